What follows belongs to an exercise in optimizing a design on an open flow for small area; a production flow would make more cautious choices. RTL that was checked went through simulation tests only; none was proved equivalent to the original. Runs are listed by start time; runs that overlapped did not see each other's results, and the first one shown may already differ from the original design. Some runs may be left out. An edit can pass the tests and still lose a function that they never use. For run 3, only the layout was checked, not whether the RTL still works.

==> design/flow/design.v <==
package datapath_pkg;
	localparam int WORD_W     = 32;
	localparam int REG_ADDR_W = 4;
	localparam int NUM_REGS   = 16;
endpackage
`timescale 1ns/1ps
module pc_unit (
	input  logic        clk,
	input  logic        rst_n,
	input  logic [1:0]  pc_src,
	input  logic [31:0] alu_z,
	input  logic [31:0] rf_a_data,
	output logic [31:0] pc_q,
	output logic        pc_v
);
	logic [31:0] pc_inc;
	logic [31:0] pc_next;
	logic [2:0]  sel;
	assign pc_inc[1:0]  = pc_q[1:0];
	assign pc_inc[31:2] = pc_q[31:2] + 30'd1;
	assign sel = {pc_src == 2'd3, pc_src == 2'd2, (pc_src == 2'd1) & pc_v};
	assign pc_next[1:0] = (pc_inc[1:0] & {2{sel[0]}}) | (alu_z[1:0] & {2{sel[1]}})
		| (rf_a_data[1:0] & {2{sel[2]}});
	assign pc_next[2] = ((~pc_q[2] | ~pc_v) & (pc_src == 2'd1)) | (alu_z[2] & sel[1])
		| (rf_a_data[2] & sel[2]);
	for (genvar k = 3; k < 32; k++) begin : g_bit
		ao3 pc_mux (.s(sel), .d({rf_a_data[k], alu_z[k], pc_inc[k]}), .y(pc_next[k]));
	end
	always_ff @(posedge clk) begin
		if (pc_src != 2'd0) begin
			pc_q <= pc_next;
		end
	end
	always_ff @(posedge clk or negedge rst_n) begin
		if (!rst_n) begin
			pc_v <= 1'b0;
		end else if (pc_src != 2'd0) begin
			pc_v <= 1'b1;
		end
	end
endmodule
`timescale 1ns/1ps
module memory_port (
	input  logic        clk,
	input  logic        rst_n,
	input  logic [1:0]  ma_src,
	input  logic [1:0]  md_src,
	input  logic        ir_en,
	input  logic [31:0] pc_q,
	input  logic        pc_v,
	input  logic [31:0] alu_z,
	input  logic [31:0] rf_b_data,
	input  logic [31:0] data_from_memory,
	output logic [31:0] address_to_memory,
	output logic [31:0] data_to_memory,
	output logic [31:0] md_q,
	output logic [31:0] ir_out
);
	logic [31:0] ma_q;
	logic [31:0] ma_next;
	logic [31:0] md_next;
	logic [2:0]  ma_sel;
	logic [2:0]  md_sel;
	assign ma_sel = {ma_src == 2'd2, (ma_src == 2'd1) & pc_v, (ma_src == 2'd0) | (ma_src == 2'd3)};
	assign md_sel = {md_src == 2'd2, md_src == 2'd1, (md_src == 2'd0) | (md_src == 2'd3)};
	for (genvar k = 0; k < 32; k++) begin : g_bit
		ao3 ma_mux (.s(ma_sel), .d({alu_z[k], pc_q[k], ma_q[k]}), .y(ma_next[k]));
		ao3 md_mux (.s(md_sel), .d({rf_b_data[k], data_from_memory[k], md_q[k]}), .y(md_next[k]));
	end
	always_ff @(posedge clk or negedge rst_n) begin
		if (!rst_n) begin
			ma_q   <= '0;
			md_q   <= '0;
			ir_out <= '0;
		end else begin
			ma_q <= ma_next;
			md_q <= md_next;
			if (ir_en) begin
				ir_out <= md_q;
			end
		end
	end
	assign address_to_memory = ma_q;
	assign data_to_memory    = md_q;
endmodule
module ao3 (
	input  logic [2:0] s,
	input  logic [2:0] d,
	output logic       y
);
	assign y = |(s & d);
endmodule
`timescale 1ns/1ps
module alu_unit (
	input  logic        clk,
	input  logic        rst_n,
	input  logic        alu_a_src,
	input  logic        alu_b_src,
	input  logic [3:0]  alu_op,
	input  logic        hilo_en,
	input  logic [31:0] pc_q,
	input  logic        pc_v,
	input  logic [31:0] rf_a_data,
	input  logic [31:0] rf_b_data,
	input  logic [31:0] constant_c,
	output logic [31:0] alu_z,
	output logic [31:0] hi_q,
	output logic [31:0] lo_q,
	output logic        hilo_v
);
	logic [31:0] x;
	logic [31:0] y;
	logic [63:0] product;
	logic        op_sub;
	logic        op_inv;
	logic        sel_sum;
	logic        sel_mul;
	logic        op_left;
	logic [31:0] add_a;
	logic [31:0] add_b;
	logic [31:0] sum;
	logic [31:0] add_p;
	logic [31:0] add_g;
	logic [4:0]  shamt;
	logic [4:0]  rot_amt;
	logic [31:0] shmask;
	assign x = alu_a_src ? (pc_q & {32{pc_v}}) : rf_a_data;
	assign y = alu_b_src ? constant_c : rf_b_data;
	mul_booth mul_i (
		.x (x),
		.y (y),
		.p (product)
	);
	assign op_sub  = (alu_op == 4'd1);
	assign op_inv  = (alu_op == 4'd9) || (alu_op == 4'd10);
	assign sel_sum = (alu_op == 4'd0) || (alu_op == 4'd1) || (alu_op == 4'd9);
	assign sel_mul = (alu_op == 4'd8);
	assign add_a   = op_inv ? 32'd0 : x;
	assign add_b   = op_inv ? ~x : (op_sub ? ~y : y);
	alu_add32 add_i (
		.a   (add_a),
		.b   (add_b),
		.cin (op_sub | (alu_op == 4'd9)),
		.s   (sum),
		.p   (add_p),
		.g   (add_g)
	);
	assign shamt   = y[4:0];
	assign op_left = (alu_op == 4'd5) || (alu_op == 4'd7);
	assign rot_amt = op_left ? (5'd0 - shamt) : shamt;
	logic [31:0] r0, r1, r2, r3, rot_n;
	for (genvar k = 0; k < 32; k++) begin : g_rot
		mux2i m0 (.s(rot_amt[0]), .a(x[k]),  .b(x[(k + 1) % 32]),   .y(r0[k]));
		mux2i m1 (.s(rot_amt[1]), .a(r0[k]), .b(r0[(k + 2) % 32]),  .y(r1[k]));
		mux2i m2 (.s(rot_amt[2]), .a(r1[k]), .b(r1[(k + 4) % 32]),  .y(r2[k]));
		mux2i m3 (.s(rot_amt[3]), .a(r2[k]), .b(r2[(k + 8) % 32]),  .y(r3[k]));
		mux2i m4 (.s(rot_amt[4]), .a(r3[k]), .b(r3[(k + 16) % 32]), .y(rot_n[k]));
	end
	always_comb begin
		for (int k = 0; k < 32; k++) begin
			case (alu_op)
				4'd4:       shmask[k] = (k + shamt <= 31);
				4'd5:       shmask[k] = (k >= shamt);
				4'd6, 4'd7: shmask[k] = 1'b1;
				default:    shmask[k] = 1'b0;
			endcase
		end
	end
	logic sel_g;
	logic sel_p;
	assign sel_g = (alu_op == 4'd2) || (alu_op == 4'd3) || (alu_op == 4'd10);
	assign sel_p = (alu_op == 4'd3) || (alu_op == 4'd10);
	for (genvar k = 0; k < 32; k++) begin : g_z
		alu_zsel zsel (
			.sum    (sum[k]),
			.g      (add_g[k]),
			.p      (add_p[k]),
			.prod   (product[k]),
			.rot_n  (rot_n[k]),
			.mask_n (~shmask[k]),
			.s_sum  (sel_sum),
			.s_g    (sel_g),
			.s_p    (sel_p),
			.s_mul  (sel_mul),
			.z      (alu_z[k])
		);
	end
	always_ff @(posedge clk) begin
		if (hilo_en) begin
			hi_q <= product[63:32];
			lo_q <= product[31:0];
		end
	end
	always_ff @(posedge clk or negedge rst_n) begin
		if (!rst_n) begin
			hilo_v <= 1'b0;
		end else if (hilo_en) begin
			hilo_v <= 1'b1;
		end
	end
endmodule
module mux2i (
	input  logic s,
	input  logic a,
	input  logic b,
	output logic y
);
	assign y = ~(s ? b : a);
endmodule
module alu_zsel (
	input  logic sum,
	input  logic g,
	input  logic p,
	input  logic prod,
	input  logic rot_n,
	input  logic mask_n,
	input  logic s_sum,
	input  logic s_g,
	input  logic s_p,
	input  logic s_mul,
	output logic z
);
	assign z = (sum & s_sum) | (g & s_g) | (p & s_p) | (prod & s_mul) | ~(rot_n | mask_n);
endmodule
module mul_booth (
	input  logic [31:0] x,
	input  logic [31:0] y,
	output logic [63:0] p
);
	logic [15:0] neg, one, two, ppsn;
	logic [31:0] pp0;
	logic [31:0] pp1;
	logic [31:0] pp2;
	logic [31:0] pp3;
	logic [31:0] pp4;
	logic [31:0] pp5;
	logic [31:0] pp6;
	logic [31:0] pp7;
	logic [31:0] pp8;
	logic [31:0] pp9;
	logic [31:0] pp10;
	logic [31:0] pp11;
	logic [31:0] pp12;
	logic [31:0] pp13;
	logic [31:0] pp14;
	logic [31:0] pp15;
	logic m0, m1, m2, m3, m4, m5, m6, m7, m8, m9, m10, m11, m12, m13, m14, m15;
	logic m16, m17, m18, m19, m20, m21, m22, m23, m24, m25, m26, m27, m28, m29, m30, m31;
	logic m32, m33, m34, m35, m36, m37, m38, m39, m40, m41, m42, m43, m44, m45, m46, m47;
	logic m48, m49, m50, m51, m52, m53, m54, m55, m56, m57, m58, m59, m60, m61, m62, m63;
	logic m64, m65, m66, m67, m68, m69, m70, m71, m72, m73, m74, m75, m76, m77, m78, m79;
	logic m80, m81, m82, m83, m84, m85, m86, m87, m88, m89, m90, m91, m92, m93, m94, m95;
	logic m96, m97, m98, m99, m100, m101, m102, m103, m104, m105, m106, m107, m108, m109, m110, m111;
	logic m112, m113, m114, m115, m116, m117, m118, m119, m120, m121, m122, m123, m124, m125, m126, m127;
	logic m128, m129, m130, m131, m132, m133, m134, m135, m136, m137, m138, m139, m140, m141, m142, m143;
	logic m144, m145, m146, m147, m148, m149, m150, m151, m152, m153, m154, m155, m156, m157, m158, m159;
	logic m160, m161, m162, m163, m164, m165, m166, m167, m168, m169, m170, m171, m172, m173, m174, m175;
	logic m176, m177, m178, m179, m180, m181, m182, m183, m184, m185, m186, m187, m188, m189, m190, m191;
	logic m192, m193, m194, m195, m196, m197, m198, m199, m200, m201, m202, m203, m204, m205, m206, m207;
	logic m208, m209, m210, m211, m212, m213, m214, m215, m216, m217, m218, m219, m220, m221, m222, m223;
	logic m224, m225, m226, m227, m228, m229, m230, m231, m232, m233, m234, m235, m236, m237, m238, m239;
	logic m240, m241, m242, m243, m244, m245, m246, m247, m248, m249, m250, m251, m252, m253, m254, m255;
	logic m256, m257, m258, m259, m260, m261, m262, m263, m264, m265, m266, m267, m268, m269, m270, m271;
	logic m272, m273, m274, m275, m276, m277, m278, m279, m280, m281, m282, m283, m284, m285, m286, m287;
	logic m288, m289, m290, m291, m292, m293, m294, m295, m296, m297, m298, m299, m300, m301, m302, m303;
	logic m304, m305, m306, m307, m308, m309, m310, m311, m312, m313, m314, m315, m316, m317, m318, m319;
	logic m320, m321, m322, m323, m324, m325, m326, m327, m328, m329, m330, m331, m332, m333, m334, m335;
	logic m336, m337, m338, m339, m340, m341, m342, m343, m344, m345, m346, m347, m348, m349, m350, m351;
	logic m352, m353, m354, m355, m356, m357, m358, m359, m360, m361, m362, m363, m364, m365, m366, m367;
	logic m368, m369, m370, m371, m372, m373, m374, m375, m376, m377, m378, m379, m380, m381, m382, m383;
	logic m384, m385, m386, m387, m388, m389, m390, m391, m392, m393, m394, m395, m396, m397, m398, m399;
	logic m400, m401, m402, m403, m404, m405, m406, m407, m408, m409, m410, m411, m412, m413, m414, m415;
	logic m416, m417, m418, m419, m420, m421, m422, m423, m424, m425, m426, m427, m428, m429, m430, m431;
	logic m432, m433, m434, m435, m436, m437, m438, m439, m440, m441, m442, m443, m444, m445, m446, m447;
	logic m448, m449, m450, m451, m452, m453, m454, m455, m456, m457, m458, m459, m460, m461, m462, m463;
	logic m464, m465, m466, m467, m468, m469, m470, m471, m472, m473, m474, m475, m476, m477, m478, m479;
	logic m480, m481, m482, m483, m484, m485, m486, m487, m488, m489, m490, m491, m492, m493, m494, m495;
	logic m496, m497, m498, m499, m500, m501, m502, m503, m504, m505, m506, m507, m508, m509, m510, m511;
	logic m512, m513, m514, m515, m516, m517, m518, m519, m520, m521, m522, m523, m524, m525, m526, m527;
	logic m528, m529, m530, m531, m532, m533, m534, m535, m536, m537, m538, m539, m540, m541, m542, m543;
	logic m544, m545, m546, m547, m548, m549, m550, m551, m552, m553, m554, m555, m556, m557, m558, m559;
	logic m560, m561, m562, m563, m564, m565, m566, m567, m568, m569, m570, m571, m572, m573, m574, m575;
	logic m576, m577, m578, m579, m580, m581, m582, m583, m584, m585, m586, m587, m588, m589, m590, m591;
	logic m592, m593, m594, m595, m596, m597, m598, m599, m600, m601, m602, m603, m604, m605, m606, m607;
	logic m608, m609, m610, m611, m612, m613, m614, m615, m616, m617, m618, m619, m620, m621, m622, m623;
	logic m624, m625, m626, m627, m628, m629, m630, m631, m632, m633, m634, m635, m636, m637, m638, m639;
	logic m640, m641, m642, m643, m644, m645, m646, m647, m648, m649, m650, m651, m652, m653, m654, m655;
	logic m656, m657, m658, m659, m660, m661, m662, m663, m664, m665, m666, m667, m668, m669, m670, m671;
	logic m672, m673, m674, m675, m676, m677, m678, m679, m680, m681, m682, m683, m684, m685, m686, m687;
	logic m688, m689, m690, m691, m692, m693, m694, m695, m696, m697, m698, m699, m700, m701, m702, m703;
	logic m704, m705, m706, m707, m708, m709, m710, m711, m712, m713, m714, m715, m716, m717, m718, m719;
	logic m720, m721, m722, m723, m724, m725, m726, m727, m728, m729, m730, m731, m732, m733, m734, m735;
	logic m736, m737, m738, m739, m740, m741, m742, m743, m744, m745, m746, m747, m748, m749, m750, m751;
	logic m752, m753, m754, m755, m756, m757, m758, m759, m760, m761, m762, m763, m764, m765, m766, m767;
	logic m768, m769, m770, m771, m772, m773, m774, m775, m776, m777, m778, m779, m780, m781, m782, m783;
	logic m784, m785, m786, m787, m788, m789, m790, m791, m792, m793, m794, m795, m796, m797, m798, m799;
	logic m800, m801, m802, m803, m804, m805, m806, m807, m808, m809, m810, m811, m812, m813, m814, m815;
	logic m816, m817, m818, m819, m820, m821, m822, m823, m824, m825, m826, m827, m828, m829, m830, m831;
	logic m832, m833, m834, m835, m836, m837, m838, m839, m840, m841, m842, m843, m844, m845, m846, m847;
	logic m848, m849, m850, m851, m852, m853, m854, m855, m856, m857, m858, m859, m860, m861, m862, m863;
	logic m864, m865, m866, m867, m868, m869, m870, m871, m872, m873, m874, m875, m876, m877, m878, m879;
	logic m880, m881, m882, m883, m884, m885, m886, m887, m888, m889, m890, m891, m892, m893, m894, m895;
	logic m896, m897, m898, m899, m900, m901, m902, m903, m904, m905, m906, m907, m908, m909, m910, m911;
	logic m912, m913, m914, m915, m916, m917, m918, m919, m920, m921, m922, m923, m924, m925, m926, m927;
	logic m928, m929, m930, m931, m932, m933, m934, m935, m936, m937, m938, m939, m940, m941, m942, m943;
	logic m944, m945, m946, m947, m948, m949, m950, m951, m952, m953, m954, m955, m956, m957, m958, m959;
	logic m960, m961, m962, m963, m964, m965, m966, m967, m968, m969, m970, m971, m972, m973, m974, m975;
	logic m976, m977, m978, m979, m980, m981, m982, m983, m984, m985, m986, m987, m988, m989, m990, m991;
	logic m992, m993, m994, m995, m996, m997, m998, m999, m1000, m1001, m1002, m1003, m1004, m1005, m1006, m1007;
	logic m1008, m1009, m1010, m1011, m1012, m1013, m1014, m1015, m1016, m1017, m1018, m1019, m1020, m1021, m1022, m1023;
	logic m1024, m1025, m1026, m1027, m1028, m1029, m1030, m1031, m1032, m1033, m1034, m1035, m1036, m1037, m1038, m1039;
	logic m1040, m1041, m1042, m1043, m1044, m1045, m1046, m1047, m1048, m1049, m1050, m1051, m1052, m1053, m1054, m1055;
	logic m1056, m1057, m1058, m1059, m1060, m1061, m1062, m1063, m1064, m1065, m1066, m1067, m1068, m1069, m1070, m1071;
	logic m1072, m1073, m1074, m1075, m1076, m1077, m1078, m1079, m1080, m1081, m1082, m1083, m1084, m1085, m1086, m1087;
	logic m1088, m1089, m1090, m1091, m1092, m1093, m1094, m1095, m1096, m1097, m1098, m1099, m1100, m1101, m1102, m1103;
	logic m1104, m1105, m1106, m1107, m1108, m1109, m1110, m1111, m1112, m1113, m1114, m1115, m1116, m1117, m1118, m1119;
	logic m1120, m1121, m1122, m1123, m1124, m1125, m1126, m1127, m1128, m1129, m1130, m1131, m1132, m1133, m1134, m1135;
	logic m1136, m1137, m1138, m1139, m1140, m1141, m1142, m1143, m1144, m1145, m1146, m1147, m1148, m1149, m1150, m1151;
	logic m1152, m1153, m1154, m1155, m1156, m1157, m1158, m1159, m1160, m1161, m1162, m1163, m1164, m1165, m1166, m1167;
	logic m1168, m1169, m1170, m1171, m1172, m1173, m1174, m1175, m1176, m1177, m1178, m1179, m1180, m1181, m1182, m1183;
	logic m1184, m1185, m1186, m1187, m1188, m1189, m1190, m1191, m1192, m1193, m1194, m1195, m1196, m1197, m1198, m1199;
	logic m1200, m1201, m1202, m1203, m1204, m1205, m1206, m1207, m1208, m1209, m1210, m1211, m1212, m1213, m1214, m1215;
	logic m1216, m1217, m1218, m1219, m1220, m1221, m1222, m1223, m1224, m1225, m1226, m1227, m1228, m1229, m1230, m1231;
	logic m1232, m1233, m1234, m1235, m1236, m1237, m1238, m1239, m1240, m1241, m1242, m1243, m1244, m1245, m1246, m1247;
	logic m1248, m1249, m1250, m1251, m1252, m1253, m1254, m1255, m1256, m1257, m1258, m1259, m1260, m1261, m1262, m1263;
	logic m1264, m1265, m1266, m1267, m1268, m1269, m1270, m1271, m1272, m1273, m1274, m1275, m1276, m1277, m1278, m1279;
	logic m1280, m1281, m1282, m1283, m1284, m1285, m1286, m1287, m1288, m1289, m1290, m1291, m1292, m1293, m1294, m1295;
	logic m1296, m1297, m1298, m1299, m1300, m1301, m1302, m1303, m1304, m1305, m1306, m1307, m1308, m1309, m1310, m1311;
	logic m1312, m1313, m1314, m1315, m1316, m1317, m1318, m1319, m1320, m1321, m1322, m1323, m1324, m1325, m1326, m1327;
	logic m1328, m1329, m1330, m1331, m1332, m1333, m1334, m1335, m1336, m1337, m1338, m1339, m1340, m1341, m1342, m1343;
	logic m1344, m1345, m1346, m1347, m1348, m1349, m1350, m1351, m1352, m1353, m1354, m1355, m1356, m1357, m1358, m1359;
	logic m1360, m1361, m1362, m1363, m1364, m1365, m1366, m1367, m1368, m1369, m1370, m1371, m1372, m1373, m1374, m1375;
	logic m1376, m1377, m1378, m1379, m1380, m1381, m1382, m1383, m1384, m1385, m1386, m1387, m1388, m1389, m1390, m1391;
	logic m1392, m1393, m1394, m1395, m1396, m1397, m1398, m1399, m1400, m1401, m1402, m1403, m1404, m1405, m1406, m1407;
	logic m1408, m1409, m1410, m1411, m1412, m1413, m1414, m1415, m1416, m1417, m1418, m1419, m1420, m1421, m1422, m1423;
	logic m1424, m1425, m1426, m1427, m1428, m1429, m1430, m1431, m1432, m1433, m1434, m1435, m1436, m1437, m1438, m1439;
	booth_enc enc0 (.y({y[1], y[0], 1'b0}), .one(one[0]), .two(two[0]), .neg(neg[0]));
	booth_sel2 sel0_0 (.one(one[0]), .two(two[0]), .neg(neg[0]), .x({x[1:0], 1'b0}), .pp(pp0[1:0]));
	booth_sel2 sel0_2 (.one(one[0]), .two(two[0]), .neg(neg[0]), .x(x[3:1]), .pp(pp0[3:2]));
	booth_sel2 sel0_4 (.one(one[0]), .two(two[0]), .neg(neg[0]), .x(x[5:3]), .pp(pp0[5:4]));
	booth_sel2 sel0_6 (.one(one[0]), .two(two[0]), .neg(neg[0]), .x(x[7:5]), .pp(pp0[7:6]));
	booth_sel2 sel0_8 (.one(one[0]), .two(two[0]), .neg(neg[0]), .x(x[9:7]), .pp(pp0[9:8]));
	booth_sel2 sel0_10 (.one(one[0]), .two(two[0]), .neg(neg[0]), .x(x[11:9]), .pp(pp0[11:10]));
	booth_sel2 sel0_12 (.one(one[0]), .two(two[0]), .neg(neg[0]), .x(x[13:11]), .pp(pp0[13:12]));
	booth_sel2 sel0_14 (.one(one[0]), .two(two[0]), .neg(neg[0]), .x(x[15:13]), .pp(pp0[15:14]));
	booth_sel2 sel0_16 (.one(one[0]), .two(two[0]), .neg(neg[0]), .x(x[17:15]), .pp(pp0[17:16]));
	booth_sel2 sel0_18 (.one(one[0]), .two(two[0]), .neg(neg[0]), .x(x[19:17]), .pp(pp0[19:18]));
	booth_sel2 sel0_20 (.one(one[0]), .two(two[0]), .neg(neg[0]), .x(x[21:19]), .pp(pp0[21:20]));
	booth_sel2 sel0_22 (.one(one[0]), .two(two[0]), .neg(neg[0]), .x(x[23:21]), .pp(pp0[23:22]));
	booth_sel2 sel0_24 (.one(one[0]), .two(two[0]), .neg(neg[0]), .x(x[25:23]), .pp(pp0[25:24]));
	booth_sel2 sel0_26 (.one(one[0]), .two(two[0]), .neg(neg[0]), .x(x[27:25]), .pp(pp0[27:26]));
	booth_sel2 sel0_28 (.one(one[0]), .two(two[0]), .neg(neg[0]), .x(x[29:27]), .pp(pp0[29:28]));
	booth_sel2 sel0_30 (.one(one[0]), .two(two[0]), .neg(neg[0]), .x(x[31:29]), .pp(pp0[31:30]));
	assign ppsn[0] = ~(((one[0] | two[0]) & x[31]) ^ neg[0]);
	booth_enc enc1 (.y({y[3], y[2], y[1]}), .one(one[1]), .two(two[1]), .neg(neg[1]));
	booth_sel2 sel1_0 (.one(one[1]), .two(two[1]), .neg(neg[1]), .x({x[1:0], 1'b0}), .pp(pp1[1:0]));
	booth_sel2 sel1_2 (.one(one[1]), .two(two[1]), .neg(neg[1]), .x(x[3:1]), .pp(pp1[3:2]));
	booth_sel2 sel1_4 (.one(one[1]), .two(two[1]), .neg(neg[1]), .x(x[5:3]), .pp(pp1[5:4]));
	booth_sel2 sel1_6 (.one(one[1]), .two(two[1]), .neg(neg[1]), .x(x[7:5]), .pp(pp1[7:6]));
	booth_sel2 sel1_8 (.one(one[1]), .two(two[1]), .neg(neg[1]), .x(x[9:7]), .pp(pp1[9:8]));
	booth_sel2 sel1_10 (.one(one[1]), .two(two[1]), .neg(neg[1]), .x(x[11:9]), .pp(pp1[11:10]));
	booth_sel2 sel1_12 (.one(one[1]), .two(two[1]), .neg(neg[1]), .x(x[13:11]), .pp(pp1[13:12]));
	booth_sel2 sel1_14 (.one(one[1]), .two(two[1]), .neg(neg[1]), .x(x[15:13]), .pp(pp1[15:14]));
	booth_sel2 sel1_16 (.one(one[1]), .two(two[1]), .neg(neg[1]), .x(x[17:15]), .pp(pp1[17:16]));
	booth_sel2 sel1_18 (.one(one[1]), .two(two[1]), .neg(neg[1]), .x(x[19:17]), .pp(pp1[19:18]));
	booth_sel2 sel1_20 (.one(one[1]), .two(two[1]), .neg(neg[1]), .x(x[21:19]), .pp(pp1[21:20]));
	booth_sel2 sel1_22 (.one(one[1]), .two(two[1]), .neg(neg[1]), .x(x[23:21]), .pp(pp1[23:22]));
	booth_sel2 sel1_24 (.one(one[1]), .two(two[1]), .neg(neg[1]), .x(x[25:23]), .pp(pp1[25:24]));
	booth_sel2 sel1_26 (.one(one[1]), .two(two[1]), .neg(neg[1]), .x(x[27:25]), .pp(pp1[27:26]));
	booth_sel2 sel1_28 (.one(one[1]), .two(two[1]), .neg(neg[1]), .x(x[29:27]), .pp(pp1[29:28]));
	booth_sel2 sel1_30 (.one(one[1]), .two(two[1]), .neg(neg[1]), .x(x[31:29]), .pp(pp1[31:30]));
	assign ppsn[1] = ~(((one[1] | two[1]) & x[31]) ^ neg[1]);
	booth_enc enc2 (.y({y[5], y[4], y[3]}), .one(one[2]), .two(two[2]), .neg(neg[2]));
	booth_sel2 sel2_0 (.one(one[2]), .two(two[2]), .neg(neg[2]), .x({x[1:0], 1'b0}), .pp(pp2[1:0]));
	booth_sel2 sel2_2 (.one(one[2]), .two(two[2]), .neg(neg[2]), .x(x[3:1]), .pp(pp2[3:2]));
	booth_sel2 sel2_4 (.one(one[2]), .two(two[2]), .neg(neg[2]), .x(x[5:3]), .pp(pp2[5:4]));
	booth_sel2 sel2_6 (.one(one[2]), .two(two[2]), .neg(neg[2]), .x(x[7:5]), .pp(pp2[7:6]));
	booth_sel2 sel2_8 (.one(one[2]), .two(two[2]), .neg(neg[2]), .x(x[9:7]), .pp(pp2[9:8]));
	booth_sel2 sel2_10 (.one(one[2]), .two(two[2]), .neg(neg[2]), .x(x[11:9]), .pp(pp2[11:10]));
	booth_sel2 sel2_12 (.one(one[2]), .two(two[2]), .neg(neg[2]), .x(x[13:11]), .pp(pp2[13:12]));
	booth_sel2 sel2_14 (.one(one[2]), .two(two[2]), .neg(neg[2]), .x(x[15:13]), .pp(pp2[15:14]));
	booth_sel2 sel2_16 (.one(one[2]), .two(two[2]), .neg(neg[2]), .x(x[17:15]), .pp(pp2[17:16]));
	booth_sel2 sel2_18 (.one(one[2]), .two(two[2]), .neg(neg[2]), .x(x[19:17]), .pp(pp2[19:18]));
	booth_sel2 sel2_20 (.one(one[2]), .two(two[2]), .neg(neg[2]), .x(x[21:19]), .pp(pp2[21:20]));
	booth_sel2 sel2_22 (.one(one[2]), .two(two[2]), .neg(neg[2]), .x(x[23:21]), .pp(pp2[23:22]));
	booth_sel2 sel2_24 (.one(one[2]), .two(two[2]), .neg(neg[2]), .x(x[25:23]), .pp(pp2[25:24]));
	booth_sel2 sel2_26 (.one(one[2]), .two(two[2]), .neg(neg[2]), .x(x[27:25]), .pp(pp2[27:26]));
	booth_sel2 sel2_28 (.one(one[2]), .two(two[2]), .neg(neg[2]), .x(x[29:27]), .pp(pp2[29:28]));
	booth_sel2 sel2_30 (.one(one[2]), .two(two[2]), .neg(neg[2]), .x(x[31:29]), .pp(pp2[31:30]));
	assign ppsn[2] = ~(((one[2] | two[2]) & x[31]) ^ neg[2]);
	booth_enc enc3 (.y({y[7], y[6], y[5]}), .one(one[3]), .two(two[3]), .neg(neg[3]));
	booth_sel2 sel3_0 (.one(one[3]), .two(two[3]), .neg(neg[3]), .x({x[1:0], 1'b0}), .pp(pp3[1:0]));
	booth_sel2 sel3_2 (.one(one[3]), .two(two[3]), .neg(neg[3]), .x(x[3:1]), .pp(pp3[3:2]));
	booth_sel2 sel3_4 (.one(one[3]), .two(two[3]), .neg(neg[3]), .x(x[5:3]), .pp(pp3[5:4]));
	booth_sel2 sel3_6 (.one(one[3]), .two(two[3]), .neg(neg[3]), .x(x[7:5]), .pp(pp3[7:6]));
	booth_sel2 sel3_8 (.one(one[3]), .two(two[3]), .neg(neg[3]), .x(x[9:7]), .pp(pp3[9:8]));
	booth_sel2 sel3_10 (.one(one[3]), .two(two[3]), .neg(neg[3]), .x(x[11:9]), .pp(pp3[11:10]));
	booth_sel2 sel3_12 (.one(one[3]), .two(two[3]), .neg(neg[3]), .x(x[13:11]), .pp(pp3[13:12]));
	booth_sel2 sel3_14 (.one(one[3]), .two(two[3]), .neg(neg[3]), .x(x[15:13]), .pp(pp3[15:14]));
	booth_sel2 sel3_16 (.one(one[3]), .two(two[3]), .neg(neg[3]), .x(x[17:15]), .pp(pp3[17:16]));
	booth_sel2 sel3_18 (.one(one[3]), .two(two[3]), .neg(neg[3]), .x(x[19:17]), .pp(pp3[19:18]));
	booth_sel2 sel3_20 (.one(one[3]), .two(two[3]), .neg(neg[3]), .x(x[21:19]), .pp(pp3[21:20]));
	booth_sel2 sel3_22 (.one(one[3]), .two(two[3]), .neg(neg[3]), .x(x[23:21]), .pp(pp3[23:22]));
	booth_sel2 sel3_24 (.one(one[3]), .two(two[3]), .neg(neg[3]), .x(x[25:23]), .pp(pp3[25:24]));
	booth_sel2 sel3_26 (.one(one[3]), .two(two[3]), .neg(neg[3]), .x(x[27:25]), .pp(pp3[27:26]));
	booth_sel2 sel3_28 (.one(one[3]), .two(two[3]), .neg(neg[3]), .x(x[29:27]), .pp(pp3[29:28]));
	booth_sel2 sel3_30 (.one(one[3]), .two(two[3]), .neg(neg[3]), .x(x[31:29]), .pp(pp3[31:30]));
	assign ppsn[3] = ~(((one[3] | two[3]) & x[31]) ^ neg[3]);
	booth_enc enc4 (.y({y[9], y[8], y[7]}), .one(one[4]), .two(two[4]), .neg(neg[4]));
	booth_sel2 sel4_0 (.one(one[4]), .two(two[4]), .neg(neg[4]), .x({x[1:0], 1'b0}), .pp(pp4[1:0]));
	booth_sel2 sel4_2 (.one(one[4]), .two(two[4]), .neg(neg[4]), .x(x[3:1]), .pp(pp4[3:2]));
	booth_sel2 sel4_4 (.one(one[4]), .two(two[4]), .neg(neg[4]), .x(x[5:3]), .pp(pp4[5:4]));
	booth_sel2 sel4_6 (.one(one[4]), .two(two[4]), .neg(neg[4]), .x(x[7:5]), .pp(pp4[7:6]));
	booth_sel2 sel4_8 (.one(one[4]), .two(two[4]), .neg(neg[4]), .x(x[9:7]), .pp(pp4[9:8]));
	booth_sel2 sel4_10 (.one(one[4]), .two(two[4]), .neg(neg[4]), .x(x[11:9]), .pp(pp4[11:10]));
	booth_sel2 sel4_12 (.one(one[4]), .two(two[4]), .neg(neg[4]), .x(x[13:11]), .pp(pp4[13:12]));
	booth_sel2 sel4_14 (.one(one[4]), .two(two[4]), .neg(neg[4]), .x(x[15:13]), .pp(pp4[15:14]));
	booth_sel2 sel4_16 (.one(one[4]), .two(two[4]), .neg(neg[4]), .x(x[17:15]), .pp(pp4[17:16]));
	booth_sel2 sel4_18 (.one(one[4]), .two(two[4]), .neg(neg[4]), .x(x[19:17]), .pp(pp4[19:18]));
	booth_sel2 sel4_20 (.one(one[4]), .two(two[4]), .neg(neg[4]), .x(x[21:19]), .pp(pp4[21:20]));
	booth_sel2 sel4_22 (.one(one[4]), .two(two[4]), .neg(neg[4]), .x(x[23:21]), .pp(pp4[23:22]));
	booth_sel2 sel4_24 (.one(one[4]), .two(two[4]), .neg(neg[4]), .x(x[25:23]), .pp(pp4[25:24]));
	booth_sel2 sel4_26 (.one(one[4]), .two(two[4]), .neg(neg[4]), .x(x[27:25]), .pp(pp4[27:26]));
	booth_sel2 sel4_28 (.one(one[4]), .two(two[4]), .neg(neg[4]), .x(x[29:27]), .pp(pp4[29:28]));
	booth_sel2 sel4_30 (.one(one[4]), .two(two[4]), .neg(neg[4]), .x(x[31:29]), .pp(pp4[31:30]));
	assign ppsn[4] = ~(((one[4] | two[4]) & x[31]) ^ neg[4]);
	booth_enc enc5 (.y({y[11], y[10], y[9]}), .one(one[5]), .two(two[5]), .neg(neg[5]));
	booth_sel2 sel5_0 (.one(one[5]), .two(two[5]), .neg(neg[5]), .x({x[1:0], 1'b0}), .pp(pp5[1:0]));
	booth_sel2 sel5_2 (.one(one[5]), .two(two[5]), .neg(neg[5]), .x(x[3:1]), .pp(pp5[3:2]));
	booth_sel2 sel5_4 (.one(one[5]), .two(two[5]), .neg(neg[5]), .x(x[5:3]), .pp(pp5[5:4]));
	booth_sel2 sel5_6 (.one(one[5]), .two(two[5]), .neg(neg[5]), .x(x[7:5]), .pp(pp5[7:6]));
	booth_sel2 sel5_8 (.one(one[5]), .two(two[5]), .neg(neg[5]), .x(x[9:7]), .pp(pp5[9:8]));
	booth_sel2 sel5_10 (.one(one[5]), .two(two[5]), .neg(neg[5]), .x(x[11:9]), .pp(pp5[11:10]));
	booth_sel2 sel5_12 (.one(one[5]), .two(two[5]), .neg(neg[5]), .x(x[13:11]), .pp(pp5[13:12]));
	booth_sel2 sel5_14 (.one(one[5]), .two(two[5]), .neg(neg[5]), .x(x[15:13]), .pp(pp5[15:14]));
	booth_sel2 sel5_16 (.one(one[5]), .two(two[5]), .neg(neg[5]), .x(x[17:15]), .pp(pp5[17:16]));
	booth_sel2 sel5_18 (.one(one[5]), .two(two[5]), .neg(neg[5]), .x(x[19:17]), .pp(pp5[19:18]));
	booth_sel2 sel5_20 (.one(one[5]), .two(two[5]), .neg(neg[5]), .x(x[21:19]), .pp(pp5[21:20]));
	booth_sel2 sel5_22 (.one(one[5]), .two(two[5]), .neg(neg[5]), .x(x[23:21]), .pp(pp5[23:22]));
	booth_sel2 sel5_24 (.one(one[5]), .two(two[5]), .neg(neg[5]), .x(x[25:23]), .pp(pp5[25:24]));
	booth_sel2 sel5_26 (.one(one[5]), .two(two[5]), .neg(neg[5]), .x(x[27:25]), .pp(pp5[27:26]));
	booth_sel2 sel5_28 (.one(one[5]), .two(two[5]), .neg(neg[5]), .x(x[29:27]), .pp(pp5[29:28]));
	booth_sel2 sel5_30 (.one(one[5]), .two(two[5]), .neg(neg[5]), .x(x[31:29]), .pp(pp5[31:30]));
	assign ppsn[5] = ~(((one[5] | two[5]) & x[31]) ^ neg[5]);
	booth_enc enc6 (.y({y[13], y[12], y[11]}), .one(one[6]), .two(two[6]), .neg(neg[6]));
	booth_sel2 sel6_0 (.one(one[6]), .two(two[6]), .neg(neg[6]), .x({x[1:0], 1'b0}), .pp(pp6[1:0]));
	booth_sel2 sel6_2 (.one(one[6]), .two(two[6]), .neg(neg[6]), .x(x[3:1]), .pp(pp6[3:2]));
	booth_sel2 sel6_4 (.one(one[6]), .two(two[6]), .neg(neg[6]), .x(x[5:3]), .pp(pp6[5:4]));
	booth_sel2 sel6_6 (.one(one[6]), .two(two[6]), .neg(neg[6]), .x(x[7:5]), .pp(pp6[7:6]));
	booth_sel2 sel6_8 (.one(one[6]), .two(two[6]), .neg(neg[6]), .x(x[9:7]), .pp(pp6[9:8]));
	booth_sel2 sel6_10 (.one(one[6]), .two(two[6]), .neg(neg[6]), .x(x[11:9]), .pp(pp6[11:10]));
	booth_sel2 sel6_12 (.one(one[6]), .two(two[6]), .neg(neg[6]), .x(x[13:11]), .pp(pp6[13:12]));
	booth_sel2 sel6_14 (.one(one[6]), .two(two[6]), .neg(neg[6]), .x(x[15:13]), .pp(pp6[15:14]));
	booth_sel2 sel6_16 (.one(one[6]), .two(two[6]), .neg(neg[6]), .x(x[17:15]), .pp(pp6[17:16]));
	booth_sel2 sel6_18 (.one(one[6]), .two(two[6]), .neg(neg[6]), .x(x[19:17]), .pp(pp6[19:18]));
	booth_sel2 sel6_20 (.one(one[6]), .two(two[6]), .neg(neg[6]), .x(x[21:19]), .pp(pp6[21:20]));
	booth_sel2 sel6_22 (.one(one[6]), .two(two[6]), .neg(neg[6]), .x(x[23:21]), .pp(pp6[23:22]));
	booth_sel2 sel6_24 (.one(one[6]), .two(two[6]), .neg(neg[6]), .x(x[25:23]), .pp(pp6[25:24]));
	booth_sel2 sel6_26 (.one(one[6]), .two(two[6]), .neg(neg[6]), .x(x[27:25]), .pp(pp6[27:26]));
	booth_sel2 sel6_28 (.one(one[6]), .two(two[6]), .neg(neg[6]), .x(x[29:27]), .pp(pp6[29:28]));
	booth_sel2 sel6_30 (.one(one[6]), .two(two[6]), .neg(neg[6]), .x(x[31:29]), .pp(pp6[31:30]));
	assign ppsn[6] = ~(((one[6] | two[6]) & x[31]) ^ neg[6]);
	booth_enc enc7 (.y({y[15], y[14], y[13]}), .one(one[7]), .two(two[7]), .neg(neg[7]));
	booth_sel2 sel7_0 (.one(one[7]), .two(two[7]), .neg(neg[7]), .x({x[1:0], 1'b0}), .pp(pp7[1:0]));
	booth_sel2 sel7_2 (.one(one[7]), .two(two[7]), .neg(neg[7]), .x(x[3:1]), .pp(pp7[3:2]));
	booth_sel2 sel7_4 (.one(one[7]), .two(two[7]), .neg(neg[7]), .x(x[5:3]), .pp(pp7[5:4]));
	booth_sel2 sel7_6 (.one(one[7]), .two(two[7]), .neg(neg[7]), .x(x[7:5]), .pp(pp7[7:6]));
	booth_sel2 sel7_8 (.one(one[7]), .two(two[7]), .neg(neg[7]), .x(x[9:7]), .pp(pp7[9:8]));
	booth_sel2 sel7_10 (.one(one[7]), .two(two[7]), .neg(neg[7]), .x(x[11:9]), .pp(pp7[11:10]));
	booth_sel2 sel7_12 (.one(one[7]), .two(two[7]), .neg(neg[7]), .x(x[13:11]), .pp(pp7[13:12]));
	booth_sel2 sel7_14 (.one(one[7]), .two(two[7]), .neg(neg[7]), .x(x[15:13]), .pp(pp7[15:14]));
	booth_sel2 sel7_16 (.one(one[7]), .two(two[7]), .neg(neg[7]), .x(x[17:15]), .pp(pp7[17:16]));
	booth_sel2 sel7_18 (.one(one[7]), .two(two[7]), .neg(neg[7]), .x(x[19:17]), .pp(pp7[19:18]));
	booth_sel2 sel7_20 (.one(one[7]), .two(two[7]), .neg(neg[7]), .x(x[21:19]), .pp(pp7[21:20]));
	booth_sel2 sel7_22 (.one(one[7]), .two(two[7]), .neg(neg[7]), .x(x[23:21]), .pp(pp7[23:22]));
	booth_sel2 sel7_24 (.one(one[7]), .two(two[7]), .neg(neg[7]), .x(x[25:23]), .pp(pp7[25:24]));
	booth_sel2 sel7_26 (.one(one[7]), .two(two[7]), .neg(neg[7]), .x(x[27:25]), .pp(pp7[27:26]));
	booth_sel2 sel7_28 (.one(one[7]), .two(two[7]), .neg(neg[7]), .x(x[29:27]), .pp(pp7[29:28]));
	booth_sel2 sel7_30 (.one(one[7]), .two(two[7]), .neg(neg[7]), .x(x[31:29]), .pp(pp7[31:30]));
	assign ppsn[7] = ~(((one[7] | two[7]) & x[31]) ^ neg[7]);
	booth_enc enc8 (.y({y[17], y[16], y[15]}), .one(one[8]), .two(two[8]), .neg(neg[8]));
	booth_sel2 sel8_0 (.one(one[8]), .two(two[8]), .neg(neg[8]), .x({x[1:0], 1'b0}), .pp(pp8[1:0]));
	booth_sel2 sel8_2 (.one(one[8]), .two(two[8]), .neg(neg[8]), .x(x[3:1]), .pp(pp8[3:2]));
	booth_sel2 sel8_4 (.one(one[8]), .two(two[8]), .neg(neg[8]), .x(x[5:3]), .pp(pp8[5:4]));
	booth_sel2 sel8_6 (.one(one[8]), .two(two[8]), .neg(neg[8]), .x(x[7:5]), .pp(pp8[7:6]));
	booth_sel2 sel8_8 (.one(one[8]), .two(two[8]), .neg(neg[8]), .x(x[9:7]), .pp(pp8[9:8]));
	booth_sel2 sel8_10 (.one(one[8]), .two(two[8]), .neg(neg[8]), .x(x[11:9]), .pp(pp8[11:10]));
	booth_sel2 sel8_12 (.one(one[8]), .two(two[8]), .neg(neg[8]), .x(x[13:11]), .pp(pp8[13:12]));
	booth_sel2 sel8_14 (.one(one[8]), .two(two[8]), .neg(neg[8]), .x(x[15:13]), .pp(pp8[15:14]));
	booth_sel2 sel8_16 (.one(one[8]), .two(two[8]), .neg(neg[8]), .x(x[17:15]), .pp(pp8[17:16]));
	booth_sel2 sel8_18 (.one(one[8]), .two(two[8]), .neg(neg[8]), .x(x[19:17]), .pp(pp8[19:18]));
	booth_sel2 sel8_20 (.one(one[8]), .two(two[8]), .neg(neg[8]), .x(x[21:19]), .pp(pp8[21:20]));
	booth_sel2 sel8_22 (.one(one[8]), .two(two[8]), .neg(neg[8]), .x(x[23:21]), .pp(pp8[23:22]));
	booth_sel2 sel8_24 (.one(one[8]), .two(two[8]), .neg(neg[8]), .x(x[25:23]), .pp(pp8[25:24]));
	booth_sel2 sel8_26 (.one(one[8]), .two(two[8]), .neg(neg[8]), .x(x[27:25]), .pp(pp8[27:26]));
	booth_sel2 sel8_28 (.one(one[8]), .two(two[8]), .neg(neg[8]), .x(x[29:27]), .pp(pp8[29:28]));
	booth_sel2 sel8_30 (.one(one[8]), .two(two[8]), .neg(neg[8]), .x(x[31:29]), .pp(pp8[31:30]));
	assign ppsn[8] = ~(((one[8] | two[8]) & x[31]) ^ neg[8]);
	booth_enc enc9 (.y({y[19], y[18], y[17]}), .one(one[9]), .two(two[9]), .neg(neg[9]));
	booth_sel2 sel9_0 (.one(one[9]), .two(two[9]), .neg(neg[9]), .x({x[1:0], 1'b0}), .pp(pp9[1:0]));
	booth_sel2 sel9_2 (.one(one[9]), .two(two[9]), .neg(neg[9]), .x(x[3:1]), .pp(pp9[3:2]));
	booth_sel2 sel9_4 (.one(one[9]), .two(two[9]), .neg(neg[9]), .x(x[5:3]), .pp(pp9[5:4]));
	booth_sel2 sel9_6 (.one(one[9]), .two(two[9]), .neg(neg[9]), .x(x[7:5]), .pp(pp9[7:6]));
	booth_sel2 sel9_8 (.one(one[9]), .two(two[9]), .neg(neg[9]), .x(x[9:7]), .pp(pp9[9:8]));
	booth_sel2 sel9_10 (.one(one[9]), .two(two[9]), .neg(neg[9]), .x(x[11:9]), .pp(pp9[11:10]));
	booth_sel2 sel9_12 (.one(one[9]), .two(two[9]), .neg(neg[9]), .x(x[13:11]), .pp(pp9[13:12]));
	booth_sel2 sel9_14 (.one(one[9]), .two(two[9]), .neg(neg[9]), .x(x[15:13]), .pp(pp9[15:14]));
	booth_sel2 sel9_16 (.one(one[9]), .two(two[9]), .neg(neg[9]), .x(x[17:15]), .pp(pp9[17:16]));
	booth_sel2 sel9_18 (.one(one[9]), .two(two[9]), .neg(neg[9]), .x(x[19:17]), .pp(pp9[19:18]));
	booth_sel2 sel9_20 (.one(one[9]), .two(two[9]), .neg(neg[9]), .x(x[21:19]), .pp(pp9[21:20]));
	booth_sel2 sel9_22 (.one(one[9]), .two(two[9]), .neg(neg[9]), .x(x[23:21]), .pp(pp9[23:22]));
	booth_sel2 sel9_24 (.one(one[9]), .two(two[9]), .neg(neg[9]), .x(x[25:23]), .pp(pp9[25:24]));
	booth_sel2 sel9_26 (.one(one[9]), .two(two[9]), .neg(neg[9]), .x(x[27:25]), .pp(pp9[27:26]));
	booth_sel2 sel9_28 (.one(one[9]), .two(two[9]), .neg(neg[9]), .x(x[29:27]), .pp(pp9[29:28]));
	booth_sel2 sel9_30 (.one(one[9]), .two(two[9]), .neg(neg[9]), .x(x[31:29]), .pp(pp9[31:30]));
	assign ppsn[9] = ~(((one[9] | two[9]) & x[31]) ^ neg[9]);
	booth_enc enc10 (.y({y[21], y[20], y[19]}), .one(one[10]), .two(two[10]), .neg(neg[10]));
	booth_sel2 sel10_0 (.one(one[10]), .two(two[10]), .neg(neg[10]), .x({x[1:0], 1'b0}), .pp(pp10[1:0]));
	booth_sel2 sel10_2 (.one(one[10]), .two(two[10]), .neg(neg[10]), .x(x[3:1]), .pp(pp10[3:2]));
	booth_sel2 sel10_4 (.one(one[10]), .two(two[10]), .neg(neg[10]), .x(x[5:3]), .pp(pp10[5:4]));
	booth_sel2 sel10_6 (.one(one[10]), .two(two[10]), .neg(neg[10]), .x(x[7:5]), .pp(pp10[7:6]));
	booth_sel2 sel10_8 (.one(one[10]), .two(two[10]), .neg(neg[10]), .x(x[9:7]), .pp(pp10[9:8]));
	booth_sel2 sel10_10 (.one(one[10]), .two(two[10]), .neg(neg[10]), .x(x[11:9]), .pp(pp10[11:10]));
	booth_sel2 sel10_12 (.one(one[10]), .two(two[10]), .neg(neg[10]), .x(x[13:11]), .pp(pp10[13:12]));
	booth_sel2 sel10_14 (.one(one[10]), .two(two[10]), .neg(neg[10]), .x(x[15:13]), .pp(pp10[15:14]));
	booth_sel2 sel10_16 (.one(one[10]), .two(two[10]), .neg(neg[10]), .x(x[17:15]), .pp(pp10[17:16]));
	booth_sel2 sel10_18 (.one(one[10]), .two(two[10]), .neg(neg[10]), .x(x[19:17]), .pp(pp10[19:18]));
	booth_sel2 sel10_20 (.one(one[10]), .two(two[10]), .neg(neg[10]), .x(x[21:19]), .pp(pp10[21:20]));
	booth_sel2 sel10_22 (.one(one[10]), .two(two[10]), .neg(neg[10]), .x(x[23:21]), .pp(pp10[23:22]));
	booth_sel2 sel10_24 (.one(one[10]), .two(two[10]), .neg(neg[10]), .x(x[25:23]), .pp(pp10[25:24]));
	booth_sel2 sel10_26 (.one(one[10]), .two(two[10]), .neg(neg[10]), .x(x[27:25]), .pp(pp10[27:26]));
	booth_sel2 sel10_28 (.one(one[10]), .two(two[10]), .neg(neg[10]), .x(x[29:27]), .pp(pp10[29:28]));
	booth_sel2 sel10_30 (.one(one[10]), .two(two[10]), .neg(neg[10]), .x(x[31:29]), .pp(pp10[31:30]));
	assign ppsn[10] = ~(((one[10] | two[10]) & x[31]) ^ neg[10]);
	booth_enc enc11 (.y({y[23], y[22], y[21]}), .one(one[11]), .two(two[11]), .neg(neg[11]));
	booth_sel2 sel11_0 (.one(one[11]), .two(two[11]), .neg(neg[11]), .x({x[1:0], 1'b0}), .pp(pp11[1:0]));
	booth_sel2 sel11_2 (.one(one[11]), .two(two[11]), .neg(neg[11]), .x(x[3:1]), .pp(pp11[3:2]));
	booth_sel2 sel11_4 (.one(one[11]), .two(two[11]), .neg(neg[11]), .x(x[5:3]), .pp(pp11[5:4]));
	booth_sel2 sel11_6 (.one(one[11]), .two(two[11]), .neg(neg[11]), .x(x[7:5]), .pp(pp11[7:6]));
	booth_sel2 sel11_8 (.one(one[11]), .two(two[11]), .neg(neg[11]), .x(x[9:7]), .pp(pp11[9:8]));
	booth_sel2 sel11_10 (.one(one[11]), .two(two[11]), .neg(neg[11]), .x(x[11:9]), .pp(pp11[11:10]));
	booth_sel2 sel11_12 (.one(one[11]), .two(two[11]), .neg(neg[11]), .x(x[13:11]), .pp(pp11[13:12]));
	booth_sel2 sel11_14 (.one(one[11]), .two(two[11]), .neg(neg[11]), .x(x[15:13]), .pp(pp11[15:14]));
	booth_sel2 sel11_16 (.one(one[11]), .two(two[11]), .neg(neg[11]), .x(x[17:15]), .pp(pp11[17:16]));
	booth_sel2 sel11_18 (.one(one[11]), .two(two[11]), .neg(neg[11]), .x(x[19:17]), .pp(pp11[19:18]));
	booth_sel2 sel11_20 (.one(one[11]), .two(two[11]), .neg(neg[11]), .x(x[21:19]), .pp(pp11[21:20]));
	booth_sel2 sel11_22 (.one(one[11]), .two(two[11]), .neg(neg[11]), .x(x[23:21]), .pp(pp11[23:22]));
	booth_sel2 sel11_24 (.one(one[11]), .two(two[11]), .neg(neg[11]), .x(x[25:23]), .pp(pp11[25:24]));
	booth_sel2 sel11_26 (.one(one[11]), .two(two[11]), .neg(neg[11]), .x(x[27:25]), .pp(pp11[27:26]));
	booth_sel2 sel11_28 (.one(one[11]), .two(two[11]), .neg(neg[11]), .x(x[29:27]), .pp(pp11[29:28]));
	booth_sel2 sel11_30 (.one(one[11]), .two(two[11]), .neg(neg[11]), .x(x[31:29]), .pp(pp11[31:30]));
	assign ppsn[11] = ~(((one[11] | two[11]) & x[31]) ^ neg[11]);
	booth_enc enc12 (.y({y[25], y[24], y[23]}), .one(one[12]), .two(two[12]), .neg(neg[12]));
	booth_sel2 sel12_0 (.one(one[12]), .two(two[12]), .neg(neg[12]), .x({x[1:0], 1'b0}), .pp(pp12[1:0]));
	booth_sel2 sel12_2 (.one(one[12]), .two(two[12]), .neg(neg[12]), .x(x[3:1]), .pp(pp12[3:2]));
	booth_sel2 sel12_4 (.one(one[12]), .two(two[12]), .neg(neg[12]), .x(x[5:3]), .pp(pp12[5:4]));
	booth_sel2 sel12_6 (.one(one[12]), .two(two[12]), .neg(neg[12]), .x(x[7:5]), .pp(pp12[7:6]));
	booth_sel2 sel12_8 (.one(one[12]), .two(two[12]), .neg(neg[12]), .x(x[9:7]), .pp(pp12[9:8]));
	booth_sel2 sel12_10 (.one(one[12]), .two(two[12]), .neg(neg[12]), .x(x[11:9]), .pp(pp12[11:10]));
	booth_sel2 sel12_12 (.one(one[12]), .two(two[12]), .neg(neg[12]), .x(x[13:11]), .pp(pp12[13:12]));
	booth_sel2 sel12_14 (.one(one[12]), .two(two[12]), .neg(neg[12]), .x(x[15:13]), .pp(pp12[15:14]));
	booth_sel2 sel12_16 (.one(one[12]), .two(two[12]), .neg(neg[12]), .x(x[17:15]), .pp(pp12[17:16]));
	booth_sel2 sel12_18 (.one(one[12]), .two(two[12]), .neg(neg[12]), .x(x[19:17]), .pp(pp12[19:18]));
	booth_sel2 sel12_20 (.one(one[12]), .two(two[12]), .neg(neg[12]), .x(x[21:19]), .pp(pp12[21:20]));
	booth_sel2 sel12_22 (.one(one[12]), .two(two[12]), .neg(neg[12]), .x(x[23:21]), .pp(pp12[23:22]));
	booth_sel2 sel12_24 (.one(one[12]), .two(two[12]), .neg(neg[12]), .x(x[25:23]), .pp(pp12[25:24]));
	booth_sel2 sel12_26 (.one(one[12]), .two(two[12]), .neg(neg[12]), .x(x[27:25]), .pp(pp12[27:26]));
	booth_sel2 sel12_28 (.one(one[12]), .two(two[12]), .neg(neg[12]), .x(x[29:27]), .pp(pp12[29:28]));
	booth_sel2 sel12_30 (.one(one[12]), .two(two[12]), .neg(neg[12]), .x(x[31:29]), .pp(pp12[31:30]));
	assign ppsn[12] = ~(((one[12] | two[12]) & x[31]) ^ neg[12]);
	booth_enc enc13 (.y({y[27], y[26], y[25]}), .one(one[13]), .two(two[13]), .neg(neg[13]));
	booth_sel2 sel13_0 (.one(one[13]), .two(two[13]), .neg(neg[13]), .x({x[1:0], 1'b0}), .pp(pp13[1:0]));
	booth_sel2 sel13_2 (.one(one[13]), .two(two[13]), .neg(neg[13]), .x(x[3:1]), .pp(pp13[3:2]));
	booth_sel2 sel13_4 (.one(one[13]), .two(two[13]), .neg(neg[13]), .x(x[5:3]), .pp(pp13[5:4]));
	booth_sel2 sel13_6 (.one(one[13]), .two(two[13]), .neg(neg[13]), .x(x[7:5]), .pp(pp13[7:6]));
	booth_sel2 sel13_8 (.one(one[13]), .two(two[13]), .neg(neg[13]), .x(x[9:7]), .pp(pp13[9:8]));
	booth_sel2 sel13_10 (.one(one[13]), .two(two[13]), .neg(neg[13]), .x(x[11:9]), .pp(pp13[11:10]));
	booth_sel2 sel13_12 (.one(one[13]), .two(two[13]), .neg(neg[13]), .x(x[13:11]), .pp(pp13[13:12]));
	booth_sel2 sel13_14 (.one(one[13]), .two(two[13]), .neg(neg[13]), .x(x[15:13]), .pp(pp13[15:14]));
	booth_sel2 sel13_16 (.one(one[13]), .two(two[13]), .neg(neg[13]), .x(x[17:15]), .pp(pp13[17:16]));
	booth_sel2 sel13_18 (.one(one[13]), .two(two[13]), .neg(neg[13]), .x(x[19:17]), .pp(pp13[19:18]));
	booth_sel2 sel13_20 (.one(one[13]), .two(two[13]), .neg(neg[13]), .x(x[21:19]), .pp(pp13[21:20]));
	booth_sel2 sel13_22 (.one(one[13]), .two(two[13]), .neg(neg[13]), .x(x[23:21]), .pp(pp13[23:22]));
	booth_sel2 sel13_24 (.one(one[13]), .two(two[13]), .neg(neg[13]), .x(x[25:23]), .pp(pp13[25:24]));
	booth_sel2 sel13_26 (.one(one[13]), .two(two[13]), .neg(neg[13]), .x(x[27:25]), .pp(pp13[27:26]));
	booth_sel2 sel13_28 (.one(one[13]), .two(two[13]), .neg(neg[13]), .x(x[29:27]), .pp(pp13[29:28]));
	booth_sel2 sel13_30 (.one(one[13]), .two(two[13]), .neg(neg[13]), .x(x[31:29]), .pp(pp13[31:30]));
	assign ppsn[13] = ~(((one[13] | two[13]) & x[31]) ^ neg[13]);
	booth_enc enc14 (.y({y[29], y[28], y[27]}), .one(one[14]), .two(two[14]), .neg(neg[14]));
	booth_sel2 sel14_0 (.one(one[14]), .two(two[14]), .neg(neg[14]), .x({x[1:0], 1'b0}), .pp(pp14[1:0]));
	booth_sel2 sel14_2 (.one(one[14]), .two(two[14]), .neg(neg[14]), .x(x[3:1]), .pp(pp14[3:2]));
	booth_sel2 sel14_4 (.one(one[14]), .two(two[14]), .neg(neg[14]), .x(x[5:3]), .pp(pp14[5:4]));
	booth_sel2 sel14_6 (.one(one[14]), .two(two[14]), .neg(neg[14]), .x(x[7:5]), .pp(pp14[7:6]));
	booth_sel2 sel14_8 (.one(one[14]), .two(two[14]), .neg(neg[14]), .x(x[9:7]), .pp(pp14[9:8]));
	booth_sel2 sel14_10 (.one(one[14]), .two(two[14]), .neg(neg[14]), .x(x[11:9]), .pp(pp14[11:10]));
	booth_sel2 sel14_12 (.one(one[14]), .two(two[14]), .neg(neg[14]), .x(x[13:11]), .pp(pp14[13:12]));
	booth_sel2 sel14_14 (.one(one[14]), .two(two[14]), .neg(neg[14]), .x(x[15:13]), .pp(pp14[15:14]));
	booth_sel2 sel14_16 (.one(one[14]), .two(two[14]), .neg(neg[14]), .x(x[17:15]), .pp(pp14[17:16]));
	booth_sel2 sel14_18 (.one(one[14]), .two(two[14]), .neg(neg[14]), .x(x[19:17]), .pp(pp14[19:18]));
	booth_sel2 sel14_20 (.one(one[14]), .two(two[14]), .neg(neg[14]), .x(x[21:19]), .pp(pp14[21:20]));
	booth_sel2 sel14_22 (.one(one[14]), .two(two[14]), .neg(neg[14]), .x(x[23:21]), .pp(pp14[23:22]));
	booth_sel2 sel14_24 (.one(one[14]), .two(two[14]), .neg(neg[14]), .x(x[25:23]), .pp(pp14[25:24]));
	booth_sel2 sel14_26 (.one(one[14]), .two(two[14]), .neg(neg[14]), .x(x[27:25]), .pp(pp14[27:26]));
	booth_sel2 sel14_28 (.one(one[14]), .two(two[14]), .neg(neg[14]), .x(x[29:27]), .pp(pp14[29:28]));
	booth_sel2 sel14_30 (.one(one[14]), .two(two[14]), .neg(neg[14]), .x(x[31:29]), .pp(pp14[31:30]));
	assign ppsn[14] = ~(((one[14] | two[14]) & x[31]) ^ neg[14]);
	booth_enc enc15 (.y({y[31], y[30], y[29]}), .one(one[15]), .two(two[15]), .neg(neg[15]));
	booth_sel2 sel15_0 (.one(one[15]), .two(two[15]), .neg(neg[15]), .x({x[1:0], 1'b0}), .pp(pp15[1:0]));
	booth_sel2 sel15_2 (.one(one[15]), .two(two[15]), .neg(neg[15]), .x(x[3:1]), .pp(pp15[3:2]));
	booth_sel2 sel15_4 (.one(one[15]), .two(two[15]), .neg(neg[15]), .x(x[5:3]), .pp(pp15[5:4]));
	booth_sel2 sel15_6 (.one(one[15]), .two(two[15]), .neg(neg[15]), .x(x[7:5]), .pp(pp15[7:6]));
	booth_sel2 sel15_8 (.one(one[15]), .two(two[15]), .neg(neg[15]), .x(x[9:7]), .pp(pp15[9:8]));
	booth_sel2 sel15_10 (.one(one[15]), .two(two[15]), .neg(neg[15]), .x(x[11:9]), .pp(pp15[11:10]));
	booth_sel2 sel15_12 (.one(one[15]), .two(two[15]), .neg(neg[15]), .x(x[13:11]), .pp(pp15[13:12]));
	booth_sel2 sel15_14 (.one(one[15]), .two(two[15]), .neg(neg[15]), .x(x[15:13]), .pp(pp15[15:14]));
	booth_sel2 sel15_16 (.one(one[15]), .two(two[15]), .neg(neg[15]), .x(x[17:15]), .pp(pp15[17:16]));
	booth_sel2 sel15_18 (.one(one[15]), .two(two[15]), .neg(neg[15]), .x(x[19:17]), .pp(pp15[19:18]));
	booth_sel2 sel15_20 (.one(one[15]), .two(two[15]), .neg(neg[15]), .x(x[21:19]), .pp(pp15[21:20]));
	booth_sel2 sel15_22 (.one(one[15]), .two(two[15]), .neg(neg[15]), .x(x[23:21]), .pp(pp15[23:22]));
	booth_sel2 sel15_24 (.one(one[15]), .two(two[15]), .neg(neg[15]), .x(x[25:23]), .pp(pp15[25:24]));
	booth_sel2 sel15_26 (.one(one[15]), .two(two[15]), .neg(neg[15]), .x(x[27:25]), .pp(pp15[27:26]));
	booth_sel2 sel15_28 (.one(one[15]), .two(two[15]), .neg(neg[15]), .x(x[29:27]), .pp(pp15[29:28]));
	booth_sel2 sel15_30 (.one(one[15]), .two(two[15]), .neg(neg[15]), .x(x[31:29]), .pp(pp15[31:30]));
	assign ppsn[15] = ~(((one[15] | two[15]) & x[31]) ^ neg[15]);
	add_ha ha_m0 (.a(pp0[24]), .b(pp1[22]), .s(m0), .co(m1));
	add_ha ha_m2 (.a(pp0[25]), .b(pp1[23]), .s(m2), .co(m3));
	add_fa fa_m4 (.a(pp0[26]), .b(pp1[24]), .c(pp2[22]), .s(m4), .co(m5));
	add_ha ha_m6 (.a(pp3[20]), .b(pp4[18]), .s(m6), .co(m7));
	add_fa fa_m8 (.a(pp0[27]), .b(pp1[25]), .c(pp2[23]), .s(m8), .co(m9));
	add_ha ha_m10 (.a(pp3[21]), .b(pp4[19]), .s(m10), .co(m11));
	add_fa fa_m12 (.a(pp0[28]), .b(pp1[26]), .c(pp2[24]), .s(m12), .co(m13));
	add_fa fa_m14 (.a(pp3[22]), .b(pp4[20]), .c(pp5[18]), .s(m14), .co(m15));
	add_ha ha_m16 (.a(pp6[16]), .b(pp7[14]), .s(m16), .co(m17));
	add_fa fa_m18 (.a(pp0[29]), .b(pp1[27]), .c(pp2[25]), .s(m18), .co(m19));
	add_fa fa_m20 (.a(pp3[23]), .b(pp4[21]), .c(pp5[19]), .s(m20), .co(m21));
	add_ha ha_m22 (.a(pp6[17]), .b(pp7[15]), .s(m22), .co(m23));
	add_fa fa_m24 (.a(pp0[30]), .b(pp1[28]), .c(pp2[26]), .s(m24), .co(m25));
	add_fa fa_m26 (.a(pp3[24]), .b(pp4[22]), .c(pp5[20]), .s(m26), .co(m27));
	add_fa fa_m28 (.a(pp6[18]), .b(pp7[16]), .c(pp8[14]), .s(m28), .co(m29));
	add_ha ha_m30 (.a(pp9[12]), .b(pp10[10]), .s(m30), .co(m31));
	add_fa fa_m32 (.a(pp0[31]), .b(pp1[29]), .c(pp2[27]), .s(m32), .co(m33));
	add_fa fa_m34 (.a(pp3[25]), .b(pp4[23]), .c(pp5[21]), .s(m34), .co(m35));
	add_fa fa_m36 (.a(pp6[19]), .b(pp7[17]), .c(pp8[15]), .s(m36), .co(m37));
	add_ha ha_m38 (.a(pp9[13]), .b(pp10[11]), .s(m38), .co(m39));
	assign m40 = ~(ppsn[0] ^ pp1[30]);
	assign m41 = ppsn[0] | pp1[30];
	add_fa fa_m42 (.a(pp2[28]), .b(pp3[26]), .c(pp4[24]), .s(m42), .co(m43));
	add_fa fa_m44 (.a(pp5[22]), .b(pp6[20]), .c(pp7[18]), .s(m44), .co(m45));
	add_fa fa_m46 (.a(pp8[16]), .b(pp9[14]), .c(pp10[12]), .s(m46), .co(m47));
	assign m48 = ~(pp1[31] ^ pp2[29]);
	assign m49 = pp1[31] | pp2[29];
	add_fa fa_m50 (.a(pp3[27]), .b(pp4[25]), .c(pp5[23]), .s(m50), .co(m51));
	add_fa fa_m52 (.a(pp6[21]), .b(pp7[19]), .c(pp8[17]), .s(m52), .co(m53));
	add_ha ha_m54 (.a(pp9[15]), .b(pp10[13]), .s(m54), .co(m55));
	add_fa fa_m56 (.a(ppsn[1]), .b(pp2[30]), .c(pp3[28]), .s(m56), .co(m57));
	add_fa fa_m58 (.a(pp4[26]), .b(pp5[24]), .c(pp6[22]), .s(m58), .co(m59));
	add_fa fa_m60 (.a(pp7[20]), .b(pp8[18]), .c(pp9[16]), .s(m60), .co(m61));
	assign m62 = ~(pp2[31] ^ pp3[29]);
	assign m63 = pp2[31] | pp3[29];
	add_fa fa_m64 (.a(pp4[27]), .b(pp5[25]), .c(pp6[23]), .s(m64), .co(m65));
	add_ha ha_m66 (.a(pp7[21]), .b(pp8[19]), .s(m66), .co(m67));
	add_fa fa_m68 (.a(ppsn[2]), .b(pp3[30]), .c(pp4[28]), .s(m68), .co(m69));
	add_fa fa_m70 (.a(pp5[26]), .b(pp6[24]), .c(pp7[22]), .s(m70), .co(m71));
	assign m72 = ~(pp3[31] ^ pp4[29]);
	assign m73 = pp3[31] | pp4[29];
	add_ha ha_m74 (.a(pp5[27]), .b(pp6[25]), .s(m74), .co(m75));
	add_fa fa_m76 (.a(ppsn[3]), .b(pp4[30]), .c(pp5[28]), .s(m76), .co(m77));
	assign m78 = ~pp4[31];
	assign m79 = pp4[31];
	add_ha ha_m80 (.a(pp0[16]), .b(pp1[14]), .s(m80), .co(m81));
	add_ha ha_m82 (.a(pp0[17]), .b(pp1[15]), .s(m82), .co(m83));
	add_fa fa_m84 (.a(pp0[18]), .b(pp1[16]), .c(pp2[14]), .s(m84), .co(m85));
	add_ha ha_m86 (.a(pp3[12]), .b(pp4[10]), .s(m86), .co(m87));
	add_fa fa_m88 (.a(pp0[19]), .b(pp1[17]), .c(pp2[15]), .s(m88), .co(m89));
	add_ha ha_m90 (.a(pp3[13]), .b(pp4[11]), .s(m90), .co(m91));
	add_fa fa_m92 (.a(pp0[20]), .b(pp1[18]), .c(pp2[16]), .s(m92), .co(m93));
	add_fa fa_m94 (.a(pp3[14]), .b(pp4[12]), .c(pp5[10]), .s(m94), .co(m95));
	add_ha ha_m96 (.a(pp6[8]), .b(pp7[6]), .s(m96), .co(m97));
	add_fa fa_m98 (.a(pp0[21]), .b(pp1[19]), .c(pp2[17]), .s(m98), .co(m99));
	add_fa fa_m100 (.a(pp3[15]), .b(pp4[13]), .c(pp5[11]), .s(m100), .co(m101));
	add_ha ha_m102 (.a(pp6[9]), .b(pp7[7]), .s(m102), .co(m103));
	add_fa fa_m104 (.a(pp0[22]), .b(pp1[20]), .c(pp2[18]), .s(m104), .co(m105));
	add_fa fa_m106 (.a(pp3[16]), .b(pp4[14]), .c(pp5[12]), .s(m106), .co(m107));
	add_fa fa_m108 (.a(pp6[10]), .b(pp7[8]), .c(pp8[6]), .s(m108), .co(m109));
	add_ha ha_m110 (.a(pp9[4]), .b(pp10[2]), .s(m110), .co(m111));
	add_fa fa_m112 (.a(pp0[23]), .b(pp1[21]), .c(pp2[19]), .s(m112), .co(m113));
	add_fa fa_m114 (.a(pp3[17]), .b(pp4[15]), .c(pp5[13]), .s(m114), .co(m115));
	add_fa fa_m116 (.a(pp6[11]), .b(pp7[9]), .c(pp8[7]), .s(m116), .co(m117));
	add_ha ha_m118 (.a(pp9[5]), .b(pp10[3]), .s(m118), .co(m119));
	add_fa fa_m120 (.a(pp2[20]), .b(pp3[18]), .c(pp4[16]), .s(m120), .co(m121));
	add_fa fa_m122 (.a(pp5[14]), .b(pp6[12]), .c(pp7[10]), .s(m122), .co(m123));
	add_fa fa_m124 (.a(pp8[8]), .b(pp9[6]), .c(pp10[4]), .s(m124), .co(m125));
	add_fa fa_m126 (.a(pp11[2]), .b(pp12[0]), .c(neg[12]), .s(m126), .co(m127));
	add_fa fa_m128 (.a(pp2[21]), .b(pp3[19]), .c(pp4[17]), .s(m128), .co(m129));
	add_fa fa_m130 (.a(pp5[15]), .b(pp6[13]), .c(pp7[11]), .s(m130), .co(m131));
	add_fa fa_m132 (.a(pp8[9]), .b(pp9[7]), .c(pp10[5]), .s(m132), .co(m133));
	add_fa fa_m134 (.a(pp11[3]), .b(pp12[1]), .c(m1), .s(m134), .co(m135));
	add_fa fa_m136 (.a(pp5[16]), .b(pp6[14]), .c(pp7[12]), .s(m136), .co(m137));
	add_fa fa_m138 (.a(pp8[10]), .b(pp9[8]), .c(pp10[6]), .s(m138), .co(m139));
	add_fa fa_m140 (.a(pp11[4]), .b(pp12[2]), .c(pp13[0]), .s(m140), .co(m141));
	add_fa fa_m142 (.a(neg[13]), .b(m3), .c(m4), .s(m142), .co(m143));
	add_fa fa_m144 (.a(pp5[17]), .b(pp6[15]), .c(pp7[13]), .s(m144), .co(m145));
	add_fa fa_m146 (.a(pp8[11]), .b(pp9[9]), .c(pp10[7]), .s(m146), .co(m147));
	add_fa fa_m148 (.a(pp11[5]), .b(pp12[3]), .c(pp13[1]), .s(m148), .co(m149));
	add_fa fa_m150 (.a(m5), .b(m7), .c(m8), .s(m150), .co(m151));
	add_fa fa_m152 (.a(pp8[12]), .b(pp9[10]), .c(pp10[8]), .s(m152), .co(m153));
	add_fa fa_m154 (.a(pp11[6]), .b(pp12[4]), .c(pp13[2]), .s(m154), .co(m155));
	add_fa fa_m156 (.a(pp14[0]), .b(neg[14]), .c(m9), .s(m156), .co(m157));
	add_fa fa_m158 (.a(m11), .b(m12), .c(m14), .s(m158), .co(m159));
	add_fa fa_m160 (.a(pp8[13]), .b(pp9[11]), .c(pp10[9]), .s(m160), .co(m161));
	add_fa fa_m162 (.a(pp11[7]), .b(pp12[5]), .c(pp13[3]), .s(m162), .co(m163));
	add_fa fa_m164 (.a(pp14[1]), .b(m13), .c(m15), .s(m164), .co(m165));
	add_fa fa_m166 (.a(m17), .b(m18), .c(m20), .s(m166), .co(m167));
	add_fa fa_m168 (.a(pp11[8]), .b(pp12[6]), .c(pp13[4]), .s(m168), .co(m169));
	add_fa fa_m170 (.a(pp14[2]), .b(pp15[0]), .c(neg[15]), .s(m170), .co(m171));
	add_fa fa_m172 (.a(m19), .b(m21), .c(m23), .s(m172), .co(m173));
	add_fa fa_m174 (.a(m24), .b(m26), .c(m28), .s(m174), .co(m175));
	add_fa fa_m176 (.a(pp11[9]), .b(pp12[7]), .c(pp13[5]), .s(m176), .co(m177));
	add_fa fa_m178 (.a(pp14[3]), .b(pp15[1]), .c(m25), .s(m178), .co(m179));
	add_fa fa_m180 (.a(m27), .b(m29), .c(m31), .s(m180), .co(m181));
	add_fa fa_m182 (.a(m32), .b(m34), .c(m36), .s(m182), .co(m183));
	add_fa fa_m184 (.a(pp11[10]), .b(pp12[8]), .c(pp13[6]), .s(m184), .co(m185));
	add_fa fa_m186 (.a(pp14[4]), .b(pp15[2]), .c(m33), .s(m186), .co(m187));
	add_fa fa_m188 (.a(m35), .b(m37), .c(m39), .s(m188), .co(m189));
	add_fa fa_m190 (.a(m40), .b(m42), .c(m44), .s(m190), .co(m191));
	add_fa fa_m192 (.a(pp11[11]), .b(pp12[9]), .c(pp13[7]), .s(m192), .co(m193));
	add_fa fa_m194 (.a(pp14[5]), .b(pp15[3]), .c(m41), .s(m194), .co(m195));
	add_fa fa_m196 (.a(m43), .b(m45), .c(m47), .s(m196), .co(m197));
	add_fa fa_m198 (.a(m48), .b(m50), .c(m52), .s(m198), .co(m199));
	add_fa fa_m200 (.a(pp10[14]), .b(pp11[12]), .c(pp12[10]), .s(m200), .co(m201));
	add_fa fa_m202 (.a(pp13[8]), .b(pp14[6]), .c(pp15[4]), .s(m202), .co(m203));
	add_fa fa_m204 (.a(m49), .b(m51), .c(m53), .s(m204), .co(m205));
	add_fa fa_m206 (.a(m55), .b(m56), .c(m58), .s(m206), .co(m207));
	add_fa fa_m208 (.a(pp9[17]), .b(pp10[15]), .c(pp11[13]), .s(m208), .co(m209));
	add_fa fa_m210 (.a(pp12[11]), .b(pp13[9]), .c(pp14[7]), .s(m210), .co(m211));
	add_fa fa_m212 (.a(pp15[5]), .b(m57), .c(m59), .s(m212), .co(m213));
	add_fa fa_m214 (.a(m61), .b(m62), .c(m64), .s(m214), .co(m215));
	add_fa fa_m216 (.a(pp8[20]), .b(pp9[18]), .c(pp10[16]), .s(m216), .co(m217));
	add_fa fa_m218 (.a(pp11[14]), .b(pp12[12]), .c(pp13[10]), .s(m218), .co(m219));
	add_fa fa_m220 (.a(pp14[8]), .b(pp15[6]), .c(m63), .s(m220), .co(m221));
	add_fa fa_m222 (.a(m65), .b(m67), .c(m68), .s(m222), .co(m223));
	add_fa fa_m224 (.a(pp7[23]), .b(pp8[21]), .c(pp9[19]), .s(m224), .co(m225));
	add_fa fa_m226 (.a(pp10[17]), .b(pp11[15]), .c(pp12[13]), .s(m226), .co(m227));
	add_fa fa_m228 (.a(pp13[11]), .b(pp14[9]), .c(pp15[7]), .s(m228), .co(m229));
	add_fa fa_m230 (.a(m69), .b(m71), .c(m72), .s(m230), .co(m231));
	add_fa fa_m232 (.a(pp6[26]), .b(pp7[24]), .c(pp8[22]), .s(m232), .co(m233));
	add_fa fa_m234 (.a(pp9[20]), .b(pp10[18]), .c(pp11[16]), .s(m234), .co(m235));
	add_fa fa_m236 (.a(pp12[14]), .b(pp13[12]), .c(pp14[10]), .s(m236), .co(m237));
	add_fa fa_m238 (.a(pp15[8]), .b(m73), .c(m75), .s(m238), .co(m239));
	add_fa fa_m240 (.a(pp5[29]), .b(pp6[27]), .c(pp7[25]), .s(m240), .co(m241));
	add_fa fa_m242 (.a(pp8[23]), .b(pp9[21]), .c(pp10[19]), .s(m242), .co(m243));
	add_fa fa_m244 (.a(pp11[17]), .b(pp12[15]), .c(pp13[13]), .s(m244), .co(m245));
	add_fa fa_m246 (.a(pp14[11]), .b(pp15[9]), .c(m77), .s(m246), .co(m247));
	add_fa fa_m248 (.a(ppsn[4]), .b(pp5[30]), .c(pp6[28]), .s(m248), .co(m249));
	add_fa fa_m250 (.a(pp7[26]), .b(pp8[24]), .c(pp9[22]), .s(m250), .co(m251));
	add_fa fa_m252 (.a(pp10[20]), .b(pp11[18]), .c(pp12[16]), .s(m252), .co(m253));
	add_fa fa_m254 (.a(pp13[14]), .b(pp14[12]), .c(pp15[10]), .s(m254), .co(m255));
	assign m256 = ~(pp5[31] ^ pp6[29]);
	assign m257 = pp5[31] | pp6[29];
	add_fa fa_m258 (.a(pp7[27]), .b(pp8[25]), .c(pp9[23]), .s(m258), .co(m259));
	add_fa fa_m260 (.a(pp10[21]), .b(pp11[19]), .c(pp12[17]), .s(m260), .co(m261));
	add_ha ha_m262 (.a(pp13[15]), .b(pp14[13]), .s(m262), .co(m263));
	add_fa fa_m264 (.a(ppsn[5]), .b(pp6[30]), .c(pp7[28]), .s(m264), .co(m265));
	add_fa fa_m266 (.a(pp8[26]), .b(pp9[24]), .c(pp10[22]), .s(m266), .co(m267));
	add_fa fa_m268 (.a(pp11[20]), .b(pp12[18]), .c(pp13[16]), .s(m268), .co(m269));
	assign m270 = ~(pp6[31] ^ pp7[29]);
	assign m271 = pp6[31] | pp7[29];
	add_fa fa_m272 (.a(pp8[27]), .b(pp9[25]), .c(pp10[23]), .s(m272), .co(m273));
	add_ha ha_m274 (.a(pp11[21]), .b(pp12[19]), .s(m274), .co(m275));
	add_fa fa_m276 (.a(ppsn[6]), .b(pp7[30]), .c(pp8[28]), .s(m276), .co(m277));
	add_fa fa_m278 (.a(pp9[26]), .b(pp10[24]), .c(pp11[22]), .s(m278), .co(m279));
	assign m280 = ~(pp7[31] ^ pp8[29]);
	assign m281 = pp7[31] | pp8[29];
	add_ha ha_m282 (.a(pp9[27]), .b(pp10[25]), .s(m282), .co(m283));
	add_fa fa_m284 (.a(ppsn[7]), .b(pp8[30]), .c(pp9[28]), .s(m284), .co(m285));
	assign m286 = ~pp8[31];
	assign m287 = pp8[31];
	add_ha ha_m288 (.a(pp0[10]), .b(pp1[8]), .s(m288), .co(m289));
	add_ha ha_m290 (.a(pp0[11]), .b(pp1[9]), .s(m290), .co(m291));
	add_fa fa_m292 (.a(pp0[12]), .b(pp1[10]), .c(pp2[8]), .s(m292), .co(m293));
	add_ha ha_m294 (.a(pp3[6]), .b(pp4[4]), .s(m294), .co(m295));
	add_fa fa_m296 (.a(pp0[13]), .b(pp1[11]), .c(pp2[9]), .s(m296), .co(m297));
	add_ha ha_m298 (.a(pp3[7]), .b(pp4[5]), .s(m298), .co(m299));
	add_fa fa_m300 (.a(pp0[14]), .b(pp1[12]), .c(pp2[10]), .s(m300), .co(m301));
	add_fa fa_m302 (.a(pp3[8]), .b(pp4[6]), .c(pp5[4]), .s(m302), .co(m303));
	add_ha ha_m304 (.a(pp6[2]), .b(pp7[0]), .s(m304), .co(m305));
	add_fa fa_m306 (.a(pp0[15]), .b(pp1[13]), .c(pp2[11]), .s(m306), .co(m307));
	add_fa fa_m308 (.a(pp3[9]), .b(pp4[7]), .c(pp5[5]), .s(m308), .co(m309));
	add_ha ha_m310 (.a(pp6[3]), .b(pp7[1]), .s(m310), .co(m311));
	add_fa fa_m312 (.a(pp2[12]), .b(pp3[10]), .c(pp4[8]), .s(m312), .co(m313));
	add_fa fa_m314 (.a(pp5[6]), .b(pp6[4]), .c(pp7[2]), .s(m314), .co(m315));
	add_fa fa_m316 (.a(pp8[0]), .b(neg[8]), .c(m80), .s(m316), .co(m317));
	add_fa fa_m318 (.a(pp2[13]), .b(pp3[11]), .c(pp4[9]), .s(m318), .co(m319));
	add_fa fa_m320 (.a(pp5[7]), .b(pp6[5]), .c(pp7[3]), .s(m320), .co(m321));
	add_fa fa_m322 (.a(pp8[1]), .b(m81), .c(m82), .s(m322), .co(m323));
	add_fa fa_m324 (.a(pp5[8]), .b(pp6[6]), .c(pp7[4]), .s(m324), .co(m325));
	add_fa fa_m326 (.a(pp8[2]), .b(pp9[0]), .c(neg[9]), .s(m326), .co(m327));
	add_fa fa_m328 (.a(m83), .b(m84), .c(m86), .s(m328), .co(m329));
	add_fa fa_m330 (.a(pp5[9]), .b(pp6[7]), .c(pp7[5]), .s(m330), .co(m331));
	add_fa fa_m332 (.a(pp8[3]), .b(pp9[1]), .c(m85), .s(m332), .co(m333));
	add_fa fa_m334 (.a(m87), .b(m88), .c(m90), .s(m334), .co(m335));
	add_fa fa_m336 (.a(pp8[4]), .b(pp9[2]), .c(pp10[0]), .s(m336), .co(m337));
	add_fa fa_m338 (.a(neg[10]), .b(m89), .c(m91), .s(m338), .co(m339));
	add_fa fa_m340 (.a(m92), .b(m94), .c(m96), .s(m340), .co(m341));
	add_fa fa_m342 (.a(pp8[5]), .b(pp9[3]), .c(pp10[1]), .s(m342), .co(m343));
	add_fa fa_m344 (.a(m93), .b(m95), .c(m97), .s(m344), .co(m345));
	add_fa fa_m346 (.a(m98), .b(m100), .c(m102), .s(m346), .co(m347));
	add_fa fa_m348 (.a(pp11[0]), .b(neg[11]), .c(m99), .s(m348), .co(m349));
	add_fa fa_m350 (.a(m101), .b(m103), .c(m104), .s(m350), .co(m351));
	add_fa fa_m352 (.a(m106), .b(m108), .c(m110), .s(m352), .co(m353));
	add_fa fa_m354 (.a(pp11[1]), .b(m105), .c(m107), .s(m354), .co(m355));
	add_fa fa_m356 (.a(m109), .b(m111), .c(m112), .s(m356), .co(m357));
	add_fa fa_m358 (.a(m114), .b(m116), .c(m118), .s(m358), .co(m359));
	add_fa fa_m360 (.a(m0), .b(m113), .c(m115), .s(m360), .co(m361));
	add_fa fa_m362 (.a(m117), .b(m119), .c(m120), .s(m362), .co(m363));
	add_fa fa_m364 (.a(m122), .b(m124), .c(m126), .s(m364), .co(m365));
	add_fa fa_m366 (.a(m2), .b(m121), .c(m123), .s(m366), .co(m367));
	add_fa fa_m368 (.a(m125), .b(m127), .c(m128), .s(m368), .co(m369));
	add_fa fa_m370 (.a(m130), .b(m132), .c(m134), .s(m370), .co(m371));
	add_fa fa_m372 (.a(m6), .b(m129), .c(m131), .s(m372), .co(m373));
	add_fa fa_m374 (.a(m133), .b(m135), .c(m136), .s(m374), .co(m375));
	add_fa fa_m376 (.a(m138), .b(m140), .c(m142), .s(m376), .co(m377));
	add_fa fa_m378 (.a(m10), .b(m137), .c(m139), .s(m378), .co(m379));
	add_fa fa_m380 (.a(m141), .b(m143), .c(m144), .s(m380), .co(m381));
	add_fa fa_m382 (.a(m146), .b(m148), .c(m150), .s(m382), .co(m383));
	add_fa fa_m384 (.a(m16), .b(m145), .c(m147), .s(m384), .co(m385));
	add_fa fa_m386 (.a(m149), .b(m151), .c(m152), .s(m386), .co(m387));
	add_fa fa_m388 (.a(m154), .b(m156), .c(m158), .s(m388), .co(m389));
	add_fa fa_m390 (.a(m22), .b(m153), .c(m155), .s(m390), .co(m391));
	add_fa fa_m392 (.a(m157), .b(m159), .c(m160), .s(m392), .co(m393));
	add_fa fa_m394 (.a(m162), .b(m164), .c(m166), .s(m394), .co(m395));
	add_fa fa_m396 (.a(m30), .b(m161), .c(m163), .s(m396), .co(m397));
	add_fa fa_m398 (.a(m165), .b(m167), .c(m168), .s(m398), .co(m399));
	add_fa fa_m400 (.a(m170), .b(m172), .c(m174), .s(m400), .co(m401));
	add_fa fa_m402 (.a(m38), .b(m169), .c(m171), .s(m402), .co(m403));
	add_fa fa_m404 (.a(m173), .b(m175), .c(m176), .s(m404), .co(m405));
	add_fa fa_m406 (.a(m178), .b(m180), .c(m182), .s(m406), .co(m407));
	add_fa fa_m408 (.a(m46), .b(m177), .c(m179), .s(m408), .co(m409));
	add_fa fa_m410 (.a(m181), .b(m183), .c(m184), .s(m410), .co(m411));
	add_fa fa_m412 (.a(m186), .b(m188), .c(m190), .s(m412), .co(m413));
	add_fa fa_m414 (.a(m54), .b(m185), .c(m187), .s(m414), .co(m415));
	add_fa fa_m416 (.a(m189), .b(m191), .c(m192), .s(m416), .co(m417));
	add_fa fa_m418 (.a(m194), .b(m196), .c(m198), .s(m418), .co(m419));
	add_fa fa_m420 (.a(m60), .b(m193), .c(m195), .s(m420), .co(m421));
	add_fa fa_m422 (.a(m197), .b(m199), .c(m200), .s(m422), .co(m423));
	add_fa fa_m424 (.a(m202), .b(m204), .c(m206), .s(m424), .co(m425));
	add_fa fa_m426 (.a(m66), .b(m201), .c(m203), .s(m426), .co(m427));
	add_fa fa_m428 (.a(m205), .b(m207), .c(m208), .s(m428), .co(m429));
	add_fa fa_m430 (.a(m210), .b(m212), .c(m214), .s(m430), .co(m431));
	add_fa fa_m432 (.a(m70), .b(m209), .c(m211), .s(m432), .co(m433));
	add_fa fa_m434 (.a(m213), .b(m215), .c(m216), .s(m434), .co(m435));
	add_fa fa_m436 (.a(m218), .b(m220), .c(m222), .s(m436), .co(m437));
	add_fa fa_m438 (.a(m74), .b(m217), .c(m219), .s(m438), .co(m439));
	add_fa fa_m440 (.a(m221), .b(m223), .c(m224), .s(m440), .co(m441));
	add_fa fa_m442 (.a(m226), .b(m228), .c(m230), .s(m442), .co(m443));
	add_fa fa_m444 (.a(m76), .b(m225), .c(m227), .s(m444), .co(m445));
	add_fa fa_m446 (.a(m229), .b(m231), .c(m232), .s(m446), .co(m447));
	add_fa fa_m448 (.a(m234), .b(m236), .c(m238), .s(m448), .co(m449));
	add_fa fa_m450 (.a(m78), .b(m233), .c(m235), .s(m450), .co(m451));
	add_fa fa_m452 (.a(m237), .b(m239), .c(m240), .s(m452), .co(m453));
	add_fa fa_m454 (.a(m242), .b(m244), .c(m246), .s(m454), .co(m455));
	add_fa fa_m456 (.a(m79), .b(m241), .c(m243), .s(m456), .co(m457));
	add_fa fa_m458 (.a(m245), .b(m247), .c(m248), .s(m458), .co(m459));
	add_fa fa_m460 (.a(m250), .b(m252), .c(m254), .s(m460), .co(m461));
	add_fa fa_m462 (.a(pp15[11]), .b(m249), .c(m251), .s(m462), .co(m463));
	add_fa fa_m464 (.a(m253), .b(m255), .c(m256), .s(m464), .co(m465));
	add_fa fa_m466 (.a(m258), .b(m260), .c(m262), .s(m466), .co(m467));
	add_fa fa_m468 (.a(pp14[14]), .b(pp15[12]), .c(m257), .s(m468), .co(m469));
	add_fa fa_m470 (.a(m259), .b(m261), .c(m263), .s(m470), .co(m471));
	add_fa fa_m472 (.a(m264), .b(m266), .c(m268), .s(m472), .co(m473));
	add_fa fa_m474 (.a(pp13[17]), .b(pp14[15]), .c(pp15[13]), .s(m474), .co(m475));
	add_fa fa_m476 (.a(m265), .b(m267), .c(m269), .s(m476), .co(m477));
	add_fa fa_m478 (.a(m270), .b(m272), .c(m274), .s(m478), .co(m479));
	add_fa fa_m480 (.a(pp12[20]), .b(pp13[18]), .c(pp14[16]), .s(m480), .co(m481));
	add_fa fa_m482 (.a(pp15[14]), .b(m271), .c(m273), .s(m482), .co(m483));
	add_fa fa_m484 (.a(m275), .b(m276), .c(m278), .s(m484), .co(m485));
	add_fa fa_m486 (.a(pp11[23]), .b(pp12[21]), .c(pp13[19]), .s(m486), .co(m487));
	add_fa fa_m488 (.a(pp14[17]), .b(pp15[15]), .c(m277), .s(m488), .co(m489));
	add_fa fa_m490 (.a(m279), .b(m280), .c(m282), .s(m490), .co(m491));
	add_fa fa_m492 (.a(pp10[26]), .b(pp11[24]), .c(pp12[22]), .s(m492), .co(m493));
	add_fa fa_m494 (.a(pp13[20]), .b(pp14[18]), .c(pp15[16]), .s(m494), .co(m495));
	add_fa fa_m496 (.a(m281), .b(m283), .c(m284), .s(m496), .co(m497));
	add_fa fa_m498 (.a(pp9[29]), .b(pp10[27]), .c(pp11[25]), .s(m498), .co(m499));
	add_fa fa_m500 (.a(pp12[23]), .b(pp13[21]), .c(pp14[19]), .s(m500), .co(m501));
	add_fa fa_m502 (.a(pp15[17]), .b(m285), .c(m286), .s(m502), .co(m503));
	add_fa fa_m504 (.a(ppsn[8]), .b(pp9[30]), .c(pp10[28]), .s(m504), .co(m505));
	add_fa fa_m506 (.a(pp11[26]), .b(pp12[24]), .c(pp13[22]), .s(m506), .co(m507));
	add_fa fa_m508 (.a(pp14[20]), .b(pp15[18]), .c(m287), .s(m508), .co(m509));
	assign m510 = ~(pp9[31] ^ pp10[29]);
	assign m511 = pp9[31] | pp10[29];
	add_fa fa_m512 (.a(pp11[27]), .b(pp12[25]), .c(pp13[23]), .s(m512), .co(m513));
	add_ha ha_m514 (.a(pp14[21]), .b(pp15[19]), .s(m514), .co(m515));
	add_fa fa_m516 (.a(ppsn[9]), .b(pp10[30]), .c(pp11[28]), .s(m516), .co(m517));
	add_fa fa_m518 (.a(pp12[26]), .b(pp13[24]), .c(pp14[22]), .s(m518), .co(m519));
	assign m520 = ~(pp10[31] ^ pp11[29]);
	assign m521 = pp10[31] | pp11[29];
	add_ha ha_m522 (.a(pp12[27]), .b(pp13[25]), .s(m522), .co(m523));
	add_fa fa_m524 (.a(ppsn[10]), .b(pp11[30]), .c(pp12[28]), .s(m524), .co(m525));
	assign m526 = ~pp11[31];
	assign m527 = pp11[31];
	add_ha ha_m528 (.a(pp0[6]), .b(pp1[4]), .s(m528), .co(m529));
	add_ha ha_m530 (.a(pp0[7]), .b(pp1[5]), .s(m530), .co(m531));
	add_fa fa_m532 (.a(pp0[8]), .b(pp1[6]), .c(pp2[4]), .s(m532), .co(m533));
	add_ha ha_m534 (.a(pp3[2]), .b(pp4[0]), .s(m534), .co(m535));
	add_fa fa_m536 (.a(pp0[9]), .b(pp1[7]), .c(pp2[5]), .s(m536), .co(m537));
	add_ha ha_m538 (.a(pp3[3]), .b(pp4[1]), .s(m538), .co(m539));
	add_fa fa_m540 (.a(pp2[6]), .b(pp3[4]), .c(pp4[2]), .s(m540), .co(m541));
	add_fa fa_m542 (.a(pp5[0]), .b(neg[5]), .c(m288), .s(m542), .co(m543));
	add_fa fa_m544 (.a(pp2[7]), .b(pp3[5]), .c(pp4[3]), .s(m544), .co(m545));
	add_fa fa_m546 (.a(pp5[1]), .b(m289), .c(m290), .s(m546), .co(m547));
	add_fa fa_m548 (.a(pp5[2]), .b(pp6[0]), .c(neg[6]), .s(m548), .co(m549));
	add_fa fa_m550 (.a(m291), .b(m292), .c(m294), .s(m550), .co(m551));
	add_fa fa_m552 (.a(pp5[3]), .b(pp6[1]), .c(m293), .s(m552), .co(m553));
	add_fa fa_m554 (.a(m295), .b(m296), .c(m298), .s(m554), .co(m555));
	add_fa fa_m556 (.a(neg[7]), .b(m297), .c(m299), .s(m556), .co(m557));
	add_fa fa_m558 (.a(m300), .b(m302), .c(m304), .s(m558), .co(m559));
	add_fa fa_m560 (.a(m301), .b(m303), .c(m305), .s(m560), .co(m561));
	add_fa fa_m562 (.a(m306), .b(m308), .c(m310), .s(m562), .co(m563));
	add_fa fa_m564 (.a(m307), .b(m309), .c(m311), .s(m564), .co(m565));
	add_fa fa_m566 (.a(m312), .b(m314), .c(m316), .s(m566), .co(m567));
	add_fa fa_m568 (.a(m313), .b(m315), .c(m317), .s(m568), .co(m569));
	add_fa fa_m570 (.a(m318), .b(m320), .c(m322), .s(m570), .co(m571));
	add_fa fa_m572 (.a(m319), .b(m321), .c(m323), .s(m572), .co(m573));
	add_fa fa_m574 (.a(m324), .b(m326), .c(m328), .s(m574), .co(m575));
	add_fa fa_m576 (.a(m325), .b(m327), .c(m329), .s(m576), .co(m577));
	add_fa fa_m578 (.a(m330), .b(m332), .c(m334), .s(m578), .co(m579));
	add_fa fa_m580 (.a(m331), .b(m333), .c(m335), .s(m580), .co(m581));
	add_fa fa_m582 (.a(m336), .b(m338), .c(m340), .s(m582), .co(m583));
	add_fa fa_m584 (.a(m337), .b(m339), .c(m341), .s(m584), .co(m585));
	add_fa fa_m586 (.a(m342), .b(m344), .c(m346), .s(m586), .co(m587));
	add_fa fa_m588 (.a(m343), .b(m345), .c(m347), .s(m588), .co(m589));
	add_fa fa_m590 (.a(m348), .b(m350), .c(m352), .s(m590), .co(m591));
	add_fa fa_m592 (.a(m349), .b(m351), .c(m353), .s(m592), .co(m593));
	add_fa fa_m594 (.a(m354), .b(m356), .c(m358), .s(m594), .co(m595));
	add_fa fa_m596 (.a(m355), .b(m357), .c(m359), .s(m596), .co(m597));
	add_fa fa_m598 (.a(m360), .b(m362), .c(m364), .s(m598), .co(m599));
	add_fa fa_m600 (.a(m361), .b(m363), .c(m365), .s(m600), .co(m601));
	add_fa fa_m602 (.a(m366), .b(m368), .c(m370), .s(m602), .co(m603));
	add_fa fa_m604 (.a(m367), .b(m369), .c(m371), .s(m604), .co(m605));
	add_fa fa_m606 (.a(m372), .b(m374), .c(m376), .s(m606), .co(m607));
	add_fa fa_m608 (.a(m373), .b(m375), .c(m377), .s(m608), .co(m609));
	add_fa fa_m610 (.a(m378), .b(m380), .c(m382), .s(m610), .co(m611));
	add_fa fa_m612 (.a(m379), .b(m381), .c(m383), .s(m612), .co(m613));
	add_fa fa_m614 (.a(m384), .b(m386), .c(m388), .s(m614), .co(m615));
	add_fa fa_m616 (.a(m385), .b(m387), .c(m389), .s(m616), .co(m617));
	add_fa fa_m618 (.a(m390), .b(m392), .c(m394), .s(m618), .co(m619));
	add_fa fa_m620 (.a(m391), .b(m393), .c(m395), .s(m620), .co(m621));
	add_fa fa_m622 (.a(m396), .b(m398), .c(m400), .s(m622), .co(m623));
	add_fa fa_m624 (.a(m397), .b(m399), .c(m401), .s(m624), .co(m625));
	add_fa fa_m626 (.a(m402), .b(m404), .c(m406), .s(m626), .co(m627));
	add_fa fa_m628 (.a(m403), .b(m405), .c(m407), .s(m628), .co(m629));
	add_fa fa_m630 (.a(m408), .b(m410), .c(m412), .s(m630), .co(m631));
	add_fa fa_m632 (.a(m409), .b(m411), .c(m413), .s(m632), .co(m633));
	add_fa fa_m634 (.a(m414), .b(m416), .c(m418), .s(m634), .co(m635));
	add_fa fa_m636 (.a(m415), .b(m417), .c(m419), .s(m636), .co(m637));
	add_fa fa_m638 (.a(m420), .b(m422), .c(m424), .s(m638), .co(m639));
	add_fa fa_m640 (.a(m421), .b(m423), .c(m425), .s(m640), .co(m641));
	add_fa fa_m642 (.a(m426), .b(m428), .c(m430), .s(m642), .co(m643));
	add_fa fa_m644 (.a(m427), .b(m429), .c(m431), .s(m644), .co(m645));
	add_fa fa_m646 (.a(m432), .b(m434), .c(m436), .s(m646), .co(m647));
	add_fa fa_m648 (.a(m433), .b(m435), .c(m437), .s(m648), .co(m649));
	add_fa fa_m650 (.a(m438), .b(m440), .c(m442), .s(m650), .co(m651));
	add_fa fa_m652 (.a(m439), .b(m441), .c(m443), .s(m652), .co(m653));
	add_fa fa_m654 (.a(m444), .b(m446), .c(m448), .s(m654), .co(m655));
	add_fa fa_m656 (.a(m445), .b(m447), .c(m449), .s(m656), .co(m657));
	add_fa fa_m658 (.a(m450), .b(m452), .c(m454), .s(m658), .co(m659));
	add_fa fa_m660 (.a(m451), .b(m453), .c(m455), .s(m660), .co(m661));
	add_fa fa_m662 (.a(m456), .b(m458), .c(m460), .s(m662), .co(m663));
	add_fa fa_m664 (.a(m457), .b(m459), .c(m461), .s(m664), .co(m665));
	add_fa fa_m666 (.a(m462), .b(m464), .c(m466), .s(m666), .co(m667));
	add_fa fa_m668 (.a(m463), .b(m465), .c(m467), .s(m668), .co(m669));
	add_fa fa_m670 (.a(m468), .b(m470), .c(m472), .s(m670), .co(m671));
	add_fa fa_m672 (.a(m469), .b(m471), .c(m473), .s(m672), .co(m673));
	add_fa fa_m674 (.a(m474), .b(m476), .c(m478), .s(m674), .co(m675));
	add_fa fa_m676 (.a(m475), .b(m477), .c(m479), .s(m676), .co(m677));
	add_fa fa_m678 (.a(m480), .b(m482), .c(m484), .s(m678), .co(m679));
	add_fa fa_m680 (.a(m481), .b(m483), .c(m485), .s(m680), .co(m681));
	add_fa fa_m682 (.a(m486), .b(m488), .c(m490), .s(m682), .co(m683));
	add_fa fa_m684 (.a(m487), .b(m489), .c(m491), .s(m684), .co(m685));
	add_fa fa_m686 (.a(m492), .b(m494), .c(m496), .s(m686), .co(m687));
	add_fa fa_m688 (.a(m493), .b(m495), .c(m497), .s(m688), .co(m689));
	add_fa fa_m690 (.a(m498), .b(m500), .c(m502), .s(m690), .co(m691));
	add_fa fa_m692 (.a(m499), .b(m501), .c(m503), .s(m692), .co(m693));
	add_fa fa_m694 (.a(m504), .b(m506), .c(m508), .s(m694), .co(m695));
	add_fa fa_m696 (.a(m505), .b(m507), .c(m509), .s(m696), .co(m697));
	add_fa fa_m698 (.a(m510), .b(m512), .c(m514), .s(m698), .co(m699));
	add_fa fa_m700 (.a(pp15[20]), .b(m511), .c(m513), .s(m700), .co(m701));
	add_fa fa_m702 (.a(m515), .b(m516), .c(m518), .s(m702), .co(m703));
	add_fa fa_m704 (.a(pp14[23]), .b(pp15[21]), .c(m517), .s(m704), .co(m705));
	add_fa fa_m706 (.a(m519), .b(m520), .c(m522), .s(m706), .co(m707));
	add_fa fa_m708 (.a(pp13[26]), .b(pp14[24]), .c(pp15[22]), .s(m708), .co(m709));
	add_fa fa_m710 (.a(m521), .b(m523), .c(m524), .s(m710), .co(m711));
	add_fa fa_m712 (.a(pp12[29]), .b(pp13[27]), .c(pp14[25]), .s(m712), .co(m713));
	add_fa fa_m714 (.a(pp15[23]), .b(m525), .c(m526), .s(m714), .co(m715));
	add_fa fa_m716 (.a(ppsn[11]), .b(pp12[30]), .c(pp13[28]), .s(m716), .co(m717));
	add_fa fa_m718 (.a(pp14[26]), .b(pp15[24]), .c(m527), .s(m718), .co(m719));
	assign m720 = ~(pp12[31] ^ pp13[29]);
	assign m721 = pp12[31] | pp13[29];
	add_ha ha_m722 (.a(pp14[27]), .b(pp15[25]), .s(m722), .co(m723));
	add_fa fa_m724 (.a(ppsn[12]), .b(pp13[30]), .c(pp14[28]), .s(m724), .co(m725));
	assign m726 = ~pp13[31];
	assign m727 = pp13[31];
	add_ha ha_m728 (.a(pp0[4]), .b(pp1[2]), .s(m728), .co(m729));
	add_ha ha_m730 (.a(pp0[5]), .b(pp1[3]), .s(m730), .co(m731));
	add_fa fa_m732 (.a(pp2[2]), .b(pp3[0]), .c(neg[3]), .s(m732), .co(m733));
	add_fa fa_m734 (.a(pp2[3]), .b(pp3[1]), .c(m529), .s(m734), .co(m735));
	add_fa fa_m736 (.a(neg[4]), .b(m531), .c(m532), .s(m736), .co(m737));
	add_fa fa_m738 (.a(m533), .b(m535), .c(m536), .s(m738), .co(m739));
	add_fa fa_m740 (.a(m537), .b(m539), .c(m540), .s(m740), .co(m741));
	add_fa fa_m742 (.a(m541), .b(m543), .c(m544), .s(m742), .co(m743));
	add_fa fa_m744 (.a(m545), .b(m547), .c(m548), .s(m744), .co(m745));
	add_fa fa_m746 (.a(m549), .b(m551), .c(m552), .s(m746), .co(m747));
	add_fa fa_m748 (.a(m553), .b(m555), .c(m556), .s(m748), .co(m749));
	add_fa fa_m750 (.a(m557), .b(m559), .c(m560), .s(m750), .co(m751));
	add_fa fa_m752 (.a(m561), .b(m563), .c(m564), .s(m752), .co(m753));
	add_fa fa_m754 (.a(m565), .b(m567), .c(m568), .s(m754), .co(m755));
	add_fa fa_m756 (.a(m569), .b(m571), .c(m572), .s(m756), .co(m757));
	add_fa fa_m758 (.a(m573), .b(m575), .c(m576), .s(m758), .co(m759));
	add_fa fa_m760 (.a(m577), .b(m579), .c(m580), .s(m760), .co(m761));
	add_fa fa_m762 (.a(m581), .b(m583), .c(m584), .s(m762), .co(m763));
	add_fa fa_m764 (.a(m585), .b(m587), .c(m588), .s(m764), .co(m765));
	add_fa fa_m766 (.a(m589), .b(m591), .c(m592), .s(m766), .co(m767));
	add_fa fa_m768 (.a(m593), .b(m595), .c(m596), .s(m768), .co(m769));
	add_fa fa_m770 (.a(m597), .b(m599), .c(m600), .s(m770), .co(m771));
	add_fa fa_m772 (.a(m601), .b(m603), .c(m604), .s(m772), .co(m773));
	add_fa fa_m774 (.a(m605), .b(m607), .c(m608), .s(m774), .co(m775));
	add_fa fa_m776 (.a(m609), .b(m611), .c(m612), .s(m776), .co(m777));
	add_fa fa_m778 (.a(m613), .b(m615), .c(m616), .s(m778), .co(m779));
	add_fa fa_m780 (.a(m617), .b(m619), .c(m620), .s(m780), .co(m781));
	add_fa fa_m782 (.a(m621), .b(m623), .c(m624), .s(m782), .co(m783));
	add_fa fa_m784 (.a(m625), .b(m627), .c(m628), .s(m784), .co(m785));
	add_fa fa_m786 (.a(m629), .b(m631), .c(m632), .s(m786), .co(m787));
	add_fa fa_m788 (.a(m633), .b(m635), .c(m636), .s(m788), .co(m789));
	add_fa fa_m790 (.a(m637), .b(m639), .c(m640), .s(m790), .co(m791));
	add_fa fa_m792 (.a(m641), .b(m643), .c(m644), .s(m792), .co(m793));
	add_fa fa_m794 (.a(m645), .b(m647), .c(m648), .s(m794), .co(m795));
	add_fa fa_m796 (.a(m649), .b(m651), .c(m652), .s(m796), .co(m797));
	add_fa fa_m798 (.a(m653), .b(m655), .c(m656), .s(m798), .co(m799));
	add_fa fa_m800 (.a(m657), .b(m659), .c(m660), .s(m800), .co(m801));
	add_fa fa_m802 (.a(m661), .b(m663), .c(m664), .s(m802), .co(m803));
	add_fa fa_m804 (.a(m665), .b(m667), .c(m668), .s(m804), .co(m805));
	add_fa fa_m806 (.a(m669), .b(m671), .c(m672), .s(m806), .co(m807));
	add_fa fa_m808 (.a(m673), .b(m675), .c(m676), .s(m808), .co(m809));
	add_fa fa_m810 (.a(m677), .b(m679), .c(m680), .s(m810), .co(m811));
	add_fa fa_m812 (.a(m681), .b(m683), .c(m684), .s(m812), .co(m813));
	add_fa fa_m814 (.a(m685), .b(m687), .c(m688), .s(m814), .co(m815));
	add_fa fa_m816 (.a(m689), .b(m691), .c(m692), .s(m816), .co(m817));
	add_fa fa_m818 (.a(m693), .b(m695), .c(m696), .s(m818), .co(m819));
	add_fa fa_m820 (.a(m697), .b(m699), .c(m700), .s(m820), .co(m821));
	add_fa fa_m822 (.a(m701), .b(m703), .c(m704), .s(m822), .co(m823));
	add_fa fa_m824 (.a(m705), .b(m707), .c(m708), .s(m824), .co(m825));
	add_fa fa_m826 (.a(m709), .b(m711), .c(m712), .s(m826), .co(m827));
	add_fa fa_m828 (.a(m713), .b(m715), .c(m716), .s(m828), .co(m829));
	add_fa fa_m830 (.a(m717), .b(m719), .c(m720), .s(m830), .co(m831));
	add_fa fa_m832 (.a(pp15[26]), .b(m721), .c(m723), .s(m832), .co(m833));
	add_fa fa_m834 (.a(pp14[29]), .b(pp15[27]), .c(m725), .s(m834), .co(m835));
	add_fa fa_m836 (.a(ppsn[13]), .b(pp14[30]), .c(pp15[28]), .s(m836), .co(m837));
	assign m838 = ~pp14[31];
	assign m839 = pp14[31];
	add_ha ha_m840 (.a(pp0[2]), .b(pp1[0]), .s(m840), .co(m841));
	add_ha ha_m842 (.a(pp0[3]), .b(pp1[1]), .s(m842), .co(m843));
	add_fa fa_m844 (.a(pp2[0]), .b(neg[2]), .c(m728), .s(m844), .co(m845));
	add_fa fa_m846 (.a(pp2[1]), .b(m729), .c(m730), .s(m846), .co(m847));
	add_fa fa_m848 (.a(m528), .b(m731), .c(m732), .s(m848), .co(m849));
	add_fa fa_m850 (.a(m530), .b(m733), .c(m734), .s(m850), .co(m851));
	add_fa fa_m852 (.a(m534), .b(m735), .c(m736), .s(m852), .co(m853));
	add_fa fa_m854 (.a(m538), .b(m737), .c(m738), .s(m854), .co(m855));
	add_fa fa_m856 (.a(m542), .b(m739), .c(m740), .s(m856), .co(m857));
	add_fa fa_m858 (.a(m546), .b(m741), .c(m742), .s(m858), .co(m859));
	add_fa fa_m860 (.a(m550), .b(m743), .c(m744), .s(m860), .co(m861));
	add_fa fa_m862 (.a(m554), .b(m745), .c(m746), .s(m862), .co(m863));
	add_fa fa_m864 (.a(m558), .b(m747), .c(m748), .s(m864), .co(m865));
	add_fa fa_m866 (.a(m562), .b(m749), .c(m750), .s(m866), .co(m867));
	add_fa fa_m868 (.a(m566), .b(m751), .c(m752), .s(m868), .co(m869));
	add_fa fa_m870 (.a(m570), .b(m753), .c(m754), .s(m870), .co(m871));
	add_fa fa_m872 (.a(m574), .b(m755), .c(m756), .s(m872), .co(m873));
	add_fa fa_m874 (.a(m578), .b(m757), .c(m758), .s(m874), .co(m875));
	add_fa fa_m876 (.a(m582), .b(m759), .c(m760), .s(m876), .co(m877));
	add_fa fa_m878 (.a(m586), .b(m761), .c(m762), .s(m878), .co(m879));
	add_fa fa_m880 (.a(m590), .b(m763), .c(m764), .s(m880), .co(m881));
	add_fa fa_m882 (.a(m594), .b(m765), .c(m766), .s(m882), .co(m883));
	add_fa fa_m884 (.a(m598), .b(m767), .c(m768), .s(m884), .co(m885));
	add_fa fa_m886 (.a(m602), .b(m769), .c(m770), .s(m886), .co(m887));
	add_fa fa_m888 (.a(m606), .b(m771), .c(m772), .s(m888), .co(m889));
	add_fa fa_m890 (.a(m610), .b(m773), .c(m774), .s(m890), .co(m891));
	add_fa fa_m892 (.a(m614), .b(m775), .c(m776), .s(m892), .co(m893));
	add_fa fa_m894 (.a(m618), .b(m777), .c(m778), .s(m894), .co(m895));
	add_fa fa_m896 (.a(m622), .b(m779), .c(m780), .s(m896), .co(m897));
	add_fa fa_m898 (.a(m626), .b(m781), .c(m782), .s(m898), .co(m899));
	add_fa fa_m900 (.a(m630), .b(m783), .c(m784), .s(m900), .co(m901));
	add_fa fa_m902 (.a(m634), .b(m785), .c(m786), .s(m902), .co(m903));
	add_fa fa_m904 (.a(m638), .b(m787), .c(m788), .s(m904), .co(m905));
	add_fa fa_m906 (.a(m642), .b(m789), .c(m790), .s(m906), .co(m907));
	add_fa fa_m908 (.a(m646), .b(m791), .c(m792), .s(m908), .co(m909));
	add_fa fa_m910 (.a(m650), .b(m793), .c(m794), .s(m910), .co(m911));
	add_fa fa_m912 (.a(m654), .b(m795), .c(m796), .s(m912), .co(m913));
	add_fa fa_m914 (.a(m658), .b(m797), .c(m798), .s(m914), .co(m915));
	add_fa fa_m916 (.a(m662), .b(m799), .c(m800), .s(m916), .co(m917));
	add_fa fa_m918 (.a(m666), .b(m801), .c(m802), .s(m918), .co(m919));
	add_fa fa_m920 (.a(m670), .b(m803), .c(m804), .s(m920), .co(m921));
	add_fa fa_m922 (.a(m674), .b(m805), .c(m806), .s(m922), .co(m923));
	add_fa fa_m924 (.a(m678), .b(m807), .c(m808), .s(m924), .co(m925));
	add_fa fa_m926 (.a(m682), .b(m809), .c(m810), .s(m926), .co(m927));
	add_fa fa_m928 (.a(m686), .b(m811), .c(m812), .s(m928), .co(m929));
	add_fa fa_m930 (.a(m690), .b(m813), .c(m814), .s(m930), .co(m931));
	add_fa fa_m932 (.a(m694), .b(m815), .c(m816), .s(m932), .co(m933));
	add_fa fa_m934 (.a(m698), .b(m817), .c(m818), .s(m934), .co(m935));
	add_fa fa_m936 (.a(m702), .b(m819), .c(m820), .s(m936), .co(m937));
	add_fa fa_m938 (.a(m706), .b(m821), .c(m822), .s(m938), .co(m939));
	add_fa fa_m940 (.a(m710), .b(m823), .c(m824), .s(m940), .co(m941));
	add_fa fa_m942 (.a(m714), .b(m825), .c(m826), .s(m942), .co(m943));
	add_fa fa_m944 (.a(m718), .b(m827), .c(m828), .s(m944), .co(m945));
	add_fa fa_m946 (.a(m722), .b(m829), .c(m830), .s(m946), .co(m947));
	add_fa fa_m948 (.a(m724), .b(m831), .c(m832), .s(m948), .co(m949));
	add_fa fa_m950 (.a(m726), .b(m833), .c(m834), .s(m950), .co(m951));
	add_fa fa_m952 (.a(m727), .b(m835), .c(m836), .s(m952), .co(m953));
	add_fa fa_m954 (.a(pp15[29]), .b(m837), .c(m838), .s(m954), .co(m955));
	add_fa fa_m956 (.a(ppsn[14]), .b(pp15[30]), .c(m839), .s(m956), .co(m957));
	assign m958 = ~pp15[31];
	assign m959 = pp15[31];
	add_ha ha_m960 (.a(pp0[0]), .b(neg[0]), .s(m960), .co(m961));
	add_ha ha_m962 (.a(neg[1]), .b(m840), .s(m962), .co(m963));
	add_ha ha_m964 (.a(m841), .b(m842), .s(m964), .co(m965));
	add_ha ha_m966 (.a(m843), .b(m844), .s(m966), .co(m967));
	add_ha ha_m968 (.a(m845), .b(m846), .s(m968), .co(m969));
	add_ha ha_m970 (.a(m847), .b(m848), .s(m970), .co(m971));
	add_ha ha_m972 (.a(m849), .b(m850), .s(m972), .co(m973));
	add_ha ha_m974 (.a(m851), .b(m852), .s(m974), .co(m975));
	add_ha ha_m976 (.a(m853), .b(m854), .s(m976), .co(m977));
	add_ha ha_m978 (.a(m855), .b(m856), .s(m978), .co(m979));
	add_ha ha_m980 (.a(m857), .b(m858), .s(m980), .co(m981));
	add_ha ha_m982 (.a(m859), .b(m860), .s(m982), .co(m983));
	add_ha ha_m984 (.a(m861), .b(m862), .s(m984), .co(m985));
	add_ha ha_m986 (.a(m863), .b(m864), .s(m986), .co(m987));
	add_ha ha_m988 (.a(m865), .b(m866), .s(m988), .co(m989));
	add_ha ha_m990 (.a(m867), .b(m868), .s(m990), .co(m991));
	add_ha ha_m992 (.a(m869), .b(m870), .s(m992), .co(m993));
	add_ha ha_m994 (.a(m871), .b(m872), .s(m994), .co(m995));
	add_ha ha_m996 (.a(m873), .b(m874), .s(m996), .co(m997));
	add_ha ha_m998 (.a(m875), .b(m876), .s(m998), .co(m999));
	add_ha ha_m1000 (.a(m877), .b(m878), .s(m1000), .co(m1001));
	add_ha ha_m1002 (.a(m879), .b(m880), .s(m1002), .co(m1003));
	add_ha ha_m1004 (.a(m881), .b(m882), .s(m1004), .co(m1005));
	add_ha ha_m1006 (.a(m883), .b(m884), .s(m1006), .co(m1007));
	add_ha ha_m1008 (.a(m885), .b(m886), .s(m1008), .co(m1009));
	add_ha ha_m1010 (.a(m887), .b(m888), .s(m1010), .co(m1011));
	add_ha ha_m1012 (.a(m889), .b(m890), .s(m1012), .co(m1013));
	add_ha ha_m1014 (.a(m891), .b(m892), .s(m1014), .co(m1015));
	add_ha ha_m1016 (.a(m893), .b(m894), .s(m1016), .co(m1017));
	add_ha ha_m1018 (.a(m895), .b(m896), .s(m1018), .co(m1019));
	add_ha ha_m1020 (.a(m897), .b(m898), .s(m1020), .co(m1021));
	add_ha ha_m1022 (.a(m899), .b(m900), .s(m1022), .co(m1023));
	add_ha ha_m1024 (.a(m901), .b(m902), .s(m1024), .co(m1025));
	add_ha ha_m1026 (.a(m903), .b(m904), .s(m1026), .co(m1027));
	add_ha ha_m1028 (.a(m905), .b(m906), .s(m1028), .co(m1029));
	add_ha ha_m1030 (.a(m907), .b(m908), .s(m1030), .co(m1031));
	add_ha ha_m1032 (.a(m909), .b(m910), .s(m1032), .co(m1033));
	add_ha ha_m1034 (.a(m911), .b(m912), .s(m1034), .co(m1035));
	add_ha ha_m1036 (.a(m913), .b(m914), .s(m1036), .co(m1037));
	add_ha ha_m1038 (.a(m915), .b(m916), .s(m1038), .co(m1039));
	add_ha ha_m1040 (.a(m917), .b(m918), .s(m1040), .co(m1041));
	add_ha ha_m1042 (.a(m919), .b(m920), .s(m1042), .co(m1043));
	add_ha ha_m1044 (.a(m921), .b(m922), .s(m1044), .co(m1045));
	add_ha ha_m1046 (.a(m923), .b(m924), .s(m1046), .co(m1047));
	add_ha ha_m1048 (.a(m925), .b(m926), .s(m1048), .co(m1049));
	add_ha ha_m1050 (.a(m927), .b(m928), .s(m1050), .co(m1051));
	add_ha ha_m1052 (.a(m929), .b(m930), .s(m1052), .co(m1053));
	add_ha ha_m1054 (.a(m931), .b(m932), .s(m1054), .co(m1055));
	add_ha ha_m1056 (.a(m933), .b(m934), .s(m1056), .co(m1057));
	add_ha ha_m1058 (.a(m935), .b(m936), .s(m1058), .co(m1059));
	add_ha ha_m1060 (.a(m937), .b(m938), .s(m1060), .co(m1061));
	add_ha ha_m1062 (.a(m939), .b(m940), .s(m1062), .co(m1063));
	add_ha ha_m1064 (.a(m941), .b(m942), .s(m1064), .co(m1065));
	add_ha ha_m1066 (.a(m943), .b(m944), .s(m1066), .co(m1067));
	add_ha ha_m1068 (.a(m945), .b(m946), .s(m1068), .co(m1069));
	add_ha ha_m1070 (.a(m947), .b(m948), .s(m1070), .co(m1071));
	add_ha ha_m1072 (.a(m949), .b(m950), .s(m1072), .co(m1073));
	add_ha ha_m1074 (.a(m951), .b(m952), .s(m1074), .co(m1075));
	add_ha ha_m1076 (.a(m953), .b(m954), .s(m1076), .co(m1077));
	add_ha ha_m1078 (.a(m955), .b(m956), .s(m1078), .co(m1079));
	add_ha ha_m1080 (.a(m957), .b(m958), .s(m1080), .co(m1081));
	add_ha ha_m1082 (.a(ppsn[15]), .b(m959), .s(m1082), .co(m1083));
	assign m1084 = pp0[1] & m961;
	assign m1085 = pp0[1] & m960;
	assign m1086 = m964 & m963;
	assign m1087 = m965 | m1086;
	assign m1088 = m964 & m962;
	assign m1089 = m968 & m967;
	assign m1090 = m969 | m1089;
	assign m1091 = m968 & m966;
	assign m1092 = m972 & m971;
	assign m1093 = m973 | m1092;
	assign m1094 = m972 & m970;
	assign m1095 = m976 & m975;
	assign m1096 = m977 | m1095;
	assign m1097 = m976 & m974;
	assign m1098 = m980 & m979;
	assign m1099 = m981 | m1098;
	assign m1100 = m980 & m978;
	assign m1101 = m984 & m983;
	assign m1102 = m985 | m1101;
	assign m1103 = m984 & m982;
	assign m1104 = m988 & m987;
	assign m1105 = m989 | m1104;
	assign m1106 = m988 & m986;
	assign m1107 = m992 & m991;
	assign m1108 = m993 | m1107;
	assign m1109 = m992 & m990;
	assign m1110 = m996 & m995;
	assign m1111 = m997 | m1110;
	assign m1112 = m996 & m994;
	assign m1113 = m1000 & m999;
	assign m1114 = m1001 | m1113;
	assign m1115 = m1000 & m998;
	assign m1116 = m1004 & m1003;
	assign m1117 = m1005 | m1116;
	assign m1118 = m1004 & m1002;
	assign m1119 = m1008 & m1007;
	assign m1120 = m1009 | m1119;
	assign m1121 = m1008 & m1006;
	assign m1122 = m1012 & m1011;
	assign m1123 = m1013 | m1122;
	assign m1124 = m1012 & m1010;
	assign m1125 = m1016 & m1015;
	assign m1126 = m1017 | m1125;
	assign m1127 = m1016 & m1014;
	assign m1128 = m1020 & m1019;
	assign m1129 = m1021 | m1128;
	assign m1130 = m1020 & m1018;
	assign m1131 = m1024 & m1023;
	assign m1132 = m1025 | m1131;
	assign m1133 = m1024 & m1022;
	assign m1134 = m1028 & m1027;
	assign m1135 = m1029 | m1134;
	assign m1136 = m1028 & m1026;
	assign m1137 = m1032 & m1031;
	assign m1138 = m1033 | m1137;
	assign m1139 = m1032 & m1030;
	assign m1140 = m1036 & m1035;
	assign m1141 = m1037 | m1140;
	assign m1142 = m1036 & m1034;
	assign m1143 = m1040 & m1039;
	assign m1144 = m1041 | m1143;
	assign m1145 = m1040 & m1038;
	assign m1146 = m1044 & m1043;
	assign m1147 = m1045 | m1146;
	assign m1148 = m1044 & m1042;
	assign m1149 = m1048 & m1047;
	assign m1150 = m1049 | m1149;
	assign m1151 = m1048 & m1046;
	assign m1152 = m1052 & m1051;
	assign m1153 = m1053 | m1152;
	assign m1154 = m1052 & m1050;
	assign m1155 = m1056 & m1055;
	assign m1156 = m1057 | m1155;
	assign m1157 = m1056 & m1054;
	assign m1158 = m1060 & m1059;
	assign m1159 = m1061 | m1158;
	assign m1160 = m1060 & m1058;
	assign m1161 = m1064 & m1063;
	assign m1162 = m1065 | m1161;
	assign m1163 = m1064 & m1062;
	assign m1164 = m1068 & m1067;
	assign m1165 = m1069 | m1164;
	assign m1166 = m1068 & m1066;
	assign m1167 = m1072 & m1071;
	assign m1168 = m1073 | m1167;
	assign m1169 = m1072 & m1070;
	assign m1170 = m1076 & m1075;
	assign m1171 = m1077 | m1170;
	assign m1172 = m1076 & m1074;
	assign m1173 = m1080 & m1079;
	assign m1174 = m1081 | m1173;
	assign m1175 = m1080 & m1078;
	assign m1176 = m1088 & m1084;
	assign m1177 = m1087 | m1176;
	assign m1178 = m1088 & m1085;
	assign m1179 = m1094 & m1090;
	assign m1180 = m1093 | m1179;
	assign m1181 = m1094 & m1091;
	assign m1182 = m1100 & m1096;
	assign m1183 = m1099 | m1182;
	assign m1184 = m1100 & m1097;
	assign m1185 = m1106 & m1102;
	assign m1186 = m1105 | m1185;
	assign m1187 = m1106 & m1103;
	assign m1188 = m1112 & m1108;
	assign m1189 = m1111 | m1188;
	assign m1190 = m1112 & m1109;
	assign m1191 = m1118 & m1114;
	assign m1192 = m1117 | m1191;
	assign m1193 = m1118 & m1115;
	assign m1194 = m1124 & m1120;
	assign m1195 = m1123 | m1194;
	assign m1196 = m1124 & m1121;
	assign m1197 = m1130 & m1126;
	assign m1198 = m1129 | m1197;
	assign m1199 = m1130 & m1127;
	assign m1200 = m1136 & m1132;
	assign m1201 = m1135 | m1200;
	assign m1202 = m1136 & m1133;
	assign m1203 = m1142 & m1138;
	assign m1204 = m1141 | m1203;
	assign m1205 = m1142 & m1139;
	assign m1206 = m1148 & m1144;
	assign m1207 = m1147 | m1206;
	assign m1208 = m1148 & m1145;
	assign m1209 = m1154 & m1150;
	assign m1210 = m1153 | m1209;
	assign m1211 = m1154 & m1151;
	assign m1212 = m1160 & m1156;
	assign m1213 = m1159 | m1212;
	assign m1214 = m1160 & m1157;
	assign m1215 = m1166 & m1162;
	assign m1216 = m1165 | m1215;
	assign m1217 = m1166 & m1163;
	assign m1218 = m1172 & m1168;
	assign m1219 = m1171 | m1218;
	assign m1220 = m1172 & m1169;
	assign m1221 = m1082 & m1174;
	assign m1222 = m1083 | m1221;
	assign m1223 = m1082 & m1175;
	assign m1224 = m1181 & m1177;
	assign m1225 = m1180 | m1224;
	assign m1226 = m1181 & m1178;
	assign m1227 = m1187 & m1183;
	assign m1228 = m1186 | m1227;
	assign m1229 = m1187 & m1184;
	assign m1230 = m1193 & m1189;
	assign m1231 = m1192 | m1230;
	assign m1232 = m1193 & m1190;
	assign m1233 = m1199 & m1195;
	assign m1234 = m1198 | m1233;
	assign m1235 = m1199 & m1196;
	assign m1236 = m1205 & m1201;
	assign m1237 = m1204 | m1236;
	assign m1238 = m1205 & m1202;
	assign m1239 = m1211 & m1207;
	assign m1240 = m1210 | m1239;
	assign m1241 = m1211 & m1208;
	assign m1242 = m1217 & m1213;
	assign m1243 = m1216 | m1242;
	assign m1244 = m1217 & m1214;
	assign m1245 = m1223 & m1219;
	assign m1246 = m1222 | m1245;
	assign m1247 = m1223 & m1220;
	assign m1248 = m1229 & m1225;
	assign m1249 = m1228 | m1248;
	assign m1250 = m1229 & m1226;
	assign m1251 = m1235 & m1231;
	assign m1252 = m1234 | m1251;
	assign m1253 = m1235 & m1232;
	assign m1254 = m1241 & m1237;
	assign m1255 = m1240 | m1254;
	assign m1256 = m1241 & m1238;
	assign m1257 = m1247 & m1243;
	assign m1258 = m1246 | m1257;
	assign m1259 = m1247 & m1244;
	assign m1260 = m1253 & m1249;
	assign m1261 = m1252 | m1260;
	assign m1262 = m1253 & m1250;
	assign m1263 = m1259 & m1255;
	assign m1264 = m1258 | m1263;
	assign m1265 = m1259 & m1256;
	assign m1266 = m1265 & m1261;
	assign m1267 = m1264 | m1266;
	assign m1268 = m1265 & m1262;
	assign m1269 = m1256 & m1261;
	assign m1270 = m1255 | m1269;
	assign m1271 = m1256 & m1262;
	assign m1272 = m1232 & m1249;
	assign m1273 = m1231 | m1272;
	assign m1274 = m1232 & m1250;
	assign m1275 = m1238 & m1261;
	assign m1276 = m1237 | m1275;
	assign m1277 = m1238 & m1262;
	assign m1278 = m1244 & m1270;
	assign m1279 = m1243 | m1278;
	assign m1280 = m1244 & m1271;
	assign m1281 = m1184 & m1225;
	assign m1282 = m1183 | m1281;
	assign m1283 = m1184 & m1226;
	assign m1284 = m1190 & m1249;
	assign m1285 = m1189 | m1284;
	assign m1286 = m1190 & m1250;
	assign m1287 = m1196 & m1273;
	assign m1288 = m1195 | m1287;
	assign m1289 = m1196 & m1274;
	assign m1290 = m1202 & m1261;
	assign m1291 = m1201 | m1290;
	assign m1292 = m1202 & m1262;
	assign m1293 = m1208 & m1276;
	assign m1294 = m1207 | m1293;
	assign m1295 = m1208 & m1277;
	assign m1296 = m1214 & m1270;
	assign m1297 = m1213 | m1296;
	assign m1298 = m1214 & m1271;
	assign m1299 = m1220 & m1279;
	assign m1300 = m1219 | m1299;
	assign m1301 = m1220 & m1280;
	assign m1302 = m1091 & m1177;
	assign m1303 = m1090 | m1302;
	assign m1304 = m1091 & m1178;
	assign m1305 = m1097 & m1225;
	assign m1306 = m1096 | m1305;
	assign m1307 = m1097 & m1226;
	assign m1308 = m1103 & m1282;
	assign m1309 = m1102 | m1308;
	assign m1310 = m1103 & m1283;
	assign m1311 = m1109 & m1249;
	assign m1312 = m1108 | m1311;
	assign m1313 = m1109 & m1250;
	assign m1314 = m1115 & m1285;
	assign m1315 = m1114 | m1314;
	assign m1316 = m1115 & m1286;
	assign m1317 = m1121 & m1273;
	assign m1318 = m1120 | m1317;
	assign m1319 = m1121 & m1274;
	assign m1320 = m1127 & m1288;
	assign m1321 = m1126 | m1320;
	assign m1322 = m1127 & m1289;
	assign m1323 = m1133 & m1261;
	assign m1324 = m1132 | m1323;
	assign m1325 = m1133 & m1262;
	assign m1326 = m1139 & m1291;
	assign m1327 = m1138 | m1326;
	assign m1328 = m1139 & m1292;
	assign m1329 = m1145 & m1276;
	assign m1330 = m1144 | m1329;
	assign m1331 = m1145 & m1277;
	assign m1332 = m1151 & m1294;
	assign m1333 = m1150 | m1332;
	assign m1334 = m1151 & m1295;
	assign m1335 = m1157 & m1270;
	assign m1336 = m1156 | m1335;
	assign m1337 = m1157 & m1271;
	assign m1338 = m1163 & m1297;
	assign m1339 = m1162 | m1338;
	assign m1340 = m1163 & m1298;
	assign m1341 = m1169 & m1279;
	assign m1342 = m1168 | m1341;
	assign m1343 = m1169 & m1280;
	assign m1344 = m1175 & m1300;
	assign m1345 = m1174 | m1344;
	assign m1346 = m1175 & m1301;
	assign m1347 = m962 & m1084;
	assign m1348 = m963 | m1347;
	assign m1349 = m962 & m1085;
	assign m1350 = m966 & m1177;
	assign m1351 = m967 | m1350;
	assign m1352 = m966 & m1178;
	assign m1353 = m970 & m1303;
	assign m1354 = m971 | m1353;
	assign m1355 = m970 & m1304;
	assign m1356 = m974 & m1225;
	assign m1357 = m975 | m1356;
	assign m1358 = m974 & m1226;
	assign m1359 = m978 & m1306;
	assign m1360 = m979 | m1359;
	assign m1361 = m978 & m1307;
	assign m1362 = m982 & m1282;
	assign m1363 = m983 | m1362;
	assign m1364 = m982 & m1283;
	assign m1365 = m986 & m1309;
	assign m1366 = m987 | m1365;
	assign m1367 = m986 & m1310;
	assign m1368 = m990 & m1249;
	assign m1369 = m991 | m1368;
	assign m1370 = m990 & m1250;
	assign m1371 = m994 & m1312;
	assign m1372 = m995 | m1371;
	assign m1373 = m994 & m1313;
	assign m1374 = m998 & m1285;
	assign m1375 = m999 | m1374;
	assign m1376 = m998 & m1286;
	assign m1377 = m1002 & m1315;
	assign m1378 = m1003 | m1377;
	assign m1379 = m1002 & m1316;
	assign m1380 = m1006 & m1273;
	assign m1381 = m1007 | m1380;
	assign m1382 = m1006 & m1274;
	assign m1383 = m1010 & m1318;
	assign m1384 = m1011 | m1383;
	assign m1385 = m1010 & m1319;
	assign m1386 = m1014 & m1288;
	assign m1387 = m1015 | m1386;
	assign m1388 = m1014 & m1289;
	assign m1389 = m1018 & m1321;
	assign m1390 = m1019 | m1389;
	assign m1391 = m1018 & m1322;
	assign m1392 = m1022 & m1261;
	assign m1393 = m1023 | m1392;
	assign m1394 = m1022 & m1262;
	assign m1395 = m1026 & m1324;
	assign m1396 = m1027 | m1395;
	assign m1397 = m1026 & m1325;
	assign m1398 = m1030 & m1291;
	assign m1399 = m1031 | m1398;
	assign m1400 = m1030 & m1292;
	assign m1401 = m1034 & m1327;
	assign m1402 = m1035 | m1401;
	assign m1403 = m1034 & m1328;
	assign m1404 = m1038 & m1276;
	assign m1405 = m1039 | m1404;
	assign m1406 = m1038 & m1277;
	assign m1407 = m1042 & m1330;
	assign m1408 = m1043 | m1407;
	assign m1409 = m1042 & m1331;
	assign m1410 = m1046 & m1294;
	assign m1411 = m1047 | m1410;
	assign m1412 = m1046 & m1295;
	assign m1413 = m1050 & m1333;
	assign m1414 = m1051 | m1413;
	assign m1415 = m1050 & m1334;
	assign m1416 = m1054 & m1270;
	assign m1417 = m1055 | m1416;
	assign m1418 = m1054 & m1271;
	assign m1419 = m1058 & m1336;
	assign m1420 = m1059 | m1419;
	assign m1421 = m1058 & m1337;
	assign m1422 = m1062 & m1297;
	assign m1423 = m1063 | m1422;
	assign m1424 = m1062 & m1298;
	assign m1425 = m1066 & m1339;
	assign m1426 = m1067 | m1425;
	assign m1427 = m1066 & m1340;
	assign m1428 = m1070 & m1279;
	assign m1429 = m1071 | m1428;
	assign m1430 = m1070 & m1280;
	assign m1431 = m1074 & m1342;
	assign m1432 = m1075 | m1431;
	assign m1433 = m1074 & m1343;
	assign m1434 = m1078 & m1300;
	assign m1435 = m1079 | m1434;
	assign m1436 = m1078 & m1301;
	assign m1437 = m1082 & m1345;
	assign m1438 = m1083 | m1437;
	assign m1439 = m1082 & m1346;
	assign p[0] = m960;
	add_x2 x_p_1 (.a(pp0[1]), .b(m961), .y(p[1]));
	add_x2 x_p_2 (.a(m962), .b(m1084), .y(p[2]));
	add_x2 x_p_3 (.a(m964), .b(m1348), .y(p[3]));
	add_x2 x_p_4 (.a(m966), .b(m1177), .y(p[4]));
	add_x2 x_p_5 (.a(m968), .b(m1351), .y(p[5]));
	add_x2 x_p_6 (.a(m970), .b(m1303), .y(p[6]));
	add_x2 x_p_7 (.a(m972), .b(m1354), .y(p[7]));
	add_x2 x_p_8 (.a(m974), .b(m1225), .y(p[8]));
	add_x2 x_p_9 (.a(m976), .b(m1357), .y(p[9]));
	add_x2 x_p_10 (.a(m978), .b(m1306), .y(p[10]));
	add_x2 x_p_11 (.a(m980), .b(m1360), .y(p[11]));
	add_x2 x_p_12 (.a(m982), .b(m1282), .y(p[12]));
	add_x2 x_p_13 (.a(m984), .b(m1363), .y(p[13]));
	add_x2 x_p_14 (.a(m986), .b(m1309), .y(p[14]));
	add_x2 x_p_15 (.a(m988), .b(m1366), .y(p[15]));
	add_x2 x_p_16 (.a(m990), .b(m1249), .y(p[16]));
	add_x2 x_p_17 (.a(m992), .b(m1369), .y(p[17]));
	add_x2 x_p_18 (.a(m994), .b(m1312), .y(p[18]));
	add_x2 x_p_19 (.a(m996), .b(m1372), .y(p[19]));
	add_x2 x_p_20 (.a(m998), .b(m1285), .y(p[20]));
	add_x2 x_p_21 (.a(m1000), .b(m1375), .y(p[21]));
	add_x2 x_p_22 (.a(m1002), .b(m1315), .y(p[22]));
	add_x2 x_p_23 (.a(m1004), .b(m1378), .y(p[23]));
	add_x2 x_p_24 (.a(m1006), .b(m1273), .y(p[24]));
	add_x2 x_p_25 (.a(m1008), .b(m1381), .y(p[25]));
	add_x2 x_p_26 (.a(m1010), .b(m1318), .y(p[26]));
	add_x2 x_p_27 (.a(m1012), .b(m1384), .y(p[27]));
	add_x2 x_p_28 (.a(m1014), .b(m1288), .y(p[28]));
	add_x2 x_p_29 (.a(m1016), .b(m1387), .y(p[29]));
	add_x2 x_p_30 (.a(m1018), .b(m1321), .y(p[30]));
	add_x2 x_p_31 (.a(m1020), .b(m1390), .y(p[31]));
	add_x2 x_p_32 (.a(m1022), .b(m1261), .y(p[32]));
	add_x2 x_p_33 (.a(m1024), .b(m1393), .y(p[33]));
	add_x2 x_p_34 (.a(m1026), .b(m1324), .y(p[34]));
	add_x2 x_p_35 (.a(m1028), .b(m1396), .y(p[35]));
	add_x2 x_p_36 (.a(m1030), .b(m1291), .y(p[36]));
	add_x2 x_p_37 (.a(m1032), .b(m1399), .y(p[37]));
	add_x2 x_p_38 (.a(m1034), .b(m1327), .y(p[38]));
	add_x2 x_p_39 (.a(m1036), .b(m1402), .y(p[39]));
	add_x2 x_p_40 (.a(m1038), .b(m1276), .y(p[40]));
	add_x2 x_p_41 (.a(m1040), .b(m1405), .y(p[41]));
	add_x2 x_p_42 (.a(m1042), .b(m1330), .y(p[42]));
	add_x2 x_p_43 (.a(m1044), .b(m1408), .y(p[43]));
	add_x2 x_p_44 (.a(m1046), .b(m1294), .y(p[44]));
	add_x2 x_p_45 (.a(m1048), .b(m1411), .y(p[45]));
	add_x2 x_p_46 (.a(m1050), .b(m1333), .y(p[46]));
	add_x2 x_p_47 (.a(m1052), .b(m1414), .y(p[47]));
	add_x2 x_p_48 (.a(m1054), .b(m1270), .y(p[48]));
	add_x2 x_p_49 (.a(m1056), .b(m1417), .y(p[49]));
	add_x2 x_p_50 (.a(m1058), .b(m1336), .y(p[50]));
	add_x2 x_p_51 (.a(m1060), .b(m1420), .y(p[51]));
	add_x2 x_p_52 (.a(m1062), .b(m1297), .y(p[52]));
	add_x2 x_p_53 (.a(m1064), .b(m1423), .y(p[53]));
	add_x2 x_p_54 (.a(m1066), .b(m1339), .y(p[54]));
	add_x2 x_p_55 (.a(m1068), .b(m1426), .y(p[55]));
	add_x2 x_p_56 (.a(m1070), .b(m1279), .y(p[56]));
	add_x2 x_p_57 (.a(m1072), .b(m1429), .y(p[57]));
	add_x2 x_p_58 (.a(m1074), .b(m1342), .y(p[58]));
	add_x2 x_p_59 (.a(m1076), .b(m1432), .y(p[59]));
	add_x2 x_p_60 (.a(m1078), .b(m1300), .y(p[60]));
	add_x2 x_p_61 (.a(m1080), .b(m1435), .y(p[61]));
	add_x2 x_p_62 (.a(m1082), .b(m1345), .y(p[62]));
	assign p[63] = ~m1438;
endmodule
module alu_add32 (
	input  logic [31:0] a,
	input  logic [31:0] b,
	input  logic        cin,
	output logic [31:0] s,
	output logic [31:0] p,
	output logic [31:0] g
);
	logic a0, a1, a2, a3, a4, a5, a6, a7, a8, a9, a10, a11, a12, a13, a14, a15;
	logic a16, a17, a18, a19, a20, a21, a22, a23, a24, a25, a26, a27, a28, a29, a30, a31;
	logic a32, a33, a34, a35, a36, a37, a38, a39, a40, a41, a42, a43, a44, a45, a46, a47;
	logic a48, a49, a50, a51, a52, a53, a54, a55, a56, a57, a58, a59, a60, a61, a62, a63;
	logic a64, a65, a66, a67, a68, a69, a70, a71, a72, a73, a74, a75, a76, a77, a78, a79;
	logic a80, a81, a82, a83, a84, a85, a86, a87, a88, a89, a90, a91, a92, a93, a94, a95;
	logic a96, a97, a98, a99, a100, a101, a102, a103, a104, a105, a106, a107, a108, a109, a110, a111;
	logic a112, a113, a114, a115, a116, a117, a118, a119, a120, a121, a122, a123, a124, a125, a126, a127;
	logic a128, a129, a130, a131, a132, a133, a134, a135, a136, a137, a138, a139, a140, a141, a142, a143;
	logic a144, a145, a146, a147, a148, a149, a150, a151, a152, a153, a154, a155, a156, a157, a158, a159;
	logic a160, a161, a162, a163, a164, a165, a166, a167, a168, a169, a170, a171, a172, a173, a174, a175;
	logic a176, a177, a178, a179, a180, a181, a182, a183, a184, a185, a186, a187, a188, a189, a190, a191;
	logic a192, a193, a194, a195, a196, a197, a198, a199, a200, a201, a202, a203, a204, a205, a206, a207;
	logic a208, a209, a210, a211, a212, a213, a214, a215, a216, a217, a218, a219, a220, a221, a222, a223;
	logic a224, a225, a226, a227, a228, a229, a230, a231, a232, a233, a234, a235, a236;
	add_ha ha_a0 (.a(a[0]), .b(b[0]), .s(a0), .co(a1));
	add_ha ha_a2 (.a(a[1]), .b(b[1]), .s(a2), .co(a3));
	add_ha ha_a4 (.a(a[2]), .b(b[2]), .s(a4), .co(a5));
	add_ha ha_a6 (.a(a[3]), .b(b[3]), .s(a6), .co(a7));
	add_ha ha_a8 (.a(a[4]), .b(b[4]), .s(a8), .co(a9));
	add_ha ha_a10 (.a(a[5]), .b(b[5]), .s(a10), .co(a11));
	add_ha ha_a12 (.a(a[6]), .b(b[6]), .s(a12), .co(a13));
	add_ha ha_a14 (.a(a[7]), .b(b[7]), .s(a14), .co(a15));
	add_ha ha_a16 (.a(a[8]), .b(b[8]), .s(a16), .co(a17));
	add_ha ha_a18 (.a(a[9]), .b(b[9]), .s(a18), .co(a19));
	add_ha ha_a20 (.a(a[10]), .b(b[10]), .s(a20), .co(a21));
	add_ha ha_a22 (.a(a[11]), .b(b[11]), .s(a22), .co(a23));
	add_ha ha_a24 (.a(a[12]), .b(b[12]), .s(a24), .co(a25));
	add_ha ha_a26 (.a(a[13]), .b(b[13]), .s(a26), .co(a27));
	add_ha ha_a28 (.a(a[14]), .b(b[14]), .s(a28), .co(a29));
	add_ha ha_a30 (.a(a[15]), .b(b[15]), .s(a30), .co(a31));
	add_ha ha_a32 (.a(a[16]), .b(b[16]), .s(a32), .co(a33));
	add_ha ha_a34 (.a(a[17]), .b(b[17]), .s(a34), .co(a35));
	add_ha ha_a36 (.a(a[18]), .b(b[18]), .s(a36), .co(a37));
	add_ha ha_a38 (.a(a[19]), .b(b[19]), .s(a38), .co(a39));
	add_ha ha_a40 (.a(a[20]), .b(b[20]), .s(a40), .co(a41));
	add_ha ha_a42 (.a(a[21]), .b(b[21]), .s(a42), .co(a43));
	add_ha ha_a44 (.a(a[22]), .b(b[22]), .s(a44), .co(a45));
	add_ha ha_a46 (.a(a[23]), .b(b[23]), .s(a46), .co(a47));
	add_ha ha_a48 (.a(a[24]), .b(b[24]), .s(a48), .co(a49));
	add_ha ha_a50 (.a(a[25]), .b(b[25]), .s(a50), .co(a51));
	add_ha ha_a52 (.a(a[26]), .b(b[26]), .s(a52), .co(a53));
	add_ha ha_a54 (.a(a[27]), .b(b[27]), .s(a54), .co(a55));
	add_ha ha_a56 (.a(a[28]), .b(b[28]), .s(a56), .co(a57));
	add_ha ha_a58 (.a(a[29]), .b(b[29]), .s(a58), .co(a59));
	add_ha ha_a60 (.a(a[30]), .b(b[30]), .s(a60), .co(a61));
	add_ha ha_a62 (.a(a[31]), .b(b[31]), .s(a62), .co(a63));
	assign a64 = a0 & cin;
	assign a65 = a1 | a64;
	assign a66 = a2 & a65;
	assign a67 = a3 | a66;
	assign a68 = a2 & a0;
	assign a69 = a6 & a5;
	assign a70 = a7 | a69;
	assign a71 = a6 & a4;
	assign a72 = a10 & a9;
	assign a73 = a11 | a72;
	assign a74 = a10 & a8;
	assign a75 = a14 & a13;
	assign a76 = a15 | a75;
	assign a77 = a14 & a12;
	assign a78 = a18 & a17;
	assign a79 = a19 | a78;
	assign a80 = a18 & a16;
	assign a81 = a22 & a21;
	assign a82 = a23 | a81;
	assign a83 = a22 & a20;
	assign a84 = a26 & a25;
	assign a85 = a27 | a84;
	assign a86 = a26 & a24;
	assign a87 = a30 & a29;
	assign a88 = a31 | a87;
	assign a89 = a30 & a28;
	assign a90 = a34 & a33;
	assign a91 = a35 | a90;
	assign a92 = a34 & a32;
	assign a93 = a38 & a37;
	assign a94 = a39 | a93;
	assign a95 = a38 & a36;
	assign a96 = a42 & a41;
	assign a97 = a43 | a96;
	assign a98 = a42 & a40;
	assign a99 = a46 & a45;
	assign a100 = a47 | a99;
	assign a101 = a46 & a44;
	assign a102 = a50 & a49;
	assign a103 = a51 | a102;
	assign a104 = a50 & a48;
	assign a105 = a54 & a53;
	assign a106 = a55 | a105;
	assign a107 = a54 & a52;
	assign a108 = a58 & a57;
	assign a109 = a59 | a108;
	assign a110 = a58 & a56;
	assign a111 = a62 & a61;
	assign a112 = a63 | a111;
	assign a113 = a62 & a60;
	assign a114 = a71 & a67;
	assign a115 = a70 | a114;
	assign a116 = a71 & a68;
	assign a117 = a77 & a73;
	assign a118 = a76 | a117;
	assign a119 = a77 & a74;
	assign a120 = a83 & a79;
	assign a121 = a82 | a120;
	assign a122 = a83 & a80;
	assign a123 = a89 & a85;
	assign a124 = a88 | a123;
	assign a125 = a89 & a86;
	assign a126 = a95 & a91;
	assign a127 = a94 | a126;
	assign a128 = a95 & a92;
	assign a129 = a101 & a97;
	assign a130 = a100 | a129;
	assign a131 = a101 & a98;
	assign a132 = a107 & a103;
	assign a133 = a106 | a132;
	assign a134 = a107 & a104;
	assign a135 = a113 & a109;
	assign a136 = a112 | a135;
	assign a137 = a113 & a110;
	assign a138 = a119 & a115;
	assign a139 = a118 | a138;
	assign a140 = a119 & a116;
	assign a141 = a125 & a121;
	assign a142 = a124 | a141;
	assign a143 = a125 & a122;
	assign a144 = a131 & a127;
	assign a145 = a130 | a144;
	assign a146 = a131 & a128;
	assign a147 = a137 & a133;
	assign a148 = a136 | a147;
	assign a149 = a137 & a134;
	assign a150 = a143 & a139;
	assign a151 = a142 | a150;
	assign a152 = a143 & a140;
	assign a153 = a149 & a145;
	assign a154 = a148 | a153;
	assign a155 = a149 & a146;
	assign a156 = a155 & a151;
	assign a157 = a154 | a156;
	assign a158 = a155 & a152;
	assign a159 = a146 & a151;
	assign a160 = a145 | a159;
	assign a161 = a146 & a152;
	assign a162 = a122 & a139;
	assign a163 = a121 | a162;
	assign a164 = a122 & a140;
	assign a165 = a128 & a151;
	assign a166 = a127 | a165;
	assign a167 = a128 & a152;
	assign a168 = a134 & a160;
	assign a169 = a133 | a168;
	assign a170 = a134 & a161;
	assign a171 = a74 & a115;
	assign a172 = a73 | a171;
	assign a173 = a74 & a116;
	assign a174 = a80 & a139;
	assign a175 = a79 | a174;
	assign a176 = a80 & a140;
	assign a177 = a86 & a163;
	assign a178 = a85 | a177;
	assign a179 = a86 & a164;
	assign a180 = a92 & a151;
	assign a181 = a91 | a180;
	assign a182 = a92 & a152;
	assign a183 = a98 & a166;
	assign a184 = a97 | a183;
	assign a185 = a98 & a167;
	assign a186 = a104 & a160;
	assign a187 = a103 | a186;
	assign a188 = a104 & a161;
	assign a189 = a110 & a169;
	assign a190 = a109 | a189;
	assign a191 = a110 & a170;
	assign a192 = a4 & a67;
	assign a193 = a5 | a192;
	assign a194 = a4 & a68;
	assign a195 = a8 & a115;
	assign a196 = a9 | a195;
	assign a197 = a8 & a116;
	assign a198 = a12 & a172;
	assign a199 = a13 | a198;
	assign a200 = a12 & a173;
	assign a201 = a16 & a139;
	assign a202 = a17 | a201;
	assign a203 = a16 & a140;
	assign a204 = a20 & a175;
	assign a205 = a21 | a204;
	assign a206 = a20 & a176;
	assign a207 = a24 & a163;
	assign a208 = a25 | a207;
	assign a209 = a24 & a164;
	assign a210 = a28 & a178;
	assign a211 = a29 | a210;
	assign a212 = a28 & a179;
	assign a213 = a32 & a151;
	assign a214 = a33 | a213;
	assign a215 = a32 & a152;
	assign a216 = a36 & a181;
	assign a217 = a37 | a216;
	assign a218 = a36 & a182;
	assign a219 = a40 & a166;
	assign a220 = a41 | a219;
	assign a221 = a40 & a167;
	assign a222 = a44 & a184;
	assign a223 = a45 | a222;
	assign a224 = a44 & a185;
	assign a225 = a48 & a160;
	assign a226 = a49 | a225;
	assign a227 = a48 & a161;
	assign a228 = a52 & a187;
	assign a229 = a53 | a228;
	assign a230 = a52 & a188;
	assign a231 = a56 & a169;
	assign a232 = a57 | a231;
	assign a233 = a56 & a170;
	assign a234 = a60 & a190;
	assign a235 = a61 | a234;
	assign a236 = a60 & a191;
	add_x2 x_s_0 (.a(a0), .b(cin), .y(s[0]));
	add_x2 x_s_1 (.a(a2), .b(a65), .y(s[1]));
	add_x2 x_s_2 (.a(a4), .b(a67), .y(s[2]));
	add_x2 x_s_3 (.a(a6), .b(a193), .y(s[3]));
	add_x2 x_s_4 (.a(a8), .b(a115), .y(s[4]));
	add_x2 x_s_5 (.a(a10), .b(a196), .y(s[5]));
	add_x2 x_s_6 (.a(a12), .b(a172), .y(s[6]));
	add_x2 x_s_7 (.a(a14), .b(a199), .y(s[7]));
	add_x2 x_s_8 (.a(a16), .b(a139), .y(s[8]));
	add_x2 x_s_9 (.a(a18), .b(a202), .y(s[9]));
	add_x2 x_s_10 (.a(a20), .b(a175), .y(s[10]));
	add_x2 x_s_11 (.a(a22), .b(a205), .y(s[11]));
	add_x2 x_s_12 (.a(a24), .b(a163), .y(s[12]));
	add_x2 x_s_13 (.a(a26), .b(a208), .y(s[13]));
	add_x2 x_s_14 (.a(a28), .b(a178), .y(s[14]));
	add_x2 x_s_15 (.a(a30), .b(a211), .y(s[15]));
	add_x2 x_s_16 (.a(a32), .b(a151), .y(s[16]));
	add_x2 x_s_17 (.a(a34), .b(a214), .y(s[17]));
	add_x2 x_s_18 (.a(a36), .b(a181), .y(s[18]));
	add_x2 x_s_19 (.a(a38), .b(a217), .y(s[19]));
	add_x2 x_s_20 (.a(a40), .b(a166), .y(s[20]));
	add_x2 x_s_21 (.a(a42), .b(a220), .y(s[21]));
	add_x2 x_s_22 (.a(a44), .b(a184), .y(s[22]));
	add_x2 x_s_23 (.a(a46), .b(a223), .y(s[23]));
	add_x2 x_s_24 (.a(a48), .b(a160), .y(s[24]));
	add_x2 x_s_25 (.a(a50), .b(a226), .y(s[25]));
	add_x2 x_s_26 (.a(a52), .b(a187), .y(s[26]));
	add_x2 x_s_27 (.a(a54), .b(a229), .y(s[27]));
	add_x2 x_s_28 (.a(a56), .b(a169), .y(s[28]));
	add_x2 x_s_29 (.a(a58), .b(a232), .y(s[29]));
	add_x2 x_s_30 (.a(a60), .b(a190), .y(s[30]));
	add_x2 x_s_31 (.a(a62), .b(a235), .y(s[31]));
	assign p[0] = a0;
	assign g[0] = a1;
	assign p[1] = a2;
	assign g[1] = a3;
	assign p[2] = a4;
	assign g[2] = a5;
	assign p[3] = a6;
	assign g[3] = a7;
	assign p[4] = a8;
	assign g[4] = a9;
	assign p[5] = a10;
	assign g[5] = a11;
	assign p[6] = a12;
	assign g[6] = a13;
	assign p[7] = a14;
	assign g[7] = a15;
	assign p[8] = a16;
	assign g[8] = a17;
	assign p[9] = a18;
	assign g[9] = a19;
	assign p[10] = a20;
	assign g[10] = a21;
	assign p[11] = a22;
	assign g[11] = a23;
	assign p[12] = a24;
	assign g[12] = a25;
	assign p[13] = a26;
	assign g[13] = a27;
	assign p[14] = a28;
	assign g[14] = a29;
	assign p[15] = a30;
	assign g[15] = a31;
	assign p[16] = a32;
	assign g[16] = a33;
	assign p[17] = a34;
	assign g[17] = a35;
	assign p[18] = a36;
	assign g[18] = a37;
	assign p[19] = a38;
	assign g[19] = a39;
	assign p[20] = a40;
	assign g[20] = a41;
	assign p[21] = a42;
	assign g[21] = a43;
	assign p[22] = a44;
	assign g[22] = a45;
	assign p[23] = a46;
	assign g[23] = a47;
	assign p[24] = a48;
	assign g[24] = a49;
	assign p[25] = a50;
	assign g[25] = a51;
	assign p[26] = a52;
	assign g[26] = a53;
	assign p[27] = a54;
	assign g[27] = a55;
	assign p[28] = a56;
	assign g[28] = a57;
	assign p[29] = a58;
	assign g[29] = a59;
	assign p[30] = a60;
	assign g[30] = a61;
	assign p[31] = a62;
	assign g[31] = a63;
endmodule
module add_fa (
	input  logic a,
	input  logic b,
	input  logic c,
	output logic s,
	output logic co
);
	assign s  = (a ^ b) ^ c;
	assign co = (a & (b | c)) | (b & c);
endmodule
module add_ha (
	input  logic a,
	input  logic b,
	output logic s,
	output logic co
);
	assign s  = a ^ b;
	assign co = a & b;
endmodule
module add_x2 (
	input  logic a,
	input  logic b,
	output logic y
);
	assign y = a ^ b;
endmodule
module booth_enc (
	input  logic [2:0] y,
	output logic       one,
	output logic       two,
	output logic       neg
);
	assign neg = y[2];
	assign one = y[1] ^ y[0];
	assign two = (y[2] & ~y[1] & ~y[0]) | (~y[2] & y[1] & y[0]);
endmodule
module booth_sel2 (
	input  logic       one,
	input  logic       two,
	input  logic       neg,
	input  logic [2:0] x,
	output logic [1:0] pp
);
	assign pp[0] = ((one & x[1]) | (two & x[0])) ^ neg;
	assign pp[1] = ((one & x[2]) | (two & x[1])) ^ neg;
endmodule
`timescale 1ns/1ps
module register_file (
	input  logic        clk,
	input  logic        rst_n,
	input  logic [2:0]  rf_src,
	input  logic [3:0]  rf_z_addr,
	input  logic [3:0]  rf_a_addr,
	input  logic [3:0]  rf_b_addr,
	input  logic [31:0] alu_z,
	input  logic [31:0] hi_q,
	input  logic [31:0] lo_q,
	input  logic        hilo_v,
	input  logic [31:0] md_q,
	output logic [31:0] rf_a_data,
	output logic [31:0] rf_b_data
);
	logic [31:0] regs [1:15];
	logic [15:1] vld;
	logic [31:0] wb_data;
	logic        wr_any;
	logic        wr_data;
	always_comb begin
		case (rf_src[1:0])
			2'd1:    wb_data = alu_z;
			2'd2:    wb_data = hi_q;
			2'd3:    wb_data = lo_q;
			default: wb_data = md_q;
		endcase
	end
	assign wr_any  = (rf_src != 3'd0);
	assign wr_data = (rf_src == 3'd1) || (rf_src == 3'd4)
		|| (((rf_src == 3'd2) || (rf_src == 3'd3)) && hilo_v);
	for (genvar i = 1; i < 16; i++) begin : g_reg
		always_ff @(posedge clk) begin
			if (wr_data && (rf_z_addr == i)) begin
				regs[i] <= wb_data;
			end
		end
		always_ff @(posedge clk or negedge rst_n) begin
			if (!rst_n) begin
				vld[i] <= 1'b0;
			end else if (wr_any && (rf_z_addr == i)) begin
				vld[i] <= wr_data;
			end
		end
	end
	logic [15:1] sel_a;
	logic [15:1] sel_b;
	for (genvar i = 1; i < 16; i++) begin : g_sel
		assign sel_a[i] = vld[i] && (rf_a_addr == i);
		assign sel_b[i] = vld[i] && (rf_b_addr == i);
	end
	for (genvar k = 0; k < 32; k++) begin : g_rd
		logic [15:1] col;
		for (genvar i = 1; i < 16; i++) begin : g_col
			assign col[i] = regs[i][k];
		end
		rf_read_bit rd_a (.sel(sel_a), .d(col), .y(rf_a_data[k]));
		rf_read_bit rd_b (.sel(sel_b), .d(col), .y(rf_b_data[k]));
	end
endmodule
module rf_read_bit (
	input  logic [15:1] sel,
	input  logic [15:1] d,
	output logic        y
);
	logic [4:0] t;
	for (genvar i = 0; i < 5; i++) begin : g_grp
		aoi3 aoi_i (.s(sel[3*i+3:3*i+1]), .d(d[3*i+3:3*i+1]), .y(t[i]));
	end
	nand5 nand_i (.a(t), .y(y));
endmodule
module aoi3 (
	input  logic [2:0] s,
	input  logic [2:0] d,
	output logic       y
);
	assign y = ~|(s & d);
endmodule
module nand5 (
	input  logic [4:0] a,
	output logic       y
);
	assign y = ~&a;
endmodule
`timescale 1ns/1ps
module datapath (
	input  logic                                clk,
	input  logic                                rst_n,
	input  logic [1:0]                          pc_src,
	input  logic [1:0]                          ma_src,
	input  logic [1:0]                          md_src,
	input  logic                                ir_en,
	input  logic                                alu_a_src,
	input  logic                                alu_b_src,
	input  logic [3:0]                          alu_op,
	input  logic                                hilo_en,
	input  logic [2:0]                          rf_src,
	input  logic [datapath_pkg::REG_ADDR_W-1:0] rf_a_addr,
	input  logic [datapath_pkg::REG_ADDR_W-1:0] rf_b_addr,
	input  logic [datapath_pkg::REG_ADDR_W-1:0] rf_z_addr,
	input  logic [datapath_pkg::WORD_W-1:0]     constant_c,
	input  logic [datapath_pkg::WORD_W-1:0]     data_from_memory,
	output logic [datapath_pkg::WORD_W-1:0]     address_to_memory,
	output logic [datapath_pkg::WORD_W-1:0]     data_to_memory,
	output logic [datapath_pkg::WORD_W-1:0]     ir_out
);
	logic [31:0] rf_a_data;
	logic [31:0] rf_b_data;
	logic [31:0] alu_z;
	logic [31:0] pc_q;
	logic        pc_v;
	logic [31:0] hi_q;
	logic [31:0] lo_q;
	logic        hilo_v;
	logic [31:0] md_q;
	pc_unit pc_unit_i (
		.clk       (clk),
		.rst_n     (rst_n),
		.pc_src    (pc_src),
		.alu_z     (alu_z),
		.rf_a_data (rf_a_data),
		.pc_q      (pc_q),
		.pc_v      (pc_v)
	);
	memory_port memory_port_i (
		.clk               (clk),
		.rst_n             (rst_n),
		.ma_src            (ma_src),
		.md_src            (md_src),
		.ir_en             (ir_en),
		.pc_q              (pc_q),
		.pc_v              (pc_v),
		.alu_z             (alu_z),
		.rf_b_data         (rf_b_data),
		.data_from_memory  (data_from_memory),
		.address_to_memory (address_to_memory),
		.data_to_memory    (data_to_memory),
		.md_q              (md_q),
		.ir_out            (ir_out)
	);
	alu_unit alu_unit_i (
		.clk        (clk),
		.rst_n      (rst_n),
		.alu_a_src  (alu_a_src),
		.alu_b_src  (alu_b_src),
		.alu_op     (alu_op),
		.hilo_en    (hilo_en),
		.pc_q       (pc_q),
		.pc_v       (pc_v),
		.rf_a_data  (rf_a_data),
		.rf_b_data  (rf_b_data),
		.constant_c (constant_c),
		.alu_z      (alu_z),
		.hi_q       (hi_q),
		.lo_q       (lo_q),
		.hilo_v     (hilo_v)
	);
	register_file register_file_i (
		.clk       (clk),
		.rst_n     (rst_n),
		.rf_src    (rf_src),
		.rf_z_addr (rf_z_addr),
		.rf_a_addr (rf_a_addr),
		.rf_b_addr (rf_b_addr),
		.alu_z     (alu_z),
		.hi_q      (hi_q),
		.lo_q      (lo_q),
		.hilo_v    (hilo_v),
		.md_q      (md_q),
		.rf_a_data (rf_a_data),
		.rf_b_data (rf_b_data)
	);
endmodule
==> design/flow/run.sh <==
#!/bin/bash
# synth_recipe.tcl (not shown) runs the flow's synth.tcl, then flattens the netlist and writes it again
# the make line also repeats each setting of config.mk as NAME=value (left out here)
make -C /OpenROAD-flow-scripts/flow DESIGN_CONFIG=/design/flow/config.mk WORK_HOME=/design/flow/orfs CLKGATE_MAP_FILE= SYNTH_SCRIPT=/design/flow/synth_recipe.tcl finish
==> design/flow/config.mk <==
export PLATFORM = sky130hd
export DESIGN_NAME = datapath
export DESIGN_NICKNAME = datapath
export VERILOG_FILES = /design/flow/design.v
export SDC_FILE = /design/flow/constraint.sdc
export NUM_CORES = 4
export LEC_CHECK = 0
export CAP_MARGIN = 20
export CORE_MARGIN = 2
export CORE_UTILIZATION = 50
export GPL_TIMING_DRIVEN = 0
export SETUP_SLACK_MARGIN = 0.4
export SLEW_MARGIN = 20
export SYNTH_HIERARCHICAL = 1
==> design/flow/constraint.sdc <==
create_clock -name core_clock -period 13.0 [get_ports {clk}]
set_input_delay 2.6000 -clock core_clock [delete_from_list [all_inputs] [get_ports {clk}]]
set_output_delay 2.6000 -clock core_clock [all_outputs]
set_load 0.01 [all_outputs]
==> flow_metrics.py, run 1 <==
metrics = {
    "status": {
        "status": "timing/DRC/antenna clean",
    },
    "timing": {
        "layout_worst_path_cycle_share_pct": 95.8,
        "final-setup-viol-count": 0,
        "fmaxAchievable_ghz": 0.0803,
        "timing_hold_violations_final": 0,
        "fin_worst_hold_slack_ns": 0.475,
        "slew_headroom_pct": 28.3,
        "period_needed_ns": 12.45,
        "timing_worst_slew_pin_value_ns": 1.07,
        "timing_max_transition_violations_final": 0,
        "fin_ws_ns": 0.548,
        "finClkSkew_ns": 0.0247,
        "final.setup.tns_ns": 0,
        "grt_setup_unrepaired": "false",
    },
    "synthesis": {
        "synth_flop_cell": "sky130_fd_sc_hd__edfxtp_1",
        "area_of_the_mapped_netlist_sq_um": 56600,
        "postSynthCellCount": 4622,
        "syn_avg_cell_area_sq_um": 12.3,
        "synth-seq-cells": 689,
        "yosys_synthesis_warning_count": 11,
        "synth_seq_area_share_pct": 35.5,
        "synth-edff-count": 576,
        "netlist-cell-type-count": 102,
        "postSynth.asyncResetShare_pct": 16.4,
    },
    "place": {
        "detailedPlacementHpwl_microns": 180000,
        "port-buffer-count": 184,
        "pre_cts_ws_ns": -0.931,
        "gpl.final_weighted_congestion": 0.974,
    },
    "clocking": {
        "cts_max_level": 3,
        "cts.hold.buffers_added": 0,
        "cts.reportedPaths.clkPinSlew_ns": 0.06,
        "worstSkewPairLatency_ns": 0.63,
        "cts-root-buf": "sky130_fd_sc_hd__clkbuf_16",
        "cts_buffers": 70,
        "cts_max_path_buffers": 3,
        "numClockSinks": 689,
        "cts_tree": "built",
    },
    "setup_path": {
        "max_fo_critical_path": 22,
        "timing.critical_path.max_delay_family": "adder cells",
        "worst_path_largest_cell_delay_ns": 0.68,
        "critical_path_arrival_ns": 12.86,
        "slowest_stage": "sky130_fd_sc_hd__clkdlybuf4s50_1",
        "critPathMostFrequentCell": "sky130_fd_sc_hd__fa_1",
        "setup.worst_path.start_class": "input port",
        "critical_path_buf_inv_count": 6,
        "instance_count_on_the_critical_path": 30,
        "timing.critical_path.required_ns": 13.41,
        "worst-r2r-cell-count": 32,
        "timing.critical_path.to_type": "flop",
        "crit_type": "in2reg",
    },
    "global_routing": {
        "grt_util_all_layers_pct": 41.4,
        "first_pass_grt_wire_length_microns": 349000,
        "overflow": 0,
        "grt_max_degree": 67,
        "number_of_antenna_violations_at_the_first_check_in_global_routing": 15,
        "grt_pass1_vias": 48500,
    },
    "final_layout": {
        "layout.nets": 5807,
        "fillerInstances": 8904,
        "fin_util_pct": 61.0,
        "multi_input_comb_area_sq_um": 35800,
        "ff_latch_area_sq_um": 20100,
        "post_route_cells_drive_above_1_share_pct": 15.1,
        "area_growth_pct": 21.1,
    },
    "flow_run": {
        "drv_cap": 0,
    },
    "route": {
        "detailroute.via_count": 48600,
        "detail_route.iter0.violations": 8452,
        "detail_route.first_pass.iterations": 11,
        "post_drt_wl_per_cell_microns": 36.7,
        "totalWireLength_microns": 246000,
        "avgViaCountPerCell": 7.26,
        "detail_route.drc_violations": 0,
        "drt.antenna.violating_nets": 0,
    },
    "floorplan": {
        "core-area_sq_um": 112000,
        "io_pins": 191,
        "placementRows": 123,
        "die_area_sq_um": 116000,
        "die-height_microns": 341,
        "die_w_microns": 341,
        "initial_standard_cell_utilization_of_the_core_pct": 50.4,
    },
    "worst_hold_path": {
        "min_path_type": "reg2reg",
        "number_of_cells_on_the_worst_hold_path": 1,
    },
}
kinds of logic after synthesis:
| logic type | Yosys count | synth area share (%) |
|---|---|---|
| multiplexers | 273 | 5.90 |
| AND/OR/NAND/NOR | 557 | 5.40 |
| XOR/XNOR | 703 | 10.9 |
| AO/OA/AOI/OAI | 1426 | 20.2 |
| adder cells (fa/ha/maj) | 585 | 18.6 |
| other | 1 | 0.00662 |
| buffers and inverters | 388 | 3.56 |
| flip-flops | 689 | 35.5 |
state kept, by name, summed over array words and instances (netlist names):
signal and count:
alu_unit_i.hi_q 32, alu_unit_i.hilo_v 1, alu_unit_i.lo_q 32, memory_port_i.ir_out 32, memory_port_i.ma_q 32, memory_port_i.md_q 32
pc_unit_i.pc_q 32, pc_unit_i.pc_v 1, register_file_i.regs 480, register_file_i.vld 15
area by class of cell:
class	count	area share [%]
Multi-Input combinational cell	3563	52.2
Clock buffer	100	2.82
Clock inverter	28	0.403
Tap cell	1500	2.74
Timing Repair Buffer	415	9.54
Buffer	181	1.81
Sequential cell	689	29.3
Antenna cell	9	0.0328
Inverter	207	1.15
modules after synthesis (local to each module, per instance), a selection:
module	area, sq um	copies in the design	cells inside
aoi3	10.0	320	1
alu_add32	1080	1	161
mul_booth	1950	1	317
mux2i	10.0	160	1
booth_enc	38.8	16	5
alu_unit	4900	1	540
nand5	11.3	64	2
add_x2	8.76	94	1
pc_unit	1660	1	126
ao3	13.8	93	2
booth_sel2	32.5	256	4
add_fa	20.0	425	1
memory_port	3260	1	173
add_ha	12.5	133	1
stage by stage:
stage               instance area (sq um)  instances
finish                              68600       6692
detailed placement                  66000       6522
global route                        68600       6683
global placement                    60500       6324
CTS                                 68300       6658
floorplan                           56800       4640
cell usage after synthesis (6+ instances only):
| cell type | number | area share, % |
|---|---|---|
| sky130_fd_sc_hd__a211oi_1 | 8 | 0.11 |
| sky130_fd_sc_hd__a21o_1 | 45 | 0.60 |
| sky130_fd_sc_hd__a21oi_1 | 101 | 0.89 |
| sky130_fd_sc_hd__a21oi_2 | 8 | 0.12 |
| sky130_fd_sc_hd__a222oi_1 | 413 | 7.3 |
| sky130_fd_sc_hd__a22oi_1 | 577 | 7.6 |
| sky130_fd_sc_hd__a31oi_1 | 11 | 0.12 |
| sky130_fd_sc_hd__and2_1 | 10 | 0.11 |
| sky130_fd_sc_hd__and3_1 | 90 | 0.99 |
| sky130_fd_sc_hd__and4_1 | 7 | 0.11 |
| sky130_fd_sc_hd__buf_2 | 22 | 0.19 |
| sky130_fd_sc_hd__buf_4 | 123 | 1.6 |
| sky130_fd_sc_hd__clkbuf_1 | 28 | 0.19 |
| sky130_fd_sc_hd__dfrtp_1 | 113 | 5.0 |
| sky130_fd_sc_hd__edfxtp_1 | 576 | 31 |
| sky130_fd_sc_hd__fa_1 | 425 | 15 |
| sky130_fd_sc_hd__ha_1 | 160 | 3.5 |
| sky130_fd_sc_hd__inv_1 | 202 | 1.3 |
| sky130_fd_sc_hd__mux2_2 | 30 | 0.60 |
| sky130_fd_sc_hd__mux2_4 | 30 | 0.80 |
| sky130_fd_sc_hd__mux2i_1 | 178 | 3.1 |
| sky130_fd_sc_hd__mux4_2 | 32 | 1.3 |
| sky130_fd_sc_hd__nand2_1 | 112 | 0.74 |
| sky130_fd_sc_hd__nand2b_1 | 26 | 0.29 |
| sky130_fd_sc_hd__nand3_1 | 89 | 0.79 |
| sky130_fd_sc_hd__nand4_1 | 18 | 0.20 |
| sky130_fd_sc_hd__nor2_1 | 91 | 0.60 |
| sky130_fd_sc_hd__nor2b_1 | 40 | 0.44 |
| sky130_fd_sc_hd__nor3_1 | 21 | 0.19 |
| sky130_fd_sc_hd__o211ai_1 | 34 | 0.45 |
| sky130_fd_sc_hd__o21a_1 | 8 | 0.11 |
| sky130_fd_sc_hd__o21ai_0 | 98 | 0.87 |
| sky130_fd_sc_hd__o21ai_1 | 28 | 0.25 |
| sky130_fd_sc_hd__o22ai_1 | 6 | 0.066 |
| sky130_fd_sc_hd__o22ai_2 | 16 | 0.35 |
| sky130_fd_sc_hd__o31ai_1 | 12 | 0.16 |
| sky130_fd_sc_hd__or2_2 | 10 | 0.11 |
| sky130_fd_sc_hd__or3_1 | 6 | 0.066 |
| sky130_fd_sc_hd__xnor2_1 | 559 | 8.6 |
| sky130_fd_sc_hd__xor2_1 | 144 | 2.2 |
worst paths after layout:
check / end / from / slack [ns]
min in group asynchronous: memory_port_i.md_q[20] / rst_n / 1.88
max reg2reg: register_file_i.regs[9][26] / register_file_i.vld[6] / 3.07
min reg2reg: alu_unit_i.hilo_v / alu_unit_i.hilo_v / 0.47
max: register_file_i.regs[9][26] / rf_b_addr[0] / 0.55
min: alu_unit_i.hilo_v / alu_unit_i.hilo_v / 0.47
max in group asynchronous: memory_port_i.md_q[4] / rst_n / 10.31
cells in the final DEF (no fill, tap or decap), types with 73 or more instances in the layout:
cell and instances:
sky130_fd_sc_hd__a22oi_1 577, sky130_fd_sc_hd__buf_4 163, sky130_fd_sc_hd__buf_16 107, sky130_fd_sc_hd__fa_1 425, sky130_fd_sc_hd__nor2_1 73, sky130_fd_sc_hd__mux2i_1 177
sky130_fd_sc_hd__xnor2_1 557, sky130_fd_sc_hd__a222oi_1 413, sky130_fd_sc_hd__inv_1 200, sky130_fd_sc_hd__edfxtp_1 576, sky130_fd_sc_hd__xor2_1 117, sky130_fd_sc_hd__dfrtp_1 113
sky130_fd_sc_hd__clkdlybuf4s50_1 182, sky130_fd_sc_hd__ha_1 157, sky130_fd_sc_hd__nand3_1 89, sky130_fd_sc_hd__a21oi_1 97, sky130_fd_sc_hd__nand2_1 112
worst reg2reg max path, delay by kind of cell (launching register included):
| family | cells | cell delay [ns] |
|---|---|---|
| xor gates and xnor gates | 2 | 0.79 |
| AOI/OAI and AO/OA | 8 | 2.06 |
| adders and majority gates | 6 | 2.80 |
| and+or+nand+nor | 6 | 1.08 |
| DFF | 1 | 0.41 |
| buffers and inverters | 8 | 1.53 |
| muxes | 2 | 1.01 |
layer usage:
| metal | global-route usage, % | vias up | part of all wire (%) | wire length, microns |
|---|---|---|---|---|
| met5 | 0.123 | - | 0.050 | 124 |
| met4 | 23.9 | 16 | 6.8 | 16700 |
| met3 | 9.67 | 887 | 12 | 29300 |
| met2 | 65.9 | 3748 | 46 | 112000 |
| met1 | 51.8 | 24500 | 36 | 87500 |
| li1 | - | 19400 | - | - |
repair_timing:
action                                 4_1_cts  5_1_grt
setup buffers                                8       25
endpoints found under the hold margin        0        0
setup endpoints to repair                  209      205
resized for setup                            5       14
pin swaps                                    4        5
Power of run 1 is left out: the tool's default activity adds up to more than one toggle a clock period on the data nets, which glitch-free logic cannot reach.
==> inputs of run 2 (changes only) <==
==> design/flow/flow/run.sh (new file) <==
#!/bin/bash
# The standard layout with two changes: the port buffers are the
# smallest buffer cell, and after global routing the resizer downsizes gates
# that have slack to spare (ORFS's RECOVER_POWER step). Synthesis is the
# standard one, unchanged. Each step's full output goes to its own log here.
set -euo pipefail
bash standard.sh synth > std_synth.log 2>&1
bash standard.sh "BUFFER_PORTS_ARGS=-buffer_cell sky130_fd_sc_hd__buf_1" RECOVER_POWER=100 finish > std_layout.log 2>&1
==> design/flow/standard.sh (new file) <==
#!/bin/bash
# synth_recipe.tcl (not shown) runs the flow's synth.tcl, then flattens the netlist and writes it again
# the make line also repeats each setting of config.mk as NAME=value (left out here)
make -C /OpenROAD-flow-scripts/flow DESIGN_CONFIG=/design/flow/config.mk WORK_HOME=/design/flow/orfs CLKGATE_MAP_FILE= SYNTH_SCRIPT=/design/flow/synth_recipe.tcl "${@:-finish}"
removed: design/flow/run.sh
==> flow_metrics.py, run 2 <==
metrics = {
    "global_routing": {
        "grt_max_degree": 35,
        "first_pass_grt_wire_length_microns": 343000,
        "overflow": 0,
        "grt_pass1_vias": 47800,
        "grt_util_all_layers_pct": 40.8,
        "number_of_antenna_violations_at_the_first_check_in_global_routing": 13,
    },
    "synthesis": {
        "synthMostInstantiatedCell": "sky130_fd_sc_hd__a22oi_1",
        "synth_xor_area_share_pct": 10.9,
        "yosys_synthesis_warning_count": 11,
        "synth-seq-cells": 689,
        "synth_compound_gate_area_share_pct": 20.2,
        "postSynth.asyncResetShare_pct": 16.4,
        "ys_top_cells_by_area": "sky130_fd_sc_hd__edfxtp_1, sky130_fd_sc_hd__fa_1, sky130_fd_sc_hd__xnor2_1, sky130_fd_sc_hd__a22oi_1, sky130_fd_sc_hd__a222oi_1",
        "netlist-cell-type-count": 102,
        "synth_seq_area_share_pct": 35.5,
        "synth.mux.area_fraction_pct": 5.90,
        "syn_avg_cell_area_sq_um": 12.3,
        "synth_simple_gate_area_share_pct": 5.40,
        "synth_top_area_share_pct": 30.5,
        "synth_flop_cell": "sky130_fd_sc_hd__edfxtp_1",
        "synthTopCellsByCount": "sky130_fd_sc_hd__a22oi_1, sky130_fd_sc_hd__edfxtp_1, sky130_fd_sc_hd__xnor2_1",
        "dominant_combinational_cell_family_by_area_after_synthesis": "compound AO/OA/AOI/OAI gates",
        "area_of_the_mapped_netlist_sq_um": 56600,
        "postSynthCellCount": 4622,
        "post_synth_fa_ha_maj_area_fraction_pct": 18.6,
        "synth-edff-count": 576,
        "netlist.top_cell.by_area": "sky130_fd_sc_hd__edfxtp_1",
    },
    "final_layout": {
        "largest_register": "register_file_i.regs",
        "post_route_cells_drive_above_1_share_pct": 12.9,
        "layout.nets": 5794,
        "final_common_cell": "sky130_fd_sc_hd__a22oi_1",
        "largest_reg_flops": 480,
        "area_growth_pct": 17.5,
        "mostFrequentLayoutCells": "sky130_fd_sc_hd__a22oi_1, sky130_fd_sc_hd__edfxtp_1, sky130_fd_sc_hd__xnor2_1, sky130_fd_sc_hd__fa_1, sky130_fd_sc_hd__a222oi_1",
    },
    "timing": {
        "fmaxAchievable_ghz": 0.0800,
        "finClkSkew_ns": 0.0252,
        "timing_hold_violations_final": 0,
        "period_needed_ns": 12.51,
        "grt_setup_unrepaired": "false",
        "timing_worst_slew_pin_value_ns": 2.73,
        "final.setup.tns_ns": 0,
        "timing_max_transition_violations_final": 520,
        "final-setup-viol-count": 0,
        "slew_headroom_pct": -82.0,
        "layout_worst_path_cycle_share_pct": 96.2,
    },
    "clocking": {
        "cts-root-buf": "sky130_fd_sc_hd__clkbuf_16",
        "worstSkewPairLatency_ns": 0.64,
        "cts.hold.buffers_added": 0,
        "cts_tree": "built",
        "cts_buffers": 70,
        "cts_max_path_buffers": 3,
        "cts_max_level": 3,
        "numClockSinks": 689,
        "cts.reportedPaths.clkPinSlew_ns": 0.06,
    },
    "route": {
        "top_signal_layer_used": "met5",
        "detail_route.first_pass.iterations": 10,
        "totalWireLength_microns": 242000,
        "avgViaCountPerCell": 7.26,
        "detailroute.via_count": 48500,
        "drt.antenna.violating_nets": 0,
        "met1_length_microns": 85300,
        "detail_route.drc_violations": 0,
        "detailroute.wirelength.met3_microns": 29200,
        "post_drt_wl_per_cell_microns": 36.3,
        "detailroute.wirelength.met2_microns": 111000,
        "detail_route.iter0.violations": 8649,
    },
    "place": {
        "detailedPlacementHpwl_microns": 178000,
        "gpl.final_weighted_congestion": 0.977,
        "port-buffer-count": 184,
    },
    "floorplan": {
        "placementRows": 123,
        "io_pins": 191,
        "die-height_microns": 341,
        "initial_standard_cell_utilization_of_the_core_pct": 50.4,
        "die_w_microns": 341,
        "core-area_sq_um": 112000,
        "die_area_sq_um": 116000,
    },
    "setup_path": {
        "critPathMostFrequentCell": "sky130_fd_sc_hd__fa_1",
        "slowest_stage": "sky130_fd_sc_hd__mux4_2",
        "timing.critical_path.to_type": "flop",
        "worst_path_largest_cell_delay_ns": 0.66,
        "worst-r2r-cell-count": 28,
        "critical_path_arrival_ns": 12.91,
        "timing.critical_path.required_ns": 13.40,
        "max_fo_critical_path": 22,
        "setup.worst_path.start_class": "input port",
        "crit_type": "in2reg",
    },
    "status": {
        "status": "finished with violations",
        "violations": "capacitance limit, slew limit",
    },
    "worst_hold_path": {
        "number_of_cells_on_the_worst_hold_path": 1,
        "min_path_type": "reg2reg",
    },
    "flow_run": {
        "drv_cap": 27,
    },
}
run 2: cell counts after synthesis:
Identical to the previous run, type by type.
run 2: critical path, delay by kind of cell:
family | cells | cell delay [ns]
multiplexers | 2 | 0.99
buffers and inverters | 6 | 1.85
XOR/XNOR | 2 | 0.73
adder cells (fa/ha/maj) | 6 | 2.79
AND/OR/NAND/NOR | 6 | 1.46
AO/OA/AOI/OAI | 8 | 2.41
run 2: cell families after synthesis:
group                      count (synthesis)
AOI/OAI and AO/OA                       1426
xor gates and xnor gates                 703
DFF                                      689
adders and majority gates                585
and+or+nand+nor                          557
buffers and inverters                    388
muxes                                    273
other                                      1
run 2: what timing repair did:
| item | 4_1_cts | 5_1_grt |
|---|---|---|
| pin swaps | 0 | 6 |
| cloned | 0 | 0 |
| resized for setup | 1 | 9 |
| setup buffers | 0 | 18 |
| endpoints found under the setup margin | 50 | 146 |
| hold endpoints to repair | 0 | 0 |
run 2: area by class of cell:
type	count	area [sq um]
antenna	6	15.0
buffer	181	1180
clock buffer	90	1970
clock inverter	38	353
fill	9148	45900
inverter	207	783
multi-input combinational	3563	35400
sequential	689	20100
tap	1500	1880
timing repair buffer	402	4880
run 2: path summary, 6_finish.rpt:
check / slack, ns / start / to
min in group asynchronous: 2.18 / rst_n / register_file_i.vld[7]
worst min register to register: 0.48 / alu_unit_i.hilo_v / alu_unit_i.hilo_v
worst min-delay path: 0.48 / alu_unit_i.hilo_v / alu_unit_i.hilo_v
max in group asynchronous: 7.29 / rst_n / memory_port_i.ir_out[1]
worst max-delay path: 0.49 / rf_b_addr[1] / register_file_i.regs[13][30]
worst max register to register: 2.62 / register_file_i.vld[1] / register_file_i.regs[13][30]
run 2: per-layer routing:
| metal | GRT usage [%] | vias to the layer above |
|---|---|---|
| met3 | 9.53 | 905 |
| met5 | 0 | - |
| li1 | - | 19400 |
| met2 | 65.1 | 3728 |
| met4 | 22.6 | 10 |
| met1 | 51.2 | 24500 |
run 2: modules after synthesis (local to each module, per instance), a selection:
| module | flops+latches | cell area [sq um] | copies in the design |
|---|---|---|---|
| register_file | 495 | 16300 | 1 |
| memory_port | 96 | 3260 | 1 |
| mul_booth | 0 | 1950 | 1 |
| pc_unit | 33 | 1660 | 1 |
| alu_add32 | 0 | 1080 | 1 |
| booth_enc | 0 | 38.8 | 16 |
| booth_sel2 | 0 | 32.5 | 256 |
| alu_zsel | 0 | 22.5 | 32 |
| add_fa | 0 | 20.0 | 425 |
| ao3 | 0 | 13.8 | 93 |
| add_ha | 0 | 12.5 | 133 |
| nand5 | 0 | 11.3 | 64 |
| aoi3 | 0 | 10.0 | 320 |
| mux2i | 0 | 10.0 | 160 |
| add_x2 | 0 | 8.76 | 94 |
run 2: metrics by stage:
| step | area [sq um] | utilization [%] | hold slack [ns] | cells | setup slack (ns) |
|---|---|---|---|---|---|
| 3_3_place_gp | 59400 | 52.8 | 0.458 | 6324 | -5.35 |
| 6_report | 66600 | 59.2 | 0.479 | 6676 | 0.494 |
| 4_1_cts | 67200 | 59.7 | 0.478 | 6652 | 0.423 |
| 2_1_floorplan | 56800 | - | 0.440 | 4640 | 0.832 |
| 3_5_place_dp | 64900 | 57.7 | 0.464 | 6524 | -0.492 |
| 5_1_grt | 66600 | 59.2 | 0.502 | 6670 | 0.258 |
Power of run 2 is left out for the same reason.
==> inputs of run 3 (changes only) <==
--- a/design/flow/design.v
+++ b/design/flow/design.v
@@ -117,2 +117,4 @@
 	logic        sel_mul;
+	logic        sel_lg;
+	logic        sel_p;
 	logic        op_left;
@@ -121,4 +123,3 @@
 	logic [31:0] sum;
-	logic [31:0] add_p;
-	logic [31:0] add_g;
+	logic [31:0] lg;
 	logic [4:0]  shamt;
@@ -137,2 +138,4 @@
 	assign sel_mul = (alu_op == 4'd8);
+	assign sel_lg  = (alu_op == 4'd2) || (alu_op == 4'd3) || (alu_op == 4'd10);
+	assign sel_p   = (alu_op == 4'd3) || (alu_op == 4'd10);
 	assign add_a   = op_inv ? 32'd0 : x;
@@ -143,5 +146,5 @@
 		.cin (op_sub | (alu_op == 4'd9)),
+		.lg_or (sel_p),
 		.s   (sum),
-		.p   (add_p),
-		.g   (add_g)
+		.lg  (lg)
 	);
@@ -168,6 +171,2 @@
 	end
-	logic sel_g;
-	logic sel_p;
-	assign sel_g = (alu_op == 4'd2) || (alu_op == 4'd3) || (alu_op == 4'd10);
-	assign sel_p = (alu_op == 4'd3) || (alu_op == 4'd10);
 	for (genvar k = 0; k < 32; k++) begin : g_z
@@ -175,4 +174,3 @@
 			.sum    (sum[k]),
-			.g      (add_g[k]),
-			.p      (add_p[k]),
+			.lg     (lg[k]),
 			.prod   (product[k]),
@@ -181,4 +179,3 @@
 			.s_sum  (sel_sum),
-			.s_g    (sel_g),
-			.s_p    (sel_p),
+			.s_lg   (sel_lg),
 			.s_mul  (sel_mul),
@@ -211,4 +208,3 @@
 	input  logic sum,
-	input  logic g,
-	input  logic p,
+	input  logic lg,
 	input  logic prod,
@@ -217,4 +213,3 @@
 	input  logic s_sum,
-	input  logic s_g,
-	input  logic s_p,
+	input  logic s_lg,
 	input  logic s_mul,
@@ -222,3 +217,3 @@
 );
-	assign z = (sum & s_sum) | (g & s_g) | (p & s_p) | (prod & s_mul) | ~(rot_n | mask_n);
+	assign z = (sum & s_sum) | (lg & s_lg) | (prod & s_mul) | ~(rot_n | mask_n);
 endmodule
@@ -229,3 +224,3 @@
 );
-	logic [15:0] neg, one, two, ppsn;
+	logic [15:0] neg, one, two, negh, oneh, twoh, ppsn;
 	logic [31:0] pp0;
@@ -337,2 +332,3 @@
 	booth_enc enc0 (.y({y[1], y[0], 1'b0}), .one(one[0]), .two(two[0]), .neg(neg[0]));
+	booth_enc enc0h (.y({y[1], y[0], 1'b0}), .one(oneh[0]), .two(twoh[0]), .neg(negh[0]));
 	booth_sel2 sel0_0 (.one(one[0]), .two(two[0]), .neg(neg[0]), .x({x[1:0], 1'b0}), .pp(pp0[1:0]));
@@ -345,12 +341,13 @@
 	booth_sel2 sel0_14 (.one(one[0]), .two(two[0]), .neg(neg[0]), .x(x[15:13]), .pp(pp0[15:14]));
-	booth_sel2 sel0_16 (.one(one[0]), .two(two[0]), .neg(neg[0]), .x(x[17:15]), .pp(pp0[17:16]));
-	booth_sel2 sel0_18 (.one(one[0]), .two(two[0]), .neg(neg[0]), .x(x[19:17]), .pp(pp0[19:18]));
-	booth_sel2 sel0_20 (.one(one[0]), .two(two[0]), .neg(neg[0]), .x(x[21:19]), .pp(pp0[21:20]));
-	booth_sel2 sel0_22 (.one(one[0]), .two(two[0]), .neg(neg[0]), .x(x[23:21]), .pp(pp0[23:22]));
-	booth_sel2 sel0_24 (.one(one[0]), .two(two[0]), .neg(neg[0]), .x(x[25:23]), .pp(pp0[25:24]));
-	booth_sel2 sel0_26 (.one(one[0]), .two(two[0]), .neg(neg[0]), .x(x[27:25]), .pp(pp0[27:26]));
-	booth_sel2 sel0_28 (.one(one[0]), .two(two[0]), .neg(neg[0]), .x(x[29:27]), .pp(pp0[29:28]));
-	booth_sel2 sel0_30 (.one(one[0]), .two(two[0]), .neg(neg[0]), .x(x[31:29]), .pp(pp0[31:30]));
-	assign ppsn[0] = ~(((one[0] | two[0]) & x[31]) ^ neg[0]);
+	booth_sel2 sel0_16 (.one(oneh[0]), .two(twoh[0]), .neg(negh[0]), .x(x[17:15]), .pp(pp0[17:16]));
+	booth_sel2 sel0_18 (.one(oneh[0]), .two(twoh[0]), .neg(negh[0]), .x(x[19:17]), .pp(pp0[19:18]));
+	booth_sel2 sel0_20 (.one(oneh[0]), .two(twoh[0]), .neg(negh[0]), .x(x[21:19]), .pp(pp0[21:20]));
+	booth_sel2 sel0_22 (.one(oneh[0]), .two(twoh[0]), .neg(negh[0]), .x(x[23:21]), .pp(pp0[23:22]));
+	booth_sel2 sel0_24 (.one(oneh[0]), .two(twoh[0]), .neg(negh[0]), .x(x[25:23]), .pp(pp0[25:24]));
+	booth_sel2 sel0_26 (.one(oneh[0]), .two(twoh[0]), .neg(negh[0]), .x(x[27:25]), .pp(pp0[27:26]));
+	booth_sel2 sel0_28 (.one(oneh[0]), .two(twoh[0]), .neg(negh[0]), .x(x[29:27]), .pp(pp0[29:28]));
+	booth_sel2 sel0_30 (.one(oneh[0]), .two(twoh[0]), .neg(negh[0]), .x(x[31:29]), .pp(pp0[31:30]));
+	assign ppsn[0] = ~(((oneh[0] | twoh[0]) & x[31]) ^ negh[0]);
 	booth_enc enc1 (.y({y[3], y[2], y[1]}), .one(one[1]), .two(two[1]), .neg(neg[1]));
+	booth_enc enc1h (.y({y[3], y[2], y[1]}), .one(oneh[1]), .two(twoh[1]), .neg(negh[1]));
 	booth_sel2 sel1_0 (.one(one[1]), .two(two[1]), .neg(neg[1]), .x({x[1:0], 1'b0}), .pp(pp1[1:0]));
@@ -363,12 +360,13 @@
 	booth_sel2 sel1_14 (.one(one[1]), .two(two[1]), .neg(neg[1]), .x(x[15:13]), .pp(pp1[15:14]));
-	booth_sel2 sel1_16 (.one(one[1]), .two(two[1]), .neg(neg[1]), .x(x[17:15]), .pp(pp1[17:16]));
-	booth_sel2 sel1_18 (.one(one[1]), .two(two[1]), .neg(neg[1]), .x(x[19:17]), .pp(pp1[19:18]));
-	booth_sel2 sel1_20 (.one(one[1]), .two(two[1]), .neg(neg[1]), .x(x[21:19]), .pp(pp1[21:20]));
-	booth_sel2 sel1_22 (.one(one[1]), .two(two[1]), .neg(neg[1]), .x(x[23:21]), .pp(pp1[23:22]));
-	booth_sel2 sel1_24 (.one(one[1]), .two(two[1]), .neg(neg[1]), .x(x[25:23]), .pp(pp1[25:24]));
-	booth_sel2 sel1_26 (.one(one[1]), .two(two[1]), .neg(neg[1]), .x(x[27:25]), .pp(pp1[27:26]));
-	booth_sel2 sel1_28 (.one(one[1]), .two(two[1]), .neg(neg[1]), .x(x[29:27]), .pp(pp1[29:28]));
-	booth_sel2 sel1_30 (.one(one[1]), .two(two[1]), .neg(neg[1]), .x(x[31:29]), .pp(pp1[31:30]));
-	assign ppsn[1] = ~(((one[1] | two[1]) & x[31]) ^ neg[1]);
+	booth_sel2 sel1_16 (.one(oneh[1]), .two(twoh[1]), .neg(negh[1]), .x(x[17:15]), .pp(pp1[17:16]));
+	booth_sel2 sel1_18 (.one(oneh[1]), .two(twoh[1]), .neg(negh[1]), .x(x[19:17]), .pp(pp1[19:18]));
+	booth_sel2 sel1_20 (.one(oneh[1]), .two(twoh[1]), .neg(negh[1]), .x(x[21:19]), .pp(pp1[21:20]));
+	booth_sel2 sel1_22 (.one(oneh[1]), .two(twoh[1]), .neg(negh[1]), .x(x[23:21]), .pp(pp1[23:22]));
+	booth_sel2 sel1_24 (.one(oneh[1]), .two(twoh[1]), .neg(negh[1]), .x(x[25:23]), .pp(pp1[25:24]));
+	booth_sel2 sel1_26 (.one(oneh[1]), .two(twoh[1]), .neg(negh[1]), .x(x[27:25]), .pp(pp1[27:26]));
+	booth_sel2 sel1_28 (.one(oneh[1]), .two(twoh[1]), .neg(negh[1]), .x(x[29:27]), .pp(pp1[29:28]));
+	booth_sel2 sel1_30 (.one(oneh[1]), .two(twoh[1]), .neg(negh[1]), .x(x[31:29]), .pp(pp1[31:30]));
+	assign ppsn[1] = ~(((oneh[1] | twoh[1]) & x[31]) ^ negh[1]);
 	booth_enc enc2 (.y({y[5], y[4], y[3]}), .one(one[2]), .two(two[2]), .neg(neg[2]));
+	booth_enc enc2h (.y({y[5], y[4], y[3]}), .one(oneh[2]), .two(twoh[2]), .neg(negh[2]));
 	booth_sel2 sel2_0 (.one(one[2]), .two(two[2]), .neg(neg[2]), .x({x[1:0], 1'b0}), .pp(pp2[1:0]));
@@ -381,12 +379,13 @@
 	booth_sel2 sel2_14 (.one(one[2]), .two(two[2]), .neg(neg[2]), .x(x[15:13]), .pp(pp2[15:14]));
-	booth_sel2 sel2_16 (.one(one[2]), .two(two[2]), .neg(neg[2]), .x(x[17:15]), .pp(pp2[17:16]));
-	booth_sel2 sel2_18 (.one(one[2]), .two(two[2]), .neg(neg[2]), .x(x[19:17]), .pp(pp2[19:18]));
-	booth_sel2 sel2_20 (.one(one[2]), .two(two[2]), .neg(neg[2]), .x(x[21:19]), .pp(pp2[21:20]));
-	booth_sel2 sel2_22 (.one(one[2]), .two(two[2]), .neg(neg[2]), .x(x[23:21]), .pp(pp2[23:22]));
-	booth_sel2 sel2_24 (.one(one[2]), .two(two[2]), .neg(neg[2]), .x(x[25:23]), .pp(pp2[25:24]));
-	booth_sel2 sel2_26 (.one(one[2]), .two(two[2]), .neg(neg[2]), .x(x[27:25]), .pp(pp2[27:26]));
-	booth_sel2 sel2_28 (.one(one[2]), .two(two[2]), .neg(neg[2]), .x(x[29:27]), .pp(pp2[29:28]));
-	booth_sel2 sel2_30 (.one(one[2]), .two(two[2]), .neg(neg[2]), .x(x[31:29]), .pp(pp2[31:30]));
-	assign ppsn[2] = ~(((one[2] | two[2]) & x[31]) ^ neg[2]);
+	booth_sel2 sel2_16 (.one(oneh[2]), .two(twoh[2]), .neg(negh[2]), .x(x[17:15]), .pp(pp2[17:16]));
+	booth_sel2 sel2_18 (.one(oneh[2]), .two(twoh[2]), .neg(negh[2]), .x(x[19:17]), .pp(pp2[19:18]));
+	booth_sel2 sel2_20 (.one(oneh[2]), .two(twoh[2]), .neg(negh[2]), .x(x[21:19]), .pp(pp2[21:20]));
+	booth_sel2 sel2_22 (.one(oneh[2]), .two(twoh[2]), .neg(negh[2]), .x(x[23:21]), .pp(pp2[23:22]));
+	booth_sel2 sel2_24 (.one(oneh[2]), .two(twoh[2]), .neg(negh[2]), .x(x[25:23]), .pp(pp2[25:24]));
+	booth_sel2 sel2_26 (.one(oneh[2]), .two(twoh[2]), .neg(negh[2]), .x(x[27:25]), .pp(pp2[27:26]));
+	booth_sel2 sel2_28 (.one(oneh[2]), .two(twoh[2]), .neg(negh[2]), .x(x[29:27]), .pp(pp2[29:28]));
+	booth_sel2 sel2_30 (.one(oneh[2]), .two(twoh[2]), .neg(negh[2]), .x(x[31:29]), .pp(pp2[31:30]));
+	assign ppsn[2] = ~(((oneh[2] | twoh[2]) & x[31]) ^ negh[2]);
 	booth_enc enc3 (.y({y[7], y[6], y[5]}), .one(one[3]), .two(two[3]), .neg(neg[3]));
+	booth_enc enc3h (.y({y[7], y[6], y[5]}), .one(oneh[3]), .two(twoh[3]), .neg(negh[3]));
 	booth_sel2 sel3_0 (.one(one[3]), .two(two[3]), .neg(neg[3]), .x({x[1:0], 1'b0}), .pp(pp3[1:0]));
@@ -399,12 +398,13 @@
 	booth_sel2 sel3_14 (.one(one[3]), .two(two[3]), .neg(neg[3]), .x(x[15:13]), .pp(pp3[15:14]));
-	booth_sel2 sel3_16 (.one(one[3]), .two(two[3]), .neg(neg[3]), .x(x[17:15]), .pp(pp3[17:16]));
-	booth_sel2 sel3_18 (.one(one[3]), .two(two[3]), .neg(neg[3]), .x(x[19:17]), .pp(pp3[19:18]));
-	booth_sel2 sel3_20 (.one(one[3]), .two(two[3]), .neg(neg[3]), .x(x[21:19]), .pp(pp3[21:20]));
-	booth_sel2 sel3_22 (.one(one[3]), .two(two[3]), .neg(neg[3]), .x(x[23:21]), .pp(pp3[23:22]));
-	booth_sel2 sel3_24 (.one(one[3]), .two(two[3]), .neg(neg[3]), .x(x[25:23]), .pp(pp3[25:24]));
-	booth_sel2 sel3_26 (.one(one[3]), .two(two[3]), .neg(neg[3]), .x(x[27:25]), .pp(pp3[27:26]));
-	booth_sel2 sel3_28 (.one(one[3]), .two(two[3]), .neg(neg[3]), .x(x[29:27]), .pp(pp3[29:28]));
-	booth_sel2 sel3_30 (.one(one[3]), .two(two[3]), .neg(neg[3]), .x(x[31:29]), .pp(pp3[31:30]));
-	assign ppsn[3] = ~(((one[3] | two[3]) & x[31]) ^ neg[3]);
+	booth_sel2 sel3_16 (.one(oneh[3]), .two(twoh[3]), .neg(negh[3]), .x(x[17:15]), .pp(pp3[17:16]));
+	booth_sel2 sel3_18 (.one(oneh[3]), .two(twoh[3]), .neg(negh[3]), .x(x[19:17]), .pp(pp3[19:18]));
+	booth_sel2 sel3_20 (.one(oneh[3]), .two(twoh[3]), .neg(negh[3]), .x(x[21:19]), .pp(pp3[21:20]));
+	booth_sel2 sel3_22 (.one(oneh[3]), .two(twoh[3]), .neg(negh[3]), .x(x[23:21]), .pp(pp3[23:22]));
+	booth_sel2 sel3_24 (.one(oneh[3]), .two(twoh[3]), .neg(negh[3]), .x(x[25:23]), .pp(pp3[25:24]));
+	booth_sel2 sel3_26 (.one(oneh[3]), .two(twoh[3]), .neg(negh[3]), .x(x[27:25]), .pp(pp3[27:26]));
+	booth_sel2 sel3_28 (.one(oneh[3]), .two(twoh[3]), .neg(negh[3]), .x(x[29:27]), .pp(pp3[29:28]));
+	booth_sel2 sel3_30 (.one(oneh[3]), .two(twoh[3]), .neg(negh[3]), .x(x[31:29]), .pp(pp3[31:30]));
+	assign ppsn[3] = ~(((oneh[3] | twoh[3]) & x[31]) ^ negh[3]);
 	booth_enc enc4 (.y({y[9], y[8], y[7]}), .one(one[4]), .two(two[4]), .neg(neg[4]));
+	booth_enc enc4h (.y({y[9], y[8], y[7]}), .one(oneh[4]), .two(twoh[4]), .neg(negh[4]));
 	booth_sel2 sel4_0 (.one(one[4]), .two(two[4]), .neg(neg[4]), .x({x[1:0], 1'b0}), .pp(pp4[1:0]));
@@ -417,12 +417,13 @@
 	booth_sel2 sel4_14 (.one(one[4]), .two(two[4]), .neg(neg[4]), .x(x[15:13]), .pp(pp4[15:14]));
-	booth_sel2 sel4_16 (.one(one[4]), .two(two[4]), .neg(neg[4]), .x(x[17:15]), .pp(pp4[17:16]));
-	booth_sel2 sel4_18 (.one(one[4]), .two(two[4]), .neg(neg[4]), .x(x[19:17]), .pp(pp4[19:18]));
-	booth_sel2 sel4_20 (.one(one[4]), .two(two[4]), .neg(neg[4]), .x(x[21:19]), .pp(pp4[21:20]));
-	booth_sel2 sel4_22 (.one(one[4]), .two(two[4]), .neg(neg[4]), .x(x[23:21]), .pp(pp4[23:22]));
-	booth_sel2 sel4_24 (.one(one[4]), .two(two[4]), .neg(neg[4]), .x(x[25:23]), .pp(pp4[25:24]));
-	booth_sel2 sel4_26 (.one(one[4]), .two(two[4]), .neg(neg[4]), .x(x[27:25]), .pp(pp4[27:26]));
-	booth_sel2 sel4_28 (.one(one[4]), .two(two[4]), .neg(neg[4]), .x(x[29:27]), .pp(pp4[29:28]));
-	booth_sel2 sel4_30 (.one(one[4]), .two(two[4]), .neg(neg[4]), .x(x[31:29]), .pp(pp4[31:30]));
-	assign ppsn[4] = ~(((one[4] | two[4]) & x[31]) ^ neg[4]);
+	booth_sel2 sel4_16 (.one(oneh[4]), .two(twoh[4]), .neg(negh[4]), .x(x[17:15]), .pp(pp4[17:16]));
+	booth_sel2 sel4_18 (.one(oneh[4]), .two(twoh[4]), .neg(negh[4]), .x(x[19:17]), .pp(pp4[19:18]));
+	booth_sel2 sel4_20 (.one(oneh[4]), .two(twoh[4]), .neg(negh[4]), .x(x[21:19]), .pp(pp4[21:20]));
+	booth_sel2 sel4_22 (.one(oneh[4]), .two(twoh[4]), .neg(negh[4]), .x(x[23:21]), .pp(pp4[23:22]));
+	booth_sel2 sel4_24 (.one(oneh[4]), .two(twoh[4]), .neg(negh[4]), .x(x[25:23]), .pp(pp4[25:24]));
+	booth_sel2 sel4_26 (.one(oneh[4]), .two(twoh[4]), .neg(negh[4]), .x(x[27:25]), .pp(pp4[27:26]));
+	booth_sel2 sel4_28 (.one(oneh[4]), .two(twoh[4]), .neg(negh[4]), .x(x[29:27]), .pp(pp4[29:28]));
+	booth_sel2 sel4_30 (.one(oneh[4]), .two(twoh[4]), .neg(negh[4]), .x(x[31:29]), .pp(pp4[31:30]));
+	assign ppsn[4] = ~(((oneh[4] | twoh[4]) & x[31]) ^ negh[4]);
 	booth_enc enc5 (.y({y[11], y[10], y[9]}), .one(one[5]), .two(two[5]), .neg(neg[5]));
+	booth_enc enc5h (.y({y[11], y[10], y[9]}), .one(oneh[5]), .two(twoh[5]), .neg(negh[5]));
 	booth_sel2 sel5_0 (.one(one[5]), .two(two[5]), .neg(neg[5]), .x({x[1:0], 1'b0}), .pp(pp5[1:0]));
@@ -435,12 +436,13 @@
 	booth_sel2 sel5_14 (.one(one[5]), .two(two[5]), .neg(neg[5]), .x(x[15:13]), .pp(pp5[15:14]));
-	booth_sel2 sel5_16 (.one(one[5]), .two(two[5]), .neg(neg[5]), .x(x[17:15]), .pp(pp5[17:16]));
-	booth_sel2 sel5_18 (.one(one[5]), .two(two[5]), .neg(neg[5]), .x(x[19:17]), .pp(pp5[19:18]));
-	booth_sel2 sel5_20 (.one(one[5]), .two(two[5]), .neg(neg[5]), .x(x[21:19]), .pp(pp5[21:20]));
-	booth_sel2 sel5_22 (.one(one[5]), .two(two[5]), .neg(neg[5]), .x(x[23:21]), .pp(pp5[23:22]));
-	booth_sel2 sel5_24 (.one(one[5]), .two(two[5]), .neg(neg[5]), .x(x[25:23]), .pp(pp5[25:24]));
-	booth_sel2 sel5_26 (.one(one[5]), .two(two[5]), .neg(neg[5]), .x(x[27:25]), .pp(pp5[27:26]));
-	booth_sel2 sel5_28 (.one(one[5]), .two(two[5]), .neg(neg[5]), .x(x[29:27]), .pp(pp5[29:28]));
-	booth_sel2 sel5_30 (.one(one[5]), .two(two[5]), .neg(neg[5]), .x(x[31:29]), .pp(pp5[31:30]));
-	assign ppsn[5] = ~(((one[5] | two[5]) & x[31]) ^ neg[5]);
+	booth_sel2 sel5_16 (.one(oneh[5]), .two(twoh[5]), .neg(negh[5]), .x(x[17:15]), .pp(pp5[17:16]));
+	booth_sel2 sel5_18 (.one(oneh[5]), .two(twoh[5]), .neg(negh[5]), .x(x[19:17]), .pp(pp5[19:18]));
+	booth_sel2 sel5_20 (.one(oneh[5]), .two(twoh[5]), .neg(negh[5]), .x(x[21:19]), .pp(pp5[21:20]));
+	booth_sel2 sel5_22 (.one(oneh[5]), .two(twoh[5]), .neg(negh[5]), .x(x[23:21]), .pp(pp5[23:22]));
+	booth_sel2 sel5_24 (.one(oneh[5]), .two(twoh[5]), .neg(negh[5]), .x(x[25:23]), .pp(pp5[25:24]));
+	booth_sel2 sel5_26 (.one(oneh[5]), .two(twoh[5]), .neg(negh[5]), .x(x[27:25]), .pp(pp5[27:26]));
+	booth_sel2 sel5_28 (.one(oneh[5]), .two(twoh[5]), .neg(negh[5]), .x(x[29:27]), .pp(pp5[29:28]));
+	booth_sel2 sel5_30 (.one(oneh[5]), .two(twoh[5]), .neg(negh[5]), .x(x[31:29]), .pp(pp5[31:30]));
+	assign ppsn[5] = ~(((oneh[5] | twoh[5]) & x[31]) ^ negh[5]);
 	booth_enc enc6 (.y({y[13], y[12], y[11]}), .one(one[6]), .two(two[6]), .neg(neg[6]));
+	booth_enc enc6h (.y({y[13], y[12], y[11]}), .one(oneh[6]), .two(twoh[6]), .neg(negh[6]));
 	booth_sel2 sel6_0 (.one(one[6]), .two(two[6]), .neg(neg[6]), .x({x[1:0], 1'b0}), .pp(pp6[1:0]));
@@ -453,12 +455,13 @@
 	booth_sel2 sel6_14 (.one(one[6]), .two(two[6]), .neg(neg[6]), .x(x[15:13]), .pp(pp6[15:14]));
-	booth_sel2 sel6_16 (.one(one[6]), .two(two[6]), .neg(neg[6]), .x(x[17:15]), .pp(pp6[17:16]));
-	booth_sel2 sel6_18 (.one(one[6]), .two(two[6]), .neg(neg[6]), .x(x[19:17]), .pp(pp6[19:18]));
-	booth_sel2 sel6_20 (.one(one[6]), .two(two[6]), .neg(neg[6]), .x(x[21:19]), .pp(pp6[21:20]));
-	booth_sel2 sel6_22 (.one(one[6]), .two(two[6]), .neg(neg[6]), .x(x[23:21]), .pp(pp6[23:22]));
-	booth_sel2 sel6_24 (.one(one[6]), .two(two[6]), .neg(neg[6]), .x(x[25:23]), .pp(pp6[25:24]));
-	booth_sel2 sel6_26 (.one(one[6]), .two(two[6]), .neg(neg[6]), .x(x[27:25]), .pp(pp6[27:26]));
-	booth_sel2 sel6_28 (.one(one[6]), .two(two[6]), .neg(neg[6]), .x(x[29:27]), .pp(pp6[29:28]));
-	booth_sel2 sel6_30 (.one(one[6]), .two(two[6]), .neg(neg[6]), .x(x[31:29]), .pp(pp6[31:30]));
-	assign ppsn[6] = ~(((one[6] | two[6]) & x[31]) ^ neg[6]);
+	booth_sel2 sel6_16 (.one(oneh[6]), .two(twoh[6]), .neg(negh[6]), .x(x[17:15]), .pp(pp6[17:16]));
+	booth_sel2 sel6_18 (.one(oneh[6]), .two(twoh[6]), .neg(negh[6]), .x(x[19:17]), .pp(pp6[19:18]));
+	booth_sel2 sel6_20 (.one(oneh[6]), .two(twoh[6]), .neg(negh[6]), .x(x[21:19]), .pp(pp6[21:20]));
+	booth_sel2 sel6_22 (.one(oneh[6]), .two(twoh[6]), .neg(negh[6]), .x(x[23:21]), .pp(pp6[23:22]));
+	booth_sel2 sel6_24 (.one(oneh[6]), .two(twoh[6]), .neg(negh[6]), .x(x[25:23]), .pp(pp6[25:24]));
+	booth_sel2 sel6_26 (.one(oneh[6]), .two(twoh[6]), .neg(negh[6]), .x(x[27:25]), .pp(pp6[27:26]));
+	booth_sel2 sel6_28 (.one(oneh[6]), .two(twoh[6]), .neg(negh[6]), .x(x[29:27]), .pp(pp6[29:28]));
+	booth_sel2 sel6_30 (.one(oneh[6]), .two(twoh[6]), .neg(negh[6]), .x(x[31:29]), .pp(pp6[31:30]));
+	assign ppsn[6] = ~(((oneh[6] | twoh[6]) & x[31]) ^ negh[6]);
 	booth_enc enc7 (.y({y[15], y[14], y[13]}), .one(one[7]), .two(two[7]), .neg(neg[7]));
+	booth_enc enc7h (.y({y[15], y[14], y[13]}), .one(oneh[7]), .two(twoh[7]), .neg(negh[7]));
 	booth_sel2 sel7_0 (.one(one[7]), .two(two[7]), .neg(neg[7]), .x({x[1:0], 1'b0}), .pp(pp7[1:0]));
@@ -471,12 +474,13 @@
 	booth_sel2 sel7_14 (.one(one[7]), .two(two[7]), .neg(neg[7]), .x(x[15:13]), .pp(pp7[15:14]));
-	booth_sel2 sel7_16 (.one(one[7]), .two(two[7]), .neg(neg[7]), .x(x[17:15]), .pp(pp7[17:16]));
-	booth_sel2 sel7_18 (.one(one[7]), .two(two[7]), .neg(neg[7]), .x(x[19:17]), .pp(pp7[19:18]));
-	booth_sel2 sel7_20 (.one(one[7]), .two(two[7]), .neg(neg[7]), .x(x[21:19]), .pp(pp7[21:20]));
-	booth_sel2 sel7_22 (.one(one[7]), .two(two[7]), .neg(neg[7]), .x(x[23:21]), .pp(pp7[23:22]));
-	booth_sel2 sel7_24 (.one(one[7]), .two(two[7]), .neg(neg[7]), .x(x[25:23]), .pp(pp7[25:24]));
-	booth_sel2 sel7_26 (.one(one[7]), .two(two[7]), .neg(neg[7]), .x(x[27:25]), .pp(pp7[27:26]));
-	booth_sel2 sel7_28 (.one(one[7]), .two(two[7]), .neg(neg[7]), .x(x[29:27]), .pp(pp7[29:28]));
-	booth_sel2 sel7_30 (.one(one[7]), .two(two[7]), .neg(neg[7]), .x(x[31:29]), .pp(pp7[31:30]));
-	assign ppsn[7] = ~(((one[7] | two[7]) & x[31]) ^ neg[7]);
+	booth_sel2 sel7_16 (.one(oneh[7]), .two(twoh[7]), .neg(negh[7]), .x(x[17:15]), .pp(pp7[17:16]));
+	booth_sel2 sel7_18 (.one(oneh[7]), .two(twoh[7]), .neg(negh[7]), .x(x[19:17]), .pp(pp7[19:18]));
+	booth_sel2 sel7_20 (.one(oneh[7]), .two(twoh[7]), .neg(negh[7]), .x(x[21:19]), .pp(pp7[21:20]));
+	booth_sel2 sel7_22 (.one(oneh[7]), .two(twoh[7]), .neg(negh[7]), .x(x[23:21]), .pp(pp7[23:22]));
+	booth_sel2 sel7_24 (.one(oneh[7]), .two(twoh[7]), .neg(negh[7]), .x(x[25:23]), .pp(pp7[25:24]));
+	booth_sel2 sel7_26 (.one(oneh[7]), .two(twoh[7]), .neg(negh[7]), .x(x[27:25]), .pp(pp7[27:26]));
+	booth_sel2 sel7_28 (.one(oneh[7]), .two(twoh[7]), .neg(negh[7]), .x(x[29:27]), .pp(pp7[29:28]));
+	booth_sel2 sel7_30 (.one(oneh[7]), .two(twoh[7]), .neg(negh[7]), .x(x[31:29]), .pp(pp7[31:30]));
+	assign ppsn[7] = ~(((oneh[7] | twoh[7]) & x[31]) ^ negh[7]);
 	booth_enc enc8 (.y({y[17], y[16], y[15]}), .one(one[8]), .two(two[8]), .neg(neg[8]));
+	booth_enc enc8h (.y({y[17], y[16], y[15]}), .one(oneh[8]), .two(twoh[8]), .neg(negh[8]));
 	booth_sel2 sel8_0 (.one(one[8]), .two(two[8]), .neg(neg[8]), .x({x[1:0], 1'b0}), .pp(pp8[1:0]));
@@ -489,12 +493,13 @@
 	booth_sel2 sel8_14 (.one(one[8]), .two(two[8]), .neg(neg[8]), .x(x[15:13]), .pp(pp8[15:14]));
-	booth_sel2 sel8_16 (.one(one[8]), .two(two[8]), .neg(neg[8]), .x(x[17:15]), .pp(pp8[17:16]));
-	booth_sel2 sel8_18 (.one(one[8]), .two(two[8]), .neg(neg[8]), .x(x[19:17]), .pp(pp8[19:18]));
-	booth_sel2 sel8_20 (.one(one[8]), .two(two[8]), .neg(neg[8]), .x(x[21:19]), .pp(pp8[21:20]));
-	booth_sel2 sel8_22 (.one(one[8]), .two(two[8]), .neg(neg[8]), .x(x[23:21]), .pp(pp8[23:22]));
-	booth_sel2 sel8_24 (.one(one[8]), .two(two[8]), .neg(neg[8]), .x(x[25:23]), .pp(pp8[25:24]));
-	booth_sel2 sel8_26 (.one(one[8]), .two(two[8]), .neg(neg[8]), .x(x[27:25]), .pp(pp8[27:26]));
-	booth_sel2 sel8_28 (.one(one[8]), .two(two[8]), .neg(neg[8]), .x(x[29:27]), .pp(pp8[29:28]));
-	booth_sel2 sel8_30 (.one(one[8]), .two(two[8]), .neg(neg[8]), .x(x[31:29]), .pp(pp8[31:30]));
-	assign ppsn[8] = ~(((one[8] | two[8]) & x[31]) ^ neg[8]);
+	booth_sel2 sel8_16 (.one(oneh[8]), .two(twoh[8]), .neg(negh[8]), .x(x[17:15]), .pp(pp8[17:16]));
+	booth_sel2 sel8_18 (.one(oneh[8]), .two(twoh[8]), .neg(negh[8]), .x(x[19:17]), .pp(pp8[19:18]));
+	booth_sel2 sel8_20 (.one(oneh[8]), .two(twoh[8]), .neg(negh[8]), .x(x[21:19]), .pp(pp8[21:20]));
+	booth_sel2 sel8_22 (.one(oneh[8]), .two(twoh[8]), .neg(negh[8]), .x(x[23:21]), .pp(pp8[23:22]));
+	booth_sel2 sel8_24 (.one(oneh[8]), .two(twoh[8]), .neg(negh[8]), .x(x[25:23]), .pp(pp8[25:24]));
+	booth_sel2 sel8_26 (.one(oneh[8]), .two(twoh[8]), .neg(negh[8]), .x(x[27:25]), .pp(pp8[27:26]));
+	booth_sel2 sel8_28 (.one(oneh[8]), .two(twoh[8]), .neg(negh[8]), .x(x[29:27]), .pp(pp8[29:28]));
+	booth_sel2 sel8_30 (.one(oneh[8]), .two(twoh[8]), .neg(negh[8]), .x(x[31:29]), .pp(pp8[31:30]));
+	assign ppsn[8] = ~(((oneh[8] | twoh[8]) & x[31]) ^ negh[8]);
 	booth_enc enc9 (.y({y[19], y[18], y[17]}), .one(one[9]), .two(two[9]), .neg(neg[9]));
+	booth_enc enc9h (.y({y[19], y[18], y[17]}), .one(oneh[9]), .two(twoh[9]), .neg(negh[9]));
 	booth_sel2 sel9_0 (.one(one[9]), .two(two[9]), .neg(neg[9]), .x({x[1:0], 1'b0}), .pp(pp9[1:0]));
@@ -507,12 +512,13 @@
 	booth_sel2 sel9_14 (.one(one[9]), .two(two[9]), .neg(neg[9]), .x(x[15:13]), .pp(pp9[15:14]));
-	booth_sel2 sel9_16 (.one(one[9]), .two(two[9]), .neg(neg[9]), .x(x[17:15]), .pp(pp9[17:16]));
-	booth_sel2 sel9_18 (.one(one[9]), .two(two[9]), .neg(neg[9]), .x(x[19:17]), .pp(pp9[19:18]));
-	booth_sel2 sel9_20 (.one(one[9]), .two(two[9]), .neg(neg[9]), .x(x[21:19]), .pp(pp9[21:20]));
-	booth_sel2 sel9_22 (.one(one[9]), .two(two[9]), .neg(neg[9]), .x(x[23:21]), .pp(pp9[23:22]));
-	booth_sel2 sel9_24 (.one(one[9]), .two(two[9]), .neg(neg[9]), .x(x[25:23]), .pp(pp9[25:24]));
-	booth_sel2 sel9_26 (.one(one[9]), .two(two[9]), .neg(neg[9]), .x(x[27:25]), .pp(pp9[27:26]));
-	booth_sel2 sel9_28 (.one(one[9]), .two(two[9]), .neg(neg[9]), .x(x[29:27]), .pp(pp9[29:28]));
-	booth_sel2 sel9_30 (.one(one[9]), .two(two[9]), .neg(neg[9]), .x(x[31:29]), .pp(pp9[31:30]));
-	assign ppsn[9] = ~(((one[9] | two[9]) & x[31]) ^ neg[9]);
+	booth_sel2 sel9_16 (.one(oneh[9]), .two(twoh[9]), .neg(negh[9]), .x(x[17:15]), .pp(pp9[17:16]));
+	booth_sel2 sel9_18 (.one(oneh[9]), .two(twoh[9]), .neg(negh[9]), .x(x[19:17]), .pp(pp9[19:18]));
+	booth_sel2 sel9_20 (.one(oneh[9]), .two(twoh[9]), .neg(negh[9]), .x(x[21:19]), .pp(pp9[21:20]));
+	booth_sel2 sel9_22 (.one(oneh[9]), .two(twoh[9]), .neg(negh[9]), .x(x[23:21]), .pp(pp9[23:22]));
+	booth_sel2 sel9_24 (.one(oneh[9]), .two(twoh[9]), .neg(negh[9]), .x(x[25:23]), .pp(pp9[25:24]));
+	booth_sel2 sel9_26 (.one(oneh[9]), .two(twoh[9]), .neg(negh[9]), .x(x[27:25]), .pp(pp9[27:26]));
+	booth_sel2 sel9_28 (.one(oneh[9]), .two(twoh[9]), .neg(negh[9]), .x(x[29:27]), .pp(pp9[29:28]));
+	booth_sel2 sel9_30 (.one(oneh[9]), .two(twoh[9]), .neg(negh[9]), .x(x[31:29]), .pp(pp9[31:30]));
+	assign ppsn[9] = ~(((oneh[9] | twoh[9]) & x[31]) ^ negh[9]);
 	booth_enc enc10 (.y({y[21], y[20], y[19]}), .one(one[10]), .two(two[10]), .neg(neg[10]));
+	booth_enc enc10h (.y({y[21], y[20], y[19]}), .one(oneh[10]), .two(twoh[10]), .neg(negh[10]));
 	booth_sel2 sel10_0 (.one(one[10]), .two(two[10]), .neg(neg[10]), .x({x[1:0], 1'b0}), .pp(pp10[1:0]));
@@ -525,12 +531,13 @@
 	booth_sel2 sel10_14 (.one(one[10]), .two(two[10]), .neg(neg[10]), .x(x[15:13]), .pp(pp10[15:14]));
-	booth_sel2 sel10_16 (.one(one[10]), .two(two[10]), .neg(neg[10]), .x(x[17:15]), .pp(pp10[17:16]));
-	booth_sel2 sel10_18 (.one(one[10]), .two(two[10]), .neg(neg[10]), .x(x[19:17]), .pp(pp10[19:18]));
-	booth_sel2 sel10_20 (.one(one[10]), .two(two[10]), .neg(neg[10]), .x(x[21:19]), .pp(pp10[21:20]));
-	booth_sel2 sel10_22 (.one(one[10]), .two(two[10]), .neg(neg[10]), .x(x[23:21]), .pp(pp10[23:22]));
-	booth_sel2 sel10_24 (.one(one[10]), .two(two[10]), .neg(neg[10]), .x(x[25:23]), .pp(pp10[25:24]));
-	booth_sel2 sel10_26 (.one(one[10]), .two(two[10]), .neg(neg[10]), .x(x[27:25]), .pp(pp10[27:26]));
-	booth_sel2 sel10_28 (.one(one[10]), .two(two[10]), .neg(neg[10]), .x(x[29:27]), .pp(pp10[29:28]));
-	booth_sel2 sel10_30 (.one(one[10]), .two(two[10]), .neg(neg[10]), .x(x[31:29]), .pp(pp10[31:30]));
-	assign ppsn[10] = ~(((one[10] | two[10]) & x[31]) ^ neg[10]);
+	booth_sel2 sel10_16 (.one(oneh[10]), .two(twoh[10]), .neg(negh[10]), .x(x[17:15]), .pp(pp10[17:16]));
+	booth_sel2 sel10_18 (.one(oneh[10]), .two(twoh[10]), .neg(negh[10]), .x(x[19:17]), .pp(pp10[19:18]));
+	booth_sel2 sel10_20 (.one(oneh[10]), .two(twoh[10]), .neg(negh[10]), .x(x[21:19]), .pp(pp10[21:20]));
+	booth_sel2 sel10_22 (.one(oneh[10]), .two(twoh[10]), .neg(negh[10]), .x(x[23:21]), .pp(pp10[23:22]));
+	booth_sel2 sel10_24 (.one(oneh[10]), .two(twoh[10]), .neg(negh[10]), .x(x[25:23]), .pp(pp10[25:24]));
+	booth_sel2 sel10_26 (.one(oneh[10]), .two(twoh[10]), .neg(negh[10]), .x(x[27:25]), .pp(pp10[27:26]));
+	booth_sel2 sel10_28 (.one(oneh[10]), .two(twoh[10]), .neg(negh[10]), .x(x[29:27]), .pp(pp10[29:28]));
+	booth_sel2 sel10_30 (.one(oneh[10]), .two(twoh[10]), .neg(negh[10]), .x(x[31:29]), .pp(pp10[31:30]));
+	assign ppsn[10] = ~(((oneh[10] | twoh[10]) & x[31]) ^ negh[10]);
 	booth_enc enc11 (.y({y[23], y[22], y[21]}), .one(one[11]), .two(two[11]), .neg(neg[11]));
+	booth_enc enc11h (.y({y[23], y[22], y[21]}), .one(oneh[11]), .two(twoh[11]), .neg(negh[11]));
 	booth_sel2 sel11_0 (.one(one[11]), .two(two[11]), .neg(neg[11]), .x({x[1:0], 1'b0}), .pp(pp11[1:0]));
@@ -543,12 +550,13 @@
 	booth_sel2 sel11_14 (.one(one[11]), .two(two[11]), .neg(neg[11]), .x(x[15:13]), .pp(pp11[15:14]));
-	booth_sel2 sel11_16 (.one(one[11]), .two(two[11]), .neg(neg[11]), .x(x[17:15]), .pp(pp11[17:16]));
-	booth_sel2 sel11_18 (.one(one[11]), .two(two[11]), .neg(neg[11]), .x(x[19:17]), .pp(pp11[19:18]));
-	booth_sel2 sel11_20 (.one(one[11]), .two(two[11]), .neg(neg[11]), .x(x[21:19]), .pp(pp11[21:20]));
-	booth_sel2 sel11_22 (.one(one[11]), .two(two[11]), .neg(neg[11]), .x(x[23:21]), .pp(pp11[23:22]));
-	booth_sel2 sel11_24 (.one(one[11]), .two(two[11]), .neg(neg[11]), .x(x[25:23]), .pp(pp11[25:24]));
-	booth_sel2 sel11_26 (.one(one[11]), .two(two[11]), .neg(neg[11]), .x(x[27:25]), .pp(pp11[27:26]));
-	booth_sel2 sel11_28 (.one(one[11]), .two(two[11]), .neg(neg[11]), .x(x[29:27]), .pp(pp11[29:28]));
-	booth_sel2 sel11_30 (.one(one[11]), .two(two[11]), .neg(neg[11]), .x(x[31:29]), .pp(pp11[31:30]));
-	assign ppsn[11] = ~(((one[11] | two[11]) & x[31]) ^ neg[11]);
+	booth_sel2 sel11_16 (.one(oneh[11]), .two(twoh[11]), .neg(negh[11]), .x(x[17:15]), .pp(pp11[17:16]));
+	booth_sel2 sel11_18 (.one(oneh[11]), .two(twoh[11]), .neg(negh[11]), .x(x[19:17]), .pp(pp11[19:18]));
+	booth_sel2 sel11_20 (.one(oneh[11]), .two(twoh[11]), .neg(negh[11]), .x(x[21:19]), .pp(pp11[21:20]));
+	booth_sel2 sel11_22 (.one(oneh[11]), .two(twoh[11]), .neg(negh[11]), .x(x[23:21]), .pp(pp11[23:22]));
+	booth_sel2 sel11_24 (.one(oneh[11]), .two(twoh[11]), .neg(negh[11]), .x(x[25:23]), .pp(pp11[25:24]));
+	booth_sel2 sel11_26 (.one(oneh[11]), .two(twoh[11]), .neg(negh[11]), .x(x[27:25]), .pp(pp11[27:26]));
+	booth_sel2 sel11_28 (.one(oneh[11]), .two(twoh[11]), .neg(negh[11]), .x(x[29:27]), .pp(pp11[29:28]));
+	booth_sel2 sel11_30 (.one(oneh[11]), .two(twoh[11]), .neg(negh[11]), .x(x[31:29]), .pp(pp11[31:30]));
+	assign ppsn[11] = ~(((oneh[11] | twoh[11]) & x[31]) ^ negh[11]);
 	booth_enc enc12 (.y({y[25], y[24], y[23]}), .one(one[12]), .two(two[12]), .neg(neg[12]));
+	booth_enc enc12h (.y({y[25], y[24], y[23]}), .one(oneh[12]), .two(twoh[12]), .neg(negh[12]));
 	booth_sel2 sel12_0 (.one(one[12]), .two(two[12]), .neg(neg[12]), .x({x[1:0], 1'b0}), .pp(pp12[1:0]));
@@ -561,12 +569,13 @@
 	booth_sel2 sel12_14 (.one(one[12]), .two(two[12]), .neg(neg[12]), .x(x[15:13]), .pp(pp12[15:14]));
-	booth_sel2 sel12_16 (.one(one[12]), .two(two[12]), .neg(neg[12]), .x(x[17:15]), .pp(pp12[17:16]));
-	booth_sel2 sel12_18 (.one(one[12]), .two(two[12]), .neg(neg[12]), .x(x[19:17]), .pp(pp12[19:18]));
-	booth_sel2 sel12_20 (.one(one[12]), .two(two[12]), .neg(neg[12]), .x(x[21:19]), .pp(pp12[21:20]));
-	booth_sel2 sel12_22 (.one(one[12]), .two(two[12]), .neg(neg[12]), .x(x[23:21]), .pp(pp12[23:22]));
-	booth_sel2 sel12_24 (.one(one[12]), .two(two[12]), .neg(neg[12]), .x(x[25:23]), .pp(pp12[25:24]));
-	booth_sel2 sel12_26 (.one(one[12]), .two(two[12]), .neg(neg[12]), .x(x[27:25]), .pp(pp12[27:26]));
-	booth_sel2 sel12_28 (.one(one[12]), .two(two[12]), .neg(neg[12]), .x(x[29:27]), .pp(pp12[29:28]));
-	booth_sel2 sel12_30 (.one(one[12]), .two(two[12]), .neg(neg[12]), .x(x[31:29]), .pp(pp12[31:30]));
-	assign ppsn[12] = ~(((one[12] | two[12]) & x[31]) ^ neg[12]);
+	booth_sel2 sel12_16 (.one(oneh[12]), .two(twoh[12]), .neg(negh[12]), .x(x[17:15]), .pp(pp12[17:16]));
+	booth_sel2 sel12_18 (.one(oneh[12]), .two(twoh[12]), .neg(negh[12]), .x(x[19:17]), .pp(pp12[19:18]));
+	booth_sel2 sel12_20 (.one(oneh[12]), .two(twoh[12]), .neg(negh[12]), .x(x[21:19]), .pp(pp12[21:20]));
+	booth_sel2 sel12_22 (.one(oneh[12]), .two(twoh[12]), .neg(negh[12]), .x(x[23:21]), .pp(pp12[23:22]));
+	booth_sel2 sel12_24 (.one(oneh[12]), .two(twoh[12]), .neg(negh[12]), .x(x[25:23]), .pp(pp12[25:24]));
+	booth_sel2 sel12_26 (.one(oneh[12]), .two(twoh[12]), .neg(negh[12]), .x(x[27:25]), .pp(pp12[27:26]));
+	booth_sel2 sel12_28 (.one(oneh[12]), .two(twoh[12]), .neg(negh[12]), .x(x[29:27]), .pp(pp12[29:28]));
+	booth_sel2 sel12_30 (.one(oneh[12]), .two(twoh[12]), .neg(negh[12]), .x(x[31:29]), .pp(pp12[31:30]));
+	assign ppsn[12] = ~(((oneh[12] | twoh[12]) & x[31]) ^ negh[12]);
 	booth_enc enc13 (.y({y[27], y[26], y[25]}), .one(one[13]), .two(two[13]), .neg(neg[13]));
+	booth_enc enc13h (.y({y[27], y[26], y[25]}), .one(oneh[13]), .two(twoh[13]), .neg(negh[13]));
 	booth_sel2 sel13_0 (.one(one[13]), .two(two[13]), .neg(neg[13]), .x({x[1:0], 1'b0}), .pp(pp13[1:0]));
@@ -579,12 +588,13 @@
 	booth_sel2 sel13_14 (.one(one[13]), .two(two[13]), .neg(neg[13]), .x(x[15:13]), .pp(pp13[15:14]));
-	booth_sel2 sel13_16 (.one(one[13]), .two(two[13]), .neg(neg[13]), .x(x[17:15]), .pp(pp13[17:16]));
-	booth_sel2 sel13_18 (.one(one[13]), .two(two[13]), .neg(neg[13]), .x(x[19:17]), .pp(pp13[19:18]));
-	booth_sel2 sel13_20 (.one(one[13]), .two(two[13]), .neg(neg[13]), .x(x[21:19]), .pp(pp13[21:20]));
-	booth_sel2 sel13_22 (.one(one[13]), .two(two[13]), .neg(neg[13]), .x(x[23:21]), .pp(pp13[23:22]));
-	booth_sel2 sel13_24 (.one(one[13]), .two(two[13]), .neg(neg[13]), .x(x[25:23]), .pp(pp13[25:24]));
-	booth_sel2 sel13_26 (.one(one[13]), .two(two[13]), .neg(neg[13]), .x(x[27:25]), .pp(pp13[27:26]));
-	booth_sel2 sel13_28 (.one(one[13]), .two(two[13]), .neg(neg[13]), .x(x[29:27]), .pp(pp13[29:28]));
-	booth_sel2 sel13_30 (.one(one[13]), .two(two[13]), .neg(neg[13]), .x(x[31:29]), .pp(pp13[31:30]));
-	assign ppsn[13] = ~(((one[13] | two[13]) & x[31]) ^ neg[13]);
+	booth_sel2 sel13_16 (.one(oneh[13]), .two(twoh[13]), .neg(negh[13]), .x(x[17:15]), .pp(pp13[17:16]));
+	booth_sel2 sel13_18 (.one(oneh[13]), .two(twoh[13]), .neg(negh[13]), .x(x[19:17]), .pp(pp13[19:18]));
+	booth_sel2 sel13_20 (.one(oneh[13]), .two(twoh[13]), .neg(negh[13]), .x(x[21:19]), .pp(pp13[21:20]));
+	booth_sel2 sel13_22 (.one(oneh[13]), .two(twoh[13]), .neg(negh[13]), .x(x[23:21]), .pp(pp13[23:22]));
+	booth_sel2 sel13_24 (.one(oneh[13]), .two(twoh[13]), .neg(negh[13]), .x(x[25:23]), .pp(pp13[25:24]));
+	booth_sel2 sel13_26 (.one(oneh[13]), .two(twoh[13]), .neg(negh[13]), .x(x[27:25]), .pp(pp13[27:26]));
+	booth_sel2 sel13_28 (.one(oneh[13]), .two(twoh[13]), .neg(negh[13]), .x(x[29:27]), .pp(pp13[29:28]));
+	booth_sel2 sel13_30 (.one(oneh[13]), .two(twoh[13]), .neg(negh[13]), .x(x[31:29]), .pp(pp13[31:30]));
+	assign ppsn[13] = ~(((oneh[13] | twoh[13]) & x[31]) ^ negh[13]);
 	booth_enc enc14 (.y({y[29], y[28], y[27]}), .one(one[14]), .two(two[14]), .neg(neg[14]));
+	booth_enc enc14h (.y({y[29], y[28], y[27]}), .one(oneh[14]), .two(twoh[14]), .neg(negh[14]));
 	booth_sel2 sel14_0 (.one(one[14]), .two(two[14]), .neg(neg[14]), .x({x[1:0], 1'b0}), .pp(pp14[1:0]));
@@ -597,12 +607,13 @@
 	booth_sel2 sel14_14 (.one(one[14]), .two(two[14]), .neg(neg[14]), .x(x[15:13]), .pp(pp14[15:14]));
-	booth_sel2 sel14_16 (.one(one[14]), .two(two[14]), .neg(neg[14]), .x(x[17:15]), .pp(pp14[17:16]));
-	booth_sel2 sel14_18 (.one(one[14]), .two(two[14]), .neg(neg[14]), .x(x[19:17]), .pp(pp14[19:18]));
-	booth_sel2 sel14_20 (.one(one[14]), .two(two[14]), .neg(neg[14]), .x(x[21:19]), .pp(pp14[21:20]));
-	booth_sel2 sel14_22 (.one(one[14]), .two(two[14]), .neg(neg[14]), .x(x[23:21]), .pp(pp14[23:22]));
-	booth_sel2 sel14_24 (.one(one[14]), .two(two[14]), .neg(neg[14]), .x(x[25:23]), .pp(pp14[25:24]));
-	booth_sel2 sel14_26 (.one(one[14]), .two(two[14]), .neg(neg[14]), .x(x[27:25]), .pp(pp14[27:26]));
-	booth_sel2 sel14_28 (.one(one[14]), .two(two[14]), .neg(neg[14]), .x(x[29:27]), .pp(pp14[29:28]));
-	booth_sel2 sel14_30 (.one(one[14]), .two(two[14]), .neg(neg[14]), .x(x[31:29]), .pp(pp14[31:30]));
-	assign ppsn[14] = ~(((one[14] | two[14]) & x[31]) ^ neg[14]);
+	booth_sel2 sel14_16 (.one(oneh[14]), .two(twoh[14]), .neg(negh[14]), .x(x[17:15]), .pp(pp14[17:16]));
+	booth_sel2 sel14_18 (.one(oneh[14]), .two(twoh[14]), .neg(negh[14]), .x(x[19:17]), .pp(pp14[19:18]));
+	booth_sel2 sel14_20 (.one(oneh[14]), .two(twoh[14]), .neg(negh[14]), .x(x[21:19]), .pp(pp14[21:20]));
+	booth_sel2 sel14_22 (.one(oneh[14]), .two(twoh[14]), .neg(negh[14]), .x(x[23:21]), .pp(pp14[23:22]));
+	booth_sel2 sel14_24 (.one(oneh[14]), .two(twoh[14]), .neg(negh[14]), .x(x[25:23]), .pp(pp14[25:24]));
+	booth_sel2 sel14_26 (.one(oneh[14]), .two(twoh[14]), .neg(negh[14]), .x(x[27:25]), .pp(pp14[27:26]));
+	booth_sel2 sel14_28 (.one(oneh[14]), .two(twoh[14]), .neg(negh[14]), .x(x[29:27]), .pp(pp14[29:28]));
+	booth_sel2 sel14_30 (.one(oneh[14]), .two(twoh[14]), .neg(negh[14]), .x(x[31:29]), .pp(pp14[31:30]));
+	assign ppsn[14] = ~(((oneh[14] | twoh[14]) & x[31]) ^ negh[14]);
 	booth_enc enc15 (.y({y[31], y[30], y[29]}), .one(one[15]), .two(two[15]), .neg(neg[15]));
+	booth_enc enc15h (.y({y[31], y[30], y[29]}), .one(oneh[15]), .two(twoh[15]), .neg(negh[15]));
 	booth_sel2 sel15_0 (.one(one[15]), .two(two[15]), .neg(neg[15]), .x({x[1:0], 1'b0}), .pp(pp15[1:0]));
@@ -615,11 +626,11 @@
 	booth_sel2 sel15_14 (.one(one[15]), .two(two[15]), .neg(neg[15]), .x(x[15:13]), .pp(pp15[15:14]));
-	booth_sel2 sel15_16 (.one(one[15]), .two(two[15]), .neg(neg[15]), .x(x[17:15]), .pp(pp15[17:16]));
-	booth_sel2 sel15_18 (.one(one[15]), .two(two[15]), .neg(neg[15]), .x(x[19:17]), .pp(pp15[19:18]));
-	booth_sel2 sel15_20 (.one(one[15]), .two(two[15]), .neg(neg[15]), .x(x[21:19]), .pp(pp15[21:20]));
-	booth_sel2 sel15_22 (.one(one[15]), .two(two[15]), .neg(neg[15]), .x(x[23:21]), .pp(pp15[23:22]));
-	booth_sel2 sel15_24 (.one(one[15]), .two(two[15]), .neg(neg[15]), .x(x[25:23]), .pp(pp15[25:24]));
-	booth_sel2 sel15_26 (.one(one[15]), .two(two[15]), .neg(neg[15]), .x(x[27:25]), .pp(pp15[27:26]));
-	booth_sel2 sel15_28 (.one(one[15]), .two(two[15]), .neg(neg[15]), .x(x[29:27]), .pp(pp15[29:28]));
-	booth_sel2 sel15_30 (.one(one[15]), .two(two[15]), .neg(neg[15]), .x(x[31:29]), .pp(pp15[31:30]));
-	assign ppsn[15] = ~(((one[15] | two[15]) & x[31]) ^ neg[15]);
+	booth_sel2 sel15_16 (.one(oneh[15]), .two(twoh[15]), .neg(negh[15]), .x(x[17:15]), .pp(pp15[17:16]));
+	booth_sel2 sel15_18 (.one(oneh[15]), .two(twoh[15]), .neg(negh[15]), .x(x[19:17]), .pp(pp15[19:18]));
+	booth_sel2 sel15_20 (.one(oneh[15]), .two(twoh[15]), .neg(negh[15]), .x(x[21:19]), .pp(pp15[21:20]));
+	booth_sel2 sel15_22 (.one(oneh[15]), .two(twoh[15]), .neg(negh[15]), .x(x[23:21]), .pp(pp15[23:22]));
+	booth_sel2 sel15_24 (.one(oneh[15]), .two(twoh[15]), .neg(negh[15]), .x(x[25:23]), .pp(pp15[25:24]));
+	booth_sel2 sel15_26 (.one(oneh[15]), .two(twoh[15]), .neg(negh[15]), .x(x[27:25]), .pp(pp15[27:26]));
+	booth_sel2 sel15_28 (.one(oneh[15]), .two(twoh[15]), .neg(negh[15]), .x(x[29:27]), .pp(pp15[29:28]));
+	booth_sel2 sel15_30 (.one(oneh[15]), .two(twoh[15]), .neg(negh[15]), .x(x[31:29]), .pp(pp15[31:30]));
+	assign ppsn[15] = ~(((oneh[15] | twoh[15]) & x[31]) ^ negh[15]);
 	add_ha ha_m0 (.a(pp0[24]), .b(pp1[22]), .s(m0), .co(m1));
@@ -1607,5 +1618,5 @@
 	input  logic        cin,
+	input  logic        lg_or,
 	output logic [31:0] s,
-	output logic [31:0] p,
-	output logic [31:0] g
+	output logic [31:0] lg
 );
@@ -1863,66 +1874,34 @@
 	add_x2 x_s_31 (.a(a62), .b(a235), .y(s[31]));
-	assign p[0] = a0;
-	assign g[0] = a1;
-	assign p[1] = a2;
-	assign g[1] = a3;
-	assign p[2] = a4;
-	assign g[2] = a5;
-	assign p[3] = a6;
-	assign g[3] = a7;
-	assign p[4] = a8;
-	assign g[4] = a9;
-	assign p[5] = a10;
-	assign g[5] = a11;
-	assign p[6] = a12;
-	assign g[6] = a13;
-	assign p[7] = a14;
-	assign g[7] = a15;
-	assign p[8] = a16;
-	assign g[8] = a17;
-	assign p[9] = a18;
-	assign g[9] = a19;
-	assign p[10] = a20;
-	assign g[10] = a21;
-	assign p[11] = a22;
-	assign g[11] = a23;
-	assign p[12] = a24;
-	assign g[12] = a25;
-	assign p[13] = a26;
-	assign g[13] = a27;
-	assign p[14] = a28;
-	assign g[14] = a29;
-	assign p[15] = a30;
-	assign g[15] = a31;
-	assign p[16] = a32;
-	assign g[16] = a33;
-	assign p[17] = a34;
-	assign g[17] = a35;
-	assign p[18] = a36;
-	assign g[18] = a37;
-	assign p[19] = a38;
-	assign g[19] = a39;
-	assign p[20] = a40;
-	assign g[20] = a41;
-	assign p[21] = a42;
-	assign g[21] = a43;
-	assign p[22] = a44;
-	assign g[22] = a45;
-	assign p[23] = a46;
-	assign g[23] = a47;
-	assign p[24] = a48;
-	assign g[24] = a49;
-	assign p[25] = a50;
-	assign g[25] = a51;
-	assign p[26] = a52;
-	assign g[26] = a53;
-	assign p[27] = a54;
-	assign g[27] = a55;
-	assign p[28] = a56;
-	assign g[28] = a57;
-	assign p[29] = a58;
-	assign g[29] = a59;
-	assign p[30] = a60;
-	assign g[30] = a61;
-	assign p[31] = a62;
-	assign g[31] = a63;
+	assign lg[0] = a1 | (a0 & lg_or);
+	assign lg[1] = a3 | (a2 & lg_or);
+	assign lg[2] = a5 | (a4 & lg_or);
+	assign lg[3] = a7 | (a6 & lg_or);
+	assign lg[4] = a9 | (a8 & lg_or);
+	assign lg[5] = a11 | (a10 & lg_or);
+	assign lg[6] = a13 | (a12 & lg_or);
+	assign lg[7] = a15 | (a14 & lg_or);
+	assign lg[8] = a17 | (a16 & lg_or);
+	assign lg[9] = a19 | (a18 & lg_or);
+	assign lg[10] = a21 | (a20 & lg_or);
+	assign lg[11] = a23 | (a22 & lg_or);
+	assign lg[12] = a25 | (a24 & lg_or);
+	assign lg[13] = a27 | (a26 & lg_or);
+	assign lg[14] = a29 | (a28 & lg_or);
+	assign lg[15] = a31 | (a30 & lg_or);
+	assign lg[16] = a33 | (a32 & lg_or);
+	assign lg[17] = a35 | (a34 & lg_or);
+	assign lg[18] = a37 | (a36 & lg_or);
+	assign lg[19] = a39 | (a38 & lg_or);
+	assign lg[20] = a41 | (a40 & lg_or);
+	assign lg[21] = a43 | (a42 & lg_or);
+	assign lg[22] = a45 | (a44 & lg_or);
+	assign lg[23] = a47 | (a46 & lg_or);
+	assign lg[24] = a49 | (a48 & lg_or);
+	assign lg[25] = a51 | (a50 & lg_or);
+	assign lg[26] = a53 | (a52 & lg_or);
+	assign lg[27] = a55 | (a54 & lg_or);
+	assign lg[28] = a57 | (a56 & lg_or);
+	assign lg[29] = a59 | (a58 & lg_or);
+	assign lg[30] = a61 | (a60 & lg_or);
+	assign lg[31] = a63 | (a62 & lg_or);
 endmodule
@@ -2020,7 +1999,7 @@
 	end
-	logic [15:1] sel_a;
-	logic [15:1] sel_b;
-	for (genvar i = 1; i < 16; i++) begin : g_sel
-		assign sel_a[i] = vld[i] && (rf_a_addr == i);
-		assign sel_b[i] = vld[i] && (rf_b_addr == i);
+	logic [15:1] sel_a [0:1];
+	logic [15:1] sel_b [0:1];
+	for (genvar h = 0; h < 2; h++) begin : g_dec
+		rf_dec dec_a (.addr(rf_a_addr), .vld(vld), .sel(sel_a[h]));
+		rf_dec dec_b (.addr(rf_b_addr), .vld(vld), .sel(sel_b[h]));
 	end
@@ -2031,4 +2010,13 @@
 		end
-		rf_read_bit rd_a (.sel(sel_a), .d(col), .y(rf_a_data[k]));
-		rf_read_bit rd_b (.sel(sel_b), .d(col), .y(rf_b_data[k]));
+		rf_read_bit rd_a (.sel(sel_a[k / 16]), .d(col), .y(rf_a_data[k]));
+		rf_read_bit rd_b (.sel(sel_b[k / 16]), .d(col), .y(rf_b_data[k]));
+	end
+endmodule
+module rf_dec (
+	input  logic [3:0]  addr,
+	input  logic [15:1] vld,
+	output logic [15:1] sel
+);
+	for (genvar i = 1; i < 16; i++) begin : g_sel
+		assign sel[i] = vld[i] && (addr == i);
 	end
==> design/flow/flow/run.sh (replaced) <==
#!/bin/bash
# The standard layout with three changes after the standard synthesis
# (which runs unchanged first): the port buffers are the smallest buffer
# cell, and the resizer may not use the large buffers (buf_6 and up) when
# it repairs slew, capacitance and timing. Each step's full output goes to
# its own log here; ORFS's own logs are under orfs/logs.
set -euo pipefail
bash standard.sh synth > std_synth.log 2>&1
du=$(make -s -C "$FLOW_HOME" DESIGN_CONFIG="$PWD/config.mk" WORK_HOME="$PWD/orfs" print-DONT_USE_CELLS | sed 's/^DONT_USE_CELLS: //')
big="sky130_fd_sc_hd__buf_6 sky130_fd_sc_hd__buf_8 sky130_fd_sc_hd__buf_12 sky130_fd_sc_hd__buf_16 sky130_fd_sc_hd__bufbuf_8 sky130_fd_sc_hd__bufbuf_16"
bash standard.sh "DONT_USE_CELLS=$du $big" "BUFFER_PORTS_ARGS=-buffer_cell sky130_fd_sc_hd__buf_1" finish > std_layout.log 2>&1
==> flow_metrics.py, run 3 <==
metrics = {
    "worst_hold_path": {
        "min_path_type": "reg2reg",
    },
    "route": {
        "detail_route.iter0.violations": 8481,
        "totalWireLength_microns": 229000,
        "post_drt_wl_per_cell_microns": 34.3,
        "detailroute.via_count": 47500,
        "avgViaCountPerCell": 7.10,
        "drt.antenna.violating_nets": 0,
        "detail_route.first_pass.iterations": 13,
        "detail_route.drc_violations": 0,
    },
    "global_routing": {
        "grt_pass1_vias": 46700,
        "grt_util_all_layers_pct": 38.5,
        "overflow": 0,
        "first_pass_grt_wire_length_microns": 330000,
        "number_of_antenna_violations_at_the_first_check_in_global_routing": 26,
        "grt_max_degree": 35,
    },
    "synthesis": {
        "area_of_the_mapped_netlist_sq_um": 57100,
        "ys_top_cells_by_area": "sky130_fd_sc_hd__edfxtp_1, sky130_fd_sc_hd__fa_1, sky130_fd_sc_hd__xnor2_1, sky130_fd_sc_hd__a222oi_1, sky130_fd_sc_hd__a22oi_1",
        "yosys_synthesis_warning_count": 14,
        "postSynthCellCount": 4716,
        "synth-seq-cells": 689,
        "synth-edff-count": 576,
        "netlist.top_cell.by_area": "sky130_fd_sc_hd__edfxtp_1",
        "synthMostInstantiatedCell": "sky130_fd_sc_hd__edfxtp_1",
        "postSynth.asyncResetShare_pct": 16.4,
        "netlist-cell-type-count": 96,
        "synth_flop_cell": "sky130_fd_sc_hd__edfxtp_1",
        "syn_avg_cell_area_sq_um": 12.1,
        "synth_seq_area_share_pct": 35.2,
        "synth_top_area_share_pct": 30.3,
        "synthTopCellsByCount": "sky130_fd_sc_hd__edfxtp_1, sky130_fd_sc_hd__a22oi_1, sky130_fd_sc_hd__xnor2_1",
    },
    "timing": {
        "period_needed_ns": 12.45,
        "timing_hold_violations_final": 0,
        "grt_setup_unrepaired": "false",
        "finClkSkew_ns": 0.0312,
        "final.setup.tns_ns": 0,
        "fmaxAchievable_ghz": 0.0803,
        "slew_headroom_pct": 18.9,
        "fin_ws_ns": 0.553,
        "timing_worst_slew_pin_value_ns": 1.22,
        "layout_worst_path_cycle_share_pct": 95.7,
        "final-setup-viol-count": 0,
        "timing_max_transition_violations_final": 0,
    },
    "place": {
        "dpl_cell_area_sq_um": 61400,
        "port-buffer-count": 186,
        "gpl.final_weighted_congestion": 1.03,
        "pre_cts_ws_ns": -1.05,
        "detailedPlacementHpwl_microns": 170000,
        "post-place-cells": 6547,
    },
    "floorplan": {
        "core-area_sq_um": 114000,
        "placementRows": 124,
        "die_w_microns": 342,
        "die_area_sq_um": 117000,
        "die-height_microns": 342,
        "initial_standard_cell_utilization_of_the_core_pct": 50.2,
        "io_pins": 191,
    },
    "clocking": {
        "cts.hold.buffers_added": 0,
        "cts-root-buf": "sky130_fd_sc_hd__clkbuf_16",
        "worstSkewPairLatency_ns": 0.63,
        "numClockSinks": 689,
        "cts.reportedPaths.clkPinSlew_ns": 0.07,
        "cts_max_path_buffers": 3,
        "cts_tree": "built",
        "cts_buffers": 67,
        "cts_max_level": 3,
    },
    "final_layout": {
        "instances_no_fill": 6694,
        "fillerInstances": 9754,
        "layout.nets": 5799,
        "final_common_cell": "sky130_fd_sc_hd__edfxtp_1",
        "fin_area_sq_um": 63900,
        "largest_reg_flops": 480,
        "mostFrequentLayoutCells": "sky130_fd_sc_hd__edfxtp_1, sky130_fd_sc_hd__a22oi_1, sky130_fd_sc_hd__xnor2_1, sky130_fd_sc_hd__fa_1, sky130_fd_sc_hd__a222oi_1",
        "largest_register": "register_file_i.regs",
        "post_route_cells_drive_above_1_share_pct": 12.4,
        "area_growth_pct": 11.8,
    },
    "setup_path": {
        "timing.critical_path.required_ns": 13.32,
        "critical_path_arrival_ns": 12.76,
        "timing.critical_path.to_type": "flop",
        "crit_type": "in2reg",
        "setup.worst_path.start_class": "input port",
        "max_fo_critical_path": 21,
    },
    "status": {
        "status": "timing/DRC/antenna clean",
    },
    "flow_run": {
        "drv_cap": 0,
    },
}
## run 3: changes by cell type in the layout (fill, tap and decap cells not counted), moves of 29 or more
cell and delta:
sky130_fd_sc_hd__buf_16 -105, sky130_fd_sc_hd__and3_1 +49, sky130_fd_sc_hd__clkbuf_1 -48, sky130_fd_sc_hd__nand2_1 +46, sky130_fd_sc_hd__buf_4 +38, sky130_fd_sc_hd__xor2_2 +37
sky130_fd_sc_hd__a22oi_1 -32, sky130_fd_sc_hd__a21o_1 +29
## run 3: layout make-up
cell class | count | area, sq um | area share (%)
Multi-Input combinational cell | 3712 | 36400 | 57.1
Sequential cell | 689 | 20100 | 31.5
Tap cell | 1512 | 1890 | 2.96
Clock buffer | 90 | 1870 | 2.92
Timing Repair Buffer | 313 | 1590 | 2.49
Buffer | 133 | 900 | 1.41
Inverter | 203 | 769 | 1.21
Clock inverter | 28 | 248 | 0.388
Antenna cell | 14 | 35.0 | 0.0549
## run 3: metal layers
layer,vias up,GRT usage [%],share of wire [%]
met3,679,9.89,13
li1,19600,-,-
met4,18,18.6,5.6
met1,23900,50.9,37
met2,3319,59.3,45
met5,-,0,0.050
## run 3: cells by family (layout without fill, tap and decap cells)
| logic type | after synthesis | in the layout | synth area share, % |
|---|---|---|---|
| other cells | 1 | 36 | 0.00656 |
| buf+inv | 336 | 767 | 2.90 |
| flops | 689 | 689 | 35.2 |
| compound gates | 1434 | 1434 | 20.3 |
| mux | 259 | 259 | 5.61 |
| xor+xnor | 718 | 718 | 11.0 |
| simple gates | 694 | 694 | 6.56 |
| fa+ha+maj | 585 | 585 | 18.4 |
## run 3: timing repair
item	CTS	global route
pin swaps	0	1
setup buffers	6	9
endpoints found under the setup margin	203	195
gates resized for setup	13	23
## run 3: critical path: stages
cell                       delay [ns]
sky130_fd_sc_hd__buf_1           0.46
sky130_fd_sc_hd__nor2b_4         0.28
sky130_fd_sc_hd__and3_1          0.73
sky130_fd_sc_hd__a222oi_1        0.25
sky130_fd_sc_hd__nand3_1         0.47
sky130_fd_sc_hd__mux2i_1         0.26
sky130_fd_sc_hd__inv_1           0.17
sky130_fd_sc_hd__clkbuf_4        0.43
sky130_fd_sc_hd__nand2b_1        0.17
sky130_fd_sc_hd__o22ai_4         0.53
sky130_fd_sc_hd__a22oi_1         0.23
sky130_fd_sc_hd__xnor2_1         0.24
sky130_fd_sc_hd__fa_1            0.51
sky130_fd_sc_hd__fa_1            0.54
sky130_fd_sc_hd__fa_1            0.44
sky130_fd_sc_hd__fa_1            0.40
sky130_fd_sc_hd__fa_1            0.55
sky130_fd_sc_hd__fa_1            0.45
sky130_fd_sc_hd__ha_1            0.43
sky130_fd_sc_hd__nand4_1         0.33
sky130_fd_sc_hd__nor4_1          0.41
sky130_fd_sc_hd__nand3_1         0.17
sky130_fd_sc_hd__a21oi_4         0.43
sky130_fd_sc_hd__o211ai_4        0.23
sky130_fd_sc_hd__a31oi_4         0.25
sky130_fd_sc_hd__a31o_1          0.18
sky130_fd_sc_hd__xor2_1          0.54
## run 3: final timing paths
path,start,endpoint,slack [ns],cells past startpoint
hold / removal,alu_unit_i.hilo_v,alu_unit_i.hilo_v,0.48,1
setup / recovery,rf_b_addr[3],alu_unit_i.hi_q[7],0.55,27
setup reg to reg,register_file_i.vld[15],alu_unit_i.hi_q[7],2.75,26
max in group asynchronous,rst_n,memory_port_i.ir_out[25],9.38,4
min in group asynchronous,rst_n,memory_port_i.md_q[4],1.94,1
hold reg to reg,alu_unit_i.hilo_v,alu_unit_i.hilo_v,0.48,1
## run 3: stage by stage
| stage | utilization [%] | hold slack, ns |
|---|---|---|
| after floorplan | - | 0.440 |
| after global placement | 52.5 | 0.457 |
| after detailed placement | 53.9 | 0.467 |
| after CTS | 55.9 | 0.482 |
| after global routing | 56.1 | 0.497 |
| final | 56.1 | 0.483 |
## run 3: modules after synthesis, one instance, submodules excluded, a selection
| module | cells | area, sq um |
|---|---|---|
| alu_add32 | 134 | 852 |
| ao3 | 2 | 13.8 |
| booth_enc | 5 | 38.8 |
| add_fa | 1 | 20.0 |
| mul_booth | 317 | 1950 |
| alu_unit | 536 | 4820 |
| register_file | 608 | 16000 |
| pc_unit | 130 | 1660 |
Power of run 3 is left out for the same reason.
==> inputs of run 4 (changes only) <==
--- a/design/flow/design.v
+++ b/design/flow/design.v
@@ -127,3 +127,9 @@
 	logic [31:0] shmask;
-	assign x = alu_a_src ? (pc_q & {32{pc_v}}) : rf_a_data;
+	logic [31:0] x2;
+	logic        s_pc;
+	assign s_pc = alu_a_src & pc_v;
+	for (genvar k = 0; k < 32; k++) begin : g_x
+		opnd_x xm  (.pc(pc_q[k]), .a(rf_a_data[k]), .s_pc(s_pc), .s_a(~alu_a_src), .x(x[k]));
+		opnd_x xm2 (.pc(pc_q[k]), .a(rf_a_data[k]), .s_pc(s_pc), .s_a(~alu_a_src), .x(x2[k]));
+	end
 	assign y = alu_b_src ? constant_c : rf_b_data;
@@ -131,2 +137,3 @@
 		.x (x),
+		.x2 (x2),
 		.y (y),
@@ -219,4 +226,14 @@
 endmodule
+module opnd_x (
+	input  logic pc,
+	input  logic a,
+	input  logic s_pc,
+	input  logic s_a,
+	output logic x
+);
+	assign x = (pc & s_pc) | (a & s_a);
+endmodule
 module mul_booth (
 	input  logic [31:0] x,
+	input  logic [31:0] x2,
 	input  logic [31:0] y,
@@ -224,3 +241,3 @@
 );
-	logic [15:0] neg, one, two, negh, oneh, twoh, ppsn;
+	logic [15:0] neg, one, two, oneh, twoh, ppsn;
 	logic [31:0] pp0;
@@ -331,4 +348,5 @@
 	logic m1424, m1425, m1426, m1427, m1428, m1429, m1430, m1431, m1432, m1433, m1434, m1435, m1436, m1437, m1438, m1439;
-	booth_enc enc0 (.y({y[1], y[0], 1'b0}), .one(one[0]), .two(two[0]), .neg(neg[0]));
-	booth_enc enc0h (.y({y[1], y[0], 1'b0}), .one(oneh[0]), .two(twoh[0]), .neg(negh[0]));
+	assign neg[0] = y[1];
+	booth_enc enc0 (.y({y[1], y[0], 1'b0}), .one(one[0]), .two(two[0]));
+	booth_enc enc0h (.y({y[1], y[0], 1'b0}), .one(oneh[0]), .two(twoh[0]));
 	booth_sel2 sel0_0 (.one(one[0]), .two(two[0]), .neg(neg[0]), .x({x[1:0], 1'b0}), .pp(pp0[1:0]));
@@ -341,13 +359,14 @@
 	booth_sel2 sel0_14 (.one(one[0]), .two(two[0]), .neg(neg[0]), .x(x[15:13]), .pp(pp0[15:14]));
-	booth_sel2 sel0_16 (.one(oneh[0]), .two(twoh[0]), .neg(negh[0]), .x(x[17:15]), .pp(pp0[17:16]));
-	booth_sel2 sel0_18 (.one(oneh[0]), .two(twoh[0]), .neg(negh[0]), .x(x[19:17]), .pp(pp0[19:18]));
-	booth_sel2 sel0_20 (.one(oneh[0]), .two(twoh[0]), .neg(negh[0]), .x(x[21:19]), .pp(pp0[21:20]));
-	booth_sel2 sel0_22 (.one(oneh[0]), .two(twoh[0]), .neg(negh[0]), .x(x[23:21]), .pp(pp0[23:22]));
-	booth_sel2 sel0_24 (.one(oneh[0]), .two(twoh[0]), .neg(negh[0]), .x(x[25:23]), .pp(pp0[25:24]));
-	booth_sel2 sel0_26 (.one(oneh[0]), .two(twoh[0]), .neg(negh[0]), .x(x[27:25]), .pp(pp0[27:26]));
-	booth_sel2 sel0_28 (.one(oneh[0]), .two(twoh[0]), .neg(negh[0]), .x(x[29:27]), .pp(pp0[29:28]));
-	booth_sel2 sel0_30 (.one(oneh[0]), .two(twoh[0]), .neg(negh[0]), .x(x[31:29]), .pp(pp0[31:30]));
-	assign ppsn[0] = ~(((oneh[0] | twoh[0]) & x[31]) ^ negh[0]);
-	booth_enc enc1 (.y({y[3], y[2], y[1]}), .one(one[1]), .two(two[1]), .neg(neg[1]));
-	booth_enc enc1h (.y({y[3], y[2], y[1]}), .one(oneh[1]), .two(twoh[1]), .neg(negh[1]));
+	booth_sel2 sel0_16 (.one(oneh[0]), .two(twoh[0]), .neg(neg[0]), .x(x[17:15]), .pp(pp0[17:16]));
+	booth_sel2 sel0_18 (.one(oneh[0]), .two(twoh[0]), .neg(neg[0]), .x(x[19:17]), .pp(pp0[19:18]));
+	booth_sel2 sel0_20 (.one(oneh[0]), .two(twoh[0]), .neg(neg[0]), .x(x[21:19]), .pp(pp0[21:20]));
+	booth_sel2 sel0_22 (.one(oneh[0]), .two(twoh[0]), .neg(neg[0]), .x(x[23:21]), .pp(pp0[23:22]));
+	booth_sel2 sel0_24 (.one(oneh[0]), .two(twoh[0]), .neg(neg[0]), .x(x[25:23]), .pp(pp0[25:24]));
+	booth_sel2 sel0_26 (.one(oneh[0]), .two(twoh[0]), .neg(neg[0]), .x(x[27:25]), .pp(pp0[27:26]));
+	booth_sel2 sel0_28 (.one(oneh[0]), .two(twoh[0]), .neg(neg[0]), .x(x[29:27]), .pp(pp0[29:28]));
+	booth_sel2 sel0_30 (.one(oneh[0]), .two(twoh[0]), .neg(neg[0]), .x(x[31:29]), .pp(pp0[31:30]));
+	assign ppsn[0] = ~(((oneh[0] | twoh[0]) & x[31]) ^ neg[0]);
+	assign neg[1] = y[3];
+	booth_enc enc1 (.y({y[3], y[2], y[1]}), .one(one[1]), .two(two[1]));
+	booth_enc enc1h (.y({y[3], y[2], y[1]}), .one(oneh[1]), .two(twoh[1]));
 	booth_sel2 sel1_0 (.one(one[1]), .two(two[1]), .neg(neg[1]), .x({x[1:0], 1'b0}), .pp(pp1[1:0]));
@@ -360,13 +379,14 @@
 	booth_sel2 sel1_14 (.one(one[1]), .two(two[1]), .neg(neg[1]), .x(x[15:13]), .pp(pp1[15:14]));
-	booth_sel2 sel1_16 (.one(oneh[1]), .two(twoh[1]), .neg(negh[1]), .x(x[17:15]), .pp(pp1[17:16]));
-	booth_sel2 sel1_18 (.one(oneh[1]), .two(twoh[1]), .neg(negh[1]), .x(x[19:17]), .pp(pp1[19:18]));
-	booth_sel2 sel1_20 (.one(oneh[1]), .two(twoh[1]), .neg(negh[1]), .x(x[21:19]), .pp(pp1[21:20]));
-	booth_sel2 sel1_22 (.one(oneh[1]), .two(twoh[1]), .neg(negh[1]), .x(x[23:21]), .pp(pp1[23:22]));
-	booth_sel2 sel1_24 (.one(oneh[1]), .two(twoh[1]), .neg(negh[1]), .x(x[25:23]), .pp(pp1[25:24]));
-	booth_sel2 sel1_26 (.one(oneh[1]), .two(twoh[1]), .neg(negh[1]), .x(x[27:25]), .pp(pp1[27:26]));
-	booth_sel2 sel1_28 (.one(oneh[1]), .two(twoh[1]), .neg(negh[1]), .x(x[29:27]), .pp(pp1[29:28]));
-	booth_sel2 sel1_30 (.one(oneh[1]), .two(twoh[1]), .neg(negh[1]), .x(x[31:29]), .pp(pp1[31:30]));
-	assign ppsn[1] = ~(((oneh[1] | twoh[1]) & x[31]) ^ negh[1]);
-	booth_enc enc2 (.y({y[5], y[4], y[3]}), .one(one[2]), .two(two[2]), .neg(neg[2]));
-	booth_enc enc2h (.y({y[5], y[4], y[3]}), .one(oneh[2]), .two(twoh[2]), .neg(negh[2]));
+	booth_sel2 sel1_16 (.one(oneh[1]), .two(twoh[1]), .neg(neg[1]), .x(x[17:15]), .pp(pp1[17:16]));
+	booth_sel2 sel1_18 (.one(oneh[1]), .two(twoh[1]), .neg(neg[1]), .x(x[19:17]), .pp(pp1[19:18]));
+	booth_sel2 sel1_20 (.one(oneh[1]), .two(twoh[1]), .neg(neg[1]), .x(x[21:19]), .pp(pp1[21:20]));
+	booth_sel2 sel1_22 (.one(oneh[1]), .two(twoh[1]), .neg(neg[1]), .x(x[23:21]), .pp(pp1[23:22]));
+	booth_sel2 sel1_24 (.one(oneh[1]), .two(twoh[1]), .neg(neg[1]), .x(x[25:23]), .pp(pp1[25:24]));
+	booth_sel2 sel1_26 (.one(oneh[1]), .two(twoh[1]), .neg(neg[1]), .x(x[27:25]), .pp(pp1[27:26]));
+	booth_sel2 sel1_28 (.one(oneh[1]), .two(twoh[1]), .neg(neg[1]), .x(x[29:27]), .pp(pp1[29:28]));
+	booth_sel2 sel1_30 (.one(oneh[1]), .two(twoh[1]), .neg(neg[1]), .x(x[31:29]), .pp(pp1[31:30]));
+	assign ppsn[1] = ~(((oneh[1] | twoh[1]) & x[31]) ^ neg[1]);
+	assign neg[2] = y[5];
+	booth_enc enc2 (.y({y[5], y[4], y[3]}), .one(one[2]), .two(two[2]));
+	booth_enc enc2h (.y({y[5], y[4], y[3]}), .one(oneh[2]), .two(twoh[2]));
 	booth_sel2 sel2_0 (.one(one[2]), .two(two[2]), .neg(neg[2]), .x({x[1:0], 1'b0}), .pp(pp2[1:0]));
@@ -379,13 +399,14 @@
 	booth_sel2 sel2_14 (.one(one[2]), .two(two[2]), .neg(neg[2]), .x(x[15:13]), .pp(pp2[15:14]));
-	booth_sel2 sel2_16 (.one(oneh[2]), .two(twoh[2]), .neg(negh[2]), .x(x[17:15]), .pp(pp2[17:16]));
-	booth_sel2 sel2_18 (.one(oneh[2]), .two(twoh[2]), .neg(negh[2]), .x(x[19:17]), .pp(pp2[19:18]));
-	booth_sel2 sel2_20 (.one(oneh[2]), .two(twoh[2]), .neg(negh[2]), .x(x[21:19]), .pp(pp2[21:20]));
-	booth_sel2 sel2_22 (.one(oneh[2]), .two(twoh[2]), .neg(negh[2]), .x(x[23:21]), .pp(pp2[23:22]));
-	booth_sel2 sel2_24 (.one(oneh[2]), .two(twoh[2]), .neg(negh[2]), .x(x[25:23]), .pp(pp2[25:24]));
-	booth_sel2 sel2_26 (.one(oneh[2]), .two(twoh[2]), .neg(negh[2]), .x(x[27:25]), .pp(pp2[27:26]));
-	booth_sel2 sel2_28 (.one(oneh[2]), .two(twoh[2]), .neg(negh[2]), .x(x[29:27]), .pp(pp2[29:28]));
-	booth_sel2 sel2_30 (.one(oneh[2]), .two(twoh[2]), .neg(negh[2]), .x(x[31:29]), .pp(pp2[31:30]));
-	assign ppsn[2] = ~(((oneh[2] | twoh[2]) & x[31]) ^ negh[2]);
-	booth_enc enc3 (.y({y[7], y[6], y[5]}), .one(one[3]), .two(two[3]), .neg(neg[3]));
-	booth_enc enc3h (.y({y[7], y[6], y[5]}), .one(oneh[3]), .two(twoh[3]), .neg(negh[3]));
+	booth_sel2 sel2_16 (.one(oneh[2]), .two(twoh[2]), .neg(neg[2]), .x(x[17:15]), .pp(pp2[17:16]));
+	booth_sel2 sel2_18 (.one(oneh[2]), .two(twoh[2]), .neg(neg[2]), .x(x[19:17]), .pp(pp2[19:18]));
+	booth_sel2 sel2_20 (.one(oneh[2]), .two(twoh[2]), .neg(neg[2]), .x(x[21:19]), .pp(pp2[21:20]));
+	booth_sel2 sel2_22 (.one(oneh[2]), .two(twoh[2]), .neg(neg[2]), .x(x[23:21]), .pp(pp2[23:22]));
+	booth_sel2 sel2_24 (.one(oneh[2]), .two(twoh[2]), .neg(neg[2]), .x(x[25:23]), .pp(pp2[25:24]));
+	booth_sel2 sel2_26 (.one(oneh[2]), .two(twoh[2]), .neg(neg[2]), .x(x[27:25]), .pp(pp2[27:26]));
+	booth_sel2 sel2_28 (.one(oneh[2]), .two(twoh[2]), .neg(neg[2]), .x(x[29:27]), .pp(pp2[29:28]));
+	booth_sel2 sel2_30 (.one(oneh[2]), .two(twoh[2]), .neg(neg[2]), .x(x[31:29]), .pp(pp2[31:30]));
+	assign ppsn[2] = ~(((oneh[2] | twoh[2]) & x[31]) ^ neg[2]);
+	assign neg[3] = y[7];
+	booth_enc enc3 (.y({y[7], y[6], y[5]}), .one(one[3]), .two(two[3]));
+	booth_enc enc3h (.y({y[7], y[6], y[5]}), .one(oneh[3]), .two(twoh[3]));
 	booth_sel2 sel3_0 (.one(one[3]), .two(two[3]), .neg(neg[3]), .x({x[1:0], 1'b0}), .pp(pp3[1:0]));
@@ -398,13 +419,14 @@
 	booth_sel2 sel3_14 (.one(one[3]), .two(two[3]), .neg(neg[3]), .x(x[15:13]), .pp(pp3[15:14]));
-	booth_sel2 sel3_16 (.one(oneh[3]), .two(twoh[3]), .neg(negh[3]), .x(x[17:15]), .pp(pp3[17:16]));
-	booth_sel2 sel3_18 (.one(oneh[3]), .two(twoh[3]), .neg(negh[3]), .x(x[19:17]), .pp(pp3[19:18]));
-	booth_sel2 sel3_20 (.one(oneh[3]), .two(twoh[3]), .neg(negh[3]), .x(x[21:19]), .pp(pp3[21:20]));
-	booth_sel2 sel3_22 (.one(oneh[3]), .two(twoh[3]), .neg(negh[3]), .x(x[23:21]), .pp(pp3[23:22]));
-	booth_sel2 sel3_24 (.one(oneh[3]), .two(twoh[3]), .neg(negh[3]), .x(x[25:23]), .pp(pp3[25:24]));
-	booth_sel2 sel3_26 (.one(oneh[3]), .two(twoh[3]), .neg(negh[3]), .x(x[27:25]), .pp(pp3[27:26]));
-	booth_sel2 sel3_28 (.one(oneh[3]), .two(twoh[3]), .neg(negh[3]), .x(x[29:27]), .pp(pp3[29:28]));
-	booth_sel2 sel3_30 (.one(oneh[3]), .two(twoh[3]), .neg(negh[3]), .x(x[31:29]), .pp(pp3[31:30]));
-	assign ppsn[3] = ~(((oneh[3] | twoh[3]) & x[31]) ^ negh[3]);
-	booth_enc enc4 (.y({y[9], y[8], y[7]}), .one(one[4]), .two(two[4]), .neg(neg[4]));
-	booth_enc enc4h (.y({y[9], y[8], y[7]}), .one(oneh[4]), .two(twoh[4]), .neg(negh[4]));
+	booth_sel2 sel3_16 (.one(oneh[3]), .two(twoh[3]), .neg(neg[3]), .x(x[17:15]), .pp(pp3[17:16]));
+	booth_sel2 sel3_18 (.one(oneh[3]), .two(twoh[3]), .neg(neg[3]), .x(x[19:17]), .pp(pp3[19:18]));
+	booth_sel2 sel3_20 (.one(oneh[3]), .two(twoh[3]), .neg(neg[3]), .x(x[21:19]), .pp(pp3[21:20]));
+	booth_sel2 sel3_22 (.one(oneh[3]), .two(twoh[3]), .neg(neg[3]), .x(x[23:21]), .pp(pp3[23:22]));
+	booth_sel2 sel3_24 (.one(oneh[3]), .two(twoh[3]), .neg(neg[3]), .x(x[25:23]), .pp(pp3[25:24]));
+	booth_sel2 sel3_26 (.one(oneh[3]), .two(twoh[3]), .neg(neg[3]), .x(x[27:25]), .pp(pp3[27:26]));
+	booth_sel2 sel3_28 (.one(oneh[3]), .two(twoh[3]), .neg(neg[3]), .x(x[29:27]), .pp(pp3[29:28]));
+	booth_sel2 sel3_30 (.one(oneh[3]), .two(twoh[3]), .neg(neg[3]), .x(x[31:29]), .pp(pp3[31:30]));
+	assign ppsn[3] = ~(((oneh[3] | twoh[3]) & x[31]) ^ neg[3]);
+	assign neg[4] = y[9];
+	booth_enc enc4 (.y({y[9], y[8], y[7]}), .one(one[4]), .two(two[4]));
+	booth_enc enc4h (.y({y[9], y[8], y[7]}), .one(oneh[4]), .two(twoh[4]));
 	booth_sel2 sel4_0 (.one(one[4]), .two(two[4]), .neg(neg[4]), .x({x[1:0], 1'b0}), .pp(pp4[1:0]));
@@ -417,13 +439,14 @@
 	booth_sel2 sel4_14 (.one(one[4]), .two(two[4]), .neg(neg[4]), .x(x[15:13]), .pp(pp4[15:14]));
-	booth_sel2 sel4_16 (.one(oneh[4]), .two(twoh[4]), .neg(negh[4]), .x(x[17:15]), .pp(pp4[17:16]));
-	booth_sel2 sel4_18 (.one(oneh[4]), .two(twoh[4]), .neg(negh[4]), .x(x[19:17]), .pp(pp4[19:18]));
-	booth_sel2 sel4_20 (.one(oneh[4]), .two(twoh[4]), .neg(negh[4]), .x(x[21:19]), .pp(pp4[21:20]));
-	booth_sel2 sel4_22 (.one(oneh[4]), .two(twoh[4]), .neg(negh[4]), .x(x[23:21]), .pp(pp4[23:22]));
-	booth_sel2 sel4_24 (.one(oneh[4]), .two(twoh[4]), .neg(negh[4]), .x(x[25:23]), .pp(pp4[25:24]));
-	booth_sel2 sel4_26 (.one(oneh[4]), .two(twoh[4]), .neg(negh[4]), .x(x[27:25]), .pp(pp4[27:26]));
-	booth_sel2 sel4_28 (.one(oneh[4]), .two(twoh[4]), .neg(negh[4]), .x(x[29:27]), .pp(pp4[29:28]));
-	booth_sel2 sel4_30 (.one(oneh[4]), .two(twoh[4]), .neg(negh[4]), .x(x[31:29]), .pp(pp4[31:30]));
-	assign ppsn[4] = ~(((oneh[4] | twoh[4]) & x[31]) ^ negh[4]);
-	booth_enc enc5 (.y({y[11], y[10], y[9]}), .one(one[5]), .two(two[5]), .neg(neg[5]));
-	booth_enc enc5h (.y({y[11], y[10], y[9]}), .one(oneh[5]), .two(twoh[5]), .neg(negh[5]));
+	booth_sel2 sel4_16 (.one(oneh[4]), .two(twoh[4]), .neg(neg[4]), .x(x[17:15]), .pp(pp4[17:16]));
+	booth_sel2 sel4_18 (.one(oneh[4]), .two(twoh[4]), .neg(neg[4]), .x(x[19:17]), .pp(pp4[19:18]));
+	booth_sel2 sel4_20 (.one(oneh[4]), .two(twoh[4]), .neg(neg[4]), .x(x[21:19]), .pp(pp4[21:20]));
+	booth_sel2 sel4_22 (.one(oneh[4]), .two(twoh[4]), .neg(neg[4]), .x(x[23:21]), .pp(pp4[23:22]));
+	booth_sel2 sel4_24 (.one(oneh[4]), .two(twoh[4]), .neg(neg[4]), .x(x[25:23]), .pp(pp4[25:24]));
+	booth_sel2 sel4_26 (.one(oneh[4]), .two(twoh[4]), .neg(neg[4]), .x(x[27:25]), .pp(pp4[27:26]));
+	booth_sel2 sel4_28 (.one(oneh[4]), .two(twoh[4]), .neg(neg[4]), .x(x[29:27]), .pp(pp4[29:28]));
+	booth_sel2 sel4_30 (.one(oneh[4]), .two(twoh[4]), .neg(neg[4]), .x(x[31:29]), .pp(pp4[31:30]));
+	assign ppsn[4] = ~(((oneh[4] | twoh[4]) & x[31]) ^ neg[4]);
+	assign neg[5] = y[11];
+	booth_enc enc5 (.y({y[11], y[10], y[9]}), .one(one[5]), .two(two[5]));
+	booth_enc enc5h (.y({y[11], y[10], y[9]}), .one(oneh[5]), .two(twoh[5]));
 	booth_sel2 sel5_0 (.one(one[5]), .two(two[5]), .neg(neg[5]), .x({x[1:0], 1'b0}), .pp(pp5[1:0]));
@@ -436,13 +459,14 @@
 	booth_sel2 sel5_14 (.one(one[5]), .two(two[5]), .neg(neg[5]), .x(x[15:13]), .pp(pp5[15:14]));
-	booth_sel2 sel5_16 (.one(oneh[5]), .two(twoh[5]), .neg(negh[5]), .x(x[17:15]), .pp(pp5[17:16]));
-	booth_sel2 sel5_18 (.one(oneh[5]), .two(twoh[5]), .neg(negh[5]), .x(x[19:17]), .pp(pp5[19:18]));
-	booth_sel2 sel5_20 (.one(oneh[5]), .two(twoh[5]), .neg(negh[5]), .x(x[21:19]), .pp(pp5[21:20]));
-	booth_sel2 sel5_22 (.one(oneh[5]), .two(twoh[5]), .neg(negh[5]), .x(x[23:21]), .pp(pp5[23:22]));
-	booth_sel2 sel5_24 (.one(oneh[5]), .two(twoh[5]), .neg(negh[5]), .x(x[25:23]), .pp(pp5[25:24]));
-	booth_sel2 sel5_26 (.one(oneh[5]), .two(twoh[5]), .neg(negh[5]), .x(x[27:25]), .pp(pp5[27:26]));
-	booth_sel2 sel5_28 (.one(oneh[5]), .two(twoh[5]), .neg(negh[5]), .x(x[29:27]), .pp(pp5[29:28]));
-	booth_sel2 sel5_30 (.one(oneh[5]), .two(twoh[5]), .neg(negh[5]), .x(x[31:29]), .pp(pp5[31:30]));
-	assign ppsn[5] = ~(((oneh[5] | twoh[5]) & x[31]) ^ negh[5]);
-	booth_enc enc6 (.y({y[13], y[12], y[11]}), .one(one[6]), .two(two[6]), .neg(neg[6]));
-	booth_enc enc6h (.y({y[13], y[12], y[11]}), .one(oneh[6]), .two(twoh[6]), .neg(negh[6]));
+	booth_sel2 sel5_16 (.one(oneh[5]), .two(twoh[5]), .neg(neg[5]), .x(x[17:15]), .pp(pp5[17:16]));
+	booth_sel2 sel5_18 (.one(oneh[5]), .two(twoh[5]), .neg(neg[5]), .x(x[19:17]), .pp(pp5[19:18]));
+	booth_sel2 sel5_20 (.one(oneh[5]), .two(twoh[5]), .neg(neg[5]), .x(x[21:19]), .pp(pp5[21:20]));
+	booth_sel2 sel5_22 (.one(oneh[5]), .two(twoh[5]), .neg(neg[5]), .x(x[23:21]), .pp(pp5[23:22]));
+	booth_sel2 sel5_24 (.one(oneh[5]), .two(twoh[5]), .neg(neg[5]), .x(x[25:23]), .pp(pp5[25:24]));
+	booth_sel2 sel5_26 (.one(oneh[5]), .two(twoh[5]), .neg(neg[5]), .x(x[27:25]), .pp(pp5[27:26]));
+	booth_sel2 sel5_28 (.one(oneh[5]), .two(twoh[5]), .neg(neg[5]), .x(x[29:27]), .pp(pp5[29:28]));
+	booth_sel2 sel5_30 (.one(oneh[5]), .two(twoh[5]), .neg(neg[5]), .x(x[31:29]), .pp(pp5[31:30]));
+	assign ppsn[5] = ~(((oneh[5] | twoh[5]) & x[31]) ^ neg[5]);
+	assign neg[6] = y[13];
+	booth_enc enc6 (.y({y[13], y[12], y[11]}), .one(one[6]), .two(two[6]));
+	booth_enc enc6h (.y({y[13], y[12], y[11]}), .one(oneh[6]), .two(twoh[6]));
 	booth_sel2 sel6_0 (.one(one[6]), .two(two[6]), .neg(neg[6]), .x({x[1:0], 1'b0}), .pp(pp6[1:0]));
@@ -455,13 +479,14 @@
 	booth_sel2 sel6_14 (.one(one[6]), .two(two[6]), .neg(neg[6]), .x(x[15:13]), .pp(pp6[15:14]));
-	booth_sel2 sel6_16 (.one(oneh[6]), .two(twoh[6]), .neg(negh[6]), .x(x[17:15]), .pp(pp6[17:16]));
-	booth_sel2 sel6_18 (.one(oneh[6]), .two(twoh[6]), .neg(negh[6]), .x(x[19:17]), .pp(pp6[19:18]));
-	booth_sel2 sel6_20 (.one(oneh[6]), .two(twoh[6]), .neg(negh[6]), .x(x[21:19]), .pp(pp6[21:20]));
-	booth_sel2 sel6_22 (.one(oneh[6]), .two(twoh[6]), .neg(negh[6]), .x(x[23:21]), .pp(pp6[23:22]));
-	booth_sel2 sel6_24 (.one(oneh[6]), .two(twoh[6]), .neg(negh[6]), .x(x[25:23]), .pp(pp6[25:24]));
-	booth_sel2 sel6_26 (.one(oneh[6]), .two(twoh[6]), .neg(negh[6]), .x(x[27:25]), .pp(pp6[27:26]));
-	booth_sel2 sel6_28 (.one(oneh[6]), .two(twoh[6]), .neg(negh[6]), .x(x[29:27]), .pp(pp6[29:28]));
-	booth_sel2 sel6_30 (.one(oneh[6]), .two(twoh[6]), .neg(negh[6]), .x(x[31:29]), .pp(pp6[31:30]));
-	assign ppsn[6] = ~(((oneh[6] | twoh[6]) & x[31]) ^ negh[6]);
-	booth_enc enc7 (.y({y[15], y[14], y[13]}), .one(one[7]), .two(two[7]), .neg(neg[7]));
-	booth_enc enc7h (.y({y[15], y[14], y[13]}), .one(oneh[7]), .two(twoh[7]), .neg(negh[7]));
+	booth_sel2 sel6_16 (.one(oneh[6]), .two(twoh[6]), .neg(neg[6]), .x(x[17:15]), .pp(pp6[17:16]));
+	booth_sel2 sel6_18 (.one(oneh[6]), .two(twoh[6]), .neg(neg[6]), .x(x[19:17]), .pp(pp6[19:18]));
+	booth_sel2 sel6_20 (.one(oneh[6]), .two(twoh[6]), .neg(neg[6]), .x(x[21:19]), .pp(pp6[21:20]));
+	booth_sel2 sel6_22 (.one(oneh[6]), .two(twoh[6]), .neg(neg[6]), .x(x[23:21]), .pp(pp6[23:22]));
+	booth_sel2 sel6_24 (.one(oneh[6]), .two(twoh[6]), .neg(neg[6]), .x(x[25:23]), .pp(pp6[25:24]));
+	booth_sel2 sel6_26 (.one(oneh[6]), .two(twoh[6]), .neg(neg[6]), .x(x[27:25]), .pp(pp6[27:26]));
+	booth_sel2 sel6_28 (.one(oneh[6]), .two(twoh[6]), .neg(neg[6]), .x(x[29:27]), .pp(pp6[29:28]));
+	booth_sel2 sel6_30 (.one(oneh[6]), .two(twoh[6]), .neg(neg[6]), .x(x[31:29]), .pp(pp6[31:30]));
+	assign ppsn[6] = ~(((oneh[6] | twoh[6]) & x[31]) ^ neg[6]);
+	assign neg[7] = y[15];
+	booth_enc enc7 (.y({y[15], y[14], y[13]}), .one(one[7]), .two(two[7]));
+	booth_enc enc7h (.y({y[15], y[14], y[13]}), .one(oneh[7]), .two(twoh[7]));
 	booth_sel2 sel7_0 (.one(one[7]), .two(two[7]), .neg(neg[7]), .x({x[1:0], 1'b0}), .pp(pp7[1:0]));
@@ -474,163 +499,171 @@
 	booth_sel2 sel7_14 (.one(one[7]), .two(two[7]), .neg(neg[7]), .x(x[15:13]), .pp(pp7[15:14]));
-	booth_sel2 sel7_16 (.one(oneh[7]), .two(twoh[7]), .neg(negh[7]), .x(x[17:15]), .pp(pp7[17:16]));
-	booth_sel2 sel7_18 (.one(oneh[7]), .two(twoh[7]), .neg(negh[7]), .x(x[19:17]), .pp(pp7[19:18]));
-	booth_sel2 sel7_20 (.one(oneh[7]), .two(twoh[7]), .neg(negh[7]), .x(x[21:19]), .pp(pp7[21:20]));
-	booth_sel2 sel7_22 (.one(oneh[7]), .two(twoh[7]), .neg(negh[7]), .x(x[23:21]), .pp(pp7[23:22]));
-	booth_sel2 sel7_24 (.one(oneh[7]), .two(twoh[7]), .neg(negh[7]), .x(x[25:23]), .pp(pp7[25:24]));
-	booth_sel2 sel7_26 (.one(oneh[7]), .two(twoh[7]), .neg(negh[7]), .x(x[27:25]), .pp(pp7[27:26]));
-	booth_sel2 sel7_28 (.one(oneh[7]), .two(twoh[7]), .neg(negh[7]), .x(x[29:27]), .pp(pp7[29:28]));
-	booth_sel2 sel7_30 (.one(oneh[7]), .two(twoh[7]), .neg(negh[7]), .x(x[31:29]), .pp(pp7[31:30]));
-	assign ppsn[7] = ~(((oneh[7] | twoh[7]) & x[31]) ^ negh[7]);
-	booth_enc enc8 (.y({y[17], y[16], y[15]}), .one(one[8]), .two(two[8]), .neg(neg[8]));
-	booth_enc enc8h (.y({y[17], y[16], y[15]}), .one(oneh[8]), .two(twoh[8]), .neg(negh[8]));
-	booth_sel2 sel8_0 (.one(one[8]), .two(two[8]), .neg(neg[8]), .x({x[1:0], 1'b0}), .pp(pp8[1:0]));
-	booth_sel2 sel8_2 (.one(one[8]), .two(two[8]), .neg(neg[8]), .x(x[3:1]), .pp(pp8[3:2]));
-	booth_sel2 sel8_4 (.one(one[8]), .two(two[8]), .neg(neg[8]), .x(x[5:3]), .pp(pp8[5:4]));
-	booth_sel2 sel8_6 (.one(one[8]), .two(two[8]), .neg(neg[8]), .x(x[7:5]), .pp(pp8[7:6]));
-	booth_sel2 sel8_8 (.one(one[8]), .two(two[8]), .neg(neg[8]), .x(x[9:7]), .pp(pp8[9:8]));
-	booth_sel2 sel8_10 (.one(one[8]), .two(two[8]), .neg(neg[8]), .x(x[11:9]), .pp(pp8[11:10]));
-	booth_sel2 sel8_12 (.one(one[8]), .two(two[8]), .neg(neg[8]), .x(x[13:11]), .pp(pp8[13:12]));
-	booth_sel2 sel8_14 (.one(one[8]), .two(two[8]), .neg(neg[8]), .x(x[15:13]), .pp(pp8[15:14]));
-	booth_sel2 sel8_16 (.one(oneh[8]), .two(twoh[8]), .neg(negh[8]), .x(x[17:15]), .pp(pp8[17:16]));
-	booth_sel2 sel8_18 (.one(oneh[8]), .two(twoh[8]), .neg(negh[8]), .x(x[19:17]), .pp(pp8[19:18]));
-	booth_sel2 sel8_20 (.one(oneh[8]), .two(twoh[8]), .neg(negh[8]), .x(x[21:19]), .pp(pp8[21:20]));
-	booth_sel2 sel8_22 (.one(oneh[8]), .two(twoh[8]), .neg(negh[8]), .x(x[23:21]), .pp(pp8[23:22]));
-	booth_sel2 sel8_24 (.one(oneh[8]), .two(twoh[8]), .neg(negh[8]), .x(x[25:23]), .pp(pp8[25:24]));
-	booth_sel2 sel8_26 (.one(oneh[8]), .two(twoh[8]), .neg(negh[8]), .x(x[27:25]), .pp(pp8[27:26]));
-	booth_sel2 sel8_28 (.one(oneh[8]), .two(twoh[8]), .neg(negh[8]), .x(x[29:27]), .pp(pp8[29:28]));
-	booth_sel2 sel8_30 (.one(oneh[8]), .two(twoh[8]), .neg(negh[8]), .x(x[31:29]), .pp(pp8[31:30]));
-	assign ppsn[8] = ~(((oneh[8] | twoh[8]) & x[31]) ^ negh[8]);
-	booth_enc enc9 (.y({y[19], y[18], y[17]}), .one(one[9]), .two(two[9]), .neg(neg[9]));
-	booth_enc enc9h (.y({y[19], y[18], y[17]}), .one(oneh[9]), .two(twoh[9]), .neg(negh[9]));
-	booth_sel2 sel9_0 (.one(one[9]), .two(two[9]), .neg(neg[9]), .x({x[1:0], 1'b0}), .pp(pp9[1:0]));
-	booth_sel2 sel9_2 (.one(one[9]), .two(two[9]), .neg(neg[9]), .x(x[3:1]), .pp(pp9[3:2]));
-	booth_sel2 sel9_4 (.one(one[9]), .two(two[9]), .neg(neg[9]), .x(x[5:3]), .pp(pp9[5:4]));
-	booth_sel2 sel9_6 (.one(one[9]), .two(two[9]), .neg(neg[9]), .x(x[7:5]), .pp(pp9[7:6]));
-	booth_sel2 sel9_8 (.one(one[9]), .two(two[9]), .neg(neg[9]), .x(x[9:7]), .pp(pp9[9:8]));
-	booth_sel2 sel9_10 (.one(one[9]), .two(two[9]), .neg(neg[9]), .x(x[11:9]), .pp(pp9[11:10]));
-	booth_sel2 sel9_12 (.one(one[9]), .two(two[9]), .neg(neg[9]), .x(x[13:11]), .pp(pp9[13:12]));
-	booth_sel2 sel9_14 (.one(one[9]), .two(two[9]), .neg(neg[9]), .x(x[15:13]), .pp(pp9[15:14]));
-	booth_sel2 sel9_16 (.one(oneh[9]), .two(twoh[9]), .neg(negh[9]), .x(x[17:15]), .pp(pp9[17:16]));
-	booth_sel2 sel9_18 (.one(oneh[9]), .two(twoh[9]), .neg(negh[9]), .x(x[19:17]), .pp(pp9[19:18]));
-	booth_sel2 sel9_20 (.one(oneh[9]), .two(twoh[9]), .neg(negh[9]), .x(x[21:19]), .pp(pp9[21:20]));
-	booth_sel2 sel9_22 (.one(oneh[9]), .two(twoh[9]), .neg(negh[9]), .x(x[23:21]), .pp(pp9[23:22]));
-	booth_sel2 sel9_24 (.one(oneh[9]), .two(twoh[9]), .neg(negh[9]), .x(x[25:23]), .pp(pp9[25:24]));
-	booth_sel2 sel9_26 (.one(oneh[9]), .two(twoh[9]), .neg(negh[9]), .x(x[27:25]), .pp(pp9[27:26]));
-	booth_sel2 sel9_28 (.one(oneh[9]), .two(twoh[9]), .neg(negh[9]), .x(x[29:27]), .pp(pp9[29:28]));
-	booth_sel2 sel9_30 (.one(oneh[9]), .two(twoh[9]), .neg(negh[9]), .x(x[31:29]), .pp(pp9[31:30]));
-	assign ppsn[9] = ~(((oneh[9] | twoh[9]) & x[31]) ^ negh[9]);
-	booth_enc enc10 (.y({y[21], y[20], y[19]}), .one(one[10]), .two(two[10]), .neg(neg[10]));
-	booth_enc enc10h (.y({y[21], y[20], y[19]}), .one(oneh[10]), .two(twoh[10]), .neg(negh[10]));
-	booth_sel2 sel10_0 (.one(one[10]), .two(two[10]), .neg(neg[10]), .x({x[1:0], 1'b0}), .pp(pp10[1:0]));
-	booth_sel2 sel10_2 (.one(one[10]), .two(two[10]), .neg(neg[10]), .x(x[3:1]), .pp(pp10[3:2]));
-	booth_sel2 sel10_4 (.one(one[10]), .two(two[10]), .neg(neg[10]), .x(x[5:3]), .pp(pp10[5:4]));
-	booth_sel2 sel10_6 (.one(one[10]), .two(two[10]), .neg(neg[10]), .x(x[7:5]), .pp(pp10[7:6]));
-	booth_sel2 sel10_8 (.one(one[10]), .two(two[10]), .neg(neg[10]), .x(x[9:7]), .pp(pp10[9:8]));
-	booth_sel2 sel10_10 (.one(one[10]), .two(two[10]), .neg(neg[10]), .x(x[11:9]), .pp(pp10[11:10]));
-	booth_sel2 sel10_12 (.one(one[10]), .two(two[10]), .neg(neg[10]), .x(x[13:11]), .pp(pp10[13:12]));
-	booth_sel2 sel10_14 (.one(one[10]), .two(two[10]), .neg(neg[10]), .x(x[15:13]), .pp(pp10[15:14]));
-	booth_sel2 sel10_16 (.one(oneh[10]), .two(twoh[10]), .neg(negh[10]), .x(x[17:15]), .pp(pp10[17:16]));
-	booth_sel2 sel10_18 (.one(oneh[10]), .two(twoh[10]), .neg(negh[10]), .x(x[19:17]), .pp(pp10[19:18]));
-	booth_sel2 sel10_20 (.one(oneh[10]), .two(twoh[10]), .neg(negh[10]), .x(x[21:19]), .pp(pp10[21:20]));
-	booth_sel2 sel10_22 (.one(oneh[10]), .two(twoh[10]), .neg(negh[10]), .x(x[23:21]), .pp(pp10[23:22]));
-	booth_sel2 sel10_24 (.one(oneh[10]), .two(twoh[10]), .neg(negh[10]), .x(x[25:23]), .pp(pp10[25:24]));
-	booth_sel2 sel10_26 (.one(oneh[10]), .two(twoh[10]), .neg(negh[10]), .x(x[27:25]), .pp(pp10[27:26]));
-	booth_sel2 sel10_28 (.one(oneh[10]), .two(twoh[10]), .neg(negh[10]), .x(x[29:27]), .pp(pp10[29:28]));
-	booth_sel2 sel10_30 (.one(oneh[10]), .two(twoh[10]), .neg(negh[10]), .x(x[31:29]), .pp(pp10[31:30]));
-	assign ppsn[10] = ~(((oneh[10] | twoh[10]) & x[31]) ^ negh[10]);
-	booth_enc enc11 (.y({y[23], y[22], y[21]}), .one(one[11]), .two(two[11]), .neg(neg[11]));
-	booth_enc enc11h (.y({y[23], y[22], y[21]}), .one(oneh[11]), .two(twoh[11]), .neg(negh[11]));
-	booth_sel2 sel11_0 (.one(one[11]), .two(two[11]), .neg(neg[11]), .x({x[1:0], 1'b0}), .pp(pp11[1:0]));
-	booth_sel2 sel11_2 (.one(one[11]), .two(two[11]), .neg(neg[11]), .x(x[3:1]), .pp(pp11[3:2]));
-	booth_sel2 sel11_4 (.one(one[11]), .two(two[11]), .neg(neg[11]), .x(x[5:3]), .pp(pp11[5:4]));
-	booth_sel2 sel11_6 (.one(one[11]), .two(two[11]), .neg(neg[11]), .x(x[7:5]), .pp(pp11[7:6]));
-	booth_sel2 sel11_8 (.one(one[11]), .two(two[11]), .neg(neg[11]), .x(x[9:7]), .pp(pp11[9:8]));
-	booth_sel2 sel11_10 (.one(one[11]), .two(two[11]), .neg(neg[11]), .x(x[11:9]), .pp(pp11[11:10]));
-	booth_sel2 sel11_12 (.one(one[11]), .two(two[11]), .neg(neg[11]), .x(x[13:11]), .pp(pp11[13:12]));
-	booth_sel2 sel11_14 (.one(one[11]), .two(two[11]), .neg(neg[11]), .x(x[15:13]), .pp(pp11[15:14]));
-	booth_sel2 sel11_16 (.one(oneh[11]), .two(twoh[11]), .neg(negh[11]), .x(x[17:15]), .pp(pp11[17:16]));
-	booth_sel2 sel11_18 (.one(oneh[11]), .two(twoh[11]), .neg(negh[11]), .x(x[19:17]), .pp(pp11[19:18]));
-	booth_sel2 sel11_20 (.one(oneh[11]), .two(twoh[11]), .neg(negh[11]), .x(x[21:19]), .pp(pp11[21:20]));
-	booth_sel2 sel11_22 (.one(oneh[11]), .two(twoh[11]), .neg(negh[11]), .x(x[23:21]), .pp(pp11[23:22]));
-	booth_sel2 sel11_24 (.one(oneh[11]), .two(twoh[11]), .neg(negh[11]), .x(x[25:23]), .pp(pp11[25:24]));
-	booth_sel2 sel11_26 (.one(oneh[11]), .two(twoh[11]), .neg(negh[11]), .x(x[27:25]), .pp(pp11[27:26]));
-	booth_sel2 sel11_28 (.one(oneh[11]), .two(twoh[11]), .neg(negh[11]), .x(x[29:27]), .pp(pp11[29:28]));
-	booth_sel2 sel11_30 (.one(oneh[11]), .two(twoh[11]), .neg(negh[11]), .x(x[31:29]), .pp(pp11[31:30]));
-	assign ppsn[11] = ~(((oneh[11] | twoh[11]) & x[31]) ^ negh[11]);
-	booth_enc enc12 (.y({y[25], y[24], y[23]}), .one(one[12]), .two(two[12]), .neg(neg[12]));
-	booth_enc enc12h (.y({y[25], y[24], y[23]}), .one(oneh[12]), .two(twoh[12]), .neg(negh[12]));
-	booth_sel2 sel12_0 (.one(one[12]), .two(two[12]), .neg(neg[12]), .x({x[1:0], 1'b0}), .pp(pp12[1:0]));
-	booth_sel2 sel12_2 (.one(one[12]), .two(two[12]), .neg(neg[12]), .x(x[3:1]), .pp(pp12[3:2]));
-	booth_sel2 sel12_4 (.one(one[12]), .two(two[12]), .neg(neg[12]), .x(x[5:3]), .pp(pp12[5:4]));
-	booth_sel2 sel12_6 (.one(one[12]), .two(two[12]), .neg(neg[12]), .x(x[7:5]), .pp(pp12[7:6]));
-	booth_sel2 sel12_8 (.one(one[12]), .two(two[12]), .neg(neg[12]), .x(x[9:7]), .pp(pp12[9:8]));
-	booth_sel2 sel12_10 (.one(one[12]), .two(two[12]), .neg(neg[12]), .x(x[11:9]), .pp(pp12[11:10]));
-	booth_sel2 sel12_12 (.one(one[12]), .two(two[12]), .neg(neg[12]), .x(x[13:11]), .pp(pp12[13:12]));
-	booth_sel2 sel12_14 (.one(one[12]), .two(two[12]), .neg(neg[12]), .x(x[15:13]), .pp(pp12[15:14]));
-	booth_sel2 sel12_16 (.one(oneh[12]), .two(twoh[12]), .neg(negh[12]), .x(x[17:15]), .pp(pp12[17:16]));
-	booth_sel2 sel12_18 (.one(oneh[12]), .two(twoh[12]), .neg(negh[12]), .x(x[19:17]), .pp(pp12[19:18]));
-	booth_sel2 sel12_20 (.one(oneh[12]), .two(twoh[12]), .neg(negh[12]), .x(x[21:19]), .pp(pp12[21:20]));
-	booth_sel2 sel12_22 (.one(oneh[12]), .two(twoh[12]), .neg(negh[12]), .x(x[23:21]), .pp(pp12[23:22]));
-	booth_sel2 sel12_24 (.one(oneh[12]), .two(twoh[12]), .neg(negh[12]), .x(x[25:23]), .pp(pp12[25:24]));
-	booth_sel2 sel12_26 (.one(oneh[12]), .two(twoh[12]), .neg(negh[12]), .x(x[27:25]), .pp(pp12[27:26]));
-	booth_sel2 sel12_28 (.one(oneh[12]), .two(twoh[12]), .neg(negh[12]), .x(x[29:27]), .pp(pp12[29:28]));
-	booth_sel2 sel12_30 (.one(oneh[12]), .two(twoh[12]), .neg(negh[12]), .x(x[31:29]), .pp(pp12[31:30]));
-	assign ppsn[12] = ~(((oneh[12] | twoh[12]) & x[31]) ^ negh[12]);
-	booth_enc enc13 (.y({y[27], y[26], y[25]}), .one(one[13]), .two(two[13]), .neg(neg[13]));
-	booth_enc enc13h (.y({y[27], y[26], y[25]}), .one(oneh[13]), .two(twoh[13]), .neg(negh[13]));
-	booth_sel2 sel13_0 (.one(one[13]), .two(two[13]), .neg(neg[13]), .x({x[1:0], 1'b0}), .pp(pp13[1:0]));
-	booth_sel2 sel13_2 (.one(one[13]), .two(two[13]), .neg(neg[13]), .x(x[3:1]), .pp(pp13[3:2]));
-	booth_sel2 sel13_4 (.one(one[13]), .two(two[13]), .neg(neg[13]), .x(x[5:3]), .pp(pp13[5:4]));
-	booth_sel2 sel13_6 (.one(one[13]), .two(two[13]), .neg(neg[13]), .x(x[7:5]), .pp(pp13[7:6]));
-	booth_sel2 sel13_8 (.one(one[13]), .two(two[13]), .neg(neg[13]), .x(x[9:7]), .pp(pp13[9:8]));
-	booth_sel2 sel13_10 (.one(one[13]), .two(two[13]), .neg(neg[13]), .x(x[11:9]), .pp(pp13[11:10]));
-	booth_sel2 sel13_12 (.one(one[13]), .two(two[13]), .neg(neg[13]), .x(x[13:11]), .pp(pp13[13:12]));
-	booth_sel2 sel13_14 (.one(one[13]), .two(two[13]), .neg(neg[13]), .x(x[15:13]), .pp(pp13[15:14]));
-	booth_sel2 sel13_16 (.one(oneh[13]), .two(twoh[13]), .neg(negh[13]), .x(x[17:15]), .pp(pp13[17:16]));
-	booth_sel2 sel13_18 (.one(oneh[13]), .two(twoh[13]), .neg(negh[13]), .x(x[19:17]), .pp(pp13[19:18]));
-	booth_sel2 sel13_20 (.one(oneh[13]), .two(twoh[13]), .neg(negh[13]), .x(x[21:19]), .pp(pp13[21:20]));
-	booth_sel2 sel13_22 (.one(oneh[13]), .two(twoh[13]), .neg(negh[13]), .x(x[23:21]), .pp(pp13[23:22]));
-	booth_sel2 sel13_24 (.one(oneh[13]), .two(twoh[13]), .neg(negh[13]), .x(x[25:23]), .pp(pp13[25:24]));
-	booth_sel2 sel13_26 (.one(oneh[13]), .two(twoh[13]), .neg(negh[13]), .x(x[27:25]), .pp(pp13[27:26]));
-	booth_sel2 sel13_28 (.one(oneh[13]), .two(twoh[13]), .neg(negh[13]), .x(x[29:27]), .pp(pp13[29:28]));
-	booth_sel2 sel13_30 (.one(oneh[13]), .two(twoh[13]), .neg(negh[13]), .x(x[31:29]), .pp(pp13[31:30]));
-	assign ppsn[13] = ~(((oneh[13] | twoh[13]) & x[31]) ^ negh[13]);
-	booth_enc enc14 (.y({y[29], y[28], y[27]}), .one(one[14]), .two(two[14]), .neg(neg[14]));
-	booth_enc enc14h (.y({y[29], y[28], y[27]}), .one(oneh[14]), .two(twoh[14]), .neg(negh[14]));
-	booth_sel2 sel14_0 (.one(one[14]), .two(two[14]), .neg(neg[14]), .x({x[1:0], 1'b0}), .pp(pp14[1:0]));
-	booth_sel2 sel14_2 (.one(one[14]), .two(two[14]), .neg(neg[14]), .x(x[3:1]), .pp(pp14[3:2]));
-	booth_sel2 sel14_4 (.one(one[14]), .two(two[14]), .neg(neg[14]), .x(x[5:3]), .pp(pp14[5:4]));
-	booth_sel2 sel14_6 (.one(one[14]), .two(two[14]), .neg(neg[14]), .x(x[7:5]), .pp(pp14[7:6]));
-	booth_sel2 sel14_8 (.one(one[14]), .two(two[14]), .neg(neg[14]), .x(x[9:7]), .pp(pp14[9:8]));
-	booth_sel2 sel14_10 (.one(one[14]), .two(two[14]), .neg(neg[14]), .x(x[11:9]), .pp(pp14[11:10]));
-	booth_sel2 sel14_12 (.one(one[14]), .two(two[14]), .neg(neg[14]), .x(x[13:11]), .pp(pp14[13:12]));
-	booth_sel2 sel14_14 (.one(one[14]), .two(two[14]), .neg(neg[14]), .x(x[15:13]), .pp(pp14[15:14]));
-	booth_sel2 sel14_16 (.one(oneh[14]), .two(twoh[14]), .neg(negh[14]), .x(x[17:15]), .pp(pp14[17:16]));
-	booth_sel2 sel14_18 (.one(oneh[14]), .two(twoh[14]), .neg(negh[14]), .x(x[19:17]), .pp(pp14[19:18]));
-	booth_sel2 sel14_20 (.one(oneh[14]), .two(twoh[14]), .neg(negh[14]), .x(x[21:19]), .pp(pp14[21:20]));
-	booth_sel2 sel14_22 (.one(oneh[14]), .two(twoh[14]), .neg(negh[14]), .x(x[23:21]), .pp(pp14[23:22]));
-	booth_sel2 sel14_24 (.one(oneh[14]), .two(twoh[14]), .neg(negh[14]), .x(x[25:23]), .pp(pp14[25:24]));
-	booth_sel2 sel14_26 (.one(oneh[14]), .two(twoh[14]), .neg(negh[14]), .x(x[27:25]), .pp(pp14[27:26]));
-	booth_sel2 sel14_28 (.one(oneh[14]), .two(twoh[14]), .neg(negh[14]), .x(x[29:27]), .pp(pp14[29:28]));
-	booth_sel2 sel14_30 (.one(oneh[14]), .two(twoh[14]), .neg(negh[14]), .x(x[31:29]), .pp(pp14[31:30]));
-	assign ppsn[14] = ~(((oneh[14] | twoh[14]) & x[31]) ^ negh[14]);
-	booth_enc enc15 (.y({y[31], y[30], y[29]}), .one(one[15]), .two(two[15]), .neg(neg[15]));
-	booth_enc enc15h (.y({y[31], y[30], y[29]}), .one(oneh[15]), .two(twoh[15]), .neg(negh[15]));
-	booth_sel2 sel15_0 (.one(one[15]), .two(two[15]), .neg(neg[15]), .x({x[1:0], 1'b0}), .pp(pp15[1:0]));
-	booth_sel2 sel15_2 (.one(one[15]), .two(two[15]), .neg(neg[15]), .x(x[3:1]), .pp(pp15[3:2]));
-	booth_sel2 sel15_4 (.one(one[15]), .two(two[15]), .neg(neg[15]), .x(x[5:3]), .pp(pp15[5:4]));
-	booth_sel2 sel15_6 (.one(one[15]), .two(two[15]), .neg(neg[15]), .x(x[7:5]), .pp(pp15[7:6]));
-	booth_sel2 sel15_8 (.one(one[15]), .two(two[15]), .neg(neg[15]), .x(x[9:7]), .pp(pp15[9:8]));
-	booth_sel2 sel15_10 (.one(one[15]), .two(two[15]), .neg(neg[15]), .x(x[11:9]), .pp(pp15[11:10]));
-	booth_sel2 sel15_12 (.one(one[15]), .two(two[15]), .neg(neg[15]), .x(x[13:11]), .pp(pp15[13:12]));
-	booth_sel2 sel15_14 (.one(one[15]), .two(two[15]), .neg(neg[15]), .x(x[15:13]), .pp(pp15[15:14]));
-	booth_sel2 sel15_16 (.one(oneh[15]), .two(twoh[15]), .neg(negh[15]), .x(x[17:15]), .pp(pp15[17:16]));
-	booth_sel2 sel15_18 (.one(oneh[15]), .two(twoh[15]), .neg(negh[15]), .x(x[19:17]), .pp(pp15[19:18]));
-	booth_sel2 sel15_20 (.one(oneh[15]), .two(twoh[15]), .neg(negh[15]), .x(x[21:19]), .pp(pp15[21:20]));
-	booth_sel2 sel15_22 (.one(oneh[15]), .two(twoh[15]), .neg(negh[15]), .x(x[23:21]), .pp(pp15[23:22]));
-	booth_sel2 sel15_24 (.one(oneh[15]), .two(twoh[15]), .neg(negh[15]), .x(x[25:23]), .pp(pp15[25:24]));
-	booth_sel2 sel15_26 (.one(oneh[15]), .two(twoh[15]), .neg(negh[15]), .x(x[27:25]), .pp(pp15[27:26]));
-	booth_sel2 sel15_28 (.one(oneh[15]), .two(twoh[15]), .neg(negh[15]), .x(x[29:27]), .pp(pp15[29:28]));
-	booth_sel2 sel15_30 (.one(oneh[15]), .two(twoh[15]), .neg(negh[15]), .x(x[31:29]), .pp(pp15[31:30]));
-	assign ppsn[15] = ~(((oneh[15] | twoh[15]) & x[31]) ^ negh[15]);
+	booth_sel2 sel7_16 (.one(oneh[7]), .two(twoh[7]), .neg(neg[7]), .x(x[17:15]), .pp(pp7[17:16]));
+	booth_sel2 sel7_18 (.one(oneh[7]), .two(twoh[7]), .neg(neg[7]), .x(x[19:17]), .pp(pp7[19:18]));
+	booth_sel2 sel7_20 (.one(oneh[7]), .two(twoh[7]), .neg(neg[7]), .x(x[21:19]), .pp(pp7[21:20]));
+	booth_sel2 sel7_22 (.one(oneh[7]), .two(twoh[7]), .neg(neg[7]), .x(x[23:21]), .pp(pp7[23:22]));
+	booth_sel2 sel7_24 (.one(oneh[7]), .two(twoh[7]), .neg(neg[7]), .x(x[25:23]), .pp(pp7[25:24]));
+	booth_sel2 sel7_26 (.one(oneh[7]), .two(twoh[7]), .neg(neg[7]), .x(x[27:25]), .pp(pp7[27:26]));
+	booth_sel2 sel7_28 (.one(oneh[7]), .two(twoh[7]), .neg(neg[7]), .x(x[29:27]), .pp(pp7[29:28]));
+	booth_sel2 sel7_30 (.one(oneh[7]), .two(twoh[7]), .neg(neg[7]), .x(x[31:29]), .pp(pp7[31:30]));
+	assign ppsn[7] = ~(((oneh[7] | twoh[7]) & x[31]) ^ neg[7]);
+	assign neg[8] = y[17];
+	booth_enc enc8 (.y({y[17], y[16], y[15]}), .one(one[8]), .two(two[8]));
+	booth_enc enc8h (.y({y[17], y[16], y[15]}), .one(oneh[8]), .two(twoh[8]));
+	booth_sel2 sel8_0 (.one(one[8]), .two(two[8]), .neg(neg[8]), .x({x2[1:0], 1'b0}), .pp(pp8[1:0]));
+	booth_sel2 sel8_2 (.one(one[8]), .two(two[8]), .neg(neg[8]), .x(x2[3:1]), .pp(pp8[3:2]));
+	booth_sel2 sel8_4 (.one(one[8]), .two(two[8]), .neg(neg[8]), .x(x2[5:3]), .pp(pp8[5:4]));
+	booth_sel2 sel8_6 (.one(one[8]), .two(two[8]), .neg(neg[8]), .x(x2[7:5]), .pp(pp8[7:6]));
+	booth_sel2 sel8_8 (.one(one[8]), .two(two[8]), .neg(neg[8]), .x(x2[9:7]), .pp(pp8[9:8]));
+	booth_sel2 sel8_10 (.one(one[8]), .two(two[8]), .neg(neg[8]), .x(x2[11:9]), .pp(pp8[11:10]));
+	booth_sel2 sel8_12 (.one(one[8]), .two(two[8]), .neg(neg[8]), .x(x2[13:11]), .pp(pp8[13:12]));
+	booth_sel2 sel8_14 (.one(one[8]), .two(two[8]), .neg(neg[8]), .x(x2[15:13]), .pp(pp8[15:14]));
+	booth_sel2 sel8_16 (.one(oneh[8]), .two(twoh[8]), .neg(neg[8]), .x(x2[17:15]), .pp(pp8[17:16]));
+	booth_sel2 sel8_18 (.one(oneh[8]), .two(twoh[8]), .neg(neg[8]), .x(x2[19:17]), .pp(pp8[19:18]));
+	booth_sel2 sel8_20 (.one(oneh[8]), .two(twoh[8]), .neg(neg[8]), .x(x2[21:19]), .pp(pp8[21:20]));
+	booth_sel2 sel8_22 (.one(oneh[8]), .two(twoh[8]), .neg(neg[8]), .x(x2[23:21]), .pp(pp8[23:22]));
+	booth_sel2 sel8_24 (.one(oneh[8]), .two(twoh[8]), .neg(neg[8]), .x(x2[25:23]), .pp(pp8[25:24]));
+	booth_sel2 sel8_26 (.one(oneh[8]), .two(twoh[8]), .neg(neg[8]), .x(x2[27:25]), .pp(pp8[27:26]));
+	booth_sel2 sel8_28 (.one(oneh[8]), .two(twoh[8]), .neg(neg[8]), .x(x2[29:27]), .pp(pp8[29:28]));
+	booth_sel2 sel8_30 (.one(oneh[8]), .two(twoh[8]), .neg(neg[8]), .x(x2[31:29]), .pp(pp8[31:30]));
+	assign ppsn[8] = ~(((oneh[8] | twoh[8]) & x2[31]) ^ neg[8]);
+	assign neg[9] = y[19];
+	booth_enc enc9 (.y({y[19], y[18], y[17]}), .one(one[9]), .two(two[9]));
+	booth_enc enc9h (.y({y[19], y[18], y[17]}), .one(oneh[9]), .two(twoh[9]));
+	booth_sel2 sel9_0 (.one(one[9]), .two(two[9]), .neg(neg[9]), .x({x2[1:0], 1'b0}), .pp(pp9[1:0]));
+	booth_sel2 sel9_2 (.one(one[9]), .two(two[9]), .neg(neg[9]), .x(x2[3:1]), .pp(pp9[3:2]));
+	booth_sel2 sel9_4 (.one(one[9]), .two(two[9]), .neg(neg[9]), .x(x2[5:3]), .pp(pp9[5:4]));
+	booth_sel2 sel9_6 (.one(one[9]), .two(two[9]), .neg(neg[9]), .x(x2[7:5]), .pp(pp9[7:6]));
+	booth_sel2 sel9_8 (.one(one[9]), .two(two[9]), .neg(neg[9]), .x(x2[9:7]), .pp(pp9[9:8]));
+	booth_sel2 sel9_10 (.one(one[9]), .two(two[9]), .neg(neg[9]), .x(x2[11:9]), .pp(pp9[11:10]));
+	booth_sel2 sel9_12 (.one(one[9]), .two(two[9]), .neg(neg[9]), .x(x2[13:11]), .pp(pp9[13:12]));
+	booth_sel2 sel9_14 (.one(one[9]), .two(two[9]), .neg(neg[9]), .x(x2[15:13]), .pp(pp9[15:14]));
+	booth_sel2 sel9_16 (.one(oneh[9]), .two(twoh[9]), .neg(neg[9]), .x(x2[17:15]), .pp(pp9[17:16]));
+	booth_sel2 sel9_18 (.one(oneh[9]), .two(twoh[9]), .neg(neg[9]), .x(x2[19:17]), .pp(pp9[19:18]));
+	booth_sel2 sel9_20 (.one(oneh[9]), .two(twoh[9]), .neg(neg[9]), .x(x2[21:19]), .pp(pp9[21:20]));
+	booth_sel2 sel9_22 (.one(oneh[9]), .two(twoh[9]), .neg(neg[9]), .x(x2[23:21]), .pp(pp9[23:22]));
+	booth_sel2 sel9_24 (.one(oneh[9]), .two(twoh[9]), .neg(neg[9]), .x(x2[25:23]), .pp(pp9[25:24]));
+	booth_sel2 sel9_26 (.one(oneh[9]), .two(twoh[9]), .neg(neg[9]), .x(x2[27:25]), .pp(pp9[27:26]));
+	booth_sel2 sel9_28 (.one(oneh[9]), .two(twoh[9]), .neg(neg[9]), .x(x2[29:27]), .pp(pp9[29:28]));
+	booth_sel2 sel9_30 (.one(oneh[9]), .two(twoh[9]), .neg(neg[9]), .x(x2[31:29]), .pp(pp9[31:30]));
+	assign ppsn[9] = ~(((oneh[9] | twoh[9]) & x2[31]) ^ neg[9]);
+	assign neg[10] = y[21];
+	booth_enc enc10 (.y({y[21], y[20], y[19]}), .one(one[10]), .two(two[10]));
+	booth_enc enc10h (.y({y[21], y[20], y[19]}), .one(oneh[10]), .two(twoh[10]));
+	booth_sel2 sel10_0 (.one(one[10]), .two(two[10]), .neg(neg[10]), .x({x2[1:0], 1'b0}), .pp(pp10[1:0]));
+	booth_sel2 sel10_2 (.one(one[10]), .two(two[10]), .neg(neg[10]), .x(x2[3:1]), .pp(pp10[3:2]));
+	booth_sel2 sel10_4 (.one(one[10]), .two(two[10]), .neg(neg[10]), .x(x2[5:3]), .pp(pp10[5:4]));
+	booth_sel2 sel10_6 (.one(one[10]), .two(two[10]), .neg(neg[10]), .x(x2[7:5]), .pp(pp10[7:6]));
+	booth_sel2 sel10_8 (.one(one[10]), .two(two[10]), .neg(neg[10]), .x(x2[9:7]), .pp(pp10[9:8]));
+	booth_sel2 sel10_10 (.one(one[10]), .two(two[10]), .neg(neg[10]), .x(x2[11:9]), .pp(pp10[11:10]));
+	booth_sel2 sel10_12 (.one(one[10]), .two(two[10]), .neg(neg[10]), .x(x2[13:11]), .pp(pp10[13:12]));
+	booth_sel2 sel10_14 (.one(one[10]), .two(two[10]), .neg(neg[10]), .x(x2[15:13]), .pp(pp10[15:14]));
+	booth_sel2 sel10_16 (.one(oneh[10]), .two(twoh[10]), .neg(neg[10]), .x(x2[17:15]), .pp(pp10[17:16]));
+	booth_sel2 sel10_18 (.one(oneh[10]), .two(twoh[10]), .neg(neg[10]), .x(x2[19:17]), .pp(pp10[19:18]));
+	booth_sel2 sel10_20 (.one(oneh[10]), .two(twoh[10]), .neg(neg[10]), .x(x2[21:19]), .pp(pp10[21:20]));
+	booth_sel2 sel10_22 (.one(oneh[10]), .two(twoh[10]), .neg(neg[10]), .x(x2[23:21]), .pp(pp10[23:22]));
+	booth_sel2 sel10_24 (.one(oneh[10]), .two(twoh[10]), .neg(neg[10]), .x(x2[25:23]), .pp(pp10[25:24]));
+	booth_sel2 sel10_26 (.one(oneh[10]), .two(twoh[10]), .neg(neg[10]), .x(x2[27:25]), .pp(pp10[27:26]));
+	booth_sel2 sel10_28 (.one(oneh[10]), .two(twoh[10]), .neg(neg[10]), .x(x2[29:27]), .pp(pp10[29:28]));
+	booth_sel2 sel10_30 (.one(oneh[10]), .two(twoh[10]), .neg(neg[10]), .x(x2[31:29]), .pp(pp10[31:30]));
+	assign ppsn[10] = ~(((oneh[10] | twoh[10]) & x2[31]) ^ neg[10]);
+	assign neg[11] = y[23];
+	booth_enc enc11 (.y({y[23], y[22], y[21]}), .one(one[11]), .two(two[11]));
+	booth_enc enc11h (.y({y[23], y[22], y[21]}), .one(oneh[11]), .two(twoh[11]));
+	booth_sel2 sel11_0 (.one(one[11]), .two(two[11]), .neg(neg[11]), .x({x2[1:0], 1'b0}), .pp(pp11[1:0]));
+	booth_sel2 sel11_2 (.one(one[11]), .two(two[11]), .neg(neg[11]), .x(x2[3:1]), .pp(pp11[3:2]));
+	booth_sel2 sel11_4 (.one(one[11]), .two(two[11]), .neg(neg[11]), .x(x2[5:3]), .pp(pp11[5:4]));
+	booth_sel2 sel11_6 (.one(one[11]), .two(two[11]), .neg(neg[11]), .x(x2[7:5]), .pp(pp11[7:6]));
+	booth_sel2 sel11_8 (.one(one[11]), .two(two[11]), .neg(neg[11]), .x(x2[9:7]), .pp(pp11[9:8]));
+	booth_sel2 sel11_10 (.one(one[11]), .two(two[11]), .neg(neg[11]), .x(x2[11:9]), .pp(pp11[11:10]));
+	booth_sel2 sel11_12 (.one(one[11]), .two(two[11]), .neg(neg[11]), .x(x2[13:11]), .pp(pp11[13:12]));
+	booth_sel2 sel11_14 (.one(one[11]), .two(two[11]), .neg(neg[11]), .x(x2[15:13]), .pp(pp11[15:14]));
+	booth_sel2 sel11_16 (.one(oneh[11]), .two(twoh[11]), .neg(neg[11]), .x(x2[17:15]), .pp(pp11[17:16]));
+	booth_sel2 sel11_18 (.one(oneh[11]), .two(twoh[11]), .neg(neg[11]), .x(x2[19:17]), .pp(pp11[19:18]));
+	booth_sel2 sel11_20 (.one(oneh[11]), .two(twoh[11]), .neg(neg[11]), .x(x2[21:19]), .pp(pp11[21:20]));
+	booth_sel2 sel11_22 (.one(oneh[11]), .two(twoh[11]), .neg(neg[11]), .x(x2[23:21]), .pp(pp11[23:22]));
+	booth_sel2 sel11_24 (.one(oneh[11]), .two(twoh[11]), .neg(neg[11]), .x(x2[25:23]), .pp(pp11[25:24]));
+	booth_sel2 sel11_26 (.one(oneh[11]), .two(twoh[11]), .neg(neg[11]), .x(x2[27:25]), .pp(pp11[27:26]));
+	booth_sel2 sel11_28 (.one(oneh[11]), .two(twoh[11]), .neg(neg[11]), .x(x2[29:27]), .pp(pp11[29:28]));
+	booth_sel2 sel11_30 (.one(oneh[11]), .two(twoh[11]), .neg(neg[11]), .x(x2[31:29]), .pp(pp11[31:30]));
+	assign ppsn[11] = ~(((oneh[11] | twoh[11]) & x2[31]) ^ neg[11]);
+	assign neg[12] = y[25];
+	booth_enc enc12 (.y({y[25], y[24], y[23]}), .one(one[12]), .two(two[12]));
+	booth_enc enc12h (.y({y[25], y[24], y[23]}), .one(oneh[12]), .two(twoh[12]));
+	booth_sel2 sel12_0 (.one(one[12]), .two(two[12]), .neg(neg[12]), .x({x2[1:0], 1'b0}), .pp(pp12[1:0]));
+	booth_sel2 sel12_2 (.one(one[12]), .two(two[12]), .neg(neg[12]), .x(x2[3:1]), .pp(pp12[3:2]));
+	booth_sel2 sel12_4 (.one(one[12]), .two(two[12]), .neg(neg[12]), .x(x2[5:3]), .pp(pp12[5:4]));
+	booth_sel2 sel12_6 (.one(one[12]), .two(two[12]), .neg(neg[12]), .x(x2[7:5]), .pp(pp12[7:6]));
+	booth_sel2 sel12_8 (.one(one[12]), .two(two[12]), .neg(neg[12]), .x(x2[9:7]), .pp(pp12[9:8]));
+	booth_sel2 sel12_10 (.one(one[12]), .two(two[12]), .neg(neg[12]), .x(x2[11:9]), .pp(pp12[11:10]));
+	booth_sel2 sel12_12 (.one(one[12]), .two(two[12]), .neg(neg[12]), .x(x2[13:11]), .pp(pp12[13:12]));
+	booth_sel2 sel12_14 (.one(one[12]), .two(two[12]), .neg(neg[12]), .x(x2[15:13]), .pp(pp12[15:14]));
+	booth_sel2 sel12_16 (.one(oneh[12]), .two(twoh[12]), .neg(neg[12]), .x(x2[17:15]), .pp(pp12[17:16]));
+	booth_sel2 sel12_18 (.one(oneh[12]), .two(twoh[12]), .neg(neg[12]), .x(x2[19:17]), .pp(pp12[19:18]));
+	booth_sel2 sel12_20 (.one(oneh[12]), .two(twoh[12]), .neg(neg[12]), .x(x2[21:19]), .pp(pp12[21:20]));
+	booth_sel2 sel12_22 (.one(oneh[12]), .two(twoh[12]), .neg(neg[12]), .x(x2[23:21]), .pp(pp12[23:22]));
+	booth_sel2 sel12_24 (.one(oneh[12]), .two(twoh[12]), .neg(neg[12]), .x(x2[25:23]), .pp(pp12[25:24]));
+	booth_sel2 sel12_26 (.one(oneh[12]), .two(twoh[12]), .neg(neg[12]), .x(x2[27:25]), .pp(pp12[27:26]));
+	booth_sel2 sel12_28 (.one(oneh[12]), .two(twoh[12]), .neg(neg[12]), .x(x2[29:27]), .pp(pp12[29:28]));
+	booth_sel2 sel12_30 (.one(oneh[12]), .two(twoh[12]), .neg(neg[12]), .x(x2[31:29]), .pp(pp12[31:30]));
+	assign ppsn[12] = ~(((oneh[12] | twoh[12]) & x2[31]) ^ neg[12]);
+	assign neg[13] = y[27];
+	booth_enc enc13 (.y({y[27], y[26], y[25]}), .one(one[13]), .two(two[13]));
+	booth_enc enc13h (.y({y[27], y[26], y[25]}), .one(oneh[13]), .two(twoh[13]));
+	booth_sel2 sel13_0 (.one(one[13]), .two(two[13]), .neg(neg[13]), .x({x2[1:0], 1'b0}), .pp(pp13[1:0]));
+	booth_sel2 sel13_2 (.one(one[13]), .two(two[13]), .neg(neg[13]), .x(x2[3:1]), .pp(pp13[3:2]));
+	booth_sel2 sel13_4 (.one(one[13]), .two(two[13]), .neg(neg[13]), .x(x2[5:3]), .pp(pp13[5:4]));
+	booth_sel2 sel13_6 (.one(one[13]), .two(two[13]), .neg(neg[13]), .x(x2[7:5]), .pp(pp13[7:6]));
+	booth_sel2 sel13_8 (.one(one[13]), .two(two[13]), .neg(neg[13]), .x(x2[9:7]), .pp(pp13[9:8]));
+	booth_sel2 sel13_10 (.one(one[13]), .two(two[13]), .neg(neg[13]), .x(x2[11:9]), .pp(pp13[11:10]));
+	booth_sel2 sel13_12 (.one(one[13]), .two(two[13]), .neg(neg[13]), .x(x2[13:11]), .pp(pp13[13:12]));
+	booth_sel2 sel13_14 (.one(one[13]), .two(two[13]), .neg(neg[13]), .x(x2[15:13]), .pp(pp13[15:14]));
+	booth_sel2 sel13_16 (.one(oneh[13]), .two(twoh[13]), .neg(neg[13]), .x(x2[17:15]), .pp(pp13[17:16]));
+	booth_sel2 sel13_18 (.one(oneh[13]), .two(twoh[13]), .neg(neg[13]), .x(x2[19:17]), .pp(pp13[19:18]));
+	booth_sel2 sel13_20 (.one(oneh[13]), .two(twoh[13]), .neg(neg[13]), .x(x2[21:19]), .pp(pp13[21:20]));
+	booth_sel2 sel13_22 (.one(oneh[13]), .two(twoh[13]), .neg(neg[13]), .x(x2[23:21]), .pp(pp13[23:22]));
+	booth_sel2 sel13_24 (.one(oneh[13]), .two(twoh[13]), .neg(neg[13]), .x(x2[25:23]), .pp(pp13[25:24]));
+	booth_sel2 sel13_26 (.one(oneh[13]), .two(twoh[13]), .neg(neg[13]), .x(x2[27:25]), .pp(pp13[27:26]));
+	booth_sel2 sel13_28 (.one(oneh[13]), .two(twoh[13]), .neg(neg[13]), .x(x2[29:27]), .pp(pp13[29:28]));
+	booth_sel2 sel13_30 (.one(oneh[13]), .two(twoh[13]), .neg(neg[13]), .x(x2[31:29]), .pp(pp13[31:30]));
+	assign ppsn[13] = ~(((oneh[13] | twoh[13]) & x2[31]) ^ neg[13]);
+	assign neg[14] = y[29];
+	booth_enc enc14 (.y({y[29], y[28], y[27]}), .one(one[14]), .two(two[14]));
+	booth_enc enc14h (.y({y[29], y[28], y[27]}), .one(oneh[14]), .two(twoh[14]));
+	booth_sel2 sel14_0 (.one(one[14]), .two(two[14]), .neg(neg[14]), .x({x2[1:0], 1'b0}), .pp(pp14[1:0]));
+	booth_sel2 sel14_2 (.one(one[14]), .two(two[14]), .neg(neg[14]), .x(x2[3:1]), .pp(pp14[3:2]));
+	booth_sel2 sel14_4 (.one(one[14]), .two(two[14]), .neg(neg[14]), .x(x2[5:3]), .pp(pp14[5:4]));
+	booth_sel2 sel14_6 (.one(one[14]), .two(two[14]), .neg(neg[14]), .x(x2[7:5]), .pp(pp14[7:6]));
+	booth_sel2 sel14_8 (.one(one[14]), .two(two[14]), .neg(neg[14]), .x(x2[9:7]), .pp(pp14[9:8]));
+	booth_sel2 sel14_10 (.one(one[14]), .two(two[14]), .neg(neg[14]), .x(x2[11:9]), .pp(pp14[11:10]));
+	booth_sel2 sel14_12 (.one(one[14]), .two(two[14]), .neg(neg[14]), .x(x2[13:11]), .pp(pp14[13:12]));
+	booth_sel2 sel14_14 (.one(one[14]), .two(two[14]), .neg(neg[14]), .x(x2[15:13]), .pp(pp14[15:14]));
+	booth_sel2 sel14_16 (.one(oneh[14]), .two(twoh[14]), .neg(neg[14]), .x(x2[17:15]), .pp(pp14[17:16]));
+	booth_sel2 sel14_18 (.one(oneh[14]), .two(twoh[14]), .neg(neg[14]), .x(x2[19:17]), .pp(pp14[19:18]));
+	booth_sel2 sel14_20 (.one(oneh[14]), .two(twoh[14]), .neg(neg[14]), .x(x2[21:19]), .pp(pp14[21:20]));
+	booth_sel2 sel14_22 (.one(oneh[14]), .two(twoh[14]), .neg(neg[14]), .x(x2[23:21]), .pp(pp14[23:22]));
+	booth_sel2 sel14_24 (.one(oneh[14]), .two(twoh[14]), .neg(neg[14]), .x(x2[25:23]), .pp(pp14[25:24]));
+	booth_sel2 sel14_26 (.one(oneh[14]), .two(twoh[14]), .neg(neg[14]), .x(x2[27:25]), .pp(pp14[27:26]));
+	booth_sel2 sel14_28 (.one(oneh[14]), .two(twoh[14]), .neg(neg[14]), .x(x2[29:27]), .pp(pp14[29:28]));
+	booth_sel2 sel14_30 (.one(oneh[14]), .two(twoh[14]), .neg(neg[14]), .x(x2[31:29]), .pp(pp14[31:30]));
+	assign ppsn[14] = ~(((oneh[14] | twoh[14]) & x2[31]) ^ neg[14]);
+	assign neg[15] = y[31];
+	booth_enc enc15 (.y({y[31], y[30], y[29]}), .one(one[15]), .two(two[15]));
+	booth_enc enc15h (.y({y[31], y[30], y[29]}), .one(oneh[15]), .two(twoh[15]));
+	booth_sel2 sel15_0 (.one(one[15]), .two(two[15]), .neg(neg[15]), .x({x2[1:0], 1'b0}), .pp(pp15[1:0]));
+	booth_sel2 sel15_2 (.one(one[15]), .two(two[15]), .neg(neg[15]), .x(x2[3:1]), .pp(pp15[3:2]));
+	booth_sel2 sel15_4 (.one(one[15]), .two(two[15]), .neg(neg[15]), .x(x2[5:3]), .pp(pp15[5:4]));
+	booth_sel2 sel15_6 (.one(one[15]), .two(two[15]), .neg(neg[15]), .x(x2[7:5]), .pp(pp15[7:6]));
+	booth_sel2 sel15_8 (.one(one[15]), .two(two[15]), .neg(neg[15]), .x(x2[9:7]), .pp(pp15[9:8]));
+	booth_sel2 sel15_10 (.one(one[15]), .two(two[15]), .neg(neg[15]), .x(x2[11:9]), .pp(pp15[11:10]));
+	booth_sel2 sel15_12 (.one(one[15]), .two(two[15]), .neg(neg[15]), .x(x2[13:11]), .pp(pp15[13:12]));
+	booth_sel2 sel15_14 (.one(one[15]), .two(two[15]), .neg(neg[15]), .x(x2[15:13]), .pp(pp15[15:14]));
+	booth_sel2 sel15_16 (.one(oneh[15]), .two(twoh[15]), .neg(neg[15]), .x(x2[17:15]), .pp(pp15[17:16]));
+	booth_sel2 sel15_18 (.one(oneh[15]), .two(twoh[15]), .neg(neg[15]), .x(x2[19:17]), .pp(pp15[19:18]));
+	booth_sel2 sel15_20 (.one(oneh[15]), .two(twoh[15]), .neg(neg[15]), .x(x2[21:19]), .pp(pp15[21:20]));
+	booth_sel2 sel15_22 (.one(oneh[15]), .two(twoh[15]), .neg(neg[15]), .x(x2[23:21]), .pp(pp15[23:22]));
+	booth_sel2 sel15_24 (.one(oneh[15]), .two(twoh[15]), .neg(neg[15]), .x(x2[25:23]), .pp(pp15[25:24]));
+	booth_sel2 sel15_26 (.one(oneh[15]), .two(twoh[15]), .neg(neg[15]), .x(x2[27:25]), .pp(pp15[27:26]));
+	booth_sel2 sel15_28 (.one(oneh[15]), .two(twoh[15]), .neg(neg[15]), .x(x2[29:27]), .pp(pp15[29:28]));
+	booth_sel2 sel15_30 (.one(oneh[15]), .two(twoh[15]), .neg(neg[15]), .x(x2[31:29]), .pp(pp15[31:30]));
+	assign ppsn[15] = ~(((oneh[15] | twoh[15]) & x2[31]) ^ neg[15]);
 	add_ha ha_m0 (.a(pp0[24]), .b(pp1[22]), .s(m0), .co(m1));
@@ -1936,6 +1969,4 @@
 	output logic       one,
-	output logic       two,
-	output logic       neg
+	output logic       two
 );
-	assign neg = y[2];
 	assign one = y[1] ^ y[0];
--- a/design/flow/flow/run.sh
+++ b/design/flow/flow/run.sh
@@ -1,3 +1,3 @@
 #!/bin/bash
-# The standard layout with three changes after the standard synthesis
+# The standard layout with two changes after the standard synthesis
 # (which runs unchanged first): the port buffers are the smallest buffer
==> flow_metrics.py, run 4 <==
metrics = {
    "clocking": {
        "cts_buffers": 73,
        "cts_max_path_buffers": 3,
        "cts-root-buf": "sky130_fd_sc_hd__clkbuf_16",
        "worstSkewPairLatency_ns": 0.68,
        "cts.reportedPaths.clkPinSlew_ns": 0.06,
        "numClockSinks": 689,
        "cts_tree": "built",
        "cts.hold.buffers_added": 0,
        "cts_max_level": 3,
    },
    "setup_path": {
        "max_fo_critical_path": 39,
        "timing.critical_path.required_ns": 13.33,
        "crit-reg2reg-launch": "register_file_i.vld[3]",
        "r2r_setup_slack_ns": 2.47,
        "critical_path_arrival_ns": 12.86,
        "setup.worst_path.start_class": "input port",
        "crit_type": "in2reg",
        "worst-r2r-cell-count": 24,
        "timing.critical_path.to_type": "flop",
        "worst_r2r_endpoint": "alu_unit_i.hi_q[9]",
    },
    "final_layout": {
        "largest_register": "register_file_i.regs",
        "instances_no_fill": 6601,
        "fin_util_pct": 55.9,
        "layout.nets": 5705,
        "largest_reg_flops": 480,
        "final_common_cell": "sky130_fd_sc_hd__edfxtp_1",
        "post_route_cells_drive_above_1_share_pct": 11.6,
        "area_growth_pct": 11.5,
        "mostFrequentLayoutCells": "sky130_fd_sc_hd__edfxtp_1, sky130_fd_sc_hd__a22oi_1, sky130_fd_sc_hd__xnor2_1, sky130_fd_sc_hd__fa_1, sky130_fd_sc_hd__a222oi_1",
    },
    "synthesis": {
        "area_of_the_mapped_netlist_sq_um": 57100,
        "synthTopCellsByCount": "sky130_fd_sc_hd__edfxtp_1, sky130_fd_sc_hd__a22oi_1, sky130_fd_sc_hd__xnor2_1",
        "synth_flop_cell": "sky130_fd_sc_hd__edfxtp_1",
        "synth-edff-count": 576,
        "postSynthCellCount": 4651,
        "synth_seq_area_share_pct": 35.2,
        "synth-seq-cells": 689,
        "synth_top_area_share_pct": 30.3,
        "syn_avg_cell_area_sq_um": 12.3,
        "synthMostInstantiatedCell": "sky130_fd_sc_hd__edfxtp_1",
        "netlist.top_cell.by_area": "sky130_fd_sc_hd__edfxtp_1",
        "postSynth.asyncResetShare_pct": 16.4,
        "yosys_synthesis_warning_count": 14,
        "netlist-cell-type-count": 109,
        "ys_top_cells_by_area": "sky130_fd_sc_hd__edfxtp_1, sky130_fd_sc_hd__fa_1, sky130_fd_sc_hd__xnor2_1, sky130_fd_sc_hd__a222oi_1, sky130_fd_sc_hd__a22oi_1",
    },
    "worst_hold_path": {
        "min_from": "alu_unit_i.hilo_v",
        "hold-path-endpoint": "alu_unit_i.hilo_v",
        "min_path_type": "reg2reg",
        "number_of_cells_on_the_worst_hold_path": 1,
    },
    "timing": {
        "timing_worst_slew_pin_value_ns": 1.29,
        "timing_max_transition_violations_final": 0,
        "slew_headroom_pct": 14.0,
        "timing_hold_violations_final": 0,
        "grt_setup_unrepaired": "false",
        "final-setup-viol-count": 0,
        "layout_worst_path_cycle_share_pct": 96.4,
        "fmaxAchievable_ghz": 0.0798,
        "finClkSkew_ns": 0.0762,
        "fin_ws_ns": 0.464,
        "period_needed_ns": 12.54,
    },
    "route": {
        "detail_route.iter0.violations": 8209,
        "detail_route.drc_violations": 0,
        "totalWireLength_microns": 232000,
        "post_drt_wl_per_cell_microns": 35.2,
        "drt.antenna.violating_nets": 0,
        "detailroute.via_count": 47700,
        "avgViaCountPerCell": 7.23,
        "detail_route.first_pass.iterations": 10,
    },
    "place": {
        "gpl.final_weighted_congestion": 1.00,
        "pre_cts_ws_ns": -1.05,
        "post-place-cells": 6446,
        "port-buffer-count": 185,
        "detailedPlacementHpwl_microns": 169000,
    },
    "global_routing": {
        "grt_pass1_vias": 46200,
        "overflow": 0,
        "grt_max_degree": 65,
        "number_of_antenna_violations_at_the_first_check_in_global_routing": 11,
        "grt_util_all_layers_pct": 38.9,
        "first_pass_grt_wire_length_microns": 331000,
    },
    "floorplan": {
        "initial_standard_cell_utilization_of_the_core_pct": 50.2,
        "die_w_microns": 342,
        "placementRows": 124,
        "die-height_microns": 342,
        "core-area_sq_um": 114000,
        "io_pins": 191,
        "die_area_sq_um": 117000,
    },
    "status": {
        "status": "timing/DRC/antenna clean",
    },
    "flow_run": {
        "drv_cap": 0,
    },
}
[run 4: worst max path at each step]
stage / start / to / depth (start not counted)
floorplan: rf_b_addr[2] / register_file_i.regs[10][31] / 27
global placement: rf_b_addr[3] / register_file_i.regs[13][31] / 28
detailed placement: rf_b_addr[3] / alu_unit_i.hi_q[9] / 28
CTS: rf_b_addr[3] / alu_unit_i.hi_q[9] / 26
global route: rf_b_addr[3] / register_file_i.regs[12][31] / 31
finish: rf_b_addr[3] / alu_unit_i.hi_q[9] / 26
[run 4: cell type report]
| type | count | area (sq um) |
|---|---|---|
| well taps | 1512 | 1890 |
| flip-flops and latches | 689 | 20100 |
| clock buffers | 93 | 1990 |
| repair buffers | 278 | 1340 |
| fillers | 9843 | 50200 |
| inverters | 173 | 662 |
| diodes | 5 | 12.5 |
| clock inverters | 41 | 578 |
| plain buffers | 86 | 613 |
| multi-input cells | 3724 | 36500 |
[run 4: timing repair]
action	in CTS	in global routing
resized for setup	24	16
pin swaps	0	1
hold endpoints to repair	0	0
gates cloned	1	0
setup endpoints to repair	201	99
setup buffers	0	14
[run 4: critical path, stage by stage]
cell and delay, ns:
sky130_fd_sc_hd__buf_1 0.42, sky130_fd_sc_hd__and2_1 0.27, sky130_fd_sc_hd__and3_2 0.57, sky130_fd_sc_hd__a222oi_1 0.18, sky130_fd_sc_hd__and3_1 0.32, sky130_fd_sc_hd__nand3_1 0.26, sky130_fd_sc_hd__mux2_4 0.36, sky130_fd_sc_hd__buf_4 0.61
sky130_fd_sc_hd__nand2b_1 0.14, sky130_fd_sc_hd__o22ai_2 0.74, sky130_fd_sc_hd__a22oi_1 0.23, sky130_fd_sc_hd__xnor2_1 0.21, sky130_fd_sc_hd__fa_1 0.55, sky130_fd_sc_hd__fa_1 0.56, sky130_fd_sc_hd__fa_1 0.44, sky130_fd_sc_hd__fa_1 0.40
sky130_fd_sc_hd__fa_1 0.54, sky130_fd_sc_hd__fa_1 0.45, sky130_fd_sc_hd__ha_1 0.41, sky130_fd_sc_hd__nand4_1 0.23, sky130_fd_sc_hd__o31ai_2 0.94, sky130_fd_sc_hd__o21ai_1 0.28, sky130_fd_sc_hd__o21a_1 0.28, sky130_fd_sc_hd__inv_1 0.08
sky130_fd_sc_hd__a21o_1 0.13, sky130_fd_sc_hd__xor2_1 0.52
[run 4: routing by layer]
layer	track usage (%)	share of wire, %	vias up
met5	0	0.0095	-
met4	18.3	5.4	4
met3	9.76	12	588
met2	59.0	44	3367
met1	52.6	38	24300
li1	-	-	19500
[run 4: logic make-up after synthesis]
kind of cell,share of synthesized area [%]
other,0.00656
and+or+nand+nor,6.50
xor gates and xnor gates,11.0
muxes,5.64
adders and majority gates,18.4
buffers and inverters,2.21
DFF,35.2
AOI/OAI and AO/OA,21.0
[run 4: through the flow]
stage	hold WS [ns]	area, sq um	setup TNS, ns
after floorplan	0.440	57200	0
after global placement	0.458	59800	-557.56
after detailed placement	0.458	60900	-118.42
after CTS	0.480	63500	0
after global routing	0.514	63700	0
final	0.482	63700	0
[run 4: modules after synthesis, one instance, submodules excluded, excerpt]
module,cells,cell area (sq um),flip-flops and latches,times used
register_file,608,16000,495,1
alu_unit,440,4510,65,1
mul_booth,315,1910,0,1
rf_dec,23,154,0,4
booth_sel2,4,32.5,0,256
booth_enc,4,31.3,0,32
add_fa,1,20.0,0,425
ao3,2,13.8,0,93
add_ha,1,12.5,0,133
nand5,2,11.3,0,64
mux2i,1,10.0,0,160
opnd_x,1,8.76,0,64
add_x2,1,8.76,0,94
Power of run 4 is left out for the same reason.
==> inputs of run 5 (changes only) <==
--- a/design/flow/design.v
+++ b/design/flow/design.v
@@ -18,16 +18,16 @@
 	logic [2:0]  sel;
+	logic        hold;
 	assign pc_inc[1:0]  = pc_q[1:0];
 	assign pc_inc[31:2] = pc_q[31:2] + 30'd1;
-	assign sel = {pc_src == 2'd3, pc_src == 2'd2, (pc_src == 2'd1) & pc_v};
+	assign sel  = {pc_src == 2'd3, pc_src == 2'd2, (pc_src == 2'd1) & pc_v};
+	assign hold = (pc_src == 2'd0);
 	assign pc_next[1:0] = (pc_inc[1:0] & {2{sel[0]}}) | (alu_z[1:0] & {2{sel[1]}})
-		| (rf_a_data[1:0] & {2{sel[2]}});
+		| (rf_a_data[1:0] & {2{sel[2]}}) | (pc_q[1:0] & {2{hold}});
 	assign pc_next[2] = ((~pc_q[2] | ~pc_v) & (pc_src == 2'd1)) | (alu_z[2] & sel[1])
-		| (rf_a_data[2] & sel[2]);
+		| (rf_a_data[2] & sel[2]) | (pc_q[2] & hold);
 	for (genvar k = 3; k < 32; k++) begin : g_bit
-		ao3 pc_mux (.s(sel), .d({rf_a_data[k], alu_z[k], pc_inc[k]}), .y(pc_next[k]));
+		ao4 pc_mux (.s({hold, sel}), .d({pc_q[k], rf_a_data[k], alu_z[k], pc_inc[k]}), .y(pc_next[k]));
 	end
 	always_ff @(posedge clk) begin
-		if (pc_src != 2'd0) begin
-			pc_q <= pc_next;
-		end
+		pc_q <= pc_next;
 	end
@@ -41,2 +41,9 @@
 endmodule
+module ao4 (
+	input  logic [3:0] s,
+	input  logic [3:0] d,
+	output logic       y
+);
+	assign y = |(s & d);
+endmodule
 `timescale 1ns/1ps
@@ -54,3 +61,2 @@
 	output logic [31:0] address_to_memory,
-	output logic [31:0] data_to_memory,
 	output logic [31:0] md_q,
@@ -83,3 +89,2 @@
 	assign address_to_memory = ma_q;
-	assign data_to_memory    = md_q;
 endmodule
@@ -126,3 +131,2 @@
 	logic [4:0]  rot_amt;
-	logic [31:0] shmask;
 	logic [31:0] x2;
@@ -168,12 +172,12 @@
 	end
-	always_comb begin
-		for (int k = 0; k < 32; k++) begin
-			case (alu_op)
-				4'd4:       shmask[k] = (k + shamt <= 31);
-				4'd5:       shmask[k] = (k >= shamt);
-				4'd6, 4'd7: shmask[k] = 1'b1;
-				default:    shmask[k] = 1'b0;
-			endcase
-		end
+	logic [31:0] therm;
+	logic        sel_shr;
+	logic        sel_shl;
+	logic        sel_rot;
+	for (genvar k = 0; k < 32; k++) begin : g_therm
+		assign therm[k] = (shamt <= k);
 	end
+	assign sel_shr = (alu_op == 4'd4);
+	assign sel_shl = (alu_op == 4'd5);
+	assign sel_rot = (alu_op == 4'd6) || (alu_op == 4'd7);
 	for (genvar k = 0; k < 32; k++) begin : g_z
@@ -184,3 +188,7 @@
 			.rot_n  (rot_n[k]),
-			.mask_n (~shmask[k]),
+			.t_r    (therm[31-k]),
+			.t_l    (therm[k]),
+			.s_shr  (sel_shr),
+			.s_shl  (sel_shl),
+			.s_rot  (sel_rot),
 			.s_sum  (sel_sum),
@@ -218,3 +226,7 @@
 	input  logic rot_n,
-	input  logic mask_n,
+	input  logic t_r,
+	input  logic t_l,
+	input  logic s_shr,
+	input  logic s_shl,
+	input  logic s_rot,
 	input  logic s_sum,
@@ -224,3 +236,4 @@
 );
-	assign z = (sum & s_sum) | (lg & s_lg) | (prod & s_mul) | ~(rot_n | mask_n);
+	assign z = (sum & s_sum) | (lg & s_lg) | (prod & s_mul)
+		| (~rot_n & ((t_r & s_shr) | (t_l & s_shl) | s_rot));
 endmodule
@@ -2130,3 +2143,2 @@
 		.address_to_memory (address_to_memory),
-		.data_to_memory    (data_to_memory),
 		.md_q              (md_q),
@@ -2151,2 +2163,3 @@
 	);
+	assign data_to_memory = md_q;
 	register_file register_file_i (
--- a/design/flow/config.mk
+++ b/design/flow/config.mk
@@ -9,3 +9,5 @@
 export CORE_MARGIN = 2
-export CORE_UTILIZATION = 50
+export CORE_UTILIZATION = 66
+export CTS_CLUSTER_DIAMETER = 100
+export CTS_CLUSTER_SIZE = 20
 export GPL_TIMING_DRIVEN = 0
==> flow_metrics.py, run 5 <==
metrics = {
    "status": {
        "status": "timing/DRC/antenna clean",
    },
    "place": {
        "detailedPlacementHpwl_microns": 150000,
        "gpl.final_weighted_congestion": 1.03,
        "port-buffer-count": 182,
        "pre_cts_ws_ns": -0.743,
    },
    "clocking": {
        "cts.reportedPaths.clkPinSlew_ns": 0.09,
        "cts_max_path_buffers": 3,
        "worstSkewPairLatency_ns": 0.62,
        "cts_max_level": 2,
        "cts-root-buf": "sky130_fd_sc_hd__clkbuf_16",
        "cts_tree": "built",
        "numClockSinks": 689,
        "cts_buffers": 40,
    },
    "floorplan": {
        "die_w_microns": 296,
        "die_area_sq_um": 87600,
        "io_pins": 191,
        "core-area_sq_um": 84700,
        "initial_standard_cell_utilization_of_the_core_pct": 66.4,
        "die-height_microns": 296,
        "placementRows": 107,
    },
    "timing": {
        "grt_setup_unrepaired": "false",
        "timing_max_transition_violations_final": 0,
        "fin_ws_ns": 0.459,
        "final-setup-viol-count": 0,
        "layout_worst_path_cycle_share_pct": 96.5,
        "timing_worst_slew_pin_value_ns": 1.25,
        "period_needed_ns": 12.54,
        "fmaxAchievable_ghz": 0.0797,
        "timing_hold_violations_final": 0,
        "fin_worst_hold_slack_ns": 0.513,
        "slew_headroom_pct": 16.7,
        "finClkSkew_ns": 0.0500,
    },
    "final_layout": {
        "layout.nets": 5552,
        "fin_util_pct": 72.1,
        "mostFrequentLayoutCells": "sky130_fd_sc_hd__a22oi_1, sky130_fd_sc_hd__xnor2_1, sky130_fd_sc_hd__edfxtp_1, sky130_fd_sc_hd__fa_1, sky130_fd_sc_hd__a222oi_1",
        "final_common_cell": "sky130_fd_sc_hd__a22oi_1",
        "largest_reg_flops": 480,
        "area_growth_pct": 8.63,
        "post_route_cells_drive_above_1_share_pct": 10.2,
        "largest_register": "register_file_i.regs",
    },
    "global_routing": {
        "grt_pass1_vias": 45200,
        "number_of_antenna_violations_at_the_first_check_in_global_routing": 2,
        "grt_util_all_layers_pct": 47.3,
        "first_pass_grt_wire_length_microns": 302000,
        "grt_max_degree": 52,
        "overflow": 0,
    },
    "synthesis": {
        "synth_top_area_share_pct": 29.0,
        "synth_flop_cell": "sky130_fd_sc_hd__edfxtp_1",
        "synth-edff-count": 544,
        "synth-seq-cells": 689,
        "postSynthCellCount": 4523,
        "postSynth.asyncResetShare_pct": 16.4,
        "synth_seq_area_share_pct": 35.2,
        "netlist-cell-type-count": 98,
        "synthMostInstantiatedCell": "sky130_fd_sc_hd__xnor2_1",
        "syn_avg_cell_area_sq_um": 12.4,
        "synthTopCellsByCount": "sky130_fd_sc_hd__xnor2_1, sky130_fd_sc_hd__a22oi_1, sky130_fd_sc_hd__edfxtp_1",
        "area_of_the_mapped_netlist_sq_um": 56200,
        "yosys_synthesis_warning_count": 14,
        "ys_top_cells_by_area": "sky130_fd_sc_hd__edfxtp_1, sky130_fd_sc_hd__fa_1, sky130_fd_sc_hd__xnor2_1, sky130_fd_sc_hd__a22oi_1, sky130_fd_sc_hd__a222oi_1",
        "netlist.top_cell.by_area": "sky130_fd_sc_hd__edfxtp_1",
    },
    "setup_path": {
        "worst-r2r-cell-count": 27,
        "crit-reg2reg-launch": "register_file_i.vld[15]",
        "r2r_setup_slack_ns": 2.43,
        "timing.critical_path.required_ns": 13.32,
        "critical_path_arrival_ns": 12.86,
        "crit_type": "in2reg",
        "max_fo_critical_path": 37,
        "timing.critical_path.to_type": "flop",
        "worst_r2r_endpoint": "register_file_i.regs[9][31]",
        "setup.worst_path.start_class": "input port",
    },
    "route": {
        "detail_route.drc_violations": 0,
        "avgViaCountPerCell": 7.84,
        "drt.antenna.violating_nets": 0,
        "detail_route.first_pass.iterations": 13,
        "post_drt_wl_per_cell_microns": 34.7,
        "totalWireLength_microns": 210000,
        "detailroute.via_count": 47500,
        "detail_route.iter0.violations": 9811,
    },
    "worst_hold_path": {
        "hold-path-endpoint": "memory_port_i.ir_out[0]",
        "min_path_type": "reg2reg",
        "min_from": "memory_port_i.ir_out[0]",
        "number_of_cells_on_the_worst_hold_path": 1,
    },
    "flow_run": {
        "drv_cap": 0,
    },
}
## run 5: cell types whose count changed in the layout (fill, tap and decap cells not counted), moves of 31 or more
cell                        delta
sky130_fd_sc_hd__o21ai_1      +41
sky130_fd_sc_hd__a21oi_1      -40
sky130_fd_sc_hd__nor2_1       -38
sky130_fd_sc_hd__nor2b_1      -34
sky130_fd_sc_hd__buf_4        -33
sky130_fd_sc_hd__mux2i_1      +33
sky130_fd_sc_hd__clkbuf_16    -32
sky130_fd_sc_hd__dfxtp_1      +32
sky130_fd_sc_hd__edfxtp_1     -32
sky130_fd_sc_hd__o211ai_1     -32
sky130_fd_sc_hd__a221oi_1     +31
## run 5: final cells by class
type	count	area, sq um
Inverter	143	544
Timing Repair Buffer	293	1430
Fill cell	6063	23700
Clock buffer	70	1140
Clock inverter	4	52.6
Tap cell	1144	1430
Multi-Input combinational cell	3665	36300
Buffer	47	359
Sequential cell	689	19800
Antenna cell	2	5.00
## run 5: through the flow
step / std cells / setup TNS, ns / area (sq um)
2_1_floorplan: 4544 / 0 / 56300
5_1_grt: 6055 / 0 / 61100
3_5_place_dp: 5947 / -40.39 / 59500
3_3_place_gp: 5870 / -343.63 / 58400
6_report: 6057 / 0 / 61100
4_1_cts: 6022 / 0 / 60700
## run 5: what timing repair did
item | 4_1_cts | 5_1_grt
hold buffers | 0 | 0
endpoints found under the setup margin | 97 | 137
resized for setup | 19 | 35
pin swaps | 0 | 5
setup buffers | 0 | 31
gates cloned | 1 | 0
## run 5: routing by layer
metal  vias up  wire [microns]  global-route usage [%]
met5         -              71                   0.610
met4         2           13100                    23.5
met3       731           35100                    15.2
met2      4417           87700                    67.8
met1     23300           74200                    65.0
li1      19100               -                       -
## run 5: worst max path at each step
stage	start	endpoint	slack (ns)
floorplan	rf_b_addr[2]	register_file_i.regs[10][31]	1.50
global placement	rf_b_addr[2]	register_file_i.regs[13][31]	-1.72
detailed placement	rf_b_addr[3]	register_file_i.regs[13][31]	-0.74
CTS	rf_b_addr[2]	register_file_i.regs[12][31]	0.41
global route	rf_b_addr[2]	register_file_i.regs[12][31]	0.36
finish	rf_b_addr[0]	alu_unit_i.hi_q[9]	0.46
## run 5: per-module statistics from Yosys, one instance, submodules excluded, a selection
module | area, sq um | copies in the design
register_file | 16000 | 1
alu_unit | 3870 | 1
pc_unit | 1380 | 1
alu_add32 | 852 | 1
rf_dec | 154 | 4
booth_sel2 | 32.5 | 256
booth_enc | 31.3 | 32
alu_zsel | 23.8 | 32
add_fa | 20.0 | 425
ao4 | 18.8 | 29
ao3 | 13.8 | 64
add_ha | 12.5 | 133
aoi3 | 10.0 | 320
mux2i | 10.0 | 160
add_x2 | 8.76 | 94
## run 5: cell families (layout without fill, tap and decap cells)
family          after synthesis  in the layout  share of synthesized area [%]
other cells                   1             24                        0.00667
simple gates                609            609                           6.12
xor+xnor                    719            719                           11.2
compound gates             1446           1446                           21.0
fa+ha+maj                   578            578                           18.5
mux                         291            291                           6.30
buf+inv                     190            557                           1.59
flops                       689            689                           35.2
## run 5: worst max-delay path, stage by stage
cell and delay (ns):
sky130_fd_sc_hd__buf_1 0.28, sky130_fd_sc_hd__nor2b_1 0.30, sky130_fd_sc_hd__and3_2 0.55, sky130_fd_sc_hd__a222oi_1 0.21
sky130_fd_sc_hd__and3_1 0.27, sky130_fd_sc_hd__nand3_1 0.27, sky130_fd_sc_hd__mux2_4 0.37, sky130_fd_sc_hd__buf_4 0.66
sky130_fd_sc_hd__nand2b_1 0.21, sky130_fd_sc_hd__o22ai_4 0.60, sky130_fd_sc_hd__a22oi_1 0.22, sky130_fd_sc_hd__xnor2_1 0.22
sky130_fd_sc_hd__fa_1 0.58, sky130_fd_sc_hd__fa_1 0.44, sky130_fd_sc_hd__fa_1 0.41, sky130_fd_sc_hd__fa_1 0.54
sky130_fd_sc_hd__fa_1 0.44, sky130_fd_sc_hd__fa_1 0.49, sky130_fd_sc_hd__ha_1 0.42, sky130_fd_sc_hd__nand4_1 0.27
sky130_fd_sc_hd__nor4_1 0.35, sky130_fd_sc_hd__nand3_1 0.13, sky130_fd_sc_hd__a21oi_2 0.60, sky130_fd_sc_hd__o21ai_1 0.19
sky130_fd_sc_hd__o21a_1 0.27, sky130_fd_sc_hd__inv_1 0.09, sky130_fd_sc_hd__a21o_1 0.13, sky130_fd_sc_hd__xor2_1 0.62
Power of run 5 is left out for the same reason.
==> inputs of run 6 (changes only) <==
--- a/design/flow/config.mk
+++ b/design/flow/config.mk
@@ -9,3 +9,3 @@
 export CORE_MARGIN = 2
-export CORE_UTILIZATION = 66
+export CORE_UTILIZATION = 60
 export CTS_CLUSTER_DIAMETER = 100
==> flow_metrics.py, run 6 <==
metrics = {
    "synthesis": {
        "netlist-cell-type-count": 98,
        "synthTopCellsByCount": "sky130_fd_sc_hd__xnor2_1, sky130_fd_sc_hd__a22oi_1, sky130_fd_sc_hd__edfxtp_1",
        "synth_simple_gate_area_share_pct": 6.12,
        "postSynthCellCount": 4523,
        "synth-edff-count": 544,
        "syn_avg_cell_area_sq_um": 12.4,
        "post_synth_fa_ha_maj_area_fraction_pct": 18.5,
        "ys_top_cells_by_area": "sky130_fd_sc_hd__edfxtp_1, sky130_fd_sc_hd__fa_1, sky130_fd_sc_hd__xnor2_1, sky130_fd_sc_hd__a22oi_1, sky130_fd_sc_hd__a222oi_1",
        "synth_seq_area_share_pct": 35.2,
        "synth_xor_area_share_pct": 11.2,
        "netlist.top_cell.by_area": "sky130_fd_sc_hd__edfxtp_1",
        "synth_compound_gate_area_share_pct": 21.0,
        "synth.mux.area_fraction_pct": 6.30,
        "area_of_the_mapped_netlist_sq_um": 56200,
        "synth_flop_cell": "sky130_fd_sc_hd__edfxtp_1",
        "synth_top_area_share_pct": 29.0,
        "postSynth.asyncResetShare_pct": 16.4,
        "dominant_combinational_cell_family_by_area_after_synthesis": "compound AO/OA/AOI/OAI gates",
        "synthMostInstantiatedCell": "sky130_fd_sc_hd__xnor2_1",
        "synth-seq-cells": 689,
        "yosys_synthesis_warning_count": 14,
    },
    "route": {
        "post_drt_wl_per_cell_microns": 35.1,
        "detailroute.via_count": 47000,
        "avgViaCountPerCell": 7.64,
        "detail_route.iter0.violations": 9560,
        "drt.antenna.violating_nets": 0,
        "totalWireLength_microns": 216000,
        "detail_route.first_pass.iterations": 13,
        "detail_route.drc_violations": 0,
    },
    "clocking": {
        "worstSkewPairLatency_ns": 0.63,
        "cts_max_path_buffers": 3,
        "cts.hold.buffers_added": 0,
        "cts-root-buf": "sky130_fd_sc_hd__clkbuf_16",
        "cts_max_level": 2,
        "numClockSinks": 689,
        "cts_tree": "built",
        "cts_buffers": 40,
        "cts.reportedPaths.clkPinSlew_ns": 0.09,
    },
    "status": {
        "status": "timing/DRC/antenna clean",
    },
    "global_routing": {
        "first_pass_grt_wire_length_microns": 308000,
        "grt_pass1_vias": 45000,
        "grt_max_degree": 52,
        "number_of_antenna_violations_at_the_first_check_in_global_routing": 2,
        "overflow": 0,
        "grt_util_all_layers_pct": 44.2,
    },
    "setup_path": {
        "setup.worst_path.start_class": "input port",
        "crit_type": "in2reg",
        "max_fo_critical_path": 37,
        "timing.critical_path.to_type": "flop",
        "timing.critical_path.required_ns": 13.33,
        "crit-reg2reg-launch": "register_file_i.vld[1]",
        "critical_path_arrival_ns": 12.82,
        "r2r_setup_slack_ns": 2.46,
        "worst-r2r-cell-count": 28,
        "worst_r2r_endpoint": "register_file_i.regs[14][31]",
    },
    "final_layout": {
        "ff_latch_area_sq_um": 19800,
        "post_route_cells_drive_above_1_share_pct": 9.87,
        "area_growth_pct": 8.87,
        "fin_area_sq_um": 61200,
        "largest_reg_flops": 480,
        "multi_input_comb_area_sq_um": 36400,
        "final_common_cell": "sky130_fd_sc_hd__a22oi_1",
        "mostFrequentLayoutCells": "sky130_fd_sc_hd__a22oi_1, sky130_fd_sc_hd__xnor2_1, sky130_fd_sc_hd__edfxtp_1, sky130_fd_sc_hd__fa_1, sky130_fd_sc_hd__a222oi_1",
        "fillerInstances": 7315,
        "largest_register": "register_file_i.regs",
        "layout.nets": 5537,
    },
    "place": {
        "detailedPlacementHpwl_microns": 155000,
        "dpl_cell_area_sq_um": 59600,
        "gpl.final_weighted_congestion": 1.00,
        "port-buffer-count": 182,
    },
    "floorplan": {
        "die_w_microns": 310,
        "die-height_microns": 310,
        "core-area_sq_um": 93000,
        "die_area_sq_um": 96200,
        "io_pins": 191,
        "initial_standard_cell_utilization_of_the_core_pct": 60.4,
        "placementRows": 112,
    },
    "timing": {
        "finClkSkew_ns": 0.0498,
        "timing_max_transition_violations_final": 0,
        "timing_hold_violations_final": 0,
        "final-setup-viol-count": 0,
        "timing_worst_slew_pin_value_ns": 1.26,
        "fmaxAchievable_ghz": 0.0801,
        "final.setup.tns_ns": 0,
        "period_needed_ns": 12.49,
        "slew_headroom_pct": 16.1,
        "layout_worst_path_cycle_share_pct": 96.1,
        "grt_setup_unrepaired": "false",
    },
    "worst_hold_path": {
        "min_from": "alu_unit_i.hilo_v",
        "hold-path-endpoint": "alu_unit_i.hilo_v",
        "min_path_type": "reg2reg",
        "number_of_cells_on_the_worst_hold_path": 1,
    },
    "flow_run": {
        "drv_cap": 0,
    },
}
==> run 6: stage by stage <==
| step | hold slack (ns) | std cells | util [%] | setup WS [ns] |
|---|---|---|---|---|
| global route | 0.495 | 6150 | 65.8 | 0.391 |
| finish | 0.476 | 6155 | 65.8 | 0.510 |
| detailed placement | 0.458 | 6052 | 64.1 | -0.734 |
| global placement | 0.457 | 5980 | 62.9 | -2.00 |
| floorplan | 0.440 | 4544 | - | 1.50 |
| CTS | 0.477 | 6126 | 65.5 | 0.418 |
==> run 6: cell families (layout without fill, tap and decap cells) <==
group / Yosys count / in the layout
flops: 689 / 689
compound gates: 1446 / 1446
other cells: 1 / 27
simple gates: 609 / 609
fa+ha+maj: 578 / 578
xor+xnor: 719 / 719
mux: 291 / 291
buf+inv: 190 / 542
==> run 6: routing by layer <==
layer,global-route usage (%),routed length (microns),up-vias
li1,-,-,19000
met1,60.8,81100,23500
met2,63.5,91400,3891
met3,15.5,33100,569
met4,18.7,10500,2
met5,0,13,-
==> run 6: final cells by class <==
type                            count  area share [%]
Clock inverter                      3          0.0899
Tap cell                         1254            2.56
Sequential cell                   689            32.3
Timing Repair Buffer              278            2.20
Inverter                          143           0.893
Multi-Input combinational cell   3665            59.4
Antenna cell                        5          0.0204
Clock buffer                       71            1.89
Buffer                             47           0.586
==> run 6: worst max-delay path by stage <==
stage / from / slack, ns / depth (start not counted) / to
after global placement: rf_b_addr[2] / -2.00 / 28 / register_file_i.regs[15][31]
after detailed placement: rf_b_addr[3] / -0.73 / 30 / register_file_i.regs[15][31]
after CTS: rf_b_addr[0] / 0.42 / 27 / register_file_i.regs[15][27]
after floorplan: rf_b_addr[2] / 1.50 / 27 / register_file_i.regs[10][31]
after global routing: rf_a_addr[2] / 0.39 / 26 / register_file_i.regs[14][31]
final: rf_b_addr[0] / 0.51 / 27 / alu_unit_i.hi_q[7]
==> run 6: timing repair <==
action                                  4_1_cts  5_1_grt
pin swaps                                     0        3
endpoints found under the setup margin      102      190
setup buffers                                 0       21
gates resized for setup                      29       27
==> run 6: critical path: stages <==
cell and delay (ns):
sky130_fd_sc_hd__buf_1 0.26, sky130_fd_sc_hd__nor2b_1 0.25, sky130_fd_sc_hd__and3_2 0.53, sky130_fd_sc_hd__a222oi_1 0.21
sky130_fd_sc_hd__and3_1 0.28, sky130_fd_sc_hd__nand3_1 0.24, sky130_fd_sc_hd__mux2_4 0.38, sky130_fd_sc_hd__buf_4 0.64
sky130_fd_sc_hd__nand2_1 0.22, sky130_fd_sc_hd__o22ai_4 0.55, sky130_fd_sc_hd__a22oi_1 0.24, sky130_fd_sc_hd__xnor2_1 0.32
sky130_fd_sc_hd__fa_1 0.48, sky130_fd_sc_hd__fa_1 0.53, sky130_fd_sc_hd__fa_1 0.43, sky130_fd_sc_hd__fa_1 0.41
sky130_fd_sc_hd__fa_1 0.56, sky130_fd_sc_hd__fa_1 0.48, sky130_fd_sc_hd__ha_1 0.40, sky130_fd_sc_hd__nand4_1 0.28
sky130_fd_sc_hd__nor4_1 0.38, sky130_fd_sc_hd__nand3_1 0.13, sky130_fd_sc_hd__a21oi_2 0.57, sky130_fd_sc_hd__o211ai_4 0.25
sky130_fd_sc_hd__a31oi_4 0.25, sky130_fd_sc_hd__a31o_1 0.18, sky130_fd_sc_hd__xor2_1 0.61
==> run 6: modules after synthesis (local to each module, per instance), excerpt <==
module | cells | times used | cell area [sq um]
add_fa | 1 | 425 | 20.0
add_ha | 1 | 133 | 12.5
add_x2 | 1 | 94 | 8.76
alu_unit | 309 | 1 | 3870
ao3 | 2 | 64 | 13.8
ao4 | 3 | 29 | 18.8
aoi3 | 1 | 320 | 10.0
booth_sel2 | 4 | 256 | 32.5
memory_port | 141 | 1 | 3020
mul_booth | 315 | 1 | 1910
nand5 | 2 | 64 | 11.3
opnd_x | 1 | 64 | 8.76
rf_dec | 23 | 4 | 154
Power of run 6 is left out for the same reason.
==> inputs of run 7 (changes only) <==
--- a/design/flow/design.v
+++ b/design/flow/design.v
@@ -69,2 +69,3 @@
 	logic [2:0]  md_sel;
+	logic [31:0] ir_next;
 	assign ma_sel = {ma_src == 2'd2, (ma_src == 2'd1) & pc_v, (ma_src == 2'd0) | (ma_src == 2'd3)};
@@ -74,2 +75,3 @@
 		ao3 md_mux (.s(md_sel), .d({rf_b_data[k], data_from_memory[k], md_q[k]}), .y(md_next[k]));
+		ao2 ir_mux (.s({ir_en, ~ir_en}), .d({md_q[k], ir_out[k]}), .y(ir_next[k]));
 	end
@@ -83,5 +85,3 @@
 			md_q <= md_next;
-			if (ir_en) begin
-				ir_out <= md_q;
-			end
+			ir_out <= ir_next;
 		end
@@ -97,2 +97,9 @@
 endmodule
+module ao2 (
+	input  logic [1:0] s,
+	input  logic [1:0] d,
+	output logic       y
+);
+	assign y = |(s & d);
+endmodule
 `timescale 1ns/1ps
@@ -2018,9 +2025,6 @@
 	logic        wr_data;
-	always_comb begin
-		case (rf_src[1:0])
-			2'd1:    wb_data = alu_z;
-			2'd2:    wb_data = hi_q;
-			2'd3:    wb_data = lo_q;
-			default: wb_data = md_q;
-		endcase
+	logic [3:0] wb_sel;
+	assign wb_sel = {rf_src == 3'd4, rf_src == 3'd3, rf_src == 3'd2, rf_src == 3'd1};
+	for (genvar k = 0; k < 32; k++) begin : g_wb
+		ao4 wb_mux (.s(wb_sel), .d({md_q[k], lo_q[k], hi_q[k], alu_z[k]}), .y(wb_data[k]));
 	end
--- a/design/flow/config.mk
+++ b/design/flow/config.mk
@@ -9,3 +9,3 @@
 export CORE_MARGIN = 2
-export CORE_UTILIZATION = 60
+export CORE_UTILIZATION = 66
 export CTS_CLUSTER_DIAMETER = 100
==> flow_metrics.py, run 7 <==
metrics = {
    "status": {
        "status": "timing/DRC/antenna clean",
    },
    "synthesis": {
        "netlist-cell-type-count": 97,
        "synth_simple_gate_area_share_pct": 6.38,
        "syn_avg_cell_area_sq_um": 12.2,
        "post_synth_fa_ha_maj_area_fraction_pct": 18.7,
        "postSynthCellCount": 4573,
        "synthMostInstantiatedCell": "sky130_fd_sc_hd__a22oi_1",
        "netlist.top_cell.by_area": "sky130_fd_sc_hd__edfxtp_1",
        "synth_top_area_share_pct": 29.3,
        "synth.mux.area_fraction_pct": 4.21,
        "synth_flop_cell": "sky130_fd_sc_hd__edfxtp_1",
        "synth_compound_gate_area_share_pct": 22.6,
        "postSynth.asyncResetShare_pct": 16.4,
        "synth-seq-cells": 689,
        "dominant_combinational_cell_family_by_area_after_synthesis": "compound AO/OA/AOI/OAI gates",
        "ys_top_cells_by_area": "sky130_fd_sc_hd__edfxtp_1, sky130_fd_sc_hd__fa_1, sky130_fd_sc_hd__xnor2_1, sky130_fd_sc_hd__a22oi_1, sky130_fd_sc_hd__a222oi_1",
        "synth_xor_area_share_pct": 11.3,
        "synthTopCellsByCount": "sky130_fd_sc_hd__a22oi_1, sky130_fd_sc_hd__xnor2_1, sky130_fd_sc_hd__edfxtp_1",
        "area_of_the_mapped_netlist_sq_um": 55800,
        "yosys_synthesis_warning_count": 14,
        "synth-edff-count": 544,
        "synth_seq_area_share_pct": 35.5,
    },
    "global_routing": {
        "grt.busiest_layer": "met2",
        "grt.met2_usage_pct": 68.3,
        "overflow": 0,
        "grt_pass1_vias": 46500,
        "use_met3_pct": 12.8,
        "use_met1_pct": 65.4,
        "first_pass_grt_wire_length_microns": 303000,
        "grt_util_all_layers_pct": 47.2,
        "number_of_antenna_violations_at_the_first_check_in_global_routing": 11,
        "grt_max_degree": 65,
    },
    "setup_path": {
        "timing.critical_path.to": "alu_unit_i.hi_q[14]",
        "crit_type": "in2reg",
        "timing.critical_path.required_ns": 13.27,
        "timing.critical_path.to_type": "flop",
        "crit_start": "rf_b_addr[3]",
        "critical_path_arrival_ns": 12.94,
        "crit-reg2reg-launch": "register_file_i.vld[1]",
        "r2r_setup_slack_ns": 2.47,
        "max_fo_critical_path": 33,
        "worst-r2r-cell-count": 27,
        "setup.worst_path.start_class": "input port",
        "worst_r2r_endpoint": "alu_unit_i.hi_q[14]",
    },
    "worst_hold_path": {
        "min_path_type": "reg2reg",
    },
    "route": {
        "detail_route.iter0.violations": 10200,
        "detailroute.via_count": 48300,
        "totalWireLength_microns": 209000,
        "detail_route.first_pass.iterations": 15,
        "drt.antenna.violating_nets": 0,
        "detail_route.drc_violations": 0,
        "post_drt_wl_per_cell_microns": 34.3,
        "avgViaCountPerCell": 7.91,
    },
    "clocking": {
        "cts-root-buf": "sky130_fd_sc_hd__clkbuf_16",
        "cts_buffers": 40,
        "numClockSinks": 689,
        "worstSkewPairLatency_ns": 0.59,
        "cts.hold.buffers_added": 0,
        "cts_max_level": 2,
        "cts_max_path_buffers": 3,
        "cts.reportedPaths.clkPinSlew_ns": 0.09,
        "cts_tree": "built",
    },
    "floorplan": {
        "placementRows": 106,
        "die_area_sq_um": 86900,
        "die-height_microns": 295,
        "core-area_sq_um": 83700,
        "initial_standard_cell_utilization_of_the_core_pct": 66.7,
        "die_w_microns": 295,
        "io_pins": 191,
    },
    "final_layout": {
        "fillerInstances": 5967,
        "final_common_cell": "sky130_fd_sc_hd__a22oi_1",
        "post_route_cells_drive_above_1_share_pct": 8.46,
        "layout.nets": 5605,
        "largest_reg_flops": 480,
        "area_growth_pct": 8.83,
        "mostFrequentLayoutCells": "sky130_fd_sc_hd__a22oi_1, sky130_fd_sc_hd__xnor2_1, sky130_fd_sc_hd__edfxtp_1, sky130_fd_sc_hd__fa_1, sky130_fd_sc_hd__a222oi_1",
        "largest_register": "register_file_i.regs",
        "fin_area_sq_um": 60800,
    },
    "flow_run": {
        "drv_cap": 0,
    },
    "timing": {
        "fmaxAchievable_ghz": 0.0789,
        "final-setup-viol-count": 0,
        "finClkSkew_ns": 0.0365,
        "grt_setup_unrepaired": "false",
        "period_needed_ns": 12.67,
        "timing_max_transition_violations_final": 0,
        "timing_hold_violations_final": 0,
        "timing_worst_slew_pin_value_ns": 1.29,
        "layout_worst_path_cycle_share_pct": 97.4,
        "slew_headroom_pct": 14.3,
    },
    "place": {
        "dpl_cell_area_sq_um": 59100,
        "detailedPlacementHpwl_microns": 148000,
        "port-buffer-count": 185,
        "gpl.final_weighted_congestion": 1.09,
    },
}
## run 7: changes by cell type in the layout (fill, tap and decap cells not counted), sizes merged, moves of 3 or more
cell,previous run,this run
and3,130,133
nor3,16,13
buf,307,318
nand3,91,86
mux2,59,27
mux4,32,0
a22oi,570,634
nand2,121,151
clkbuf,89,84
a22o,64,96
nor3b,2,5
## run 7: worst min path at each step
| stage | from | end | slack, ns | cells past startpoint |
|---|---|---|---|---|
| floorplan | alu_unit_i.hilo_v | alu_unit_i.hilo_v | 0.44 | 1 |
| global placement | alu_unit_i.hilo_v | alu_unit_i.hilo_v | 0.46 | 1 |
| detailed placement | alu_unit_i.hilo_v | alu_unit_i.hilo_v | 0.46 | 1 |
| CTS | alu_unit_i.hilo_v | alu_unit_i.hilo_v | 0.48 | 1 |
| global route | alu_unit_i.hilo_v | alu_unit_i.hilo_v | 0.50 | 1 |
| finish | alu_unit_i.hilo_v | alu_unit_i.hilo_v | 0.48 | 1 |
## run 7: cells by family (layout without fill, tap and decap cells)
group | count (synthesis) | in the layout
buffers and inverters | 178 | 548
and+or+nand+nor | 639 | 639
other | 1 | 27
adders and majority gates | 578 | 578
AOI/OAI and AO/OA | 1542 | 1542
DFF | 689 | 689
xor gates and xnor gates | 719 | 719
muxes | 227 | 227
## run 7: worst max-delay path: stages
cell                       delay [ns]
sky130_fd_sc_hd__buf_1           0.38
sky130_fd_sc_hd__nor2b_4         0.27
sky130_fd_sc_hd__and3_1          0.80
sky130_fd_sc_hd__a222oi_1        0.26
sky130_fd_sc_hd__nand3_1         0.23
sky130_fd_sc_hd__mux2_4          0.37
sky130_fd_sc_hd__buf_4           0.61
sky130_fd_sc_hd__nand2_1         0.21
sky130_fd_sc_hd__o22ai_4         0.63
sky130_fd_sc_hd__a22oi_1         0.22
sky130_fd_sc_hd__xnor2_1         0.21
sky130_fd_sc_hd__fa_1            0.52
sky130_fd_sc_hd__fa_1            0.56
sky130_fd_sc_hd__fa_1            0.44
sky130_fd_sc_hd__fa_1            0.40
sky130_fd_sc_hd__fa_1            0.55
sky130_fd_sc_hd__fa_1            0.45
sky130_fd_sc_hd__ha_1            0.41
sky130_fd_sc_hd__nand4_1         0.27
sky130_fd_sc_hd__nor4_1          0.40
sky130_fd_sc_hd__nand3_1         0.13
sky130_fd_sc_hd__a21oi_2         0.62
sky130_fd_sc_hd__o211ai_4        0.24
sky130_fd_sc_hd__o21ai_2         0.26
sky130_fd_sc_hd__o22a_1          0.18
sky130_fd_sc_hd__xor2_1          0.61
## run 7: layer usage
metal  up-vias  routed length, microns
met2      4547                   89000
met3       802                   33500
met1     23600                   73600
met5         -                      93
met4         8                   13200
li1      19300                       -
## run 7: per-stage QoR
stage | setup TNS (ns) | worst slack, ns | hold slack [ns] | util (%) | std cells
6_report | 0 | 0.334 | 0.477 | 72.6 | 6103
5_1_grt | 0 | 0.376 | 0.505 | 72.6 | 6102
4_1_cts | 0 | 0.436 | 0.481 | 72.1 | 6072
3_5_place_dp | -36.93 | -0.485 | 0.460 | 70.7 | 5998
3_3_place_gp | -468.34 | -2.02 | 0.457 | 69.3 | 5913
2_1_floorplan | 0 | 1.66 | 0.440 | - | 4594
## run 7: final cells by class
type,instances,area [sq um],area share [%]
Multi-Input combinational cell,3727,36100,59.4
Sequential cell,689,19800,32.6
Timing Repair Buffer,296,1460,2.40
Tap cell,1134,1420,2.34
Clock buffer,70,1130,1.87
Inverter,142,541,0.890
Buffer,36,248,0.408
Clock inverter,4,31.3,0.0515
Antenna cell,5,12.5,0.0206
## run 7: per-module statistics from Yosys (local to each module, per instance), excerpt
module | cells inside | copies in the design | flip-flops and latches | area (sq um)
nand5 | 2 | 64 | 0 | 11.3
memory_port | 106 | 1 | 96 | 2480
aoi3 | 1 | 320 | 0 | 10.0
register_file | 572 | 1 | 495 | 15300
alu_add32 | 134 | 1 | 0 | 852
alu_unit | 309 | 1 | 65 | 3870
ao4 | 3 | 61 | 0 | 18.8
mux2i | 1 | 160 | 0 | 10.0
rf_dec | 23 | 4 | 0 | 154
add_x2 | 1 | 94 | 0 | 8.76
mul_booth | 315 | 1 | 0 | 1910
opnd_x | 1 | 64 | 0 | 8.76
## run 7: repair_timing
item / in CTS / in global routing
pin swaps: 0 / 4
endpoints found under the setup margin: 103 / 155
gates resized for setup: 13 / 48
cloned: 0 / 0
setup buffers: 0 / 25
Power of run 7 is left out for the same reason.
==> inputs of run 8 (changes only) <==
--- a/design/flow/config.mk
+++ b/design/flow/config.mk
@@ -9,3 +9,3 @@
 export CORE_MARGIN = 2
-export CORE_UTILIZATION = 66
+export CORE_UTILIZATION = 60
 export CTS_CLUSTER_DIAMETER = 100
==> flow_metrics.py, run 8 <==
metrics = {
    "setup_path": {
        "timing.critical_path.required_ns": 13.21,
        "crit_type": "in2reg",
        "slowest_stage": "sky130_fd_sc_hd__a222oi_1",
        "setup.worst_path.start_class": "input port",
        "critPathMostFrequentCell": "sky130_fd_sc_hd__fa_1",
        "timing.critical_path.to_type": "flop",
        "worst_path_largest_cell_delay_ns": 0.84,
        "max_fo_critical_path": 16,
        "critical_path_arrival_ns": 12.75,
    },
    "synthesis": {
        "postSynth.asyncResetShare_pct": 16.4,
        "yosys_synthesis_warning_count": 14,
        "ys_top_cells_by_area": "sky130_fd_sc_hd__edfxtp_1, sky130_fd_sc_hd__fa_1, sky130_fd_sc_hd__xnor2_1, sky130_fd_sc_hd__a22oi_1, sky130_fd_sc_hd__a222oi_1",
        "area_of_the_mapped_netlist_sq_um": 55800,
        "synth_top_area_share_pct": 29.3,
        "synthTopCellsByCount": "sky130_fd_sc_hd__a22oi_1, sky130_fd_sc_hd__xnor2_1, sky130_fd_sc_hd__edfxtp_1",
        "netlist.top_cell.by_area": "sky130_fd_sc_hd__edfxtp_1",
        "netlist-cell-type-count": 97,
        "synth_flop_cell": "sky130_fd_sc_hd__edfxtp_1",
        "postSynthCellCount": 4573,
        "synth-seq-cells": 689,
        "syn_avg_cell_area_sq_um": 12.2,
        "synth_seq_area_share_pct": 35.5,
        "synthMostInstantiatedCell": "sky130_fd_sc_hd__a22oi_1",
        "synth-edff-count": 544,
    },
    "floorplan": {
        "die_w_microns": 309,
        "placementRows": 111,
        "initial_standard_cell_utilization_of_the_core_pct": 60.7,
        "core-area_sq_um": 91900,
        "io_pins": 191,
        "die-height_microns": 309,
        "die_area_sq_um": 95500,
    },
    "timing": {
        "final-setup-viol-count": 0,
        "grt_setup_unrepaired": "false",
        "finClkSkew_ns": 0.0313,
        "period_needed_ns": 12.54,
        "slew_headroom_pct": 15.3,
        "final.setup.tns_ns": 0,
        "timing_max_transition_violations_final": 0,
        "timing_worst_slew_pin_value_ns": 1.27,
        "timing_hold_violations_final": 0,
        "fmaxAchievable_ghz": 0.0797,
        "layout_worst_path_cycle_share_pct": 96.5,
    },
    "global_routing": {
        "number_of_antenna_violations_at_the_first_check_in_global_routing": 18,
        "first_pass_grt_wire_length_microns": 307000,
        "grt_pass1_vias": 45400,
        "grt_max_degree": 65,
        "overflow": 0,
        "grt_util_all_layers_pct": 43.8,
    },
    "final_layout": {
        "post_route_cells_drive_above_1_share_pct": 8.80,
        "mostFrequentLayoutCells": "sky130_fd_sc_hd__a22oi_1, sky130_fd_sc_hd__xnor2_1, sky130_fd_sc_hd__edfxtp_1, sky130_fd_sc_hd__fa_1, sky130_fd_sc_hd__a222oi_1",
        "final_common_cell": "sky130_fd_sc_hd__a22oi_1",
        "area_growth_pct": 9.34,
        "largest_register": "register_file_i.regs",
        "largest_reg_flops": 480,
        "layout.nets": 5620,
        "instances_no_fill": 6229,
        "fin_util_pct": 66.4,
    },
    "worst_hold_path": {
        "min_path_type": "reg2reg",
    },
    "clocking": {
        "numClockSinks": 689,
        "worstSkewPairLatency_ns": 0.59,
        "cts.reportedPaths.clkPinSlew_ns": 0.08,
        "cts.hold.buffers_added": 0,
        "cts_max_path_buffers": 3,
        "cts_max_level": 2,
        "cts_buffers": 40,
        "cts_tree": "built",
        "cts-root-buf": "sky130_fd_sc_hd__clkbuf_16",
    },
    "route": {
        "drt.antenna.violating_nets": 0,
        "detailroute.via_count": 47600,
        "avgViaCountPerCell": 7.64,
        "post_drt_wl_per_cell_microns": 34.2,
        "detail_route.drc_violations": 0,
        "totalWireLength_microns": 213000,
        "detail_route.iter0.violations": 9186,
        "detail_route.first_pass.iterations": 13,
    },
    "status": {
        "status": "timing/DRC/antenna clean",
    },
    "place": {
        "post-place-cells": 6110,
        "gpl.final_weighted_congestion": 1.03,
        "port-buffer-count": 185,
        "detailedPlacementHpwl_microns": 152000,
    },
    "flow_run": {
        "drv_cap": 0,
    },
}
[run 8: final cells by class]
class	count	area (sq um)
multi-input cells	3727	36200
fillers	7171	30900
flip-flops and latches	689	19800
well taps	1243	1560
repair buffers	311	1540
clock buffers	70	1110
inverters	142	546
plain buffers	36	248
clock inverters	3	41.3
diodes	8	20.0
[run 8: final timing paths]
check                                        from                           end  slack [ns]  cells after the start
min reg2reg                     alu_unit_i.hilo_v             alu_unit_i.hilo_v        0.48                      1
min                             alu_unit_i.hilo_v             alu_unit_i.hilo_v        0.48                      1
max in group asynchronous                   rst_n      memory_port_i.ir_out[28]        9.65                      4
max                                  rf_b_addr[2]  register_file_i.regs[14][30]        0.46                     30
min in group asynchronous                   rst_n      memory_port_i.ir_out[14]        2.03                      2
max reg2reg                register_file_i.vld[1]  register_file_i.regs[14][30]        2.48                     28
[run 8: per-module statistics from Yosys, one instance, submodules excluded, a selection]
module    copies in the design  cells inside  cell area, sq um  flip-flops and latches
nand5                       64             2              11.3                       0
add_x2                      94             1              8.76                       0
ao4                         61             3              18.8                       0
alu_unit                     1           309              3870                      65
mux2i                      160             1              10.0                       0
pc_unit                      1           130              1370                      33
opnd_x                      64             1              8.76                       0
rf_dec                       4            23               154                       0
alu_zsel                    32             3              23.8                       0
[run 8: timing repair]
action / 4_1_cts / 5_1_grt
setup buffers: 3 / 33
setup endpoints to repair: 128 / 188
pin swaps: 2 / 10
gates resized for setup: 24 / 48
gates cloned: 0 / 0
[run 8: through the flow]
stage / hold WS, ns / instance area, sq um / setup slack, ns
2_1_floorplan: 0.440 / 55900 / 1.66
3_3_place_gp: 0.456 / 58200 / -2.36
3_5_place_dp: 0.461 / 59300 / -0.834
4_1_cts: 0.482 / 60600 / 0.402
5_1_grt: 0.495 / 61000 / 0.418
6_report: 0.482 / 61000 / 0.459
[run 8: worst max-delay path, delay by kind of cell]
family	cells	cell delay (ns)
multiplexers	1	0.43
adder cells (fa/ha/maj)	7	3.23
AND/OR/NAND/NOR	8	2.31
buffers and inverters	3	0.77
AO/OA/AOI/OAI	9	2.80
XOR/XNOR	2	0.53
[run 8: cell families (layout without fill, tap and decap cells)]
group	count (synthesis)	in the layout	synth area share (%)
DFF	689	689	35.5
buffers and inverters	178	562	1.40
AOI/OAI and AO/OA	1542	1542	22.6
muxes	227	227	4.21
and+or+nand+nor	639	639	6.38
xor gates and xnor gates	719	719	11.3
adders and majority gates	578	578	18.7
other	1	30	0.00672
[run 8: layer usage]
layer	vias up	track usage [%]	share of wire [%]
li1	19300	-	-
met1	23600	61.7	37
met2	3922	63.9	43
met3	687	10.1	14
met4	14	21.9	5.8
met5	-	0	0.083
Power of run 8 is left out for the same reason.
==> inputs of run 9 (changes only) <==
--- a/design/flow/design.v
+++ b/design/flow/design.v
@@ -138,3 +138,2 @@
 	logic [4:0]  rot_amt;
-	logic [31:0] x2;
 	logic        s_pc;
@@ -142,4 +141,3 @@
 	for (genvar k = 0; k < 32; k++) begin : g_x
-		opnd_x xm  (.pc(pc_q[k]), .a(rf_a_data[k]), .s_pc(s_pc), .s_a(~alu_a_src), .x(x[k]));
-		opnd_x xm2 (.pc(pc_q[k]), .a(rf_a_data[k]), .s_pc(s_pc), .s_a(~alu_a_src), .x(x2[k]));
+		opnd_x xm (.pc(pc_q[k]), .a(rf_a_data[k]), .s_pc(s_pc), .s_a(~alu_a_src), .x(x[k]));
 	end
@@ -148,3 +146,2 @@
 		.x (x),
-		.x2 (x2),
 		.y (y),
@@ -257,3 +254,2 @@
 	input  logic [31:0] x,
-	input  logic [31:0] x2,
 	input  logic [31:0] y,
@@ -261,3 +257,3 @@
 );
-	logic [15:0] neg, one, two, oneh, twoh, ppsn;
+	logic [15:0] neg, one, two, ppsn;
 	logic [31:0] pp0;
@@ -370,3 +366,2 @@
 	booth_enc enc0 (.y({y[1], y[0], 1'b0}), .one(one[0]), .two(two[0]));
-	booth_enc enc0h (.y({y[1], y[0], 1'b0}), .one(oneh[0]), .two(twoh[0]));
 	booth_sel2 sel0_0 (.one(one[0]), .two(two[0]), .neg(neg[0]), .x({x[1:0], 1'b0}), .pp(pp0[1:0]));
@@ -379,14 +374,13 @@
 	booth_sel2 sel0_14 (.one(one[0]), .two(two[0]), .neg(neg[0]), .x(x[15:13]), .pp(pp0[15:14]));
-	booth_sel2 sel0_16 (.one(oneh[0]), .two(twoh[0]), .neg(neg[0]), .x(x[17:15]), .pp(pp0[17:16]));
-	booth_sel2 sel0_18 (.one(oneh[0]), .two(twoh[0]), .neg(neg[0]), .x(x[19:17]), .pp(pp0[19:18]));
-	booth_sel2 sel0_20 (.one(oneh[0]), .two(twoh[0]), .neg(neg[0]), .x(x[21:19]), .pp(pp0[21:20]));
-	booth_sel2 sel0_22 (.one(oneh[0]), .two(twoh[0]), .neg(neg[0]), .x(x[23:21]), .pp(pp0[23:22]));
-	booth_sel2 sel0_24 (.one(oneh[0]), .two(twoh[0]), .neg(neg[0]), .x(x[25:23]), .pp(pp0[25:24]));
-	booth_sel2 sel0_26 (.one(oneh[0]), .two(twoh[0]), .neg(neg[0]), .x(x[27:25]), .pp(pp0[27:26]));
-	booth_sel2 sel0_28 (.one(oneh[0]), .two(twoh[0]), .neg(neg[0]), .x(x[29:27]), .pp(pp0[29:28]));
-	booth_sel2 sel0_30 (.one(oneh[0]), .two(twoh[0]), .neg(neg[0]), .x(x[31:29]), .pp(pp0[31:30]));
-	assign ppsn[0] = ~(((oneh[0] | twoh[0]) & x[31]) ^ neg[0]);
+	booth_sel2 sel0_16 (.one(one[0]), .two(two[0]), .neg(neg[0]), .x(x[17:15]), .pp(pp0[17:16]));
+	booth_sel2 sel0_18 (.one(one[0]), .two(two[0]), .neg(neg[0]), .x(x[19:17]), .pp(pp0[19:18]));
+	booth_sel2 sel0_20 (.one(one[0]), .two(two[0]), .neg(neg[0]), .x(x[21:19]), .pp(pp0[21:20]));
+	booth_sel2 sel0_22 (.one(one[0]), .two(two[0]), .neg(neg[0]), .x(x[23:21]), .pp(pp0[23:22]));
+	booth_sel2 sel0_24 (.one(one[0]), .two(two[0]), .neg(neg[0]), .x(x[25:23]), .pp(pp0[25:24]));
+	booth_sel2 sel0_26 (.one(one[0]), .two(two[0]), .neg(neg[0]), .x(x[27:25]), .pp(pp0[27:26]));
+	booth_sel2 sel0_28 (.one(one[0]), .two(two[0]), .neg(neg[0]), .x(x[29:27]), .pp(pp0[29:28]));
+	booth_sel2 sel0_30 (.one(one[0]), .two(two[0]), .neg(neg[0]), .x(x[31:29]), .pp(pp0[31:30]));
+	assign ppsn[0] = ~(((one[0] | two[0]) & x[31]) ^ neg[0]);
 	assign neg[1] = y[3];
 	booth_enc enc1 (.y({y[3], y[2], y[1]}), .one(one[1]), .two(two[1]));
-	booth_enc enc1h (.y({y[3], y[2], y[1]}), .one(oneh[1]), .two(twoh[1]));
 	booth_sel2 sel1_0 (.one(one[1]), .two(two[1]), .neg(neg[1]), .x({x[1:0], 1'b0}), .pp(pp1[1:0]));
@@ -399,14 +393,13 @@
 	booth_sel2 sel1_14 (.one(one[1]), .two(two[1]), .neg(neg[1]), .x(x[15:13]), .pp(pp1[15:14]));
-	booth_sel2 sel1_16 (.one(oneh[1]), .two(twoh[1]), .neg(neg[1]), .x(x[17:15]), .pp(pp1[17:16]));
-	booth_sel2 sel1_18 (.one(oneh[1]), .two(twoh[1]), .neg(neg[1]), .x(x[19:17]), .pp(pp1[19:18]));
-	booth_sel2 sel1_20 (.one(oneh[1]), .two(twoh[1]), .neg(neg[1]), .x(x[21:19]), .pp(pp1[21:20]));
-	booth_sel2 sel1_22 (.one(oneh[1]), .two(twoh[1]), .neg(neg[1]), .x(x[23:21]), .pp(pp1[23:22]));
-	booth_sel2 sel1_24 (.one(oneh[1]), .two(twoh[1]), .neg(neg[1]), .x(x[25:23]), .pp(pp1[25:24]));
-	booth_sel2 sel1_26 (.one(oneh[1]), .two(twoh[1]), .neg(neg[1]), .x(x[27:25]), .pp(pp1[27:26]));
-	booth_sel2 sel1_28 (.one(oneh[1]), .two(twoh[1]), .neg(neg[1]), .x(x[29:27]), .pp(pp1[29:28]));
-	booth_sel2 sel1_30 (.one(oneh[1]), .two(twoh[1]), .neg(neg[1]), .x(x[31:29]), .pp(pp1[31:30]));
-	assign ppsn[1] = ~(((oneh[1] | twoh[1]) & x[31]) ^ neg[1]);
+	booth_sel2 sel1_16 (.one(one[1]), .two(two[1]), .neg(neg[1]), .x(x[17:15]), .pp(pp1[17:16]));
+	booth_sel2 sel1_18 (.one(one[1]), .two(two[1]), .neg(neg[1]), .x(x[19:17]), .pp(pp1[19:18]));
+	booth_sel2 sel1_20 (.one(one[1]), .two(two[1]), .neg(neg[1]), .x(x[21:19]), .pp(pp1[21:20]));
+	booth_sel2 sel1_22 (.one(one[1]), .two(two[1]), .neg(neg[1]), .x(x[23:21]), .pp(pp1[23:22]));
+	booth_sel2 sel1_24 (.one(one[1]), .two(two[1]), .neg(neg[1]), .x(x[25:23]), .pp(pp1[25:24]));
+	booth_sel2 sel1_26 (.one(one[1]), .two(two[1]), .neg(neg[1]), .x(x[27:25]), .pp(pp1[27:26]));
+	booth_sel2 sel1_28 (.one(one[1]), .two(two[1]), .neg(neg[1]), .x(x[29:27]), .pp(pp1[29:28]));
+	booth_sel2 sel1_30 (.one(one[1]), .two(two[1]), .neg(neg[1]), .x(x[31:29]), .pp(pp1[31:30]));
+	assign ppsn[1] = ~(((one[1] | two[1]) & x[31]) ^ neg[1]);
 	assign neg[2] = y[5];
 	booth_enc enc2 (.y({y[5], y[4], y[3]}), .one(one[2]), .two(two[2]));
-	booth_enc enc2h (.y({y[5], y[4], y[3]}), .one(oneh[2]), .two(twoh[2]));
 	booth_sel2 sel2_0 (.one(one[2]), .two(two[2]), .neg(neg[2]), .x({x[1:0], 1'b0}), .pp(pp2[1:0]));
@@ -419,14 +412,13 @@
 	booth_sel2 sel2_14 (.one(one[2]), .two(two[2]), .neg(neg[2]), .x(x[15:13]), .pp(pp2[15:14]));
-	booth_sel2 sel2_16 (.one(oneh[2]), .two(twoh[2]), .neg(neg[2]), .x(x[17:15]), .pp(pp2[17:16]));
-	booth_sel2 sel2_18 (.one(oneh[2]), .two(twoh[2]), .neg(neg[2]), .x(x[19:17]), .pp(pp2[19:18]));
-	booth_sel2 sel2_20 (.one(oneh[2]), .two(twoh[2]), .neg(neg[2]), .x(x[21:19]), .pp(pp2[21:20]));
-	booth_sel2 sel2_22 (.one(oneh[2]), .two(twoh[2]), .neg(neg[2]), .x(x[23:21]), .pp(pp2[23:22]));
-	booth_sel2 sel2_24 (.one(oneh[2]), .two(twoh[2]), .neg(neg[2]), .x(x[25:23]), .pp(pp2[25:24]));
-	booth_sel2 sel2_26 (.one(oneh[2]), .two(twoh[2]), .neg(neg[2]), .x(x[27:25]), .pp(pp2[27:26]));
-	booth_sel2 sel2_28 (.one(oneh[2]), .two(twoh[2]), .neg(neg[2]), .x(x[29:27]), .pp(pp2[29:28]));
-	booth_sel2 sel2_30 (.one(oneh[2]), .two(twoh[2]), .neg(neg[2]), .x(x[31:29]), .pp(pp2[31:30]));
-	assign ppsn[2] = ~(((oneh[2] | twoh[2]) & x[31]) ^ neg[2]);
+	booth_sel2 sel2_16 (.one(one[2]), .two(two[2]), .neg(neg[2]), .x(x[17:15]), .pp(pp2[17:16]));
+	booth_sel2 sel2_18 (.one(one[2]), .two(two[2]), .neg(neg[2]), .x(x[19:17]), .pp(pp2[19:18]));
+	booth_sel2 sel2_20 (.one(one[2]), .two(two[2]), .neg(neg[2]), .x(x[21:19]), .pp(pp2[21:20]));
+	booth_sel2 sel2_22 (.one(one[2]), .two(two[2]), .neg(neg[2]), .x(x[23:21]), .pp(pp2[23:22]));
+	booth_sel2 sel2_24 (.one(one[2]), .two(two[2]), .neg(neg[2]), .x(x[25:23]), .pp(pp2[25:24]));
+	booth_sel2 sel2_26 (.one(one[2]), .two(two[2]), .neg(neg[2]), .x(x[27:25]), .pp(pp2[27:26]));
+	booth_sel2 sel2_28 (.one(one[2]), .two(two[2]), .neg(neg[2]), .x(x[29:27]), .pp(pp2[29:28]));
+	booth_sel2 sel2_30 (.one(one[2]), .two(two[2]), .neg(neg[2]), .x(x[31:29]), .pp(pp2[31:30]));
+	assign ppsn[2] = ~(((one[2] | two[2]) & x[31]) ^ neg[2]);
 	assign neg[3] = y[7];
 	booth_enc enc3 (.y({y[7], y[6], y[5]}), .one(one[3]), .two(two[3]));
-	booth_enc enc3h (.y({y[7], y[6], y[5]}), .one(oneh[3]), .two(twoh[3]));
 	booth_sel2 sel3_0 (.one(one[3]), .two(two[3]), .neg(neg[3]), .x({x[1:0], 1'b0}), .pp(pp3[1:0]));
@@ -439,14 +431,13 @@
 	booth_sel2 sel3_14 (.one(one[3]), .two(two[3]), .neg(neg[3]), .x(x[15:13]), .pp(pp3[15:14]));
-	booth_sel2 sel3_16 (.one(oneh[3]), .two(twoh[3]), .neg(neg[3]), .x(x[17:15]), .pp(pp3[17:16]));
-	booth_sel2 sel3_18 (.one(oneh[3]), .two(twoh[3]), .neg(neg[3]), .x(x[19:17]), .pp(pp3[19:18]));
-	booth_sel2 sel3_20 (.one(oneh[3]), .two(twoh[3]), .neg(neg[3]), .x(x[21:19]), .pp(pp3[21:20]));
-	booth_sel2 sel3_22 (.one(oneh[3]), .two(twoh[3]), .neg(neg[3]), .x(x[23:21]), .pp(pp3[23:22]));
-	booth_sel2 sel3_24 (.one(oneh[3]), .two(twoh[3]), .neg(neg[3]), .x(x[25:23]), .pp(pp3[25:24]));
-	booth_sel2 sel3_26 (.one(oneh[3]), .two(twoh[3]), .neg(neg[3]), .x(x[27:25]), .pp(pp3[27:26]));
-	booth_sel2 sel3_28 (.one(oneh[3]), .two(twoh[3]), .neg(neg[3]), .x(x[29:27]), .pp(pp3[29:28]));
-	booth_sel2 sel3_30 (.one(oneh[3]), .two(twoh[3]), .neg(neg[3]), .x(x[31:29]), .pp(pp3[31:30]));
-	assign ppsn[3] = ~(((oneh[3] | twoh[3]) & x[31]) ^ neg[3]);
+	booth_sel2 sel3_16 (.one(one[3]), .two(two[3]), .neg(neg[3]), .x(x[17:15]), .pp(pp3[17:16]));
+	booth_sel2 sel3_18 (.one(one[3]), .two(two[3]), .neg(neg[3]), .x(x[19:17]), .pp(pp3[19:18]));
+	booth_sel2 sel3_20 (.one(one[3]), .two(two[3]), .neg(neg[3]), .x(x[21:19]), .pp(pp3[21:20]));
+	booth_sel2 sel3_22 (.one(one[3]), .two(two[3]), .neg(neg[3]), .x(x[23:21]), .pp(pp3[23:22]));
+	booth_sel2 sel3_24 (.one(one[3]), .two(two[3]), .neg(neg[3]), .x(x[25:23]), .pp(pp3[25:24]));
+	booth_sel2 sel3_26 (.one(one[3]), .two(two[3]), .neg(neg[3]), .x(x[27:25]), .pp(pp3[27:26]));
+	booth_sel2 sel3_28 (.one(one[3]), .two(two[3]), .neg(neg[3]), .x(x[29:27]), .pp(pp3[29:28]));
+	booth_sel2 sel3_30 (.one(one[3]), .two(two[3]), .neg(neg[3]), .x(x[31:29]), .pp(pp3[31:30]));
+	assign ppsn[3] = ~(((one[3] | two[3]) & x[31]) ^ neg[3]);
 	assign neg[4] = y[9];
 	booth_enc enc4 (.y({y[9], y[8], y[7]}), .one(one[4]), .two(two[4]));
-	booth_enc enc4h (.y({y[9], y[8], y[7]}), .one(oneh[4]), .two(twoh[4]));
 	booth_sel2 sel4_0 (.one(one[4]), .two(two[4]), .neg(neg[4]), .x({x[1:0], 1'b0}), .pp(pp4[1:0]));
@@ -459,14 +450,13 @@
 	booth_sel2 sel4_14 (.one(one[4]), .two(two[4]), .neg(neg[4]), .x(x[15:13]), .pp(pp4[15:14]));
-	booth_sel2 sel4_16 (.one(oneh[4]), .two(twoh[4]), .neg(neg[4]), .x(x[17:15]), .pp(pp4[17:16]));
-	booth_sel2 sel4_18 (.one(oneh[4]), .two(twoh[4]), .neg(neg[4]), .x(x[19:17]), .pp(pp4[19:18]));
-	booth_sel2 sel4_20 (.one(oneh[4]), .two(twoh[4]), .neg(neg[4]), .x(x[21:19]), .pp(pp4[21:20]));
-	booth_sel2 sel4_22 (.one(oneh[4]), .two(twoh[4]), .neg(neg[4]), .x(x[23:21]), .pp(pp4[23:22]));
-	booth_sel2 sel4_24 (.one(oneh[4]), .two(twoh[4]), .neg(neg[4]), .x(x[25:23]), .pp(pp4[25:24]));
-	booth_sel2 sel4_26 (.one(oneh[4]), .two(twoh[4]), .neg(neg[4]), .x(x[27:25]), .pp(pp4[27:26]));
-	booth_sel2 sel4_28 (.one(oneh[4]), .two(twoh[4]), .neg(neg[4]), .x(x[29:27]), .pp(pp4[29:28]));
-	booth_sel2 sel4_30 (.one(oneh[4]), .two(twoh[4]), .neg(neg[4]), .x(x[31:29]), .pp(pp4[31:30]));
-	assign ppsn[4] = ~(((oneh[4] | twoh[4]) & x[31]) ^ neg[4]);
+	booth_sel2 sel4_16 (.one(one[4]), .two(two[4]), .neg(neg[4]), .x(x[17:15]), .pp(pp4[17:16]));
+	booth_sel2 sel4_18 (.one(one[4]), .two(two[4]), .neg(neg[4]), .x(x[19:17]), .pp(pp4[19:18]));
+	booth_sel2 sel4_20 (.one(one[4]), .two(two[4]), .neg(neg[4]), .x(x[21:19]), .pp(pp4[21:20]));
+	booth_sel2 sel4_22 (.one(one[4]), .two(two[4]), .neg(neg[4]), .x(x[23:21]), .pp(pp4[23:22]));
+	booth_sel2 sel4_24 (.one(one[4]), .two(two[4]), .neg(neg[4]), .x(x[25:23]), .pp(pp4[25:24]));
+	booth_sel2 sel4_26 (.one(one[4]), .two(two[4]), .neg(neg[4]), .x(x[27:25]), .pp(pp4[27:26]));
+	booth_sel2 sel4_28 (.one(one[4]), .two(two[4]), .neg(neg[4]), .x(x[29:27]), .pp(pp4[29:28]));
+	booth_sel2 sel4_30 (.one(one[4]), .two(two[4]), .neg(neg[4]), .x(x[31:29]), .pp(pp4[31:30]));
+	assign ppsn[4] = ~(((one[4] | two[4]) & x[31]) ^ neg[4]);
 	assign neg[5] = y[11];
 	booth_enc enc5 (.y({y[11], y[10], y[9]}), .one(one[5]), .two(two[5]));
-	booth_enc enc5h (.y({y[11], y[10], y[9]}), .one(oneh[5]), .two(twoh[5]));
 	booth_sel2 sel5_0 (.one(one[5]), .two(two[5]), .neg(neg[5]), .x({x[1:0], 1'b0}), .pp(pp5[1:0]));
@@ -479,14 +469,13 @@
 	booth_sel2 sel5_14 (.one(one[5]), .two(two[5]), .neg(neg[5]), .x(x[15:13]), .pp(pp5[15:14]));
-	booth_sel2 sel5_16 (.one(oneh[5]), .two(twoh[5]), .neg(neg[5]), .x(x[17:15]), .pp(pp5[17:16]));
-	booth_sel2 sel5_18 (.one(oneh[5]), .two(twoh[5]), .neg(neg[5]), .x(x[19:17]), .pp(pp5[19:18]));
-	booth_sel2 sel5_20 (.one(oneh[5]), .two(twoh[5]), .neg(neg[5]), .x(x[21:19]), .pp(pp5[21:20]));
-	booth_sel2 sel5_22 (.one(oneh[5]), .two(twoh[5]), .neg(neg[5]), .x(x[23:21]), .pp(pp5[23:22]));
-	booth_sel2 sel5_24 (.one(oneh[5]), .two(twoh[5]), .neg(neg[5]), .x(x[25:23]), .pp(pp5[25:24]));
-	booth_sel2 sel5_26 (.one(oneh[5]), .two(twoh[5]), .neg(neg[5]), .x(x[27:25]), .pp(pp5[27:26]));
-	booth_sel2 sel5_28 (.one(oneh[5]), .two(twoh[5]), .neg(neg[5]), .x(x[29:27]), .pp(pp5[29:28]));
-	booth_sel2 sel5_30 (.one(oneh[5]), .two(twoh[5]), .neg(neg[5]), .x(x[31:29]), .pp(pp5[31:30]));
-	assign ppsn[5] = ~(((oneh[5] | twoh[5]) & x[31]) ^ neg[5]);
+	booth_sel2 sel5_16 (.one(one[5]), .two(two[5]), .neg(neg[5]), .x(x[17:15]), .pp(pp5[17:16]));
+	booth_sel2 sel5_18 (.one(one[5]), .two(two[5]), .neg(neg[5]), .x(x[19:17]), .pp(pp5[19:18]));
+	booth_sel2 sel5_20 (.one(one[5]), .two(two[5]), .neg(neg[5]), .x(x[21:19]), .pp(pp5[21:20]));
+	booth_sel2 sel5_22 (.one(one[5]), .two(two[5]), .neg(neg[5]), .x(x[23:21]), .pp(pp5[23:22]));
+	booth_sel2 sel5_24 (.one(one[5]), .two(two[5]), .neg(neg[5]), .x(x[25:23]), .pp(pp5[25:24]));
+	booth_sel2 sel5_26 (.one(one[5]), .two(two[5]), .neg(neg[5]), .x(x[27:25]), .pp(pp5[27:26]));
+	booth_sel2 sel5_28 (.one(one[5]), .two(two[5]), .neg(neg[5]), .x(x[29:27]), .pp(pp5[29:28]));
+	booth_sel2 sel5_30 (.one(one[5]), .two(two[5]), .neg(neg[5]), .x(x[31:29]), .pp(pp5[31:30]));
+	assign ppsn[5] = ~(((one[5] | two[5]) & x[31]) ^ neg[5]);
 	assign neg[6] = y[13];
 	booth_enc enc6 (.y({y[13], y[12], y[11]}), .one(one[6]), .two(two[6]));
-	booth_enc enc6h (.y({y[13], y[12], y[11]}), .one(oneh[6]), .two(twoh[6]));
 	booth_sel2 sel6_0 (.one(one[6]), .two(two[6]), .neg(neg[6]), .x({x[1:0], 1'b0}), .pp(pp6[1:0]));
@@ -499,14 +488,13 @@
 	booth_sel2 sel6_14 (.one(one[6]), .two(two[6]), .neg(neg[6]), .x(x[15:13]), .pp(pp6[15:14]));
-	booth_sel2 sel6_16 (.one(oneh[6]), .two(twoh[6]), .neg(neg[6]), .x(x[17:15]), .pp(pp6[17:16]));
-	booth_sel2 sel6_18 (.one(oneh[6]), .two(twoh[6]), .neg(neg[6]), .x(x[19:17]), .pp(pp6[19:18]));
-	booth_sel2 sel6_20 (.one(oneh[6]), .two(twoh[6]), .neg(neg[6]), .x(x[21:19]), .pp(pp6[21:20]));
-	booth_sel2 sel6_22 (.one(oneh[6]), .two(twoh[6]), .neg(neg[6]), .x(x[23:21]), .pp(pp6[23:22]));
-	booth_sel2 sel6_24 (.one(oneh[6]), .two(twoh[6]), .neg(neg[6]), .x(x[25:23]), .pp(pp6[25:24]));
-	booth_sel2 sel6_26 (.one(oneh[6]), .two(twoh[6]), .neg(neg[6]), .x(x[27:25]), .pp(pp6[27:26]));
-	booth_sel2 sel6_28 (.one(oneh[6]), .two(twoh[6]), .neg(neg[6]), .x(x[29:27]), .pp(pp6[29:28]));
-	booth_sel2 sel6_30 (.one(oneh[6]), .two(twoh[6]), .neg(neg[6]), .x(x[31:29]), .pp(pp6[31:30]));
-	assign ppsn[6] = ~(((oneh[6] | twoh[6]) & x[31]) ^ neg[6]);
+	booth_sel2 sel6_16 (.one(one[6]), .two(two[6]), .neg(neg[6]), .x(x[17:15]), .pp(pp6[17:16]));
+	booth_sel2 sel6_18 (.one(one[6]), .two(two[6]), .neg(neg[6]), .x(x[19:17]), .pp(pp6[19:18]));
+	booth_sel2 sel6_20 (.one(one[6]), .two(two[6]), .neg(neg[6]), .x(x[21:19]), .pp(pp6[21:20]));
+	booth_sel2 sel6_22 (.one(one[6]), .two(two[6]), .neg(neg[6]), .x(x[23:21]), .pp(pp6[23:22]));
+	booth_sel2 sel6_24 (.one(one[6]), .two(two[6]), .neg(neg[6]), .x(x[25:23]), .pp(pp6[25:24]));
+	booth_sel2 sel6_26 (.one(one[6]), .two(two[6]), .neg(neg[6]), .x(x[27:25]), .pp(pp6[27:26]));
+	booth_sel2 sel6_28 (.one(one[6]), .two(two[6]), .neg(neg[6]), .x(x[29:27]), .pp(pp6[29:28]));
+	booth_sel2 sel6_30 (.one(one[6]), .two(two[6]), .neg(neg[6]), .x(x[31:29]), .pp(pp6[31:30]));
+	assign ppsn[6] = ~(((one[6] | two[6]) & x[31]) ^ neg[6]);
 	assign neg[7] = y[15];
 	booth_enc enc7 (.y({y[15], y[14], y[13]}), .one(one[7]), .two(two[7]));
-	booth_enc enc7h (.y({y[15], y[14], y[13]}), .one(oneh[7]), .two(twoh[7]));
 	booth_sel2 sel7_0 (.one(one[7]), .two(two[7]), .neg(neg[7]), .x({x[1:0], 1'b0}), .pp(pp7[1:0]));
@@ -519,171 +507,163 @@
 	booth_sel2 sel7_14 (.one(one[7]), .two(two[7]), .neg(neg[7]), .x(x[15:13]), .pp(pp7[15:14]));
-	booth_sel2 sel7_16 (.one(oneh[7]), .two(twoh[7]), .neg(neg[7]), .x(x[17:15]), .pp(pp7[17:16]));
-	booth_sel2 sel7_18 (.one(oneh[7]), .two(twoh[7]), .neg(neg[7]), .x(x[19:17]), .pp(pp7[19:18]));
-	booth_sel2 sel7_20 (.one(oneh[7]), .two(twoh[7]), .neg(neg[7]), .x(x[21:19]), .pp(pp7[21:20]));
-	booth_sel2 sel7_22 (.one(oneh[7]), .two(twoh[7]), .neg(neg[7]), .x(x[23:21]), .pp(pp7[23:22]));
-	booth_sel2 sel7_24 (.one(oneh[7]), .two(twoh[7]), .neg(neg[7]), .x(x[25:23]), .pp(pp7[25:24]));
-	booth_sel2 sel7_26 (.one(oneh[7]), .two(twoh[7]), .neg(neg[7]), .x(x[27:25]), .pp(pp7[27:26]));
-	booth_sel2 sel7_28 (.one(oneh[7]), .two(twoh[7]), .neg(neg[7]), .x(x[29:27]), .pp(pp7[29:28]));
-	booth_sel2 sel7_30 (.one(oneh[7]), .two(twoh[7]), .neg(neg[7]), .x(x[31:29]), .pp(pp7[31:30]));
-	assign ppsn[7] = ~(((oneh[7] | twoh[7]) & x[31]) ^ neg[7]);
+	booth_sel2 sel7_16 (.one(one[7]), .two(two[7]), .neg(neg[7]), .x(x[17:15]), .pp(pp7[17:16]));
+	booth_sel2 sel7_18 (.one(one[7]), .two(two[7]), .neg(neg[7]), .x(x[19:17]), .pp(pp7[19:18]));
+	booth_sel2 sel7_20 (.one(one[7]), .two(two[7]), .neg(neg[7]), .x(x[21:19]), .pp(pp7[21:20]));
+	booth_sel2 sel7_22 (.one(one[7]), .two(two[7]), .neg(neg[7]), .x(x[23:21]), .pp(pp7[23:22]));
+	booth_sel2 sel7_24 (.one(one[7]), .two(two[7]), .neg(neg[7]), .x(x[25:23]), .pp(pp7[25:24]));
+	booth_sel2 sel7_26 (.one(one[7]), .two(two[7]), .neg(neg[7]), .x(x[27:25]), .pp(pp7[27:26]));
+	booth_sel2 sel7_28 (.one(one[7]), .two(two[7]), .neg(neg[7]), .x(x[29:27]), .pp(pp7[29:28]));
+	booth_sel2 sel7_30 (.one(one[7]), .two(two[7]), .neg(neg[7]), .x(x[31:29]), .pp(pp7[31:30]));
+	assign ppsn[7] = ~(((one[7] | two[7]) & x[31]) ^ neg[7]);
 	assign neg[8] = y[17];
 	booth_enc enc8 (.y({y[17], y[16], y[15]}), .one(one[8]), .two(two[8]));
-	booth_enc enc8h (.y({y[17], y[16], y[15]}), .one(oneh[8]), .two(twoh[8]));
-	booth_sel2 sel8_0 (.one(one[8]), .two(two[8]), .neg(neg[8]), .x({x2[1:0], 1'b0}), .pp(pp8[1:0]));
-	booth_sel2 sel8_2 (.one(one[8]), .two(two[8]), .neg(neg[8]), .x(x2[3:1]), .pp(pp8[3:2]));
-	booth_sel2 sel8_4 (.one(one[8]), .two(two[8]), .neg(neg[8]), .x(x2[5:3]), .pp(pp8[5:4]));
-	booth_sel2 sel8_6 (.one(one[8]), .two(two[8]), .neg(neg[8]), .x(x2[7:5]), .pp(pp8[7:6]));
-	booth_sel2 sel8_8 (.one(one[8]), .two(two[8]), .neg(neg[8]), .x(x2[9:7]), .pp(pp8[9:8]));
-	booth_sel2 sel8_10 (.one(one[8]), .two(two[8]), .neg(neg[8]), .x(x2[11:9]), .pp(pp8[11:10]));
-	booth_sel2 sel8_12 (.one(one[8]), .two(two[8]), .neg(neg[8]), .x(x2[13:11]), .pp(pp8[13:12]));
-	booth_sel2 sel8_14 (.one(one[8]), .two(two[8]), .neg(neg[8]), .x(x2[15:13]), .pp(pp8[15:14]));
-	booth_sel2 sel8_16 (.one(oneh[8]), .two(twoh[8]), .neg(neg[8]), .x(x2[17:15]), .pp(pp8[17:16]));
-	booth_sel2 sel8_18 (.one(oneh[8]), .two(twoh[8]), .neg(neg[8]), .x(x2[19:17]), .pp(pp8[19:18]));
-	booth_sel2 sel8_20 (.one(oneh[8]), .two(twoh[8]), .neg(neg[8]), .x(x2[21:19]), .pp(pp8[21:20]));
-	booth_sel2 sel8_22 (.one(oneh[8]), .two(twoh[8]), .neg(neg[8]), .x(x2[23:21]), .pp(pp8[23:22]));
-	booth_sel2 sel8_24 (.one(oneh[8]), .two(twoh[8]), .neg(neg[8]), .x(x2[25:23]), .pp(pp8[25:24]));
-	booth_sel2 sel8_26 (.one(oneh[8]), .two(twoh[8]), .neg(neg[8]), .x(x2[27:25]), .pp(pp8[27:26]));
-	booth_sel2 sel8_28 (.one(oneh[8]), .two(twoh[8]), .neg(neg[8]), .x(x2[29:27]), .pp(pp8[29:28]));
-	booth_sel2 sel8_30 (.one(oneh[8]), .two(twoh[8]), .neg(neg[8]), .x(x2[31:29]), .pp(pp8[31:30]));
-	assign ppsn[8] = ~(((oneh[8] | twoh[8]) & x2[31]) ^ neg[8]);
+	booth_sel2 sel8_0 (.one(one[8]), .two(two[8]), .neg(neg[8]), .x({x[1:0], 1'b0}), .pp(pp8[1:0]));
+	booth_sel2 sel8_2 (.one(one[8]), .two(two[8]), .neg(neg[8]), .x(x[3:1]), .pp(pp8[3:2]));
+	booth_sel2 sel8_4 (.one(one[8]), .two(two[8]), .neg(neg[8]), .x(x[5:3]), .pp(pp8[5:4]));
+	booth_sel2 sel8_6 (.one(one[8]), .two(two[8]), .neg(neg[8]), .x(x[7:5]), .pp(pp8[7:6]));
+	booth_sel2 sel8_8 (.one(one[8]), .two(two[8]), .neg(neg[8]), .x(x[9:7]), .pp(pp8[9:8]));
+	booth_sel2 sel8_10 (.one(one[8]), .two(two[8]), .neg(neg[8]), .x(x[11:9]), .pp(pp8[11:10]));
+	booth_sel2 sel8_12 (.one(one[8]), .two(two[8]), .neg(neg[8]), .x(x[13:11]), .pp(pp8[13:12]));
+	booth_sel2 sel8_14 (.one(one[8]), .two(two[8]), .neg(neg[8]), .x(x[15:13]), .pp(pp8[15:14]));
+	booth_sel2 sel8_16 (.one(one[8]), .two(two[8]), .neg(neg[8]), .x(x[17:15]), .pp(pp8[17:16]));
+	booth_sel2 sel8_18 (.one(one[8]), .two(two[8]), .neg(neg[8]), .x(x[19:17]), .pp(pp8[19:18]));
+	booth_sel2 sel8_20 (.one(one[8]), .two(two[8]), .neg(neg[8]), .x(x[21:19]), .pp(pp8[21:20]));
+	booth_sel2 sel8_22 (.one(one[8]), .two(two[8]), .neg(neg[8]), .x(x[23:21]), .pp(pp8[23:22]));
+	booth_sel2 sel8_24 (.one(one[8]), .two(two[8]), .neg(neg[8]), .x(x[25:23]), .pp(pp8[25:24]));
+	booth_sel2 sel8_26 (.one(one[8]), .two(two[8]), .neg(neg[8]), .x(x[27:25]), .pp(pp8[27:26]));
+	booth_sel2 sel8_28 (.one(one[8]), .two(two[8]), .neg(neg[8]), .x(x[29:27]), .pp(pp8[29:28]));
+	booth_sel2 sel8_30 (.one(one[8]), .two(two[8]), .neg(neg[8]), .x(x[31:29]), .pp(pp8[31:30]));
+	assign ppsn[8] = ~(((one[8] | two[8]) & x[31]) ^ neg[8]);
 	assign neg[9] = y[19];
 	booth_enc enc9 (.y({y[19], y[18], y[17]}), .one(one[9]), .two(two[9]));
-	booth_enc enc9h (.y({y[19], y[18], y[17]}), .one(oneh[9]), .two(twoh[9]));
-	booth_sel2 sel9_0 (.one(one[9]), .two(two[9]), .neg(neg[9]), .x({x2[1:0], 1'b0}), .pp(pp9[1:0]));
-	booth_sel2 sel9_2 (.one(one[9]), .two(two[9]), .neg(neg[9]), .x(x2[3:1]), .pp(pp9[3:2]));
-	booth_sel2 sel9_4 (.one(one[9]), .two(two[9]), .neg(neg[9]), .x(x2[5:3]), .pp(pp9[5:4]));
-	booth_sel2 sel9_6 (.one(one[9]), .two(two[9]), .neg(neg[9]), .x(x2[7:5]), .pp(pp9[7:6]));
-	booth_sel2 sel9_8 (.one(one[9]), .two(two[9]), .neg(neg[9]), .x(x2[9:7]), .pp(pp9[9:8]));
-	booth_sel2 sel9_10 (.one(one[9]), .two(two[9]), .neg(neg[9]), .x(x2[11:9]), .pp(pp9[11:10]));
-	booth_sel2 sel9_12 (.one(one[9]), .two(two[9]), .neg(neg[9]), .x(x2[13:11]), .pp(pp9[13:12]));
-	booth_sel2 sel9_14 (.one(one[9]), .two(two[9]), .neg(neg[9]), .x(x2[15:13]), .pp(pp9[15:14]));
-	booth_sel2 sel9_16 (.one(oneh[9]), .two(twoh[9]), .neg(neg[9]), .x(x2[17:15]), .pp(pp9[17:16]));
-	booth_sel2 sel9_18 (.one(oneh[9]), .two(twoh[9]), .neg(neg[9]), .x(x2[19:17]), .pp(pp9[19:18]));
-	booth_sel2 sel9_20 (.one(oneh[9]), .two(twoh[9]), .neg(neg[9]), .x(x2[21:19]), .pp(pp9[21:20]));
-	booth_sel2 sel9_22 (.one(oneh[9]), .two(twoh[9]), .neg(neg[9]), .x(x2[23:21]), .pp(pp9[23:22]));
-	booth_sel2 sel9_24 (.one(oneh[9]), .two(twoh[9]), .neg(neg[9]), .x(x2[25:23]), .pp(pp9[25:24]));
-	booth_sel2 sel9_26 (.one(oneh[9]), .two(twoh[9]), .neg(neg[9]), .x(x2[27:25]), .pp(pp9[27:26]));
-	booth_sel2 sel9_28 (.one(oneh[9]), .two(twoh[9]), .neg(neg[9]), .x(x2[29:27]), .pp(pp9[29:28]));
-	booth_sel2 sel9_30 (.one(oneh[9]), .two(twoh[9]), .neg(neg[9]), .x(x2[31:29]), .pp(pp9[31:30]));
-	assign ppsn[9] = ~(((oneh[9] | twoh[9]) & x2[31]) ^ neg[9]);
+	booth_sel2 sel9_0 (.one(one[9]), .two(two[9]), .neg(neg[9]), .x({x[1:0], 1'b0}), .pp(pp9[1:0]));
+	booth_sel2 sel9_2 (.one(one[9]), .two(two[9]), .neg(neg[9]), .x(x[3:1]), .pp(pp9[3:2]));
+	booth_sel2 sel9_4 (.one(one[9]), .two(two[9]), .neg(neg[9]), .x(x[5:3]), .pp(pp9[5:4]));
+	booth_sel2 sel9_6 (.one(one[9]), .two(two[9]), .neg(neg[9]), .x(x[7:5]), .pp(pp9[7:6]));
+	booth_sel2 sel9_8 (.one(one[9]), .two(two[9]), .neg(neg[9]), .x(x[9:7]), .pp(pp9[9:8]));
+	booth_sel2 sel9_10 (.one(one[9]), .two(two[9]), .neg(neg[9]), .x(x[11:9]), .pp(pp9[11:10]));
+	booth_sel2 sel9_12 (.one(one[9]), .two(two[9]), .neg(neg[9]), .x(x[13:11]), .pp(pp9[13:12]));
+	booth_sel2 sel9_14 (.one(one[9]), .two(two[9]), .neg(neg[9]), .x(x[15:13]), .pp(pp9[15:14]));
+	booth_sel2 sel9_16 (.one(one[9]), .two(two[9]), .neg(neg[9]), .x(x[17:15]), .pp(pp9[17:16]));
+	booth_sel2 sel9_18 (.one(one[9]), .two(two[9]), .neg(neg[9]), .x(x[19:17]), .pp(pp9[19:18]));
+	booth_sel2 sel9_20 (.one(one[9]), .two(two[9]), .neg(neg[9]), .x(x[21:19]), .pp(pp9[21:20]));
+	booth_sel2 sel9_22 (.one(one[9]), .two(two[9]), .neg(neg[9]), .x(x[23:21]), .pp(pp9[23:22]));
+	booth_sel2 sel9_24 (.one(one[9]), .two(two[9]), .neg(neg[9]), .x(x[25:23]), .pp(pp9[25:24]));
+	booth_sel2 sel9_26 (.one(one[9]), .two(two[9]), .neg(neg[9]), .x(x[27:25]), .pp(pp9[27:26]));
+	booth_sel2 sel9_28 (.one(one[9]), .two(two[9]), .neg(neg[9]), .x(x[29:27]), .pp(pp9[29:28]));
+	booth_sel2 sel9_30 (.one(one[9]), .two(two[9]), .neg(neg[9]), .x(x[31:29]), .pp(pp9[31:30]));
+	assign ppsn[9] = ~(((one[9] | two[9]) & x[31]) ^ neg[9]);
 	assign neg[10] = y[21];
 	booth_enc enc10 (.y({y[21], y[20], y[19]}), .one(one[10]), .two(two[10]));
-	booth_enc enc10h (.y({y[21], y[20], y[19]}), .one(oneh[10]), .two(twoh[10]));
-	booth_sel2 sel10_0 (.one(one[10]), .two(two[10]), .neg(neg[10]), .x({x2[1:0], 1'b0}), .pp(pp10[1:0]));
-	booth_sel2 sel10_2 (.one(one[10]), .two(two[10]), .neg(neg[10]), .x(x2[3:1]), .pp(pp10[3:2]));
-	booth_sel2 sel10_4 (.one(one[10]), .two(two[10]), .neg(neg[10]), .x(x2[5:3]), .pp(pp10[5:4]));
-	booth_sel2 sel10_6 (.one(one[10]), .two(two[10]), .neg(neg[10]), .x(x2[7:5]), .pp(pp10[7:6]));
-	booth_sel2 sel10_8 (.one(one[10]), .two(two[10]), .neg(neg[10]), .x(x2[9:7]), .pp(pp10[9:8]));
-	booth_sel2 sel10_10 (.one(one[10]), .two(two[10]), .neg(neg[10]), .x(x2[11:9]), .pp(pp10[11:10]));
-	booth_sel2 sel10_12 (.one(one[10]), .two(two[10]), .neg(neg[10]), .x(x2[13:11]), .pp(pp10[13:12]));
-	booth_sel2 sel10_14 (.one(one[10]), .two(two[10]), .neg(neg[10]), .x(x2[15:13]), .pp(pp10[15:14]));
-	booth_sel2 sel10_16 (.one(oneh[10]), .two(twoh[10]), .neg(neg[10]), .x(x2[17:15]), .pp(pp10[17:16]));
-	booth_sel2 sel10_18 (.one(oneh[10]), .two(twoh[10]), .neg(neg[10]), .x(x2[19:17]), .pp(pp10[19:18]));
-	booth_sel2 sel10_20 (.one(oneh[10]), .two(twoh[10]), .neg(neg[10]), .x(x2[21:19]), .pp(pp10[21:20]));
-	booth_sel2 sel10_22 (.one(oneh[10]), .two(twoh[10]), .neg(neg[10]), .x(x2[23:21]), .pp(pp10[23:22]));
-	booth_sel2 sel10_24 (.one(oneh[10]), .two(twoh[10]), .neg(neg[10]), .x(x2[25:23]), .pp(pp10[25:24]));
-	booth_sel2 sel10_26 (.one(oneh[10]), .two(twoh[10]), .neg(neg[10]), .x(x2[27:25]), .pp(pp10[27:26]));
-	booth_sel2 sel10_28 (.one(oneh[10]), .two(twoh[10]), .neg(neg[10]), .x(x2[29:27]), .pp(pp10[29:28]));
-	booth_sel2 sel10_30 (.one(oneh[10]), .two(twoh[10]), .neg(neg[10]), .x(x2[31:29]), .pp(pp10[31:30]));
-	assign ppsn[10] = ~(((oneh[10] | twoh[10]) & x2[31]) ^ neg[10]);
+	booth_sel2 sel10_0 (.one(one[10]), .two(two[10]), .neg(neg[10]), .x({x[1:0], 1'b0}), .pp(pp10[1:0]));
+	booth_sel2 sel10_2 (.one(one[10]), .two(two[10]), .neg(neg[10]), .x(x[3:1]), .pp(pp10[3:2]));
+	booth_sel2 sel10_4 (.one(one[10]), .two(two[10]), .neg(neg[10]), .x(x[5:3]), .pp(pp10[5:4]));
+	booth_sel2 sel10_6 (.one(one[10]), .two(two[10]), .neg(neg[10]), .x(x[7:5]), .pp(pp10[7:6]));
+	booth_sel2 sel10_8 (.one(one[10]), .two(two[10]), .neg(neg[10]), .x(x[9:7]), .pp(pp10[9:8]));
+	booth_sel2 sel10_10 (.one(one[10]), .two(two[10]), .neg(neg[10]), .x(x[11:9]), .pp(pp10[11:10]));
+	booth_sel2 sel10_12 (.one(one[10]), .two(two[10]), .neg(neg[10]), .x(x[13:11]), .pp(pp10[13:12]));
+	booth_sel2 sel10_14 (.one(one[10]), .two(two[10]), .neg(neg[10]), .x(x[15:13]), .pp(pp10[15:14]));
+	booth_sel2 sel10_16 (.one(one[10]), .two(two[10]), .neg(neg[10]), .x(x[17:15]), .pp(pp10[17:16]));
+	booth_sel2 sel10_18 (.one(one[10]), .two(two[10]), .neg(neg[10]), .x(x[19:17]), .pp(pp10[19:18]));
+	booth_sel2 sel10_20 (.one(one[10]), .two(two[10]), .neg(neg[10]), .x(x[21:19]), .pp(pp10[21:20]));
+	booth_sel2 sel10_22 (.one(one[10]), .two(two[10]), .neg(neg[10]), .x(x[23:21]), .pp(pp10[23:22]));
+	booth_sel2 sel10_24 (.one(one[10]), .two(two[10]), .neg(neg[10]), .x(x[25:23]), .pp(pp10[25:24]));
+	booth_sel2 sel10_26 (.one(one[10]), .two(two[10]), .neg(neg[10]), .x(x[27:25]), .pp(pp10[27:26]));
+	booth_sel2 sel10_28 (.one(one[10]), .two(two[10]), .neg(neg[10]), .x(x[29:27]), .pp(pp10[29:28]));
+	booth_sel2 sel10_30 (.one(one[10]), .two(two[10]), .neg(neg[10]), .x(x[31:29]), .pp(pp10[31:30]));
+	assign ppsn[10] = ~(((one[10] | two[10]) & x[31]) ^ neg[10]);
 	assign neg[11] = y[23];
 	booth_enc enc11 (.y({y[23], y[22], y[21]}), .one(one[11]), .two(two[11]));
-	booth_enc enc11h (.y({y[23], y[22], y[21]}), .one(oneh[11]), .two(twoh[11]));
-	booth_sel2 sel11_0 (.one(one[11]), .two(two[11]), .neg(neg[11]), .x({x2[1:0], 1'b0}), .pp(pp11[1:0]));
-	booth_sel2 sel11_2 (.one(one[11]), .two(two[11]), .neg(neg[11]), .x(x2[3:1]), .pp(pp11[3:2]));
-	booth_sel2 sel11_4 (.one(one[11]), .two(two[11]), .neg(neg[11]), .x(x2[5:3]), .pp(pp11[5:4]));
-	booth_sel2 sel11_6 (.one(one[11]), .two(two[11]), .neg(neg[11]), .x(x2[7:5]), .pp(pp11[7:6]));
-	booth_sel2 sel11_8 (.one(one[11]), .two(two[11]), .neg(neg[11]), .x(x2[9:7]), .pp(pp11[9:8]));
-	booth_sel2 sel11_10 (.one(one[11]), .two(two[11]), .neg(neg[11]), .x(x2[11:9]), .pp(pp11[11:10]));
-	booth_sel2 sel11_12 (.one(one[11]), .two(two[11]), .neg(neg[11]), .x(x2[13:11]), .pp(pp11[13:12]));
-	booth_sel2 sel11_14 (.one(one[11]), .two(two[11]), .neg(neg[11]), .x(x2[15:13]), .pp(pp11[15:14]));
-	booth_sel2 sel11_16 (.one(oneh[11]), .two(twoh[11]), .neg(neg[11]), .x(x2[17:15]), .pp(pp11[17:16]));
-	booth_sel2 sel11_18 (.one(oneh[11]), .two(twoh[11]), .neg(neg[11]), .x(x2[19:17]), .pp(pp11[19:18]));
-	booth_sel2 sel11_20 (.one(oneh[11]), .two(twoh[11]), .neg(neg[11]), .x(x2[21:19]), .pp(pp11[21:20]));
-	booth_sel2 sel11_22 (.one(oneh[11]), .two(twoh[11]), .neg(neg[11]), .x(x2[23:21]), .pp(pp11[23:22]));
-	booth_sel2 sel11_24 (.one(oneh[11]), .two(twoh[11]), .neg(neg[11]), .x(x2[25:23]), .pp(pp11[25:24]));
-	booth_sel2 sel11_26 (.one(oneh[11]), .two(twoh[11]), .neg(neg[11]), .x(x2[27:25]), .pp(pp11[27:26]));
-	booth_sel2 sel11_28 (.one(oneh[11]), .two(twoh[11]), .neg(neg[11]), .x(x2[29:27]), .pp(pp11[29:28]));
-	booth_sel2 sel11_30 (.one(oneh[11]), .two(twoh[11]), .neg(neg[11]), .x(x2[31:29]), .pp(pp11[31:30]));
-	assign ppsn[11] = ~(((oneh[11] | twoh[11]) & x2[31]) ^ neg[11]);
+	booth_sel2 sel11_0 (.one(one[11]), .two(two[11]), .neg(neg[11]), .x({x[1:0], 1'b0}), .pp(pp11[1:0]));
+	booth_sel2 sel11_2 (.one(one[11]), .two(two[11]), .neg(neg[11]), .x(x[3:1]), .pp(pp11[3:2]));
+	booth_sel2 sel11_4 (.one(one[11]), .two(two[11]), .neg(neg[11]), .x(x[5:3]), .pp(pp11[5:4]));
+	booth_sel2 sel11_6 (.one(one[11]), .two(two[11]), .neg(neg[11]), .x(x[7:5]), .pp(pp11[7:6]));
+	booth_sel2 sel11_8 (.one(one[11]), .two(two[11]), .neg(neg[11]), .x(x[9:7]), .pp(pp11[9:8]));
+	booth_sel2 sel11_10 (.one(one[11]), .two(two[11]), .neg(neg[11]), .x(x[11:9]), .pp(pp11[11:10]));
+	booth_sel2 sel11_12 (.one(one[11]), .two(two[11]), .neg(neg[11]), .x(x[13:11]), .pp(pp11[13:12]));
+	booth_sel2 sel11_14 (.one(one[11]), .two(two[11]), .neg(neg[11]), .x(x[15:13]), .pp(pp11[15:14]));
+	booth_sel2 sel11_16 (.one(one[11]), .two(two[11]), .neg(neg[11]), .x(x[17:15]), .pp(pp11[17:16]));
+	booth_sel2 sel11_18 (.one(one[11]), .two(two[11]), .neg(neg[11]), .x(x[19:17]), .pp(pp11[19:18]));
+	booth_sel2 sel11_20 (.one(one[11]), .two(two[11]), .neg(neg[11]), .x(x[21:19]), .pp(pp11[21:20]));
+	booth_sel2 sel11_22 (.one(one[11]), .two(two[11]), .neg(neg[11]), .x(x[23:21]), .pp(pp11[23:22]));
+	booth_sel2 sel11_24 (.one(one[11]), .two(two[11]), .neg(neg[11]), .x(x[25:23]), .pp(pp11[25:24]));
+	booth_sel2 sel11_26 (.one(one[11]), .two(two[11]), .neg(neg[11]), .x(x[27:25]), .pp(pp11[27:26]));
+	booth_sel2 sel11_28 (.one(one[11]), .two(two[11]), .neg(neg[11]), .x(x[29:27]), .pp(pp11[29:28]));
+	booth_sel2 sel11_30 (.one(one[11]), .two(two[11]), .neg(neg[11]), .x(x[31:29]), .pp(pp11[31:30]));
+	assign ppsn[11] = ~(((one[11] | two[11]) & x[31]) ^ neg[11]);
 	assign neg[12] = y[25];
 	booth_enc enc12 (.y({y[25], y[24], y[23]}), .one(one[12]), .two(two[12]));
-	booth_enc enc12h (.y({y[25], y[24], y[23]}), .one(oneh[12]), .two(twoh[12]));
-	booth_sel2 sel12_0 (.one(one[12]), .two(two[12]), .neg(neg[12]), .x({x2[1:0], 1'b0}), .pp(pp12[1:0]));
-	booth_sel2 sel12_2 (.one(one[12]), .two(two[12]), .neg(neg[12]), .x(x2[3:1]), .pp(pp12[3:2]));
-	booth_sel2 sel12_4 (.one(one[12]), .two(two[12]), .neg(neg[12]), .x(x2[5:3]), .pp(pp12[5:4]));
-	booth_sel2 sel12_6 (.one(one[12]), .two(two[12]), .neg(neg[12]), .x(x2[7:5]), .pp(pp12[7:6]));
-	booth_sel2 sel12_8 (.one(one[12]), .two(two[12]), .neg(neg[12]), .x(x2[9:7]), .pp(pp12[9:8]));
-	booth_sel2 sel12_10 (.one(one[12]), .two(two[12]), .neg(neg[12]), .x(x2[11:9]), .pp(pp12[11:10]));
-	booth_sel2 sel12_12 (.one(one[12]), .two(two[12]), .neg(neg[12]), .x(x2[13:11]), .pp(pp12[13:12]));
-	booth_sel2 sel12_14 (.one(one[12]), .two(two[12]), .neg(neg[12]), .x(x2[15:13]), .pp(pp12[15:14]));
-	booth_sel2 sel12_16 (.one(oneh[12]), .two(twoh[12]), .neg(neg[12]), .x(x2[17:15]), .pp(pp12[17:16]));
-	booth_sel2 sel12_18 (.one(oneh[12]), .two(twoh[12]), .neg(neg[12]), .x(x2[19:17]), .pp(pp12[19:18]));
-	booth_sel2 sel12_20 (.one(oneh[12]), .two(twoh[12]), .neg(neg[12]), .x(x2[21:19]), .pp(pp12[21:20]));
-	booth_sel2 sel12_22 (.one(oneh[12]), .two(twoh[12]), .neg(neg[12]), .x(x2[23:21]), .pp(pp12[23:22]));
-	booth_sel2 sel12_24 (.one(oneh[12]), .two(twoh[12]), .neg(neg[12]), .x(x2[25:23]), .pp(pp12[25:24]));
-	booth_sel2 sel12_26 (.one(oneh[12]), .two(twoh[12]), .neg(neg[12]), .x(x2[27:25]), .pp(pp12[27:26]));
-	booth_sel2 sel12_28 (.one(oneh[12]), .two(twoh[12]), .neg(neg[12]), .x(x2[29:27]), .pp(pp12[29:28]));
-	booth_sel2 sel12_30 (.one(oneh[12]), .two(twoh[12]), .neg(neg[12]), .x(x2[31:29]), .pp(pp12[31:30]));
-	assign ppsn[12] = ~(((oneh[12] | twoh[12]) & x2[31]) ^ neg[12]);
+	booth_sel2 sel12_0 (.one(one[12]), .two(two[12]), .neg(neg[12]), .x({x[1:0], 1'b0}), .pp(pp12[1:0]));
+	booth_sel2 sel12_2 (.one(one[12]), .two(two[12]), .neg(neg[12]), .x(x[3:1]), .pp(pp12[3:2]));
+	booth_sel2 sel12_4 (.one(one[12]), .two(two[12]), .neg(neg[12]), .x(x[5:3]), .pp(pp12[5:4]));
+	booth_sel2 sel12_6 (.one(one[12]), .two(two[12]), .neg(neg[12]), .x(x[7:5]), .pp(pp12[7:6]));
+	booth_sel2 sel12_8 (.one(one[12]), .two(two[12]), .neg(neg[12]), .x(x[9:7]), .pp(pp12[9:8]));
+	booth_sel2 sel12_10 (.one(one[12]), .two(two[12]), .neg(neg[12]), .x(x[11:9]), .pp(pp12[11:10]));
+	booth_sel2 sel12_12 (.one(one[12]), .two(two[12]), .neg(neg[12]), .x(x[13:11]), .pp(pp12[13:12]));
+	booth_sel2 sel12_14 (.one(one[12]), .two(two[12]), .neg(neg[12]), .x(x[15:13]), .pp(pp12[15:14]));
+	booth_sel2 sel12_16 (.one(one[12]), .two(two[12]), .neg(neg[12]), .x(x[17:15]), .pp(pp12[17:16]));
+	booth_sel2 sel12_18 (.one(one[12]), .two(two[12]), .neg(neg[12]), .x(x[19:17]), .pp(pp12[19:18]));
+	booth_sel2 sel12_20 (.one(one[12]), .two(two[12]), .neg(neg[12]), .x(x[21:19]), .pp(pp12[21:20]));
+	booth_sel2 sel12_22 (.one(one[12]), .two(two[12]), .neg(neg[12]), .x(x[23:21]), .pp(pp12[23:22]));
+	booth_sel2 sel12_24 (.one(one[12]), .two(two[12]), .neg(neg[12]), .x(x[25:23]), .pp(pp12[25:24]));
+	booth_sel2 sel12_26 (.one(one[12]), .two(two[12]), .neg(neg[12]), .x(x[27:25]), .pp(pp12[27:26]));
+	booth_sel2 sel12_28 (.one(one[12]), .two(two[12]), .neg(neg[12]), .x(x[29:27]), .pp(pp12[29:28]));
+	booth_sel2 sel12_30 (.one(one[12]), .two(two[12]), .neg(neg[12]), .x(x[31:29]), .pp(pp12[31:30]));
+	assign ppsn[12] = ~(((one[12] | two[12]) & x[31]) ^ neg[12]);
 	assign neg[13] = y[27];
 	booth_enc enc13 (.y({y[27], y[26], y[25]}), .one(one[13]), .two(two[13]));
-	booth_enc enc13h (.y({y[27], y[26], y[25]}), .one(oneh[13]), .two(twoh[13]));
-	booth_sel2 sel13_0 (.one(one[13]), .two(two[13]), .neg(neg[13]), .x({x2[1:0], 1'b0}), .pp(pp13[1:0]));
-	booth_sel2 sel13_2 (.one(one[13]), .two(two[13]), .neg(neg[13]), .x(x2[3:1]), .pp(pp13[3:2]));
-	booth_sel2 sel13_4 (.one(one[13]), .two(two[13]), .neg(neg[13]), .x(x2[5:3]), .pp(pp13[5:4]));
-	booth_sel2 sel13_6 (.one(one[13]), .two(two[13]), .neg(neg[13]), .x(x2[7:5]), .pp(pp13[7:6]));
-	booth_sel2 sel13_8 (.one(one[13]), .two(two[13]), .neg(neg[13]), .x(x2[9:7]), .pp(pp13[9:8]));
-	booth_sel2 sel13_10 (.one(one[13]), .two(two[13]), .neg(neg[13]), .x(x2[11:9]), .pp(pp13[11:10]));
-	booth_sel2 sel13_12 (.one(one[13]), .two(two[13]), .neg(neg[13]), .x(x2[13:11]), .pp(pp13[13:12]));
-	booth_sel2 sel13_14 (.one(one[13]), .two(two[13]), .neg(neg[13]), .x(x2[15:13]), .pp(pp13[15:14]));
-	booth_sel2 sel13_16 (.one(oneh[13]), .two(twoh[13]), .neg(neg[13]), .x(x2[17:15]), .pp(pp13[17:16]));
-	booth_sel2 sel13_18 (.one(oneh[13]), .two(twoh[13]), .neg(neg[13]), .x(x2[19:17]), .pp(pp13[19:18]));
-	booth_sel2 sel13_20 (.one(oneh[13]), .two(twoh[13]), .neg(neg[13]), .x(x2[21:19]), .pp(pp13[21:20]));
-	booth_sel2 sel13_22 (.one(oneh[13]), .two(twoh[13]), .neg(neg[13]), .x(x2[23:21]), .pp(pp13[23:22]));
-	booth_sel2 sel13_24 (.one(oneh[13]), .two(twoh[13]), .neg(neg[13]), .x(x2[25:23]), .pp(pp13[25:24]));
-	booth_sel2 sel13_26 (.one(oneh[13]), .two(twoh[13]), .neg(neg[13]), .x(x2[27:25]), .pp(pp13[27:26]));
-	booth_sel2 sel13_28 (.one(oneh[13]), .two(twoh[13]), .neg(neg[13]), .x(x2[29:27]), .pp(pp13[29:28]));
-	booth_sel2 sel13_30 (.one(oneh[13]), .two(twoh[13]), .neg(neg[13]), .x(x2[31:29]), .pp(pp13[31:30]));
-	assign ppsn[13] = ~(((oneh[13] | twoh[13]) & x2[31]) ^ neg[13]);
+	booth_sel2 sel13_0 (.one(one[13]), .two(two[13]), .neg(neg[13]), .x({x[1:0], 1'b0}), .pp(pp13[1:0]));
+	booth_sel2 sel13_2 (.one(one[13]), .two(two[13]), .neg(neg[13]), .x(x[3:1]), .pp(pp13[3:2]));
+	booth_sel2 sel13_4 (.one(one[13]), .two(two[13]), .neg(neg[13]), .x(x[5:3]), .pp(pp13[5:4]));
+	booth_sel2 sel13_6 (.one(one[13]), .two(two[13]), .neg(neg[13]), .x(x[7:5]), .pp(pp13[7:6]));
+	booth_sel2 sel13_8 (.one(one[13]), .two(two[13]), .neg(neg[13]), .x(x[9:7]), .pp(pp13[9:8]));
+	booth_sel2 sel13_10 (.one(one[13]), .two(two[13]), .neg(neg[13]), .x(x[11:9]), .pp(pp13[11:10]));
+	booth_sel2 sel13_12 (.one(one[13]), .two(two[13]), .neg(neg[13]), .x(x[13:11]), .pp(pp13[13:12]));
+	booth_sel2 sel13_14 (.one(one[13]), .two(two[13]), .neg(neg[13]), .x(x[15:13]), .pp(pp13[15:14]));
+	booth_sel2 sel13_16 (.one(one[13]), .two(two[13]), .neg(neg[13]), .x(x[17:15]), .pp(pp13[17:16]));
+	booth_sel2 sel13_18 (.one(one[13]), .two(two[13]), .neg(neg[13]), .x(x[19:17]), .pp(pp13[19:18]));
+	booth_sel2 sel13_20 (.one(one[13]), .two(two[13]), .neg(neg[13]), .x(x[21:19]), .pp(pp13[21:20]));
+	booth_sel2 sel13_22 (.one(one[13]), .two(two[13]), .neg(neg[13]), .x(x[23:21]), .pp(pp13[23:22]));
+	booth_sel2 sel13_24 (.one(one[13]), .two(two[13]), .neg(neg[13]), .x(x[25:23]), .pp(pp13[25:24]));
+	booth_sel2 sel13_26 (.one(one[13]), .two(two[13]), .neg(neg[13]), .x(x[27:25]), .pp(pp13[27:26]));
+	booth_sel2 sel13_28 (.one(one[13]), .two(two[13]), .neg(neg[13]), .x(x[29:27]), .pp(pp13[29:28]));
+	booth_sel2 sel13_30 (.one(one[13]), .two(two[13]), .neg(neg[13]), .x(x[31:29]), .pp(pp13[31:30]));
+	assign ppsn[13] = ~(((one[13] | two[13]) & x[31]) ^ neg[13]);
 	assign neg[14] = y[29];
 	booth_enc enc14 (.y({y[29], y[28], y[27]}), .one(one[14]), .two(two[14]));
-	booth_enc enc14h (.y({y[29], y[28], y[27]}), .one(oneh[14]), .two(twoh[14]));
-	booth_sel2 sel14_0 (.one(one[14]), .two(two[14]), .neg(neg[14]), .x({x2[1:0], 1'b0}), .pp(pp14[1:0]));
-	booth_sel2 sel14_2 (.one(one[14]), .two(two[14]), .neg(neg[14]), .x(x2[3:1]), .pp(pp14[3:2]));
-	booth_sel2 sel14_4 (.one(one[14]), .two(two[14]), .neg(neg[14]), .x(x2[5:3]), .pp(pp14[5:4]));
-	booth_sel2 sel14_6 (.one(one[14]), .two(two[14]), .neg(neg[14]), .x(x2[7:5]), .pp(pp14[7:6]));
-	booth_sel2 sel14_8 (.one(one[14]), .two(two[14]), .neg(neg[14]), .x(x2[9:7]), .pp(pp14[9:8]));
-	booth_sel2 sel14_10 (.one(one[14]), .two(two[14]), .neg(neg[14]), .x(x2[11:9]), .pp(pp14[11:10]));
-	booth_sel2 sel14_12 (.one(one[14]), .two(two[14]), .neg(neg[14]), .x(x2[13:11]), .pp(pp14[13:12]));
-	booth_sel2 sel14_14 (.one(one[14]), .two(two[14]), .neg(neg[14]), .x(x2[15:13]), .pp(pp14[15:14]));
-	booth_sel2 sel14_16 (.one(oneh[14]), .two(twoh[14]), .neg(neg[14]), .x(x2[17:15]), .pp(pp14[17:16]));
-	booth_sel2 sel14_18 (.one(oneh[14]), .two(twoh[14]), .neg(neg[14]), .x(x2[19:17]), .pp(pp14[19:18]));
-	booth_sel2 sel14_20 (.one(oneh[14]), .two(twoh[14]), .neg(neg[14]), .x(x2[21:19]), .pp(pp14[21:20]));
-	booth_sel2 sel14_22 (.one(oneh[14]), .two(twoh[14]), .neg(neg[14]), .x(x2[23:21]), .pp(pp14[23:22]));
-	booth_sel2 sel14_24 (.one(oneh[14]), .two(twoh[14]), .neg(neg[14]), .x(x2[25:23]), .pp(pp14[25:24]));
-	booth_sel2 sel14_26 (.one(oneh[14]), .two(twoh[14]), .neg(neg[14]), .x(x2[27:25]), .pp(pp14[27:26]));
-	booth_sel2 sel14_28 (.one(oneh[14]), .two(twoh[14]), .neg(neg[14]), .x(x2[29:27]), .pp(pp14[29:28]));
-	booth_sel2 sel14_30 (.one(oneh[14]), .two(twoh[14]), .neg(neg[14]), .x(x2[31:29]), .pp(pp14[31:30]));
-	assign ppsn[14] = ~(((oneh[14] | twoh[14]) & x2[31]) ^ neg[14]);
+	booth_sel2 sel14_0 (.one(one[14]), .two(two[14]), .neg(neg[14]), .x({x[1:0], 1'b0}), .pp(pp14[1:0]));
+	booth_sel2 sel14_2 (.one(one[14]), .two(two[14]), .neg(neg[14]), .x(x[3:1]), .pp(pp14[3:2]));
+	booth_sel2 sel14_4 (.one(one[14]), .two(two[14]), .neg(neg[14]), .x(x[5:3]), .pp(pp14[5:4]));
+	booth_sel2 sel14_6 (.one(one[14]), .two(two[14]), .neg(neg[14]), .x(x[7:5]), .pp(pp14[7:6]));
+	booth_sel2 sel14_8 (.one(one[14]), .two(two[14]), .neg(neg[14]), .x(x[9:7]), .pp(pp14[9:8]));
+	booth_sel2 sel14_10 (.one(one[14]), .two(two[14]), .neg(neg[14]), .x(x[11:9]), .pp(pp14[11:10]));
+	booth_sel2 sel14_12 (.one(one[14]), .two(two[14]), .neg(neg[14]), .x(x[13:11]), .pp(pp14[13:12]));
+	booth_sel2 sel14_14 (.one(one[14]), .two(two[14]), .neg(neg[14]), .x(x[15:13]), .pp(pp14[15:14]));
+	booth_sel2 sel14_16 (.one(one[14]), .two(two[14]), .neg(neg[14]), .x(x[17:15]), .pp(pp14[17:16]));
+	booth_sel2 sel14_18 (.one(one[14]), .two(two[14]), .neg(neg[14]), .x(x[19:17]), .pp(pp14[19:18]));
+	booth_sel2 sel14_20 (.one(one[14]), .two(two[14]), .neg(neg[14]), .x(x[21:19]), .pp(pp14[21:20]));
+	booth_sel2 sel14_22 (.one(one[14]), .two(two[14]), .neg(neg[14]), .x(x[23:21]), .pp(pp14[23:22]));
+	booth_sel2 sel14_24 (.one(one[14]), .two(two[14]), .neg(neg[14]), .x(x[25:23]), .pp(pp14[25:24]));
+	booth_sel2 sel14_26 (.one(one[14]), .two(two[14]), .neg(neg[14]), .x(x[27:25]), .pp(pp14[27:26]));
+	booth_sel2 sel14_28 (.one(one[14]), .two(two[14]), .neg(neg[14]), .x(x[29:27]), .pp(pp14[29:28]));
+	booth_sel2 sel14_30 (.one(one[14]), .two(two[14]), .neg(neg[14]), .x(x[31:29]), .pp(pp14[31:30]));
+	assign ppsn[14] = ~(((one[14] | two[14]) & x[31]) ^ neg[14]);
 	assign neg[15] = y[31];
 	booth_enc enc15 (.y({y[31], y[30], y[29]}), .one(one[15]), .two(two[15]));
-	booth_enc enc15h (.y({y[31], y[30], y[29]}), .one(oneh[15]), .two(twoh[15]));
-	booth_sel2 sel15_0 (.one(one[15]), .two(two[15]), .neg(neg[15]), .x({x2[1:0], 1'b0}), .pp(pp15[1:0]));
-	booth_sel2 sel15_2 (.one(one[15]), .two(two[15]), .neg(neg[15]), .x(x2[3:1]), .pp(pp15[3:2]));
-	booth_sel2 sel15_4 (.one(one[15]), .two(two[15]), .neg(neg[15]), .x(x2[5:3]), .pp(pp15[5:4]));
-	booth_sel2 sel15_6 (.one(one[15]), .two(two[15]), .neg(neg[15]), .x(x2[7:5]), .pp(pp15[7:6]));
-	booth_sel2 sel15_8 (.one(one[15]), .two(two[15]), .neg(neg[15]), .x(x2[9:7]), .pp(pp15[9:8]));
-	booth_sel2 sel15_10 (.one(one[15]), .two(two[15]), .neg(neg[15]), .x(x2[11:9]), .pp(pp15[11:10]));
-	booth_sel2 sel15_12 (.one(one[15]), .two(two[15]), .neg(neg[15]), .x(x2[13:11]), .pp(pp15[13:12]));
-	booth_sel2 sel15_14 (.one(one[15]), .two(two[15]), .neg(neg[15]), .x(x2[15:13]), .pp(pp15[15:14]));
-	booth_sel2 sel15_16 (.one(oneh[15]), .two(twoh[15]), .neg(neg[15]), .x(x2[17:15]), .pp(pp15[17:16]));
-	booth_sel2 sel15_18 (.one(oneh[15]), .two(twoh[15]), .neg(neg[15]), .x(x2[19:17]), .pp(pp15[19:18]));
-	booth_sel2 sel15_20 (.one(oneh[15]), .two(twoh[15]), .neg(neg[15]), .x(x2[21:19]), .pp(pp15[21:20]));
-	booth_sel2 sel15_22 (.one(oneh[15]), .two(twoh[15]), .neg(neg[15]), .x(x2[23:21]), .pp(pp15[23:22]));
-	booth_sel2 sel15_24 (.one(oneh[15]), .two(twoh[15]), .neg(neg[15]), .x(x2[25:23]), .pp(pp15[25:24]));
-	booth_sel2 sel15_26 (.one(oneh[15]), .two(twoh[15]), .neg(neg[15]), .x(x2[27:25]), .pp(pp15[27:26]));
-	booth_sel2 sel15_28 (.one(oneh[15]), .two(twoh[15]), .neg(neg[15]), .x(x2[29:27]), .pp(pp15[29:28]));
-	booth_sel2 sel15_30 (.one(oneh[15]), .two(twoh[15]), .neg(neg[15]), .x(x2[31:29]), .pp(pp15[31:30]));
-	assign ppsn[15] = ~(((oneh[15] | twoh[15]) & x2[31]) ^ neg[15]);
+	booth_sel2 sel15_0 (.one(one[15]), .two(two[15]), .neg(neg[15]), .x({x[1:0], 1'b0}), .pp(pp15[1:0]));
+	booth_sel2 sel15_2 (.one(one[15]), .two(two[15]), .neg(neg[15]), .x(x[3:1]), .pp(pp15[3:2]));
+	booth_sel2 sel15_4 (.one(one[15]), .two(two[15]), .neg(neg[15]), .x(x[5:3]), .pp(pp15[5:4]));
+	booth_sel2 sel15_6 (.one(one[15]), .two(two[15]), .neg(neg[15]), .x(x[7:5]), .pp(pp15[7:6]));
+	booth_sel2 sel15_8 (.one(one[15]), .two(two[15]), .neg(neg[15]), .x(x[9:7]), .pp(pp15[9:8]));
+	booth_sel2 sel15_10 (.one(one[15]), .two(two[15]), .neg(neg[15]), .x(x[11:9]), .pp(pp15[11:10]));
+	booth_sel2 sel15_12 (.one(one[15]), .two(two[15]), .neg(neg[15]), .x(x[13:11]), .pp(pp15[13:12]));
+	booth_sel2 sel15_14 (.one(one[15]), .two(two[15]), .neg(neg[15]), .x(x[15:13]), .pp(pp15[15:14]));
+	booth_sel2 sel15_16 (.one(one[15]), .two(two[15]), .neg(neg[15]), .x(x[17:15]), .pp(pp15[17:16]));
+	booth_sel2 sel15_18 (.one(one[15]), .two(two[15]), .neg(neg[15]), .x(x[19:17]), .pp(pp15[19:18]));
+	booth_sel2 sel15_20 (.one(one[15]), .two(two[15]), .neg(neg[15]), .x(x[21:19]), .pp(pp15[21:20]));
+	booth_sel2 sel15_22 (.one(one[15]), .two(two[15]), .neg(neg[15]), .x(x[23:21]), .pp(pp15[23:22]));
+	booth_sel2 sel15_24 (.one(one[15]), .two(two[15]), .neg(neg[15]), .x(x[25:23]), .pp(pp15[25:24]));
+	booth_sel2 sel15_26 (.one(one[15]), .two(two[15]), .neg(neg[15]), .x(x[27:25]), .pp(pp15[27:26]));
+	booth_sel2 sel15_28 (.one(one[15]), .two(two[15]), .neg(neg[15]), .x(x[29:27]), .pp(pp15[29:28]));
+	booth_sel2 sel15_30 (.one(one[15]), .two(two[15]), .neg(neg[15]), .x(x[31:29]), .pp(pp15[31:30]));
+	assign ppsn[15] = ~(((one[15] | two[15]) & x[31]) ^ neg[15]);
 	add_ha ha_m0 (.a(pp0[24]), .b(pp1[22]), .s(m0), .co(m1));
==> flow_metrics.py, run 9 <==
metrics = {
    "status": {
        "status": "timing/DRC/antenna clean",
    },
    "synthesis": {
        "netlist-cell-type-count": 96,
        "synthTopCellsByCount": "sky130_fd_sc_hd__a22oi_1, sky130_fd_sc_hd__xnor2_1, sky130_fd_sc_hd__edfxtp_1",
        "syn_avg_cell_area_sq_um": 12.3,
        "netlist.top_cell.by_area": "sky130_fd_sc_hd__edfxtp_1",
        "synth_seq_area_share_pct": 36.0,
        "synth-edff-count": 544,
        "postSynthCellCount": 4486,
        "ys_top_cells_by_area": "sky130_fd_sc_hd__edfxtp_1, sky130_fd_sc_hd__fa_1, sky130_fd_sc_hd__xnor2_1, sky130_fd_sc_hd__a22oi_1, sky130_fd_sc_hd__a222oi_1",
        "synth-seq-cells": 689,
        "area_of_the_mapped_netlist_sq_um": 55100,
        "synth_top_area_share_pct": 29.7,
        "synth_flop_cell": "sky130_fd_sc_hd__edfxtp_1",
        "synthMostInstantiatedCell": "sky130_fd_sc_hd__a22oi_1",
        "postSynth.asyncResetShare_pct": 16.4,
        "yosys_synthesis_warning_count": 14,
    },
    "clocking": {
        "cts_buffers": 41,
        "cts.reportedPaths.clkPinSlew_ns": 0.10,
        "cts-root-buf": "sky130_fd_sc_hd__clkbuf_16",
        "cts_max_path_buffers": 3,
        "worstSkewPairLatency_ns": 0.63,
        "cts_max_level": 2,
        "numClockSinks": 689,
        "cts.hold.buffers_added": 0,
        "cts_tree": "built",
    },
    "setup_path": {
        "timing.critical_path.required_ns": 13.30,
        "crit-reg2reg-launch": "register_file_i.vld[4]",
        "critical_path_arrival_ns": 12.90,
        "r2r_setup_slack_ns": 2.39,
        "crit_type": "in2reg",
        "max_fo_critical_path": 19,
        "timing.critical_path.to_type": "flop",
        "setup.worst_path.start_class": "input port",
        "worst_r2r_endpoint": "alu_unit_i.hi_q[7]",
        "worst-r2r-cell-count": 24,
    },
    "final_layout": {
        "largest_reg_flops": 480,
        "largest_register": "register_file_i.regs",
        "layout.nets": 5541,
        "mostFrequentLayoutCells": "sky130_fd_sc_hd__a22oi_1, sky130_fd_sc_hd__xnor2_1, sky130_fd_sc_hd__edfxtp_1, sky130_fd_sc_hd__fa_1, sky130_fd_sc_hd__a222oi_1",
        "final_common_cell": "sky130_fd_sc_hd__a22oi_1",
        "area_growth_pct": 9.70,
        "post_route_cells_drive_above_1_share_pct": 8.96,
        "instances_no_fill": 6093,
    },
    "global_routing": {
        "grt_util_all_layers_pct": 45.8,
        "grt_pass1_vias": 45700,
        "use_met3_pct": 12.5,
        "use_met1_pct": 63.1,
        "grt.busiest_layer": "met2",
        "grt_max_degree": 41,
        "grt.met2_usage_pct": 66.8,
        "overflow": 0,
        "number_of_antenna_violations_at_the_first_check_in_global_routing": 12,
        "first_pass_grt_wire_length_microns": 316000,
    },
    "floorplan": {
        "initial_standard_cell_utilization_of_the_core_pct": 60.3,
        "die-height_microns": 307,
        "die_area_sq_um": 94200,
        "io_pins": 191,
        "core-area_sq_um": 91200,
        "die_w_microns": 307,
        "placementRows": 111,
    },
    "timing": {
        "period_needed_ns": 12.60,
        "timing_max_transition_violations_final": 0,
        "timing_hold_violations_final": 0,
        "grt_setup_unrepaired": "true",
        "finClkSkew_ns": 0.0354,
        "layout_worst_path_cycle_share_pct": 96.9,
        "timing_worst_slew_pin_value_ns": 1.21,
        "final-setup-viol-count": 0,
        "fmaxAchievable_ghz": 0.0794,
        "slew_headroom_pct": 18.9,
    },
    "worst_hold_path": {
        "min_from": "alu_unit_i.hilo_v",
        "number_of_cells_on_the_worst_hold_path": 1,
        "hold-path-endpoint": "alu_unit_i.hilo_v",
        "min_path_type": "reg2reg",
    },
    "route": {
        "totalWireLength_microns": 221000,
        "detailroute.via_count": 47800,
        "detail_route.iter0.violations": 10100,
        "detail_route.first_pass.iterations": 14,
        "avgViaCountPerCell": 7.84,
        "drt.antenna.violating_nets": 0,
        "detail_route.drc_violations": 0,
        "post_drt_wl_per_cell_microns": 36.3,
    },
    "place": {
        "detailedPlacementHpwl_microns": 154000,
        "gpl.final_weighted_congestion": 0.995,
        "post-place-cells": 6005,
        "port-buffer-count": 186,
    },
    "flow_run": {
        "drv_cap": 0,
    },
}
-- run 9: layout make-up --
type / count / area, sq um
clock inverters: 5 / 82.6
diodes: 7 / 17.5
fillers: 7081 / 30800
well taps: 1186 / 1480
plain buffers: 39 / 254
multi-input cells: 3630 / 35400
flip-flops and latches: 689 / 19800
clock buffers: 70 / 1130
inverters: 146 / 551
repair buffers: 321 / 1670
-- run 9: per-layer routing --
layer / share of wire, % / wire (microns)
met1: 36 / 79200
met2: 43 / 94000
met3: 15 / 34300
met4: 6.1 / 13400
met5: 0.052 / 116
-- run 9: per-module statistics from Yosys, one instance, submodules excluded, a selection --
| module | cell area [sq um] | times used | cells inside | flops+latches |
|---|---|---|---|---|
| alu_zsel | 23.8 | 32 | 3 | 0 |
| booth_sel2 | 32.5 | 256 | 4 | 0 |
| booth_enc | 31.3 | 16 | 4 | 0 |
| pc_unit | 1380 | 1 | 140 | 33 |
| register_file | 15300 | 1 | 572 | 495 |
| ao4 | 18.8 | 61 | 3 | 0 |
| aoi3 | 10.0 | 320 | 1 | 0 |
| ao3 | 13.8 | 64 | 2 | 0 |
| nand5 | 11.3 | 64 | 2 | 0 |
| ao2 | 8.76 | 32 | 1 | 0 |
| add_ha | 12.5 | 133 | 1 | 0 |
-- run 9: repair_timing --
| action | 4_1_cts | 5_1_grt |
|---|---|---|
| gates cloned | 2 | 0 |
| pin swaps | 0 | 2 |
| gates resized for setup | 18 | 18 |
| setup buffers | 0 | 4 |
| endpoints found under the setup margin | 191 | 171 |
-- run 9: worst max-delay path, stage by stage --
cell                       delay, ns
sky130_fd_sc_hd__buf_1          0.27
sky130_fd_sc_hd__nor2b_1        0.38
sky130_fd_sc_hd__and3_4         0.45
sky130_fd_sc_hd__a222oi_1       0.17
sky130_fd_sc_hd__and3_1         0.28
sky130_fd_sc_hd__nand3_1        0.26
sky130_fd_sc_hd__mux2_4         0.43
sky130_fd_sc_hd__buf_4          0.48
sky130_fd_sc_hd__nand2_1        0.17
sky130_fd_sc_hd__o22ai_4        0.60
sky130_fd_sc_hd__buf_4          0.46
sky130_fd_sc_hd__a22oi_1        0.17
sky130_fd_sc_hd__xnor2_1        0.22
sky130_fd_sc_hd__fa_1           0.51
sky130_fd_sc_hd__fa_1           0.57
sky130_fd_sc_hd__fa_1           0.44
sky130_fd_sc_hd__fa_1           0.40
sky130_fd_sc_hd__fa_1           0.53
sky130_fd_sc_hd__fa_1           0.44
sky130_fd_sc_hd__ha_1           0.38
sky130_fd_sc_hd__nand4_1        0.27
sky130_fd_sc_hd__o31ai_2        0.93
sky130_fd_sc_hd__o211ai_4       0.23
sky130_fd_sc_hd__a31oi_4        0.26
sky130_fd_sc_hd__a31o_1         0.18
sky130_fd_sc_hd__xor2_1         0.73
-- run 9: stage by stage --
stage	setup TNS (ns)	hold WS (ns)	cell area (sq um)	worst slack, ns	util (%)
floorplan	0	0.440	55100	1.10	-
global placement	-1338.52	0.464	57300	-3.88	62.8
detailed placement	-106.60	0.467	59000	-0.882	64.7
CTS	0	0.489	60300	0.521	66.1
global route	0	0.494	60400	0.398	66.2
finish	0	0.493	60400	0.401	66.2
-- run 9: kinds of logic after synthesis --
| logic type | share of synthesized area [%] |
|---|---|
| compound gates | 22.1 |
| xor+xnor | 11.2 |
| flops | 36.0 |
| simple gates | 6.17 |
| fa+ha+maj | 18.9 |
| mux | 4.24 |
| buf+inv | 1.45 |
| other cells | 0.00681 |
-- run 9: worst max-delay path by stage --
stage	startpoint	end	slack (ns)	cells past startpoint
after global routing	rf_b_addr[1]	register_file_i.regs[13][23]	0.40	29
final	rf_b_addr[0]	alu_unit_i.hi_q[7]	0.40	26
after CTS	rf_b_addr[0]	register_file_i.regs[4][23]	0.52	31
after global placement	rf_b_addr[2]	register_file_i.regs[4][23]	-3.88	28
after floorplan	rf_b_addr[2]	register_file_i.regs[10][31]	1.10	28
after detailed placement	rf_b_addr[2]	register_file_i.regs[4][23]	-0.88	31
Power of run 9 is left out for the same reason.
==> inputs of run 10 (changes only) <==
--- a/design/flow/design.v
+++ b/design/flow/design.v
@@ -2027,8 +2027,6 @@
 	end
-	logic [15:1] sel_a [0:1];
-	logic [15:1] sel_b [0:1];
-	for (genvar h = 0; h < 2; h++) begin : g_dec
-		rf_dec dec_a (.addr(rf_a_addr), .vld(vld), .sel(sel_a[h]));
-		rf_dec dec_b (.addr(rf_b_addr), .vld(vld), .sel(sel_b[h]));
-	end
+	logic [15:1] sel_a;
+	logic [15:1] sel_b;
+	rf_dec dec_a (.addr(rf_a_addr), .vld(vld), .sel(sel_a));
+	rf_dec dec_b (.addr(rf_b_addr), .vld(vld), .sel(sel_b));
 	for (genvar k = 0; k < 32; k++) begin : g_rd
@@ -2038,4 +2036,4 @@
 		end
-		rf_read_bit rd_a (.sel(sel_a[k / 16]), .d(col), .y(rf_a_data[k]));
-		rf_read_bit rd_b (.sel(sel_b[k / 16]), .d(col), .y(rf_b_data[k]));
+		rf_read_bit rd_a (.sel(sel_a), .d(col), .y(rf_a_data[k]));
+		rf_read_bit rd_b (.sel(sel_b), .d(col), .y(rf_b_data[k]));
 	end
==> flow_metrics.py, run 10 <==
metrics = {
    "place": {
        "port-buffer-count": 186,
        "post-place-cells": 5996,
        "gpl.final_weighted_congestion": 1.01,
        "pre_cts_ws_ns": -0.562,
        "detailedPlacementHpwl_microns": 158000,
    },
    "clocking": {
        "cts_max_level": 2,
        "cts.hold.buffers_added": 0,
        "cts.reportedPaths.clkPinSlew_ns": 0.09,
        "cts_tree": "built",
        "cts-root-buf": "sky130_fd_sc_hd__clkbuf_16",
        "numClockSinks": 689,
        "cts_buffers": 40,
        "cts_max_path_buffers": 3,
        "worstSkewPairLatency_ns": 0.61,
    },
    "timing": {
        "grt_setup_unrepaired": "false",
        "fmaxAchievable_ghz": 0.0800,
        "final.setup.tns_ns": 0,
        "fin_ws_ns": 0.507,
        "period_needed_ns": 12.49,
        "timing_max_transition_violations_final": 0,
        "final-setup-viol-count": 0,
        "slew_headroom_pct": 24.0,
        "layout_worst_path_cycle_share_pct": 96.1,
        "timing_worst_slew_pin_value_ns": 1.14,
        "finClkSkew_ns": 0.0331,
        "timing_hold_violations_final": 0,
    },
    "synthesis": {
        "synth_seq_area_share_pct": 36.1,
        "postSynth.asyncResetShare_pct": 16.4,
        "netlist-cell-type-count": 100,
        "netlist.top_cell.by_area": "sky130_fd_sc_hd__edfxtp_1",
        "syn_avg_cell_area_sq_um": 12.3,
        "synthMostInstantiatedCell": "sky130_fd_sc_hd__a22oi_1",
        "yosys_synthesis_warning_count": 11,
        "synthTopCellsByCount": "sky130_fd_sc_hd__a22oi_1, sky130_fd_sc_hd__xnor2_1, sky130_fd_sc_hd__edfxtp_1",
        "postSynthCellCount": 4443,
        "synth_flop_cell": "sky130_fd_sc_hd__edfxtp_1",
        "synth-seq-cells": 689,
        "synth-edff-count": 544,
        "synth_top_area_share_pct": 29.8,
        "area_of_the_mapped_netlist_sq_um": 54800,
        "ys_top_cells_by_area": "sky130_fd_sc_hd__edfxtp_1, sky130_fd_sc_hd__fa_1, sky130_fd_sc_hd__xnor2_1, sky130_fd_sc_hd__a22oi_1, sky130_fd_sc_hd__a222oi_1",
    },
    "global_routing": {
        "grt_pass1_vias": 46800,
        "overflow": 0,
        "number_of_antenna_violations_at_the_first_check_in_global_routing": 13,
        "grt_util_all_layers_pct": 46.6,
        "first_pass_grt_wire_length_microns": 321000,
        "grt_max_degree": 41,
    },
    "final_layout": {
        "area_growth_pct": 10.5,
        "largest_register": "register_file_i.regs",
        "final_common_cell": "sky130_fd_sc_hd__a22oi_1",
        "largest_reg_flops": 480,
        "instances_no_fill": 6106,
        "mostFrequentLayoutCells": "sky130_fd_sc_hd__a22oi_1, sky130_fd_sc_hd__xnor2_1, sky130_fd_sc_hd__edfxtp_1, sky130_fd_sc_hd__fa_1, sky130_fd_sc_hd__a222oi_1",
        "layout.nets": 5566,
        "post_route_cells_drive_above_1_share_pct": 10.4,
    },
    "floorplan": {
        "initial_standard_cell_utilization_of_the_core_pct": 60.7,
        "die_area_sq_um": 93800,
        "die-height_microns": 306,
        "io_pins": 191,
        "die_w_microns": 306,
        "core-area_sq_um": 90300,
        "placementRows": 110,
    },
    "setup_path": {
        "worst_path_largest_cell_delay_ns": 0.81,
        "crit_type": "in2reg",
        "setup.worst_path.start_class": "input port",
        "slowest_stage": "sky130_fd_sc_hd__xor2_1",
        "critical_path_arrival_ns": 12.81,
        "timing.critical_path.to_type": "flop",
        "max_fo_critical_path": 29,
        "critPathMostFrequentCell": "sky130_fd_sc_hd__fa_1",
        "timing.critical_path.required_ns": 13.32,
    },
    "route": {
        "detail_route.drc_violations": 0,
        "avgViaCountPerCell": 7.93,
        "post_drt_wl_per_cell_microns": 36.5,
        "detail_route.iter0.violations": 10400,
        "detail_route.first_pass.iterations": 11,
        "totalWireLength_microns": 223000,
        "detailroute.via_count": 48400,
        "drt.antenna.violating_nets": 0,
    },
    "status": {
        "status": "timing/DRC/antenna clean",
    },
    "worst_hold_path": {
        "min_path_type": "reg2reg",
    },
    "flow_run": {
        "drv_cap": 0,
    },
}
[run 10: worst paths after layout]
check	start	cells past startpoint	end	slack, ns
worst max-delay path	rf_b_addr[1]	31	register_file_i.regs[13][21]	0.51
worst min-delay path	alu_unit_i.hilo_v	1	alu_unit_i.hilo_v	0.49
worst max register to register	register_file_i.vld[4]	26	register_file_i.regs[15][24]	2.52
worst min register to register	alu_unit_i.hilo_v	1	alu_unit_i.hilo_v	0.49
max in group asynchronous	rst_n	2	memory_port_i.ir_out[21]	10.05
min in group asynchronous	rst_n	1	register_file_i.vld[12]	2.02
[run 10: critical path: cells and delay by family]
kind                     cells  cell delay [ns]
XOR/XNOR                     3             1.21
buffers and inverters        6             1.78
AO/OA/AOI/OAI               10             2.54
adder cells (fa/ha/maj)      5             2.23
multiplexers                 1             0.22
AND/OR/NAND/NOR              6             2.12
[run 10: final cells by class]
cell class | instances | area (sq um)
Tap cell | 1176 | 1470
Inverter | 145 | 549
Clock buffer | 71 | 1160
Clock inverter | 3 | 30.0
Timing Repair Buffer | 390 | 2150
Sequential cell | 689 | 19800
Multi-Input combinational cell | 3588 | 35200
Buffer | 39 | 248
Antenna cell | 5 | 12.5
Fill cell | 6915 | 29700
[run 10: kinds of logic (layout without fill, tap and decap cells)]
kind of cell / after synthesis / count (layout) / share of synthesized area, %
AOI/OAI and AO/OA: 1493 / 1493 / 22.2
xor gates and xnor gates: 703 / 703 / 11.2
and+or+nand+nor: 568 / 568 / 5.77
other: 1 / 24 / 0.00684
adders and majority gates: 578 / 578 / 19.0
buffers and inverters: 184 / 648 / 1.44
muxes: 227 / 227 / 4.26
DFF: 689 / 689 / 36.1
[run 10: stage by stage]
stage	cell area, sq um	hold WS (ns)	utilization (%)
after floorplan	54900	0.440	-
after global placement	57100	0.458	63.2
after detailed placement	59100	0.467	65.5
after CTS	60400	0.488	66.9
after global routing	60600	0.523	67.1
final	60600	0.492	67.1
[run 10: layer usage]
metal,wire [microns],vias to the layer above,GRT usage [%]
met5,103,-,0.207
met1,80400,23900,64.6
met4,11900,14,20.1
li1,-,19000,-
met3,38200,876,16.8
met2,92100,4706,66.1
[run 10: timing repair]
action | in CTS | in global routing
cloned | 1 | 0
pin swaps | 1 | 5
gates resized for setup | 5 | 12
endpoints found under the setup margin | 95 | 183
setup buffers | 3 | 27
[run 10: per-module statistics from Yosys, one instance, submodules excluded, excerpt]
module         times used  flops+latches
ao3                    64              0
add_fa                425              0
mux2i                 160              0
nand5                  64              0
booth_sel2            256              0
add_ha                133              0
alu_zsel               32              0
memory_port             1             96
register_file           1            495
ao2                    32              0
rf_dec                  2              0
alu_add32               1              0
aoi3                  320              0
ao4                    61              0
Power of run 10 is left out for the same reason.

what the ideal ports hide:
The flow's constraints put no driver on any port. The routed layouts listed below were extracted and timed again, unchanged, in two steps. Step 1 sets driving cells, clkbuf_16 on the clock port and buf_2 on the other inputs (assumed; they add their load-dependent delay and slew). Step 2 also shifts input and output timing later by t, the mid clock arrival at the registers, as if the neighbouring blocks saw the same clock. a / b / c = ideal / step 1 / step 2; a / b = the first two.
run | shift t [ns] | slack for setup (ns) | hold slack, ns | worst data-port slew with drivers (ns) | cell pins on the clock port's net
run 1 | 0.677 | 0.548 / 0.581 / -0.097 | 0.475 / 0.475 / 0.475 | 0.15 | 1
run 2 | 0.678 | 0.494 / 0.524 / -0.154 | 0.479 / 0.479 / 0.479 | 0.14 | 1
run 3 | 0.681 | 0.553 / 0.562 / -0.119 | 0.483 / 0.483 / 0.483 | 0.14 | 1
run 4 | 0.711 | 0.464 / 0.512 / -0.199 | 0.482 / 0.482 / 0.482 | 0.09 | 1
run 5 | 0.667 | 0.459 / 0.507 / -0.160 | 0.513 / 0.513 / 0.513 | 0.08 | 1
run 6 | 0.662 | 0.510 / 0.539 / -0.123 | 0.476 / 0.476 / 0.476 | 0.08 | 1
run 7 | 0.641 | 0.334 / 0.332 / -0.309 | 0.477 / 0.477 / 0.477 | 0.11 | 1
run 8 | 0.641 | 0.459 / 0.442 / -0.199 | 0.482 / 0.482 / 0.482 | 0.12 | 1
run 9 | 0.679 | 0.401 / 0.407 / -0.273 | 0.493 / 0.493 / 0.493 | 0.12 | 1
run 10 | 0.653 | 0.507 / 0.545 / -0.108 | 0.492 / 0.492 / 0.492 | 0.08 | 1
For run 9, which loses most, drivers alone change the setup slack by +0.006 ns; drivers and shift together by -0.674 ns.
